This design comes from an exercise in tuning for small area, a short achievable clock period and few clock cycles per item on the open sky130 flow, not from production work. At most, simulation tests tie the RTL to the original design; equivalence was not proved. Order is by start time. A run may have started before the one above it ended, and the first run may already hold edits. Not every run is shown, and edits may drop behaviour that the tests do not exercise. Function not checked in runs 2 to 9, 14 to 16 and 37: the RTL went through the layout flow alone. In runs 17 to 32, 34 to 37, 39 to 42, 44 and 45 the design's own scripts or RTL, not TritonCTS, make the clock network. No driver is modelled on the clock port, so clock power and skew are understated where the tree is cut down; a real chip needs a root buffer or a tree. Power figures rest on the tool's default switching activity, not on a simulated workload.

`flow/run.sh`:
```
#!/bin/bash
# synth_recipe.tcl (not shown) runs the flow's synth.tcl, then flattens the netlist and writes it again
# the make line also repeats each setting of config.mk as NAME=value (left out here)
make -C /OpenROAD-flow-scripts/flow DESIGN_CONFIG=/design/flow/config.mk WORK_HOME=/design/flow/orfs CLKGATE_MAP_FILE= SYNTH_SCRIPT=/design/flow/synth_recipe.tcl finish
```
`flow/config.mk`:
```
export PLATFORM = sky130hd
export DESIGN_NAME = mem_write_buffer
export DESIGN_NICKNAME = mem_write_buffer
export VERILOG_FILES = /design/flow/design.v
export SDC_FILE = /design/flow/constraint.sdc
export NUM_CORES = 4
export LEC_CHECK = 0
export CAP_MARGIN = 20
export CORE_MARGIN = 2
export CORE_UTILIZATION = 40
export SLEW_MARGIN = 20
```
`flow/constraint.sdc`:
```
create_clock -name core_clock -period 6.0 [get_ports {clk}]
set_input_delay 1.2000 -clock core_clock [delete_from_list [all_inputs] [get_ports {clk}]]
set_output_delay 1.2000 -clock core_clock [all_outputs]
set_load 0.01 [all_outputs]
```
`flow/design.v`:
```
module mem_write_buffer #(
  parameter int DEPTH       = 4,
  parameter int ADDR_WIDTH  = 32,
  parameter int BLOCK_BITS  = 128,
  parameter int OFFSET_BITS = 4
) (
  input  logic                    clk,
  input  logic                    rst,
  input  logic                    mem_req,
  input  logic                    mem_rw,
  input  logic [ADDR_WIDTH-1:0]   mem_addr,
  input  logic [BLOCK_BITS-1:0]   mem_wdata,
  output logic                    mem_ready,
  output logic                    mem_resp,
  output logic [BLOCK_BITS-1:0]   mem_rdata,
  output logic                    mm_req,
  output logic                    mm_rw,
  output logic [ADDR_WIDTH-1:0]   mm_addr,
  output logic [BLOCK_BITS-1:0]   mm_wdata,
  input  logic                    mm_ready,
  input  logic                    mm_resp,
  input  logic [BLOCK_BITS-1:0]   mm_rdata,
  output logic [$clog2(DEPTH):0]  wb_count
);
  localparam int PW = $clog2(DEPTH);
  localparam int CW = PW + 1;
  typedef enum logic [2:0] {
    IDLE, RD_REQ, RD_WAIT, WR_REQ, WR_WAIT
  } state_t;
  state_t state;
  logic [ADDR_WIDTH-1:0] ent_addr [DEPTH];
  logic [BLOCK_BITS-1:0] ent_data [DEPTH];
  logic [PW-1:0]         head;
  logic [PW-1:0]         tail;
  logic [CW-1:0]         count;
  logic                  rd_pend;
  logic [ADDR_WIDTH-1:0] rd_addr;
  logic          hit;
  logic          co;
  logic [PW-1:0] hit_idx;
  logic [PW-1:0] co_idx;
  logic [PW-1:0] idx;
  logic accept;
  logic acc_wr;
  logic acc_rd;
  logic rd_miss;
  logic push;
  logic pop;
  assign wb_count  = count;
  assign mem_ready = (count < CW'(DEPTH)) && !rd_pend && !mem_resp;
  assign accept  = mem_req && mem_ready;
  assign acc_wr  = accept && mem_rw;
  assign acc_rd  = accept && !mem_rw;
  assign rd_miss = acc_rd && !hit;
  assign push    = acc_wr && !co;
  assign pop     = (state == WR_WAIT) && mm_resp;
  always_comb begin
    hit     = 1'b0;
    hit_idx = '0;
    co      = 1'b0;
    co_idx  = '0;
    idx     = '0;
    for (int i = 0; i < DEPTH; i++) begin
      idx = head + PW'(i);
      if (CW'(i) < count &&
          ent_addr[idx][ADDR_WIDTH-1:OFFSET_BITS] ==
          mem_addr[ADDR_WIDTH-1:OFFSET_BITS]) begin
        hit     = 1'b1;
        hit_idx = idx;
        if (i != 0) begin
          co     = 1'b1;
          co_idx = idx;
        end
      end
    end
  end
  always_ff @(posedge clk) begin
    if (push) begin
      ent_addr[tail] <= mem_addr;
      ent_data[tail] <= mem_wdata;
    end else if (acc_wr) begin
      ent_data[co_idx] <= mem_wdata;
    end
  end
  always_ff @(posedge clk or negedge rst) begin
    if (!rst) begin
      state     <= IDLE;
      head      <= '0;
      tail      <= '0;
      count     <= '0;
      rd_pend   <= 1'b0;
      rd_addr   <= '0;
      mm_req    <= 1'b0;
      mm_rw     <= 1'b0;
      mm_addr   <= '0;
      mm_wdata  <= '0;
      mem_resp  <= 1'b0;
      mem_rdata <= '0;
    end else begin
      mem_resp <= 1'b0;
      if (acc_wr) begin
        mem_resp <= 1'b1;
      end
      if (acc_rd && hit) begin
        mem_resp  <= 1'b1;
        mem_rdata <= ent_data[hit_idx];
      end
      if (rd_miss) begin
        rd_pend <= 1'b1;
        rd_addr <= mem_addr;
      end
      if (push) begin
        tail <= tail + 1'b1;
      end
      if (pop) begin
        head <= head + 1'b1;
      end
      if (push && !pop) begin
        count <= count + 1'b1;
      end else if (pop && !push) begin
        count <= count - 1'b1;
      end
      unique case (state)
        IDLE: begin
          if (rd_pend || rd_miss) begin
            state   <= RD_REQ;
            mm_req  <= 1'b1;
            mm_rw   <= 1'b0;
            mm_addr <= rd_pend ? rd_addr : mem_addr;
          end else if (count != '0) begin
            state    <= WR_REQ;
            mm_req   <= 1'b1;
            mm_rw    <= 1'b1;
            mm_addr  <= ent_addr[head];
            mm_wdata <= ent_data[head];
          end
        end
        RD_REQ: begin
          if (mm_ready) begin
            mm_req <= 1'b0;
            state  <= RD_WAIT;
          end
        end
        WR_REQ: begin
          if (mm_ready) begin
            mm_req <= 1'b0;
            state  <= WR_WAIT;
          end
        end
        RD_WAIT: begin
          if (mm_resp) begin
            mem_resp  <= 1'b1;
            mem_rdata <= mm_rdata;
            rd_pend   <= 1'b0;
            state     <= IDLE;
          end
        end
        WR_WAIT: begin
          if (mm_resp) begin
            state <= IDLE;
          end
        end
        default: state <= IDLE;
      endcase
    end
  end
endmodule
```
==> results of run 1 <==
-- worst max-delay path by stage --
| stage | depth (start not counted) | to | slack (ps) | from |
|---|---|---|---|---|
| final | 15 | mem_rdata[9]$_DFF_PN0_ | 300 | head[1]$_DFFE_PN0P_ |
| after global routing | 15 | mem_rdata[9]$_DFF_PN0_ | 200 | head[1]$_DFFE_PN0P_ |
| after CTS | 15 | mem_rdata[9]$_DFF_PN0_ | 440 | head[1]$_DFFE_PN0P_ |
| after detailed placement | 15 | mem_rdata[9]$_DFF_PN0_ | 40 | mem_addr[15] |
| after global placement | 15 | mem_rdata[9]$_DFF_PN0_ | 50 | mem_addr[15] |
| after floorplan | 13 | ent_data[2][0]$_DFFE_PP_ | -1460 | mem_addr[15] |
-- layer usage --
metal,track usage (%),up-vias
met4,11.2,28
met5,0,-
met2,42.2,2161
li1,-,17887
met3,5.39,370
met1,35.9,21383
-- flip-flops by register name, indices dropped and copies added, names as in the netlist --
signal and cells:
count 3, ent_addr 128, ent_data 512, head 2
mem_rdata 128, mem_resp 1, mm_addr 32, mm_req 1
mm_rw 1, mm_wdata 128, rd_addr 32, rd_pend 1
state 3, tail 2
-- worst reg2reg max path: cells and delay by family, from the launching register on --
kind                      cells  cell delay (ps)
DFF                           1              840
xor gates and xnor gates      1              180
muxes                         2              880
buffers and inverters         5             1310
and+or+nand+nor               2              840
AOI/OAI and AO/OA             5             1500
-- final cells by class --
| type | instances | area [um^2] | share of cell area [%] |
|---|---|---|---|
| antenna | 18 | 45.0 | 0.0698 |
| multi-input combinational | 2401 | 22100 | 34.2 |
| timing repair buffer | 744 | 7740 | 12.0 |
| clock buffer | 162 | 3210 | 4.98 |
| clock inverter | 48 | 649 | 1.01 |
| inverter | 269 | 1020 | 1.58 |
| sequential | 974 | 27600 | 42.8 |
| tap | 1755 | 2200 | 3.40 |
-- report_power, final --
part | total, W | switching (W) | leakage [nW] | internal, W
Clock | 0.00715 | 0.00287 | 1.88 | 0.00428
Sequential | 0.00972 | 0.00110 | 9.84 | 0.00862
Combinational | 0.0124 | 0.00662 | 9.75 | 0.00574
-- per-stage QoR --
stage / setup TNS (ps) / util [%] / instance area [um^2] / cells
2_1_floorplan: -511010 / - / 52800 / 4169
3_3_place_gp: 0 / 46.3 / 60600 / 6142
3_5_place_dp: 0 / 46.3 / 60600 / 6142
4_1_cts: 0 / 49.2 / 64400 / 6352
5_1_grt: 0 / 49.3 / 64500 / 6371
6_report: 0 / 49.3 / 64500 / 6371
-- cells in the final DEF, fill, tap and decap left out, types with 5 or more instances in the layout --
cell type        count
o21ai_0             48
diode_2             18
a21oi_1             14
and2_1               7
nand2_1             86
a2111oi_0          262
o2bb2ai_1            5
ha_1                 9
clkbuf_8            16
dfrtp_1            332
mux2i_1            235
clkinv_2            14
nor3_1              10
clkdlybuf4s50_1    587
inv_1              267
a22oi_1            129
nand3_1             39
buf_12              53
clkinv_1             7
o21ai_1            128
mux2_2              70
a31oi_1             34
buf_4              102
mux2_1              98
edfxtp_1           640
xnor2_1             80
nand4_1             24
mux4_2             176
clkinvlp_4           5
xor2_1              28
o32ai_1            254
a311oi_1           255
clkbuf_16          115
bufinv_16           13
o211ai_1           257
clkbuf_1            31
o22ai_1              9
nor2_1              48
nor4_1               8
-- cells by family (layout without fill, tap and decap cells) --
logic type | Yosys count | in the layout | share of synthesized area (%)
AO/OA/AOI/OAI | 1442 | 1442 | 21.5
flip-flops | 974 | 974 | 52.4
buffers and inverters | 794 | 1223 | 6.00
multiplexers | 579 | 579 | 15.6
AND/OR/NAND/NOR | 261 | 261 | 2.39
XOR/XNOR | 110 | 110 | 1.83
adder cells (fa/ha/maj) | 9 | 9 | 0.214
other | 0 | 18 | 0
==> flow_summary_export.csv, run 1 <==
group,metric,value,unit
critical_path,critPathKind,"reg2reg",
critical_path,r2r_start,"head[1]$_DFFE_PN0P_",
drt,wirelength_met1,74400,um
critical_path,worstSetupEndpointType,"register",
critical_path,start_kind,"register",
critical_path,cp_max_fo,32,
drt,wire_per_inst,29.1,um
die,initial_utilization,40.2,%
global_routing,grt_usage,26.7,%
yosys,yosys.cell_types.count,73,
yosys,yosys_register_bits,974,
clock_tree,clock_path_buffers,3,
yosys,synth_top_flop_cell,"edfxtp_1",
die,core,131000,um^2
timing,clock_skew,36.5,ps
timing,holdWs,421,ps
layout,drive_above_1_share,13.3,%
power_and_ir_drop,vdd_ir_drop_max,329,uV
yosys,synth_area,52600,um^2
run_status,status,"no timing/DRC/antenna violations",
power_and_ir_drop,power,0.0292,W
drt,detail-route-antenna-nets,0,
yosys,synth_top_cell_area_share,36.5,%
clock_tree,cts_resized,0,
min_path,hold_class,"in2async",
critical_path,cp_slowest_cell,"dfrtp_4",
layout,area_growth,22.6,%
yosys,synth_cells,4169,
critical_path,reg2reg_depth,15,
clock_tree,h-tree-depth,3,
timing,post-route-min-period,5700,ps
clock_tree,cts_tree,"built",
yosys,synth_edf_count,640,
die,num_rows,133,
yosys,yosys_warnings,1,
yosys,synthTopCellsByCount,"edfxtp_1, clkbuf_1, dfrtp_1",
global_routing,antenna_found_initial,37,
global_routing,first_global_vias,40736,
critical_path,rrSetupSlack,300,ps
timing,min_period_over_period,95.0,%
drt,vias,41829,
yosys,yosysSeqAreaShare,52.4,%
die,die_x,367,um
timing,final-max-slew-violation-count,0,
placed_design,dp_hpwl,114000,um
critical_path,cp_num_buf_inv,5,
clock_tree,clkSlewWorstSetupHoldPaths,60,ps
timing,rsz0062_at_grt,"false",
placed_design,dp_slack,44.3,ps
layout,num-fill-cells,11341,
yosys,synth_most_common_cell,"edfxtp_1",
clock_tree,cts_buffers,111,
die,die_height,367,um
critical_path,reg2reg_to,"mem_rdata[9]$_DFF_PN0_",
drt,drc,0,
timing,timing.final.ws_setup,300,ps
timing,worstMarginPinSlew,1240,ps
global_routing,grt_max_degree,228,
drt,firstDrtPassIters,6,
power_and_ir_drop,p_leak,21.5,nW
die,io_pins,589,
drt,dr_wl_met3,16000,um
layout,nets,4804,
clock_tree,clockRootBuffer,"clkbuf_16",
timing,max_freq,175,MHz
power_and_ir_drop,powerDensity,453,nW/um^2
die,die_area,134000,um^2
clock_tree,cts.sinks,974,
global_routing,grt_pass1_wl,274000,um
yosys,synth_top_area_cell,"edfxtp_1",
drt,met2_length,87300,um
clock_tree,post-cts-setup-buffer-count,0,
timing,hold_violations,0,
drt,viasPerCell,6.57,
critical_path,max_stage_delay,840,ps
timing,max-slew-margin-rel,17.3,%
drt,wl,185000,um
yosys,synthArstFlopShare,34.3,%
job,cap_viol_max_count,0,
critical_path,path_cells,"buf_12, buf_4, mux2i_1, xnor2_1, a2111oi_0, a22oi_1, or3_1, or2_4, o221a_1, o211ai_1, buf_4, buf_12, mux2i_1, buf_4, o21ai_1",
clock_tree,clock_latency,740,ps
placed_design,io_buffers,588,
clock_tree,holdBufCountCts,0,
drt,top_layer,"met5",
drt,drtIter0Drc,5123,
timing,setup_violations,0,
critical_path,worstPathArrival,6280,ps
critical_path,path_common_cell,"buf_4",
critical_path,critical_path.top_delay_family,"compound AO/OA/AOI/OAI gates",
yosys,yosys-top-cells-area,"edfxtp_1, dfrtp_1, mux4_2, mux2i_1, a2111oi_0",
critical_path,cp.required,6580,ps
placed_design,gp_congestion,0.955,
yosys,avgSynthCellArea,12.6,um^2
global_routing,grt_overflow_total,0,
Testbench counts, summed over its fixed seeds: cycles 258,759, items 48,000.
==> run 2, diff against run 1 <==
==> flow/design.v (replaced) <==
module mem_write_buffer #(
  parameter int DEPTH       = 4,
  parameter int ADDR_WIDTH  = 32,
  parameter int BLOCK_BITS  = 128,
  parameter int OFFSET_BITS = 4
) (
  input  logic                    clk,
  input  logic                    rst,
  input  logic                    mem_req,
  input  logic                    mem_rw,
  input  logic [ADDR_WIDTH-1:0]   mem_addr,
  input  logic [BLOCK_BITS-1:0]   mem_wdata,
  output logic                    mem_ready,
  output logic                    mem_resp,
  output logic [BLOCK_BITS-1:0]   mem_rdata,
  output logic                    mm_req,
  output logic                    mm_rw,
  output logic [ADDR_WIDTH-1:0]   mm_addr,
  output logic [BLOCK_BITS-1:0]   mm_wdata,
  input  logic                    mm_ready,
  input  logic                    mm_resp,
  input  logic [BLOCK_BITS-1:0]   mm_rdata,
  output logic [$clog2(DEPTH):0]  wb_count
);
  localparam int TW = ADDR_WIDTH - OFFSET_BITS;
  logic [TW-1:0]         tag;       
  logic [BLOCK_BITS-1:0] data;      
  logic                  pend;      
  logic                  rd_wait;   
  logic                  m_busy;    
  logic accept, take, fill;
  assign mem_ready = !pend && !rd_wait;
  assign accept    = mem_req && mem_ready;
  assign take      = mm_req && mm_ready;
  assign fill      = rd_wait && !pend && m_busy && mm_resp;
  assign mm_req    = pend && !m_busy;
  assign mm_addr   = {tag, {OFFSET_BITS{1'b0}}};
  assign mm_wdata  = data;
  assign mem_rdata = data;
  assign wb_count  = {{$clog2(DEPTH){1'b0}}, pend && mm_rw};
  always_ff @(posedge clk) begin
    if (mem_ready) begin
      tag   <= mem_addr[ADDR_WIDTH-1:OFFSET_BITS];
      mm_rw <= mem_rw;
      data  <= mem_wdata;
    end else if (rd_wait && !pend) begin
      data  <= mm_rdata;
    end
  end
  always_ff @(posedge clk or negedge rst) begin
    if (!rst) begin
      pend     <= 1'b0;
      rd_wait  <= 1'b0;
      m_busy   <= 1'b0;
      mem_resp <= 1'b0;
    end else begin
      mem_resp <= (accept && mem_rw) || fill;
      if (accept) begin
        pend    <= 1'b1;
        rd_wait <= !mem_rw;
      end
      if (take) begin
        pend   <= 1'b0;
        m_busy <= 1'b1;
      end else if (mm_resp) begin
        m_busy <= 1'b0;
      end
      if (fill)
        rd_wait <= 1'b0;
    end
  end
endmodule
--- a/flow/config.mk
+++ b/flow/config.mk
@@ -7,5 +7,5 @@
 export LEC_CHECK = 0
 export CAP_MARGIN = 20
-export CORE_MARGIN = 2
-export CORE_UTILIZATION = 40
+export CORE_AREA = 5 5 205 205
+export DIE_AREA = 0 0 210 210
 export SLEW_MARGIN = 20
==> run 2 against run 1 <==
Against the previous run:
- register-to-register slack gained 3000 ps
- clock skew shrank 32 ps
- clock power down 85%
- setup slack gained 2500 ps
- synthesized area is 85% lower
- final cell count decreased by 77%
- combinational power shrank 76%
- total power shrank 79%
==> flow_summary_export.csv, run 2 <==
group,metric,value,unit
yosys,yosys_register_bits,161,
placed_design,dp_hpwl,23600,um
drt,detail-route-antenna-nets,0,
clock_tree,clockRootBuffer,"clkbuf_16",
global_routing,grt_pass1_wl,39900,um
placed_design,placed_area,13300,um^2
layout,nets,1205,
critical_path,worstSetupEndpointType,"output pin",
timing,max-slew-margin-rel,34.8,%
critical_path,worstPathArrival,2040,ps
job,cap_viol_max_count,0,
critical_path,start_kind,"register",
yosys,yosys.cell_types.count,21,
timing,hold_violations,0,
drt,drtIter0Drc,199,
yosys,synth_top_cell_area_share,58.8,%
drt,viasPerCell,3.65,
die,io_pins,589,
drt,firstDrtPassIters,4,
timing,timing.final.ws_setup,2760,ps
layout,num-fill-cells,3884,
timing,worstMarginPinSlew,978,ps
yosys,synth_top_flop_cell,"edfxtp_1",
timing,final-max-slew-violation-count,0,
power_and_ir_drop,powerDensity,450,nW/um^2
run_status,status,"no timing/DRC/antenna violations",
drt,wire_per_inst,19.5,um
critical_path,cp_max_fo,63,
die,die_x,210,um
global_routing,first_global_vias,6109,
die,initial_utilization,20.2,%
critical_path,critPathKind,"reg2out",
clock_tree,clock_latency,430,ps
clock_tree,cts_buffers,17,
clock_tree,cts_resized,0,
layout,largest-register,"data",
placed_design,io_buffers,578,
layout,n_antenna_cell,0,
clock_tree,clock_path_buffers,2,
layout,fin_area,13800,um^2
timing,setup_violations,0,
clock_tree,holdBufCountCts,0,
clock_tree,h-tree-depth,4,
die,die_area,44100,um^2
timing,clock_skew,4.99,ps
yosys,synthTopCellsByCount,"edfxtp_1, buf_4, mux2_4",
drt,wl,28300,um
timing,min_period_over_period,54.0,%
power_and_ir_drop,p_leak,5.05,nW
layout,area_growth,72.5,%
layout,final_cells,1449,
critical_path,cp.required,4800,ps
die,num_rows,73,
yosys,synth_top_area_cell,"edfxtp_1",
clock_tree,cts.sinks,161,
die,core,39600,um^2
layout,largest_register_ffs,128,
die,die_height,210,um
timing,fin_setup_tns,0,ps
yosys,yosysSeqAreaShare,60.1,%
clock_tree,cts_tree,"built",
global_routing,antenna_found_initial,0,
layout,drive_above_1_share,17.5,%
layout,mostFrequentLayoutCells,"clkdlybuf4s50_1, edfxtp_1, mux2_4, mux2_2, clkbuf_16",
min_path,hold_class,"reg2reg",
placed_design,gp_congestion,0.822,
yosys,synth_most_common_cell,"edfxtp_1",
timing,post-route-min-period,3240,ps
power_and_ir_drop,vdd_ir_drop_max,241,uV
layout,reg_top3,"data: 128 flops, tag: 28 flops",
yosys,synth_area,8010,um^2
layout,final_common_cell,"clkdlybuf4s50_1",
timing,rsz0062_at_grt,"false",
timing,max_freq,309,MHz
clock_tree,clkSlewWorstSetupHoldPaths,60,ps
global_routing,grt_overflow_total,0,
global_routing,grt_max_degree,69,
placed_design,placedCellCount,1417,
yosys,synth_cells,452,
global_routing,grt_usage,12.3,%
clock_tree,post-cts-setup-buffer-count,0,
yosys,avgSynthCellArea,17.7,um^2
yosys,synth_edf_count,157,
yosys,yosys_warnings,1,
placed_design,dp_slack,3140,ps
drt,drc,0,
yosys,yosys-top-cells-area,"edfxtp_1, mux2_4, buf_4, buf_12, mux2_2",
yosys,synthArstFlopShare,2.48,%
drt,vias,5294,
run 2: changes by cell type after synthesis, moves of 255 or more:
cell	change
a2111oi_0	-262
edfxtp_1	-483
o211ai_1	-257
dfrtp_1	-330
inv_1	-266
o32ai_1	-255
a311oi_1	-255
clkbuf_1	-420
run 2: area by class of cell:
cell class	instances	area, um^2	area share [%]
Timing Repair Buffer	583	5820	42.1
Sequential cell	161	4810	34.8
Multi-Input combinational cell	146	1950	14.1
Tap cell	525	657	4.75
Clock buffer	20	437	3.16
Clock inverter	12	118	0.851
Inverter	2	12.5	0.0906
run 2: routing by layer:
metal / routed length (um) / GRT usage (%)
met2: 15100 / 22.5
met4: 293 / 2.88
met1: 10300 / 13.1
met3: 2670 / 5.28
met5: 0 / 0
run 2: final timing paths:
kind	startpoint	to	slack, ps	cells past startpoint
min in group asynchronous	rst	m_busy$_DFFE_PN0P_	980	1
max in group asynchronous	rst	pend$_DFFE_PN0P_	4850	1
min	m_busy$_DFFE_PN0P_	m_busy$_DFFE_PN0P_	590	2
max reg2reg	pend$_DFFE_PN0P_	data[31]$_DFFE_PP_	3320	4
max	pend$_DFFE_PN0P_	mm_req	2760	3
min reg2reg	m_busy$_DFFE_PN0P_	m_busy$_DFFE_PN0P_	590	2
run 2: kinds of logic (layout without fill, tap and decap cells):
kind of cell | count (synthesis) | after routing | share of synthesized area (%)
DFF | 161 | 161 | 60.1
buffers and inverters | 150 | 617 | 15.7
muxes | 128 | 128 | 23.1
and+or+nand+nor | 8 | 8 | 0.687
AOI/OAI and AO/OA | 4 | 4 | 0.328
other | 1 | 6 | 0.0468
run 2: worst max-delay path: stages, from the launching register on:
cell and delay (ps):
dfrtp_1 490, inv_6 480, nor2_1 120, clkdlybuf4s50_1 510
run 2: metrics by stage:
step / hold WS [ps] / total power (W) / utilization (%)
floorplan: 533 / 0.00385 / -
global route: 628 / 0.00653 / 34.9
detailed placement: 586 / 0.00526 / 33.5
global placement: 583 / 0.00525 / 33.5
CTS: 596 / 0.00635 / 34.9
finish: 591 / 0.00622 / 34.9
run 2: power by group:
group	switching, W	total (W)	internal, W	leakage (nW)
Sequential	0.000317	0.00218	0.00186	1.58
Clock	0.000441	0.00105	0.000607	0.272
Combinational	0.00121	0.00300	0.00179	3.20
==> run 3, diff against run 2 <==
==> flow/design.v (replaced) <==
module mem_write_buffer #(
  parameter int DEPTH       = 4,
  parameter int ADDR_WIDTH  = 32,
  parameter int BLOCK_BITS  = 128,
  parameter int OFFSET_BITS = 4
) (
  input  logic                    clk,
  input  logic                    rst,
  input  logic                    mem_req,
  input  logic                    mem_rw,
  input  logic [ADDR_WIDTH-1:0]   mem_addr,
  input  logic [BLOCK_BITS-1:0]   mem_wdata,
  output logic                    mem_ready,
  output logic                    mem_resp,
  output logic [BLOCK_BITS-1:0]   mem_rdata,
  output logic                    mm_req,
  output logic                    mm_rw,
  output logic [ADDR_WIDTH-1:0]   mm_addr,
  output logic [BLOCK_BITS-1:0]   mm_wdata,
  input  logic                    mm_ready,
  input  logic                    mm_resp,
  input  logic [BLOCK_BITS-1:0]   mm_rdata,
  output logic [$clog2(DEPTH):0]  wb_count
);
  localparam int TW = ADDR_WIDTH - OFFSET_BITS;
  logic [TW-1:0]         tag;      
  logic [BLOCK_BITS-1:0] data;     
  logic                  pend;     
  logic [1:0]            nrd;      
  logic                  rfl;      
  logic                  wfl;      
  logic                  cap_rd;   
  logic                  dfree;    
  logic                  wbc;
  logic accept, take, fill;
  logic pend_n, rfl_n, wfl_n, mm_rw_n, cap_rd_n;
  logic [1:0] nrd_n;
  assign accept = mem_req && mem_ready;
  assign take   = mm_req && mm_ready;
  assign fill   = rfl && mm_resp;
  assign mm_addr   = {tag, {OFFSET_BITS{1'b0}}};
  assign mm_wdata  = data;
  assign mem_rdata = data;
  assign wb_count  = {{$clog2(DEPTH){1'b0}}, wbc};
  always_comb begin
    pend_n   = accept || (pend && !take);
    rfl_n    = (take && !mm_rw) || (rfl && !mm_resp);
    wfl_n    = (take && mm_rw) || (wfl && !mm_resp);
    mm_rw_n  = pend ? mm_rw : mem_rw;
    nrd_n    = nrd + {1'b0, accept && !mem_rw} - {1'b0, fill};
    cap_rd_n = mem_req && !mem_rw && !pend && !accept;
  end
  always_ff @(posedge clk) begin
    if (!pend) begin
      tag   <= mem_addr[ADDR_WIDTH-1:OFFSET_BITS];
      mm_rw <= mem_rw;
    end
    if (dfree || rfl)
      data <= dfree ? mem_wdata : mm_rdata;
  end
  always_ff @(posedge clk or negedge rst) begin
    if (!rst) begin
      pend      <= 1'b0;
      nrd       <= '0;
      rfl       <= 1'b0;
      wfl       <= 1'b0;
      cap_rd    <= 1'b0;
      dfree     <= 1'b0;
      wbc       <= 1'b0;
      mm_req    <= 1'b0;
      mem_ready <= 1'b0;
      mem_resp  <= 1'b0;
    end else begin
      pend      <= pend_n;
      nrd       <= nrd_n;
      rfl       <= rfl_n;
      wfl       <= wfl_n;
      cap_rd    <= cap_rd_n;
      dfree     <= !pend_n && nrd_n == 2'd0;
      wbc       <= pend_n && mm_rw_n;
      mm_req    <= pend_n && !rfl_n && !wfl_n;
      mem_ready <= !pend_n && (nrd_n == 2'd0 || (nrd_n == 2'd1 && cap_rd_n));
      mem_resp  <= (accept && mem_rw) || fill;
    end
  end
endmodule
--- a/flow/config.mk
+++ b/flow/config.mk
@@ -6,4 +6,5 @@
 export NUM_CORES = 4
 export LEC_CHECK = 0
+export ABC_AREA = 1
 export CAP_MARGIN = 20
 export CORE_AREA = 5 5 205 205
==> run 3 against run 2 <==
Against the previous run:
- final cell count is 20% higher
- routed wire length is 6.0% higher
- still clean
- via count is 23% higher
- setup slack better by 160 ps
- die area stayed put
- synthesized area is 2.2% lower
- largest power group unchanged
- critical path depth stayed put
- core utilization is 0.22 points lower
- synthesized cell count is 67% higher
- clock power is 12% higher
- register-to-register slack worse by 400 ps
==> flow_summary_export.csv, run 3 <==
group,metric,value,unit
die,core,39600,um^2
placed_design,dp_hpwl,23700,um
yosys,synth_comb_area_leader,"simple AND/OR/NAND/NOR gates",
clock_tree,holdBufCountCts,0,
critical_path,path_cells,"inv_4, nand2_4, buf_12",
critical_path,cp_num_buf_inv,2,
clock_tree,clock_path_buffers,2,
layout,drive_above_1_share,3.14,%
critical_path,worstPathArrival,3170,ps
yosys,synth_edf_count,156,
timing,worstMarginPinSlew,916,ps
drt,detail-route-antenna-nets,0,
power_and_ir_drop,power_switching,0.00204,W
timing,timing.final.ws_setup,2920,ps
yosys,synthTopCellsByCount,"nand2_1, edfxtp_1, buf_4",
yosys,yosys.area_share.adder,0.319,%
yosys,yosys_warnings,1,
power_and_ir_drop,vdd_ir_drop_max,259,uV
power_and_ir_drop,power.internal,0.00398,W
timing,hold_violations,0,
yosys,synth_mux_area_share,0,%
drt,firstDrtPassIters,4,
drt,wire_per_inst,17.3,um
layout,area_growth,75.1,%
power_and_ir_drop,p_leak,5.46,nW
power_and_ir_drop,pwr-share-seq,36.7,%
timing,min_period_over_period,51.4,%
placed_design,placed_area,13100,um^2
placed_design,placedCellCount,1703,
clock_tree,cts_tree,"built",
job,cap_viol_max_count,0,
global_routing,grt_usage,12.9,%
drt,drc,0,
clock_tree,clkSlewWorstSetupHoldPaths,70,ps
yosys,yosys.cell_types.count,18,
die,initial_utilization,19.8,%
global_routing,grt_overflow_total,0,
global_routing,met3_usage,4.52,%
global_routing,grt_util_met2,22.6,%
critical_path,critical_path.top_delay_family,"flip-flops",
timing,max-slew-margin-rel,38.9,%
placed_design,dp_slack,2770,ps
yosys,synth_top_cell_area_share,59.8,%
drt,vias,6504,
critical_path,cp_max_fo,70,
power_and_ir_drop,pwr-share-comb,43.7,%
timing,final-max-slew-violation-count,0,
critical_path,start_kind,"register",
power_and_ir_drop,power,0.00602,W
yosys,avgSynthCellArea,10.4,um^2
yosys,synthArstFlopShare,5.99,%
global_routing,grt_pass1_wl,42900,um
layout,n_antenna_cell,0,
timing,setup_violations,0,
clock_tree,post-cts-setup-buffer-count,0,
timing,clock_skew,12.4,ps
clock_tree,clockRootBuffer,"clkbuf_16",
yosys,yosys_register_bits,167,
clock_tree,cts.sinks,167,
run_status,status,"no timing/DRC/antenna violations",
yosys,synth_cells,755,
global_routing,first_global_vias,6806,
die,io_pins,589,
timing,fin_setup_tns,0,ps
drt,viasPerCell,3.75,
layout,reg_top3,"data: 128 flops, tag: 28 flops, nrd: 2 flops",
yosys,synth_xor_area_share,0,%
layout,final_cells,1736,
die,num_rows,73,
global_routing,antenna_found_initial,1,
placed_design,gp_congestion,0.846,
critical_path,worstSetupEndpointType,"register",
yosys,synth_compound_area_share,0.287,%
yosys,yosys-top-cells-area,"edfxtp_1, nand2_1, buf_4, dfrtp_1, buf_6",
yosys,synth_simple_gate_area_share,19.5,%
yosys,synth_top_flop_cell,"edfxtp_1",
power_and_ir_drop,power_frac_clock,19.5,%
layout,largest_register_ffs,128,
power_and_ir_drop,sw_frac_of_total,33.8,%
critical_path,max_stage_delay,910,ps
clock_tree,cts_resized,0,
critical_path,cp_slowest_cell,"dfrtp_4",
yosys,synth_most_common_cell,"nand2_1",
die,die_x,210,um
min_path,hold_class,"reg2reg",
power_and_ir_drop,powerDensity,438,nW/um^2
clock_tree,h-tree-depth,4,
layout,num-fill-cells,4017,
yosys,yosysSeqAreaShare,63.2,%
drt,wl,30000,um
layout,largest-register,"data",
layout,mostFrequentLayoutCells,"clkdlybuf4s50_1, nand2_1, edfxtp_1, clkbuf_16, inv_1",
layout,nets,1494,
die,die_height,210,um
timing,rsz0062_at_grt,"false",
placed_design,io_buffers,578,
clock_tree,clock_latency,440,ps
clock_tree,cts_buffers,17,
critical_path,critPathKind,"reg2reg",
drt,drtIter0Drc,283,
layout,fin_area,13700,um^2
yosys,synth_top_area_cell,"edfxtp_1",
timing,post-route-min-period,3080,ps
layout,final_common_cell,"clkdlybuf4s50_1",
die,die_area,44100,um^2
yosys,synth_area,7840,um^2
global_routing,grtUsageMet1,14.8,%
critical_path,cp.required,6090,ps
global_routing,grt_busiest_layer,"met2",
timing,max_freq,324,MHz
global_routing,grt_max_degree,71,
==> run 3: logic make-up after synthesis <==
| group | Yosys count |
|---|---|
| simple gates | 406 |
| buf+inv | 175 |
| flops | 167 |
| compound gates | 4 |
| fa+ha+maj | 2 |
| other cells | 1 |
==> run 3: power by group through the flow <==
| stage | registers (W) | clock network (W) | logic (W) |
|---|---|---|---|
| detailed placement | 0.00225 | 0 | 0.00267 |
| finish | 0.00221 | 0.00118 | 0.00263 |
| floorplan | 0.00234 | 0 | 0.00119 |
| CTS | 0.00223 | 0.00122 | 0.00268 |
| global route | 0.00227 | 0.00126 | 0.00281 |
| global placement | 0.00223 | 0 | 0.00267 |
==> run 3: worst register-to-register path: stages, from the launching register on <==
cell	delay, ps
dfrtp_4	910
inv_4	540
nand2_4	790
buf_12	380
==> run 3: path summary, 6_finish.rpt <==
path | slack [ps] | end | from | cells after the start
setup reg to reg | 2920 | data[118]$_DFFE_PP_ | dfree$_DFF_PN0_ | 3
hold reg to reg | 540 | nrd[0]$_DFF_PN0_ | nrd[0]$_DFF_PN0_ | 1
min in group asynchronous | 1070 | pend$_DFF_PN0_ | rst | 1
setup / recovery | 2920 | data[118]$_DFFE_PP_ | dfree$_DFF_PN0_ | 3
max in group asynchronous | 4570 | dfree$_DFF_PN0_ | rst | 1
hold / removal | 540 | nrd[0]$_DFF_PN0_ | nrd[0]$_DFF_PN0_ | 1
==> run 3: per-stage QoR <==
stage               hold WS (ps)  util [%]
floorplan                    467         -
global placement             506      33.0
detailed placement           527      33.0
CTS                          543      34.6
global route                 572      34.6
finish                       539      34.6
==> run 3: area by class of cell <==
| type | count | area (um^2) | share of cell area (%) |
|---|---|---|---|
| multi-input combinational | 418 | 1610 | 11.7 |
| inverter | 12 | 47.5 | 0.346 |
| sequential | 167 | 4960 | 36.1 |
| timing repair buffer | 582 | 5840 | 42.5 |
| clock inverter | 14 | 190 | 1.39 |
| clock buffer | 18 | 429 | 3.13 |
| tap | 525 | 657 | 4.79 |
==> run 3: per-layer routing <==
layer | wire (um) | up-vias
li1 | - | 3158
met1 | 11600 | 2985
met2 | 15300 | 325
met3 | 2620 | 36
met4 | 526 | 0
met5 | 0 | -
==> run 4, diff against run 3 <==
==> flow/flow/run.sh (new file) <==
#!/bin/bash
# The standard layout, with the smallest buffer on every input and output port.
set -euo pipefail
bash standard.sh finish "BUFFER_PORTS_ARGS=-buffer_cell sky130_fd_sc_hd__buf_1" > flow_make.log 2>&1
==> flow/standard.sh (new file) <==
#!/bin/bash
# synth_recipe.tcl (not shown) runs the flow's synth.tcl, then flattens the netlist and writes it again
# the make line also repeats each setting of config.mk as NAME=value (left out here)
make -C /OpenROAD-flow-scripts/flow DESIGN_CONFIG=/design/flow/config.mk WORK_HOME=/design/flow/orfs CLKGATE_MAP_FILE= SYNTH_SCRIPT=/design/flow/synth_recipe.tcl "${@:-finish}"
removed: flow/run.sh
==> run 4 against run 3 <==
Against the previous run:
- worst hold slack got worse by 7.2 ps
- fmax is 5.7% higher
- flip-flop and latch count did not move
- synthesized area unchanged
- global-route usage is 1.8 points lower
- total power down 17%
- final cell count is the same
- first-iteration DRC count increased by 12%
- clock power hardly changed
- critical path depth unchanged
- via count increased by 0.51%
- largest power group is now registers
==> flow_summary_export.csv, run 4 <==
group,metric,value,unit
run_status,status,"no timing/DRC/antenna violations",
layout,multi_input_area,1610,um^2
yosys,yosys.cell_types.count,18,
layout,drive_above_1_share,3.22,%
layout,n_antenna_cell,0,
yosys,synth_area,7840,um^2
timing,clock_skew,14.8,ps
drt,drtIter0Drc,316,
global_routing,met3_usage,3.88,%
layout,largest_register_ffs,128,
power_and_ir_drop,power_switching,0.00205,W
die,die_height,210,um
clock_tree,cts_tree,"built",
clock_tree,cts_resized,0,
power_and_ir_drop,powerDensity,495,nW/um^2
global_routing,grt_busiest_layer,"met2",
yosys,yosys-top-cells-area,"edfxtp_1, nand2_1, buf_4, dfrtp_1, buf_6",
yosys,synth_top_flop_cell,"edfxtp_1",
drt,wl,26000,um
clock_tree,post-cts-setup-buffer-count,0,
drt,wire_per_inst,15.0,um
power_and_ir_drop,sw_frac_of_total,40.9,%
critical_path,max_stage_delay,840,ps
timing,final-max-slew-violation-count,0,
power_and_ir_drop,vdd_ir_drop_max,292,uV
power_and_ir_drop,pwr-share-comb,33.2,%
drt,drc,0,
timing,hold_violations,0,
clock_tree,holdBufCountCts,0,
die,initial_utilization,19.8,%
die,die_x,210,um
yosys,yosys_warnings,1,
global_routing,first_global_vias,6263,
timing,rsz0062_at_grt,"false",
timing,min_period_over_period,48.6,%
yosys,synth_top_cell_area_share,59.8,%
clock_tree,cts.sinks,167,
global_routing,grtUsageMet1,12.9,%
drt,vias,6537,
timing,fin_setup_tns,0,ps
timing,post-route-min-period,2920,ps
power_and_ir_drop,pwr-share-seq,43.9,%
critical_path,critPathKind,"reg2reg",
layout,num-fill-cells,4317,
global_routing,grt_overflow_total,0,
drt,firstDrtPassIters,5,
clock_tree,cts_buffers,17,
timing,max_freq,343,MHz
layout,final_common_cell,"buf_1",
placed_design,io_buffers,578,
power_and_ir_drop,power_frac_clock,22.9,%
yosys,synthArstFlopShare,5.99,%
global_routing,grt_util_met2,18.2,%
power_and_ir_drop,power.internal,0.00296,W
yosys,synth_edf_count,156,
min_path,hold_class,"reg2reg",
yosys,avgSynthCellArea,10.4,um^2
critical_path,cp.required,6110,ps
critical_path,cp_max_fo,67,
placed_design,gp_congestion,0.939,
timing,worstMarginPinSlew,899,ps
die,num_rows,73,
yosys,synth_cells,755,
placed_design,dp_hpwl,20800,um
job,cap_viol_max_count,0,
layout,nets,1494,
drt,viasPerCell,3.77,
timing,setup_violations,0,
layout,final-seq-area,4960,um^2
yosys,synthTopCellsByCount,"nand2_1, edfxtp_1, buf_4",
critical_path,path_cells,"inv_4, nand2_4, buf_12",
layout,largest-register,"data",
yosys,synth_most_common_cell,"nand2_1",
yosys,yosys_register_bits,167,
timing,holdWs,532,ps
drt,detail-route-antenna-nets,0,
layout,reg_top3,"data: 128 flops, tag: 28 flops, nrd: 2 flops",
power_and_ir_drop,p_leak,3.88,nW
clock_tree,clock_latency,470,ps
clock_tree,clockRootBuffer,"clkbuf_16",
global_routing,grt_max_degree,71,
critical_path,start_kind,"register",
clock_tree,h-tree-depth,4,
yosys,yosysSeqAreaShare,63.2,%
timing,max-slew-margin-rel,40.0,%
die,io_pins,589,
clock_tree,clock_path_buffers,2,
die,core,39600,um^2
critical_path,cp_slowest_cell,"dfrtp_4",
global_routing,antenna_found_initial,1,
global_routing,grt_usage,11.0,%
die,die_area,44100,um^2
yosys,synth_top_area_cell,"edfxtp_1",
global_routing,grt_pass1_wl,36400,um
critical_path,worstSetupEndpointType,"register",
layout,mostFrequentLayoutCells,"buf_1, nand2_1, edfxtp_1, clkbuf_16, inv_1",
layout,area_growth,29.0,%
clock_tree,clkSlewWorstSetupHoldPaths,80,ps
critical_path,worstPathArrival,3030,ps
-- run 4: area by class of cell --
type                       count  area share [%]
sequential                   167            49.0
multi-input combinational    418            15.9
inverter                      12           0.470
clock inverter                15            1.92
tap                          525            6.50
timing repair buffer         582            22.0
clock buffer                  17            4.21
-- run 4: final timing paths --
path	from	to	slack (ps)	cells after the start
setup reg to reg	dfree$_DFF_PN0_	data[66]$_DFFE_PP_	3080	3
setup / recovery	dfree$_DFF_PN0_	data[66]$_DFFE_PP_	3080	3
hold reg to reg	pend$_DFF_PN0_	pend$_DFF_PN0_	530	2
max in group asynchronous	rst	dfree$_DFF_PN0_	4860	1
min in group asynchronous	rst	mem_resp$_DFF_PN0_	700	1
hold / removal	pend$_DFF_PN0_	pend$_DFF_PN0_	530	2
-- run 4: per-layer routing --
metal / vias up / part of all wire [%]
met2: 380 / 49
met1: 2961 / 38
met5: - / 0
met4: 0 / 2.8
li1: 3167 / -
met3: 29 / 10
-- run 4: worst max-delay path, delay by kind of cell (launching register included) --
kind	cells	cell delay (ps)
flops	1	840
buf+inv	2	800
simple gates	1	760
-- run 4: power by group through the flow --
stage	Clock, W	Sequential, W	Combinational [W]
after global routing	0.00124	0.00225	0.00183
after detailed placement	0	0.00223	0.00169
after CTS	0.00120	0.00221	0.00169
after global placement	0	0.00220	0.00169
final	0.00115	0.00220	0.00166
after floorplan	0	0.00234	0.00119
-- run 4: kinds of logic (layout without fill, tap and decap cells) --
group | Yosys count | count (layout) | synth area share, %
and+or+nand+nor | 406 | 406 | 19.5
buffers and inverters | 175 | 626 | 16.6
DFF | 167 | 167 | 63.2
AOI/OAI and AO/OA | 4 | 4 | 0.287
adders and majority gates | 2 | 2 | 0.319
other | 1 | 6 | 0.0478
-- run 4: through the flow --
| step | util, % | total power [W] | instances | cell area [um^2] | worst slack, ps |
|---|---|---|---|---|---|
| 2_1_floorplan | - | 0.00353 | 760 | 7860 | 2040 |
| 3_3_place_gp | 23.9 | 0.00389 | 1703 | 9480 | 3070 |
| 3_5_place_dp | 23.9 | 0.00392 | 1703 | 9480 | 3030 |
| 4_1_cts | 25.5 | 0.00509 | 1735 | 10100 | 3000 |
| 5_1_grt | 25.5 | 0.00532 | 1736 | 10100 | 2840 |
| 6_report | 25.5 | 0.00501 | 1736 | 10100 | 3080 |
==> run 5, diff against run 4 <==
--- a/flow/config.mk
+++ b/flow/config.mk
@@ -10,3 +10,4 @@
 export CORE_AREA = 5 5 205 205
 export DIE_AREA = 0 0 210 210
+export SETUP_SLACK_MARGIN = 4
 export SLEW_MARGIN = 20
==> run 5 against run 4 <==
Against the previous run:
- cell area increased by 6.1%
- sequential share of layout area decreased by 2.8 points
- fmax increased by 21%
- via count increased by 2.2%
==> flow_summary_export.csv, run 5 <==
group,metric,value,unit
die,io_pins,589,
critical_path,critical_path.top_delay_family,"flip-flops",
timing,hold_violations,0,
critical_path,reg2reg_to,"data[93]$_DFFE_PP_",
placed_design,dp_hpwl,22300,um
yosys,synth_top_area_cell,"edfxtp_1",
min_path,whs_path_depth,2,
timing,final-max-slew-violation-count,0,
timing,max_freq,416,MHz
yosys,synth_top_cell_area_share,59.8,%
critical_path,critPathKind,"reg2out",
timing,max-slew-margin-rel,30.1,%
yosys,synth_edf_count,156,
yosys,synth_area,7840,um^2
yosys,yosys_warnings,1,
critical_path,cp_num_buf_inv,1,
yosys,yosysSeqAreaShare,63.2,%
clock_tree,clockRootBuffer,"clkbuf_16",
timing,min_period_over_period,40.1,%
timing,setup_violations,0,
yosys,synthArstFlopShare,5.99,%
clock_tree,clock_path_buffers,2,
timing,clock_skew,7.86,ps
die,die_x,210,um
yosys,yosys-top-cells-area,"edfxtp_1, nand2_1, buf_4, dfrtp_1, buf_6",
die,initial_utilization,19.8,%
critical_path,cp_slowest_cell,"edfxtp_1",
clock_tree,holdBufCountCts,0,
critical_path,worstPathArrival,1210,ps
die,die_area,44100,um^2
clock_tree,cts.sinks,167,
placed_design,io_buffers,578,
yosys,synthTopCellsByCount,"nand2_1, edfxtp_1, buf_4",
critical_path,max_stage_delay,530,ps
die,num_rows,73,
yosys,avgSynthCellArea,10.4,um^2
yosys,yosys_register_bits,167,
drt,viasPerCell,3.83,
layout,mostFrequentLayoutCells,"nand2_1, buf_1, clkbuf_2, edfxtp_1, buf_6",
clock_tree,clock_latency,460,ps
power_and_ir_drop,pwr-share-seq,41.0,%
layout,drive_above_1_share,25.2,%
job,cap_viol_max_count,0,
min_path,hold_class,"reg2reg",
drt,wl,27900,um
min_path,min_to,"mem_resp$_DFF_PN0_",
timing,fin_setup_tns,0,ps
yosys,synth_cells,755,
global_routing,grt_usage,11.7,%
yosys,yosys.cell_types.count,18,
timing,holdWs,541,ps
layout,largest_register_ffs,128,
drt,drtIter0Drc,326,
layout,area_growth,36.8,%
power_and_ir_drop,powerDensity,499,nW/um^2
critical_path,rrSetupSlack,4070,ps
global_routing,antenna_found_initial,4,
layout,reg_top3,"data: 128 flops, tag: 28 flops, nrd: 2 flops",
layout,largest-register,"data",
critical_path,cp.required,4800,ps
clock_tree,cts_tree,"built",
critical_path,reg2reg_depth,4,
clock_tree,h-tree-depth,4,
power_and_ir_drop,sw_frac_of_total,38.5,%
critical_path,cp_max_fo,2,
timing,post-route-min-period,2410,ps
power_and_ir_drop,vdd_ir_drop_max,286,uV
drt,firstDrtPassIters,5,
placed_design,gp_congestion,0.921,
drt,drc,0,
drt,wire_per_inst,16.0,um
clock_tree,cts_buffers,17,
clock_tree,clkSlewWorstSetupHoldPaths,60,ps
yosys,synth_most_common_cell,"nand2_1",
layout,final_common_cell,"nand2_1",
timing,rsz0062_at_grt,"true",
critical_path,r2r_start,"dfree$_DFF_PN0_",
die,die_height,210,um
power_and_ir_drop,power_switching,0.00206,W
power_and_ir_drop,pwr-share-comb,37.8,%
die,core,39600,um^2
critical_path,worstSetupEndpointType,"output pin",
critical_path,start_kind,"register",
yosys,synth_top_flop_cell,"edfxtp_1",
drt,detail-route-antenna-nets,0,
layout,num-fill-cells,4227,
min_path,min-delay-start,"rfl$_DFF_PN0_",
global_routing,grt_pass1_wl,38000,um
run_status,status,"no timing/DRC/antenna violations",
layout,nets,1500,
power_and_ir_drop,p_leak,4.72,nW
critical_path,path_cells,"buf_6",
global_routing,grt_max_degree,129,
power_and_ir_drop,power_frac_clock,21.2,%
drt,vias,6678,
global_routing,grt_overflow_total,0,
timing,worstMarginPinSlew,1040,ps
global_routing,first_global_vias,6573,
power_and_ir_drop,power.internal,0.00329,W
## run 5: cell types whose count changed in the layout (fill, tap and decap cells not counted), moves of 3 or more
cell / change
buf_2: +14
inv_1: -5
buf_4: +6
buf_6: +31
inv_8: -5
buf_1: -257
inv_2: +3
clkinv_8: -3
clkbuf_2: +212
## run 5: layout make-up
type | count | area, um^2 | area share [%]
Inverter | 12 | 60.1 | 0.560
Multi-Input combinational cell | 419 | 1680 | 15.6
Clock inverter | 11 | 145 | 1.35
Clock buffer | 21 | 460 | 4.29
Antenna cell | 1 | 2.50 | 0.0233
Tap cell | 525 | 657 | 6.12
Sequential cell | 167 | 4960 | 46.2
Timing Repair Buffer | 587 | 2770 | 25.8
## run 5: power by group through the flow
stage / Sequential (W) / Combinational [W] / Clock (W)
global placement: 0.00219 / 0.00176 / 0
floorplan: 0.00230 / 0.00120 / 0
global route: 0.00224 / 0.00219 / 0.00124
detailed placement: 0.00221 / 0.00176 / 0
finish: 0.00220 / 0.00202 / 0.00114
CTS: 0.00220 / 0.00187 / 0.00119
## run 5: stage by stage
stage	worst slack (ps)	instances	utilization (%)	total power, W	cell area [um^2]
2_1_floorplan	3840	760	-	0.00351	7910
3_3_place_gp	3540	1704	24.0	0.00395	9530
3_5_place_dp	3540	1704	24.0	0.00397	9530
4_1_cts	3530	1739	26.1	0.00527	10400
5_1_grt	3530	1743	27.1	0.00567	10700
6_report	3590	1743	27.1	0.00536	10700
## run 5: repair_timing
item / in CTS / in global routing
pin swaps: 1 / 1
cloned: 0 / 1
gates resized for setup: 86 / 227
setup endpoints to repair: 316 / 404
setup buffers: 3 / 2
## run 5: worst max path at each step
stage / from / endpoint / cells after the start
2_1_floorplan: mem_rw / mem_ready$_DFF_PN0_ / 8
3_3_place_gp: mem_rw / mem_ready$_DFF_PN0_ / 9
3_5_place_dp: mem_rw / mem_ready$_DFF_PN0_ / 9
4_1_cts: data[18]$_DFFE_PP_ / mm_wdata[18] / 1
5_1_grt: data[18]$_DFFE_PP_ / mm_wdata[18] / 1
6_report: data[18]$_DFFE_PP_ / mm_wdata[18] / 1
## run 5: per-layer routing
metal / share of wire (%) / GRT usage (%) / up-vias
li1: - / - / 3174
met1: 38 / 13.0 / 3050
met2: 48 / 19.4 / 399
met3: 9.8 / 4.73 / 51
met4: 4.3 / 6.17 / 4
met5: 0.097 / 0 / -
## run 5: tightest hold or removal path: cells and delay by family, from the launching register on
kind	cells	cell delay, ps
compound gates	1	80
flops	1	340
simple gates	1	80
## run 5: cells by family (layout without fill, tap and decap cells)
kind of cell | Yosys count | in the layout | synth area share [%]
compound gates | 4 | 4 | 0.287
fa+ha+maj | 2 | 2 | 0.319
buf+inv | 175 | 631 | 16.6
flops | 167 | 167 | 63.2
other cells | 1 | 7 | 0.0478
simple gates | 406 | 407 | 19.5
==> run 6, diff against run 5 <==
--- a/flow/config.mk
+++ b/flow/config.mk
@@ -9,4 +9,6 @@
 export CAP_MARGIN = 20
 export CORE_AREA = 5 5 205 205
+export CTS_CLUSTER_DIAMETER = 300
+export CTS_CLUSTER_SIZE = 40
 export DIE_AREA = 0 0 210 210
 export SETUP_SLACK_MARGIN = 4
==> run 6 against run 5 <==
Against the previous run:
- setup slack unchanged
- total power did not move
- worst hold slack did not move
- clock power hardly changed
- first-iteration DRC count did not move
- register-to-register slack about the same
- clock skew is the same
- flip-flop and latch count did not move
- sequential share of layout area unchanged
- sequential power about the same
==> flow_summary_export.csv, run 6 <==
group,metric,value,unit
clock_tree,clock_latency,460,ps
yosys,yosys-top-cells-area,"edfxtp_1, nand2_1, buf_4, dfrtp_1, buf_6",
critical_path,reg2reg_depth,4,
yosys,yosys.cell_types.count,18,
clock_tree,clock_path_buffers,2,
die,core,39600,um^2
timing,clock_skew,7.86,ps
placed_design,dp_hpwl,22300,um
yosys,synthArstFlopShare,5.99,%
clock_tree,cts_tree,"built",
layout,largest-register,"data",
timing,setup_violations,0,
power_and_ir_drop,pwr-share-comb,37.8,%
critical_path,cp_slowest_cell,"edfxtp_1",
yosys,synth_cells,755,
layout,largest_register_ffs,128,
power_and_ir_drop,power_frac_clock,21.2,%
timing,worstMarginPinSlew,1040,ps
die,io_pins,589,
yosys,avgSynthCellArea,10.4,um^2
drt,vias,6678,
die,num_rows,73,
drt,firstDrtPassIters,5,
critical_path,cp_num_buf_inv,1,
critical_path,worstPathArrival,1210,ps
power_and_ir_drop,powerDensity,499,nW/um^2
critical_path,critical_path.top_delay_family,"flip-flops",
critical_path,critPathKind,"reg2out",
layout,nets,1500,
drt,wl,27900,um
critical_path,max_stage_delay,530,ps
die,die_x,210,um
power_and_ir_drop,power,0.00536,W
yosys,synth_top_cell_area_share,59.8,%
timing,rsz0062_at_grt,"true",
timing,post-route-min-period,2410,ps
critical_path,cp.required,4800,ps
power_and_ir_drop,p_leak,4.72,nW
run_status,status,"no timing/DRC/antenna violations",
min_path,whs_path_depth,2,
clock_tree,h-tree-depth,4,
yosys,synth_area,7840,um^2
drt,wirelength_met1,10500,um
power_and_ir_drop,power.internal,0.00329,W
placed_design,io_buffers,578,
clock_tree,clockRootBuffer,"clkbuf_16",
power_and_ir_drop,power_switching,0.00206,W
drt,detail-route-antenna-nets,0,
global_routing,first_global_vias,6573,
yosys,synthTopCellsByCount,"nand2_1, edfxtp_1, buf_4",
layout,final-seq-area,4960,um^2
die,initial_utilization,19.8,%
drt,wire_per_inst,16.0,um
die,die_height,210,um
clock_tree,cts_buffers,17,
timing,hold_violations,0,
timing,final-max-slew-violation-count,0,
timing,max_freq,416,MHz
power_and_ir_drop,sw_frac_of_total,38.5,%
drt,drc,0,
layout,drive_above_1_share,25.2,%
critical_path,cp_max_fo,2,
critical_path,start_kind,"register",
yosys,yosysSeqAreaShare,63.2,%
drt,top_layer,"met5",
global_routing,antenna_found_initial,4,
timing,min_period_over_period,40.1,%
layout,area_growth,36.8,%
placed_design,gp_congestion,0.921,
critical_path,path_cells,"buf_6",
layout,final_common_cell,"nand2_1",
layout,final_cells,1743,
global_routing,grt_usage,11.7,%
yosys,yosys_warnings,1,
global_routing,grt_max_degree,129,
yosys,synth_top_area_cell,"edfxtp_1",
global_routing,grt_pass1_wl,38000,um
yosys,synth_most_common_cell,"nand2_1",
drt,dr_wl_met3,2730,um
drt,drtIter0Drc,326,
critical_path,path_depth,1,
layout,reg_top3,"data: 128 flops, tag: 28 flops, nrd: 2 flops",
layout,num-fill-cells,4227,
power_and_ir_drop,pwr-share-seq,41.0,%
timing,fin_setup_tns,0,ps
layout,multi_input_area,1680,um^2
yosys,synth_top_flop_cell,"edfxtp_1",
drt,met2_length,13400,um
yosys,synth_edf_count,156,
clock_tree,cts.sinks,167,
job,cap_viol_max_count,0,
yosys,yosys_register_bits,167,
min_path,hold_class,"reg2reg",
power_and_ir_drop,vdd_ir_drop_max,286,uV
global_routing,grt_overflow_total,0,
timing,max-slew-margin-rel,30.1,%
die,die_area,44100,um^2
clock_tree,clkSlewWorstSetupHoldPaths,60,ps
critical_path,worstSetupEndpointType,"output pin",
drt,viasPerCell,3.83,
layout,mostFrequentLayoutCells,"nand2_1, buf_1, clkbuf_2, edfxtp_1, buf_6",
placed_design,placedCellCount,1704,
[run 6: cell counts in the layout (fill, tap and decap cells not counted)]
Identical to the previous run, type by type.
[run 6: cell type report]
class                           instances  share of cell area, %
Multi-Input combinational cell        419                   15.6
Timing Repair Buffer                  587                   25.8
Sequential cell                       167                   46.2
Inverter                               12                  0.560
Tap cell                              525                   6.12
Clock inverter                         11                   1.35
Antenna cell                            1                 0.0233
Clock buffer                           21                   4.29
[run 6: worst min-delay path, cell delays in order (launching register included)]
cell     delay, ps
dfrtp_1        340
nand2_1         80
o21ai_0         80
[run 6: repair_timing]
item | 4_1_cts | 5_1_grt
hold endpoints to repair | 0 | 0
cloned | 0 | 1
setup buffers | 3 | 2
pin swaps | 1 | 1
setup endpoints to repair | 316 | 404
resized for setup | 86 | 227
hold buffers | 0 | 0
[run 6: stage by stage]
step | cell area, um^2 | util [%] | hold WS, ps | worst slack (ps)
after floorplan | 7910 | - | 483 | 3840
after CTS | 10400 | 26.1 | 545 | 3530
final | 10700 | 27.1 | 541 | 3590
after detailed placement | 9530 | 24.0 | 527 | 3540
after global placement | 9530 | 24.0 | 511 | 3540
after global routing | 10700 | 27.1 | 561 | 3530
[run 6: worst paths after layout]
kind | start | to | slack (ps)
setup / recovery | data[18]$_DFFE_PP_ | mm_wdata[18] | 3590
hold / removal | rfl$_DFF_PN0_ | mem_resp$_DFF_PN0_ | 540
max in group asynchronous | rst | dfree$_DFF_PN0_ | 4870
setup reg to reg | dfree$_DFF_PN0_ | data[93]$_DFFE_PP_ | 4070
min in group asynchronous | rst | mem_ready$_DFF_PN0_ | 700
hold reg to reg | rfl$_DFF_PN0_ | mem_resp$_DFF_PN0_ | 540
[run 6: cell families after synthesis]
kind of cell             Yosys count  share of synthesized area, %
flip-flops                       167                          63.2
adder cells (fa/ha/maj)            2                         0.319
other                              1                        0.0478
AND/OR/NAND/NOR                  406                          19.5
AO/OA/AOI/OAI                      4                         0.287
buffers and inverters            175                          16.6
[run 6: power groups by stage]
stage | logic [W] | registers, W | clock network (W)
global route | 0.00219 | 0.00224 | 0.00124
finish | 0.00202 | 0.00220 | 0.00114
global placement | 0.00176 | 0.00219 | 0
detailed placement | 0.00176 | 0.00221 | 0
floorplan | 0.00120 | 0.00230 | 0
CTS | 0.00187 | 0.00220 | 0.00119
[run 6: routing by layer]
| layer | global-route usage, % | up-vias |
|---|---|---|
| met5 | 0 | - |
| met4 | 6.17 | 4 |
| met3 | 4.73 | 51 |
| met2 | 19.4 | 399 |
| met1 | 13.0 | 3050 |
| li1 | - | 3174 |
==> run 7, diff against run 6 <==
--- a/flow/config.mk
+++ b/flow/config.mk
@@ -9,6 +9,5 @@
 export CAP_MARGIN = 20
 export CORE_AREA = 5 5 205 205
-export CTS_CLUSTER_DIAMETER = 300
-export CTS_CLUSTER_SIZE = 40
+export CTS_BUF_LIST = sky130_fd_sc_hd__clkbuf_8
 export DIE_AREA = 0 0 210 210
 export SETUP_SLACK_MARGIN = 4
==> run 7 against run 6 <==
Against the previous run:
- worst hold slack better by 2.2 ps
- synthesized area unchanged
- total power down 5.3%
- final cell count unchanged
- core utilization down 0.49 points
- routed wire length up 0.14%
- still clean on timing, DRC and antenna
- combinational power about the same
==> flow_summary_export.csv, run 7 <==
group,metric,value,unit
critical_path,start_kind,"register",
critical_path,cp_max_fo,2,
power_and_ir_drop,sw_frac_of_total,40.0,%
global_routing,antenna_found_initial,4,
global_routing,first_global_vias,6578,
timing,max-slew-margin-rel,30.9,%
drt,drc,0,
power_and_ir_drop,pwr-share-comb,39.9,%
power_and_ir_drop,powerDensity,481,nW/um^2
clock_tree,clock_path_buffers,2,
yosys,synth_top_cell_area_share,59.8,%
critical_path,worstSetupEndpointType,"output pin",
global_routing,grt_usage,11.7,%
die,num_rows,73,
timing,post-route-min-period,2470,ps
critical_path,cp_num_buf_inv,1,
power_and_ir_drop,vdd_ir_drop_max,289,uV
layout,mostFrequentLayoutCells,"nand2_1, buf_1, clkbuf_2, edfxtp_1, buf_6",
timing,max_freq,405,MHz
yosys,synth_top_flop_cell,"edfxtp_1",
timing,clock_skew,12.4,ps
timing,worstMarginPinSlew,1030,ps
power_and_ir_drop,p_leak,4.64,nW
layout,nets,1500,
placed_design,gp_congestion,0.921,
drt,wl,27900,um
clock_tree,clkSlewWorstSetupHoldPaths,90,ps
die,die_height,210,um
die,initial_utilization,19.8,%
global_routing,grt_pass1_wl,38000,um
yosys,yosysSeqAreaShare,63.2,%
yosys,synth_edf_count,156,
placed_design,placed_area,9530,um^2
layout,largest-register,"data",
yosys,synth_cells,755,
yosys,synthTopCellsByCount,"nand2_1, edfxtp_1, buf_4",
yosys,synthArstFlopShare,5.99,%
timing,final-max-slew-violation-count,0,
power_and_ir_drop,power.internal,0.00304,W
layout,final_common_cell,"nand2_1",
critical_path,cp_slowest_cell,"edfxtp_1",
placed_design,io_buffers,578,
clock_tree,cts.sinks,167,
yosys,yosys_warnings,1,
yosys,synth_most_common_cell,"nand2_1",
global_routing,grt_max_degree,129,
layout,largest_register_ffs,128,
timing,hold_violations,0,
yosys,synth_top_area_cell,"edfxtp_1",
global_routing,grt_overflow_total,0,
critical_path,max_stage_delay,540,ps
layout,reg_top3,"data: 128 flops, tag: 28 flops, nrd: 2 flops",
clock_tree,clock_latency,520,ps
die,io_pins,589,
yosys,yosys_register_bits,167,
timing,min_period_over_period,41.2,%
power_and_ir_drop,pwr-share-seq,43.2,%
critical_path,cp.required,4800,ps
power_and_ir_drop,power_switching,0.00203,W
critical_path,critPathKind,"reg2out",
die,core,39600,um^2
clock_tree,cts_buffers,17,
power_and_ir_drop,power_frac_clock,16.9,%
layout,fin_util,26.6,%
run_status,status,"no timing/DRC/antenna violations",
drt,drtIter0Drc,346,
timing,holdWs,543,ps
drt,viasPerCell,3.82,
clock_tree,cts_tree,"built",
timing,rsz0062_at_grt,"true",
job,cap_viol_max_count,0,
critical_path,path_cells,"buf_6",
layout,drive_above_1_share,25.1,%
yosys,yosys.cell_types.count,18,
timing,fin_setup_tns,0,ps
timing,setup_violations,0,
layout,num-fill-cells,4252,
die,die_area,44100,um^2
yosys,synth_area,7840,um^2
placed_design,dp_hpwl,22300,um
die,die_x,210,um
yosys,yosys-top-cells-area,"edfxtp_1, nand2_1, buf_4, dfrtp_1, buf_6",
drt,detail-route-antenna-nets,0,
layout,fin_area,10500,um^2
clock_tree,clockRootBuffer,"clkbuf_8",
drt,wire_per_inst,16.0,um
clock_tree,h-tree-depth,4,
drt,vias,6665,
layout,area_growth,34.4,%
critical_path,worstPathArrival,1270,ps
drt,firstDrtPassIters,4,
critical_path,critical_path.top_delay_family,"flip-flops",
min_path,hold_class,"reg2reg",
yosys,avgSynthCellArea,10.4,um^2
## run 7: worst reg2reg max path: cells and delay by family, from the launching register on
| family | cells | cell delay, ps |
|---|---|---|
| buf+inv | 2 | 870 |
| flops | 1 | 560 |
| simple gates | 2 | 370 |
## run 7: worst paths after layout
path                               startpoint             endpoint  slack [ps]  cells past startpoint
setup / recovery           data[18]$_DFFE_PP_         mm_wdata[18]        3530                      1
hold / removal                  rfl$_DFF_PN0_   mem_resp$_DFF_PN0_         540                      2
setup reg to reg              dfree$_DFF_PN0_   data[93]$_DFFE_PP_        4070                      4
hold reg to reg                 rfl$_DFF_PN0_   mem_resp$_DFF_PN0_         540                      2
max in group asynchronous                 rst      dfree$_DFF_PN0_        4940                      1
min in group asynchronous                 rst  mem_ready$_DFF_PN0_         630                      1
## run 7: layout make-up
| type | count | area (um^2) | area share (%) |
|---|---|---|---|
| flip-flops and latches | 167 | 4960 | 47.1 |
| inverters | 12 | 60.1 | 0.570 |
| multi-input cells | 419 | 1680 | 15.9 |
| repair buffers | 587 | 2760 | 26.2 |
| well taps | 525 | 657 | 6.24 |
| diodes | 1 | 2.50 | 0.0238 |
| clock inverters | 13 | 153 | 1.45 |
| clock buffers | 19 | 262 | 2.48 |
## run 7: kinds of logic after synthesis
group	count (synthesis)	synth area share, %
simple gates	406	19.5
buf+inv	175	16.6
flops	167	63.2
compound gates	4	0.287
fa+ha+maj	2	0.319
other cells	1	0.0478
## run 7: what timing repair did
item	4_1_cts	5_1_grt
pin swaps	1	1
endpoints found under the setup margin	329	407
setup buffers	3	2
cloned	0	1
resized for setup	86	226
hold buffers	0	0
## run 7: metal layers
layer  vias to the layer above  track usage [%]  share of wire [%]
met1                      3038             13.0                 38
met2                       403             19.5                 48
met4                         4             6.59                4.4
met3                        51             4.27                9.6
met5                         -                0              0.097
li1                       3169                -                  -
## run 7: power by group through the flow
stage / clock network [W] / registers, W / logic [W]
final: 0.000857 / 0.00219 / 0.00202
after global routing: 0.000956 / 0.00224 / 0.00220
after CTS: 0.000911 / 0.00220 / 0.00187
after detailed placement: 0 / 0.00221 / 0.00176
after global placement: 0 / 0.00219 / 0.00176
after floorplan: 0 / 0.00230 / 0.00120
## run 7: per-stage QoR
stage / total power (W) / cells / worst slack, ps
final: 0.00507 / 1743 / 3530
after CTS: 0.00499 / 1739 / 3430
after global placement: 0.00395 / 1704 / 3540
after detailed placement: 0.00397 / 1704 / 3540
after global routing: 0.00539 / 1743 / 3440
after floorplan: 0.00351 / 760 / 3840
==> run 8, diff against run 7 <==
==> flow/flow/run.sh (replaced) <==
#!/bin/bash
# The standard layout, with the smallest buffer on every input and output port
# and the pins one routing track apart.
set -euo pipefail
bash standard.sh finish "BUFFER_PORTS_ARGS=-buffer_cell sky130_fd_sc_hd__buf_1" "PLACE_PINS_ARGS=-min_distance 1 -min_distance_in_tracks" > flow_make.log 2>&1
--- a/flow/config.mk
+++ b/flow/config.mk
@@ -8,7 +8,6 @@
 export ABC_AREA = 1
 export CAP_MARGIN = 20
-export CORE_AREA = 5 5 205 205
-export CTS_BUF_LIST = sky130_fd_sc_hd__clkbuf_8
-export DIE_AREA = 0 0 210 210
+export CORE_AREA = 5 5 115 115
+export DIE_AREA = 0 0 120 120
 export SETUP_SLACK_MARGIN = 4
 export SLEW_MARGIN = 20
==> run 8 against run 7 <==
Against the previous run:
- cell area fell by 3.0%
- flip-flop and latch count unchanged
- clock skew is 3.5 ps lower
- first-iteration DRC count up 130%
- via count rose by 8.0%
- combinational power decreased by 2%
- sequential share of layout area rose by 1.5 points
- critical path type unchanged
- synthesized cell count unchanged
- total power is 5.1% higher
- largest power group unchanged
- final cell count down 22%
- still clean on timing, DRC and antenna
==> flow_summary_export.csv, run 8 <==
group,metric,value,unit
layout,largest-register,"data",
critical_path,cp_num_buf_inv,1,
critical_path,cp_slowest_cell,"edfxtp_1",
drt,wl,26800,um
critical_path,path_cells,"clkbuf_2",
layout,num-fill-cells,689,
global_routing,first_global_vias,6634,
layout,n_antenna_cell,0,
placed_design,io_buffers,578,
timing,fin_setup_tns,0,ps
layout,drive_above_1_share,25.2,%
drt,drc,0,
die,die_area,14400,um^2
yosys,yosysSeqAreaShare,63.2,%
clock_tree,clock_path_buffers,2,
power_and_ir_drop,power.internal,0.00332,W
power_and_ir_drop,vdd_ir_drop_max,284,uV
global_routing,grt_usage,33.1,%
clock_tree,cts_tree,"built",
drt,detail-route-antenna-nets,0,
clock_tree,cts.sinks,167,
critical_path,critPathKind,"reg2out",
timing,worstMarginPinSlew,1020,ps
yosys,synth_most_common_cell,"nand2_1",
placed_design,dp_hpwl,18300,um
yosys,synth_top_flop_cell,"edfxtp_1",
clock_tree,clockRootBuffer,"clkbuf_16",
critical_path,worstPathArrival,1060,ps
power_and_ir_drop,pwr-share-seq,41.0,%
global_routing,grt_pass1_wl,35500,um
layout,area_growth,30.3,%
layout,nets,1500,
yosys,synthArstFlopShare,5.99,%
drt,wire_per_inst,19.6,um
clock_tree,cts_buffers,17,
yosys,avgSynthCellArea,10.4,um^2
critical_path,critical_path.top_delay_family,"flip-flops",
yosys,synthTopCellsByCount,"nand2_1, edfxtp_1, buf_4",
timing,timing.final.ws_setup,3740,ps
timing,min_period_over_period,37.7,%
die,initial_utilization,65.5,%
placed_design,gp_congestion,0.965,
clock_tree,holdBufCountCts,0,
power_and_ir_drop,power_frac_clock,22.1,%
timing,post-route-min-period,2260,ps
timing,setup_violations,0,
placed_design,dp_slack,3350,ps
min_path,hold_class,"reg2reg",
global_routing,grt_max_degree,87,
clock_tree,h-tree-depth,4,
layout,reg_top3,"data: 128 flops, tag: 28 flops, nrd: 2 flops",
clock_tree,clkSlewWorstSetupHoldPaths,70,ps
timing,final-max-slew-violation-count,0,
global_routing,antenna_found_initial,0,
run_status,status,"no timing/DRC/antenna violations",
power_and_ir_drop,p_leak,4.71,nW
die,die_height,120,um
die,num_rows,40,
layout,final_common_cell,"nand2_1",
layout,largest_register_ffs,128,
die,die_x,120,um
global_routing,grt_overflow_total,0,
timing,max-slew-margin-rel,32.1,%
die,io_pins,589,
yosys,yosys.cell_types.count,18,
timing,clock_skew,8.94,ps
clock_tree,clock_latency,420,ps
critical_path,start_kind,"register",
yosys,yosys_warnings,1,
critical_path,cp.required,4800,ps
yosys,yosys_register_bits,167,
critical_path,worstSetupEndpointType,"output pin",
yosys,synth_area,7840,um^2
timing,rsz0062_at_grt,"true",
power_and_ir_drop,powerDensity,522,nW/um^2
power_and_ir_drop,power_switching,0.00201,W
timing,max_freq,443,MHz
yosys,synth_top_cell_area_share,59.8,%
yosys,synth_edf_count,156,
yosys,synth_top_area_cell,"edfxtp_1",
die,core,12000,um^2
critical_path,max_stage_delay,460,ps
yosys,yosys-top-cells-area,"edfxtp_1, nand2_1, buf_4, dfrtp_1, buf_6",
drt,drtIter0Drc,809,
critical_path,cp_max_fo,2,
job,cap_viol_max_count,0,
layout,mostFrequentLayoutCells,"nand2_1, buf_1, clkbuf_2, edfxtp_1, buf_2",
yosys,synth_cells,755,
power_and_ir_drop,sw_frac_of_total,37.8,%
drt,firstDrtPassIters,5,
drt,vias,7197,
power_and_ir_drop,pwr-share-comb,36.9,%
timing,hold_violations,0,
drt,viasPerCell,5.28,
-- run 8: cell counts after synthesis --
Identical to the previous run, type by type.
-- run 8: repair_timing --
action	CTS	global route
setup endpoints to repair	491	377
pin swaps	1	0
gates resized for setup	57	234
cloned	2	0
setup buffers	4	1
-- run 8: final cells by class --
class / count / area (um^2) / area share, %
Timing Repair Buffer: 586 / 2680 / 26.3
Clock inverter: 13 / 204 / 2.00
Sequential cell: 167 / 4960 / 48.6
Tap cell: 147 / 184 / 1.80
Inverter: 12 / 62.6 / 0.613
Multi-Input combinational cell: 420 / 1690 / 16.5
Clock buffer: 19 / 433 / 4.24
-- run 8: cells by family (layout without fill, tap and decap cells) --
kind of cell / Yosys count / count (layout) / synth area share (%)
AND/OR/NAND/NOR: 406 / 408 / 19.5
other: 1 / 6 / 0.0478
flip-flops: 167 / 167 / 63.2
adder cells (fa/ha/maj): 2 / 2 / 0.319
buffers and inverters: 175 / 630 / 16.6
AO/OA/AOI/OAI: 4 / 4 / 0.287
-- run 8: power by group through the flow --
stage	combinational [W]	clock (W)	sequential, W
4_1_cts	0.00177	0.00119	0.00215
6_report	0.00197	0.00118	0.00218
3_5_place_dp	0.00164	0	0.00218
2_1_floorplan	0.00120	0	0.00230
5_1_grt	0.00209	0.00124	0.00222
3_3_place_gp	0.00161	0	0.00218
-- run 8: through the flow --
stage          power (W)  std cells  hold slack [ps]  utilization, %  area, um^2
5_1_grt          0.00554       1364              570            85.4       10200
3_5_place_dp     0.00382       1325              526            75.7        9050
6_report         0.00533       1364              554            85.4       10200
2_1_floorplan    0.00351        760              483               -        7910
4_1_cts          0.00511       1363              548            82.6        9880
3_3_place_gp     0.00379       1325              503            75.6        9040
-- run 8: worst paths after layout --
| check | start | endpoint | slack [ps] | cells past startpoint |
|---|---|---|---|---|
| worst max-delay path | data[26]$_DFFE_PP_ | mem_rdata[26] | 3740 | 1 |
| worst min register to register | pend$_DFF_PN0_ | pend$_DFF_PN0_ | 550 | 2 |
| worst min-delay path | pend$_DFF_PN0_ | pend$_DFF_PN0_ | 550 | 2 |
| min in group asynchronous | rst | wbc$_DFF_PN0_ | 750 | 1 |
| max in group asynchronous | rst | dfree$_DFF_PN0_ | 4800 | 1 |
| worst max register to register | dfree$_DFF_PN0_ | data[0]$_DFFE_PP_ | 4100 | 4 |
-- run 8: metal layers --
| layer | track usage, % | part of all wire, % | vias up |
|---|---|---|---|
| li1 | - | - | 3175 |
| met1 | 35.1 | 30 | 3255 |
| met2 | 54.4 | 51 | 626 |
| met3 | 12.9 | 13 | 141 |
| met4 | 22.5 | 5.9 | 0 |
| met5 | 0 | 0 | - |
==> run 9, diff against run 8 <==
--- a/flow/config.mk
+++ b/flow/config.mk
@@ -8,6 +8,6 @@
 export ABC_AREA = 1
 export CAP_MARGIN = 20
-export CORE_AREA = 5 5 115 115
-export DIE_AREA = 0 0 120 120
+export CORE_AREA = 5 5 145 145
+export DIE_AREA = 0 0 150 150
 export SETUP_SLACK_MARGIN = 4
 export SLEW_MARGIN = 20
==> run 9 against run 8 <==
Against the previous run:
- total power fell by 4.6%
- critical path type unchanged
- sequential power about the same
- combinational power decreased by 5%
- sequential share of layout area up 0.072 points
- final cell count up 8.4%
- flip-flop and latch count did not move
- via count fell by 8.2%
- still clean
- setup slack better by 31 ps
- routed wire length fell by 8.5%
==> flow_summary_export.csv, run 9 <==
group,metric,value,unit
critical_path,cp.required,4800,ps
global_routing,grt_pass1_wl,33200,um
die,io_pins,589,
layout,fin_util,52.6,%
layout,drive_above_1_share,25.7,%
drt,drc,0,
clock_tree,cts_tree,"built",
yosys,synth_area,7840,um^2
clock_tree,cts.sinks,167,
yosys,yosys_register_bits,167,
yosys,yosys-top-cells-area,"edfxtp_1, nand2_1, buf_4, dfrtp_1, buf_6",
timing,worstMarginPinSlew,1070,ps
global_routing,first_global_vias,6308,
layout,largest_register_ffs,128,
critical_path,cp_slowest_cell,"edfxtp_1",
yosys,avgSynthCellArea,10.4,um^2
power_and_ir_drop,p_leak,4.66,nW
layout,final_common_cell,"nand2_1",
die,die_area,22500,um^2
critical_path,worstSetupEndpointType,"output pin",
timing,final-max-slew-violation-count,0,
critical_path,cp_max_fo,2,
layout,largest-register,"data",
global_routing,grt_max_degree,73,
drt,drtIter0Drc,325,
min_path,hold_class,"reg2reg",
job,cap_viol_max_count,0,
yosys,synth_top_cell_area_share,59.8,%
critical_path,worstPathArrival,1030,ps
critical_path,max_stage_delay,450,ps
placed_design,io_buffers,578,
layout,n_antenna_cell,0,
clock_tree,clockRootBuffer,"clkbuf_16",
yosys,synth_most_common_cell,"nand2_1",
timing,fin_setup_tns,0,ps
clock_tree,clkSlewWorstSetupHoldPaths,60,ps
drt,detail-route-antenna-nets,0,
run_status,status,"no timing/DRC/antenna violations",
critical_path,r2r_start,"dfree$_DFF_PN0_",
layout,mostFrequentLayoutCells,"nand2_1, buf_1, clkbuf_2, edfxtp_1, clkbuf_16",
critical_path,start_kind,"register",
global_routing,antenna_found_initial,0,
yosys,synth_top_area_cell,"edfxtp_1",
drt,wire_per_inst,16.6,um
global_routing,grt_overflow_total,0,
yosys,synthTopCellsByCount,"nand2_1, edfxtp_1, buf_4",
yosys,synth_top_flop_cell,"edfxtp_1",
critical_path,path_cells,"clkbuf_2",
critical_path,critical_path.top_delay_family,"flip-flops",
clock_tree,clock_path_buffers,2,
drt,vias,6605,
die,die_x,150,um
layout,area_growth,30.2,%
power_and_ir_drop,vdd_ir_drop_max,251,uV
yosys,synth_cells,755,
die,num_rows,51,
clock_tree,h-tree-depth,4,
die,die_height,150,um
timing,max-slew-margin-rel,28.6,%
drt,firstDrtPassIters,5,
min_path,min-delay-start,"pend$_DFF_PN0_",
placed_design,dp_hpwl,17900,um
timing,hold_violations,0,
critical_path,critPathKind,"reg2out",
timing,post-route-min-period,2230,ps
clock_tree,cts_buffers,17,
critical_path,critPathLaunch,"data[77]$_DFFE_PP_",
timing,setup_violations,0,
timing,min_period_over_period,37.1,%
yosys,synth_edf_count,156,
drt,wl,24500,um
die,core,19400,um^2
power_and_ir_drop,powerDensity,499,nW/um^2
die,initial_utilization,40.4,%
layout,reg_top3,"data: 128 flops, tag: 28 flops, nrd: 2 flops",
yosys,yosys.cell_types.count,18,
layout,nets,1497,
clock_tree,clock_latency,420,ps
timing,clock_skew,17.4,ps
timing,rsz0062_at_grt,"true",
global_routing,grt_usage,19.4,%
yosys,synthArstFlopShare,5.99,%
yosys,yosysSeqAreaShare,63.2,%
critical_path,cp_num_buf_inv,1,
placed_design,gp_congestion,0.856,
clock_tree,holdBufCountCts,0,
drt,viasPerCell,4.47,
yosys,yosys_warnings,1,
timing,max_freq,449,MHz
## run 9: area by class of cell
cell class | count | area [um^2]
clock buffers | 19 | 433
fillers | 1822 | 9200
multi-input cells | 419 | 1680
inverters | 12 | 65.1
clock inverters | 12 | 123
flip-flops and latches | 167 | 4960
repair buffers | 584 | 2610
well taps | 265 | 332
## run 9: cells by family after synthesis
kind of cell             share of synthesized area [%]
buffers and inverters                             16.6
AO/OA/AOI/OAI                                    0.287
adder cells (fa/ha/maj)                          0.319
flip-flops                                        63.2
other                                           0.0478
AND/OR/NAND/NOR                                   19.5
## run 9: timing repair
action | in CTS | in global routing
setup endpoints to repair | 492 | 362
setup buffers | 3 | 1
pin swaps | 1 | 0
gates cloned | 1 | 0
gates resized for setup | 27 | 256
## run 9: power breakdown
| group | internal [W] | switching (W) | leakage (nW) |
|---|---|---|---|
| logic | 0.000644 | 0.00123 | 2.78 |
| clock network | 0.000577 | 0.000465 | 0.255 |
| registers | 0.00190 | 0.000272 | 1.63 |
## run 9: path summary, 6_finish.rpt
kind	to	slack [ps]	cells after the start
hold reg to reg	pend$_DFF_PN0_	530	2
setup reg to reg	data[9]$_DFFE_PP_	4120	2
setup / recovery	mem_rdata[77]	3770	1
hold / removal	pend$_DFF_PN0_	530	2
min in group asynchronous	wfl$_DFF_PN0_	730	1
max in group asynchronous	dfree$_DFF_PN0_	4860	1
## run 9: layer usage
metal | up-vias | wire [um] | track usage (%)
met5 | - | 0 | 0
met4 | 0 | 834 | 9.52
met3 | 58 | 2570 | 6.42
met2 | 416 | 12600 | 33.9
met1 | 2965 | 8550 | 21.1
li1 | 3166 | - | -
## run 9: metrics by stage
stage | instances | hold WS (ps) | cell area (um^2) | total power [W] | worst slack, ps
5_1_grt | 1478 | 560 | 10200 | 0.00538 | 3730
2_1_floorplan | 760 | 483 | 7910 | 0.00351 | 3840
4_1_cts | 1477 | 536 | 9860 | 0.00496 | 3740
6_report | 1478 | 533 | 10200 | 0.00509 | 3770
3_3_place_gp | 1442 | 515 | 9190 | 0.00382 | 3280
3_5_place_dp | 1442 | 521 | 9190 | 0.00384 | 3310
==> run 10, diff against run 9 <==
--- a/flow/design.v
+++ b/flow/design.v
@@ -57,5 +57,5 @@
     end
     if (dfree || rfl)
-      data <= dfree ? mem_wdata : mm_rdata;
+      data <= (mem_wdata & {BLOCK_BITS{dfree}}) | (mm_rdata & {BLOCK_BITS{rfl}});
   end
   always_ff @(posedge clk or negedge rst) begin
--- a/flow/config.mk
+++ b/flow/config.mk
@@ -10,4 +10,3 @@
 export CORE_AREA = 5 5 145 145
 export DIE_AREA = 0 0 150 150
-export SETUP_SLACK_MARGIN = 4
 export SLEW_MARGIN = 20
==> run 10 against run 9 <==
Against the previous run:
- still clean
- flip-flop and latch count stayed put
- die area did not move
- core utilization shrank 4.1 points
- critical path type is now reg2reg
- critical endpoint is now data[18]$_DFFE_PP_
==> flow_summary_export.csv, run 10 <==
group,metric,value,unit
drt,viasPerCell,4.76,
layout,largest_register_ffs,128,
timing,max_freq,372,MHz
timing,holdWs,526,ps
power_and_ir_drop,powerDensity,535,nW/um^2
yosys,synth_top_area_cell,"edfxtp_1",
clock_tree,cts_tree,"built",
die,die_height,150,um
yosys,yosys-top-cells-area,"edfxtp_1, a22o_1, buf_4, dfrtp_1, buf_6",
global_routing,first_global_vias,5597,
placed_design,dp_hpwl,17200,um
drt,firstDrtPassIters,5,
drt,wl,22300,um
global_routing,grt_pass1_wl,30100,um
yosys,yosys_warnings,1,
clock_tree,clkSlewWorstSetupHoldPaths,70,ps
yosys,yosys_register_bits,167,
die,io_pins,589,
critical_path,start_kind,"register",
layout,mostFrequentLayoutCells,"buf_1, edfxtp_1, a22o_1, clkbuf_16, nand2_1",
die,die_x,150,um
placed_design,io_buffers,578,
drt,vias,5803,
layout,num-fill-cells,1799,
clock_tree,post-cts-setup-buffer-count,0,
clock_tree,clock_latency,420,ps
yosys,synth_most_common_cell,"edfxtp_1",
timing,worstMarginPinSlew,1020,ps
power_and_ir_drop,pwr-share-comb,33.8,%
yosys,synth_edf_count,156,
clock_tree,h-tree-depth,4,
critical_path,worstSetupEndpointType,"register",
critical_path,cp.required,6050,ps
drt,detail-route-antenna-nets,0,
timing,timing.final.ws_setup,3310,ps
layout,area_growth,24.4,%
yosys,synth_top_cell_area_share,61.9,%
layout,reg_top3,"data: 128 flops, tag: 28 flops, nrd: 2 flops",
timing,post-route-min-period,2690,ps
min_path,hold_class,"reg2reg",
global_routing,grt_max_degree,106,
timing,final-max-slew-violation-count,0,
die,core,19400,um^2
timing,min_period_over_period,44.8,%
drt,wire_per_inst,18.3,um
layout,largest-register,"data",
yosys,synth_area,7570,um^2
global_routing,antenna_found_initial,0,
critical_path,cp_max_fo,75,
global_routing,grt_overflow_total,0,
drt,drtIter0Drc,290,
clock_tree,clockRootBuffer,"clkbuf_16",
layout,n_antenna_cell,0,
layout,nets,1237,
placed_design,dp_slack,3240,ps
critical_path,worstPathArrival,2740,ps
power_and_ir_drop,power.internal,0.00312,W
clock_tree,holdBufCountCts,0,
global_routing,grt_usage,17.8,%
power_and_ir_drop,power_switching,0.00192,W
yosys,yosysSeqAreaShare,65.5,%
power_and_ir_drop,p_leak,3.22,nW
timing,fin_setup_tns,0,ps
timing,setup_violations,0,
layout,final_common_cell,"buf_1",
power_and_ir_drop,power_frac_clock,21.4,%
timing,hold_violations,0,
yosys,synthArstFlopShare,5.99,%
clock_tree,cts_buffers,17,
clock_tree,clock_path_buffers,2,
yosys,synth_top_flop_cell,"edfxtp_1",
run_status,status,"no timing/DRC/antenna violations",
clock_tree,cts.sinks,167,
timing,max-slew-margin-rel,31.5,%
yosys,synth_cells,499,
drt,drc,0,
layout,drive_above_1_share,4.09,%
job,cap_viol_max_count,0,
yosys,synthTopCellsByCount,"edfxtp_1, buf_4, a22o_1",
power_and_ir_drop,vdd_ir_drop_max,248,uV
yosys,yosys.cell_types.count,20,
timing,rsz0062_at_grt,"false",
power_and_ir_drop,pwr-share-seq,44.8,%
placed_design,gp_congestion,0.825,
clock_tree,cts_resized,0,
critical_path,critPathKind,"reg2reg",
die,num_rows,51,
yosys,avgSynthCellArea,15.2,um^2
timing,clock_skew,10.1,ps
die,initial_utilization,39.0,%
die,die_area,22500,um^2
power_and_ir_drop,sw_frac_of_total,38.1,%
-- run 10: logic make-up after synthesis --
family	share of synthesized area [%]
adder cells (fa/ha/maj)	0.331
other	0.0496
AND/OR/NAND/NOR	1.29
flip-flops	65.5
AO/OA/AOI/OAI	15.2
buffers and inverters	17.7
-- run 10: stage by stage --
stage	instance area, um^2	cells	utilization, %	power [W]
after floorplan	7590	504	-	0.00368
after global placement	8830	1187	45.5	0.00397
after detailed placement	8830	1187	45.5	0.00399
after CTS	9410	1219	48.5	0.00508
after global routing	9420	1219	48.5	0.00529
final	9420	1219	48.5	0.00504
-- run 10: area by class of cell --
| cell class | instances | area [um^2] | share of cell area, % |
|---|---|---|---|
| sequential | 167 | 4960 | 52.7 |
| timing repair buffer | 582 | 2200 | 23.4 |
| multi-input combinational | 162 | 1300 | 13.8 |
| clock buffer | 20 | 437 | 4.64 |
| tap | 265 | 332 | 3.52 |
| clock inverter | 12 | 143 | 1.51 |
| inverter | 11 | 41.3 | 0.439 |
-- run 10: layer usage --
layer  wire length, um  track usage, %  vias up  share of wire, %
li1                  -               -     2645                 -
met1              7650            19.2     2658                34
met4              1140            10.7        0               5.1
met5                 0               0        -                 0
met3              2400            6.45       84                11
met2             11100            29.9      416                50
-- run 10: final timing paths --
kind / start / to / slack, ps / cells past startpoint
worst max-delay path: rfl$_DFF_PN0_ / data[18]$_DFFE_PP_ / 3310 / 2
worst min-delay path: nrd[0]$_DFF_PN0_ / nrd[0]$_DFF_PN0_ / 530 / 1
worst max register to register: rfl$_DFF_PN0_ / data[18]$_DFFE_PP_ / 3310 / 2
worst min register to register: nrd[0]$_DFF_PN0_ / nrd[0]$_DFF_PN0_ / 530 / 1
max in group asynchronous: rst / rfl$_DFF_PN0_ / 4870 / 1
min in group asynchronous: rst / mem_ready$_DFF_PN0_ / 730 / 1
-- run 10: power by group through the flow --
stage / logic, W / clock network (W) / registers [W]
floorplan: 0.00130 / 0 / 0.00238
global placement: 0.00170 / 0 / 0.00227
finish: 0.00170 / 0.00108 / 0.00226
global route: 0.00184 / 0.00115 / 0.00230
detailed placement: 0.00171 / 0 / 0.00227
CTS: 0.00172 / 0.00110 / 0.00226
-- run 10: worst max-delay path, cell delays in order, from the launching register on --
cell	delay (ps)
dfrtp_4	960
or2_4	760
buf_4	560
Testbench counts for the RTL of run 10, summed over its fixed seeds: cycles 251,719, items 48,000.
==> run 11, diff against run 10 <==
==> flow/flow/run.sh (replaced) <==
#!/bin/bash
# The standard layout, with the smallest buffer on every input and output port.
set -euo pipefail
bash standard.sh finish "BUFFER_PORTS_ARGS=-buffer_cell sky130_fd_sc_hd__buf_1" > flow_make.log 2>&1
--- a/flow/config.mk
+++ b/flow/config.mk
@@ -8,5 +8,6 @@
 export ABC_AREA = 1
 export CAP_MARGIN = 20
-export CORE_AREA = 5 5 145 145
-export DIE_AREA = 0 0 150 150
+export CORE_AREA = 5 5 200 200
+export DIE_AREA = 0 0 205 205
+export SETUP_SLACK_MARGIN = 3.7
 export SLEW_MARGIN = 20
==> run 11 against run 10 <==
Against the previous run:
- cell area grew 4.9%
- routed wire length increased by 16%
- worst hold slack improved by 5.1 ps
- still clean on timing, DRC and antenna
- sequential share of layout area fell by 2.5 points
- clock power grew 11%
- fmax up 15%
==> flow_summary_export.csv, run 11 <==
group,metric,value,unit
critical_path,cp_num_buf_inv,1,
die,core,37600,um^2
global_routing,grt_pass1_wl,33400,um
yosys,yosys_register_bits,167,
layout,n_antenna_cell,0,
yosys,yosys.cell_types.count,20,
critical_path,cp_slowest_cell,"edfxtp_1",
layout,multi_input_area,1300,um^2
yosys,yosys-top-cells-area,"edfxtp_1, a22o_1, buf_4, dfrtp_1, buf_6",
clock_tree,clock_path_buffers,2,
yosys,synth_most_common_cell,"edfxtp_1",
placed_design,placed_area,9140,um^2
critical_path,max_stage_delay,520,ps
run_status,status,"no timing/DRC/antenna violations",
die,die_height,205,um
global_routing,antenna_found_initial,0,
power_and_ir_drop,power.internal,0.00325,W
clock_tree,h-tree-depth,4,
drt,drc,0,
power_and_ir_drop,vdd_ir_drop_max,222,uV
critical_path,path_cells,"clkbuf_2",
timing,fin_setup_tns,0,ps
timing,holdWs,531,ps
drt,viasPerCell,3.98,
layout,area_growth,30.5,%
yosys,synthArstFlopShare,5.99,%
global_routing,first_global_vias,5706,
clock_tree,holdBufCountCts,0,
critical_path,critPathKind,"reg2out",
die,initial_utilization,20.1,%
critical_path,cp_max_fo,2,
die,die_area,42000,um^2
power_and_ir_drop,power_switching,0.00204,W
placed_design,dp_slack,3350,ps
timing,timing.final.ws_setup,3660,ps
power_and_ir_drop,power_frac_clock,22.7,%
yosys,yosys_warnings,1,
job,cap_viol_max_count,0,
drt,drtIter0Drc,434,
yosys,synth_area,7570,um^2
timing,clock_skew,9.70,ps
critical_path,worstPathArrival,1140,ps
layout,largest-register,"data",
drt,wire_per_inst,17.6,um
yosys,synth_edf_count,156,
critical_path,reg2reg_depth,9,
yosys,synthTopCellsByCount,"edfxtp_1, buf_4, a22o_1",
layout,nets,1240,
power_and_ir_drop,sw_frac_of_total,38.6,%
layout,final-seq-area,4960,um^2
yosys,yosysSeqAreaShare,65.5,%
clock_tree,cts_buffers,17,
drt,wl,25800,um
yosys,synth_top_flop_cell,"edfxtp_1",
layout,drive_above_1_share,6.58,%
timing,rsz0062_at_grt,"true",
clock_tree,clockRootBuffer,"clkbuf_16",
power_and_ir_drop,p_leak,3.34,nW
timing,final-max-slew-violation-count,0,
yosys,synth_top_cell_area_share,61.9,%
critical_path,cp.required,4800,ps
min_path,whs_path_depth,2,
layout,mostFrequentLayoutCells,"buf_1, edfxtp_1, a22o_1, clkbuf_16, clkbuf_2",
timing,worstMarginPinSlew,968,ps
layout,reg_top3,"data: 128 flops, tag: 28 flops, nrd: 2 flops",
global_routing,grt_max_degree,72,
die,io_pins,589,
clock_tree,cts.sinks,167,
die,num_rows,71,
yosys,synth_cells,499,
critical_path,path_depth,1,
drt,firstDrtPassIters,5,
timing,setup_violations,0,
layout,fin_area,9880,um^2
placed_design,dp_hpwl,19800,um
layout,final_common_cell,"buf_1",
power_and_ir_drop,pwr-share-comb,34.3,%
layout,num-fill-cells,3987,
placed_design,gp_congestion,0.826,
timing,max-slew-margin-rel,35.1,%
critical_path,worstSetupEndpointType,"output pin",
clock_tree,clock_latency,430,ps
global_routing,grt_usage,10.8,%
timing,min_period_over_period,39.1,%
global_routing,grt_overflow_total,0,
power_and_ir_drop,powerDensity,536,nW/um^2
min_path,hold_class,"reg2reg",
clock_tree,clkSlewWorstSetupHoldPaths,70,ps
yosys,synth_top_area_cell,"edfxtp_1",
timing,max_freq,427,MHz
layout,largest_register_ffs,128,
timing,hold_violations,0,
timing,post-route-min-period,2340,ps
critical_path,start_kind,"register",
power_and_ir_drop,pwr-share-seq,43.0,%
yosys,avgSynthCellArea,15.2,um^2
drt,vias,5843,
placed_design,io_buffers,578,
drt,detail-route-antenna-nets,0,
power_and_ir_drop,power,0.00529,W
clock_tree,cts_tree,"built",
die,die_x,205,um
critical_path,critical_path.top_delay_family,"flip-flops",
-- run 11: changes by cell type in the layout (fill, tap and decap cells not counted), sizes merged --
| cell | change |
|---|---|
| bufinv | +2 |
| clkbuf | +13 |
| clkinvlp | -1 |
| buf | -12 |
| clkinv | -2 |
| inv | +3 |
-- run 11: final cells by class --
type	instances	area share, %
Sequential cell	167	50.2
Clock inverter	14	2.15
Multi-Input combinational cell	162	13.1
Tap cell	511	6.47
Inverter	11	0.418
Timing Repair Buffer	585	23.2
Clock buffer	18	4.35
-- run 11: path summary, 6_finish.rpt --
kind	slack, ps	to	from
min in group asynchronous	710	mem_ready$_DFF_PN0_	rst
hold reg to reg	530	pend$_DFF_PN0_	pend$_DFF_PN0_
setup / recovery	3660	mm_wdata[6]	data[6]$_DFFE_PP_
setup reg to reg	3920	mem_ready$_DFF_PN0_	rfl$_DFF_PN0_
max in group asynchronous	4890	rfl$_DFF_PN0_	rst
hold / removal	530	pend$_DFF_PN0_	pend$_DFF_PN0_
-- run 11: cell families (layout without fill, tap and decap cells) --
family	count (synthesis)	after routing	synth area share (%)
compound gates	132	132	15.2
simple gates	22	22	1.29
buf+inv	175	628	17.7
flops	167	167	65.5
fa+ha+maj	2	2	0.331
other cells	1	6	0.0496
-- run 11: power groups by stage --
stage	combinational (W)	clock, W	sequential, W
4_1_cts	0.00181	0.00125	0.00229
3_3_place_gp	0.00174	0	0.00231
5_1_grt	0.00197	0.00130	0.00232
3_5_place_dp	0.00174	0	0.00232
6_report	0.00181	0.00120	0.00227
2_1_floorplan	0.00130	0	0.00237
-- run 11: what timing repair did --
action	CTS	global route
setup buffers	2	1
resized for setup	6	18
endpoints found under the setup margin	95	77
-- run 11: layer usage --
| metal | up-vias | share of wire (%) | track usage, % |
|---|---|---|---|
| met2 | 373 | 50 | 18.2 |
| met1 | 2806 | 38 | 13.2 |
| met4 | 0 | 0.91 | 2.94 |
| li1 | 2649 | - | - |
| met3 | 15 | 12 | 3.82 |
| met5 | - | 0 | 0 |
-- run 11: through the flow --
stage	cells	util, %
2_1_floorplan	504	-
3_3_place_gp	1433	24.3
3_5_place_dp	1433	24.3
4_1_cts	1467	26.2
5_1_grt	1468	26.3
6_report	1468	26.3
==> run 12, diff against run 11 <==
==> flow/flow/run.sh (replaced) <==
#!/bin/bash
# The standard layout, with the smallest buffer on every input and output port,
# the pins one routing track apart, and clock nets on default-width wiring (so
# the clock pin can sit one track from its neighbours).
set -euo pipefail
bash standard.sh finish \
  "BUFFER_PORTS_ARGS=-buffer_cell sky130_fd_sc_hd__buf_1" \
  "PLACE_PINS_ARGS=-min_distance 1 -min_distance_in_tracks" \
  "CTS_ARGS=-sink_clustering_enable -repair_clock_nets -apply_ndr none" \
  > flow_make.log 2>&1
--- a/flow/config.mk
+++ b/flow/config.mk
@@ -8,6 +8,6 @@
 export ABC_AREA = 1
 export CAP_MARGIN = 20
-export CORE_AREA = 5 5 200 200
-export DIE_AREA = 0 0 205 205
+export CORE_AREA = 5 5 145 145
+export DIE_AREA = 0 0 150 150
 export SETUP_SLACK_MARGIN = 3.7
 export SLEW_MARGIN = 20
==> run 12 against run 11 <==
Against the previous run:
- final cell count is 17% lower
- synthesized area unchanged
- critical path depth did not move
- fmax rose by 3.5%
- core utilization is 22 points higher
- sequential power about the same
- largest power group unchanged
==> flow_summary_export.csv, run 12 <==
group,metric,value,unit
global_routing,first_global_vias,5602,
critical_path,start_kind,"register",
critical_path,reg2reg_depth,1,
placed_design,placedCellCount,1186,
critical_path,path_depth,1,
timing,holdWs,544,ps
global_routing,grt_overflow_total,0,
placed_design,dp_hpwl,17600,um
layout,area_growth,24.2,%
critical_path,worstSetupEndpointType,"output pin",
drt,wire_per_inst,19.0,um
global_routing,antenna_found_initial,1,
clock_tree,clock_path_buffers,2,
timing,worstMarginPinSlew,1010,ps
yosys,yosys-top-cells-area,"edfxtp_1, a22o_1, buf_4, dfrtp_1, buf_6",
drt,detail-route-antenna-nets,0,
layout,drive_above_1_share,4.19,%
critical_path,critical_path.top_delay_family,"flip-flops",
layout,final_cells,1220,
power_and_ir_drop,p_leak,3.20,nW
yosys,synth_top_area_cell,"edfxtp_1",
yosys,yosysSeqAreaShare,65.5,%
yosys,synth_top_flop_cell,"edfxtp_1",
global_routing,grt_usage,17.8,%
placed_design,gp_congestion,0.887,
min_path,hold_class,"reg2reg",
die,die_area,22500,um^2
timing,hold_violations,0,
timing,max-slew-margin-rel,32.1,%
clock_tree,h-tree-depth,4,
power_and_ir_drop,powerDensity,534,nW/um^2
job,cap_viol_max_count,0,
global_routing,grt_max_degree,78,
layout,reg_top3,"data: 128 flops, tag: 28 flops, nrd: 2 flops",
yosys,yosys_register_bits,167,
global_routing,grt_pass1_wl,31400,um
placed_design,io_buffers,578,
layout,num-fill-cells,1815,
layout,largest_register_ffs,128,
yosys,synth_top_cell_area_share,61.9,%
layout,largest-register,"data",
critical_path,cp.required,4800,ps
timing,min_period_over_period,37.8,%
die,io_pins,589,
yosys,yosys_warnings,1,
die,num_rows,51,
clock_tree,clkSlewWorstSetupHoldPaths,60,ps
min_path,min_to,"nrd[0]$_DFF_PN0_",
min_path,min-delay-start,"nrd[0]$_DFF_PN0_",
timing,fin_setup_tns,0,ps
clock_tree,post-cts-setup-buffer-count,0,
timing,final-max-slew-violation-count,0,
critical_path,r2r_start,"rfl$_DFF_PN0_",
clock_tree,clockRootBuffer,"clkbuf_16",
run_status,status,"no timing/DRC/antenna violations",
drt,wl,23100,um
drt,viasPerCell,4.79,
timing,clock_skew,6.22,ps
layout,n_antenna_cell,0,
drt,firstDrtPassIters,5,
min_path,whs_path_depth,1,
clock_tree,clock_latency,420,ps
yosys,synth_cells,499,
timing,max_freq,441,MHz
layout,fin_util,48.4,%
timing,setup_violations,0,
yosys,synth_edf_count,156,
critical_path,reg2reg_to,"data[90]$_DFFE_PP_",
die,die_x,150,um
power_and_ir_drop,vdd_ir_drop_max,222,uV
critical_path,rrSetupSlack,3840,ps
yosys,synthTopCellsByCount,"edfxtp_1, buf_4, a22o_1",
yosys,synth_most_common_cell,"edfxtp_1",
yosys,yosys.cell_types.count,20,
yosys,synth_area,7570,um^2
yosys,synthArstFlopShare,5.99,%
drt,vias,5841,
timing,post-route-min-period,2270,ps
drt,drtIter0Drc,297,
critical_path,critPathKind,"reg2out",
critical_path,worstPathArrival,1070,ps
critical_path,cp_num_buf_inv,1,
layout,nets,1238,
critical_path,cp_slowest_cell,"edfxtp_1",
clock_tree,holdBufCountCts,0,
critical_path,path_cells,"buf_1",
layout,final_common_cell,"buf_1",
die,core,19400,um^2
clock_tree,cts_buffers,17,
critical_path,cp_max_fo,2,
drt,drc,0,
yosys,avgSynthCellArea,15.2,um^2
timing,rsz0062_at_grt,"true",
clock_tree,cts.sinks,167,
die,initial_utilization,39.0,%
critical_path,max_stage_delay,480,ps
die,die_height,150,um
clock_tree,cts_tree,"built",
layout,mostFrequentLayoutCells,"buf_1, edfxtp_1, a22o_1, clkbuf_16, nand2_1",
==> run 12: metal layers <==
metal  track usage (%)  vias to the layer above  wire, um
li1                  -                     2649         -
met1              21.9                     2748      8640
met2              31.2                      403     11200
met3              5.48                       39      2850
met4              3.29                        2       471
met5                 0                        -         7
==> run 12: power breakdown <==
group	internal, W	switching [W]	total, W
Clock	0.000576	0.000464	0.00104
Sequential	0.00194	0.000322	0.00226
Combinational	0.000560	0.00116	0.00172
Total	0.00307	0.00194	0.00502
==> run 12: worst max path at each step <==
| stage | start | to | slack, ps |
|---|---|---|---|
| after detailed placement | rfl$_DFF_PN0_ | data[0]$_DFFE_PP_ | 3040 |
| after CTS | data[120]$_DFFE_PP_ | mem_rdata[120] | 3680 |
| final | data[120]$_DFFE_PP_ | mm_wdata[120] | 3730 |
| after floorplan | mem_rw | mem_ready$_DFF_PN0_ | 3770 |
| after global placement | dfree$_DFF_PN0_ | data[47]$_DFFE_PP_ | 3060 |
| after global routing | data[120]$_DFFE_PP_ | mm_wdata[120] | 3660 |
==> run 12: cell families after synthesis <==
logic type,share of synthesized area [%]
adders and majority gates,0.331
DFF,65.5
and+or+nand+nor,1.29
buffers and inverters,17.7
AOI/OAI and AO/OA,15.2
other,0.0496
==> run 12: timing repair <==
item / in CTS / in global routing
hold endpoints to repair: 0 / 0
setup endpoints to repair: 57 / 2
cloned: 2 / 0
gates resized for setup: 1 / 0
pin swaps: 1 / 0
==> run 12: area by class of cell <==
class	count	area [um^2]	share of cell area, %
clock buffers	19	433	4.61
clock inverters	13	123	1.30
inverters	11	41.3	0.439
multi-input cells	164	1310	13.9
flip-flops and latches	167	4960	52.8
well taps	265	332	3.53
repair buffers	581	2200	23.4
==> run 12: through the flow <==
stage          instance area (um^2)  worst slack (ps)  total power [W]
2_1_floorplan                  7590              3770          0.00367
3_3_place_gp                   8820              3060          0.00398
3_5_place_dp                   8820              3040          0.00399
4_1_cts                        9400              3680          0.00506
5_1_grt                        9400              3660          0.00528
6_report                       9400              3730          0.00502
==> run 13, diff against run 12 <==
==> flow/flow/run.sh (replaced) <==
#!/bin/bash
# The standard layout, with:
# - the smallest buffer on every input and output port;
# - the pins one routing track apart, and the pins of each data bit
#   (mem_wdata, mm_rdata, mem_rdata, mm_wdata) and of each address bit
#   (mem_addr, mm_addr) placed next to each other;
# - clock nets on default-width wiring, so the clock pin can sit one track
#   from its neighbours.
set -euo pipefail
groups=""
for i in $(seq 0 127); do
  groups+=" -group_pins {mem_wdata[$i] mm_rdata[$i] mem_rdata[$i] mm_wdata[$i]}"
done
for i in $(seq 4 31); do
  groups+=" -group_pins {mem_addr[$i] mm_addr[$i]}"
done
bash standard.sh finish \
  "BUFFER_PORTS_ARGS=-buffer_cell sky130_fd_sc_hd__buf_1" \
  "PLACE_PINS_ARGS=-min_distance 1 -min_distance_in_tracks$groups" \
  "CTS_ARGS=-sink_clustering_enable -repair_clock_nets -apply_ndr none" \
  > flow_make.log 2>&1
==> run 13 against run 12 <==
Against the previous run:
- critical path depth unchanged
- global-route usage decreased by 2.1 points
- critical path type unchanged
- critical endpoint is now mm_wdata[111]
- clock skew increased by 4.1 ps
- non-clock buffer count increased by 3
- flip-flop and latch count unchanged
- total power increased by 0.61%
- first-iteration DRC count increased by 7.7%
- cell area increased by 0.79%
- die area unchanged
- clock power increased by 6%
- sequential share of layout area decreased by 0.41 points
==> flow_summary_export.csv, run 13 <==
group,metric,value,unit
die,die_height,150,um
yosys,synthArstFlopShare,5.99,%
global_routing,grt_overflow_total,0,
timing,max_freq,453,MHz
drt,viasPerCell,4.65,
layout,final-seq-area,4960,um^2
power_and_ir_drop,vdd_ir_drop_max,245,uV
min_path,hold_class,"reg2reg",
timing,post-route-min-period,2210,ps
layout,nets,1240,
critical_path,critPathLaunch,"data[111]$_DFFE_PP_",
drt,vias,5688,
critical_path,path_depth,1,
placed_design,io_buffers,578,
critical_path,worstSetupEndpointType,"output pin",
global_routing,grt_usage,15.7,%
yosys,synth_edf_count,156,
clock_tree,cts.sinks,167,
global_routing,first_global_vias,5324,
critical_path,max_stage_delay,430,ps
die,initial_utilization,39.0,%
yosys,synth_cells,499,
layout,mostFrequentLayoutCells,"buf_1, edfxtp_1, a22o_1, clkbuf_16",
die,core,19400,um^2
layout,final_common_cell,"buf_1",
critical_path,start_kind,"register",
layout,fin_util,48.8,%
global_routing,grt_max_degree,77,
yosys,yosys-top-cells-area,"edfxtp_1, a22o_1, buf_4, dfrtp_1, buf_6",
placed_design,gp_congestion,0.758,
critical_path,path_cells,"buf_1",
timing,rsz0062_at_grt,"false",
critical_path,rrSetupSlack,3950,ps
die,num_rows,51,
yosys,yosys.cell_types.count,20,
timing,max-slew-margin-rel,46.1,%
critical_path,critical_path.top_delay_family,"flip-flops",
timing,clock_skew,10.3,ps
layout,num-fill-cells,1752,
layout,drive_above_1_share,4.49,%
layout,reg_top3,"data: 128 flops, tag: 28 flops, nrd: 2 flops",
layout,n_antenna_cell,0,
yosys,yosysSeqAreaShare,65.5,%
timing,timing.final.ws_setup,3790,ps
die,die_x,150,um
yosys,synth_area,7570,um^2
clock_tree,clock_latency,420,ps
clock_tree,h-tree-depth,4,
layout,area_growth,25.1,%
timing,worstMarginPinSlew,809,ps
critical_path,cp_slowest_cell,"edfxtp_1",
die,io_pins,589,
timing,min_period_over_period,36.8,%
clock_tree,clkSlewWorstSetupHoldPaths,60,ps
die,die_area,22500,um^2
layout,largest-register,"data",
global_routing,grt_pass1_wl,28400,um
critical_path,reg2reg_to,"data[123]$_DFFE_PP_",
run_status,status,"no timing/DRC/antenna violations",
layout,multi_input_area,1300,um^2
clock_tree,cts_tree,"built",
clock_tree,clock_path_buffers,2,
placed_design,dp_hpwl,15100,um
critical_path,reg2reg_depth,2,
critical_path,cp_max_fo,2,
critical_path,cp_num_buf_inv,1,
timing,fin_setup_tns,0,ps
timing,final-max-slew-violation-count,0,
drt,firstDrtPassIters,4,
yosys,synth_top_flop_cell,"edfxtp_1",
yosys,yosys_warnings,1,
yosys,synth_top_cell_area_share,61.9,%
drt,wire_per_inst,16.9,um
yosys,synth_top_area_cell,"edfxtp_1",
global_routing,antenna_found_initial,0,
yosys,avgSynthCellArea,15.2,um^2
drt,detail-route-antenna-nets,0,
drt,drc,0,
drt,drtIter0Drc,320,
yosys,yosys_register_bits,167,
timing,hold_violations,0,
power_and_ir_drop,powerDensity,533,nW/um^2
clock_tree,cts_buffers,17,
critical_path,critPathKind,"reg2out",
power_and_ir_drop,p_leak,3.25,nW
timing,setup_violations,0,
critical_path,crit_path_end,"mm_wdata[111]",
clock_tree,clockRootBuffer,"clkbuf_16",
yosys,synthTopCellsByCount,"edfxtp_1, buf_4, a22o_1",
yosys,synth_most_common_cell,"edfxtp_1",
job,cap_viol_max_count,0,
layout,largest_register_ffs,128,
placed_design,dp_slack,3440,ps
power_and_ir_drop,power,0.00505,W
critical_path,r2r_start,"dfree$_DFF_PN0_",
drt,wl,20700,um
critical_path,cp.required,4800,ps
critical_path,worstPathArrival,1010,ps
-- run 13: final cells by class --
class | instances | share of cell area [%]
repair buffers | 584 | 23.7
well taps | 265 | 3.50
flip-flops and latches | 167 | 52.4
inverters | 11 | 0.436
multi-input cells | 163 | 13.8
clock buffers | 20 | 4.72
clock inverters | 12 | 1.51
-- run 13: layer usage --
layer	track usage [%]	vias up	share of wire (%)
met5	2.27	-	0.33
met4	3.61	2	2.4
met3	3.82	43	13
met2	24.8	411	45
met1	21.7	2582	39
li1	-	2650	-
-- run 13: how the worst min path moves through the flow --
stage | slack, ps | endpoint | cells past startpoint | start
finish | 530 | nrd[0]$_DFF_PN0_ | 1 | nrd[0]$_DFF_PN0_
global route | 570 | nrd[0]$_DFF_PN0_ | 1 | nrd[0]$_DFF_PN0_
CTS | 530 | pend$_DFF_PN0_ | 2 | pend$_DFF_PN0_
detailed placement | 520 | pend$_DFF_PN0_ | 2 | pend$_DFF_PN0_
global placement | 510 | pend$_DFF_PN0_ | 2 | pend$_DFF_PN0_
floorplan | 480 | pend$_DFF_PN0_ | 2 | pend$_DFF_PN0_
-- run 13: power breakdown --
| group | leakage [nW] | total, W | internal, W | switching (W) |
|---|---|---|---|---|
| Combinational | 1.32 | 0.00172 | 0.000580 | 0.00114 |
| Clock | 0.280 | 0.00110 | 0.000633 | 0.000465 |
| Sequential | 1.66 | 0.00223 | 0.00193 | 0.000296 |
| Total | 3.25 | 0.00505 | 0.00314 | 0.00190 |
-- run 13: logic make-up after synthesis --
logic type,after synthesis,synth area share [%]
compound gates,132,15.2
fa+ha+maj,2,0.331
buf+inv,175,17.7
flops,167,65.5
other cells,1,0.0496
simple gates,22,1.29
-- run 13: through the flow --
stage               area (um^2)  instances  hold slack, ps
CTS                        9450       1221             533
floorplan                  7590        504             484
global placement           8830       1187             512
detailed placement         8830       1187             517
finish                     9470       1222             532
global route               9470       1222             568
-- run 13: repair_timing --
item | in CTS | in global routing
pin swaps | 1 | 0
setup buffers | 1 | 0
hold buffers | 0 | 0
setup endpoints to repair | 87 | 76
cloned | 1 | 0
resized for setup | 0 | 2
==> run 14, diff against run 13 <==
--- a/flow/design.v
+++ b/flow/design.v
@@ -27,16 +27,17 @@
   logic [BLOCK_BITS-1:0] data;     
   logic                  pend;     
-  logic [1:0]            nrd;      
+  logic                  rd1;      
+  logic                  rd2;      
   logic                  rfl;      
   logic                  wfl;      
-  logic                  cap_rd;   
   logic                  dfree;    
   logic                  wbc;
-  logic accept, take, fill;
-  logic pend_n, rfl_n, wfl_n, mm_rw_n, cap_rd_n;
-  logic [1:0] nrd_n;
+  logic accept, acc_rd, take, fill, cap_rd;
+  logic pend_n, rd0_n, rd1_n, rd2_n, rfl_n, wfl_n, mm_rw_n;
   assign accept = mem_req && mem_ready;
+  assign acc_rd = accept && !mem_rw;
   assign take   = mm_req && mm_ready;
   assign fill   = rfl && mm_resp;
+  assign cap_rd = mem_req && !mem_rw && !pend && !accept;
   assign mm_addr   = {tag, {OFFSET_BITS{1'b0}}};
   assign mm_wdata  = data;
@@ -44,10 +45,11 @@
   assign wb_count  = {{$clog2(DEPTH){1'b0}}, wbc};
   always_comb begin
-    pend_n   = accept || (pend && !take);
-    rfl_n    = (take && !mm_rw) || (rfl && !mm_resp);
-    wfl_n    = (take && mm_rw) || (wfl && !mm_resp);
-    mm_rw_n  = pend ? mm_rw : mem_rw;
-    nrd_n    = nrd + {1'b0, accept && !mem_rw} - {1'b0, fill};
-    cap_rd_n = mem_req && !mem_rw && !pend && !accept;
+    pend_n  = accept || (pend && !take);
+    rd1_n   = (!rd1 && !rd2 && acc_rd) || (rd1 && (acc_rd == fill)) || (rd2 && fill);
+    rd2_n   = (rd1 && acc_rd && !fill) || (rd2 && !fill);
+    rd0_n   = !rd1_n && !rd2_n;
+    rfl_n   = (take && !mm_rw) || (rfl && !mm_resp);
+    wfl_n   = (take && mm_rw) || (wfl && !mm_resp);
+    mm_rw_n = pend ? mm_rw : mem_rw;
   end
   always_ff @(posedge clk) begin
@@ -62,8 +64,8 @@
     if (!rst) begin
       pend      <= 1'b0;
-      nrd       <= '0;
+      rd1       <= 1'b0;
+      rd2       <= 1'b0;
       rfl       <= 1'b0;
       wfl       <= 1'b0;
-      cap_rd    <= 1'b0;
       dfree     <= 1'b0;
       wbc       <= 1'b0;
@@ -73,12 +75,12 @@
     end else begin
       pend      <= pend_n;
-      nrd       <= nrd_n;
+      rd1       <= rd1_n;
+      rd2       <= rd2_n;
       rfl       <= rfl_n;
       wfl       <= wfl_n;
-      cap_rd    <= cap_rd_n;
-      dfree     <= !pend_n && nrd_n == 2'd0;
+      dfree     <= !pend_n && rd0_n;
       wbc       <= pend_n && mm_rw_n;
       mm_req    <= pend_n && !rfl_n && !wfl_n;
-      mem_ready <= !pend_n && (nrd_n == 2'd0 || (nrd_n == 2'd1 && cap_rd_n));
+      mem_ready <= !pend_n && (rd0_n || (rd1_n && cap_rd));
       mem_resp  <= (accept && mem_rw) || fill;
     end
==> run 14 against run 13 <==
Against the previous run:
- still clean
- routed wire length rose by 2.0%
- combinational power rose by about 10%
- setup slack improved by 5.5 ps
- final cell count fell by 0.41%
- fmax rose by 0.25%
- non-clock buffer count fell by 2
- flip-flop and latch count did not move
- critical path depth did not move
- global-route usage rose by 0.39 points
- largest cell class unchanged
- highest routed layer unchanged
==> flow_summary_export.csv, run 14 <==
group,metric,value,unit
run_status,status,"no timing/DRC/antenna violations",
critical_path,cp_num_buf_inv,1,
timing,min_period_over_period,36.7,%
yosys,synth_top_flop_cell,"edfxtp_1",
drt,firstDrtPassIters,4,
clock_tree,cts_buffers,17,
layout,area_growth,25.4,%
die,io_pins,589,
yosys,yosys.cell_types.count,22,
timing,hold_violations,0,
yosys,synthArstFlopShare,5.99,%
layout,largest-register,"data",
critical_path,worstPathArrival,1000,ps
min_path,hold_class,"reg2reg",
timing,setup_violations,0,
critical_path,path_cells,"buf_1",
clock_tree,clock_latency,410,ps
drt,wl,21100,um
yosys,yosys_register_bits,167,
yosys,synth_most_common_cell,"edfxtp_1",
critical_path,worstSetupEndpointType,"output pin",
yosys,synthTopCellsByCount,"edfxtp_1, buf_4, a22o_1",
timing,final-max-slew-violation-count,0,
layout,reg_top3,"data: 128 flops, tag: 28 flops",
yosys,synth_top_area_cell,"edfxtp_1",
layout,largest_register_ffs,128,
layout,fin_area,9370,um^2
die,die_height,150,um
layout,n_antenna_cell,0,
yosys,avgSynthCellArea,15.1,um^2
layout,final_common_cell,"buf_1",
critical_path,cp.required,4800,ps
drt,viasPerCell,4.71,
layout,drive_above_1_share,4.41,%
placed_design,dp_hpwl,15600,um
critical_path,cp_max_fo,2,
power_and_ir_drop,power,0.00526,W
timing,rsz0062_at_grt,"false",
critical_path,critPathKind,"reg2out",
clock_tree,h-tree-depth,4,
die,die_x,150,um
critical_path,rrSetupSlack,3940,ps
timing,fin_setup_tns,0,ps
critical_path,critical_path.top_delay_family,"flip-flops",
yosys,synth_area,7470,um^2
power_and_ir_drop,p_leak,3.18,nW
global_routing,grt_pass1_wl,29000,um
timing,max_freq,454,MHz
die,num_rows,51,
placed_design,placed_area,8800,um^2
critical_path,max_stage_delay,430,ps
global_routing,grt_max_degree,72,
die,die_area,22500,um^2
layout,nets,1233,
global_routing,grt_usage,16.0,%
clock_tree,cts.sinks,167,
drt,drtIter0Drc,267,
critical_path,cp_slowest_cell,"edfxtp_1",
global_routing,antenna_found_initial,0,
timing,clock_skew,7.22,ps
yosys,yosys_warnings,1,
drt,detail-route-antenna-nets,0,
drt,wire_per_inst,17.3,um
layout,mostFrequentLayoutCells,"buf_1, edfxtp_1, a22o_1, clkbuf_16, nand2_1",
clock_tree,clkSlewWorstSetupHoldPaths,60,ps
timing,max-slew-margin-rel,42.7,%
yosys,synth_cells,494,
die,initial_utilization,38.5,%
timing,post-route-min-period,2200,ps
clock_tree,holdBufCountCts,0,
clock_tree,clockRootBuffer,"clkbuf_16",
yosys,yosysSeqAreaShare,66.3,%
timing,worstMarginPinSlew,859,ps
critical_path,start_kind,"register",
job,cap_viol_max_count,0,
global_routing,grt_overflow_total,0,
power_and_ir_drop,vdd_ir_drop_max,211,uV
layout,num-fill-cells,1751,
yosys,yosys-top-cells-area,"edfxtp_1, a22o_1, buf_4, dfrtp_1, buf_6",
placed_design,io_buffers,578,
clock_tree,cts_tree,"built",
die,core,19400,um^2
global_routing,first_global_vias,5328,
yosys,synth_edf_count,156,
placed_design,gp_congestion,0.804,
clock_tree,clock_path_buffers,2,
power_and_ir_drop,powerDensity,561,nW/um^2
yosys,synth_top_cell_area_share,62.7,%
drt,vias,5727,
drt,drc,0,
timing,holdWs,515,ps
## run 14: cell types whose count changed in the layout (fill, tap and decap cells not counted), moves of 2 or more
cell        previous run  this run
buf_6                  2         0
bufinv_16              2         0
clkinvlp_4             3         6
ha_1                   2         0
inv_1                 10         8
nand2_2                0         2
nor2_1                 5         0
## run 14: tightest hold or removal path: stages (launching register included)
cell,delay (ps)
dfrtp_1,350
nand2_1,70
nand2_1,60
## run 14: what timing repair did
action / 4_1_cts / 5_1_grt
hold endpoints to repair: 0 / 0
setup buffers: 1 / 0
pin swaps: 1 / 1
setup endpoints to repair: 62 / 62
cloned: 1 / 1
resized for setup: 2 / 0
## run 14: cell type report
type | instances | area [um^2] | share of cell area [%]
Tap cell | 265 | 332 | 3.54
Clock buffer | 20 | 437 | 4.66
Inverter | 9 | 33.8 | 0.361
Multi-Input combinational cell | 162 | 1290 | 13.8
Timing Repair Buffer | 582 | 2220 | 23.7
Clock inverter | 12 | 93.8 | 1.00
Sequential cell | 167 | 4960 | 53.0
## run 14: per-layer routing
layer | vias up | wire length (um) | GRT usage, %
met5 | - | 60 | 2.05
met4 | 2 | 748 | 5.44
met3 | 55 | 2700 | 4.51
met2 | 416 | 9550 | 25.6
met1 | 2618 | 8040 | 21.0
li1 | 2636 | - | -
## run 14: worst paths after layout
kind                                     from  cells after the start                 end
setup / recovery           data[50]$_DFFE_PP_                      1       mem_rdata[50]
hold / removal                  rd2$_DFF_PN0_                      2       rd2$_DFF_PN0_
setup reg to reg              dfree$_DFF_PN0_                      2  data[32]$_DFFE_PP_
hold reg to reg                 rd2$_DFF_PN0_                      2       rd2$_DFF_PN0_
max in group asynchronous                 rst                      1     dfree$_DFF_PN0_
min in group asynchronous                 rst                      1       rd2$_DFF_PN0_
## run 14: logic make-up after synthesis
logic type,Yosys count,share of synthesized area [%]
buffers and inverters,172,16.9
DFF,167,66.3
AOI/OAI and AO/OA,133,15.4
and+or+nand+nor,21,1.34
other,1,0.0502
## run 14: power breakdown
part | switching (W) | internal [W]
Sequential | 0.000334 | 0.00202
Clock | 0.000462 | 0.000536
Combinational | 0.00127 | 0.000634
Total | 0.00207 | 0.00319
## run 14: metrics by stage
stage               utilization, %  setup slack, ps  instances
floorplan                        -             4040        499
global placement              45.4             2990       1182
detailed placement            45.4             3020       1182
CTS                           48.3             3710       1216
global route                  48.3             3750       1217
finish                        48.3             3800       1217
==> run 15, diff against run 14 <==
--- a/flow/flow/run.sh
+++ b/flow/flow/run.sh
@@ -18,4 +18,4 @@
   "BUFFER_PORTS_ARGS=-buffer_cell sky130_fd_sc_hd__buf_1" \
   "PLACE_PINS_ARGS=-min_distance 1 -min_distance_in_tracks$groups" \
-  "CTS_ARGS=-sink_clustering_enable -repair_clock_nets -apply_ndr none" \
+  "CTS_ARGS=-sink_clustering_enable -repair_clock_nets -apply_ndr none -sink_clustering_size 40 -sink_clustering_max_diameter 100" \
   > flow_make.log 2>&1
==> run 15 against run 14 <==
Against the previous run:
- still clean on timing, DRC and antenna
- sequential power hardly changed
- global-route usage is the same
- non-clock buffer count is the same
- routed wire length stayed put
- clock power hardly changed
- via count did not move
- combinational power about the same
- flip-flop and latch count stayed put
- clock skew is the same
- final cell count did not move
- core utilization stayed put
- largest cell class unchanged
- largest power group unchanged
==> flow_summary_export.csv, run 15 <==
group,metric,value,unit
placed_design,placed_area,8800,um^2
yosys,yosys.cell_types.count,22,
critical_path,r2r_start,"dfree$_DFF_PN0_",
power_and_ir_drop,vdd_ir_drop_max,211,uV
critical_path,rrSetupSlack,3940,ps
critical_path,worstPathArrival,1000,ps
die,die_height,150,um
yosys,synth_top_flop_cell,"edfxtp_1",
die,die_x,150,um
clock_tree,clock_latency,410,ps
die,io_pins,589,
timing,timing.final.ws_setup,3800,ps
clock_tree,clkSlewWorstSetupHoldPaths,60,ps
drt,firstDrtPassIters,4,
drt,drc,0,
critical_path,critPathKind,"reg2out",
timing,post-route-min-period,2200,ps
min_path,hold_class,"reg2reg",
layout,final-seq-area,4960,um^2
clock_tree,cts_tree,"built",
layout,n_antenna_cell,0,
critical_path,max_stage_delay,430,ps
clock_tree,h-tree-depth,4,
min_path,min-delay-start,"rd2$_DFF_PN0_",
global_routing,grt_pass1_wl,29000,um
placed_design,placedCellCount,1182,
layout,area_growth,25.4,%
yosys,synth_compound_area_share,15.4,%
timing,setup_violations,0,
power_and_ir_drop,pwr-share-comb,36.2,%
placed_design,gp_congestion,0.804,
yosys,synth_mux_area_share,0,%
run_status,status,"no timing/DRC/antenna violations",
drt,drtIter0Drc,267,
layout,final_cells,1217,
power_and_ir_drop,powerDensity,561,nW/um^2
drt,wire_per_inst,17.3,um
critical_path,cp_max_fo,2,
critical_path,cp.required,4800,ps
yosys,synthTopCellsByCount,"edfxtp_1, buf_4, a22o_1",
power_and_ir_drop,pwr-share-seq,44.8,%
placed_design,io_buffers,578,
die,num_rows,51,
yosys,yosysSeqAreaShare,66.3,%
power_and_ir_drop,p_leak,3.18,nW
global_routing,grt_overflow_total,0,
global_routing,grt_usage,16.0,%
global_routing,first_global_vias,5328,
die,die_area,22500,um^2
critical_path,critical_path.top_delay_family,"flip-flops",
timing,holdWs,515,ps
placed_design,dp_hpwl,15600,um
yosys,synth_xor_area_share,0,%
die,core,19400,um^2
critical_path,worstSetupEndpointType,"output pin",
critical_path,start_kind,"register",
clock_tree,clock_path_buffers,2,
yosys,synth_area,7470,um^2
yosys,yosys_register_bits,167,
timing,fin_setup_tns,0,ps
timing,hold_violations,0,
timing,min_period_over_period,36.7,%
timing,final-max-slew-violation-count,0,
min_path,whs_path_depth,2,
yosys,yosys.area_share.adder,0,%
clock_tree,cts.sinks,167,
yosys,yosys-top-cells-area,"edfxtp_1, a22o_1, buf_4, dfrtp_1, buf_6",
yosys,yosys_warnings,1,
timing,clock_skew,7.22,ps
power_and_ir_drop,power_frac_clock,19.0,%
clock_tree,cts_buffers,17,
critical_path,cp_num_buf_inv,1,
critical_path,reg2reg_depth,2,
timing,worstMarginPinSlew,859,ps
die,initial_utilization,38.5,%
power_and_ir_drop,power_switching,0.00207,W
layout,fin_area,9370,um^2
layout,drive_above_1_share,4.41,%
layout,reg_top3,"data: 128 flops, tag: 28 flops",
yosys,synth_top_area_cell,"edfxtp_1",
layout,largest-register,"data",
layout,num-fill-cells,1751,
yosys,synth_cells,494,
drt,vias,5727,
yosys,synth_top_cell_area_share,62.7,%
power_and_ir_drop,power.internal,0.00319,W
yosys,synth_edf_count,156,
yosys,synth_most_common_cell,"edfxtp_1",
drt,wl,21100,um
layout,largest_register_ffs,128,
clock_tree,clockRootBuffer,"clkbuf_16",
layout,multi_input_area,1290,um^2
timing,max-slew-margin-rel,42.7,%
critical_path,reg2reg_to,"data[32]$_DFFE_PP_",
layout,mostFrequentLayoutCells,"buf_1, edfxtp_1, a22o_1, clkbuf_16, nand2_1",
yosys,synthArstFlopShare,5.99,%
placed_design,dp_slack,3020,ps
clock_tree,holdBufCountCts,0,
min_path,min_to,"rd2$_DFF_PN0_",
layout,nets,1233,
critical_path,path_cells,"buf_1",
power_and_ir_drop,sw_frac_of_total,39.3,%
timing,rsz0062_at_grt,"false",
critical_path,cp_slowest_cell,"edfxtp_1",
yosys,avgSynthCellArea,15.1,um^2
yosys,synth_comb_area_leader,"buffers and inverters",
job,cap_viol_max_count,0,
drt,detail-route-antenna-nets,0,
timing,max_freq,454,MHz
global_routing,grt_max_degree,72,
layout,final_common_cell,"buf_1",
yosys,synth_simple_gate_area_share,1.34,%
drt,viasPerCell,4.71,
global_routing,antenna_found_initial,0,
[run 15: cell counts in the layout (fill, tap and decap cells not counted)]
Identical to the previous run, type by type.
[run 15: what timing repair did]
item	in CTS	in global routing
pin swaps	1	1
cloned	1	1
setup buffers	1	0
endpoints found under the setup margin	62	62
gates resized for setup	2	0
[run 15: worst max path at each step]
stage                             from                   to  slack, ps  cells past startpoint
floorplan                rfl$_DFF_PN0_    data[0]$_DFFE_PP_       4040                      2
global placement         rfl$_DFF_PN0_  data[112]$_DFFE_PP_       2990                      2
detailed placement       rfl$_DFF_PN0_   data[27]$_DFFE_PP_       3020                      2
CTS                    dfree$_DFF_PN0_   data[91]$_DFFE_PP_       3710                      2
global route             mm_rw$_DFF_P_                mm_rw       3750                      1
finish              data[50]$_DFFE_PP_        mem_rdata[50]       3800                      1
[run 15: area by class of cell]
class                           instances  share of cell area (%)
Sequential cell                       167                    53.0
Tap cell                              265                    3.54
Inverter                                9                   0.361
Timing Repair Buffer                  582                    23.7
Clock inverter                         12                    1.00
Clock buffer                           20                    4.66
Multi-Input combinational cell        162                    13.8
[run 15: power groups by stage]
stage          logic, W  clock network [W]  registers [W]
2_1_floorplan   0.00143                  0        0.00250
3_3_place_gp    0.00186                  0        0.00239
3_5_place_dp    0.00186                  0        0.00240
4_1_cts         0.00191            0.00103        0.00236
5_1_grt         0.00206            0.00108        0.00242
6_report        0.00190           0.000997        0.00236
[run 15: kinds of logic after synthesis]
group / count (synthesis)
and+or+nand+nor: 21
other: 1
AOI/OAI and AO/OA: 133
buffers and inverters: 172
DFF: 167
[run 15: tightest hold or removal path, delay by kind of cell (launching register included)]
kind / cells / cell delay, ps
and+or+nand+nor: 2 / 130
DFF: 1 / 350
[run 15: per-stage QoR]
stage / utilization (%) / power (W)
floorplan: - / 0.00393
global placement: 45.4 / 0.00425
detailed placement: 45.4 / 0.00425
CTS: 48.3 / 0.00530
global route: 48.3 / 0.00555
finish: 48.3 / 0.00526
[run 15: layer usage]
metal | part of all wire (%) | track usage (%)
met1 | 38 | 21.0
met2 | 45 | 25.6
met3 | 13 | 4.51
met4 | 3.5 | 5.44
met5 | 0.28 | 2.05
==> run 16, diff against run 15 <==
--- a/flow/flow/run.sh
+++ b/flow/flow/run.sh
@@ -18,4 +18,4 @@
   "BUFFER_PORTS_ARGS=-buffer_cell sky130_fd_sc_hd__buf_1" \
   "PLACE_PINS_ARGS=-min_distance 1 -min_distance_in_tracks$groups" \
-  "CTS_ARGS=-sink_clustering_enable -repair_clock_nets -apply_ndr none -sink_clustering_size 40 -sink_clustering_max_diameter 100" \
+  "CTS_ARGS=-sink_clustering_enable -repair_clock_nets -apply_ndr none -sink_clustering_size 40 -sink_clustering_max_diameter 100 -sink_clustering_levels 1" \
   > flow_make.log 2>&1
==> run 16 against run 15 <==
Against the previous run:
- synthesized area is the same
- critical path type unchanged
- synthesized cell count is the same
- via count is the same
- core utilization is the same
- die area is the same
- critical endpoint unchanged
- clock power is essentially flat
- worst hold slack is the same
- routed wire length is the same
- first-iteration DRC count is the same
- count of clock-buffer cells in the layout is the same
- fmax is the same
==> flow_summary_export.csv, run 16 <==
group,metric,value,unit
critical_path,critPathKind,"reg2out",
power_and_ir_drop,p_leak,3.18,nW
timing,hold_violations,0,
drt,dr_wl_met3,2700,um
yosys,synth_cells,494,
drt,vias,5727,
die,num_rows,51,
layout,num-fill-cells,1751,
layout,n_antenna_cell,0,
die,die_area,22500,um^2
critical_path,max_stage_delay,430,ps
critical_path,critical_path.top_delay_family,"flip-flops",
critical_path,cp_slowest_cell,"edfxtp_1",
clock_tree,cts_tree,"built",
critical_path,worstSetupEndpointType,"output pin",
global_routing,grt_usage,16.0,%
global_routing,grt_max_degree,72,
critical_path,worstPathArrival,1000,ps
critical_path,cp_max_fo,2,
timing,fin_setup_tns,0,ps
power_and_ir_drop,powerDensity,561,nW/um^2
timing,min_period_over_period,36.7,%
yosys,synth_area,7470,um^2
critical_path,path_cells,"buf_1",
clock_tree,clock_path_buffers,2,
timing,max_freq,454,MHz
yosys,yosys-top-cells-area,"edfxtp_1, a22o_1, buf_4, dfrtp_1, buf_6",
placed_design,dp_hpwl,15600,um
drt,firstDrtPassIters,4,
drt,detail-route-antenna-nets,0,
power_and_ir_drop,power,0.00526,W
die,die_height,150,um
critical_path,cp_num_buf_inv,1,
layout,final_common_cell,"buf_1",
die,initial_utilization,38.5,%
die,io_pins,589,
clock_tree,cts_buffers,17,
die,die_x,150,um
timing,max-slew-margin-rel,42.7,%
drt,viasPerCell,4.71,
job,cap_viol_max_count,0,
placed_design,io_buffers,578,
clock_tree,clkSlewWorstSetupHoldPaths,60,ps
power_and_ir_drop,vdd_ir_drop_max,211,uV
yosys,yosys.cell_types.count,22,
clock_tree,clock_latency,410,ps
yosys,synth_top_cell_area_share,62.7,%
layout,largest_register_ffs,128,
yosys,yosys_warnings,1,
global_routing,grt_pass1_wl,29000,um
min_path,hold_class,"reg2reg",
placed_design,gp_congestion,0.804,
critical_path,start_kind,"register",
global_routing,first_global_vias,5328,
drt,drc,0,
layout,mostFrequentLayoutCells,"buf_1, edfxtp_1, a22o_1, clkbuf_16, nand2_1",
timing,rsz0062_at_grt,"false",
clock_tree,clockRootBuffer,"clkbuf_16",
yosys,avgSynthCellArea,15.1,um^2
global_routing,grt_overflow_total,0,
drt,met2_length,9550,um
timing,clock_skew,7.22,ps
timing,final-max-slew-violation-count,0,
global_routing,antenna_found_initial,0,
critical_path,cp.required,4800,ps
drt,wirelength_met1,8040,um
yosys,yosys_register_bits,167,
layout,nets,1233,
timing,post-route-min-period,2200,ps
layout,largest-register,"data",
timing,setup_violations,0,
yosys,synthArstFlopShare,5.99,%
timing,worstMarginPinSlew,859,ps
yosys,synth_edf_count,156,
drt,wire_per_inst,17.3,um
layout,reg_top3,"data: 128 flops, tag: 28 flops",
yosys,synth_most_common_cell,"edfxtp_1",
yosys,synth_top_area_cell,"edfxtp_1",
yosys,synthTopCellsByCount,"edfxtp_1, buf_4, a22o_1",
yosys,synth_top_flop_cell,"edfxtp_1",
clock_tree,h-tree-depth,4,
drt,drtIter0Drc,267,
layout,area_growth,25.4,%
drt,wl,21100,um
yosys,yosysSeqAreaShare,66.3,%
layout,drive_above_1_share,4.41,%
drt,top_layer,"met5",
run_status,status,"no timing/DRC/antenna violations",
clock_tree,cts.sinks,167,
die,core,19400,um^2
timing,holdWs,515,ps
-- run 16: cell counts after synthesis --
Identical to the previous run, type by type.
-- run 16: what timing repair did --
| item | in CTS | in global routing |
|---|---|---|
| gates resized for setup | 2 | 0 |
| cloned | 1 | 1 |
| hold buffers | 0 | 0 |
| endpoints found under the setup margin | 62 | 62 |
| setup buffers | 1 | 0 |
| pin swaps | 1 | 1 |
-- run 16: path summary, 6_finish.rpt --
path                               startpoint                 end  slack [ps]  depth (start not counted)
setup reg to reg              dfree$_DFF_PN0_  data[32]$_DFFE_PP_        3940                          2
hold reg to reg                 rd2$_DFF_PN0_       rd2$_DFF_PN0_         520                          2
setup / recovery           data[50]$_DFFE_PP_       mem_rdata[50]        3800                          1
hold / removal                  rd2$_DFF_PN0_       rd2$_DFF_PN0_         520                          2
max in group asynchronous                 rst     dfree$_DFF_PN0_        4840                          1
min in group asynchronous                 rst       rd2$_DFF_PN0_         750                          1
-- run 16: routing by layer --
layer,vias up,global-route usage (%)
li1,2636,-
met3,55,4.51
met5,-,2.05
met1,2618,21.0
met2,416,25.6
met4,2,5.44
-- run 16: logic make-up (layout without fill, tap and decap cells) --
group / Yosys count / after routing / share of synthesized area (%)
other: 1 / 6 / 0.0502
buffers and inverters: 172 / 623 / 16.9
flip-flops: 167 / 167 / 66.3
AO/OA/AOI/OAI: 133 / 133 / 15.4
AND/OR/NAND/NOR: 21 / 23 / 1.34
-- run 16: power by group --
| group | leakage, nW | internal [W] | switching, W |
|---|---|---|---|
| combinational | 1.30 | 0.000634 | 0.00127 |
| sequential | 1.64 | 0.00202 | 0.000334 |
| clock | 0.240 | 0.000536 | 0.000462 |
| total | 3.18 | 0.00319 | 0.00207 |
-- run 16: per-stage QoR --
step / cells / utilization (%) / worst slack [ps] / instance area [um^2]
after floorplan: 499 / - / 4040 / 7490
after global placement: 1182 / 45.4 / 2990 / 8800
after detailed placement: 1182 / 45.4 / 3020 / 8800
after CTS: 1216 / 48.3 / 3710 / 9360
after global routing: 1217 / 48.3 / 3750 / 9370
final: 1217 / 48.3 / 3800 / 9370
-- run 16: final cells by class --
cell class | count | area, um^2 | share of cell area (%)
Timing Repair Buffer | 582 | 2220 | 23.7
Clock buffer | 20 | 437 | 4.66
Sequential cell | 167 | 4960 | 53.0
Inverter | 9 | 33.8 | 0.361
Clock inverter | 12 | 93.8 | 1.00
Tap cell | 265 | 332 | 3.54
Multi-Input combinational cell | 162 | 1290 | 13.8
-- run 16: worst register-to-register path, delay by kind of cell, from the launching register on --
kind	cells	cell delay [ps]
buffers and inverters	1	430
AND/OR/NAND/NOR	1	410
flip-flops	1	820
==> run 17, diff against run 16 <==
--- a/flow/design.v
+++ b/flow/design.v
@@ -32,4 +32,5 @@
   logic                  wfl;      
   logic                  dfree;    
+  logic                  den;      
   logic                  wbc;
   logic accept, acc_rd, take, fill, cap_rd;
@@ -58,5 +59,5 @@
       mm_rw <= mem_rw;
     end
-    if (dfree || rfl)
+    if (den)
       data <= (mem_wdata & {BLOCK_BITS{dfree}}) | (mm_rdata & {BLOCK_BITS{rfl}});
   end
@@ -69,4 +70,5 @@
       wfl       <= 1'b0;
       dfree     <= 1'b0;
+      den       <= 1'b0;
       wbc       <= 1'b0;
       mm_req    <= 1'b0;
@@ -80,4 +82,5 @@
       wfl       <= wfl_n;
       dfree     <= !pend_n && rd0_n;
+      den       <= (!pend_n && rd0_n) || rfl_n;
       wbc       <= pend_n && mm_rw_n;
       mm_req    <= pend_n && !rfl_n && !wfl_n;
--- a/flow/flow/run.sh
+++ b/flow/flow/run.sh
@@ -5,6 +5,7 @@
 #   (mem_wdata, mm_rdata, mem_rdata, mm_wdata) and of each address bit
 #   (mem_addr, mm_addr) placed next to each other;
-# - clock nets on default-width wiring, so the clock pin can sit one track
-#   from its neighbours.
+# - a one-level clock tree (flow/clock_tree.tcl, run after the CTS step's own
+#   tree and replacing it): the clock port drives four clkbuf_16, each driving
+#   one group of nearby flip-flops.
 set -euo pipefail
 groups=""
@@ -18,4 +19,5 @@
   "BUFFER_PORTS_ARGS=-buffer_cell sky130_fd_sc_hd__buf_1" \
   "PLACE_PINS_ARGS=-min_distance 1 -min_distance_in_tracks$groups" \
-  "CTS_ARGS=-sink_clustering_enable -repair_clock_nets -apply_ndr none -sink_clustering_size 40 -sink_clustering_max_diameter 100 -sink_clustering_levels 1" \
+  "CTS_ARGS=-sink_clustering_enable -repair_clock_nets -apply_ndr none" \
+  "POST_CTS_TCL=$(pwd)/flow/clock_tree.tcl" \
   > flow_make.log 2>&1
==> flow/flow/clock_tree.tcl (new file) <==
# Clock tree of this design, built in place of the one clock_tree_synthesis
# made: the clock port drives four clkbuf_16, each of which drives two
# clkbuf_16, each of which drives the clock pins of one group of nearby
# flip-flops. Every flip-flop is two buffers from the clock port, so all clock
# pins see about the same delay.
set ct_block [ord::get_db_block]
set ct_db [ord::get_db]
set ct_port_net [[$ct_block findBTerm clk] getNet]
set ct_ntop 4
set ct_nleaf 8
set ct_top_master [$ct_db findMaster sky130_fd_sc_hd__clkbuf_16]
set ct_leaf_master [$ct_db findMaster sky130_fd_sc_hd__clkbuf_16]

# Walk the existing clock network from the port: flip-flop clock pins are the
# sinks; every other cell on it is a clock buffer or inverter to take out.
set ct_sinks {}
set ct_old_insts {}
set ct_old_nets {}
set ct_todo [list $ct_port_net]
while {[llength $ct_todo]} {
  set net [lindex $ct_todo 0]
  set ct_todo [lrange $ct_todo 1 end]
  foreach it [$net getITerms] {
    if {![$it isInputSignal] && [$it getIoType] ne "INPUT"} { continue }
    set inst [$it getInst]
    set mname [[$inst getMaster] getName]
    if {[[$it getMTerm] getName] eq "CLK"} {
      lappend ct_sinks $it
    } else {
      lappend ct_old_insts $inst
      foreach ot [$inst getITerms] {
        if {[$ot getIoType] eq "OUTPUT" && [$ot getNet] ne "NULL"} {
          lappend ct_old_nets [$ot getNet]
          lappend ct_todo [$ot getNet]
        }
      }
    }
  }
}
puts "clock_tree: [llength $ct_sinks] sinks, removing [llength $ct_old_insts] cells"

foreach it $ct_sinks { $it disconnect }
foreach inst $ct_old_insts { odb::dbInst_destroy $inst }
foreach net $ct_old_nets { odb::dbNet_destroy $net }

# Flip-flop positions (centre of each cell).
set ct_pts {}
foreach it $ct_sinks {
  set box [[$it getInst] getBBox]
  lappend ct_pts [list [expr {([$box xMin] + [$box xMax]) / 2.0}] [expr {([$box yMin] + [$box yMax]) / 2.0}]]
}
set die [$ct_block getDieArea]
set cx [expr {([$die xMin] + [$die xMax]) / 2.0}]
set cy [expr {([$die yMin] + [$die yMax]) / 2.0}]

# Split points (a list of {x y}) into n groups: contiguous arcs of equal size
# by angle around the die's centre, then a few k-means rounds. Returns the
# group of each point and the groups' centres.
proc ct_group {pts n cx cy} {
  set idx {}
  set i 0
  foreach p $pts {
    lappend idx [list $i [expr {atan2([lindex $p 1] - $cy, [lindex $p 0] - $cx)}]]
    incr i
  }
  set idx [lsort -real -index 1 $idx]
  set m [llength $pts]
  set assign [lrepeat $m 0]
  set r 0
  foreach e $idx {
    lset assign [lindex $e 0] [expr {$r * $n / $m}]
    incr r
  }
  for {set iter 0} {$iter <= 20} {incr iter} {
    set cents {}
    for {set k 0} {$k < $n} {incr k} {
      set sx 0.0; set sy 0.0; set c 0
      foreach p $pts a $assign {
        if {$a == $k} { set sx [expr {$sx + [lindex $p 0]}]; set sy [expr {$sy + [lindex $p 1]}]; incr c }
      }
      if {$c} { lappend cents [list [expr {$sx / $c}] [expr {$sy / $c}]] } else { lappend cents [list $cx $cy] }
    }
    if {$iter == 20} { break }
    set assign {}
    foreach p $pts {
      set best 0; set bd 1e30
      for {set k 0} {$k < $n} {incr k} {
        set c [lindex $cents $k]
        set d [expr {abs([lindex $p 0] - [lindex $c 0]) + abs([lindex $p 1] - [lindex $c 1])}]
        if {$d < $bd} { set bd $d; set best $k }
      }
      lappend assign $best
    }
  }
  return [list $assign $cents]
}

proc ct_buffer {block master name in_net out_net pos} {
  set inst [odb::dbInst_create $block $master $name]
  [$inst findITerm A] connect $in_net
  [$inst findITerm X] connect $out_net
  $inst setLocation [expr {int([lindex $pos 0])}] [expr {int([lindex $pos 1])}]
  $inst setPlacementStatus PLACED
  return $inst
}

# Leaf buffers, each driving one group of nearby flip-flops.
lassign [ct_group $ct_pts $ct_nleaf $cx $cy] leaf_of leaf_pos
set leaf_nets {}
for {set k 0} {$k < $ct_nleaf} {incr k} {
  set net [odb::dbNet_create $ct_block "clknet_leaf_$k"]
  $net setSigType CLOCK
  lappend leaf_nets $net
  set m 0
  foreach it $ct_sinks a $leaf_of {
    if {$a == $k} { $it connect $net; incr m }
  }
  puts "clock_tree: leaf $k: $m sinks"
}
# Top buffers, driven by the clock port, each driving a group of leaves.
lassign [ct_group $leaf_pos $ct_ntop $cx $cy] top_of top_pos
for {set t 0} {$t < $ct_ntop} {incr t} {
  set net [odb::dbNet_create $ct_block "clknet_top_$t"]
  $net setSigType CLOCK
  ct_buffer $ct_block $ct_top_master "clkbuf_top_$t" $ct_port_net $net [lindex $top_pos $t]
  for {set k 0} {$k < $ct_nleaf} {incr k} {
    if {[lindex $top_of $k] == $t} {
      ct_buffer $ct_block $ct_leaf_master "clkbuf_leaf_$k" $net [lindex $leaf_nets $k] [lindex $leaf_pos $k]
    }
  }
}
$ct_port_net setSigType CLOCK

# Legalize the new buffers, then repair timing on the new tree as the CTS step
# does on its own.
set_propagated_clock [all_clocks]
detailed_placement
estimate_parasitics -placement
repair_timing_helper
detailed_placement
check_placement -verbose
--- a/flow/config.mk
+++ b/flow/config.mk
@@ -8,6 +8,6 @@
 export ABC_AREA = 1
 export CAP_MARGIN = 20
-export CORE_AREA = 5 5 145 145
-export DIE_AREA = 0 0 150 150
-export SETUP_SLACK_MARGIN = 3.7
+export CORE_AREA = 5 5 115 115
+export DIE_AREA = 0 0 120 120
+export SETUP_SLACK_MARGIN = 4
 export SLEW_MARGIN = 20
==> run 17 against run 16 <==
Against the previous run:
- largest cell class unchanged
- first-iteration DRC count increased by 76%
- flip-flop and latch count is 1 higher
- fmax is 5.3% higher
- critical path depth unchanged
- setup slack better by 110 ps
- sequential share of layout area hardly changed
- global-route usage is 11 points higher
- final cell count decreased by 11%
- combinational power down 14%
- die area is 36% lower
- sequential power down 7%
- clock power down 33%
==> flow_summary_export.csv, run 17 <==
group,metric,value,unit
run_status,status,"no timing/DRC/antenna violations",
yosys,yosys-top-cells-area,"edfxtp_1, a22o_1, buf_4, dfrtp_1, buf_6",
global_routing,grt_max_degree,129,
timing,max-slew-margin-rel,45.7,%
timing,fin_setup_tns,0,ps
timing,setup_violations,0,
die,num_rows,40,
yosys,synth_edf_count,156,
critical_path,max_stage_delay,450,ps
yosys,synthTopCellsByCount,"edfxtp_1, buf_4, a22o_1",
timing,max_freq,478,MHz
critical_path,worstSetupEndpointType,"output pin",
power_and_ir_drop,power,0.00449,W
global_routing,grt_pass1_wl,31100,um
critical_path,critPathKind,"reg2out",
yosys,synth_top_cell_area_share,62.3,%
yosys,synth_most_common_cell,"edfxtp_1",
drt,detail-route-antenna-nets,0,
die,die_height,120,um
timing,post-route-min-period,2090,ps
placed_design,gp_congestion,0.877,
layout,area_growth,25.2,%
layout,largest_register_ffs,128,
clock_tree,clkSlewWorstSetupHoldPaths,90,ps
die,die_area,14400,um^2
yosys,synthArstFlopShare,6.55,%
drt,drc,0,
critical_path,path_cells,"clkbuf_2",
global_routing,antenna_found_initial,0,
yosys,yosys_warnings,1,
drt,firstDrtPassIters,6,
die,initial_utilization,62.9,%
yosys,avgSynthCellArea,15.2,um^2
drt,wire_per_inst,21.4,um
yosys,yosysSeqAreaShare,66.2,%
clock_tree,cts.sinks,168,
critical_path,cp.required,4800,ps
critical_path,cp_num_buf_inv,1,
global_routing,grt_usage,27.2,%
yosys,synth_top_flop_cell,"edfxtp_1",
layout,final_common_cell,"buf_1",
die,io_pins,589,
timing,final-max-slew-violation-count,0,
drt,drtIter0Drc,471,
timing,min_period_over_period,34.8,%
layout,fin_util,78.7,%
drt,wl,23100,um
critical_path,start_kind,"register",
critical_path,cp_max_fo,2,
timing,worstMarginPinSlew,814,ps
die,die_x,120,um
yosys,yosys.cell_types.count,20,
timing,timing.final.ws_setup,3910,ps
layout,drive_above_1_share,30.2,%
layout,n_antenna_cell,0,
timing,rsz0062_at_grt,"true",
placed_design,io_buffers,578,
yosys,yosys_register_bits,168,
layout,largest-register,"data",
clock_tree,clock_latency,280,ps
drt,vias,6145,
yosys,synth_cells,495,
layout,final_cells,1080,
layout,reg_top3,"data: 128 flops, tag: 28 flops",
job,cap_viol_max_count,0,
yosys,synth_area,7520,um^2
timing,clock_skew,20.6,ps
global_routing,first_global_vias,5786,
placed_design,placedCellCount,1064,
power_and_ir_drop,powerDensity,477,nW/um^2
power_and_ir_drop,vdd_ir_drop_max,284,uV
global_routing,grt_overflow_total,0,
layout,nets,1229,
layout,mostFrequentLayoutCells,"buf_1, clkbuf_2, edfxtp_1, a22o_1",
critical_path,worstPathArrival,890,ps
placed_design,dp_hpwl,17300,um
min_path,hold_class,"reg2reg",
critical_path,critical_path.top_delay_family,"flip-flops",
critical_path,cp_slowest_cell,"edfxtp_1",
drt,viasPerCell,5.69,
yosys,synth_top_area_cell,"edfxtp_1",
timing,hold_violations,0,
die,core,12000,um^2
placed_design,dp_slack,3880,ps
power_and_ir_drop,p_leak,3.88,nW
run 17: changes by cell type in the layout (fill, tap and decap cells not counted), moves of 2 or more:
cell / change
clkinvlp_4: -6
clkbuf_2: +243
inv_6: -5
clkbuf_16: -5
buf_6: +7
buf_1: -255
clkbuf_1: -3
or2_2: -2
buf_2: +6
run 17: cell families (layout without fill, tap and decap cells):
| kind of cell | Yosys count | after routing | synth area share, % |
|---|---|---|---|
| AO/OA/AOI/OAI | 133 | 133 | 15.4 |
| buffers and inverters | 171 | 604 | 16.9 |
| flip-flops | 168 | 168 | 66.2 |
| other | 1 | 6 | 0.0499 |
| AND/OR/NAND/NOR | 22 | 22 | 1.43 |
run 17: where the power goes:
group	switching, W	internal, W
clock	0.000309	0.000357
sequential	0.000361	0.00184
combinational	0.000937	0.000694
total	0.00161	0.00289
run 17: worst paths after layout:
path                               startpoint  depth (start not counted)  slack, ps                   to
setup reg to reg              dfree$_DFF_PN0_                          2       4300  data[108]$_DFFE_PP_
max in group asynchronous                 rst                          1       4690        den$_DFF_PN0_
min in group asynchronous                 rst                          1        880        rd2$_DFF_PN0_
setup / recovery           data[46]$_DFFE_PP_                          1       3910         mm_wdata[46]
hold / removal                  rd2$_DFF_PN0_                          2        550        rd2$_DFF_PN0_
hold reg to reg                 rd2$_DFF_PN0_                          2        550        rd2$_DFF_PN0_
run 17: cell type report:
cell class,instances,area (um^2)
Buffer,12,300
Fill cell,746,2540
Inverter,8,30.0
Multi-Input combinational cell,161,1290
Sequential cell,168,4990
Tap cell,147,184
Timing Repair Buffer,584,2620
run 17: layer usage:
metal	part of all wire, %	track usage (%)	up-vias
li1	-	-	2617
met1	33	29.8	2910
met2	52	47.2	497
met3	11	8.86	121
met4	4.9	14.2	0
met5	0	0	-
run 17: per-stage QoR:
stage          hold slack [ps]  instance area [um^2]
2_1_floorplan              468                  7540
3_3_place_gp               492                  8670
3_5_place_dp               514                  8700
5_1_grt                    591                  9420
6_report                   553                  9420
Testbench counts for the RTL of run 17, summed over its fixed seeds: cycles 251,719, items 48,000.
==> run 18, diff against run 17 <==
--- a/flow/config.mk
+++ b/flow/config.mk
@@ -8,6 +8,6 @@
 export ABC_AREA = 1
 export CAP_MARGIN = 20
-export CORE_AREA = 5 5 115 115
-export DIE_AREA = 0 0 120 120
+export CORE_AREA = 5 5 145 145
+export DIE_AREA = 0 0 150 150
 export SETUP_SLACK_MARGIN = 4
 export SLEW_MARGIN = 20
==> run 18 against run 17 <==
Against the previous run:
- via count is 5.1% lower
- worst hold slack worse by 34 ps
- setup slack worse by 13 ps
- synthesized area stayed put
- first-iteration DRC count is 24% lower
- flip-flop and latch count stayed put
- highest routed layer unchanged
- total power is 0.89% lower
- largest power group unchanged
- final cell count is 11% higher
==> flow_summary_export.csv, run 18 <==
group,metric,value,unit
placed_design,gp_congestion,0.824,
critical_path,max_stage_delay,460,ps
die,die_height,150,um
placed_design,placedCellCount,1183,
power_and_ir_drop,powerDensity,466,nW/um^2
timing,timing.final.ws_setup,3900,ps
timing,post-route-min-period,2100,ps
critical_path,cp.required,4800,ps
run_status,status,"no timing/DRC/antenna violations",
power_and_ir_drop,p_leak,3.91,nW
layout,area_growth,27.0,%
layout,largest-register,"data",
critical_path,cp_slowest_cell,"edfxtp_1",
drt,viasPerCell,4.87,
yosys,yosys-top-cells-area,"edfxtp_1, a22o_1, buf_4, dfrtp_1, buf_6",
layout,mostFrequentLayoutCells,"buf_1, clkbuf_2, edfxtp_1, a22o_1",
clock_tree,cts.sinks,168,
drt,detail-route-antenna-nets,0,
layout,fin_area,9550,um^2
drt,vias,5831,
layout,multi_input_area,1290,um^2
drt,drc,0,
job,cap_viol_max_count,0,
drt,firstDrtPassIters,6,
critical_path,cp_num_buf_inv,1,
layout,nets,1229,
global_routing,grt_max_degree,91,
yosys,synth_top_area_cell,"edfxtp_1",
critical_path,worstSetupEndpointType,"output pin",
timing,fin_setup_tns,0,ps
yosys,synthArstFlopShare,6.55,%
timing,max-slew-margin-rel,50.8,%
layout,final_common_cell,"buf_1",
clock_tree,clock_latency,280,ps
placed_design,dp_slack,3740,ps
drt,drtIter0Drc,359,
clock_tree,clkSlewWorstSetupHoldPaths,80,ps
global_routing,grt_overflow_total,0,
critical_path,cp_max_fo,2,
die,die_area,22500,um^2
layout,num-fill-cells,1784,
yosys,synth_area,7520,um^2
power_and_ir_drop,power,0.00445,W
critical_path,path_cells,"buf_1",
timing,min_period_over_period,35.1,%
yosys,yosys_register_bits,168,
timing,max_freq,475,MHz
critical_path,start_kind,"register",
timing,worstMarginPinSlew,738,ps
global_routing,grt_usage,16.2,%
layout,largest_register_ffs,128,
yosys,synth_most_common_cell,"edfxtp_1",
placed_design,placed_area,8840,um^2
power_and_ir_drop,vdd_ir_drop_max,218,uV
timing,setup_violations,0,
yosys,avgSynthCellArea,15.2,um^2
yosys,synth_top_cell_area_share,62.3,%
die,num_rows,51,
yosys,synthTopCellsByCount,"edfxtp_1, buf_4, a22o_1",
layout,final-seq-area,4990,um^2
global_routing,antenna_found_initial,0,
die,io_pins,589,
min_path,hold_class,"reg2reg",
yosys,yosysSeqAreaShare,66.2,%
placed_design,io_buffers,578,
placed_design,dp_hpwl,16000,um
timing,hold_violations,0,
layout,n_antenna_cell,0,
timing,final-max-slew-violation-count,0,
global_routing,grt_pass1_wl,29100,um
yosys,synth_top_flop_cell,"edfxtp_1",
die,core,19400,um^2
die,initial_utilization,38.8,%
layout,final_cells,1198,
drt,wire_per_inst,18.6,um
layout,reg_top3,"data: 128 flops, tag: 28 flops",
drt,wl,22300,um
critical_path,critPathKind,"reg2out",
yosys,yosys_warnings,1,
layout,drive_above_1_share,31.4,%
die,die_x,150,um
global_routing,first_global_vias,5291,
timing,rsz0062_at_grt,"true",
yosys,synth_edf_count,156,
yosys,synth_cells,495,
critical_path,critical_path.top_delay_family,"flip-flops",
timing,clock_skew,11.8,ps
yosys,yosys.cell_types.count,20,
critical_path,worstPathArrival,900,ps
run 18: cell type report:
class / count / share of cell area (%)
plain buffers: 12 / 3.14
well taps: 265 / 3.47
flip-flops and latches: 168 / 52.3
repair buffers: 584 / 27.3
inverters: 8 / 0.314
multi-input cells: 161 / 13.5
run 18: per-stage QoR:
step           util [%]  hold slack [ps]
2_1_floorplan         -              468
6_report           49.2              519
5_1_grt            49.2              553
3_5_place_dp       45.5              491
3_3_place_gp       45.5              494
run 18: path summary, 6_finish.rpt:
path | start | end | slack, ps | depth (start not counted)
worst max-delay path | data[9]$_DFFE_PP_ | mm_wdata[9] | 3900 | 1
worst min-delay path | rd2$_DFF_PN0_ | rd2$_DFF_PN0_ | 520 | 2
worst max register to register | den$_DFF_PN0_ | data[82]$_DFFE_PP_ | 4120 | 1
worst min register to register | rd2$_DFF_PN0_ | rd2$_DFF_PN0_ | 520 | 2
max in group asynchronous | rst | dfree$_DFF_PN0_ | 4650 | 1
min in group asynchronous | rst | mm_req$_DFF_PN0_ | 900 | 1
run 18: layer usage:
| layer | vias up | global-route usage (%) | wire (um) |
|---|---|---|---|
| li1 | 2613 | - | - |
| met1 | 2725 | 19.7 | 7840 |
| met2 | 425 | 27.6 | 11200 |
| met3 | 68 | 4.39 | 2470 |
| met4 | 0 | 6.04 | 796 |
| met5 | - | 0 | 0 |
run 18: where the power goes:
group	leakage (nW)	internal, W	switching (W)
clock network	0.148	0.000358	0.000331
registers	1.66	0.00184	0.000298
logic	2.10	0.000684	0.000947
total	3.91	0.00288	0.00158
run 18: logic make-up (layout without fill, tap and decap cells):
logic type | after synthesis | after routing | synth area share, %
flip-flops | 168 | 168 | 66.2
AO/OA/AOI/OAI | 133 | 133 | 15.4
buffers and inverters | 171 | 604 | 16.9
AND/OR/NAND/NOR | 22 | 22 | 1.43
other | 1 | 6 | 0.0499
==> run 19, diff against run 18 <==
--- a/flow/flow/run.sh
+++ b/flow/flow/run.sh
@@ -20,4 +20,5 @@
   "PLACE_PINS_ARGS=-min_distance 1 -min_distance_in_tracks$groups" \
   "CTS_ARGS=-sink_clustering_enable -repair_clock_nets -apply_ndr none" \
+  "PRE_CTS_TCL=$(pwd)/flow/pre_cts.tcl" \
   "POST_CTS_TCL=$(pwd)/flow/clock_tree.tcl" \
   > flow_make.log 2>&1
==> flow/flow/pre_cts.tcl (new file) <==
# Keep the input and output port buffers as buffer_ports made them (the
# smallest buffer): timing repair after this point works on the design's own
# logic only.
foreach inst [[ord::get_db_block] getInsts] {
  if {[regexp {^(input|output)[0-9]+$} [$inst getName]]} { $inst setDoNotTouch 1 }
}
--- a/flow/config.mk
+++ b/flow/config.mk
@@ -10,4 +10,5 @@
 export CORE_AREA = 5 5 145 145
 export DIE_AREA = 0 0 150 150
-export SETUP_SLACK_MARGIN = 4
+export GPL_TIMING_DRIVEN = 1
+export SETUP_SLACK_MARGIN = 3.95
 export SLEW_MARGIN = 20
==> run 19 against run 18 <==
Against the previous run:
- global-route usage hardly changed
- highest routed layer unchanged
- register-to-register slack hardly changed
- sequential power hardly changed
- first-iteration DRC count is 16% lower
- flip-flop and latch count stayed put
==> flow_summary_export.csv, run 19 <==
group,metric,value,unit
run_status,status,"no timing/DRC/antenna violations",
min_path,hold_class,"reg2reg",
drt,vias,5729,
global_routing,antenna_found_initial,0,
timing,clock_skew,11.0,ps
yosys,synthArstFlopShare,6.55,%
timing,min_period_over_period,34.7,%
die,die_area,22500,um^2
yosys,synth_top_cell_area_share,62.3,%
critical_path,max_stage_delay,440,ps
job,cap_viol_max_count,0,
yosys,yosys.cell_types.count,20,
yosys,synth_area,7520,um^2
critical_path,start_kind,"register",
yosys,yosysSeqAreaShare,66.2,%
yosys,synth_top_area_cell,"edfxtp_1",
timing,final-max-slew-violation-count,0,
yosys,synth_top_flop_cell,"edfxtp_1",
drt,firstDrtPassIters,4,
layout,largest-register,"data",
yosys,synth_edf_count,156,
yosys,yosys_register_bits,168,
global_routing,grt_overflow_total,0,
die,io_pins,589,
critical_path,worstSetupEndpointType,"output pin",
power_and_ir_drop,powerDensity,466,nW/um^2
timing,post-route-min-period,2080,ps
timing,setup_violations,0,
critical_path,critPathKind,"reg2out",
drt,viasPerCell,4.78,
global_routing,grt_usage,16.2,%
global_routing,first_global_vias,5286,
timing,worstMarginPinSlew,727,ps
critical_path,critical_path.top_delay_family,"flip-flops",
critical_path,worstPathArrival,880,ps
critical_path,cp_num_buf_inv,1,
global_routing,grt_busiest_layer,"met2",
layout,final_common_cell,"buf_1",
die,num_rows,51,
power_and_ir_drop,p_leak,3.10,nW
placed_design,dp_hpwl,16000,um
timing,rsz0062_at_grt,"true",
timing,max_freq,480,MHz
power_and_ir_drop,vdd_ir_drop_max,185,uV
layout,nets,1230,
placed_design,io_buffers,578,
timing,hold_violations,0,
layout,largest_register_ffs,128,
placed_design,dp_slack,3740,ps
timing,timing.final.ws_setup,3920,ps
placed_design,placedCellCount,1183,
clock_tree,clock_latency,290,ps
die,die_x,150,um
yosys,avgSynthCellArea,15.2,um^2
global_routing,met3_usage,4.06,%
critical_path,path_cells,"buf_1",
yosys,yosys_warnings,1,
die,die_height,150,um
drt,drc,0,
yosys,synth_most_common_cell,"edfxtp_1",
critical_path,cp_slowest_cell,"edfxtp_1",
global_routing,grt_max_degree,91,
global_routing,grt_pass1_wl,29100,um
drt,wl,21400,um
die,initial_utilization,38.8,%
layout,area_growth,22.2,%
yosys,synthTopCellsByCount,"edfxtp_1, buf_4, a22o_1",
layout,drive_above_1_share,3.00,%
global_routing,grt_util_met2,27.6,%
die,core,19400,um^2
drt,wire_per_inst,17.9,um
critical_path,cp.required,4800,ps
layout,reg_top3,"data: 128 flops, tag: 28 flops",
placed_design,gp_congestion,0.824,
layout,n_antenna_cell,0,
layout,mostFrequentLayoutCells,"buf_1, edfxtp_1, a22o_1, nand2_1, clkbuf_16",
clock_tree,cts.sinks,168,
yosys,synth_cells,495,
timing,max-slew-margin-rel,51.5,%
yosys,yosys-top-cells-area,"edfxtp_1, a22o_1, buf_4, dfrtp_1, buf_6",
global_routing,grtUsageMet1,19.9,%
drt,drtIter0Drc,301,
drt,detail-route-antenna-nets,0,
timing,fin_setup_tns,0,ps
layout,final_cells,1199,
clock_tree,clkSlewWorstSetupHoldPaths,80,ps
critical_path,cp_max_fo,2,
==> run 19: where the power goes <==
| group | switching (W) | leakage, nW | internal (W) |
|---|---|---|---|
| Clock | 0.000329 | 0.148 | 0.000358 |
| Sequential | 0.000283 | 1.66 | 0.00184 |
| Combinational | 0.000937 | 1.29 | 0.000537 |
==> run 19: per-layer routing <==
metal,vias up,wire (um)
li1,2613,-
met1,2643,7700
met2,404,10500
met3,69,2420
met4,0,779
met5,-,0
==> run 19: kinds of logic after synthesis <==
kind of cell    share of synthesized area [%]
compound gates                           15.4
buf+inv                                  16.9
flops                                    66.2
other cells                            0.0499
simple gates                             1.43
==> run 19: area by class of cell <==
class                      instances  area (um^2)
multi-input combinational        161         1290
tap                              265          332
timing repair buffer             585         2250
fill                            1784        10200
buffer                            12          300
sequential                       168         4990
inverter                           8         30.0
==> run 19: through the flow <==
stage          util [%]  power (W)  cell area [um^2]  hold WS (ps)
2_1_floorplan         -    0.00332              7540           468
3_3_place_gp       45.5    0.00359              8840           494
3_5_place_dp       45.5    0.00360              8840           491
5_1_grt            47.4    0.00451              9190           553
6_report           47.4    0.00428              9190           520
==> run 19: worst paths after layout <==
kind,from,endpoint,slack [ps],depth (start not counted)
min reg2reg,rd2$_DFF_PN0_,rd2$_DFF_PN0_,520,2
min in group asynchronous,rst,mem_ready$_DFF_PN0_,890,1
max in group asynchronous,rst,den$_DFF_PN0_,4670,1
max reg2reg,rfl$_DFF_PN0_,mem_ready$_DFF_PN0_,4120,7
max,data[9]$_DFFE_PP_,mm_wdata[9],3920,1
min,rd2$_DFF_PN0_,rd2$_DFF_PN0_,520,2
==> run 20, diff against run 19 <==
==> flow/flow/pre_cts.tcl (replaced) <==
# Before CTS:
# 1. Put each flip-flop that drives an output port's buffer next to that
#    buffer (at the pin), with the single gate that drives its D input, and
#    legalize. Output paths are then short wires at the die's edge.
# 2. Keep the input and output port buffers as buffer_ports made them (the
#    smallest buffer): timing repair after this point works on the design's
#    own logic only.
set pc_block [ord::get_db_block]
proc pc_centre {inst} {
  set bb [$inst getBBox]
  return [list [expr {([$bb xMin] + [$bb xMax]) / 2}] [expr {([$bb yMin] + [$bb yMax]) / 2}]]
}
proc pc_move {inst x y} {
  set bb [$inst getBBox]
  set w [expr {[$bb xMax] - [$bb xMin]}]
  set h [expr {[$bb yMax] - [$bb yMin]}]
  $inst setLocation [expr {int($x - $w / 2)}] [expr {int($y - $h / 2)}]
}
set pc_moved 0
foreach inst [$pc_block getInsts] {
  if {![[$inst getMaster] isSequential]} { continue }
  set q [$inst findITerm Q]
  if {$q eq "NULL" || [$q getNet] eq "NULL"} { continue }
  set xs 0; set ys 0; set n 0
  foreach it [[$q getNet] getITerms] {
    set o [$it getInst]
    if {[regexp {^output[0-9]+$} [$o getName]]} {
      lassign [pc_centre $o] x y
      set xs [expr {$xs + $x}]; set ys [expr {$ys + $y}]; incr n
    }
  }
  if {!$n} { continue }
  set x [expr {$xs / $n}]; set y [expr {$ys / $n}]
  pc_move $inst $x $y
  incr pc_moved
  set d [$inst findITerm D]
  if {$d ne "NULL" && [$d getNet] ne "NULL"} {
    set dn [$d getNet]
    if {[llength [$dn getITerms]] == 2} {
      foreach it [$dn getITerms] {
        if {[$it isOutputSignal]} { pc_move [$it getInst] $x $y }
      }
    }
  }
}
puts "pre_cts: moved $pc_moved flip-flops to their output buffers"
detailed_placement
check_placement -verbose
foreach inst [$pc_block getInsts] {
  if {[regexp {^(input|output)[0-9]+$} [$inst getName]]} { $inst setDoNotTouch 1 }
}
--- a/flow/config.mk
+++ b/flow/config.mk
@@ -10,5 +10,4 @@
 export CORE_AREA = 5 5 145 145
 export DIE_AREA = 0 0 150 150
-export GPL_TIMING_DRIVEN = 1
 export SETUP_SLACK_MARGIN = 3.95
 export SLEW_MARGIN = 20
==> run 20 against run 19 <==
Against the previous run:
- flip-flop and latch count unchanged
- fmax decreased by 2.0%
- combinational power increased by 4%
- core utilization about the same
- sequential share of layout area about the same
- global-route usage increased by 3.9 points
- setup slack got worse by 43 ps
- die area unchanged
- worst hold slack about the same
- clock skew increased by 1.4 ps
- critical path type unchanged
==> flow_summary_export.csv, run 20 <==
group,metric,value,unit
min_path,hold_class,"reg2reg",
global_routing,grt_overflow_total,0,
die,die_x,150,um
critical_path,critical_path.top_delay_family,"flip-flops",
drt,viasPerCell,5.32,
layout,nets,1230,
drt,wl,25500,um
layout,drive_above_1_share,3.00,%
clock_tree,clkSlewWorstSetupHoldPaths,90,ps
yosys,yosys.cell_types.count,20,
global_routing,grt_usage,20.1,%
run_status,status,"no timing/DRC/antenna violations",
yosys,synth_compound_area_share,15.4,%
yosys,synth_top_cell_area_share,62.3,%
global_routing,grt_max_degree,91,
job,cap_viol_max_count,0,
timing,post-route-min-period,2130,ps
timing,worstMarginPinSlew,736,ps
critical_path,worstPathArrival,930,ps
yosys,synth_area,7520,um^2
layout,largest_register_ffs,128,
timing,max_freq,470,MHz
timing,rsz0062_at_grt,"true",
drt,firstDrtPassIters,5,
placed_design,placed_area,8840,um^2
drt,detail-route-antenna-nets,0,
timing,final-max-slew-violation-count,0,
critical_path,cp_slowest_cell,"edfxtp_1",
yosys,yosys-top-cells-area,"edfxtp_1, a22o_1, buf_4, dfrtp_1, buf_6",
power_and_ir_drop,powerDensity,472,nW/um^2
placed_design,dp_hpwl,16000,um
critical_path,critPathKind,"reg2out",
global_routing,grt_pass1_wl,35700,um
layout,num-fill-cells,1676,
yosys,yosys_register_bits,168,
timing,hold_violations,0,
placed_design,gp_congestion,0.824,
yosys,synth_mux_area_share,0,%
layout,area_growth,22.3,%
critical_path,cp.required,4800,ps
drt,wire_per_inst,21.3,um
die,die_height,150,um
timing,min_period_over_period,35.4,%
layout,final_common_cell,"buf_1",
global_routing,first_global_vias,6435,
yosys,avgSynthCellArea,15.2,um^2
layout,fin_area,9190,um^2
critical_path,cp_max_fo,2,
critical_path,cp_num_buf_inv,1,
die,core,19400,um^2
drt,vias,6378,
timing,max-slew-margin-rel,50.9,%
layout,largest-register,"data",
power_and_ir_drop,p_leak,3.10,nW
yosys,synth_xor_area_share,0,%
critical_path,path_cells,"buf_1",
yosys,synthTopCellsByCount,"edfxtp_1, buf_4, a22o_1",
power_and_ir_drop,vdd_ir_drop_max,238,uV
drt,drtIter0Drc,475,
yosys,synth_cells,495,
timing,fin_setup_tns,0,ps
yosys,synth_edf_count,156,
placed_design,io_buffers,578,
layout,mostFrequentLayoutCells,"buf_1, edfxtp_1, a22o_1, nand2_1, clkbuf_16",
yosys,yosys.area_share.adder,0,%
clock_tree,clock_latency,280,ps
timing,clock_skew,12.4,ps
die,io_pins,589,
timing,holdWs,520,ps
yosys,synth_top_area_cell,"edfxtp_1",
yosys,synth_most_common_cell,"edfxtp_1",
yosys,synth_top_flop_cell,"edfxtp_1",
layout,reg_top3,"data: 128 flops, tag: 28 flops",
yosys,synth_simple_gate_area_share,1.43,%
yosys,synth_comb_area_leader,"buffers and inverters",
critical_path,max_stage_delay,480,ps
drt,drc,0,
die,die_area,22500,um^2
clock_tree,cts.sinks,168,
die,num_rows,51,
timing,setup_violations,0,
global_routing,antenna_found_initial,0,
power_and_ir_drop,power,0.00434,W
critical_path,worstSetupEndpointType,"output pin",
critical_path,start_kind,"register",
die,initial_utilization,38.8,%
yosys,yosys_warnings,1,
yosys,yosysSeqAreaShare,66.2,%
yosys,synthArstFlopShare,6.55,%
run 20: cell counts after synthesis:
No cell type changed its count.
run 20: metrics by stage:
| step | util, % | worst slack [ps] | std cells |
|---|---|---|---|
| after global placement | 45.5 | 3690 | 1183 |
| final | 47.4 | 3870 | 1200 |
| after detailed placement | 45.5 | 3740 | 1183 |
| after floorplan | - | 4170 | 500 |
| after global routing | 47.4 | 3860 | 1199 |
run 20: worst paths after layout:
check	endpoint	from	slack (ps)	cells past startpoint
setup / recovery	mem_rdata[15]	data[15]$_DFFE_PP_	3870	1
hold / removal	rd2$_DFF_PN0_	rd2$_DFF_PN0_	520	2
setup reg to reg	mem_ready$_DFF_PN0_	rfl$_DFF_PN0_	4090	7
hold reg to reg	rd2$_DFF_PN0_	rd2$_DFF_PN0_	520	2
max in group asynchronous	rfl$_DFF_PN0_	rst	4610	1
min in group asynchronous	rd2$_DFF_PN0_	rst	910	1
run 20: cell families after synthesis:
kind of cell / after synthesis
buf+inv: 171
flops: 168
compound gates: 133
simple gates: 22
other cells: 1
run 20: final cells by class:
cell class | count | area [um^2] | share of cell area, %
Antenna cell | 1 | 2.50 | 0.0272
Buffer | 12 | 300 | 3.27
Inverter | 8 | 30.0 | 0.327
Multi-Input combinational cell | 161 | 1290 | 14.0
Sequential cell | 168 | 4990 | 54.3
Tap cell | 265 | 332 | 3.61
Timing Repair Buffer | 585 | 2250 | 24.4
run 20: worst reg2reg max path, stage by stage, from the launching register on:
cell     delay, ps
dfrtp_4        740
buf_8          480
nand2_2        180
nand2_2        110
nand2_1         60
nor2_2         130
inv_1           80
nand2_1         70
run 20: where the power goes:
group / total (W) / internal [W] / switching [W]
Sequential: 0.00212 / 0.00184 / 0.000287
Combinational: 0.00153 / 0.000540 / 0.000990
Clock: 0.000683 / 0.000357 / 0.000326
Total: 0.00434 / 0.00273 / 0.00160
run 20: metal layers:
metal  share of wire (%)  vias to the layer above  global-route usage (%)  routed length [um]
met2                  48                      600                    33.8               12300
met4                 7.5                        0                    13.7                1910
met1                  32                     2997                    21.5                8220
met3                  12                      163                    6.54                3050
li1                    -                     2618                       -                   -
met5                   0                        -                       0                   0
==> run 21, diff against run 20 <==
--- a/flow/config.mk
+++ b/flow/config.mk
@@ -8,6 +8,6 @@
 export ABC_AREA = 1
 export CAP_MARGIN = 20
-export CORE_AREA = 5 5 145 145
-export DIE_AREA = 0 0 150 150
+export CORE_AREA = 5 5 115 115
+export DIE_AREA = 0 0 120 120
 export SETUP_SLACK_MARGIN = 3.95
 export SLEW_MARGIN = 20
==> run 21 against run 20 <==
Against the previous run:
- core utilization rose by 28 points
- clock skew up 9.2 ps
- synthesized area stayed put
- final cell count decreased by 10%
- worst hold slack improved by 41 ps
- flip-flop and latch count unchanged
- sequential power is 2% higher
- sequential share of layout area is 0.77 points higher
==> flow_summary_export.csv, run 21 <==
group,metric,value,unit
timing,post-route-min-period,2120,ps
min_path,whs_path_depth,2,
global_routing,grt_pass1_wl,38600,um
timing,max_freq,473,MHz
global_routing,grt_max_degree,129,
drt,detail-route-antenna-nets,0,
run_status,status,"no timing/DRC/antenna violations",
die,die_height,120,um
critical_path,worstSetupEndpointType,"output pin",
power_and_ir_drop,p_leak,3.10,nW
critical_path,cp_max_fo,2,
clock_tree,clkSlewWorstSetupHoldPaths,100,ps
critical_path,critPathKind,"reg2out",
timing,fin_setup_tns,0,ps
power_and_ir_drop,vdd_ir_drop_max,269,uV
timing,rsz0062_at_grt,"true",
layout,largest-register,"data",
yosys,yosys_warnings,1,
timing,min_period_over_period,35.3,%
timing,max-slew-margin-rel,47.5,%
timing,worstMarginPinSlew,788,ps
placed_design,placedCellCount,1064,
critical_path,critical_path.top_delay_family,"flip-flops",
drt,viasPerCell,6.22,
yosys,yosys.cell_types.count,20,
die,num_rows,40,
yosys,synth_top_area_cell,"edfxtp_1",
critical_path,cp_slowest_cell,"edfxtp_1",
layout,n_antenna_cell,0,
die,initial_utilization,62.9,%
layout,largest_register_ffs,128,
critical_path,path_cells,"buf_1",
critical_path,reg2reg_depth,1,
layout,drive_above_1_share,2.89,%
clock_tree,clock_latency,290,ps
layout,reg_top3,"data: 128 flops, tag: 28 flops",
placed_design,io_buffers,578,
drt,drc,0,
die,die_area,14400,um^2
layout,final_common_cell,"buf_1",
yosys,synth_top_cell_area_share,62.3,%
layout,fin_util,75.8,%
timing,setup_violations,0,
layout,mostFrequentLayoutCells,"buf_1, edfxtp_1, a22o_1, nand2_1, clkbuf_16",
yosys,synth_cells,495,
yosys,yosys_register_bits,168,
layout,area_growth,20.5,%
yosys,synth_top_flop_cell,"edfxtp_1",
placed_design,gp_congestion,0.877,
yosys,yosysSeqAreaShare,66.2,%
critical_path,worstPathArrival,920,ps
global_routing,grt_usage,34.7,%
min_path,hold_class,"reg2reg",
critical_path,start_kind,"register",
die,core,12000,um^2
layout,num-fill-cells,659,
yosys,synth_edf_count,156,
critical_path,max_stage_delay,440,ps
drt,drtIter0Drc,1044,
placed_design,dp_hpwl,17300,um
yosys,avgSynthCellArea,15.2,um^2
drt,vias,6713,
timing,hold_violations,0,
critical_path,cp_num_buf_inv,1,
yosys,synth_area,7520,um^2
drt,wl,27300,um
yosys,synthTopCellsByCount,"edfxtp_1, buf_4, a22o_1",
global_routing,grt_overflow_total,0,
yosys,yosys-top-cells-area,"edfxtp_1, a22o_1, buf_4, dfrtp_1, buf_6",
yosys,synth_most_common_cell,"edfxtp_1",
job,cap_viol_max_count,0,
yosys,synthArstFlopShare,6.55,%
timing,clock_skew,21.6,ps
global_routing,antenna_found_initial,0,
die,io_pins,589,
critical_path,cp.required,4800,ps
drt,wire_per_inst,25.3,um
drt,firstDrtPassIters,6,
timing,final-max-slew-violation-count,0,
layout,nets,1229,
layout,final_cells,1080,
global_routing,first_global_vias,6656,
die,die_x,120,um
critical_path,path_depth,1,
clock_tree,cts.sinks,168,
power_and_ir_drop,powerDensity,488,nW/um^2
## run 21: path summary, 6_finish.rpt
| kind | start | endpoint | slack, ps |
|---|---|---|---|
| max | data[40]$_DFFE_PP_ | mem_rdata[40] | 3880 |
| min reg2reg | rd2$_DFF_PN0_ | rd2$_DFF_PN0_ | 560 |
| min | rd2$_DFF_PN0_ | rd2$_DFF_PN0_ | 560 |
| min in group asynchronous | rst | den$_DFF_PN0_ | 890 |
| max reg2reg | den$_DFF_PN0_ | data[58]$_DFFE_PP_ | 4130 |
| max in group asynchronous | rst | rfl$_DFF_PN0_ | 4660 |
## run 21: power breakdown
part	leakage, nW	switching (W)	internal, W
registers	1.66	0.000336	0.00184
logic	1.30	0.00102	0.000554
clock network	0.148	0.000319	0.000357
## run 21: layer usage
metal | up-vias | routed length [um] | global-route usage (%)
li1 | 2610 | - | -
met1 | 2993 | 7980 | 36.3
met2 | 835 | 12900 | 54.4
met3 | 275 | 4010 | 15.5
met4 | 0 | 2420 | 26.7
met5 | - | 0 | 0
## run 21: final cells by class
type                       instances  area, um^2  area share (%)
buffer                            12         300            3.31
timing repair buffer             584        2270            25.0
multi-input combinational        161        1290            14.2
inverter                           8        30.0           0.331
tap                              147         184            2.03
sequential                       168        4990            55.1
## run 21: cell families (layout without fill, tap and decap cells)
group | after synthesis | in the layout | synth area share [%]
AOI/OAI and AO/OA | 133 | 133 | 15.4
buffers and inverters | 171 | 604 | 16.9
DFF | 168 | 168 | 66.2
other | 1 | 6 | 0.0499
and+or+nand+nor | 22 | 22 | 1.43
## run 21: worst min-delay path, delay by kind of cell (launching register included)
kind	cells	cell delay [ps]
DFF	1	380
and+or+nand+nor	2	150
## run 21: stage by stage
step                      worst slack [ps]  instance area (um^2)  hold WS (ps)  power, W
final                                 3880                  9060           560   0.00442
after global routing                  3850                  9060           613   0.00458
after detailed placement              3880                  8700           514   0.00363
after global placement                3920                  8670           492   0.00360
after floorplan                       4170                  7540           468   0.00332
==> run 22, diff against run 21 <==
--- a/flow/flow/clock_tree.tcl
+++ b/flow/flow/clock_tree.tcl
@@ -1,5 +1,5 @@
 # Clock tree of this design, built in place of the one clock_tree_synthesis
-# made: the clock port drives four clkbuf_16, each of which drives two
-# clkbuf_16, each of which drives the clock pins of one group of nearby
+# made: the clock port drives four buf_16, each of which drives two
+# buf_12, each of which drives the clock pins of one group of nearby
 # flip-flops. Every flip-flop is two buffers from the clock port, so all clock
 # pins see about the same delay.
@@ -9,6 +9,6 @@
 set ct_ntop 4
 set ct_nleaf 8
-set ct_top_master [$ct_db findMaster sky130_fd_sc_hd__clkbuf_16]
-set ct_leaf_master [$ct_db findMaster sky130_fd_sc_hd__clkbuf_16]
+set ct_top_master [$ct_db findMaster sky130_fd_sc_hd__buf_16]
+set ct_leaf_master [$ct_db findMaster sky130_fd_sc_hd__buf_12]
 
 # Walk the existing clock network from the port: flip-flop clock pins are the
==> flow/flow/pre_cts.tcl (replaced) <==
# Keep the input and output port buffers as buffer_ports made them (the
# smallest buffer): timing repair after this point works on the design's own
# logic only.
foreach inst [[ord::get_db_block] getInsts] {
  if {[regexp {^(input|output)[0-9]+$} [$inst getName]]} { $inst setDoNotTouch 1 }
}
--- a/flow/config.mk
+++ b/flow/config.mk
@@ -8,6 +8,6 @@
 export ABC_AREA = 1
 export CAP_MARGIN = 20
-export CORE_AREA = 5 5 115 115
-export DIE_AREA = 0 0 120 120
+export CORE_AREA = 5 5 145 145
+export DIE_AREA = 0 0 150 150
 export SETUP_SLACK_MARGIN = 3.95
 export SLEW_MARGIN = 20
==> run 22 against run 21 <==
Against the previous run:
- combinational power fell by 6%
- sequential share of layout area fell by 0.53 points
- synthesized cell count stayed put
- clock skew decreased by 11 ps
- cell area up 0.98%
- clock power is 2% higher
- first-iteration DRC count fell by 72%
- via count fell by 15%
- highest routed layer unchanged
==> flow_summary_export.csv, run 22 <==
group,metric,value,unit
run_status,status,"no timing/DRC/antenna violations",
drt,drtIter0Drc,289,
global_routing,grt_usage,16.2,%
critical_path,worstSetupEndpointType,"output pin",
die,num_rows,51,
timing,clock_skew,10.6,ps
layout,n_antenna_cell,0,
timing,final-max-slew-violation-count,0,
job,cap_viol_max_count,0,
layout,final_cells,1198,
yosys,synth_area,7520,um^2
drt,vias,5724,
drt,firstDrtPassIters,5,
yosys,synthTopCellsByCount,"edfxtp_1, buf_4, a22o_1",
layout,area_growth,21.7,%
layout,largest_register_ffs,128,
drt,detail-route-antenna-nets,0,
die,die_x,150,um
critical_path,critPathKind,"reg2out",
drt,wl,21400,um
timing,hold_violations,0,
critical_path,worstPathArrival,850,ps
critical_path,critical_path.top_delay_family,"flip-flops",
yosys,synth_cells,495,
die,initial_utilization,38.8,%
critical_path,start_kind,"register",
critical_path,cp_num_buf_inv,1,
timing,max-slew-margin-rel,51.5,%
yosys,synth_most_common_cell,"edfxtp_1",
yosys,yosys-top-cells-area,"edfxtp_1, a22o_1, buf_4, dfrtp_1, buf_6",
global_routing,antenna_found_initial,0,
critical_path,max_stage_delay,460,ps
layout,largest-register,"data",
clock_tree,clock_latency,240,ps
timing,post-route-min-period,2050,ps
placed_design,gp_congestion,0.824,
global_routing,grt_overflow_total,0,
layout,final_common_cell,"buf_1",
clock_tree,cts.sinks,168,
placed_design,io_buffers,578,
drt,wire_per_inst,17.9,um
die,core,19400,um^2
yosys,synth_top_flop_cell,"edfxtp_1",
timing,rsz0062_at_grt,"true",
yosys,yosys_register_bits,168,
die,die_area,22500,um^2
global_routing,first_global_vias,5295,
placed_design,placedCellCount,1183,
layout,mostFrequentLayoutCells,"buf_1, edfxtp_1, a22o_1, nand2_1, buf_12",
critical_path,cp_slowest_cell,"edfxtp_1",
timing,fin_setup_tns,0,ps
timing,worstMarginPinSlew,727,ps
timing,min_period_over_period,34.2,%
critical_path,cp_max_fo,2,
drt,viasPerCell,4.78,
power_and_ir_drop,vdd_ir_drop_max,215,uV
yosys,yosysSeqAreaShare,66.2,%
power_and_ir_drop,powerDensity,468,nW/um^2
clock_tree,clkSlewWorstSetupHoldPaths,80,ps
yosys,yosys_warnings,1,
die,die_height,150,um
yosys,avgSynthCellArea,15.2,um^2
critical_path,path_cells,"buf_1",
global_routing,grt_pass1_wl,29000,um
yosys,synth_top_cell_area_share,62.3,%
timing,max_freq,488,MHz
critical_path,cp.required,4800,ps
layout,reg_top3,"data: 128 flops, tag: 28 flops",
yosys,yosys.cell_types.count,20,
yosys,synthArstFlopShare,6.55,%
power_and_ir_drop,p_leak,3.07,nW
layout,nets,1229,
die,io_pins,589,
drt,drc,0,
yosys,synth_edf_count,156,
global_routing,grt_max_degree,91,
yosys,synth_top_area_cell,"edfxtp_1",
timing,setup_violations,0,
min_path,hold_class,"reg2reg",
placed_design,dp_hpwl,16000,um
layout,drive_above_1_share,2.89,%
## run 22: changes by cell type in the layout (fill, tap and decap cells not counted), sizes merged
cell,previous run,this run
clkbuf,12,0
buf,584,596
## run 22: where the power goes
group	switching [W]	total, W	internal [W]
clock network	0.000331	0.000691	0.000359
logic	0.000938	0.00147	0.000535
registers	0.000285	0.00212	0.00184
total	0.00155	0.00429	0.00273
## run 22: logic make-up after synthesis
group	Yosys count	synth area share, %
buf+inv	171	16.9
flops	168	66.2
compound gates	133	15.4
simple gates	22	1.43
other cells	1	0.0499
## run 22: layout make-up
class / count / area (um^2)
multi-input combinational: 161 / 1290
tap: 265 / 332
sequential: 168 / 4990
inverter: 8 / 30.0
timing repair buffer: 584 / 2240
fill: 1786 / 10200
buffer: 12 / 270
## run 22: metrics by stage
stage	utilization [%]	setup WS, ps	instance area, um^2	total power (W)	hold slack, ps
finish	47.2	3950	9150	0.00429	520
detailed placement	45.5	3740	8840	0.00360	491
floorplan	-	4170	7540	0.00332	468
global placement	45.5	3690	8840	0.00359	494
global route	47.2	3920	9150	0.00452	554
## run 22: layer usage
metal  GRT usage, %  share of wire (%)  up-vias  routed length (um)
li1               -                  -     2616                   -
met1           19.8                 36     2643                7750
met2           27.6                 49      401               10500
met3           4.09                 11       64                2370
met4           6.18                3.8        0                 806
met5              0                  0        -                   0
## run 22: worst paths after layout
check,start,endpoint,slack (ps),depth (start not counted)
max in group asynchronous,rst,den$_DFF_PN0_,4620,1
worst max register to register,den$_DFF_PN0_,data[90]$_DFFE_PP_,4130,1
worst min register to register,rd2$_DFF_PN0_,rd2$_DFF_PN0_,520,2
worst max-delay path,data[9]$_DFFE_PP_,mem_rdata[9],3950,1
min in group asynchronous,rst,mem_ready$_DFF_PN0_,940,1
worst min-delay path,rd2$_DFF_PN0_,rd2$_DFF_PN0_,520,2
==> run 23, diff against run 22 <==
==> flow/flow/pre_cts.tcl (replaced) <==
# Before CTS:
# 1. Put each output port's buffer next to the flip-flop that drives it, and
#    legalize: the flip-flop then drives a short wire, and the buffer the
#    wire to the pin.
# 2. Keep the input and output port buffers as buffer_ports made them (the
#    smallest buffer): timing repair after this point works on the design's
#    own logic only.
set pc_block [ord::get_db_block]
set pc_moved 0
foreach inst [$pc_block getInsts] {
  if {![regexp {^output[0-9]+$} [$inst getName]]} { continue }
  set a [$inst findITerm A]
  if {$a eq "NULL" || [$a getNet] eq "NULL"} { continue }
  foreach it [[$a getNet] getITerms] {
    if {![$it isOutputSignal]} { continue }
    set drv [$it getInst]
    if {![[$drv getMaster] isSequential]} { continue }
    set bb [$drv getBBox]
    $inst setLocation [expr {([$bb xMin] + [$bb xMax]) / 2}] [$bb yMin]
    incr pc_moved
  }
}
puts "pre_cts: moved $pc_moved output buffers to their flip-flops"
detailed_placement
check_placement -verbose
foreach inst [$pc_block getInsts] {
  if {[regexp {^(input|output)[0-9]+$} [$inst getName]]} { $inst setDoNotTouch 1 }
}
==> run 23 against run 22 <==
Against the previous run:
- still clean
- combinational power rose by 13%
- synthesized area did not move
- synthesized cell count did not move
- global-route usage rose by 4.8 points
- total power rose by 3.5%
- clock skew rose by 11 ps
- sequential power fell by 2%
- core utilization rose by 0.077 points
- setup slack barely moved
- die area did not move
- fmax barely moved
- routed wire length rose by 24%
- largest power group unchanged
==> flow_summary_export.csv, run 23 <==
group,metric,value,unit
layout,largest-register,"data",
power_and_ir_drop,power,0.00443,W
job,cap_viol_max_count,0,
die,io_pins,589,
yosys,synthArstFlopShare,6.55,%
clock_tree,cts.sinks,168,
layout,n_antenna_cell,0,
power_and_ir_drop,powerDensity,484,nW/um^2
layout,reg_top3,"data: 128 flops, tag: 28 flops",
min_path,hold_class,"reg2reg",
yosys,synth_most_common_cell,"edfxtp_1",
layout,drive_above_1_share,3.10,%
yosys,synth_edf_count,156,
critical_path,cp_num_buf_inv,1,
drt,firstDrtPassIters,5,
global_routing,grt_overflow_total,0,
global_routing,grt_usage,21.0,%
drt,detail-route-antenna-nets,0,
yosys,yosys.cell_types.count,20,
global_routing,first_global_vias,6240,
drt,wire_per_inst,22.1,um
placed_design,dp_hpwl,16000,um
die,die_height,150,um
die,die_area,22500,um^2
power_and_ir_drop,p_leak,3.08,nW
critical_path,rrSetupSlack,4120,ps
drt,viasPerCell,5.08,
yosys,synth_top_area_cell,"edfxtp_1",
yosys,yosysSeqAreaShare,66.2,%
yosys,yosys-top-cells-area,"edfxtp_1, a22o_1, buf_4, dfrtp_1, buf_6",
critical_path,max_stage_delay,360,ps
clock_tree,clock_latency,240,ps
layout,final_cells,1200,
critical_path,critical_path.top_delay_family,"flip-flops",
die,initial_utilization,38.8,%
power_and_ir_drop,vdd_ir_drop_max,260,uV
run_status,status,"no timing/DRC/antenna violations",
layout,area_growth,21.9,%
critical_path,worstSetupEndpointType,"output pin",
layout,mostFrequentLayoutCells,"buf_1, edfxtp_1, a22o_1, nand2_1, buf_12",
critical_path,start_kind,"register",
timing,min_period_over_period,34.2,%
timing,setup_violations,0,
timing,hold_violations,0,
critical_path,path_cells,"buf_1",
placed_design,io_buffers,578,
critical_path,cp_max_fo,2,
global_routing,grt_pass1_wl,37000,um
global_routing,grt_max_degree,91,
drt,vias,6097,
timing,final-max-slew-violation-count,0,
yosys,yosys_register_bits,168,
yosys,avgSynthCellArea,15.2,um^2
timing,rsz0062_at_grt,"true",
layout,final_common_cell,"buf_1",
placed_design,placedCellCount,1183,
die,core,19400,um^2
clock_tree,clkSlewWorstSetupHoldPaths,90,ps
die,num_rows,51,
yosys,yosys_warnings,1,
yosys,synth_cells,495,
yosys,synth_top_cell_area_share,62.3,%
critical_path,cp.required,4800,ps
critical_path,worstPathArrival,850,ps
placed_design,gp_congestion,0.824,
drt,drtIter0Drc,308,
timing,post-route-min-period,2050,ps
drt,wl,26500,um
global_routing,antenna_found_initial,0,
layout,nets,1231,
yosys,synth_top_flop_cell,"edfxtp_1",
timing,max_freq,488,MHz
layout,largest_register_ffs,128,
yosys,synthTopCellsByCount,"edfxtp_1, buf_4, a22o_1",
drt,drc,0,
timing,clock_skew,21.6,ps
timing,fin_setup_tns,0,ps
critical_path,cp_slowest_cell,"edfxtp_1",
timing,max-slew-margin-rel,50.4,%
timing,worstMarginPinSlew,744,ps
die,die_x,150,um
yosys,synth_area,7520,um^2
critical_path,critPathKind,"reg2out",
run 23: cell counts after synthesis:
No cell type changed its count.
run 23: metrics by stage:
| stage | setup slack [ps] | util (%) | area, um^2 | hold WS, ps |
|---|---|---|---|---|
| 5_1_grt | 3910 | 47.3 | 9170 | 550 |
| 3_5_place_dp | 3740 | 45.5 | 8840 | 491 |
| 3_3_place_gp | 3690 | 45.5 | 8840 | 494 |
| 6_report | 3950 | 47.3 | 9170 | 517 |
| 2_1_floorplan | 4170 | - | 7540 | 468 |
run 23: report_power, final:
group | switching (W) | leakage, nW | total [W] | internal (W)
sequential | 0.000252 | 1.66 | 0.00208 | 0.00183
clock | 0.000335 | 0.126 | 0.000694 | 0.000359
combinational | 0.00111 | 1.30 | 0.00166 | 0.000543
run 23: per-layer routing:
layer / wire length (um) / vias to the layer above / global-route usage [%]
met5: 0 / - / 0
met4: 2090 / 0 / 14.1
met3: 3430 / 134 / 10.1
met2: 12600 / 508 / 34.2
met1: 8380 / 2837 / 21.3
li1: - / 2618 / -
run 23: logic make-up (layout without fill, tap and decap cells):
logic type | count (synthesis) | after routing | synth area share, %
AOI/OAI and AO/OA | 133 | 133 | 15.4
buffers and inverters | 171 | 606 | 16.9
DFF | 168 | 168 | 66.2
other | 1 | 6 | 0.0499
and+or+nand+nor | 22 | 22 | 1.43
run 23: path summary, 6_finish.rpt:
kind / start / endpoint / cells after the start
max in group asynchronous: rst / den$_DFF_PN0_ / 1
min: rd2$_DFF_PN0_ / rd2$_DFF_PN0_ / 2
max reg2reg: rfl$_DFF_PN0_ / mem_ready$_DFF_PN0_ / 7
max: data[9]$_DFFE_PP_ / mm_wdata[9] / 1
min in group asynchronous: rst / mem_ready$_DFF_PN0_ / 1
min reg2reg: rd2$_DFF_PN0_ / rd2$_DFF_PN0_ / 2
run 23: final cells by class:
type,instances,area [um^2]
Inverter,8,30.0
Sequential cell,168,4990
Fill cell,1931,10200
Timing Repair Buffer,586,2250
Multi-Input combinational cell,161,1290
Tap cell,265,332
Buffer,12,270
run 23: worst min-delay path, delay by kind of cell, from the launching register on:
| kind | cells | cell delay (ps) |
|---|---|---|
| flops | 1 | 360 |
| simple gates | 2 | 130 |
==> run 24, diff against run 23 <==
--- a/flow/flow/run.sh
+++ b/flow/flow/run.sh
@@ -5,7 +5,9 @@
 #   (mem_wdata, mm_rdata, mem_rdata, mm_wdata) and of each address bit
 #   (mem_addr, mm_addr) placed next to each other;
-# - a one-level clock tree (flow/clock_tree.tcl, run after the CTS step's own
-#   tree and replacing it): the clock port drives four clkbuf_16, each driving
-#   one group of nearby flip-flops.
+# - port buffers kept at the smallest size by timing repair (flow/pre_cts.tcl,
+#   released again by flow/final_pre.tcl before the final power connection);
+# - a two-level clock tree (flow/clock_tree.tcl, run after the CTS step's own
+#   tree and replacing it): the clock port drives four buffers, each driving
+#   two buffers that each drive one group of nearby flip-flops.
 set -euo pipefail
 groups=""
@@ -22,3 +24,4 @@
   "PRE_CTS_TCL=$(pwd)/flow/pre_cts.tcl" \
   "POST_CTS_TCL=$(pwd)/flow/clock_tree.tcl" \
+  "PRE_FINAL_REPORT_TCL=$(pwd)/flow/final_pre.tcl" \
   > flow_make.log 2>&1
==> flow/flow/final_pre.tcl (new file) <==
# Before the final report's global_connect: release the port buffers that
# flow/pre_cts.tcl marked don't-touch, so that they are connected to the
# power nets like every other cell.
foreach inst [[ord::get_db_block] getInsts] {
  if {[$inst isDoNotTouch]} { $inst setDoNotTouch 0 }
}
==> flow/flow/pre_cts.tcl (replaced) <==
# Keep the input and output port buffers as buffer_ports made them (the
# smallest buffer): timing repair after this point works on the design's own
# logic only.
foreach inst [[ord::get_db_block] getInsts] {
  if {[regexp {^(input|output)[0-9]+$} [$inst getName]]} { $inst setDoNotTouch 1 }
}
==> run 24 against run 23 <==
Against the previous run:
- still clean on timing, DRC and antenna
- sequential share of layout area rose by 0.089 points
- combinational power shrank 11%
- setup slack is essentially flat
- critical path depth did not move
==> flow_summary_export.csv, run 24 <==
group,metric,value,unit
run_status,status,"no timing/DRC/antenna violations",
yosys,synth_compound_area_share,15.4,%
power_and_ir_drop,powerDensity,468,nW/um^2
placed_design,placed_area,8840,um^2
clock_tree,clkSlewWorstSetupHoldPaths,80,ps
critical_path,path_cells,"buf_1",
die,initial_utilization,38.8,%
timing,hold_violations,0,
yosys,synth_comb_area_leader,"buffers and inverters",
critical_path,cp_slowest_cell,"edfxtp_1",
power_and_ir_drop,p_leak,3.07,nW
critical_path,worstSetupEndpointType,"output pin",
clock_tree,cts.sinks,168,
global_routing,grt_busiest_layer,"met2",
layout,final-seq-area,4990,um^2
layout,final_common_cell,"buf_1",
timing,post-route-min-period,2050,ps
layout,multi_input_area,1290,um^2
timing,clock_skew,10.6,ps
power_and_ir_drop,power,0.00429,W
layout,reg_top3,"data: 128 flops, tag: 28 flops",
yosys,synth_simple_gate_area_share,1.43,%
timing,fin_setup_tns,0,ps
timing,max-slew-margin-rel,51.5,%
yosys,synth_top_cell_area_share,62.3,%
timing,setup_violations,0,
layout,largest-register,"data",
drt,wl,21400,um
critical_path,reg2reg_depth,1,
die,die_x,150,um
drt,detail-route-antenna-nets,0,
yosys,synth_top_flop_cell,"edfxtp_1",
yosys,yosys-top-cells-area,"edfxtp_1, a22o_1, buf_4, dfrtp_1, buf_6",
yosys,yosysSeqAreaShare,66.2,%
global_routing,first_global_vias,5295,
layout,n_antenna_cell,0,
die,die_area,22500,um^2
global_routing,grt_max_degree,91,
critical_path,start_kind,"register",
yosys,yosys.cell_types.count,20,
yosys,synth_mux_area_share,0,%
min_path,hold_class,"reg2reg",
yosys,avgSynthCellArea,15.2,um^2
placed_design,gp_congestion,0.824,
layout,largest_register_ffs,128,
global_routing,met3_usage,4.09,%
timing,worstMarginPinSlew,727,ps
yosys,synth_xor_area_share,0,%
placed_design,io_buffers,578,
layout,nets,1229,
yosys,synth_edf_count,156,
drt,firstDrtPassIters,5,
drt,viasPerCell,4.78,
critical_path,path_depth,1,
global_routing,antenna_found_initial,0,
critical_path,max_stage_delay,460,ps
layout,fin_area,9150,um^2
layout,area_growth,21.7,%
placed_design,dp_hpwl,16000,um
critical_path,critical_path.top_delay_family,"flip-flops",
global_routing,grt_overflow_total,0,
global_routing,grt_pass1_wl,29000,um
yosys,synthTopCellsByCount,"edfxtp_1, buf_4, a22o_1",
yosys,synthArstFlopShare,6.55,%
global_routing,grt_usage,16.2,%
clock_tree,clock_latency,240,ps
yosys,synth_area,7520,um^2
global_routing,grtUsageMet1,19.8,%
power_and_ir_drop,vdd_ir_drop_max,227,uV
drt,vias,5724,
critical_path,critPathKind,"reg2out",
yosys,yosys_warnings,1,
yosys,yosys.area_share.adder,0,%
timing,max_freq,488,MHz
job,cap_viol_max_count,0,
layout,mostFrequentLayoutCells,"buf_1, edfxtp_1, a22o_1, nand2_1, buf_12",
yosys,yosys_register_bits,168,
critical_path,cp.required,4800,ps
layout,num-fill-cells,1786,
yosys,synth_most_common_cell,"edfxtp_1",
die,core,19400,um^2
yosys,synth_cells,495,
timing,final-max-slew-violation-count,0,
critical_path,worstPathArrival,850,ps
die,die_height,150,um
min_path,whs_path_depth,2,
critical_path,cp_max_fo,2,
drt,wire_per_inst,17.9,um
drt,drc,0,
critical_path,cp_num_buf_inv,1,
drt,drtIter0Drc,289,
layout,drive_above_1_share,2.89,%
die,num_rows,51,
timing,holdWs,520,ps
yosys,synth_top_area_cell,"edfxtp_1",
global_routing,grt_util_met2,27.6,%
timing,rsz0062_at_grt,"true",
timing,min_period_over_period,34.2,%
die,io_pins,589,
[run 24: cell counts after synthesis]
No cell type changed its count.
[run 24: layout make-up]
cell class              instances  share of cell area, %
well taps                     265                   3.62
multi-input cells             161                   14.1
inverters                       8                  0.328
repair buffers                584                   24.5
flip-flops and latches        168                   54.5
plain buffers                  12                   2.95
[run 24: kinds of logic after synthesis]
logic type	Yosys count
AND/OR/NAND/NOR	22
buffers and inverters	171
flip-flops	168
other	1
AO/OA/AOI/OAI	133
[run 24: routing by layer]
layer	vias up	share of wire, %
met3	64	11
met4	0	3.8
li1	2616	-
met5	-	0
met1	2643	36
met2	401	49
[run 24: final timing paths]
kind                                         from                  end  slack, ps
worst max-delay path            data[9]$_DFFE_PP_         mem_rdata[9]       3950
worst min-delay path                rd2$_DFF_PN0_        rd2$_DFF_PN0_        520
worst max register to register      den$_DFF_PN0_   data[90]$_DFFE_PP_       4130
worst min register to register      rd2$_DFF_PN0_        rd2$_DFF_PN0_        520
max in group asynchronous                     rst        den$_DFF_PN0_       4620
min in group asynchronous                     rst  mem_ready$_DFF_PN0_        940
[run 24: where the power goes]
group | internal, W | total, W | switching, W
logic | 0.000535 | 0.00147 | 0.000938
registers | 0.00184 | 0.00212 | 0.000285
clock network | 0.000359 | 0.000691 | 0.000331
total | 0.00273 | 0.00429 | 0.00155
[run 24: stage by stage]
stage                     instances  setup WS, ps  util, %
after floorplan                 500          4170        -
after global placement         1183          3690     45.5
after detailed placement       1183          3740     45.5
after global routing           1198          3920     47.2
final                          1198          3950     47.2
==> run 25, diff against run 24 <==
--- a/flow/design.v
+++ b/flow/design.v
@@ -59,6 +59,6 @@
       mm_rw <= mem_rw;
     end
-    if (den)
-      data <= (mem_wdata & {BLOCK_BITS{dfree}}) | (mm_rdata & {BLOCK_BITS{rfl}});
+    data <= (mem_wdata & {BLOCK_BITS{dfree}}) | (mm_rdata & {BLOCK_BITS{rfl}}) |
+            (data & {BLOCK_BITS{!den}});
   end
   always_ff @(posedge clk or negedge rst) begin
--- a/flow/config.mk
+++ b/flow/config.mk
@@ -10,4 +10,4 @@
 export CORE_AREA = 5 5 145 145
 export DIE_AREA = 0 0 150 150
-export SETUP_SLACK_MARGIN = 3.95
+export SETUP_SLACK_MARGIN = 4.1
 export SLEW_MARGIN = 20
==> run 25 against run 24 <==
Against the previous run:
- sequential share of layout area shrank 12 points
- critical path depth unchanged
- via count up 25%
- clock power grew 0.7%
- synthesized cell count rose by 81%
- worst hold slack got worse by 56 ps
- fmax increased by 2.4%
- total power is 21% higher
- first-iteration DRC count shrank 8.7%
- critical endpoint is now mem_ready
- global-route usage is 1.3 points higher
- flip-flop and latch count unchanged
- final cell count up 33%
==> flow_summary_export.csv, run 25 <==
group,metric,value,unit
layout,nets,1620,
yosys,yosys_warnings,1,
layout,drive_above_1_share,11.9,%
die,die_x,150,um
yosys,yosys-top-cells-area,"dfxtp_1, nand2_1, buf_4, edfxtp_1, nand3_1",
drt,vias,7153,
layout,largest_register_ffs,128,
min_path,hold_class,"reg2reg",
timing,max-slew-margin-rel,48.6,%
clock_tree,clkSlewWorstSetupHoldPaths,100,ps
die,die_area,22500,um^2
timing,max_freq,500,MHz
timing,hold_violations,0,
yosys,yosys.cell_types.count,17,
layout,num-fill-cells,1978,
placed_design,gp_congestion,0.809,
die,core,19400,um^2
yosys,yosys_register_bits,168,
critical_path,worstPathArrival,800,ps
timing,worstMarginPinSlew,771,ps
yosys,synth_top_area_cell,"dfxtp_1",
timing,timing.final.ws_setup,4000,ps
run_status,status,"no timing/DRC/antenna violations",
layout,final_common_cell,"buf_1",
critical_path,path_cells,"buf_1",
timing,fin_setup_tns,0,ps
drt,drc,0,
critical_path,worstSetupEndpointType,"output pin",
critical_path,critPathLaunch,"mem_ready$_DFF_PN0_",
clock_tree,clock_latency,240,ps
critical_path,cp_slowest_cell,"dfrtp_1",
clock_tree,cts.sinks,168,
global_routing,grt_max_degree,102,
layout,multi_input_area,2250,um^2
drt,wl,22700,um
min_path,min-delay-start,"data[112]$_DFF_P_",
layout,mostFrequentLayoutCells,"buf_1, nand2_1, nand3_1, dfxtp_2, edfxtp_1",
yosys,synth_top_flop_cell,"dfxtp_1",
yosys,synth_most_common_cell,"nand2_1",
yosys,synth_edf_count,28,
layout,final-seq-area,3870,um^2
critical_path,cp_max_fo,2,
yosys,synth_top_cell_area_share,35.8,%
yosys,synthTopCellsByCount,"nand2_1, buf_4, nand3_1",
power_and_ir_drop,powerDensity,573,nW/um^2
layout,area_growth,25.1,%
die,die_height,150,um
critical_path,max_stage_delay,360,ps
global_routing,grt_overflow_total,0,
drt,viasPerCell,4.50,
die,initial_utilization,37.2,%
yosys,yosysSeqAreaShare,51.3,%
layout,n_antenna_cell,0,
yosys,synth_area,7220,um^2
drt,firstDrtPassIters,4,
critical_path,critPathKind,"reg2out",
power_and_ir_drop,p_leak,3.58,nW
layout,final_cells,1589,
timing,min_period_over_period,33.4,%
yosys,synthArstFlopShare,6.55,%
drt,drtIter0Drc,264,
global_routing,grt_pass1_wl,32800,um
critical_path,cp_num_buf_inv,1,
timing,post-route-min-period,2000,ps
yosys,synth_cells,895,
placed_design,io_buffers,578,
die,num_rows,51,
die,io_pins,589,
critical_path,r2r_start,"dfree$_DFF_PN0_",
timing,setup_violations,0,
drt,wire_per_inst,14.3,um
global_routing,first_global_vias,6534,
timing,clock_skew,27.0,ps
global_routing,grt_usage,17.5,%
yosys,avgSynthCellArea,8.06,um^2
job,cap_viol_max_count,0,
layout,reg_top3,"data: 128 flops, tag: 28 flops",
placed_design,dp_slack,3910,ps
critical_path,critical_path.top_delay_family,"flip-flops",
timing,rsz0062_at_grt,"true",
critical_path,cp.required,4800,ps
power_and_ir_drop,vdd_ir_drop_max,314,uV
placed_design,placedCellCount,1570,
critical_path,start_kind,"register",
drt,detail-route-antenna-nets,0,
layout,largest-register,"data",
timing,final-max-slew-violation-count,0,
global_routing,antenna_found_initial,0,
placed_design,dp_hpwl,16900,um
==> run 25: changes by cell type after synthesis, moves of 13 or more <==
cell	before	now
buf_6	13	0
buf_4	136	149
a22o_1	128	0
nand3_1	2	130
dfxtp_1	1	129
buf_2	14	28
edfxtp_1	156	28
nand2_1	12	400
==> run 25: worst paths after layout <==
check	depth (start not counted)	slack (ps)	to
max	1	4000	mem_ready
min	2	460	data[112]$_DFF_P_
max reg2reg	3	4340	data[37]$_DFF_P_
min reg2reg	2	460	data[112]$_DFF_P_
max in group asynchronous	1	4620	rfl$_DFF_PN0_
min in group asynchronous	1	930	mem_resp$_DFF_PN0_
==> run 25: stage by stage <==
step	total power, W	utilization, %	cell area [um^2]	hold WS [ps]
2_1_floorplan	0.00397	-	7230	446
3_3_place_gp	0.00433	43.9	8520	463
3_5_place_dp	0.00436	43.9	8520	466
5_1_grt	0.00557	46.5	9030	488
6_report	0.00517	46.5	9030	464
==> run 25: area by class of cell <==
cell class              instances  area share [%]
multi-input cells             547            24.9
inverters                       8           0.388
plain buffers                  12            2.99
well taps                     265            3.67
repair buffers                589            25.2
flip-flops and latches        168            42.8
==> run 25: logic make-up after synthesis <==
| kind of cell | Yosys count | synth area share [%] |
|---|---|---|
| simple gates | 537 | 30.5 |
| buf+inv | 185 | 17.9 |
| flops | 168 | 51.3 |
| compound gates | 4 | 0.364 |
| other cells | 1 | 0.0520 |
==> run 25: routing by layer <==
layer | part of all wire, % | up-vias | track usage (%) | routed length (um)
met5 | 0 | - | 0 | 0
met4 | 3.2 | 0 | 5.40 | 731
met3 | 8.6 | 53 | 3.15 | 1960
met2 | 51 | 352 | 31.5 | 11500
met1 | 37 | 3219 | 21.1 | 8460
li1 | - | 3529 | - | -
==> run 25: power breakdown <==
part / internal [W] / leakage [nW] / switching, W
Combinational: 0.000767 / 1.94 / 0.00146
Clock: 0.000359 / 0.126 / 0.000337
Sequential: 0.00181 / 1.52 / 0.000432
Total: 0.00294 / 3.58 / 0.00223
Testbench counts for the RTL of run 25, summed over its fixed seeds: cycles 251,719, items 48,000.
==> run 26, diff against run 25 <==
--- a/flow/config.mk
+++ b/flow/config.mk
@@ -8,6 +8,6 @@
 export ABC_AREA = 1
 export CAP_MARGIN = 20
-export CORE_AREA = 5 5 145 145
-export DIE_AREA = 0 0 150 150
-export SETUP_SLACK_MARGIN = 4.1
+export CORE_AREA = 5 5 125 125
+export DIE_AREA = 0 0 130 130
+export SETUP_SLACK_MARGIN = 3.95
 export SLEW_MARGIN = 20
==> run 26 against run 25 <==
Against the previous run:
- worst hold slack worse by 2.6 ps
- total power grew 0.34%
- core utilization is 17 points higher
- setup slack lost 31 ps
- register-to-register slack lost 110 ps
- largest cell class unchanged
- highest routed layer unchanged
- still clean
- routed wire length is 5.4% higher
- combinational power barely moved
- clock power about the same
- clock skew is 5.0 ps higher
- sequential share of layout area increased by 0.65 points
==> flow_summary_export.csv, run 26 <==
group,metric,value,unit
run_status,status,"no timing/DRC/antenna violations",
die,die_height,130,um
clock_tree,clock_latency,250,ps
critical_path,path_cells,"buf_1",
power_and_ir_drop,vdd_ir_drop_max,274,uV
die,initial_utilization,51.6,%
die,die_x,130,um
critical_path,max_stage_delay,350,ps
timing,worstMarginPinSlew,650,ps
drt,vias,7266,
timing,min_period_over_period,33.9,%
die,io_pins,589,
critical_path,critPathKind,"reg2out",
timing,rsz0062_at_grt,"true",
critical_path,start_kind,"register",
drt,wl,23900,um
yosys,synth_area,7220,um^2
timing,hold_violations,0,
timing,post-route-min-period,2030,ps
power_and_ir_drop,powerDensity,584,nW/um^2
job,cap_viol_max_count,0,
yosys,avgSynthCellArea,8.06,um^2
timing,setup_violations,0,
drt,viasPerCell,4.83,
critical_path,cp.required,4800,ps
placed_design,dp_slack,3910,ps
yosys,synth_most_common_cell,"nand2_1",
drt,drc,0,
placed_design,gp_congestion,0.903,
timing,max_freq,492,MHz
timing,fin_setup_tns,0,ps
yosys,synth_edf_count,28,
clock_tree,clkSlewWorstSetupHoldPaths,110,ps
global_routing,grt_pass1_wl,33400,um
clock_tree,cts.sinks,168,
critical_path,rrSetupSlack,4230,ps
yosys,synth_top_flop_cell,"dfxtp_1",
critical_path,cp_max_fo,1,
global_routing,grt_usage,24.5,%
placed_design,dp_hpwl,18300,um
layout,area_growth,23.2,%
yosys,yosys.cell_types.count,17,
layout,final_common_cell,"buf_1",
yosys,yosysSeqAreaShare,51.3,%
layout,nets,1618,
layout,fin_util,63.6,%
critical_path,cp_slowest_cell,"dfrtp_1",
timing,timing.final.ws_setup,3970,ps
drt,wire_per_inst,15.9,um
power_and_ir_drop,p_leak,3.57,nW
drt,drtIter0Drc,320,
timing,final-max-slew-violation-count,0,
yosys,yosys_register_bits,168,
layout,largest-register,"data",
global_routing,first_global_vias,6512,
die,num_rows,43,
layout,largest_register_ffs,128,
yosys,synthTopCellsByCount,"nand2_1, buf_4, nand3_1",
min_path,hold_class,"reg2reg",
yosys,synthArstFlopShare,6.55,%
die,core,14000,um^2
layout,mostFrequentLayoutCells,"buf_1, nand2_1, nand3_1, dfxtp_2, edfxtp_1",
global_routing,grt_overflow_total,0,
drt,detail-route-antenna-nets,0,
timing,max-slew-margin-rel,56.7,%
yosys,yosys-top-cells-area,"dfxtp_1, nand2_1, buf_4, edfxtp_1, nand3_1",
yosys,synth_top_area_cell,"dfxtp_1",
critical_path,worstPathArrival,830,ps
yosys,synth_cells,895,
layout,reg_top3,"data: 128 flops, tag: 28 flops",
critical_path,cp_num_buf_inv,1,
global_routing,grt_max_degree,85,
yosys,synth_top_cell_area_share,35.8,%
yosys,yosys_warnings,1,
placed_design,io_buffers,578,
global_routing,antenna_found_initial,0,
layout,drive_above_1_share,11.8,%
critical_path,worstSetupEndpointType,"output pin",
drt,firstDrtPassIters,5,
die,die_area,16900,um^2
critical_path,critical_path.top_delay_family,"flip-flops",
timing,clock_skew,32.0,ps
[run 26: cell counts after synthesis]
Identical to the previous run, type by type.
[run 26: final timing paths]
| check | depth (start not counted) | to | start |
|---|---|---|---|
| max in group asynchronous | 1 | rfl$_DFF_PN0_ | rst |
| hold / removal | 2 | data[84]$_DFF_P_ | data[84]$_DFF_P_ |
| hold reg to reg | 2 | data[84]$_DFF_P_ | data[84]$_DFF_P_ |
| min in group asynchronous | 1 | den$_DFF_PN0_ | rst |
| setup / recovery | 1 | mem_resp | mem_resp$_DFF_PN0_ |
| setup reg to reg | 4 | data[38]$_DFF_P_ | den$_DFF_PN0_ |
[run 26: kinds of logic (layout without fill, tap and decap cells)]
group / after synthesis / in the layout / share of synthesized area, %
buffers and inverters: 185 / 607 / 17.9
AO/OA/AOI/OAI: 4 / 4 / 0.364
AND/OR/NAND/NOR: 537 / 537 / 30.5
other: 1 / 7 / 0.0520
flip-flops: 168 / 168 / 51.3
[run 26: metrics by stage]
stage | instances | cell area, um^2 | hold slack [ps] | power, W
detailed placement | 1485 | 8410 | 464 | 0.00437
global placement | 1485 | 8410 | 464 | 0.00436
global route | 1502 | 8890 | 483 | 0.00556
finish | 1503 | 8890 | 462 | 0.00519
floorplan | 900 | 7230 | 446 | 0.00397
[run 26: power breakdown]
part           switching [W]  total (W)  internal, W
sequential          0.000483    0.00230      0.00182
combinational        0.00144    0.00220     0.000754
clock               0.000337   0.000697     0.000359
total                0.00226    0.00519      0.00293
[run 26: layout make-up]
cell class | count | area (um^2)
multi-input combinational | 547 | 2250
sequential | 168 | 3870
timing repair buffer | 587 | 2240
fill | 1331 | 5100
tap | 180 | 225
antenna | 1 | 2.50
buffer | 12 | 270
inverter | 8 | 35.0
[run 26: routing by layer]
layer  GRT usage, %  part of all wire, %
met2           40.5                   47
met4           11.8                  5.3
met1           30.5                   38
met3           5.49                  9.6
met5              0                    0
==> run 27, diff against run 26 <==
--- a/flow/config.mk
+++ b/flow/config.mk
@@ -8,6 +8,6 @@
 export ABC_AREA = 1
 export CAP_MARGIN = 20
-export CORE_AREA = 5 5 125 125
-export DIE_AREA = 0 0 130 130
+export CORE_AREA = 5 5 145 145
+export DIE_AREA = 0 0 150 150
 export SETUP_SLACK_MARGIN = 3.95
 export SLEW_MARGIN = 20
==> run 27 against run 26 <==
Against the previous run:
- still clean on timing, DRC and antenna
- synthesized area did not move
- fmax rose by 1.3%
- final cell count rose by 5.5%
- critical endpoint is now mem_ready
- largest cell class unchanged
- largest power group unchanged
==> flow_summary_export.csv, run 27 <==
group,metric,value,unit
global_routing,grt_overflow_total,0,
clock_tree,clkSlewWorstSetupHoldPaths,100,ps
critical_path,worstPathArrival,810,ps
run_status,status,"no timing/DRC/antenna violations",
timing,setup_violations,0,
critical_path,start_kind,"register",
layout,final_common_cell,"buf_1",
yosys,synth_top_cell_area_share,35.8,%
critical_path,path_cells,"buf_1",
yosys,yosys_register_bits,168,
critical_path,r2r_start,"rfl$_DFF_PN0_",
yosys,synth_cells,895,
power_and_ir_drop,p_leak,3.56,nW
critical_path,reg2reg_depth,3,
layout,largest-register,"data",
yosys,yosysSeqAreaShare,51.3,%
yosys,synth_top_area_cell,"dfxtp_1",
timing,rsz0062_at_grt,"false",
yosys,yosys.cell_types.count,17,
critical_path,critical_path.top_delay_family,"flip-flops",
timing,min_period_over_period,33.4,%
layout,num-fill-cells,1982,
critical_path,max_stage_delay,360,ps
die,die_height,150,um
timing,final-max-slew-violation-count,0,
job,cap_viol_max_count,0,
drt,firstDrtPassIters,4,
critical_path,cp.required,4800,ps
global_routing,grt_max_degree,102,
die,initial_utilization,37.2,%
drt,vias,7179,
layout,multi_input_area,2250,um^2
placed_design,dp_hpwl,16900,um
placed_design,gp_congestion,0.809,
timing,hold_violations,0,
critical_path,cp_max_fo,2,
min_path,hold_class,"reg2reg",
yosys,yosys-top-cells-area,"dfxtp_1, nand2_1, buf_4, edfxtp_1, nand3_1",
clock_tree,cts.sinks,168,
drt,detail-route-antenna-nets,0,
critical_path,crit_path_end,"mem_ready",
yosys,yosys_warnings,1,
timing,post-route-min-period,2010,ps
yosys,avgSynthCellArea,8.06,um^2
global_routing,antenna_found_initial,0,
drt,drc,0,
drt,drtIter0Drc,282,
die,die_x,150,um
yosys,synth_edf_count,28,
critical_path,rrSetupSlack,4250,ps
global_routing,first_global_vias,6539,
timing,clock_skew,24.0,ps
die,num_rows,51,
drt,wire_per_inst,14.2,um
critical_path,cp_num_buf_inv,1,
clock_tree,clock_latency,240,ps
critical_path,critPathLaunch,"mem_ready$_DFF_PN0_",
placed_design,dp_slack,3910,ps
timing,holdWs,466,ps
timing,fin_setup_tns,0,ps
layout,mostFrequentLayoutCells,"buf_1, nand2_1, nand3_1, dfxtp_2, edfxtp_1",
yosys,synthArstFlopShare,6.55,%
timing,worstMarginPinSlew,770,ps
critical_path,critPathKind,"reg2out",
timing,max_freq,499,MHz
critical_path,cp_slowest_cell,"dfrtp_1",
yosys,synth_most_common_cell,"nand2_1",
power_and_ir_drop,vdd_ir_drop_max,314,uV
layout,largest_register_ffs,128,
min_path,whs_path_depth,2,
timing,timing.final.ws_setup,3990,ps
critical_path,worstSetupEndpointType,"output pin",
layout,n_antenna_cell,0,
power_and_ir_drop,powerDensity,573,nW/um^2
yosys,synth_area,7220,um^2
timing,max-slew-margin-rel,48.7,%
layout,reg_top3,"data: 128 flops, tag: 28 flops",
layout,drive_above_1_share,11.7,%
die,die_area,22500,um^2
critical_path,path_depth,1,
drt,wl,22500,um
critical_path,reg2reg_to,"data[33]$_DFF_P_",
placed_design,io_buffers,578,
layout,nets,1617,
global_routing,grt_usage,17.5,%
drt,viasPerCell,4.53,
layout,final-seq-area,3870,um^2
die,core,19400,um^2
yosys,synthTopCellsByCount,"nand2_1, buf_4, nand3_1",
die,io_pins,589,
global_routing,grt_pass1_wl,32800,um
yosys,synth_top_flop_cell,"dfxtp_1",
layout,area_growth,24.6,%
-- run 27: cell families (layout without fill, tap and decap cells) --
kind of cell | after synthesis | after routing | synth area share (%)
other cells | 1 | 6 | 0.0520
flops | 168 | 168 | 51.3
simple gates | 537 | 537 | 30.5
compound gates | 4 | 4 | 0.364
buf+inv | 185 | 606 | 17.9
-- run 27: per-stage QoR --
step | total power, W | cells | util, % | area [um^2]
floorplan | 0.00397 | 900 | - | 7230
global route | 0.00555 | 1586 | 46.3 | 8990
global placement | 0.00433 | 1570 | 43.9 | 8520
detailed placement | 0.00436 | 1570 | 43.9 | 8520
finish | 0.00515 | 1586 | 46.3 | 8990
-- run 27: worst min-delay path, stage by stage, from the launching register on --
cell	delay, ps
dfxtp_2	340
nand2_1	50
nand3_1	50
-- run 27: report_power, final --
group | switching [W] | leakage [nW] | total, W | internal [W]
Sequential | 0.000448 | 1.52 | 0.00226 | 0.00181
Clock | 0.000340 | 0.126 | 0.000699 | 0.000359
Combinational | 0.00144 | 1.92 | 0.00219 | 0.000751
-- run 27: area by class of cell --
class,count,area share [%]
tap,265,3.69
timing repair buffer,586,24.9
inverter,8,0.390
sequential,168,43.0
multi-input combinational,547,25.0
buffer,12,3.01
-- run 27: worst min-delay path by stage --
stage | startpoint | to
3_5_place_dp | data[9]$_DFF_P_ | data[9]$_DFF_P_
6_report | data[112]$_DFF_P_ | data[112]$_DFF_P_
5_1_grt | data[98]$_DFF_P_ | data[98]$_DFF_P_
2_1_floorplan | wfl$_DFF_PN0_ | wfl$_DFF_PN0_
3_3_place_gp | data[110]$_DFF_P_ | data[110]$_DFF_P_
-- run 27: per-layer routing --
layer,track usage (%),up-vias,part of all wire [%]
li1,-,3520,-
met2,31.5,366,51
met4,5.44,0,3.5
met5,0,-,0
met1,21.2,3236,37
met3,3.18,57,8.9
==> run 28, diff against run 27 <==
--- a/flow/config.mk
+++ b/flow/config.mk
@@ -8,6 +8,6 @@
 export ABC_AREA = 1
 export CAP_MARGIN = 20
-export CORE_AREA = 5 5 145 145
-export DIE_AREA = 0 0 150 150
+export CORE_AREA = 5 5 155 155
+export DIE_AREA = 0 0 160 160
 export SETUP_SLACK_MARGIN = 3.95
 export SLEW_MARGIN = 20
==> run 28 against run 27 <==
Against the previous run:
- still clean on timing, DRC and antenna
- die area increased by 14%
- register-to-register slack got worse by 120 ps
- sequential share of layout area decreased by 0.23 points
- combinational power about the same
- synthesized cell count unchanged
- via count increased by 1.0%
- routed wire length increased by 5.5%
- flip-flop and latch count unchanged
- clock skew increased by 23 ps
==> flow_summary_export.csv, run 28 <==
group,metric,value,unit
timing,rsz0062_at_grt,"true",
placed_design,placedCellCount,1585,
global_routing,grt_usage,16.3,%
critical_path,path_cells,"buf_1",
layout,drive_above_1_share,11.7,%
power_and_ir_drop,power,0.00520,W
die,die_height,160,um
yosys,synth_top_flop_cell,"dfxtp_1",
power_and_ir_drop,vdd_ir_drop_max,204,uV
yosys,synthTopCellsByCount,"nand2_1, buf_4, nand3_1",
power_and_ir_drop,sw_frac_of_total,43.4,%
layout,final_common_cell,"buf_1",
global_routing,grt_pass1_wl,35600,um
drt,wl,23700,um
die,num_rows,54,
critical_path,critical_path.top_delay_family,"flip-flops",
clock_tree,clkSlewWorstSetupHoldPaths,110,ps
yosys,synth_edf_count,28,
timing,max_freq,492,MHz
layout,reg_top3,"data: 128 flops, tag: 28 flops",
power_and_ir_drop,pwr-share-comb,42.5,%
power_and_ir_drop,power_frac_clock,13.7,%
drt,vias,7254,
drt,drc,0,
drt,drtIter0Drc,468,
placed_design,io_buffers,578,
die,core,22000,um^2
die,io_pins,589,
layout,nets,1617,
die,die_x,160,um
layout,multi_input_area,2250,um^2
die,die_area,25600,um^2
timing,max-slew-margin-rel,51.6,%
critical_path,cp.required,4800,ps
global_routing,grt_max_degree,83,
placed_design,dp_hpwl,17700,um
timing,hold_violations,0,
clock_tree,clock_latency,260,ps
timing,min_period_over_period,33.9,%
placed_design,dp_slack,3980,ps
layout,final-seq-area,3870,um^2
critical_path,worstSetupEndpointType,"output pin",
critical_path,cp_max_fo,2,
global_routing,first_global_vias,6949,
critical_path,cp_slowest_cell,"dfrtp_1",
layout,largest-register,"data",
yosys,avgSynthCellArea,8.06,um^2
critical_path,worstPathArrival,830,ps
layout,n_antenna_cell,0,
run_status,status,"no timing/DRC/antenna violations",
layout,mostFrequentLayoutCells,"buf_1, nand2_1, nand3_1, dfxtp_2, edfxtp_1",
timing,holdWs,465,ps
critical_path,start_kind,"register",
drt,wire_per_inst,14.8,um
timing,timing.final.ws_setup,3970,ps
global_routing,grt_overflow_total,0,
yosys,yosys.cell_types.count,17,
critical_path,cp_num_buf_inv,1,
power_and_ir_drop,pwr-share-seq,43.8,%
power_and_ir_drop,power.internal,0.00294,W
timing,final-max-slew-violation-count,0,
timing,post-route-min-period,2030,ps
timing,fin_setup_tns,0,ps
placed_design,gp_congestion,0.800,
layout,num-fill-cells,2276,
critical_path,critPathKind,"reg2out",
drt,firstDrtPassIters,5,
timing,clock_skew,46.9,ps
yosys,yosys-top-cells-area,"dfxtp_1, nand2_1, buf_4, edfxtp_1, nand3_1",
yosys,synth_cells,895,
yosys,yosys_warnings,1,
layout,final_cells,1601,
job,cap_viol_max_count,0,
die,initial_utilization,32.9,%
timing,setup_violations,0,
layout,largest_register_ffs,128,
yosys,synth_top_area_cell,"dfxtp_1",
critical_path,max_stage_delay,360,ps
yosys,synth_most_common_cell,"nand2_1",
timing,worstMarginPinSlew,726,ps
yosys,synthArstFlopShare,6.55,%
global_routing,antenna_found_initial,0,
drt,detail-route-antenna-nets,0,
drt,viasPerCell,4.53,
power_and_ir_drop,p_leak,3.57,nW
yosys,synth_area,7220,um^2
power_and_ir_drop,powerDensity,576,nW/um^2
power_and_ir_drop,power_switching,0.00226,W
yosys,yosysSeqAreaShare,51.3,%
clock_tree,cts.sinks,168,
yosys,yosys_register_bits,168,
layout,area_growth,25.2,%
min_path,hold_class,"reg2reg",
critical_path,rrSetupSlack,4130,ps
yosys,synth_top_cell_area_share,35.8,%
## run 28: kinds of logic (layout without fill, tap and decap cells)
| kind of cell | Yosys count | after routing | synth area share [%] |
|---|---|---|---|
| AND/OR/NAND/NOR | 537 | 537 | 30.5 |
| buffers and inverters | 185 | 606 | 17.9 |
| flip-flops | 168 | 168 | 51.3 |
| AO/OA/AOI/OAI | 4 | 4 | 0.364 |
| other | 1 | 6 | 0.0520 |
## run 28: layer usage
layer | GRT usage [%] | up-vias | wire length (um)
met5 | 0 | - | 0
met4 | 9.46 | 0 | 1560
met3 | 4.05 | 106 | 1890
met2 | 29.2 | 385 | 11800
met1 | 17.4 | 3237 | 8500
li1 | - | 3526 | -
## run 28: metrics by stage
| stage | cell area, um^2 | utilization, % |
|---|---|---|
| floorplan | 7230 | - |
| global placement | 8530 | 38.8 |
| detailed placement | 8550 | 39.0 |
| global route | 9040 | 41.2 |
| finish | 9040 | 41.2 |
## run 28: layout make-up
cell class                      count  share of cell area (%)
Inverter                            8                   0.346
Tap cell                          280                    3.88
Multi-Input combinational cell    547                    24.9
Buffer                             12                    2.99
Timing Repair Buffer              586                    25.1
Sequential cell                   168                    42.8
## run 28: final timing paths
kind / start / end / depth (start not counted)
worst max-delay path: mem_ready$_DFF_PN0_ / mem_ready / 1
worst min-delay path: data[11]$_DFF_P_ / data[11]$_DFF_P_ / 2
worst max register to register: den$_DFF_PN0_ / data[24]$_DFF_P_ / 4
worst min register to register: data[11]$_DFF_P_ / data[11]$_DFF_P_ / 2
max in group asynchronous: rst / rfl$_DFF_PN0_ / 1
min in group asynchronous: rst / wbc$_DFF_PN0_ / 1
## run 28: power groups by stage
stage                     Clock, W  Sequential [W]  Combinational, W
after global placement           0         0.00222           0.00211
after global routing      0.000774         0.00237           0.00245
final                     0.000714         0.00228           0.00221
after floorplan                  0         0.00229           0.00168
after detailed placement         0         0.00223           0.00216
==> run 29, diff against run 28 <==
--- a/flow/config.mk
+++ b/flow/config.mk
@@ -8,6 +8,6 @@
 export ABC_AREA = 1
 export CAP_MARGIN = 20
-export CORE_AREA = 5 5 155 155
-export DIE_AREA = 0 0 160 160
-export SETUP_SLACK_MARGIN = 3.95
+export CORE_AREA = 5 5 145 145
+export DIE_AREA = 0 0 150 150
+export SETUP_SLACK_MARGIN = 4.0
 export SLEW_MARGIN = 20
==> run 29 against run 28 <==
Against the previous run:
- final cell count down 0.94%
- total power fell by 0.95%
- die area is 12% lower
- fmax up 1.3%
- core utilization is 5.2 points higher
- sequential power is essentially flat
- synthesized cell count did not move
- first-iteration DRC count fell by 40%
- flip-flop and latch count stayed put
- sequential share of layout area rose by 0.23 points
- clock skew decreased by 23 ps
- synthesized area is the same
- largest cell class unchanged
==> flow_summary_export.csv, run 29 <==
group,metric,value,unit
placed_design,gp_congestion,0.809,
timing,setup_violations,0,
yosys,synth_area,7220,um^2
critical_path,r2r_start,"rfl$_DFF_PN0_",
placed_design,io_buffers,578,
drt,wire_per_inst,14.2,um
global_routing,grt_usage,17.5,%
critical_path,crit_path_end,"mem_ready",
die,die_area,22500,um^2
layout,drive_above_1_share,11.7,%
layout,num-fill-cells,1982,
critical_path,reg2reg_depth,3,
clock_tree,clock_latency,240,ps
timing,fin_setup_tns,0,ps
clock_tree,cts.sinks,168,
timing,worstMarginPinSlew,770,ps
layout,largest_register_ffs,128,
yosys,yosys_register_bits,168,
power_and_ir_drop,power.internal,0.00293,W
power_and_ir_drop,power_frac_clock,13.6,%
yosys,synth_edf_count,28,
yosys,yosys.cell_types.count,17,
global_routing,grt_max_degree,102,
drt,firstDrtPassIters,4,
power_and_ir_drop,sw_frac_of_total,43.2,%
drt,vias,7179,
yosys,synthTopCellsByCount,"nand2_1, buf_4, nand3_1",
job,cap_viol_max_count,0,
timing,post-route-min-period,2010,ps
timing,min_period_over_period,33.4,%
yosys,synth_most_common_cell,"nand2_1",
die,io_pins,589,
timing,clock_skew,24.0,ps
critical_path,rrSetupSlack,4250,ps
global_routing,first_global_vias,6539,
yosys,yosysSeqAreaShare,51.3,%
layout,fin_util,46.3,%
yosys,synth_top_cell_area_share,35.8,%
run_status,status,"no timing/DRC/antenna violations",
clock_tree,clkSlewWorstSetupHoldPaths,100,ps
global_routing,antenna_found_initial,0,
power_and_ir_drop,vdd_ir_drop_max,314,uV
drt,drtIter0Drc,282,
placed_design,dp_hpwl,16900,um
critical_path,critical_path.top_delay_family,"flip-flops",
global_routing,grt_pass1_wl,32800,um
layout,reg_top3,"data: 128 flops, tag: 28 flops",
critical_path,cp_slowest_cell,"dfrtp_1",
timing,final-max-slew-violation-count,0,
yosys,avgSynthCellArea,8.06,um^2
die,core,19400,um^2
timing,rsz0062_at_grt,"true",
power_and_ir_drop,p_leak,3.56,nW
die,initial_utilization,37.2,%
timing,holdWs,466,ps
layout,final_cells,1586,
power_and_ir_drop,power_switching,0.00223,W
die,die_x,150,um
critical_path,cp.required,4800,ps
timing,max_freq,499,MHz
drt,viasPerCell,4.53,
critical_path,cp_num_buf_inv,1,
critical_path,critPathKind,"reg2out",
critical_path,cp_max_fo,2,
drt,drc,0,
power_and_ir_drop,power,0.00515,W
drt,detail-route-antenna-nets,0,
yosys,synthArstFlopShare,6.55,%
yosys,yosys_warnings,1,
layout,n_antenna_cell,0,
layout,area_growth,24.6,%
critical_path,critPathLaunch,"mem_ready$_DFF_PN0_",
die,num_rows,51,
power_and_ir_drop,powerDensity,573,nW/um^2
yosys,synth_top_flop_cell,"dfxtp_1",
yosys,yosys-top-cells-area,"dfxtp_1, nand2_1, buf_4, edfxtp_1, nand3_1",
die,die_height,150,um
global_routing,grt_overflow_total,0,
critical_path,start_kind,"register",
layout,final_common_cell,"buf_1",
critical_path,path_depth,1,
yosys,synth_cells,895,
min_path,hold_class,"reg2reg",
power_and_ir_drop,pwr-share-seq,43.9,%
critical_path,max_stage_delay,360,ps
timing,hold_violations,0,
critical_path,worstSetupEndpointType,"output pin",
yosys,synth_top_area_cell,"dfxtp_1",
critical_path,reg2reg_to,"data[33]$_DFF_P_",
layout,nets,1617,
placed_design,placedCellCount,1570,
layout,largest-register,"data",
drt,wl,22500,um
timing,max-slew-margin-rel,48.7,%
critical_path,worstPathArrival,810,ps
min_path,min-delay-start,"data[112]$_DFF_P_",
layout,mostFrequentLayoutCells,"buf_1, nand2_1, nand3_1, dfxtp_2, edfxtp_1",
critical_path,path_cells,"buf_1",
power_and_ir_drop,pwr-share-comb,42.5,%
-- run 29: how the worst min path moves through the flow --
stage | depth (start not counted) | end
finish | 2 | data[112]$_DFF_P_
global route | 2 | data[98]$_DFF_P_
detailed placement | 2 | data[9]$_DFF_P_
global placement | 2 | data[110]$_DFF_P_
floorplan | 2 | wfl$_DFF_PN0_
-- run 29: layer usage --
metal  part of all wire [%]  GRT usage [%]  wire, um
met1                     37           21.2      8250
met2                     51           31.5     11500
met3                    8.9           3.18      2010
met4                    3.5           5.44       781
met5                      0              0         0
-- run 29: through the flow --
stage | cell area, um^2 | setup slack, ps
3_5_place_dp | 8520 | 3910
3_3_place_gp | 8520 | 3910
6_report | 8990 | 3990
2_1_floorplan | 7230 | 4170
5_1_grt | 8990 | 3960
-- run 29: logic make-up (layout without fill, tap and decap cells) --
logic type / count (synthesis) / after routing / synth area share (%)
other: 1 / 6 / 0.0520
DFF: 168 / 168 / 51.3
and+or+nand+nor: 537 / 537 / 30.5
AOI/OAI and AO/OA: 4 / 4 / 0.364
buffers and inverters: 185 / 606 / 17.9
-- run 29: power groups by stage --
stage	Sequential [W]	Combinational (W)	Clock [W]
2_1_floorplan	0.00229	0.00168	0
3_3_place_gp	0.00218	0.00215	0
3_5_place_dp	0.00218	0.00217	0
5_1_grt	0.00234	0.00244	0.000764
6_report	0.00226	0.00219	0.000699
-- run 29: area by class of cell --
cell class | instances | area, um^2 | share of cell area, %
flip-flops and latches | 168 | 3870 | 43.0
multi-input cells | 547 | 2250 | 25.0
repair buffers | 586 | 2240 | 24.9
well taps | 265 | 332 | 3.69
plain buffers | 12 | 270 | 3.01
inverters | 8 | 35.0 | 0.390
==> run 30, diff against run 29 <==
--- a/flow/flow/clock_tree.tcl
+++ b/flow/flow/clock_tree.tcl
@@ -1,5 +1,5 @@
 # Clock tree of this design, built in place of the one clock_tree_synthesis
-# made: the clock port drives four buf_16, each of which drives two
-# buf_12, each of which drives the clock pins of one group of nearby
+# made: the clock port drives four buf_16, each of which drives four
+# buf_8, each of which drives the clock pins of one group of nearby
 # flip-flops. Every flip-flop is two buffers from the clock port, so all clock
 # pins see about the same delay.
@@ -8,7 +8,7 @@
 set ct_port_net [[$ct_block findBTerm clk] getNet]
 set ct_ntop 4
-set ct_nleaf 8
+set ct_nleaf 16
 set ct_top_master [$ct_db findMaster sky130_fd_sc_hd__buf_16]
-set ct_leaf_master [$ct_db findMaster sky130_fd_sc_hd__buf_12]
+set ct_leaf_master [$ct_db findMaster sky130_fd_sc_hd__buf_8]
 
 # Walk the existing clock network from the port: flip-flop clock pins are the
--- a/flow/config.mk
+++ b/flow/config.mk
@@ -10,4 +10,4 @@
 export CORE_AREA = 5 5 145 145
 export DIE_AREA = 0 0 150 150
-export SETUP_SLACK_MARGIN = 4.0
+export SETUP_SLACK_MARGIN = 3.95
 export SLEW_MARGIN = 20
==> run 30 against run 29 <==
Against the previous run:
- highest routed layer unchanged
- sequential power hardly changed
- critical path type unchanged
- largest power group unchanged
- core utilization is 0.41 points higher
- clock power is 16% higher
==> flow_summary_export.csv, run 30 <==
group,metric,value,unit
layout,n_antenna_cell,0,
timing,worstMarginPinSlew,772,ps
critical_path,critPathLaunch,"mm_req$_DFF_PN0_",
yosys,synth_top_area_cell,"dfxtp_1",
global_routing,grt_usage,17.7,%
placed_design,dp_hpwl,16900,um
die,num_rows,51,
yosys,synth_top_cell_area_share,35.8,%
timing,fin_setup_tns,0,ps
job,cap_viol_max_count,0,
drt,drtIter0Drc,286,
critical_path,worstSetupEndpointType,"output pin",
die,core,19400,um^2
global_routing,antenna_found_initial,0,
yosys,yosys_warnings,1,
critical_path,cp_num_buf_inv,1,
critical_path,max_stage_delay,350,ps
clock_tree,clock_latency,240,ps
global_routing,first_global_vias,6551,
yosys,synthArstFlopShare,6.55,%
global_routing,grt_pass1_wl,33100,um
die,initial_utilization,37.2,%
timing,hold_violations,0,
clock_tree,clkSlewWorstSetupHoldPaths,70,ps
yosys,synth_compound_area_share,0.364,%
timing,timing.final.ws_setup,4030,ps
yosys,synth_edf_count,28,
critical_path,r2r_start,"rfl$_DFF_PN0_",
yosys,synth_top_flop_cell,"dfxtp_1",
die,die_area,22500,um^2
layout,final_cells,1594,
global_routing,grt_max_degree,102,
yosys,synth_most_common_cell,"nand2_1",
critical_path,reg2reg_depth,3,
yosys,yosys_register_bits,168,
critical_path,critPathKind,"reg2out",
placed_design,io_buffers,578,
timing,max-slew-margin-rel,48.5,%
drt,detail-route-antenna-nets,0,
yosys,synth_xor_area_share,0,%
yosys,synthTopCellsByCount,"nand2_1, buf_4, nand3_1",
critical_path,path_depth,1,
critical_path,cp_max_fo,2,
global_routing,grt_overflow_total,0,
yosys,synth_area,7220,um^2
layout,largest-register,"data",
critical_path,path_cells,"buf_1",
layout,largest_register_ffs,128,
yosys,synth_cells,895,
yosys,yosys.area_share.adder,0,%
layout,final-seq-area,3870,um^2
run_status,status,"no timing/DRC/antenna violations",
critical_path,cp_slowest_cell,"dfrtp_1",
layout,multi_input_area,2250,um^2
timing,rsz0062_at_grt,"false",
power_and_ir_drop,power,0.00527,W
die,die_x,150,um
layout,drive_above_1_share,12.3,%
placed_design,dp_slack,3910,ps
timing,post-route-min-period,1970,ps
min_path,hold_class,"reg2reg",
layout,reg_top3,"data: 128 flops, tag: 28 flops",
power_and_ir_drop,vdd_ir_drop_max,258,uV
critical_path,worstPathArrival,770,ps
drt,viasPerCell,4.52,
layout,nets,1625,
yosys,synth_comb_area_leader,"simple AND/OR/NAND/NOR gates",
layout,area_growth,25.7,%
critical_path,cp.required,4800,ps
placed_design,gp_congestion,0.809,
yosys,yosys-top-cells-area,"dfxtp_1, nand2_1, buf_4, edfxtp_1, nand3_1",
timing,final-max-slew-violation-count,0,
drt,wire_per_inst,14.2,um
power_and_ir_drop,p_leak,3.61,nW
critical_path,crit_path_end,"mm_req",
drt,firstDrtPassIters,6,
layout,mostFrequentLayoutCells,"buf_1, nand2_1, nand3_1, dfxtp_2, edfxtp_1",
yosys,synth_mux_area_share,0,%
yosys,yosys.cell_types.count,17,
critical_path,reg2reg_to,"data[36]$_DFF_P_",
timing,setup_violations,0,
timing,max_freq,507,MHz
critical_path,critical_path.top_delay_family,"flip-flops",
drt,vias,7211,
timing,clock_skew,22.2,ps
timing,min_period_over_period,32.9,%
critical_path,rrSetupSlack,4250,ps
clock_tree,cts.sinks,168,
placed_design,placedCellCount,1570,
yosys,avgSynthCellArea,8.06,um^2
drt,wl,22700,um
critical_path,start_kind,"register",
yosys,synth_simple_gate_area_share,30.5,%
layout,num-fill-cells,1976,
die,die_height,150,um
yosys,yosysSeqAreaShare,51.3,%
layout,final_common_cell,"buf_1",
power_and_ir_drop,powerDensity,581,nW/um^2
drt,drc,0,
die,io_pins,589,
[run 30: cell types whose count changed in the layout (fill, tap and decap cells not counted)]
cell	change
buf_8	+16
buf_12	-8
[run 30: through the flow]
stage               area [um^2]  hold WS, ps  util, %
floorplan                  7230          446        -
global placement           8520          463     43.9
detailed placement         8520          466     43.9
global route               9070          485     46.7
finish                     9070          462     46.7
[run 30: layer usage]
metal | share of wire, % | GRT usage, %
met5 | 0 | 0
met4 | 3.9 | 6.36
met3 | 9.2 | 3.48
met2 | 50 | 31.3
met1 | 37 | 21.3
[run 30: worst min-delay path by stage]
| stage | startpoint | end | cells past startpoint |
|---|---|---|---|
| 6_report | data[107]$_DFF_P_ | data[107]$_DFF_P_ | 2 |
| 3_3_place_gp | data[110]$_DFF_P_ | data[110]$_DFF_P_ | 2 |
| 2_1_floorplan | wfl$_DFF_PN0_ | wfl$_DFF_PN0_ | 2 |
| 3_5_place_dp | data[9]$_DFF_P_ | data[9]$_DFF_P_ | 2 |
| 5_1_grt | data[75]$_DFF_P_ | data[75]$_DFF_P_ | 2 |
[run 30: kinds of logic after synthesis]
family          count (synthesis)
simple gates                  537
buf+inv                       185
flops                         168
other cells                     1
compound gates                  4
[run 30: area by class of cell]
type / instances / area share (%)
tap: 265 / 3.66
inverter: 8 / 0.386
buffer: 20 / 3.86
sequential: 168 / 42.6
multi-input combinational: 547 / 24.8
timing repair buffer: 586 / 24.7
[run 30: power breakdown]
| part | switching [W] | internal (W) |
|---|---|---|
| Clock | 0.000373 | 0.000438 |
| Sequential | 0.000449 | 0.00182 |
| Combinational | 0.00144 | 0.000752 |
==> run 31, diff against run 30 <==
--- a/flow/flow/clock_tree.tcl
+++ b/flow/flow/clock_tree.tcl
@@ -1,5 +1,5 @@
 # Clock tree of this design, built in place of the one clock_tree_synthesis
-# made: the clock port drives four buf_16, each of which drives four
-# buf_8, each of which drives the clock pins of one group of nearby
+# made: the clock port drives four buf_12, each of which drives three
+# buf_6, each of which drives the clock pins of one group of nearby
 # flip-flops. Every flip-flop is two buffers from the clock port, so all clock
 # pins see about the same delay.
@@ -8,7 +8,7 @@
 set ct_port_net [[$ct_block findBTerm clk] getNet]
 set ct_ntop 4
-set ct_nleaf 16
-set ct_top_master [$ct_db findMaster sky130_fd_sc_hd__buf_16]
-set ct_leaf_master [$ct_db findMaster sky130_fd_sc_hd__buf_8]
+set ct_nleaf 12
+set ct_top_master [$ct_db findMaster sky130_fd_sc_hd__buf_12]
+set ct_leaf_master [$ct_db findMaster sky130_fd_sc_hd__buf_6]
 
 # Walk the existing clock network from the port: flip-flop clock pins are the
==> run 31 against run 30 <==
Against the previous run:
- global-route usage is 0.090 points lower
- clock skew increased by 8.7 ps
- total power fell by 4.1%
- cell area down 1.5%
- clock power fell by 26%
- routed wire length fell by 0.40%
- final cell count fell by 0.25%
- synthesized cell count unchanged
- fmax down 0.71%
- synthesized area is the same
- sequential power hardly changed
- register-to-register slack got worse by 40 ps
==> flow_summary_export.csv, run 31 <==
group,metric,value,unit
die,core,19400,um^2
timing,worstMarginPinSlew,780,ps
yosys,synthTopCellsByCount,"nand2_1, buf_4, nand3_1",
yosys,yosys.cell_types.count,17,
layout,area_growth,23.8,%
placed_design,gp_congestion,0.809,
timing,timing.final.ws_setup,4010,ps
layout,mostFrequentLayoutCells,"buf_1, nand2_1, nand3_1, dfxtp_2, edfxtp_1",
layout,final_cells,1590,
placed_design,placedCellCount,1570,
drt,viasPerCell,4.52,
critical_path,critPathKind,"reg2out",
timing,hold_violations,0,
yosys,synth_top_flop_cell,"dfxtp_1",
timing,rsz0062_at_grt,"false",
die,die_area,22500,um^2
yosys,yosysSeqAreaShare,51.3,%
power_and_ir_drop,p_leak,3.55,nW
critical_path,cp_max_fo,2,
drt,drtIter0Drc,262,
global_routing,first_global_vias,6540,
layout,reg_top3,"data: 128 flops, tag: 28 flops",
drt,detail-route-antenna-nets,0,
die,num_rows,51,
critical_path,cp_num_buf_inv,1,
drt,wire_per_inst,14.2,um
yosys,synth_cells,895,
critical_path,critPathLaunch,"mm_req$_DFF_PN0_",
timing,holdWs,463,ps
die,io_pins,589,
placed_design,dp_slack,3910,ps
critical_path,start_kind,"register",
power_and_ir_drop,vdd_ir_drop_max,225,uV
critical_path,cp_slowest_cell,"dfrtp_1",
timing,min_period_over_period,33.1,%
timing,final-max-slew-violation-count,0,
drt,drc,0,
drt,dr_wl_met3,1990,um
drt,vias,7187,
layout,fin_util,46.1,%
yosys,synth_top_area_cell,"dfxtp_1",
yosys,synth_area,7220,um^2
critical_path,max_stage_delay,360,ps
run_status,status,"no timing/DRC/antenna violations",
yosys,synth_top_cell_area_share,35.8,%
die,die_height,150,um
placed_design,dp_hpwl,16900,um
die,initial_utilization,37.2,%
drt,wl,22600,um
drt,firstDrtPassIters,4,
clock_tree,clock_latency,240,ps
layout,drive_above_1_share,12.0,%
timing,max_freq,504,MHz
critical_path,r2r_start,"rfl$_DFF_PN0_",
timing,post-route-min-period,1990,ps
drt,top_layer,"met4",
timing,max-slew-margin-rel,48.0,%
drt,wirelength_met1,8400,um
critical_path,critical_path.top_delay_family,"flip-flops",
layout,largest-register,"data",
critical_path,worstPathArrival,790,ps
global_routing,grt_overflow_total,0,
yosys,synth_most_common_cell,"nand2_1",
clock_tree,cts.sinks,168,
layout,final_common_cell,"buf_1",
layout,n_antenna_cell,0,
min_path,min-delay-start,"data[107]$_DFF_P_",
yosys,synthArstFlopShare,6.55,%
die,die_x,150,um
placed_design,io_buffers,578,
min_path,hold_class,"reg2reg",
critical_path,worstSetupEndpointType,"output pin",
timing,fin_setup_tns,0,ps
global_routing,antenna_found_initial,0,
yosys,yosys_warnings,1,
yosys,avgSynthCellArea,8.06,um^2
yosys,yosys-top-cells-area,"dfxtp_1, nand2_1, buf_4, edfxtp_1, nand3_1",
timing,clock_skew,30.9,ps
critical_path,path_cells,"buf_1",
global_routing,grt_max_degree,102,
clock_tree,clkSlewWorstSetupHoldPaths,110,ps
yosys,synth_edf_count,28,
drt,met2_length,11400,um
layout,largest_register_ffs,128,
yosys,yosys_register_bits,168,
global_routing,grt_usage,17.6,%
critical_path,cp.required,4800,ps
power_and_ir_drop,powerDensity,566,nW/um^2
job,cap_viol_max_count,0,
layout,nets,1621,
timing,setup_violations,0,
global_routing,grt_pass1_wl,32900,um
run 31: metrics by stage:
step / area [um^2] / total power (W)
after floorplan: 7230 / 0.00397
after global placement: 8520 / 0.00433
after detailed placement: 8520 / 0.00436
after global routing: 8930 / 0.00545
final: 8930 / 0.00505
run 31: kinds of logic after synthesis:
group	count (synthesis)	synth area share, %
other cells	1	0.0520
simple gates	537	30.5
compound gates	4	0.364
flops	168	51.3
buf+inv	185	17.9
run 31: path summary, 6_finish.rpt:
path / endpoint / slack, ps / cells past startpoint
max in group asynchronous: rfl$_DFF_PN0_ / 4600 / 1
worst min register to register: data[107]$_DFF_P_ / 460 / 2
worst min-delay path: data[107]$_DFF_P_ / 460 / 2
worst max-delay path: mm_req / 4010 / 1
worst max register to register: data[36]$_DFF_P_ / 4210 / 3
min in group asynchronous: wbc$_DFF_PN0_ / 940 / 1
run 31: cell type report:
class | count | area (um^2)
Buffer | 16 | 215
Fill cell | 1994 | 10500
Inverter | 8 | 35.0
Multi-Input combinational cell | 547 | 2250
Sequential cell | 168 | 3870
Tap cell | 265 | 332
Timing Repair Buffer | 586 | 2240
run 31: where the power goes:
part           leakage [nW]  switching [W]  total [W]  internal, W
combinational          1.92        0.00144    0.00219     0.000752
clock                 0.110       0.000338   0.000600     0.000262
sequential             1.52       0.000448    0.00226      0.00181
total                  3.55        0.00223    0.00505      0.00283
run 31: worst min-delay path: cells and delay by family (launching register included):
| kind | cells | cell delay (ps) |
|---|---|---|
| and+or+nand+nor | 2 | 100 |
| DFF | 1 | 340 |
run 31: layer usage:
metal,global-route usage [%],vias up
met5,0,-
met4,5.86,0
met3,3.33,64
met2,31.4,365
met1,21.3,3230
li1,-,3528
==> run 32, diff against run 31 <==
--- a/flow/flow/clock_tree.tcl
+++ b/flow/flow/clock_tree.tcl
@@ -1,5 +1,5 @@
 # Clock tree of this design, built in place of the one clock_tree_synthesis
 # made: the clock port drives four buf_12, each of which drives three
-# buf_6, each of which drives the clock pins of one group of nearby
+# buf_8, each of which drives the clock pins of one group of nearby
 # flip-flops. Every flip-flop is two buffers from the clock port, so all clock
 # pins see about the same delay.
@@ -10,5 +10,5 @@
 set ct_nleaf 12
 set ct_top_master [$ct_db findMaster sky130_fd_sc_hd__buf_12]
-set ct_leaf_master [$ct_db findMaster sky130_fd_sc_hd__buf_6]
+set ct_leaf_master [$ct_db findMaster sky130_fd_sc_hd__buf_8]
 
 # Walk the existing clock network from the port: flip-flop clock pins are the
==> run 32 against run 31 <==
Against the previous run:
- fmax up 0.46%
- critical path depth unchanged
- first-iteration DRC count up 9.5%
- synthesized cell count unchanged
- routed wire length down 0.40%
- critical path type unchanged
==> flow_summary_export.csv, run 32 <==
group,metric,value,unit
yosys,synth_area,7220,um^2
critical_path,reg2reg_depth,3,
drt,drc,0,
power_and_ir_drop,p_leak,3.56,nW
min_path,min_to,"data[107]$_DFF_P_",
critical_path,rrSetupSlack,4220,ps
clock_tree,clkSlewWorstSetupHoldPaths,90,ps
critical_path,r2r_start,"rfl$_DFF_PN0_",
critical_path,worstPathArrival,780,ps
global_routing,grt_max_degree,102,
drt,viasPerCell,4.52,
global_routing,first_global_vias,6552,
timing,post-route-min-period,1980,ps
yosys,yosys_register_bits,168,
yosys,synth_top_cell_area_share,35.8,%
layout,final_common_cell,"buf_1",
timing,final-max-slew-violation-count,0,
global_routing,grt_pass1_wl,32900,um
critical_path,max_stage_delay,350,ps
layout,largest-register,"data",
yosys,synth_edf_count,28,
timing,rsz0062_at_grt,"false",
critical_path,cp_max_fo,2,
power_and_ir_drop,powerDensity,571,nW/um^2
critical_path,cp.required,4800,ps
drt,vias,7179,
run_status,status,"no timing/DRC/antenna violations",
layout,nets,1621,
die,die_x,150,um
timing,setup_violations,0,
timing,hold_violations,0,
clock_tree,cts.sinks,168,
yosys,yosys-top-cells-area,"dfxtp_1, nand2_1, buf_4, edfxtp_1, nand3_1",
drt,firstDrtPassIters,4,
yosys,yosys_warnings,1,
layout,mostFrequentLayoutCells,"buf_1, nand2_1, nand3_1, dfxtp_2, edfxtp_1",
min_path,whs_path_depth,2,
yosys,synth_top_area_cell,"dfxtp_1",
placed_design,gp_congestion,0.809,
die,io_pins,589,
drt,wire_per_inst,14.2,um
critical_path,cp_slowest_cell,"dfrtp_1",
drt,wl,22500,um
critical_path,critical_path.top_delay_family,"flip-flops",
timing,fin_setup_tns,0,ps
die,num_rows,51,
placed_design,dp_hpwl,16900,um
yosys,synth_cells,895,
layout,area_growth,24.4,%
drt,drtIter0Drc,287,
layout,reg_top3,"data: 128 flops, tag: 28 flops",
die,core,19400,um^2
yosys,synthTopCellsByCount,"nand2_1, buf_4, nand3_1",
die,die_height,150,um
yosys,yosys.cell_types.count,17,
timing,worstMarginPinSlew,772,ps
layout,largest_register_ffs,128,
yosys,synthArstFlopShare,6.55,%
job,cap_viol_max_count,0,
global_routing,grt_usage,17.6,%
timing,clock_skew,28.0,ps
power_and_ir_drop,vdd_ir_drop_max,252,uV
layout,drive_above_1_share,12.0,%
min_path,hold_class,"reg2reg",
yosys,yosysSeqAreaShare,51.3,%
layout,num-fill-cells,1986,
critical_path,reg2reg_to,"data[36]$_DFF_P_",
timing,min_period_over_period,32.9,%
drt,detail-route-antenna-nets,0,
global_routing,grt_overflow_total,0,
critical_path,cp_num_buf_inv,1,
critical_path,start_kind,"register",
yosys,avgSynthCellArea,8.06,um^2
timing,holdWs,461,ps
critical_path,path_cells,"buf_1",
timing,max-slew-margin-rel,48.5,%
critical_path,critPathKind,"reg2out",
layout,n_antenna_cell,0,
placed_design,io_buffers,578,
yosys,synth_most_common_cell,"nand2_1",
die,initial_utilization,37.2,%
min_path,min-delay-start,"data[107]$_DFF_P_",
die,die_area,22500,um^2
clock_tree,clock_latency,230,ps
yosys,synth_top_flop_cell,"dfxtp_1",
critical_path,worstSetupEndpointType,"output pin",
global_routing,antenna_found_initial,0,
layout,multi_input_area,2250,um^2
layout,final-seq-area,3870,um^2
timing,max_freq,506,MHz
==> run 32: cell count changes in the layout (fill, tap and decap cells not counted) <==
cell and change:
buf_8 +12, buf_6 -12
==> run 32: cell type report <==
| class | count | area share, % |
|---|---|---|
| Sequential cell | 168 | 43.1 |
| Inverter | 8 | 0.390 |
| Buffer | 16 | 2.90 |
| Tap cell | 265 | 3.69 |
| Timing Repair Buffer | 586 | 24.9 |
| Multi-Input combinational cell | 547 | 25.0 |
==> run 32: logic make-up after synthesis <==
logic type / synth area share [%]
DFF: 51.3
buffers and inverters: 17.9
and+or+nand+nor: 30.5
AOI/OAI and AO/OA: 0.364
other: 0.0520
==> run 32: power breakdown <==
group          switching (W)  internal, W
Sequential          0.000449      0.00181
Combinational        0.00144     0.000752
Clock               0.000348     0.000326
Total                0.00223      0.00289
==> run 32: metal layers <==
metal  wire length, um  track usage [%]  share of wire (%)
met5                 0                0                  0
met4               828             5.81                3.7
met3              1960             3.27                8.7
met2             11300             31.4                 50
met1              8420             21.4                 37
==> run 32: worst max-delay path by stage <==
| stage | start | slack (ps) | endpoint | cells after the start |
|---|---|---|---|---|
| 5_1_grt | mm_req$_DFF_PN0_ | 3970 | mm_req | 1 |
| 3_5_place_dp | den$_DFF_PN0_ | 3910 | data[53]$_DFF_P_ | 4 |
| 2_1_floorplan | mm_ready | 4170 | den$_DFF_PN0_ | 5 |
| 6_report | mm_req$_DFF_PN0_ | 4020 | mm_req | 1 |
| 3_3_place_gp | den$_DFF_PN0_ | 3910 | data[64]$_DFF_P_ | 4 |
==> run 32: stage by stage <==
| stage | cell area, um^2 | setup WS [ps] | total power [W] | instances | util [%] |
|---|---|---|---|---|---|
| floorplan | 7230 | 4170 | 0.00397 | 900 | - |
| global placement | 8520 | 3910 | 0.00433 | 1570 | 43.9 |
| detailed placement | 8520 | 3910 | 0.00436 | 1570 | 43.9 |
| global route | 8980 | 3970 | 0.00553 | 1590 | 46.3 |
| finish | 8980 | 4020 | 0.00513 | 1590 | 46.3 |
==> run 33, diff against run 32 <==
--- a/flow/flow/run.sh
+++ b/flow/flow/run.sh
@@ -4,5 +4,6 @@
 # - the pins one routing track apart, and the pins of each data bit
 #   (mem_wdata, mm_rdata, mem_rdata, mm_wdata) and of each address bit
-#   (mem_addr, mm_addr) placed next to each other;
+#   (mem_addr, mm_addr) placed next to each other, and the control pins
+#   together;
 # - port buffers kept at the smallest size by timing repair (flow/pre_cts.tcl,
 #   released again by flow/final_pre.tcl before the final power connection);
@@ -18,4 +19,5 @@
   groups+=" -group_pins {mem_addr[$i] mm_addr[$i]}"
 done
+groups+=" -group_pins {rst mem_req mem_rw mem_ready mem_resp mm_req mm_rw mm_ready mm_resp wb_count[0] wb_count[1] wb_count[2]}"
 bash standard.sh finish \
   "BUFFER_PORTS_ARGS=-buffer_cell sky130_fd_sc_hd__buf_1" \
==> run 33 against run 32 <==
Against the previous run:
- the flow now stops in I/O pin placement
- synthesized cell count stayed put
- synthesized area is the same
==> flow_summary_export.csv, run 33 <==
group,metric,value,unit
yosys,yosys_register_bits,168,
yosys,synthArstFlopShare,6.55,%
yosys,yosys.cell_types.count,17,
run_status,toolErrorMsg,"[ERROR PPL-0086] Pin group of size 4 was not assigned.",
yosys,yosysSeqAreaShare,51.3,%
die,num_rows,51,
yosys,yosys-top-cells-area,"dfxtp_1, nand2_1, buf_4, edfxtp_1, nand3_1",
yosys,avgSynthCellArea,8.06,um^2
yosys,synth_edf_count,28,
yosys,synth_area,7220,um^2
yosys,synth_top_area_cell,"dfxtp_1",
yosys,synth_cells,895,
yosys,synth_most_common_cell,"nand2_1",
die,die_x,150,um
die,die_height,150,um
run_status,status,"aborted with a tool error",
yosys,synth_top_cell_area_share,35.8,%
yosys,synthTopCellsByCount,"nand2_1, buf_4, nand3_1",
yosys,synth_top_flop_cell,"dfxtp_1",
run_status,haltStage,"I/O pin placement",
yosys,yosys_warnings,1,
die,initial_utilization,37.2,%
run 33: cells by family after synthesis:
| family | count (synthesis) | share of synthesized area, % |
|---|---|---|
| AO/OA/AOI/OAI | 4 | 0.364 |
| buffers and inverters | 185 | 17.9 |
| flip-flops | 168 | 51.3 |
| other | 1 | 0.0520 |
| AND/OR/NAND/NOR | 537 | 30.5 |
==> run 34, diff against run 33 <==
--- a/flow/flow/run.sh
+++ b/flow/flow/run.sh
@@ -19,5 +19,5 @@
   groups+=" -group_pins {mem_addr[$i] mm_addr[$i]}"
 done
-groups+=" -group_pins {rst mem_req mem_rw mem_ready mem_resp mm_req mm_rw mm_ready mm_resp wb_count[0] wb_count[1] wb_count[2]}"
+groups+=" -group_pins {mem_req mem_rw mem_ready mem_resp} -group_pins {mm_req mm_rw mm_ready mm_resp}"
 bash standard.sh finish \
   "BUFFER_PORTS_ARGS=-buffer_cell sky130_fd_sc_hd__buf_1" \
==> run 34 against run 33 <==
Against the previous run:
- the run now finishes clean
- synthesized area unchanged
- synthesized cell count unchanged
==> flow_summary_export.csv, run 34 <==
group,metric,value,unit
critical_path,cp.required,4800,ps
critical_path,cp_slowest_cell,"dfrtp_1",
critical_path,worstPathArrival,800,ps
timing,final-max-slew-violation-count,0,
global_routing,grt_pass1_wl,32400,um
critical_path,max_stage_delay,370,ps
global_routing,grtUsageMet1,20.2,%
drt,vias,7184,
yosys,synth_top_cell_area_share,35.8,%
drt,detail-route-antenna-nets,0,
layout,final-seq-area,3870,um^2
yosys,synth_edf_count,28,
critical_path,critical_path.top_delay_family,"flip-flops",
placed_design,dp_slack,3920,ps
critical_path,path_cells,"buf_1",
global_routing,grt_max_degree,97,
yosys,synth_cells,895,
timing,max_freq,500,MHz
global_routing,grt_overflow_total,0,
yosys,synthArstFlopShare,6.55,%
drt,drtIter0Drc,316,
timing,setup_violations,0,
yosys,avgSynthCellArea,8.06,um^2
timing,min_period_over_period,33.3,%
drt,wl,22800,um
layout,n_antenna_cell,0,
layout,num-fill-cells,2012,
die,initial_utilization,37.2,%
timing,post-route-min-period,2000,ps
layout,mostFrequentLayoutCells,"buf_1, nand2_1, nand3_1, dfxtp_2, edfxtp_1",
placed_design,io_buffers,578,
power_and_ir_drop,p_leak,3.57,nW
yosys,synthTopCellsByCount,"nand2_1, buf_4, nand3_1",
yosys,yosysSeqAreaShare,51.3,%
clock_tree,clkSlewWorstSetupHoldPaths,90,ps
power_and_ir_drop,vdd_ir_drop_max,218,uV
yosys,yosys_register_bits,168,
yosys,synth_top_area_cell,"dfxtp_1",
run_status,status,"no timing/DRC/antenna violations",
timing,hold_violations,0,
critical_path,critPathKind,"reg2out",
yosys,synth_area,7220,um^2
die,die_height,150,um
layout,drive_above_1_share,12.1,%
critical_path,worstSetupEndpointType,"output pin",
critical_path,r2r_start,"den$_DFF_PN0_",
yosys,synth_top_flop_cell,"dfxtp_1",
timing,clock_skew,23.5,ps
timing,max-slew-margin-rel,51.4,%
global_routing,grt_busiest_layer,"met2",
yosys,yosys.cell_types.count,17,
global_routing,antenna_found_initial,0,
layout,largest-register,"data",
die,core,19400,um^2
drt,firstDrtPassIters,6,
critical_path,critPathLaunch,"mem_ready$_DFF_PN0_",
yosys,yosys_warnings,1,
global_routing,first_global_vias,6484,
placed_design,placed_area,8520,um^2
layout,fin_area,8990,um^2
power_and_ir_drop,powerDensity,572,nW/um^2
drt,drc,0,
critical_path,cp_num_buf_inv,1,
yosys,synth_most_common_cell,"nand2_1",
timing,worstMarginPinSlew,730,ps
die,die_x,150,um
global_routing,met3_usage,3.42,%
min_path,min-delay-start,"data[24]$_DFF_P_",
layout,reg_top3,"data: 128 flops, tag: 28 flops",
layout,final_common_cell,"buf_1",
placed_design,gp_congestion,0.827,
die,num_rows,51,
layout,multi_input_area,2250,um^2
timing,rsz0062_at_grt,"false",
critical_path,cp_max_fo,2,
timing,timing.final.ws_setup,4000,ps
layout,largest_register_ffs,128,
layout,nets,1622,
yosys,yosys-top-cells-area,"dfxtp_1, nand2_1, buf_4, edfxtp_1, nand3_1",
placed_design,dp_hpwl,16900,um
die,die_area,22500,um^2
global_routing,grt_usage,17.3,%
clock_tree,clock_latency,230,ps
global_routing,grt_util_met2,30.8,%
drt,viasPerCell,4.52,
min_path,hold_class,"reg2reg",
die,io_pins,589,
timing,holdWs,464,ps
clock_tree,cts.sinks,168,
drt,wire_per_inst,14.4,um
timing,fin_setup_tns,0,ps
critical_path,start_kind,"register",
layout,area_growth,24.7,%
job,cap_viol_max_count,0,
-- run 34: cell counts after synthesis --
Identical to the previous run, type by type.
-- run 34: stage by stage --
step                      utilization [%]  power (W)  std cells
after floorplan                         -    0.00397        900
after global placement               43.9    0.00433       1570
after global routing                 46.4    0.00553       1591
after detailed placement             43.9    0.00435       1570
final                                46.4    0.00514       1591
-- run 34: metal layers --
layer / vias up / part of all wire (%)
li1: 3528 / -
met1: 3174 / 37
met2: 401 / 49
met3: 81 / 8.9
met4: 0 / 4.9
met5: - / 0
-- run 34: cell type report --
type / instances / share of cell area [%]
multi-input cells: 547 / 25.0
inverters: 8 / 0.389
well taps: 265 / 3.69
plain buffers: 16 / 2.89
flip-flops and latches: 168 / 43.0
repair buffers: 587 / 25.1
-- run 34: logic make-up (layout without fill, tap and decap cells) --
| logic type | Yosys count | after routing | synth area share [%] |
|---|---|---|---|
| flops | 168 | 168 | 51.3 |
| compound gates | 4 | 4 | 0.364 |
| simple gates | 537 | 537 | 30.5 |
| buf+inv | 185 | 611 | 17.9 |
| other cells | 1 | 6 | 0.0520 |
-- run 34: path summary, 6_finish.rpt --
path	to	slack, ps	cells after the start
setup reg to reg	data[31]$_DFF_P_	4230	4
min in group asynchronous	mem_resp$_DFF_PN0_	930	1
hold / removal	data[24]$_DFF_P_	460	2
max in group asynchronous	dfree$_DFF_PN0_	4630	1
setup / recovery	mem_ready	4000	1
hold reg to reg	data[24]$_DFF_P_	460	2
-- run 34: power by group --
part	total (W)	leakage [nW]	internal (W)	switching, W
Clock	0.000676	0.127	0.000326	0.000350
Sequential	0.00226	1.52	0.00182	0.000445
Combinational	0.00221	1.93	0.000757	0.00145
==> run 35, diff against run 34 <==
--- a/flow/flow/run.sh
+++ b/flow/flow/run.sh
@@ -4,6 +4,5 @@
 # - the pins one routing track apart, and the pins of each data bit
 #   (mem_wdata, mm_rdata, mem_rdata, mm_wdata) and of each address bit
-#   (mem_addr, mm_addr) placed next to each other, and the control pins
-#   together;
+#   (mem_addr, mm_addr) placed next to each other;
 # - port buffers kept at the smallest size by timing repair (flow/pre_cts.tcl,
 #   released again by flow/final_pre.tcl before the final power connection);
@@ -19,5 +18,4 @@
   groups+=" -group_pins {mem_addr[$i] mm_addr[$i]}"
 done
-groups+=" -group_pins {mem_req mem_rw mem_ready mem_resp} -group_pins {mm_req mm_rw mm_ready mm_resp}"
 bash standard.sh finish \
   "BUFFER_PORTS_ARGS=-buffer_cell sky130_fd_sc_hd__buf_1" \
--- a/flow/flow/clock_tree.tcl
+++ b/flow/flow/clock_tree.tcl
@@ -1,4 +1,4 @@
 # Clock tree of this design, built in place of the one clock_tree_synthesis
-# made: the clock port drives four buf_12, each of which drives three
+# made: the clock port drives four buf_16, each of which drives three
 # buf_8, each of which drives the clock pins of one group of nearby
 # flip-flops. Every flip-flop is two buffers from the clock port, so all clock
@@ -9,5 +9,5 @@
 set ct_ntop 4
 set ct_nleaf 12
-set ct_top_master [$ct_db findMaster sky130_fd_sc_hd__buf_12]
+set ct_top_master [$ct_db findMaster sky130_fd_sc_hd__buf_16]
 set ct_leaf_master [$ct_db findMaster sky130_fd_sc_hd__buf_8]
 
==> run 35 against run 34 <==
Against the previous run:
- still clean on timing, DRC and antenna
- synthesized cell count stayed put
- clock power is 5.9% higher
- die area stayed put
- sequential power hardly changed
- fmax is 0.94% higher
- sequential share of layout area is 0.066 points lower
- clock skew is 5.1 ps higher
- synthesized area stayed put
- core utilization is 0.071 points higher
- critical path type unchanged
- critical endpoint is now mm_req
- largest power group unchanged
- highest routed layer unchanged
==> flow_summary_export.csv, run 35 <==
group,metric,value,unit
yosys,synth_top_flop_cell,"dfxtp_1",
placed_design,io_buffers,578,
die,die_x,150,um
global_routing,first_global_vias,6555,
power_and_ir_drop,vdd_ir_drop_max,252,uV
yosys,synthArstFlopShare,6.55,%
timing,worstMarginPinSlew,779,ps
layout,largest-register,"data",
layout,reg_top3,"data: 128 flops, tag: 28 flops",
critical_path,r2r_start,"rfl$_DFF_PN0_",
critical_path,critPathKind,"reg2out",
yosys,synth_edf_count,28,
layout,num-fill-cells,1983,
critical_path,reg2reg_depth,3,
layout,drive_above_1_share,12.0,%
layout,mostFrequentLayoutCells,"buf_1, nand2_1, nand3_1, dfxtp_2, edfxtp_1",
placed_design,gp_congestion,0.809,
drt,vias,7199,
run_status,status,"no timing/DRC/antenna violations",
critical_path,worstSetupEndpointType,"output pin",
power_and_ir_drop,powerDensity,574,nW/um^2
power_and_ir_drop,p_leak,3.58,nW
timing,post-route-min-period,1980,ps
global_routing,grt_overflow_total,0,
timing,hold_violations,0,
critical_path,cp.required,4800,ps
timing,rsz0062_at_grt,"false",
critical_path,critical_path.top_delay_family,"flip-flops",
critical_path,path_depth,1,
yosys,synth_most_common_cell,"nand2_1",
drt,viasPerCell,4.53,
critical_path,path_cells,"buf_1",
yosys,synth_top_area_cell,"dfxtp_1",
critical_path,cp_slowest_cell,"dfrtp_1",
drt,drtIter0Drc,285,
placed_design,dp_hpwl,16900,um
timing,max-slew-margin-rel,48.1,%
clock_tree,clkSlewWorstSetupHoldPaths,90,ps
critical_path,cp_num_buf_inv,1,
critical_path,rrSetupSlack,4210,ps
yosys,synth_top_cell_area_share,35.8,%
layout,final_common_cell,"buf_1",
critical_path,start_kind,"register",
die,io_pins,589,
drt,detail-route-antenna-nets,0,
drt,wire_per_inst,14.2,um
timing,final-max-slew-violation-count,0,
min_path,min-delay-start,"data[54]$_DFF_P_",
die,num_rows,51,
global_routing,antenna_found_initial,0,
layout,multi_input_area,2250,um^2
yosys,yosys_warnings,1,
global_routing,grt_pass1_wl,32900,um
min_path,hold_class,"reg2reg",
yosys,yosys-top-cells-area,"dfxtp_1, nand2_1, buf_4, edfxtp_1, nand3_1",
yosys,synth_cells,895,
yosys,synthTopCellsByCount,"nand2_1, buf_4, nand3_1",
critical_path,max_stage_delay,350,ps
drt,wl,22600,um
min_path,min_to,"data[54]$_DFF_P_",
timing,setup_violations,0,
yosys,yosysSeqAreaShare,51.3,%
clock_tree,cts.sinks,168,
timing,fin_setup_tns,0,ps
global_routing,grt_usage,17.6,%
clock_tree,clock_latency,240,ps
critical_path,worstPathArrival,780,ps
layout,n_antenna_cell,0,
layout,fin_area,9010,um^2
layout,largest_register_ffs,128,
yosys,yosys.cell_types.count,17,
min_path,whs_path_depth,2,
layout,area_growth,24.8,%
yosys,synth_area,7220,um^2
timing,min_period_over_period,33.0,%
job,cap_viol_max_count,0,
drt,drc,0,
global_routing,grt_max_degree,102,
critical_path,reg2reg_to,"data[36]$_DFF_P_",
drt,firstDrtPassIters,4,
timing,clock_skew,28.6,ps
critical_path,cp_max_fo,2,
yosys,avgSynthCellArea,8.06,um^2
placed_design,placed_area,8520,um^2
layout,nets,1621,
die,core,19400,um^2
die,initial_utilization,37.2,%
layout,final-seq-area,3870,um^2
timing,max_freq,505,MHz
die,die_area,22500,um^2
die,die_height,150,um
yosys,yosys_register_bits,168,
-- run 35: cell counts after synthesis --
No cell type changed its count.
-- run 35: cell families after synthesis --
logic type / synth area share, %
and+or+nand+nor: 30.5
buffers and inverters: 17.9
DFF: 51.3
AOI/OAI and AO/OA: 0.364
other: 0.0520
-- run 35: through the flow --
step | setup slack (ps) | instances | total power, W | utilization, % | hold WS, ps
finish | 4020 | 1590 | 0.00517 | 46.4 | 460
global route | 3970 | 1590 | 0.00558 | 46.4 | 487
detailed placement | 3910 | 1570 | 0.00436 | 43.9 | 466
global placement | 3910 | 1570 | 0.00433 | 43.9 | 463
floorplan | 4170 | 900 | 0.00397 | - | 446
-- run 35: tightest hold or removal path: stages, from the launching register on --
cell     delay [ps]
dfxtp_2         330
nand2_1          50
nand3_1          50
-- run 35: layer usage --
layer  up-vias  routed length (um)  GRT usage, %
met2       354               11300          31.4
met3        61                1950          3.27
met4         0                 810          5.81
li1       3531                   -             -
met1      3253                8510          21.4
met5         -                   0             0
-- run 35: where the power goes --
part	internal (W)	leakage [nW]	switching, W
clock	0.000369	0.140	0.000348
combinational	0.000752	1.92	0.00144
sequential	0.00181	1.52	0.000449
total	0.00294	3.58	0.00224
-- run 35: worst max path at each step --
stage / from / to / slack [ps]
after global routing: mm_req$_DFF_PN0_ / mm_req / 3970
final: mm_req$_DFF_PN0_ / mm_req / 4020
after floorplan: mm_ready / den$_DFF_PN0_ / 4170
after global placement: den$_DFF_PN0_ / data[64]$_DFF_P_ / 3910
after detailed placement: den$_DFF_PN0_ / data[53]$_DFF_P_ / 3910
-- run 35: area by class of cell --
class	count	share of cell area (%)
flip-flops and latches	168	42.9
plain buffers	16	3.22
inverters	8	0.389
well taps	265	3.68
repair buffers	586	24.8
multi-input cells	547	24.9
==> run 36, diff against run 35 <==
--- a/flow/flow/clock_tree.tcl
+++ b/flow/flow/clock_tree.tcl
@@ -1,4 +1,4 @@
 # Clock tree of this design, built in place of the one clock_tree_synthesis
-# made: the clock port drives four buf_16, each of which drives three
+# made: the clock port drives four buf_12, each of which drives two or three
 # buf_8, each of which drives the clock pins of one group of nearby
 # flip-flops. Every flip-flop is two buffers from the clock port, so all clock
@@ -8,6 +8,6 @@
 set ct_port_net [[$ct_block findBTerm clk] getNet]
 set ct_ntop 4
-set ct_nleaf 12
-set ct_top_master [$ct_db findMaster sky130_fd_sc_hd__buf_16]
+set ct_nleaf 10
+set ct_top_master [$ct_db findMaster sky130_fd_sc_hd__buf_12]
 set ct_leaf_master [$ct_db findMaster sky130_fd_sc_hd__buf_8]
 
==> run 36 against run 35 <==
Against the previous run:
- still clean on timing, DRC and antenna
- setup slack got worse by 31 ps
- sequential power is essentially flat
- sequential share of layout area grew 0.29 points
- via count decreased by 0.56%
- clock power is 12% lower
- synthesized cell count is the same
- routed wire length shrank 0.44%
- fmax decreased by 1.5%
- largest cell class unchanged
==> flow_summary_export.csv, run 36 <==
group,metric,value,unit
power_and_ir_drop,power.internal,0.00285,W
critical_path,path_cells,"buf_1",
drt,vias,7159,
yosys,synth_top_area_cell,"dfxtp_1",
timing,timing.final.ws_setup,3990,ps
placed_design,dp_hpwl,16900,um
die,num_rows,51,
layout,drive_above_1_share,11.9,%
layout,final_cells,1588,
die,die_x,150,um
global_routing,first_global_vias,6513,
die,io_pins,589,
yosys,avgSynthCellArea,8.06,um^2
layout,reg_top3,"data: 128 flops, tag: 28 flops",
power_and_ir_drop,power_switching,0.00223,W
drt,wl,22500,um
power_and_ir_drop,p_leak,3.55,nW
layout,mostFrequentLayoutCells,"buf_1, nand2_1, nand3_1, dfxtp_2, edfxtp_1",
yosys,yosys_warnings,1,
yosys,synthTopCellsByCount,"nand2_1, buf_4, nand3_1",
clock_tree,clock_latency,240,ps
critical_path,worstSetupEndpointType,"output pin",
layout,final_common_cell,"buf_1",
critical_path,cp.required,4800,ps
timing,min_period_over_period,33.5,%
power_and_ir_drop,pwr-share-comb,43.0,%
timing,clock_skew,49.1,ps
timing,rsz0062_at_grt,"false",
die,die_height,150,um
yosys,synth_top_cell_area_share,35.8,%
yosys,synth_cells,895,
layout,fin_area,8950,um^2
job,cap_viol_max_count,0,
critical_path,critical_path.top_delay_family,"flip-flops",
global_routing,grt_usage,17.6,%
clock_tree,cts.sinks,168,
global_routing,antenna_found_initial,0,
layout,n_antenna_cell,0,
timing,max_freq,497,MHz
timing,worstMarginPinSlew,769,ps
drt,wire_per_inst,14.2,um
drt,viasPerCell,4.51,
placed_design,io_buffers,578,
timing,setup_violations,0,
drt,firstDrtPassIters,5,
clock_tree,clkSlewWorstSetupHoldPaths,120,ps
yosys,yosys-top-cells-area,"dfxtp_1, nand2_1, buf_4, edfxtp_1, nand3_1",
yosys,yosysSeqAreaShare,51.3,%
timing,hold_violations,0,
layout,fin_util,46.1,%
yosys,synth_edf_count,28,
layout,num-fill-cells,1991,
timing,post-route-min-period,2010,ps
die,core,19400,um^2
timing,final-max-slew-violation-count,0,
die,initial_utilization,37.2,%
run_status,status,"no timing/DRC/antenna violations",
layout,area_growth,24.0,%
critical_path,cp_num_buf_inv,1,
yosys,synthArstFlopShare,6.55,%
critical_path,cp_slowest_cell,"dfxtp_2",
yosys,synth_area,7220,um^2
drt,detail-route-antenna-nets,0,
timing,max-slew-margin-rel,48.7,%
critical_path,cp_max_fo,3,
placed_design,placed_area,8520,um^2
power_and_ir_drop,sw_frac_of_total,43.8,%
layout,nets,1619,
die,die_area,22500,um^2
placed_design,placedCellCount,1570,
global_routing,grt_pass1_wl,32900,um
global_routing,grt_overflow_total,0,
global_routing,grt_max_degree,102,
placed_design,gp_congestion,0.809,
yosys,synth_most_common_cell,"nand2_1",
min_path,hold_class,"reg2reg",
yosys,yosys_register_bits,168,
layout,largest_register_ffs,128,
power_and_ir_drop,power_frac_clock,12.5,%
drt,drc,0,
critical_path,start_kind,"register",
power_and_ir_drop,vdd_ir_drop_max,229,uV
critical_path,worstPathArrival,810,ps
timing,fin_setup_tns,0,ps
critical_path,critPathKind,"reg2out",
power_and_ir_drop,powerDensity,568,nW/um^2
power_and_ir_drop,pwr-share-seq,44.5,%
placed_design,dp_slack,3910,ps
yosys,yosys.cell_types.count,17,
critical_path,max_stage_delay,380,ps
drt,drtIter0Drc,233,
layout,largest-register,"data",
yosys,synth_top_flop_cell,"dfxtp_1",
==> run 36: cell counts after synthesis <==
Identical to the previous run, type by type.
==> run 36: cell type report <==
cell class                      instances  area (um^2)  share of cell area (%)
Timing Repair Buffer                  586         2240                    25.0
Inverter                                8         35.0                   0.391
Sequential cell                       168         3870                    43.2
Tap cell                              265          332                    3.71
Multi-Input combinational cell        547         2250                    25.1
Buffer                                 14          230                    2.57
==> run 36: layer usage <==
layer  track usage (%)  wire [um]
met5                 0          0
met1              21.4       8290
met4              5.72        798
met3              3.06       1980
met2              31.5      11400
==> run 36: final timing paths <==
check                                 startpoint               end  slack [ps]  cells after the start
worst max register to register     rfl$_DFF_PN0_  data[36]$_DFF_P_        4190                      3
max in group asynchronous                    rst     rfl$_DFF_PN0_        4600                      1
worst max-delay path            data[94]$_DFF_P_      mm_wdata[94]        3990                      1
min in group asynchronous                    rst     wbc$_DFF_PN0_         940                      1
worst min register to register  data[54]$_DFF_P_  data[54]$_DFF_P_         460                      2
worst min-delay path            data[54]$_DFF_P_  data[54]$_DFF_P_         460                      2
==> run 36: logic make-up after synthesis <==
family / synth area share (%)
flops: 51.3
other cells: 0.0520
buf+inv: 17.9
compound gates: 0.364
simple gates: 30.5
==> run 36: power groups by stage <==
stage | Sequential (W) | Combinational, W | Clock, W
6_report | 0.00226 | 0.00219 | 0.000633
5_1_grt | 0.00234 | 0.00244 | 0.000700
3_5_place_dp | 0.00218 | 0.00217 | 0
3_3_place_gp | 0.00218 | 0.00215 | 0
2_1_floorplan | 0.00229 | 0.00168 | 0
==> run 36: per-stage QoR <==
| step | hold slack [ps] | power (W) |
|---|---|---|
| 5_1_grt | 487 | 0.00548 |
| 3_3_place_gp | 463 | 0.00433 |
| 6_report | 463 | 0.00508 |
| 2_1_floorplan | 446 | 0.00397 |
| 3_5_place_dp | 466 | 0.00436 |
==> run 37, diff against run 36 <==
==> flow/design.v (replaced) <==
module mem_write_buffer #(
  parameter int DEPTH       = 4,
  parameter int ADDR_WIDTH  = 32,
  parameter int BLOCK_BITS  = 128,
  parameter int OFFSET_BITS = 4
) (
  input  logic                    clk,
  input  logic                    rst,
  input  logic                    mem_req,
  input  logic                    mem_rw,
  input  logic [ADDR_WIDTH-1:0]   mem_addr,
  input  logic [BLOCK_BITS-1:0]   mem_wdata,
  output logic                    mem_ready,
  output logic                    mem_resp,
  output logic [BLOCK_BITS-1:0]   mem_rdata,
  output logic                    mm_req,
  output logic                    mm_rw,
  output logic [ADDR_WIDTH-1:0]   mm_addr,
  output logic [BLOCK_BITS-1:0]   mm_wdata,
  input  logic                    mm_ready,
  input  logic                    mm_resp,
  input  logic [BLOCK_BITS-1:0]   mm_rdata,
  output logic [$clog2(DEPTH):0]  wb_count
);
  localparam int TW = ADDR_WIDTH - OFFSET_BITS;
  logic [TW-1:0]         tag;      
  logic [BLOCK_BITS-1:0] data;     
  logic                  valid;    
  logic                  pend;     
  logic                  rd1;      
  logic                  rd2;      
  logic                  rfl;      
  logic                  wfl;      
  logic                  wbc;
  logic accept, acc_rd, acc_wr, hit, miss_rd, take, fill, cap_rd, match;
  logic pend_n, rd0_n, rd1_n, rd2_n, rfl_n, wfl_n, mm_rw_n, valid_n;
  assign match   = tag == mem_addr[ADDR_WIDTH-1:OFFSET_BITS];
  assign accept  = mem_req && mem_ready;
  assign acc_rd  = accept && !mem_rw;
  assign acc_wr  = accept && mem_rw;
  assign hit     = valid && match && !rd1 && !rd2;
  assign miss_rd = acc_rd && !hit;
  assign take    = mm_req && mm_ready;
  assign fill    = rfl && mm_resp;
  assign cap_rd  = mem_req && !mem_rw && !pend && !accept;
  assign mm_addr   = {tag, {OFFSET_BITS{1'b0}}};
  assign mm_wdata  = data;
  assign mem_rdata = data;
  assign wb_count  = {{$clog2(DEPTH){1'b0}}, wbc};
  always_comb begin
    pend_n  = acc_wr || miss_rd || (pend && !take);
    rd1_n   = (!rd1 && !rd2 && miss_rd) || (rd1 && (miss_rd == fill)) || (rd2 && fill);
    rd2_n   = (rd1 && miss_rd && !fill) || (rd2 && !fill);
    rd0_n   = !rd1_n && !rd2_n;
    rfl_n   = (take && !mm_rw) || (rfl && !mm_resp);
    wfl_n   = (take && mm_rw) || (wfl && !mm_resp);
    mm_rw_n = accept && !hit ? mem_rw : (acc_wr ? 1'b1 : mm_rw);
    valid_n = acc_wr || (valid && !miss_rd && !(rfl && !fill)) || (fill && !miss_rd && !rd2);
  end
  always_ff @(posedge clk) begin
    if (accept)
      tag <= mem_addr[ADDR_WIDTH-1:OFFSET_BITS];
    if (accept && !hit)
      mm_rw <= mem_rw;
    else if (acc_wr)
      mm_rw <= 1'b1;
    data <= (mem_wdata & {BLOCK_BITS{acc_wr}}) | (mm_rdata & {BLOCK_BITS{rfl}}) |
            (data & {BLOCK_BITS{!(acc_wr || rfl)}});
  end
  always_ff @(posedge clk or negedge rst) begin
    if (!rst) begin
      valid     <= 1'b0;
      pend      <= 1'b0;
      rd1       <= 1'b0;
      rd2       <= 1'b0;
      rfl       <= 1'b0;
      wfl       <= 1'b0;
      wbc       <= 1'b0;
      mm_req    <= 1'b0;
      mem_ready <= 1'b0;
      mem_resp  <= 1'b0;
    end else begin
      valid     <= valid_n;
      pend      <= pend_n;
      rd1       <= rd1_n;
      rd2       <= rd2_n;
      rfl       <= rfl_n;
      wfl       <= wfl_n;
      wbc       <= pend_n && mm_rw_n;
      mm_req    <= pend_n && !rfl_n && !wfl_n;
      mem_ready <= (!pend_n && (rd0_n || (rd1_n && cap_rd))) ||
                   (pend_n && mm_rw_n && rd0_n && mem_req && !accept && match && valid_n);
      mem_resp  <= acc_wr || (acc_rd && hit) || fill;
    end
  end
endmodule
--- a/flow/flow/clock_tree.tcl
+++ b/flow/flow/clock_tree.tcl
@@ -1,4 +1,4 @@
 # Clock tree of this design, built in place of the one clock_tree_synthesis
-# made: the clock port drives four buf_12, each of which drives two or three
+# made: the clock port drives four buf_12, each of which drives three
 # buf_8, each of which drives the clock pins of one group of nearby
 # flip-flops. Every flip-flop is two buffers from the clock port, so all clock
@@ -8,5 +8,5 @@
 set ct_port_net [[$ct_block findBTerm clk] getNet]
 set ct_ntop 4
-set ct_nleaf 10
+set ct_nleaf 12
 set ct_top_master [$ct_db findMaster sky130_fd_sc_hd__buf_12]
 set ct_leaf_master [$ct_db findMaster sky130_fd_sc_hd__buf_8]
==> run 37 against run 36 <==
Against the previous run:
- first-iteration DRC count is 22% higher
- via count is 12% higher
- highest routed layer is now met5
- total power is 27% higher
- die area stayed put
- global-route usage is 4.3 points higher
- fmax is 23% lower
- synthesized cell count is 1.5% lower
==> flow_summary_export.csv, run 37 <==
group,metric,value,unit
drt,vias,7995,
power_and_ir_drop,vdd_ir_drop_max,256,uV
yosys,yosysSeqAreaShare,48.6,%
timing,final-max-slew-violation-count,0,
layout,final_common_cell,"buf_1",
drt,viasPerCell,4.78,
die,num_rows,51,
clock_tree,clock_latency,240,ps
yosys,synth_cells,882,
timing,fin_setup_tns,0,ps
yosys,yosys_warnings,1,
timing,max_freq,385,MHz
timing,worstMarginPinSlew,643,ps
drt,wire_per_inst,17.1,um
critical_path,worstPathArrival,2710,ps
drt,drc,0,
global_routing,grt_overflow_total,0,
power_and_ir_drop,pwr-share-comb,53.2,%
layout,drive_above_1_share,32.0,%
placed_design,dp_hpwl,17100,um
yosys,synth_top_flop_cell,"dfxtp_1",
job,cap_viol_max_count,0,
critical_path,start_kind,"input port",
power_and_ir_drop,power.internal,0.00361,W
timing,min_period_over_period,43.3,%
power_and_ir_drop,sw_frac_of_total,44.0,%
yosys,synth_most_common_cell,"nand2_1",
drt,wl,28600,um
drt,detail-route-antenna-nets,0,
yosys,synth_top_cell_area_share,34.1,%
critical_path,rrSetupSlack,3580,ps
min_path,whs_path_depth,2,
placed_design,placedCellCount,1556,
die,die_area,22500,um^2
layout,largest_register_ffs,128,
die,die_x,150,um
global_routing,grt_pass1_wl,39100,um
yosys,yosys_register_bits,167,
layout,n_antenna_cell,0,
global_routing,grt_max_degree,85,
layout,reg_top3,"data: 128 flops, tag: 28 flops",
min_path,hold_class,"reg2reg",
global_routing,first_global_vias,7386,
yosys,synth_area,7560,um^2
critical_path,worstSetupEndpointType,"register",
yosys,synthArstFlopShare,5.99,%
drt,firstDrtPassIters,6,
yosys,avgSynthCellArea,8.58,um^2
critical_path,cp.required,6120,ps
layout,mostFrequentLayoutCells,"buf_1, nand2_1, dfxtp_2, a22oi_1, nand2_2",
die,die_height,150,um
critical_path,critPathKind,"in2reg",
yosys,yosys-top-cells-area,"dfxtp_1, nand2_1, buf_4, a22oi_1, edfxtp_1",
min_path,min-delay-start,"data[57]$_DFF_P_",
clock_tree,cts.sinks,167,
timing,setup_violations,0,
power_and_ir_drop,pwr-share-seq,36.3,%
clock_tree,clkSlewWorstSetupHoldPaths,80,ps
critical_path,reg2reg_to,"mem_ready$_DFF_PN0_",
global_routing,antenna_found_initial,1,
power_and_ir_drop,powerDensity,541,nW/um^2
power_and_ir_drop,power_frac_clock,10.5,%
global_routing,grt_usage,21.9,%
die,initial_utilization,39.0,%
layout,largest-register,"data",
power_and_ir_drop,power,0.00644,W
timing,clock_skew,23.1,ps
placed_design,io_buffers,578,
critical_path,cp_max_fo,4,
layout,nets,1705,
timing,rsz0062_at_grt,"true",
timing,max-slew-margin-rel,57.1,%
timing,post-route-min-period,2600,ps
power_and_ir_drop,power_switching,0.00283,W
die,core,19400,um^2
layout,final_cells,1673,
min_path,min_to,"data[57]$_DFF_P_",
power_and_ir_drop,p_leak,4.89,nW
layout,area_growth,57.2,%
placed_design,placed_area,8960,um^2
yosys,synth_edf_count,28,
yosys,yosys.cell_types.count,28,
placed_design,gp_congestion,0.795,
yosys,synth_top_area_cell,"dfxtp_1",
timing,hold_violations,0,
run_status,status,"no timing/DRC/antenna violations",
critical_path,reg2reg_depth,12,
layout,fin_area,11900,um^2
drt,drtIter0Drc,284,
critical_path,r2r_start,"rfl$_DFF_PN0_",
die,io_pins,589,
yosys,synthTopCellsByCount,"nand2_1, buf_4, dfxtp_1",
## run 37: cell count changes after synthesis, moves of 14 or more
cell / before / now
xnor2_1: 0 / 18
nand3_1: 130 / 1
buf_4: 149 / 135
inv_1: 8 / 33
a22oi_1: 0 / 128
clkbuf_1: 0 / 23
nand2_1: 400 / 317
## run 37: how the worst max path moves through the flow
| stage | start | to | slack [ps] | cells past startpoint |
|---|---|---|---|---|
| floorplan | mem_req | mem_ready$_DFF_PN0_ | 3330 | 12 |
| global placement | mem_req | data[17]$_DFF_P_ | 2610 | 8 |
| detailed placement | mem_req | data[7]$_DFF_P_ | 2600 | 8 |
| global route | mem_addr[10] | mem_ready$_DFF_PN0_ | 3250 | 18 |
| finish | mem_addr[15] | mem_ready$_DFF_PN0_ | 3400 | 17 |
## run 37: layout make-up
type / count / area, um^2
well taps: 265 / 332
fillers: 1628 / 7510
multi-input cells: 506 / 3410
repair buffers: 674 / 3710
repair inverters: 9 / 190
plain buffers: 16 / 260
inverters: 36 / 151
flip-flops and latches: 167 / 3840
## run 37: metal layers
metal / part of all wire [%] / GRT usage [%] / vias to the layer above
li1: - / - / 3821
met1: 38 / 27.4 / 3661
met2: 50 / 38.7 / 435
met3: 8.4 / 3.42 / 76
met4: 3.6 / 7.14 / 2
met5: 0.066 / 0 / -
## run 37: kinds of logic after synthesis
logic type | share of synthesized area [%]
other cells | 0.0496
buf+inv | 17.6
simple gates | 18.3
flops | 48.6
xor+xnor | 2.08
compound gates | 13.3
fa+ha+maj | 0.165
## run 37: power groups by stage
stage	combinational [W]	clock [W]	sequential (W)
floorplan	0.00169	0	0.00222
global placement	0.00213	0	0.00211
detailed placement	0.00215	0	0.00210
global route	0.00368	0.000745	0.00240
finish	0.00342	0.000676	0.00234
## run 37: through the flow
stage               hold slack, ps  utilization, %  setup WS, ps
detailed placement             453            46.2          2600
finish                         454            61.3          3400
global route                   470            61.3          3250
floorplan                      463               -          3330
global placement               450            46.2          2610
## run 37: worst max-delay path, stage by stage
cell     delay, ps
buf_1          100
xnor2_1        160
nand2_1         80
nor2_2         110
nand2_2         90
nor2_4         150
nand3_4         90
nand3_4         80
ha_4           200
nand2_2         60
o21ai_2         50
inv_1           70
nand2_2         70
inv_2           50
nand2_1         40
nand3_1         60
nand2_1         50
==> run 38, diff against run 37 <==
==> flow/design.v: back to that of run 25 <==
--- a/flow/config.mk
+++ b/flow/config.mk
@@ -10,4 +10,5 @@
 export CORE_AREA = 5 5 145 145
 export DIE_AREA = 0 0 150 150
+export PLACE_DENSITY = 0.8
 export SETUP_SLACK_MARGIN = 3.95
 export SLEW_MARGIN = 20
==> run 38 against run 37 <==
Against the previous run:
- the flow now stops in I/O pin placement
- synthesized cell count grew 1.5%
- synthesized area shrank 4.6%
==> flow_summary_export.csv, run 38 <==
group,metric,value,unit
die,initial_utilization,37.2,%
yosys,yosysSeqAreaShare,51.3,%
yosys,synth_top_cell_area_share,35.8,%
run_status,status,"aborted with a tool error",
yosys,avgSynthCellArea,8.06,um^2
yosys,synthTopCellsByCount,"nand2_1, buf_4, nand3_1",
yosys,synth_edf_count,28,
yosys,yosys_register_bits,168,
yosys,yosys.cell_types.count,17,
yosys,synth_area,7220,um^2
yosys,yosys_warnings,1,
die,die_height,150,um
run_status,haltStage,"I/O pin placement",
die,num_rows,51,
yosys,synthArstFlopShare,6.55,%
yosys,synth_top_flop_cell,"dfxtp_1",
run_status,toolErrorMsg,"[ERROR PPL-0086] Pin group of size 4 was not assigned.",
yosys,synth_cells,895,
die,die_x,150,um
yosys,synth_most_common_cell,"nand2_1",
yosys,yosys-top-cells-area,"dfxtp_1, nand2_1, buf_4, edfxtp_1, nand3_1",
yosys,synth_top_area_cell,"dfxtp_1",
==> run 38: changes by cell type after synthesis, sizes merged, moves of 3 or more <==
cell / previous run / this run
a22oi: 128 / 0
nand3: 3 / 130
nand2: 321 / 401
inv: 36 / 8
clkbuf: 23 / 0
buf: 155 / 177
xnor2: 18 / 0
nor2: 14 / 1
nand4: 4 / 0
a21oi: 3 / 0
==> run 38: cells by family after synthesis <==
family	share of synthesized area (%)
AO/OA/AOI/OAI	0.364
flip-flops	51.3
buffers and inverters	17.9
AND/OR/NAND/NOR	30.5
other	0.0520
Testbench counts for the RTL of run 38, summed over its fixed seeds: cycles 251,719, items 48,000.
==> run 39, diff against run 38 <==
--- a/flow/config.mk
+++ b/flow/config.mk
@@ -10,5 +10,5 @@
 export CORE_AREA = 5 5 145 145
 export DIE_AREA = 0 0 150 150
-export PLACE_DENSITY = 0.8
+export PLACE_DENSITY = 0.45
 export SETUP_SLACK_MARGIN = 3.95
 export SLEW_MARGIN = 20
==> run 39 against run 38 <==
Against the previous run:
- the run now finishes clean
- synthesized cell count unchanged
- synthesized area did not move
==> flow_summary_export.csv, run 39 <==
group,metric,value,unit
critical_path,cp_max_fo,2,
die,initial_utilization,37.2,%
layout,fin_area,9010,um^2
critical_path,critPathKind,"reg2out",
yosys,synth_mux_area_share,0,%
clock_tree,cts.sinks,168,
critical_path,critical_path.top_delay_family,"flip-flops",
timing,worstMarginPinSlew,670,ps
run_status,status,"no timing/DRC/antenna violations",
yosys,yosys.area_share.adder,0,%
clock_tree,clkSlewWorstSetupHoldPaths,90,ps
clock_tree,clock_latency,250,ps
layout,largest_register_ffs,128,
drt,wl,24900,um
die,die_x,150,um
critical_path,max_stage_delay,360,ps
yosys,synth_top_flop_cell,"dfxtp_1",
layout,final_cells,1593,
timing,min_period_over_period,33.4,%
power_and_ir_drop,vdd_ir_drop_max,218,uV
yosys,synth_simple_gate_area_share,30.5,%
global_routing,grt_usage,19.7,%
die,die_height,150,um
placed_design,gp_congestion,0.799,
power_and_ir_drop,powerDensity,574,nW/um^2
drt,wire_per_inst,15.6,um
placed_design,io_buffers,578,
min_path,hold_class,"reg2reg",
layout,multi_input_area,2250,um^2
critical_path,worstSetupEndpointType,"output pin",
critical_path,path_cells,"buf_1",
drt,vias,7084,
global_routing,grt_overflow_total,0,
yosys,yosys_register_bits,168,
yosys,yosysSeqAreaShare,51.3,%
critical_path,cp_num_buf_inv,1,
global_routing,grt_pass1_wl,35900,um
die,num_rows,51,
yosys,yosys-top-cells-area,"dfxtp_1, nand2_1, buf_4, edfxtp_1, nand3_1",
layout,final-seq-area,3870,um^2
layout,drive_above_1_share,12.1,%
yosys,yosys.cell_types.count,17,
global_routing,grt_max_degree,101,
drt,firstDrtPassIters,4,
global_routing,first_global_vias,6520,
drt,wirelength_met1,9590,um
die,core,19400,um^2
layout,final_common_cell,"buf_1",
layout,largest-register,"data",
drt,detail-route-antenna-nets,0,
layout,area_growth,24.8,%
drt,drtIter0Drc,287,
critical_path,cp_slowest_cell,"dfrtp_1",
timing,max-slew-margin-rel,55.4,%
critical_path,worstPathArrival,800,ps
timing,max_freq,499,MHz
timing,fin_setup_tns,0,ps
yosys,synth_xor_area_share,0,%
layout,nets,1622,
timing,post-route-min-period,2000,ps
global_routing,antenna_found_initial,3,
yosys,synthTopCellsByCount,"nand2_1, buf_4, nand3_1",
yosys,synthArstFlopShare,6.55,%
yosys,synth_area,7220,um^2
layout,num-fill-cells,2017,
drt,top_layer,"met5",
yosys,synth_comb_area_leader,"simple AND/OR/NAND/NOR gates",
yosys,synth_cells,895,
placed_design,placed_area,8520,um^2
timing,clock_skew,19.3,ps
drt,drc,0,
yosys,synth_top_cell_area_share,35.8,%
placed_design,placedCellCount,1570,
drt,dr_wl_met3,2590,um
yosys,synth_edf_count,28,
die,io_pins,589,
critical_path,start_kind,"register",
power_and_ir_drop,power,0.00517,W
yosys,avgSynthCellArea,8.06,um^2
yosys,synth_most_common_cell,"nand2_1",
timing,holdWs,461,ps
power_and_ir_drop,p_leak,3.57,nW
placed_design,dp_hpwl,18800,um
timing,setup_violations,0,
layout,reg_top3,"data: 128 flops, tag: 28 flops",
critical_path,cp.required,4800,ps
layout,mostFrequentLayoutCells,"buf_1, nand2_1, nand3_1, dfxtp_2, edfxtp_1",
timing,final-max-slew-violation-count,0,
yosys,synth_top_area_cell,"dfxtp_1",
timing,hold_violations,0,
die,die_area,22500,um^2
timing,rsz0062_at_grt,"false",
drt,viasPerCell,4.45,
job,cap_viol_max_count,0,
drt,met2_length,11600,um
yosys,yosys_warnings,1,
yosys,synth_compound_area_share,0.364,%
run 39: final timing paths:
kind,startpoint,endpoint,slack [ps],depth (start not counted)
setup / recovery,mem_ready$_DFF_PN0_,mem_ready,4000,1
hold / removal,data[97]$_DFF_P_,data[97]$_DFF_P_,460,2
setup reg to reg,rfl$_DFF_PN0_,data[116]$_DFF_P_,4200,4
hold reg to reg,data[97]$_DFF_P_,data[97]$_DFF_P_,460,2
max in group asynchronous,rst,dfree$_DFF_PN0_,4590,1
min in group asynchronous,rst,wbc$_DFF_PN0_,930,1
run 39: logic make-up (layout without fill, tap and decap cells):
| logic type | after synthesis | after routing |
|---|---|---|
| compound gates | 4 | 4 |
| simple gates | 537 | 537 |
| other cells | 1 | 8 |
| flops | 168 | 168 |
| buf+inv | 185 | 611 |
run 39: power breakdown:
group	internal (W)	total, W	switching, W
registers	0.00182	0.00228	0.000467
logic	0.000760	0.00220	0.00144
clock network	0.000326	0.000687	0.000360
run 39: cell type report:
| cell class | instances | share of cell area, % |
|---|---|---|
| sequential | 168 | 42.9 |
| timing repair buffer | 587 | 25.1 |
| multi-input combinational | 547 | 24.9 |
| tap | 265 | 3.68 |
| buffer | 16 | 2.89 |
| inverter | 8 | 0.361 |
| antenna | 2 | 0.0556 |
run 39: through the flow:
step                setup WS, ps  utilization (%)
floorplan                   4170                -
global placement            3980             43.9
detailed placement          3990             43.9
global route                3960             46.4
finish                      4000             46.4
run 39: metal layers:
| layer | global-route usage (%) | vias up |
|---|---|---|
| li1 | - | 3535 |
| met1 | 24.7 | 3090 |
| met2 | 32.6 | 390 |
| met3 | 5.03 | 67 |
| met4 | 7.87 | 2 |
| met5 | 0 | - |
==> run 40, diff against run 39 <==
--- a/flow/flow/run.sh
+++ b/flow/flow/run.sh
@@ -9,5 +9,5 @@
 # - a two-level clock tree (flow/clock_tree.tcl, run after the CTS step's own
 #   tree and replacing it): the clock port drives four buffers, each driving
-#   two buffers that each drive one group of nearby flip-flops.
+#   three buffers that each drive one group of nearby flip-flops.
 set -euo pipefail
 groups=""
--- a/flow/config.mk
+++ b/flow/config.mk
@@ -10,5 +10,4 @@
 export CORE_AREA = 5 5 145 145
 export DIE_AREA = 0 0 150 150
-export PLACE_DENSITY = 0.45
 export SETUP_SLACK_MARGIN = 3.95
 export SLEW_MARGIN = 20
==> run 40 against run 39 <==
Against the previous run:
- still clean on timing, DRC and antenna
- first-iteration DRC count did not move
- clock power is 2% lower
- register-to-register slack improved by 20 ps
- sequential power about the same
- synthesized area stayed put
- flip-flop and latch count unchanged
- combinational power hardly changed
- routed wire length fell by 9.6%
- die area unchanged
- critical path type unchanged
- fmax rose by 1.3%
- final cell count shrank 0.19%
==> flow_summary_export.csv, run 40 <==
group,metric,value,unit
run_status,status,"no timing/DRC/antenna violations",
die,die_height,150,um
layout,mostFrequentLayoutCells,"buf_1, nand2_1, nand3_1, dfxtp_2, edfxtp_1",
layout,n_antenna_cell,0,
critical_path,rrSetupSlack,4220,ps
global_routing,grt_pass1_wl,32900,um
drt,drc,0,
critical_path,worstPathArrival,780,ps
global_routing,antenna_found_initial,0,
die,initial_utilization,37.2,%
layout,multi_input_area,2250,um^2
power_and_ir_drop,power_switching,0.00223,W
layout,area_growth,24.4,%
power_and_ir_drop,sw_frac_of_total,43.6,%
yosys,synthTopCellsByCount,"nand2_1, buf_4, nand3_1",
die,num_rows,51,
power_and_ir_drop,pwr-share-seq,44.2,%
timing,max-slew-margin-rel,48.5,%
yosys,yosys-top-cells-area,"dfxtp_1, nand2_1, buf_4, edfxtp_1, nand3_1",
global_routing,grt_max_degree,102,
min_path,hold_class,"reg2reg",
critical_path,cp_num_buf_inv,1,
power_and_ir_drop,power,0.00513,W
die,core,19400,um^2
timing,worstMarginPinSlew,772,ps
critical_path,cp_max_fo,2,
layout,final_common_cell,"buf_1",
drt,detail-route-antenna-nets,0,
critical_path,cp.required,4800,ps
critical_path,critPathKind,"reg2out",
yosys,synth_top_area_cell,"dfxtp_1",
drt,wl,22500,um
yosys,synth_top_flop_cell,"dfxtp_1",
die,die_x,150,um
critical_path,cp_slowest_cell,"dfrtp_1",
drt,wire_per_inst,14.2,um
power_and_ir_drop,powerDensity,571,nW/um^2
layout,largest-register,"data",
placed_design,dp_slack,3910,ps
yosys,synth_top_cell_area_share,35.8,%
yosys,synth_edf_count,28,
global_routing,grt_overflow_total,0,
timing,max_freq,506,MHz
timing,timing.final.ws_setup,4020,ps
power_and_ir_drop,vdd_ir_drop_max,252,uV
placed_design,dp_hpwl,16900,um
timing,setup_violations,0,
timing,fin_setup_tns,0,ps
timing,rsz0062_at_grt,"false",
critical_path,critical_path.top_delay_family,"flip-flops",
yosys,synth_cells,895,
clock_tree,clock_latency,230,ps
layout,nets,1621,
critical_path,worstSetupEndpointType,"output pin",
critical_path,r2r_start,"rfl$_DFF_PN0_",
yosys,yosys_register_bits,168,
layout,final-seq-area,3870,um^2
timing,final-max-slew-violation-count,0,
yosys,yosys.cell_types.count,17,
timing,hold_violations,0,
critical_path,max_stage_delay,350,ps
yosys,avgSynthCellArea,8.06,um^2
power_and_ir_drop,p_leak,3.56,nW
layout,num-fill-cells,1986,
placed_design,io_buffers,578,
drt,drtIter0Drc,287,
timing,holdWs,461,ps
yosys,synth_most_common_cell,"nand2_1",
critical_path,reg2reg_depth,3,
layout,largest_register_ffs,128,
yosys,synthArstFlopShare,6.55,%
critical_path,start_kind,"register",
timing,min_period_over_period,32.9,%
die,io_pins,589,
die,die_area,22500,um^2
drt,vias,7179,
timing,clock_skew,28.0,ps
min_path,whs_path_depth,2,
clock_tree,cts.sinks,168,
power_and_ir_drop,pwr-share-comb,42.7,%
yosys,yosysSeqAreaShare,51.3,%
power_and_ir_drop,power_frac_clock,13.1,%
min_path,min-delay-start,"data[107]$_DFF_P_",
yosys,synth_area,7220,um^2
global_routing,first_global_vias,6552,
critical_path,reg2reg_to,"data[36]$_DFF_P_",
timing,post-route-min-period,1980,ps
drt,firstDrtPassIters,4,
critical_path,path_cells,"buf_1",
layout,reg_top3,"data: 128 flops, tag: 28 flops",
power_and_ir_drop,power.internal,0.00289,W
yosys,yosys_warnings,1,
drt,viasPerCell,4.52,
clock_tree,clkSlewWorstSetupHoldPaths,90,ps
job,cap_viol_max_count,0,
layout,drive_above_1_share,12.0,%
min_path,min_to,"data[107]$_DFF_P_",
global_routing,grt_usage,17.6,%
layout,fin_util,46.3,%
placed_design,gp_congestion,0.809,
run 40: cell counts after synthesis:
No cell type changed its count.
run 40: layout make-up:
type | count | area share, %
flip-flops and latches | 168 | 43.1
multi-input cells | 547 | 25.0
repair buffers | 586 | 24.9
well taps | 265 | 3.69
plain buffers | 16 | 2.90
inverters | 8 | 0.390
run 40: worst max-delay path by stage:
| stage | startpoint | endpoint | slack (ps) | depth (start not counted) |
|---|---|---|---|---|
| 3_3_place_gp | den$_DFF_PN0_ | data[64]$_DFF_P_ | 3910 | 4 |
| 6_report | mm_req$_DFF_PN0_ | mm_req | 4020 | 1 |
| 3_5_place_dp | den$_DFF_PN0_ | data[53]$_DFF_P_ | 3910 | 4 |
| 5_1_grt | mm_req$_DFF_PN0_ | mm_req | 3970 | 1 |
| 2_1_floorplan | mm_ready | den$_DFF_PN0_ | 4170 | 5 |
run 40: stage by stage:
| step | instances | instance area [um^2] |
|---|---|---|
| final | 1590 | 8980 |
| after global routing | 1590 | 8980 |
| after detailed placement | 1570 | 8520 |
| after global placement | 1570 | 8520 |
| after floorplan | 900 | 7230 |
run 40: per-layer routing:
metal,track usage [%],vias to the layer above,share of wire (%)
met1,21.4,3234,37
li1,-,3529,-
met3,3.27,62,8.7
met5,0,-,0
met4,5.81,0,3.7
met2,31.4,354,50
run 40: power by group through the flow:
| stage | Clock (W) | Sequential, W | Combinational [W] |
|---|---|---|---|
| 2_1_floorplan | 0 | 0.00229 | 0.00168 |
| 3_3_place_gp | 0 | 0.00218 | 0.00215 |
| 3_5_place_dp | 0 | 0.00218 | 0.00217 |
| 5_1_grt | 0.000752 | 0.00234 | 0.00244 |
| 6_report | 0.000674 | 0.00226 | 0.00219 |
run 40: kinds of logic (layout without fill, tap and decap cells):
kind of cell / count (synthesis) / in the layout / share of synthesized area (%)
simple gates: 537 / 537 / 30.5
flops: 168 / 168 / 51.3
compound gates: 4 / 4 / 0.364
buf+inv: 185 / 610 / 17.9
other cells: 1 / 6 / 0.0520
==> run 41, diff against run 40 <==
--- a/flow/flow/run.sh
+++ b/flow/flow/run.sh
@@ -9,5 +9,5 @@
 # - a two-level clock tree (flow/clock_tree.tcl, run after the CTS step's own
 #   tree and replacing it): the clock port drives four buffers, each driving
-#   three buffers that each drive one group of nearby flip-flops.
+#   two buffers that each drive one group of nearby flip-flops.
 set -euo pipefail
 groups=""
--- a/flow/config.mk
+++ b/flow/config.mk
@@ -10,4 +10,4 @@
 export CORE_AREA = 5 5 145 145
 export DIE_AREA = 0 0 150 150
-export SETUP_SLACK_MARGIN = 3.95
+export SETUP_SLACK_MARGIN = 4.05
 export SLEW_MARGIN = 20
==> run 41 against run 40 <==
Against the previous run:
- still clean
- via count is essentially flat
- fmax is essentially flat
- global-route usage is essentially flat
- final cell count is essentially flat
- die area is the same
- cell area grew 0.13%
- core utilization grew 0.058 points
- sequential share of layout area shrank 0.054 points
==> flow_summary_export.csv, run 41 <==
group,metric,value,unit
run_status,status,"no timing/DRC/antenna violations",
global_routing,grt_overflow_total,0,
critical_path,max_stage_delay,350,ps
timing,fin_setup_tns,0,ps
critical_path,cp_slowest_cell,"dfrtp_1",
yosys,yosys_warnings,1,
power_and_ir_drop,power_frac_clock,13.2,%
clock_tree,clkSlewWorstSetupHoldPaths,90,ps
yosys,synth_simple_gate_area_share,30.5,%
critical_path,start_kind,"register",
global_routing,antenna_found_initial,0,
power_and_ir_drop,pwr-share-comb,42.8,%
power_and_ir_drop,p_leak,3.57,nW
yosys,synth_comb_area_leader,"simple AND/OR/NAND/NOR gates",
power_and_ir_drop,pwr-share-seq,44.1,%
global_routing,met3_usage,3.27,%
layout,n_antenna_cell,0,
die,io_pins,589,
layout,reg_top3,"data: 128 flops, tag: 28 flops",
yosys,synth_area,7220,um^2
layout,mostFrequentLayoutCells,"buf_1, nand2_1, nand3_1, dfxtp_2, edfxtp_1",
clock_tree,clock_latency,230,ps
timing,clock_skew,28.3,ps
global_routing,grt_util_met2,31.3,%
global_routing,grtUsageMet1,21.4,%
placed_design,placedCellCount,1570,
yosys,synth_mux_area_share,0,%
timing,final-max-slew-violation-count,0,
yosys,synth_xor_area_share,0,%
yosys,yosys.cell_types.count,17,
yosys,synth_most_common_cell,"nand2_1",
yosys,synth_cells,895,
layout,fin_area,8990,um^2
timing,min_period_over_period,32.9,%
min_path,whs_path_depth,2,
placed_design,gp_congestion,0.809,
critical_path,cp_max_fo,2,
yosys,synth_compound_area_share,0.364,%
timing,worstMarginPinSlew,767,ps
global_routing,grt_max_degree,102,
layout,largest_register_ffs,128,
power_and_ir_drop,power_switching,0.00224,W
drt,detail-route-antenna-nets,0,
critical_path,reg2reg_depth,3,
timing,max-slew-margin-rel,48.9,%
layout,final_common_cell,"buf_1",
yosys,yosys-top-cells-area,"dfxtp_1, nand2_1, buf_4, edfxtp_1, nand3_1",
timing,post-route-min-period,1980,ps
layout,largest-register,"data",
yosys,synth_top_cell_area_share,35.8,%
yosys,yosysSeqAreaShare,51.3,%
global_routing,grt_pass1_wl,32900,um
power_and_ir_drop,power.internal,0.00290,W
drt,drc,0,
global_routing,grt_busiest_layer,"met2",
yosys,synth_top_flop_cell,"dfxtp_1",
drt,firstDrtPassIters,4,
timing,setup_violations,0,
power_and_ir_drop,powerDensity,571,nW/um^2
power_and_ir_drop,vdd_ir_drop_max,252,uV
power_and_ir_drop,sw_frac_of_total,43.6,%
placed_design,placed_area,8520,um^2
timing,hold_violations,0,
critical_path,path_depth,1,
die,die_x,150,um
layout,fin_util,46.3,%
layout,area_growth,24.6,%
drt,wire_per_inst,14.2,um
critical_path,cp.required,4800,ps
critical_path,worstSetupEndpointType,"output pin",
job,cap_viol_max_count,0,
die,die_height,150,um
yosys,synthTopCellsByCount,"nand2_1, buf_4, nand3_1",
timing,rsz0062_at_grt,"true",
clock_tree,cts.sinks,168,
yosys,synthArstFlopShare,6.55,%
drt,drtIter0Drc,279,
critical_path,critPathKind,"reg2out",
yosys,synth_top_area_cell,"dfxtp_1",
placed_design,dp_slack,3910,ps
die,num_rows,51,
die,core,19400,um^2
critical_path,critical_path.top_delay_family,"flip-flops",
die,initial_utilization,37.2,%
global_routing,first_global_vias,6545,
drt,wl,22500,um
layout,nets,1622,
min_path,hold_class,"reg2reg",
placed_design,dp_hpwl,16900,um
timing,max_freq,506,MHz
yosys,avgSynthCellArea,8.06,um^2
critical_path,worstPathArrival,780,ps
timing,timing.final.ws_setup,4020,ps
yosys,synth_edf_count,28,
yosys,yosys_register_bits,168,
layout,drive_above_1_share,12.1,%
global_routing,grt_usage,17.6,%
yosys,yosys.area_share.adder,0,%
die,die_area,22500,um^2
critical_path,cp_num_buf_inv,1,
drt,vias,7183,
critical_path,path_cells,"buf_1",
layout,final_cells,1591,
drt,viasPerCell,4.51,
placed_design,io_buffers,578,
==> run 41: layout make-up <==
cell class	count	area (um^2)
repair buffers	587	2250
well taps	265	332
plain buffers	16	260
inverters	8	35.0
multi-input cells	547	2250
fillers	1986	10400
flip-flops and latches	168	3870
==> run 41: power by group through the flow <==
| stage | Clock, W | Combinational [W] | Sequential, W |
|---|---|---|---|
| after floorplan | 0 | 0.00168 | 0.00229 |
| after global placement | 0 | 0.00215 | 0.00218 |
| after detailed placement | 0 | 0.00217 | 0.00218 |
| after global routing | 0.000752 | 0.00245 | 0.00234 |
| final | 0.000675 | 0.00219 | 0.00226 |
==> run 41: tightest hold or removal path: cells and delay by family, from the launching register on <==
| family | cells | cell delay [ps] |
|---|---|---|
| DFF | 1 | 330 |
| and+or+nand+nor | 2 | 100 |
==> run 41: final timing paths <==
check / from / endpoint / slack [ps]
min in group asynchronous: rst / wbc$_DFF_PN0_ / 950
max reg2reg: rfl$_DFF_PN0_ / data[36]$_DFF_P_ / 4210
min reg2reg: data[107]$_DFF_P_ / data[107]$_DFF_P_ / 460
max in group asynchronous: rst / rfl$_DFF_PN0_ / 4590
max: mm_req$_DFF_PN0_ / mm_req / 4020
min: data[107]$_DFF_P_ / data[107]$_DFF_P_ / 460
==> run 41: cell families (layout without fill, tap and decap cells) <==
kind of cell           after synthesis  count (layout)
other                                1               6
AOI/OAI and AO/OA                    4               4
buffers and inverters              185             611
DFF                                168             168
and+or+nand+nor                    537             537
==> run 41: metrics by stage <==
| stage | total power [W] | hold WS [ps] |
|---|---|---|
| global placement | 0.00433 | 463 |
| floorplan | 0.00397 | 446 |
| global route | 0.00554 | 487 |
| detailed placement | 0.00436 | 466 |
| finish | 0.00513 | 461 |
==> run 41: routing by layer <==
| layer | up-vias | wire, um |
|---|---|---|
| li1 | 3532 | - |
| met1 | 3231 | 8420 |
| met2 | 358 | 11300 |
| met3 | 62 | 1970 |
| met4 | 0 | 820 |
| met5 | - | 0 |
==> run 42, diff against run 41 <==
--- a/flow/config.mk
+++ b/flow/config.mk
@@ -8,6 +8,8 @@
 export ABC_AREA = 1
 export CAP_MARGIN = 20
+export CELL_PAD_IN_SITES_DETAIL_PLACEMENT = 0
+export CELL_PAD_IN_SITES_GLOBAL_PLACEMENT = 0
 export CORE_AREA = 5 5 145 145
 export DIE_AREA = 0 0 150 150
-export SETUP_SLACK_MARGIN = 4.05
+export SETUP_SLACK_MARGIN = 3.95
 export SLEW_MARGIN = 20
==> run 42 against run 41 <==
Against the previous run:
- fmax hardly changed
- clock skew barely moved
- die area stayed put
- total power down 0.14%
- global-route usage is essentially flat
- first-iteration DRC count is 2.9% higher
- register-to-register slack is essentially flat
- highest routed layer unchanged
- routed wire length about the same
- still clean on timing, DRC and antenna
- via count about the same
- synthesized area is the same
==> flow_summary_export.csv, run 42 <==
group,metric,value,unit
yosys,synth_top_cell_area_share,35.8,%
critical_path,max_stage_delay,350,ps
layout,reg_top3,"data: 128 flops, tag: 28 flops",
drt,viasPerCell,4.52,
yosys,yosys-top-cells-area,"dfxtp_1, nand2_1, buf_4, edfxtp_1, nand3_1",
timing,timing.final.ws_setup,4020,ps
yosys,yosysSeqAreaShare,51.3,%
job,cap_viol_max_count,0,
timing,max_freq,506,MHz
global_routing,antenna_found_initial,0,
yosys,avgSynthCellArea,8.06,um^2
yosys,synth_top_area_cell,"dfxtp_1",
clock_tree,cts.sinks,168,
die,core,19400,um^2
die,die_height,150,um
layout,drive_above_1_share,12.0,%
layout,final_common_cell,"buf_1",
layout,area_growth,24.4,%
yosys,synth_cells,895,
timing,fin_setup_tns,0,ps
yosys,yosys.cell_types.count,17,
layout,largest-register,"data",
layout,largest_register_ffs,128,
yosys,yosys_warnings,1,
critical_path,critical_path.top_delay_family,"flip-flops",
drt,vias,7179,
timing,setup_violations,0,
timing,clock_skew,28.0,ps
layout,mostFrequentLayoutCells,"buf_1, nand2_1, nand3_1, dfxtp_2, edfxtp_1",
yosys,yosys_register_bits,168,
critical_path,critPathKind,"reg2out",
timing,hold_violations,0,
yosys,synthArstFlopShare,6.55,%
drt,wl,22500,um
global_routing,grt_pass1_wl,32900,um
die,num_rows,51,
timing,worstMarginPinSlew,772,ps
yosys,synth_area,7220,um^2
power_and_ir_drop,p_leak,3.56,nW
clock_tree,clkSlewWorstSetupHoldPaths,90,ps
global_routing,grt_max_degree,102,
placed_design,gp_congestion,0.809,
critical_path,worstSetupEndpointType,"output pin",
layout,n_antenna_cell,0,
critical_path,start_kind,"register",
critical_path,cp_max_fo,2,
die,initial_utilization,37.2,%
yosys,synth_top_flop_cell,"dfxtp_1",
timing,post-route-min-period,1980,ps
placed_design,io_buffers,578,
drt,drc,0,
global_routing,grt_usage,17.6,%
drt,wire_per_inst,14.2,um
timing,rsz0062_at_grt,"false",
timing,final-max-slew-violation-count,0,
yosys,synth_most_common_cell,"nand2_1",
critical_path,cp_num_buf_inv,1,
die,die_x,150,um
drt,drtIter0Drc,287,
drt,firstDrtPassIters,4,
yosys,synthTopCellsByCount,"nand2_1, buf_4, nand3_1",
critical_path,path_cells,"buf_1",
placed_design,dp_hpwl,16900,um
layout,nets,1621,
die,io_pins,589,
yosys,synth_edf_count,28,
global_routing,grt_overflow_total,0,
min_path,hold_class,"reg2reg",
critical_path,cp.required,4800,ps
timing,max-slew-margin-rel,48.5,%
power_and_ir_drop,powerDensity,571,nW/um^2
timing,min_period_over_period,32.9,%
drt,detail-route-antenna-nets,0,
clock_tree,clock_latency,230,ps
placed_design,dp_slack,3910,ps
run_status,status,"no timing/DRC/antenna violations",
power_and_ir_drop,vdd_ir_drop_max,252,uV
die,die_area,22500,um^2
global_routing,first_global_vias,6552,
critical_path,worstPathArrival,780,ps
critical_path,cp_slowest_cell,"dfrtp_1",
[run 42: area by class of cell]
| type | count | area (um^2) |
|---|---|---|
| multi-input combinational | 547 | 2250 |
| buffer | 16 | 260 |
| tap | 265 | 332 |
| inverter | 8 | 35.0 |
| fill | 1986 | 10400 |
| sequential | 168 | 3870 |
| timing repair buffer | 586 | 2240 |
[run 42: logic make-up (layout without fill, tap and decap cells)]
group | after synthesis | in the layout | share of synthesized area, %
AND/OR/NAND/NOR | 537 | 537 | 30.5
buffers and inverters | 185 | 610 | 17.9
flip-flops | 168 | 168 | 51.3
AO/OA/AOI/OAI | 4 | 4 | 0.364
other | 1 | 6 | 0.0520
[run 42: routing by layer]
layer | vias up | track usage, % | wire, um
met5 | - | 0 | 0
li1 | 3529 | - | -
met4 | 0 | 5.81 | 828
met2 | 354 | 31.4 | 11300
met1 | 3234 | 21.4 | 8420
met3 | 62 | 3.27 | 1960
[run 42: through the flow]
stage,hold slack [ps],utilization [%],instance area (um^2),total power [W],cells
2_1_floorplan,446,-,7230,0.00397,900
3_3_place_gp,463,43.9,8520,0.00433,1570
3_5_place_dp,466,43.9,8520,0.00436,1570
5_1_grt,487,46.3,8980,0.00553,1590
6_report,461,46.3,8980,0.00513,1590
[run 42: power breakdown]
group	switching (W)	internal [W]	total (W)
Clock	0.000348	0.000326	0.000674
Sequential	0.000449	0.00181	0.00226
Combinational	0.00144	0.000752	0.00219
Total	0.00223	0.00289	0.00513
[run 42: final timing paths]
check	from	end	slack, ps	cells after the start
max	mm_req$_DFF_PN0_	mm_req	4020	1
max reg2reg	rfl$_DFF_PN0_	data[36]$_DFF_P_	4220	3
min in group asynchronous	rst	wbc$_DFF_PN0_	950	1
min reg2reg	data[107]$_DFF_P_	data[107]$_DFF_P_	460	2
min	data[107]$_DFF_P_	data[107]$_DFF_P_	460	2
max in group asynchronous	rst	rfl$_DFF_PN0_	4590	1
==> run 43, diff against run 42 <==
==> flow/run.sh (new file) <==
#!/bin/bash
# synth_recipe.tcl (not shown) runs the flow's synth.tcl, then flattens the netlist and writes it again
# the make line also repeats each setting of config.mk as NAME=value (left out here)
make -C /OpenROAD-flow-scripts/flow DESIGN_CONFIG=/design/flow/config.mk WORK_HOME=/design/flow/orfs CLKGATE_MAP_FILE= SYNTH_SCRIPT=/design/flow/synth_recipe.tcl finish
==> flow/config.mk (replaced) <==
export PLATFORM = sky130hd
export DESIGN_NAME = mem_write_buffer
export DESIGN_NICKNAME = mem_write_buffer
export VERILOG_FILES = /design/flow/design.v
export SDC_FILE = /design/flow/constraint.sdc
export NUM_CORES = 4
export LEC_CHECK = 0
export ABC_AREA = 1
export CAP_MARGIN = 20
export CORE_AREA = 5 5 205 205
export DIE_AREA = 0 0 210 210
export SETUP_SLACK_MARGIN = 3.5
export SLEW_MARGIN = 20
removed: flow/flow/run.sh
removed: flow/flow/clock_tree.tcl
removed: flow/flow/final_pre.tcl
removed: flow/flow/pre_cts.tcl
removed: flow/standard.sh
==> run 43 against run 42 <==
Against the previous run:
- core utilization is 14 points lower
- combinational power is 26% higher
- critical path depth stayed put
- worst hold slack better by 9.4 ps
- fmax is 16% lower
- cell area is 41% higher
- highest routed layer unchanged
==> flow_summary_export.csv, run 43 <==
group,metric,value,unit
power_and_ir_drop,power_switching,0.00249,W
power_and_ir_drop,p_leak,5.84,nW
yosys,synth_top_area_cell,"dfxtp_1",
clock_tree,cts_tree,"built",
drt,wire_per_inst,16.1,um
layout,drive_above_1_share,4.94,%
yosys,synth_area,7220,um^2
yosys,yosys_warnings,1,
job,cap_viol_max_count,0,
min_path,min-delay-start,"data[41]$_DFF_P_",
layout,area_growth,75.5,%
timing,max_freq,423,MHz
yosys,yosys_register_bits,168,
min_path,whs_path_depth,2,
yosys,synth_edf_count,28,
yosys,synth_simple_gate_area_share,30.5,%
yosys,synth_most_common_cell,"nand2_1",
clock_tree,clock_latency,430,ps
yosys,yosys.cell_types.count,17,
critical_path,rrSetupSlack,4020,ps
global_routing,grt_max_degree,86,
power_and_ir_drop,power.internal,0.00361,W
clock_tree,post-cts-setup-buffer-count,0,
global_routing,first_global_vias,7446,
yosys,synth_mux_area_share,0,%
layout,final_common_cell,"nand2_1",
critical_path,worstSetupEndpointType,"output pin",
yosys,synth_comb_area_leader,"simple AND/OR/NAND/NOR gates",
critical_path,start_kind,"register",
timing,worstMarginPinSlew,1050,ps
layout,reg_top3,"data: 128 flops, tag: 28 flops",
clock_tree,clkSlewWorstSetupHoldPaths,70,ps
critical_path,critical_path.top_delay_family,"flip-flops",
timing,final-max-slew-violation-count,0,
power_and_ir_drop,pwr-share-comb,45.1,%
layout,num-fill-cells,4313,
yosys,synth_top_flop_cell,"dfxtp_1",
layout,mostFrequentLayoutCells,"nand2_1, clkdlybuf4s50_1, dlygate4sd2_1, nand3_1, dfxtp_1",
global_routing,grt_usage,12.8,%
yosys,avgSynthCellArea,8.06,um^2
run_status,status,"no timing/DRC/antenna violations",
critical_path,cp.required,4800,ps
drt,viasPerCell,3.91,
placed_design,gp_congestion,0.876,
die,die_area,44100,um^2
yosys,yosys.area_share.adder,0,%
power_and_ir_drop,sw_frac_of_total,40.9,%
timing,min_period_over_period,39.4,%
drt,wl,29900,um
die,die_height,210,um
min_path,hold_class,"reg2reg",
timing,setup_violations,0,
timing,max-slew-margin-rel,30.2,%
critical_path,cp_slowest_cell,"edfxtp_1",
power_and_ir_drop,power_frac_clock,16.8,%
clock_tree,cts_buffers,17,
critical_path,cp_num_buf_inv,1,
yosys,synthArstFlopShare,6.55,%
yosys,synth_compound_area_share,0.364,%
die,initial_utilization,18.2,%
drt,firstDrtPassIters,4,
layout,nets,1618,
yosys,synthTopCellsByCount,"nand2_1, buf_4, nand3_1",
yosys,synth_xor_area_share,0,%
critical_path,worstPathArrival,1160,ps
timing,hold_violations,0,
critical_path,path_cells,"dlygate4sd2_1",
yosys,synth_top_cell_area_share,35.8,%
clock_tree,clock_path_buffers,2,
yosys,synth_cells,895,
global_routing,antenna_found_initial,0,
timing,rsz0062_at_grt,"false",
global_routing,grt_pass1_wl,44100,um
placed_design,dp_hpwl,23400,um
min_path,min_to,"data[41]$_DFF_P_",
drt,detail-route-antenna-nets,0,
die,io_pins,589,
die,die_x,210,um
critical_path,reg2reg_depth,3,
clock_tree,h-tree-depth,4,
placed_design,io_buffers,578,
drt,vias,7276,
yosys,yosys-top-cells-area,"dfxtp_1, nand2_1, buf_4, edfxtp_1, nand3_1",
critical_path,critPathKind,"reg2out",
drt,drtIter0Drc,330,
power_and_ir_drop,pwr-share-seq,38.1,%
power_and_ir_drop,powerDensity,482,nW/um^2
layout,fin_util,32.0,%
critical_path,cp_max_fo,1,
global_routing,grt_overflow_total,0,
die,num_rows,73,
layout,largest-register,"data",
die,core,39600,um^2
timing,holdWs,470,ps
drt,drc,0,
critical_path,reg2reg_to,"data[6]$_DFF_P_",
critical_path,critPathLaunch,"tag[6]$_DFFE_PN_",
yosys,yosysSeqAreaShare,51.3,%
power_and_ir_drop,vdd_ir_drop_max,178,uV
critical_path,max_stage_delay,410,ps
timing,clock_skew,11.5,ps
clock_tree,cts.sinks,168,
critical_path,r2r_start,"dfree$_DFF_PN0_",
timing,post-route-min-period,2360,ps
layout,largest_register_ffs,128,
clock_tree,clockRootBuffer,"clkbuf_16",
timing,fin_setup_tns,0,ps
clock_tree,holdBufCountCts,0,
[run 43: cell counts after synthesis]
No cell type changed its count.
[run 43: layer usage]
metal	wire length, um	track usage (%)
met1	12000	15.1
met2	14800	21.9
met3	2310	4.12
met4	767	4.73
met5	0	0
[run 43: power groups by stage]
| stage | clock (W) | sequential, W | combinational, W |
|---|---|---|---|
| floorplan | 0 | 0.00229 | 0.00168 |
| global placement | 0 | 0.00236 | 0.00340 |
| detailed placement | 0 | 0.00237 | 0.00343 |
| CTS | 0.00107 | 0.00235 | 0.00281 |
| global route | 0.00112 | 0.00241 | 0.00301 |
| finish | 0.00103 | 0.00232 | 0.00275 |
[run 43: repair_timing]
| item | in CTS | in global routing |
|---|---|---|
| hold endpoints to repair | 0 | 0 |
| endpoints found under the setup margin | 289 | 0 |
| gates resized for setup | 317 | 0 |
[run 43: worst max-delay path by stage]
stage | end | depth (start not counted)
4_1_cts | mm_wdata[12] | 1
6_report | mm_addr[10] | 1
5_1_grt | mm_addr[10] | 1
3_3_place_gp | mm_wdata[12] | 1
2_1_floorplan | den$_DFF_PN0_ | 5
3_5_place_dp | mm_wdata[12] | 1
[run 43: per-stage QoR]
stage                     worst slack, ps  cells  total power (W)  instance area [um^2]
after floorplan                      4170    900          0.00397                  7230
after global placement               3620   1830          0.00577                 12500
after detailed placement             3620   1830          0.00580                 12500
after CTS                            3580   1862          0.00623                 12700
after global routing                 3570   1862          0.00654                 12700
final                                3640   1863          0.00610                 12700
[run 43: cells by family (layout without fill, tap and decap cells)]
logic type,count (synthesis),after routing
compound gates,4,4
simple gates,537,537
flops,168,168
other cells,1,7
buf+inv,185,622
[run 43: final cells by class]
cell class / instances / area, um^2 / share of cell area [%]
Timing Repair Buffer: 582 / 5450 / 43.1
Sequential cell: 168 / 3740 / 29.5
Multi-Input combinational cell: 547 / 2250 / 17.7
Tap cell: 525 / 657 / 5.19
Clock buffer: 20 / 437 / 3.45
Clock inverter: 12 / 93.8 / 0.741
Inverter: 8 / 32.5 / 0.257
Antenna cell: 1 / 2.50 / 0.0198
[run 43: worst reg2reg max path: cells and delay by family (launching register included)]
family | cells | cell delay, ps
and+or+nand+nor | 2 | 320
buffers and inverters | 1 | 580
DFF | 1 | 1010
==> run 44, diff against run 43 <==
==> flow/flow/run.sh (new file) <==
#!/bin/bash
# The standard layout, with:
# - the smallest buffer on every input and output port;
# - the pins one routing track apart, and the pins of each data bit
#   (mem_wdata, mm_rdata, mem_rdata, mm_wdata) and of each address bit
#   (mem_addr, mm_addr) placed next to each other;
# - port buffers kept at the smallest size by timing repair (flow/pre_cts.tcl,
#   released again by flow/final_pre.tcl before the final power connection);
# - a two-level clock tree (flow/clock_tree.tcl, run after the CTS step's own
#   tree and replacing it): the clock port drives four buffers, each driving
#   two buffers that each drive one group of nearby flip-flops.
set -euo pipefail
groups=""
for i in $(seq 0 127); do
  groups+=" -group_pins {mem_wdata[$i] mm_rdata[$i] mem_rdata[$i] mm_wdata[$i]}"
done
for i in $(seq 4 31); do
  groups+=" -group_pins {mem_addr[$i] mm_addr[$i]}"
done
bash standard.sh finish \
  "BUFFER_PORTS_ARGS=-buffer_cell sky130_fd_sc_hd__buf_1" \
  "PLACE_PINS_ARGS=-min_distance 1 -min_distance_in_tracks$groups" \
  "CTS_ARGS=-sink_clustering_enable -repair_clock_nets -apply_ndr none" \
  "PRE_CTS_TCL=$(pwd)/flow/pre_cts.tcl" \
  "POST_CTS_TCL=$(pwd)/flow/clock_tree.tcl" \
  "PRE_FINAL_REPORT_TCL=$(pwd)/flow/final_pre.tcl" \
  > flow_make.log 2>&1
==> flow/flow/clock_tree.tcl: back to that of run 32 <==
==> flow/flow/final_pre.tcl (new file) <==
# Before the final report's global_connect: release the port buffers that
# flow/pre_cts.tcl marked don't-touch, so that they are connected to the
# power nets like every other cell.
foreach inst [[ord::get_db_block] getInsts] {
  if {[$inst isDoNotTouch]} { $inst setDoNotTouch 0 }
}
==> flow/flow/pre_cts.tcl (new file) <==
# Keep the input and output port buffers as buffer_ports made them (the
# smallest buffer): timing repair after this point works on the design's own
# logic only.
foreach inst [[ord::get_db_block] getInsts] {
  if {[regexp {^(input|output)[0-9]+$} [$inst getName]]} { $inst setDoNotTouch 1 }
}
==> flow/standard.sh (new file) <==
#!/bin/bash
# synth_recipe.tcl (not shown) runs the flow's synth.tcl, then flattens the netlist and writes it again
# the make line also repeats each setting of config.mk as NAME=value (left out here)
make -C /OpenROAD-flow-scripts/flow DESIGN_CONFIG=/design/flow/config.mk WORK_HOME=/design/flow/orfs CLKGATE_MAP_FILE= SYNTH_SCRIPT=/design/flow/synth_recipe.tcl "${@:-finish}"
--- a/flow/config.mk
+++ b/flow/config.mk
@@ -8,6 +8,6 @@
 export ABC_AREA = 1
 export CAP_MARGIN = 20
-export CORE_AREA = 5 5 205 205
-export DIE_AREA = 0 0 210 210
-export SETUP_SLACK_MARGIN = 3.5
+export CORE_AREA = 2.5 2.5 137.5 137.5
+export DIE_AREA = 0 0 140 140
+export SETUP_SLACK_MARGIN = 3.95
 export SLEW_MARGIN = 20
removed: flow/run.sh
==> run 44 against run 43 <==
Against the previous run:
- still clean
- first-iteration DRC count is 21% lower
- sequential power about the same
- core utilization is 18 points higher
- largest cell class is now registers
==> flow_summary_export.csv, run 44 <==
group,metric,value,unit
die,die_area,19600,um^2
timing,hold_violations,0,
layout,largest_register_ffs,128,
die,io_pins,589,
die,core,17900,um^2
layout,final_cells,1555,
yosys,synth_top_flop_cell,"dfxtp_1",
drt,viasPerCell,4.64,
drt,drc,0,
yosys,synthTopCellsByCount,"nand2_1, buf_4, nand3_1",
global_routing,grt_overflow_total,0,
placed_design,gp_congestion,0.854,
global_routing,grt_max_degree,76,
drt,drtIter0Drc,262,
yosys,synth_top_area_cell,"dfxtp_1",
layout,nets,1620,
run_status,status,"no timing/DRC/antenna violations",
yosys,synth_cells,895,
critical_path,critPathKind,"reg2out",
layout,mostFrequentLayoutCells,"buf_1, nand2_1, nand3_1, dfxtp_2, edfxtp_1",
drt,detail-route-antenna-nets,0,
timing,rsz0062_at_grt,"false",
drt,wl,22400,um
critical_path,worstPathArrival,780,ps
critical_path,critical_path.top_delay_family,"flip-flops",
layout,final_common_cell,"buf_1",
critical_path,reg2reg_depth,3,
job,cap_viol_max_count,0,
power_and_ir_drop,vdd_ir_drop_max,275,uV
timing,timing.final.ws_setup,4020,ps
die,initial_utilization,40.3,%
min_path,whs_path_depth,2,
min_path,min-delay-start,"data[23]$_DFF_P_",
yosys,yosys-top-cells-area,"dfxtp_1, nand2_1, buf_4, edfxtp_1, nand3_1",
critical_path,path_cells,"buf_1",
layout,drive_above_1_share,11.9,%
global_routing,antenna_found_initial,0,
placed_design,placedCellCount,1534,
layout,area_growth,23.9,%
drt,firstDrtPassIters,4,
yosys,yosys_warnings,1,
global_routing,first_global_vias,6451,
timing,max_freq,505,MHz
critical_path,max_stage_delay,380,ps
critical_path,cp_slowest_cell,"dfrtp_1",
timing,worstMarginPinSlew,630,ps
yosys,yosys_register_bits,168,
clock_tree,cts.sinks,168,
global_routing,grt_usage,20.4,%
min_path,hold_class,"reg2reg",
yosys,synth_most_common_cell,"nand2_1",
yosys,avgSynthCellArea,8.06,um^2
timing,post-route-min-period,1980,ps
yosys,yosysSeqAreaShare,51.3,%
power_and_ir_drop,power,0.00513,W
drt,vias,7217,
clock_tree,clkSlewWorstSetupHoldPaths,70,ps
critical_path,cp_num_buf_inv,1,
placed_design,io_buffers,578,
layout,reg_top3,"data: 128 flops, tag: 28 flops",
critical_path,r2r_start,"dfree$_DFF_PN0_",
min_path,min_to,"data[23]$_DFF_P_",
power_and_ir_drop,powerDensity,574,nW/um^2
yosys,synth_area,7220,um^2
critical_path,cp.required,4800,ps
critical_path,start_kind,"register",
timing,final-max-slew-violation-count,0,
critical_path,cp_max_fo,2,
timing,setup_violations,0,
clock_tree,clock_latency,240,ps
yosys,synth_edf_count,28,
critical_path,rrSetupSlack,4280,ps
timing,fin_setup_tns,0,ps
die,num_rows,49,
critical_path,worstSetupEndpointType,"output pin",
global_routing,grt_pass1_wl,33300,um
timing,max-slew-margin-rel,58.0,%
timing,min_period_over_period,33.0,%
placed_design,dp_slack,3970,ps
layout,largest-register,"data",
placed_design,dp_hpwl,16500,um
drt,wire_per_inst,14.4,um
timing,clock_skew,24.4,ps
die,die_height,140,um
critical_path,reg2reg_to,"data[22]$_DFF_P_",
die,die_x,140,um
yosys,yosys.cell_types.count,17,
yosys,synth_top_cell_area_share,35.8,%
power_and_ir_drop,p_leak,3.56,nW
yosys,synthArstFlopShare,6.55,%
-- run 44: cell types whose count changed in the layout (fill, tap and decap cells not counted), moves of 17 or more --
cell             change
dfxtp_2            +103
dfxtp_1            -102
dlygate4sd2_1      -289
clkdlybuf4s50_1    -289
buf_1              +578
clkbuf_16           -17
-- run 44: worst max-delay path by stage --
stage / from / endpoint / slack (ps) / depth (start not counted)
2_1_floorplan: mm_ready / den$_DFF_PN0_ / 4170 / 5
3_3_place_gp: den$_DFF_PN0_ / data[60]$_DFF_P_ / 3970 / 4
3_5_place_dp: mm_resp / rd1$_DFF_PN0_ / 3970 / 5
5_1_grt: mem_ready$_DFF_PN0_ / mem_ready / 3990 / 1
6_report: mem_ready$_DFF_PN0_ / mem_ready / 4020 / 1
-- run 44: metrics by stage --
step	utilization [%]	cell area (um^2)	hold slack, ps
6_report	49.9	8940	466
5_1_grt	49.9	8940	484
3_5_place_dp	47.3	8470	472
3_3_place_gp	47.3	8470	460
2_1_floorplan	-	7230	446
-- run 44: where the power goes --
part / total [W] / internal (W) / switching [W] / leakage, nW
combinational: 0.00216 / 0.000751 / 0.00141 / 1.92
clock: 0.000680 / 0.000326 / 0.000353 / 0.127
sequential: 0.00229 / 0.00182 / 0.000478 / 1.52
total: 0.00513 / 0.00289 / 0.00224 / 3.56
-- run 44: cells by family after synthesis --
group / synth area share (%)
and+or+nand+nor: 30.5
buffers and inverters: 17.9
DFF: 51.3
AOI/OAI and AO/OA: 0.364
other: 0.0520
-- run 44: routing by layer --
metal	share of wire (%)	vias up	GRT usage, %
met2	48	409	33.7
li1	-	3538	-
met1	37	3180	24.1
met3	9.6	90	4.85
met5	0	-	0
met4	6.0	0	12.2
-- run 44: layout make-up --
cell class | instances | area [um^2]
antenna | 2 | 5.00
buffer | 16 | 260
fill | 1838 | 8960
inverter | 8 | 32.5
multi-input combinational | 547 | 2250
sequential | 168 | 3870
tap | 229 | 287
timing repair buffer | 585 | 2240
==> run 45, diff against run 44 <==
--- a/flow/config.mk
+++ b/flow/config.mk
@@ -8,6 +8,6 @@
 export ABC_AREA = 1
 export CAP_MARGIN = 20
-export CORE_AREA = 2.5 2.5 137.5 137.5
-export DIE_AREA = 0 0 140 140
+export CORE_AREA = 2.5 2.5 143.5 143.5
+export DIE_AREA = 0 0 146 146
 export SETUP_SLACK_MARGIN = 3.95
 export SLEW_MARGIN = 20
==> run 45 against run 44 <==
Against the previous run:
- flip-flop and latch count unchanged
- fmax down 0.99%
- clock power about the same
==> flow_summary_export.csv, run 45 <==
group,metric,value,unit
placed_design,placed_area,8520,um^2
yosys,synth_cells,895,
timing,worstMarginPinSlew,736,ps
global_routing,grt_usage,18.1,%
timing,final-max-slew-violation-count,0,
power_and_ir_drop,power.internal,0.00289,W
drt,detail-route-antenna-nets,0,
layout,mostFrequentLayoutCells,"buf_1, nand2_1, nand3_1, dfxtp_2, edfxtp_1",
die,die_area,21300,um^2
critical_path,max_stage_delay,360,ps
die,die_x,146,um
yosys,yosys_warnings,1,
layout,nets,1621,
timing,fin_setup_tns,0,ps
drt,wl,22000,um
timing,hold_violations,0,
critical_path,worstSetupEndpointType,"output pin",
die,num_rows,51,
power_and_ir_drop,vdd_ir_drop_max,239,uV
global_routing,grt_pass1_wl,32800,um
timing,min_period_over_period,33.3,%
clock_tree,clock_latency,240,ps
drt,firstDrtPassIters,5,
power_and_ir_drop,power_switching,0.00223,W
drt,vias,7293,
clock_tree,clkSlewWorstSetupHoldPaths,100,ps
die,io_pins,589,
placed_design,placedCellCount,1570,
critical_path,critPathLaunch,"mm_req$_DFF_PN0_",
timing,setup_violations,0,
min_path,min-delay-start,"data[98]$_DFF_P_",
die,core,19500,um^2
job,cap_viol_max_count,0,
yosys,yosys-top-cells-area,"dfxtp_1, nand2_1, buf_4, edfxtp_1, nand3_1",
timing,rsz0062_at_grt,"false",
die,initial_utilization,37.1,%
critical_path,worstPathArrival,800,ps
layout,fin_util,46.1,%
critical_path,path_depth,1,
layout,largest-register,"data",
global_routing,antenna_found_initial,0,
global_routing,first_global_vias,6565,
yosys,synth_area,7220,um^2
yosys,synth_top_area_cell,"dfxtp_1",
min_path,whs_path_depth,2,
yosys,yosys.cell_types.count,17,
critical_path,critical_path.top_delay_family,"flip-flops",
drt,viasPerCell,4.59,
yosys,synth_top_cell_area_share,35.8,%
critical_path,cp_max_fo,2,
clock_tree,cts.sinks,168,
yosys,yosys_register_bits,168,
critical_path,critPathKind,"reg2out",
drt,drtIter0Drc,313,
yosys,synth_most_common_cell,"nand2_1",
power_and_ir_drop,pwr-share-seq,44.5,%
layout,largest_register_ffs,128,
critical_path,r2r_start,"den$_DFF_PN0_",
critical_path,cp_num_buf_inv,1,
layout,final_common_cell,"buf_1",
layout,fin_area,8980,um^2
power_and_ir_drop,power_frac_clock,13.3,%
layout,n_antenna_cell,0,
critical_path,cp_slowest_cell,"dfrtp_1",
critical_path,path_cells,"buf_1",
power_and_ir_drop,pwr-share-comb,42.2,%
power_and_ir_drop,power,0.00512,W
layout,final_cells,1590,
drt,drc,0,
layout,area_growth,24.4,%
layout,reg_top3,"data: 128 flops, tag: 28 flops",
placed_design,io_buffers,578,
die,die_height,146,um
drt,wire_per_inst,13.8,um
yosys,synth_edf_count,28,
placed_design,gp_congestion,0.816,
yosys,avgSynthCellArea,8.06,um^2
power_and_ir_drop,sw_frac_of_total,43.5,%
run_status,status,"no timing/DRC/antenna violations",
critical_path,cp.required,4800,ps
yosys,synthTopCellsByCount,"nand2_1, buf_4, nand3_1",
power_and_ir_drop,powerDensity,570,nW/um^2
min_path,hold_class,"reg2reg",
timing,post-route-min-period,2000,ps
yosys,yosysSeqAreaShare,51.3,%
timing,max_freq,500,MHz
timing,max-slew-margin-rel,50.9,%
placed_design,dp_hpwl,16000,um
timing,clock_skew,20.8,ps
global_routing,grt_overflow_total,0,
critical_path,start_kind,"register",
layout,drive_above_1_share,12.0,%
critical_path,reg2reg_depth,4,
yosys,synth_top_flop_cell,"dfxtp_1",
global_routing,grt_max_degree,89,
layout,num-fill-cells,2017,
yosys,synthArstFlopShare,6.55,%
critical_path,rrSetupSlack,4230,ps
power_and_ir_drop,p_leak,3.56,nW
[run 45: cell count changes in the layout (fill, tap and decap cells not counted)]
cell      delta
buf_12       -1
buf_4        +1
buf_6        +1
clkinv_2     +1
diode_2      -2
inv_4        -1
[run 45: through the flow]
| stage | hold WS, ps | setup WS, ps |
|---|---|---|
| final | 464 | 4000 |
| after global routing | 479 | 3960 |
| after detailed placement | 466 | 3970 |
| after global placement | 463 | 3970 |
| after floorplan | 446 | 4170 |
[run 45: cell type report]
type | instances | area, um^2 | area share, %
inverters | 8 | 31.3 | 0.348
repair buffers | 586 | 2240 | 25.0
plain buffers | 16 | 260 | 2.90
flip-flops and latches | 168 | 3870 | 43.1
well taps | 265 | 332 | 3.69
multi-input cells | 547 | 2250 | 25.0
[run 45: logic make-up (layout without fill, tap and decap cells)]
family | Yosys count | after routing | synth area share (%)
compound gates | 4 | 4 | 0.364
simple gates | 537 | 537 | 30.5
flops | 168 | 168 | 51.3
other cells | 1 | 6 | 0.0520
buf+inv | 185 | 610 | 17.9
[run 45: layer usage]
metal	vias up	GRT usage, %	share of wire [%]
met5	-	0	0
met4	0	9.04	5.2
met3	82	3.79	8.9
met2	429	32.1	49
met1	3248	20.7	37
li1	3534	-	-
[run 45: worst paths after layout]
kind | end
max in group asynchronous | dfree$_DFF_PN0_
max | mm_req
max reg2reg | data[86]$_DFF_P_
min reg2reg | data[98]$_DFF_P_
min in group asynchronous | den$_DFF_PN0_
min | data[98]$_DFF_P_
[run 45: power by group through the flow]
stage	Clock, W	Sequential [W]	Combinational, W
floorplan	0	0.00229	0.00168
global placement	0	0.00220	0.00212
detailed placement	0	0.00220	0.00214
global route	0.000748	0.00235	0.00238
finish	0.000680	0.00228	0.00216
[run 45: worst register-to-register path, stage by stage (launching register included)]
cell and delay, ps:
dfrtp_1 390, clkinv_2 410, buf_6 580, nand2_1 240, nand3_1 90

-- port drivers added, routing unchanged --
The flow's constraints put no driver on any port. The routed layouts listed below were extracted and timed again, unchanged, in two steps.
Step 1 sets driving cells, clkbuf_16 on the clock port and buf_2 on the other inputs (assumed; they add their load-dependent delay and slew).
Step 2 adds t to the input delays and takes it off the output delays; t is the mean of the earliest and latest rising clock arrival at the registers after step 1. Input paths then give back, and output paths get back, about the clock's delay inside the block.
Three values: ideal ports, drivers, drivers and shift; two values: the first two.
| run | t (ns) | slack for setup (ns) | clock arrival spread, ns |
|---|---|---|---|
| run 1 | 0.791 | 0.300 / 0.300 / -0.085 | 0.040 / 0.040 |
| run 2 | 0.475 | 2.759 / 2.711 / 3.186 | 0.007 / 0.007 |
| run 3 | 0.482 | 2.917 / 2.917 / 2.917 | 0.015 / 0.014 |
| run 4 | 0.505 | 3.082 / 3.082 / 3.082 | 0.018 / 0.018 |
| run 5 | 0.505 | 3.593 / 3.548 / 3.573 | 0.011 / 0.010 |
| run 6 | 0.505 | 3.593 / 3.548 / 3.573 | 0.011 / 0.010 |
| run 7 | 0.561 | 3.529 / 3.487 / 3.530 | 0.018 / 0.018 |
| run 8 | 0.461 | 3.741 / 3.699 / 3.587 | 0.009 / 0.009 |
| run 9 | 0.453 | 3.772 / 3.731 / 3.579 | 0.021 / 0.021 |
| run 10 | 0.450 | 3.312 / 3.312 / 3.312 | 0.010 / 0.010 |
| run 11 | 0.476 | 3.655 / 3.606 / 3.578 | 0.012 / 0.011 |
| run 12 | 0.455 | 3.735 / 3.693 / 3.537 | 0.009 / 0.008 |
| run 13 | 0.452 | 3.793 / 3.754 / 3.569 | 0.013 / 0.013 |
| run 14 | 0.448 | 3.798 / 3.759 / 3.944 | 0.009 / 0.009 |
| run 15 | 0.448 | 3.798 / 3.759 / 3.944 | 0.009 / 0.009 |
| run 16 | 0.448 | 3.798 / 3.759 / 3.944 | 0.009 / 0.009 |
| run 17 | 0.362 | 3.910 / 3.821 / 3.942 | 0.023 / 0.023 |
| run 18 | 0.362 | 3.896 / 3.809 / 3.967 | 0.020 / 0.020 |
| run 19 | 0.361 | 3.916 / 3.830 / 3.960 | 0.020 / 0.021 |
| run 20 | 0.363 | 3.873 / 3.782 / 3.929 | 0.022 / 0.022 |
| run 21 | 0.372 | 3.885 / 3.790 / 3.931 | 0.024 / 0.025 |
| run 22 | 0.337 | 3.951 / 3.841 / 3.963 | 0.021 / 0.020 |
| run 23 | 0.343 | 3.951 / 3.835 / 3.953 | 0.021 / 0.021 |
| run 24 | 0.337 | 3.951 / 3.841 / 3.963 | 0.021 / 0.020 |
| run 25 | 0.343 | 3.998 / 3.885 / 3.982 | 0.028 / 0.028 |
| run 26 | 0.343 | 3.967 / 3.857 / 3.999 | 0.035 / 0.034 |
| run 27 | 0.344 | 3.994 / 3.882 / 3.973 | 0.024 / 0.025 |
| run 28 | 0.343 | 3.968 / 3.858 / 3.986 | 0.047 / 0.047 |
| run 29 | 0.344 | 3.994 / 3.882 / 3.973 | 0.024 / 0.025 |
| run 30 | 0.334 | 4.029 / 3.921 / 3.941 | 0.023 / 0.022 |
| run 31 | 0.316 | 4.014 / 3.923 / 3.977 | 0.039 / 0.039 |
| run 32 | 0.312 | 4.023 / 3.933 / 3.972 | 0.034 / 0.034 |
| run 34 | 0.315 | 4.001 / 3.908 / 3.962 | 0.030 / 0.030 |
| run 35 | 0.332 | 4.020 / 3.913 / 3.973 | 0.035 / 0.035 |
| run 36 | 0.318 | 3.989 / 3.897 / 3.961 | 0.074 / 0.073 |
| run 37 | 0.328 | 3.404 / 3.473 / 3.145 | 0.024 / 0.024 |
| run 39 | 0.327 | 3.997 / 3.902 / 3.973 | 0.036 / 0.036 |
| run 40 | 0.312 | 4.023 / 3.933 / 3.972 | 0.034 / 0.034 |
| run 41 | 0.312 | 4.023 / 3.933 / 3.972 | 0.034 / 0.034 |
| run 42 | 0.312 | 4.023 / 3.933 / 3.972 | 0.034 / 0.034 |
| run 43 | 0.475 | 3.637 / 3.593 / 3.611 | 0.017 / 0.017 |
| run 44 | 0.321 | 4.019 / 3.921 / 3.946 | 0.024 / 0.024 |
| run 45 | 0.323 | 3.999 / 3.903 / 3.946 | 0.023 / 0.022 |
With both steps, setup timing fails in run 1, where it was met with ideal ports. The setup slack of run 1, which loses most, moves by 0.000 ns with the drivers and by -0.385 ns with both steps.
